Source: an optimization exercise on an open RTL-to-GDS flow (aim: small area, a short achievable clock period and few clock cycles per item). Production flows keep margins and buffers that such runs may drop.
RTL that was checked went through simulation tests only; none was proved equivalent to the original.
Runs are listed by start time; runs that overlapped did not see each other's results, and the first one shown may already differ from the original design.
The series may have gaps, and a smaller design here may also do less where the tests do not look.
The RTL of runs 2, 26, 27 and 32 was laid out without a check of its function.

==> flow/design.v <==
`timescale 1ns/1ps
`default_nettype none
package fc_pkg;
  typedef logic signed [8-1:0] act_t;      
  typedef act_t [2-1:0] act_beat_t;         
  typedef logic signed [8-1:0] weight_t;
  typedef weight_t [3-1:0] weight_word_t;      
  typedef logic [3-1:0][8-1:0] lane_vec_t;
  typedef struct packed {
    logic [$clog2((6 / 3))-1:0] group;           
    lane_vec_t [2-1:0]     lanes;           
  } result_t;
  typedef struct packed {
    logic                  en;
    logic [3-1:0] addr;                    
    act_beat_t             data;
  } buf_wr_t;
endpackage
`default_nettype wire
`timescale 1ns/1ps
`default_nettype none
module fc_weight_fifo (
  input  logic                 clk,
  input  logic                 rst_n,
  input  logic                 in_valid,
  input  fc_pkg::weight_word_t in_data,
  output logic                 in_ready,
  output logic                 out_valid,
  output fc_pkg::weight_word_t out_data,
  input  logic                 out_ready
);
  localparam int DEPTH = 16;
  localparam int PTR_W = $clog2(DEPTH);
  fc_pkg::weight_word_t mem [DEPTH];
  logic [PTR_W-1:0] wr_ptr;
  logic [PTR_W-1:0] rd_ptr;
  logic [PTR_W:0]   count;     
  logic             push;
  logic             pop;
  assign in_ready  = (count != (PTR_W+1)'(DEPTH));    
  assign out_valid = (count != '0);
  assign out_data  = mem[rd_ptr];                     
  assign push = in_valid && in_ready;
  assign pop  = out_valid && out_ready;
  always_ff @(posedge clk)
  begin
    if (push)
      mem[wr_ptr] <= in_data;
  end
  always_ff @(posedge clk or negedge rst_n)
  begin
    if (!rst_n)
    begin
      wr_ptr <= '0;
      rd_ptr <= '0;
      count  <= '0;
    end
    else
    begin
      if (push)
        wr_ptr <= wr_ptr + 1'b1;    
      if (pop)
        rd_ptr <= rd_ptr + 1'b1;
      if (push && !pop)
        count <= count + 1'b1;
      else if (pop && !push)
        count <= count - 1'b1;
    end
  end
endmodule
`default_nettype wire
`timescale 1ns/1ps
`default_nettype none
module fc_act_writer (
  input  logic              clk,
  input  logic              rst_n,
  input  logic              act_valid,
  input  fc_pkg::act_beat_t act_data,
  output logic              act_ready,
  output fc_pkg::buf_wr_t   wr,
  output logic              fill_done,
  input  logic              fill_free
);
  logic [3-1:0] feat_cnt;    
  logic                  accept;
  logic                  last_beat;
  assign act_ready = fill_free;       
  assign accept    = act_valid && act_ready;
  assign last_beat = (feat_cnt == 3'(8-1));
  assign fill_done = accept && last_beat;
  always_comb
  begin
    wr      = '0;
    wr.en   = accept;
    wr.addr = feat_cnt;
    wr.data = act_data;
  end
  always_ff @(posedge clk or negedge rst_n)
  begin
    if (!rst_n)
      feat_cnt <= '0;
    else if (accept)
    begin
      if (last_beat)
        feat_cnt <= '0;               
      else
        feat_cnt <= feat_cnt + 1'b1;
    end
  end
endmodule
`default_nettype wire
`timescale 1ns/1ps
`default_nettype none
module fc_pingpong_buf (
  input  logic                  clk,
  input  logic                  rst_n,
  input  fc_pkg::buf_wr_t       wr,
  input  logic                  fill_done,
  input  logic                  bank_release,
  output logic                  fill_free,
  output logic                  comp_full,
  input  logic [3-1:0] rd_addr,
  output fc_pkg::act_beat_t     rd_data
);
  fc_pkg::act_beat_t mem [2][8];    
  logic [1:0] full;         
  logic       fill_ptr;     
  logic       comp_ptr;     
  assign fill_free = !full[fill_ptr];
  assign comp_full = full[comp_ptr];
  always_ff @(posedge clk)
  begin
    if (wr.en)
      mem[fill_ptr][wr.addr] <= wr.data;
  end
  always_ff @(posedge clk)
  begin
    rd_data <= mem[comp_ptr][rd_addr];
  end
  always_ff @(posedge clk or negedge rst_n)
  begin
    if (!rst_n)
    begin
      full     <= '0;
      fill_ptr <= 1'b0;
      comp_ptr <= 1'b0;    
    end
    else
    begin
      if (fill_done)
      begin
        full[fill_ptr] <= 1'b1;
        fill_ptr       <= ~fill_ptr;
      end
      if (bank_release)
      begin
        full[comp_ptr] <= 1'b0;
        comp_ptr       <= ~comp_ptr;
      end
    end
  end
endmodule
`default_nettype wire
`timescale 1ns/1ps
`default_nettype none
module fc_mac_engine (
  input  logic                  clk,
  input  logic                  rst_n,
  input  logic                  comp_full,
  output logic [3-1:0] rd_addr,
  input  fc_pkg::act_beat_t     rd_data,
  output logic                  bank_release,
  input  logic                  w_valid,
  input  fc_pkg::weight_word_t  w_data,
  output logic                  w_ready,
  output logic                  result_valid,
  output fc_pkg::result_t       result,
  input  logic                  result_ready
);
  localparam int GRP_W  = $clog2((6 / 3));
  localparam int PROD_W = 2 * 8;
  localparam int MAX_Q  = 2 ** (8 - 1) - 1;    
  localparam logic signed [24-1:0] MAX_Q_ACC = MAX_Q;
  logic [3-1:0] in_cnt;
  logic [GRP_W-1:0]      grp_cnt;
  logic                  issue;
  logic                  in_last;
  logic                  last_in_flight;
  logic                  s1_valid;
  logic                  s1_first;
  logic                  s1_last;
  logic [GRP_W-1:0]      s1_grp;
  logic [3*8-1:0]    s1_w;       
  logic [2*8-1:0] rd_flat;    
  assign rd_flat = rd_data;
  logic                  s2_valid;
  logic                  s2_first;
  logic                  s2_last;
  logic [GRP_W-1:0]      s2_grp;
  logic [GRP_W-1:0]                        res_grp;
  logic [2*3*8-1:0]  res_lanes;
  assign result = {res_grp, res_lanes};
  function automatic logic [8-1:0] requant(input logic signed [24-1:0] s);
    logic signed [24-1:0] q;
    q = s >>> 4;
    if (q < 0)
      requant = {8{1'b0}};
    else if (q > MAX_Q_ACC)
      requant = MAX_Q[8-1:0];
    else
      requant = q[8-1:0];
  endfunction
  assign last_in_flight = (s1_valid && s1_last) || (s2_valid && s2_last);
  assign issue   = comp_full && w_valid && !result_valid && !last_in_flight;
  assign w_ready = issue;                
  assign rd_addr = in_cnt;
  assign in_last = (in_cnt == 3'(8-1));
  always_ff @(posedge clk or negedge rst_n)
  begin
    if (!rst_n)
    begin
      in_cnt  <= '0;
      grp_cnt <= '0;
    end
    else if (issue)
    begin
      if (in_last)
      begin
        in_cnt <= '0;
        if (grp_cnt == GRP_W'((6 / 3)-1))
          grp_cnt <= '0;                 
        else
          grp_cnt <= grp_cnt + 1'b1;
      end
      else
        in_cnt <= in_cnt + 1'b1;
    end
  end
  always_ff @(posedge clk or negedge rst_n)
  begin
    if (!rst_n)
    begin
      s1_valid     <= 1'b0;
      s1_first     <= 1'b0;
      s1_last      <= 1'b0;
      s2_valid     <= 1'b0;
      s2_first     <= 1'b0;
      s2_last      <= 1'b0;
      result_valid <= 1'b0;
    end
    else
    begin
      s1_valid <= issue;
      s1_first <= issue && (in_cnt == '0);
      s1_last  <= issue && in_last;
      s2_valid <= s1_valid;
      s2_first <= s1_first;
      s2_last  <= s1_last;
      if (s2_valid && s2_last)
        result_valid <= 1'b1;
      else if (result_ready)
        result_valid <= 1'b0;
    end
  end
  always_ff @(posedge clk)
  begin
    s1_w   <= w_data;
    s1_grp <= grp_cnt;
    s2_grp <= s1_grp;
  end
  for (genvar b = 0; b < 2; b++)
  begin : g_img
    for (genvar j = 0; j < 3; j++)
    begin : g_lane
      localparam int LO = (b * 3 + j) * 8;
      logic signed [PROD_W-1:0]    prod;
      logic signed [24-1:0] acc;
      logic signed [24-1:0] sum;
      always_ff @(posedge clk)
        prod <= $signed(rd_flat[b*8 +: 8])
                * $signed(s1_w[j*8 +: 8]);
      logic signed [24-1:0] prod_x;
      assign prod_x = {{(24-PROD_W){prod[PROD_W-1]}}, prod};
      assign sum    = s2_first ? prod_x : acc + prod_x;
      always_ff @(posedge clk)
      begin
        if (s2_valid)
          acc <= sum;
        if (s2_valid && s2_last)
          res_lanes[LO +: 8] <= requant(sum);
      end
    end
  end
  always_ff @(posedge clk)
  begin
    if (s2_valid && s2_last)
      res_grp <= s2_grp;
  end
  assign bank_release = result_valid && result_ready
                        && (result.group == GRP_W'((6 / 3)-1));
endmodule
`default_nettype wire
`timescale 1ns/1ps
`default_nettype none
module fc_top (
  input  logic                 clk,
  input  logic                 rst_n,
  input  logic                 act_valid,
  input  fc_pkg::act_beat_t    act_data,
  output logic                 act_ready,
  input  logic                 weight_valid,
  input  fc_pkg::weight_word_t weight_data,
  output logic                 weight_ready,
  output logic                 result_valid,
  output fc_pkg::result_t      result,
  input  logic                 result_ready
);
  fc_pkg::buf_wr_t       wr;
  logic                  fill_done;
  logic                  fill_free;
  logic                  comp_full;
  logic                  bank_release;
  logic [3-1:0] rd_addr;
  fc_pkg::act_beat_t     rd_data;
  logic                  w_valid;
  fc_pkg::weight_word_t  w_data;
  logic                  w_ready;
  fc_weight_fifo u_weight_fifo (
    .clk       (clk),
    .rst_n     (rst_n),
    .in_valid  (weight_valid),
    .in_data   (weight_data),
    .in_ready  (weight_ready),
    .out_valid (w_valid),
    .out_data  (w_data),
    .out_ready (w_ready)
  );
  fc_act_writer u_act_writer (
    .clk       (clk),
    .rst_n     (rst_n),
    .act_valid (act_valid),
    .act_data  (act_data),
    .act_ready (act_ready),
    .wr        (wr),
    .fill_done (fill_done),
    .fill_free (fill_free)
  );
  fc_pingpong_buf u_pingpong_buf (
    .clk          (clk),
    .rst_n        (rst_n),
    .wr           (wr),
    .fill_done    (fill_done),
    .bank_release (bank_release),
    .fill_free    (fill_free),
    .comp_full    (comp_full),
    .rd_addr      (rd_addr),
    .rd_data      (rd_data)
  );
  fc_mac_engine u_mac_engine (
    .clk          (clk),
    .rst_n        (rst_n),
    .comp_full    (comp_full),
    .rd_addr      (rd_addr),
    .rd_data      (rd_data),       
    .bank_release (bank_release),
    .w_valid      (w_valid),
    .w_data       (w_data),
    .w_ready      (w_ready),
    .result_valid (result_valid),
    .result       (result),
    .result_ready (result_ready)
  );
endmodule
`default_nettype wire
==> flow/run.sh <==
#!/bin/bash
# synth_recipe.tcl (not shown) runs the flow's synth.tcl, then flattens the netlist and writes it again
# the make line also repeats each setting of config.mk as NAME=value (left out here)
make -C /OpenROAD-flow-scripts/flow DESIGN_CONFIG=/design/flow/config.mk WORK_HOME=/design/flow/orfs CLKGATE_MAP_FILE= SYNTH_SCRIPT=/design/flow/synth_recipe.tcl finish
==> flow/config.mk <==
export PLATFORM = sky130hd
export DESIGN_NAME = fc_top
export DESIGN_NICKNAME = fc_top
export VERILOG_FILES = /design/flow/design.v
export SDC_FILE = /design/flow/constraint.sdc
export NUM_CORES = 4
export LEC_CHECK = 0
export CAP_MARGIN = 20
export CORE_MARGIN = 2
export CORE_UTILIZATION = 40
export PLACE_DENSITY = 0.6
export SLEW_MARGIN = 20
==> flow/constraint.sdc <==
create_clock -name core_clock -period 6.0 [get_ports {clk}]
set_input_delay 1.2000 -clock core_clock [delete_from_list [all_inputs] [get_ports {clk}]]
set_output_delay 1.2000 -clock core_clock [all_outputs]
set_load 0.01 [all_outputs]
==> impl_results.md, run 1 <==
* Status: no timing/DRC/antenna violations
* EDFF count, synth at 833
* Count of different cell masters after synthesis at 103
* Average size of a mapped cell at 12.8 µm²
* Crit path max-delay family: adder cells
* Worst-margin pin slew at 1.08 ns
* Die area at 150,000 µm²
* Hold Crit Class: reg2reg
* Final min period at 5.34 ns
* Startpoint types: flip-flop
* F_max at 187 MHz
* CP Max Fanout at 24
* Max-cap viol count at 0
* XOR/XNOR Fraction of Synth Area at 0.0263
* R2R depth at 17
* CP max stage cell: dfxtp_1
* Area grow syn2layout at 12.2%
* CTS buffer count at 108
* CTS tree: done
* Fin crit share at 0.890
* Mux contribution to synthesized area at 0.0835
* Worst R2R Setup Slack at 0.66 ns
* Pin count of the biggest net entering global routing at 87
* DRT iter0 DRCs at 2,386
* Placer congestion estimate at 0.827
* Hold path depth at 0
* Port Buffers at 96
* Vias in the first global route at 36.6k
* Via Count at 35.5k
* Clock transition at path regs at 0.06 ns
* Most common flop cell mapped by yosys: edfxtp_1
* RSZ-0062 raised after global routing: false
* First-pass GRT wire length at 208,000 µm
* Crit path depth at 17
* Relative slew margins at 0.281
* FF+latch count, synth at 1,002
* Initial Util at 0.403
* Clock skew at 0.0549 ns
* Worst r2r dst: u_mac_engine.g_img[1].g_lane[1].prod[14]
* Most frequent cells in the layout: 833 x edfxtp_1, 556 x inv_1, 351 x nand2_1, 337 x fa_1, 329 x ha_1
* Hold Fails Final Rpt at 0
* Slew Limit Fails at 0
* Simple-gate area share of the yosys netlist at 0.0914
* CTS-repair resized insts at 0
* Clock Latency Late Sink at 0.75 ns
* Worst Setup EP: u_mac_engine.g_img[1].g_lane[1].prod[14]
* CP required at 6.61 ns
* CTS root buffer: clkbuf_16
* Commonest non-fill, non-tap cell in the layout: edfxtp_1
* Cell Chain, Critical Path: and2_1 > fa_1 > ha_1 > inv_1 > fa_1 > fa_1 > inv_1 > ha_1 > nor2b_1 > o21ai_0 > a21boi_0 > o21ai_0 > a21boi_0 > o21ai_0 > a21boi_0 > nor4_1 > a311o_1
* Area of the mapped netlist at 58,700 µm²
* Initial antenna violation count at 13
* DRT antenna net count at 0
* Gr ovfl total at 0
* DRC Markers at 0
* Clk buf depth at 3
* Min Hold Slack at 0.329 ns
* Detailed placement HPWL at 89,100 µm
* Critical path buffers and inverters at 2
* Core ar. at 146,000 µm²
* Compound-Gate Fraction of Synth Area at 0.0798
* Aggregate global-route resource usage at 0.177
* CP endpoint kind: flip-flop
* Die width at 387 µm
* Synth warn at 4
* Routed wire length at 131,000 µm
* Hold buffers post-CTS at 0
* Post-DR wirelength/cell at 19.6 µm
* Setup violations, final at 0
* Crit. Startpoint: u_pingpong_buf.rd_data[11]
* FP Rows at 140
* Die H at 387 µm
* Drt pass-1 iters at 5
* Placed inst area at 62,200 µm²
* Post-CTS Setup Bufs at 0
* Clock sinks at 1,002
* CP max stage delay at 1.03 ns
* Setup CP Type: reg2reg
* Synth async-reset ratio at 0.0309
* Worst EP arrival at 5.95 ns
* Final Instance Area at 65,900 µm²
* Vias per cell at 5.28
* Setup TNS at 0 ns
* Final net count at 5,413
* R2r startpoint: u_pingpong_buf.rd_data[11]
* Seq/Total Area, Yosys at 0.486
* Main combinational cell family by area after synthesis: adder cells
* H-Tree Depth at 3
* Layout cell share with drive strength beyond 1 at 0.108
* IO Pins at 97
* Adder-cell area share of the yosys netlist at 0.185
* Synthesized instance count at 4,590
==> synthesized netlist by cell type, types with 16 or more instances <==
library cell | instances | area [µm²]
edfxtp_1 | 833 | 25000
inv_1 | 557 | 2090
nand2_1 | 351 | 1320
fa_1 | 337 | 6750
ha_1 | 329 | 4120
and2_1 | 238 | 1490
nor2_1 | 215 | 807
mux4_2 | 200 | 4500
a21oi_1 | 146 | 731
o21ai_0 | 142 | 711
dfxtp_1 | 138 | 2760
xnor2_1 | 131 | 1150
clkbuf_1 | 129 | 484
nor3_1 | 61 | 305
a21o_1 | 50 | 375
nand3_1 | 49 | 245
xor2_1 | 45 | 394
o21a_1 | 39 | 293
a31oi_1 | 36 | 225
nor2b_1 | 35 | 219
nand2b_1 | 34 | 213
dfrtp_1 | 31 | 776
o21ai_1 | 30 | 150
a211oi_1 | 29 | 218
o211ai_1 | 27 | 203
buf_1 | 25 | 93.8
mux2i_1 | 24 | 240
a21boi_0 | 16 | 120
a41oi_1 | 16 | 140
nand4_1 | 16 | 100
o31ai_1 | 16 | 120
==> per-layer routing <==
metal / GRT usage / part of all wire / vias to the layer above
met3: 0.0288 / 0.045 / 202
met5: 0 / 0.00070 / -
met2: 0.299 / 0.48 / 719
li1: - / - / 16588
met1: 0.238 / 0.45 / 17930
met4: 0.0401 / 0.023 / 14
==> state kept, by name (all words and copies together) (netlist names), 2 cells and up <==
register	count
u_mac_engine.g_img.g_lane.prod	96
u_weight_fifo.count	5
u_act_writer.feat_cnt	3
u_weight_fifo.rd_ptr	4
u_weight_fifo.mem	384
u_weight_fifo.wr_ptr	4
u_mac_engine.res_lanes	48
u_pingpong_buf.mem	256
u_pingpong_buf.rd_data	16
u_mac_engine.in_cnt	3
u_mac_engine.s1_w	24
u_mac_engine.g_img.g_lane.acc	144
u_pingpong_buf.full	2
==> cell type report <==
type                            count  area, µm²
Fill cell                       13091      79900
Timing Repair Buffer              164       1680
Inverter                          558       2090
Clock buffer                      138       2900
Sequential cell                  1002      28600
Multi-Input combinational cell   2868      27500
Tap cell                         1917       2400
Antenna cell                        3       7.51
Clock inverter                     64        679
==> logic make-up (layout without fill, tap and decap cells) <==
logic type                 after synthesis  count (layout)
buffers and inverters                  725             924
adders and majority gates              666             666
muxes                                  238             238
AOI/OAI and AO/OA                      698             698
other                                    1               9
DFF                                   1002            1002
xor gates and xnor gates               176             176
and+or+nand+nor                       1084            1084
==> worst min path at each step <==
stage | startpoint | to | slack [ns]
after floorplan | u_mac_engine.s1_grp | u_mac_engine.s2_grp | 0.31
after global placement | u_mac_engine.s1_grp | u_mac_engine.s2_grp | 0.32
after detailed placement | u_mac_engine.s1_grp | u_mac_engine.s2_grp | 0.33
after CTS | u_mac_engine.s1_grp | u_mac_engine.s2_grp | 0.34
after global routing | u_mac_engine.s1_grp | u_mac_engine.s2_grp | 0.34
final | u_mac_engine.s1_grp | u_mac_engine.s2_grp | 0.33
==> metrics by stage <==
stage,utilization,setup slack [ns],std cells
2_1_floorplan,-,0.724,4595
3_3_place_gp,0.426,0.805,6498
3_5_place_dp,0.427,0.727,6505
4_1_cts,0.451,0.693,6707
5_1_grt,0.452,0.241,6711
6_report,0.452,0.661,6714
Testbench counts, summed over its fixed seeds: cycles 7,104, vectors 320.
Power of run 1 is left out: the tool's default activity adds up to more than one toggle a clock period on the data nets, which glitch-free logic cannot reach.
==> run 2, diff against run 1 <==
==> flow/design.v (replaced) <==
`timescale 1ns/1ps
`default_nettype none
package fc_pkg;
  typedef logic signed [8-1:0] act_t;      
  typedef act_t [2-1:0] act_beat_t;         
  typedef logic signed [8-1:0] weight_t;
  typedef weight_t [3-1:0] weight_word_t;      
  typedef logic [3-1:0][8-1:0] lane_vec_t;
  typedef struct packed {
    logic [$clog2((6 / 3))-1:0] group;           
    lane_vec_t [2-1:0]     lanes;           
  } result_t;
  typedef struct packed {
    logic                  en;
    logic [3-1:0] addr;                    
    act_beat_t             data;
  } buf_wr_t;
endpackage
`default_nettype wire
`timescale 1ns/1ps
`default_nettype none
module fc_mul_rows (
  input  logic [7:0]  a,
  input  logic [3:0]  one,
  input  logic [3:0]  two,
  input  logic [7:0]  w,
  output logic [15:0] row_a,
  output logic [15:0] row_b
);
  wire r0_0 = ((one[0] & w[0])) ^ a[1];
  wire r0_1 = ((one[0] & w[1]) | (two[0] & w[0])) ^ a[1];
  wire r0_2 = ((one[0] & w[2]) | (two[0] & w[1])) ^ a[1];
  wire r0_3 = ((one[0] & w[3]) | (two[0] & w[2])) ^ a[1];
  wire r0_4 = ((one[0] & w[4]) | (two[0] & w[3])) ^ a[1];
  wire r0_5 = ((one[0] & w[5]) | (two[0] & w[4])) ^ a[1];
  wire r0_6 = ((one[0] & w[6]) | (two[0] & w[5])) ^ a[1];
  wire r0_7 = ((one[0] & w[7]) | (two[0] & w[6])) ^ a[1];
  wire r0_8 = ((one[0] & w[7]) | (two[0] & w[7])) ^ a[1];
  wire rn0 = ~r0_8;
  wire r1_0 = ((one[1] & w[0])) ^ a[3];
  wire r1_1 = ((one[1] & w[1]) | (two[1] & w[0])) ^ a[3];
  wire r1_2 = ((one[1] & w[2]) | (two[1] & w[1])) ^ a[3];
  wire r1_3 = ((one[1] & w[3]) | (two[1] & w[2])) ^ a[3];
  wire r1_4 = ((one[1] & w[4]) | (two[1] & w[3])) ^ a[3];
  wire r1_5 = ((one[1] & w[5]) | (two[1] & w[4])) ^ a[3];
  wire r1_6 = ((one[1] & w[6]) | (two[1] & w[5])) ^ a[3];
  wire r1_7 = ((one[1] & w[7]) | (two[1] & w[6])) ^ a[3];
  wire r1_8 = ((one[1] & w[7]) | (two[1] & w[7])) ^ a[3];
  wire rn1 = ~r1_8;
  wire r2_0 = ((one[2] & w[0])) ^ a[5];
  wire r2_1 = ((one[2] & w[1]) | (two[2] & w[0])) ^ a[5];
  wire r2_2 = ((one[2] & w[2]) | (two[2] & w[1])) ^ a[5];
  wire r2_3 = ((one[2] & w[3]) | (two[2] & w[2])) ^ a[5];
  wire r2_4 = ((one[2] & w[4]) | (two[2] & w[3])) ^ a[5];
  wire r2_5 = ((one[2] & w[5]) | (two[2] & w[4])) ^ a[5];
  wire r2_6 = ((one[2] & w[6]) | (two[2] & w[5])) ^ a[5];
  wire r2_7 = ((one[2] & w[7]) | (two[2] & w[6])) ^ a[5];
  wire r2_8 = ((one[2] & w[7]) | (two[2] & w[7])) ^ a[5];
  wire rn2 = ~r2_8;
  wire r3_0 = ((one[3] & w[0])) ^ a[7];
  wire r3_1 = ((one[3] & w[1]) | (two[3] & w[0])) ^ a[7];
  wire r3_2 = ((one[3] & w[2]) | (two[3] & w[1])) ^ a[7];
  wire r3_3 = ((one[3] & w[3]) | (two[3] & w[2])) ^ a[7];
  wire r3_4 = ((one[3] & w[4]) | (two[3] & w[3])) ^ a[7];
  wire r3_5 = ((one[3] & w[5]) | (two[3] & w[4])) ^ a[7];
  wire r3_6 = ((one[3] & w[6]) | (two[3] & w[5])) ^ a[7];
  wire r3_7 = ((one[3] & w[7]) | (two[3] & w[6])) ^ a[7];
  wire r3_8 = ((one[3] & w[7]) | (two[3] & w[7])) ^ a[7];
  wire rn3 = ~r3_8;
  wire m1, m2;
  assign {m2, m1} = r0_6 + r1_4;
  wire m3, m4;
  assign {m4, m3} = r0_7 + r1_5;
  wire m5, m6;
  assign {m6, m5} = rn0 + r1_6 + r2_4;
  wire m7, m8;
  assign {m8, m7} = r1_7 + r2_5;
  wire m9, m10;
  assign {m10, m9} = r0_4 + r1_2;
  wire m11, m12;
  assign {m12, m11} = r0_5 + r1_3;
  wire m13, m14;
  assign {m14, m13} = m1 + r2_2 + r3_0;
  wire m15, m16;
  assign {m16, m15} = m2 + m3 + r2_3;
  wire m17, m18;
  assign {m18, m17} = m4 + m5 + r3_2;
  wire m19, m20;
  assign {m20, m19} = m6 + m7 + r3_3;
  wire m21, m22;
  assign {m22, m21} = m8 + rn1 + r2_6;
  wire m23, m24;
  assign {m24, m23} = r2_7 + r3_5;
  wire m25, m26;
  assign {m26, m25} = r0_2 + r1_0;
  wire m27, m28;
  assign {m28, m27} = r0_3 + r1_1;
  wire m29, m30;
  assign {m30, m29} = m9 + r2_0 + a[5];
  wire m31, m32;
  assign {m32, m31} = m10 + m11 + r2_1;
  wire m33, m34;
  assign {m34, m33} = m12 + m13 + a[7];
  wire m35, m36;
  assign {m36, m35} = m14 + m15 + r3_1;
  wire m37, m38;
  assign {m38, m37} = m16 + m17 + 1'b1;
  wire m39, m40;
  assign {m40, m39} = m18 + m19 + 1'b1;
  wire m41, m42;
  assign {m42, m41} = m20 + m21 + r3_4;
  wire m43, m44;
  assign {m44, m43} = m22 + m23 + 1'b1;
  wire m45, m46;
  assign {m46, m45} = m24 + rn2 + r3_6;
  wire m47, m48;
  assign {m48, m47} = r3_7 + 1'b1;
  assign row_a = {1'b0, m48, m46, m44, m42, m40, m38, m36, m34, m32, m30, m28, m26, m25, r0_1, r0_0};
  assign row_b = {1'b0, rn3, m47, m45, m43, m41, m39, m37, m35, m33, m31, m29, m27, a[3], 1'b0, a[1]};
endmodule
module fc_booth_enc (
  input  logic [7:0] a,
  output logic [3:0] one,
  output logic [3:0] two
);
  for (genvar k = 0; k < 4; k++)
  begin : g_dig
    logic lo;
    assign lo     = (k == 0) ? 1'b0 : a[2*k-1];
    assign one[k] = a[2*k] ^ lo;
    assign two[k] = (a[2*k+1] & ~a[2*k] & ~lo) | (~a[2*k+1] & a[2*k] & lo);
  end
endmodule
module fc_acc_add (
  input  logic [18:0] acc,
  input  logic [0:0]  cin,
  input  logic [15:0] row_a,
  input  logic [15:0] row_b,
  output logic [18:0] sum,
  output logic [0:0]  cout
);
  wire s1, s2;
  assign {s2, s1} = acc[0] + row_a[0];
  wire s3, s4;
  assign {s4, s3} = acc[1] + row_a[1];
  wire s5, s6;
  assign {s6, s5} = acc[2] + row_a[2] + row_b[2];
  wire s7, s8;
  assign {s8, s7} = acc[3] + row_a[3] + row_b[3];
  wire s9, s10;
  assign {s10, s9} = acc[4] + row_a[4] + row_b[4];
  wire s11, s12;
  assign {s12, s11} = acc[5] + row_a[5] + row_b[5];
  wire s13, s14;
  assign {s14, s13} = acc[6] + row_a[6] + row_b[6];
  wire s15, s16;
  assign {s16, s15} = acc[7] + row_a[7] + row_b[7];
  wire s17, s18;
  assign {s18, s17} = acc[8] + row_a[8] + row_b[8];
  wire s19, s20;
  assign {s20, s19} = acc[9] + row_a[9] + row_b[9];
  wire s21, s22;
  assign {s22, s21} = acc[10] + row_a[10] + row_b[10];
  wire s23, s24;
  assign {s24, s23} = acc[11] + row_a[11] + row_b[11];
  wire s25, s26;
  assign {s26, s25} = acc[12] + row_a[12] + row_b[12];
  wire s27, s28;
  assign {s28, s27} = acc[13] + row_a[13] + row_b[13];
  wire s29, s30;
  assign {s30, s29} = acc[14] + row_a[14] + row_b[14];
  wire s31, s32;
  assign {s32, s31} = acc[15] + 1'b1;
  wire s33, s34;
  assign {s34, s33} = acc[16] + 1'b1;
  wire s35, s36;
  assign {s36, s35} = acc[17] + 1'b1;
  wire s37, s38;
  assign {s38, s37} = acc[18] + 1'b1;
  wire [18:0] sa = {s36, s34, s32, s30, s28, s26, s24, s22, s20, s18, s16, s14, s12, s10, s8, s6, s4, s2, s1};
  wire [18:0] sb = {s37, s35, s33, s31, s29, s27, s25, s23, s21, s19, s17, s15, s13, s11, s9, s7, s5, s3, row_b[0]};
  assign {cout[0], sum[9:0]} = 11'(sa[9:0]) + 11'(sb[9:0]);
  assign sum[18:10] = sa[18:10] + sb[18:10] + 9'(cin[0]);
endmodule
module fc_acc_value (
  input  logic [18:0] acc,
  input  logic [0:0]  cq,
  output logic [18:0] v
);
  assign v = acc + ((19'(cq[0]) << 10));
endmodule
`default_nettype wire
`timescale 1ns/1ps
`default_nettype none
module fc_top (
  input  logic        clk,
  input  logic        rst_n,
  input  logic        act_valid,
  input  logic [15:0] act_data,
  output logic        act_ready,
  input  logic        weight_valid,
  input  logic [23:0] weight_data,
  output logic        weight_ready,
  output logic        result_valid,
  output logic [48:0] result,
  input  logic        result_ready
);
  logic [15:0] ring [8];        
  logic [2:0]  tk;              
  logic [2:0]  a_idx;           
  logic        a_ahead;         
  logic        wr;
  logic        idle;
  logic [2:0]  m_idx;           
  logic        m_ph;            
  logic        wx;              
  logic        w_last;
  logic [23:0] w_r;
  logic        s1_first, s1_last, s1_ph;
  logic        s2_last, s2_ph;
  logic        pend;            
  logic        pend_g;
  logic        res_load;
  assign idle = !a_ahead && (a_idx == 3'd0) && !m_ph && (m_idx == 3'd0);
  assign wr = act_valid && act_ready;
  assign wx     = weight_valid && weight_ready;
  assign w_last = (m_idx == 3'd7);
  assign res_load = pend && (!result_valid || result_ready);
  always_ff @(posedge clk)
  begin
    ring[0] <= wr ? act_data : ring[7];
    for (int k = 1; k < 8; k++)
      ring[k] <= ring[k-1];
    w_r <= wx ? weight_data : 24'd0;
  end
  logic [2:0] tk_n, a_idx_n, m_idx_n;
  logic       a_ahead_n, m_ph_n, pend_n, rv_n;
  always_comb
  begin
    tk_n      = (idle && !wr) ? 3'd0 : tk + 1'b1;
    a_idx_n   = a_idx + wr;
    a_ahead_n = a_ahead ^ ((wr && (a_idx == 3'd7)) != (wx && m_ph && w_last));
    m_idx_n   = m_idx + wx;
    m_ph_n    = m_ph ^ (wx && w_last);
    pend_n    = s2_last || (pend && !res_load);
    rv_n      = res_load || (result_valid && !result_ready);
  end
  logic [3:0] act_rdy_c, w_rdy_c;
  for (genvar c = 0; c < 4; c++)
  begin : g_rdy
    localparam bit WR = c[1];
    localparam bit WX = c[0];
    logic [2:0] tk_x, a_idx_x, m_idx_x;
    logic       a_ahead_x, m_ph_x;
    always_comb
    begin
      tk_x      = (idle && !WR) ? 3'd0 : tk + 1'b1;
      a_idx_x   = a_idx + WR;
      a_ahead_x = a_ahead ^ ((WR && (a_idx == 3'd7)) != (WX && m_ph && w_last));
      m_idx_x   = m_idx + WX;
      m_ph_x    = m_ph ^ (WX && w_last);
    end
    assign act_rdy_c[c] = (tk_x == a_idx_x)
                          && (!a_ahead_x || (m_ph_x && (m_idx_x > a_idx_x)));
    assign w_rdy_c[c]   = (tk_x - 3'd1 == m_idx_x)
                          && (m_ph_x || a_ahead_x || (a_idx_x > m_idx_x));
  end
  logic act_ready_n;    
  logic w_blk;
  assign w_blk = (wx ? w_last : (m_idx == 3'd0))
                 && (s2_last || pend || (result_valid && !result_ready));
  always_ff @(posedge clk or negedge rst_n)
  begin
    if (!rst_n)
    begin
      act_ready_n  <= 1'b0;
      weight_ready <= 1'b0;
    end
    else
    begin
      act_ready_n  <= !act_rdy_c[{wr, wx}];
      weight_ready <= w_rdy_c[{wr, wx}] && !w_blk;
    end
  end
  assign act_ready = !act_ready_n;
  always_ff @(posedge clk or negedge rst_n)
  begin
    if (!rst_n)
    begin
      tk           <= '0;
      a_idx        <= '0;
      a_ahead      <= 1'b0;
      m_idx        <= '0;
      m_ph         <= 1'b0;
      s1_first     <= 1'b0;
      s1_last      <= 1'b0;
      s2_last      <= 1'b0;
      pend         <= 1'b0;
      result_valid <= 1'b0;
    end
    else
    begin
      tk           <= tk_n;
      a_idx        <= a_idx_n;
      a_ahead      <= a_ahead_n;
      m_idx        <= m_idx_n;
      m_ph         <= m_ph_n;
      s1_first     <= wx && (m_idx == 3'd0);
      s1_last      <= wx && w_last;
      s2_last      <= s1_last;
      pend         <= pend_n;
      result_valid <= rv_n;
    end
  end
  always_ff @(posedge clk)
  begin
    s1_ph <= m_ph;
    s2_ph <= s1_ph;
    if (s2_last)
      pend_g <= s2_ph;
  end
  localparam int NCUT = 1;    
  logic [41:0] res_q;
  logic        res_g;
  for (genvar b = 0; b < 2; b++)
  begin : g_img
    logic [3:0] one_n, two_n, one_r, two_r;
    fc_booth_enc u_enc (
      .a   (ring[0][8*b +: 8]),
      .one (one_n),
      .two (two_n)
    );
    always_ff @(posedge clk)
    begin
      one_r <= one_n;
      two_r <= two_n;
    end
    for (genvar j = 0; j < 3; j++)
    begin : g_lane
      logic [15:0] row_a, row_b;
      logic [15:0] p_a, p_b;        
      logic [18:0] acc;
      logic [18:0] sum;
      logic        clr_l;           
      fc_mul_rows u_mul (
        .a     (ring[1][8*b +: 8]),
        .one   (one_r),
        .two   (two_r),
        .w     (w_r[8*j +: 8]),
        .row_a (row_a),
        .row_b (row_b)
      );
      localparam int L = (3 * b + j) % 4;
      logic clr_q;
      if (L < 2)
      begin : g_pos
        assign clr_l = clr_q;
        if (L == 0)
        begin : g_nr
          always_ff @(posedge clk)
            clr_q <= s1_first;
        end
        else
        begin : g_r
          always_ff @(posedge clk or negedge rst_n)
            if (!rst_n)
              clr_q <= 1'b0;
            else
              clr_q <= s1_first;
        end
      end
      else
      begin : g_neg
        assign clr_l = !clr_q;
        if (L == 2)
        begin : g_nr
          always_ff @(posedge clk)
            clr_q <= !s1_first;
        end
        else
        begin : g_r
          always_ff @(posedge clk or negedge rst_n)
            if (!rst_n)
              clr_q <= 1'b0;
            else
              clr_q <= !s1_first;
        end
      end
      logic [NCUT-1:0] cq, cout;
      logic [18:0]     accv;
      fc_acc_add u_add (
        .acc   (clr_l ? 19'd0 : acc),
        .cin   (clr_l ? NCUT'(0) : cq),
        .row_a (p_a),
        .row_b (p_b),
        .sum   (sum),
        .cout  (cout)
      );
      fc_acc_value u_val (
        .acc (acc),
        .cq  (cq),
        .v   (accv)
      );
      always_ff @(posedge clk)
      begin
        p_a <= row_a;
        p_b <= row_b;
        acc <= sum;
        cq  <= cout;
        if (res_load)
          res_q[7*(3*b+j) +: 7] <= accv[18] ? 7'd0
                                 : (|accv[17:11]) ? 7'd127
                                 : accv[10:4];
      end
    end
  end
  always_ff @(posedge clk)
  begin
    if (res_load)
      res_g <= pend_g;
  end
  assign result = {res_g,
                   1'b0, res_q[35 +: 7], 1'b0, res_q[28 +: 7], 1'b0, res_q[21 +: 7],
                   1'b0, res_q[14 +: 7], 1'b0, res_q[ 7 +: 7], 1'b0, res_q[ 0 +: 7]};
endmodule
`default_nettype wire
--- a/flow/config.mk
+++ b/flow/config.mk
@@ -5,8 +5,10 @@
 export SDC_FILE = /design/flow/constraint.sdc
 export NUM_CORES = 4
 export LEC_CHECK = 0
+export ABC_CLOCK_PERIOD_IN_PS = 2600
 export CAP_MARGIN = 20
 export CORE_MARGIN = 2
 export CORE_UTILIZATION = 40
 export PLACE_DENSITY = 0.6
+export SETUP_SLACK_MARGIN = 3.4
 export SLEW_MARGIN = 20
==> run 2 against run 1 <==
Non-clock buffer count increased by 26; maximum frequency increased by 82%; still clean on timing, DRC and antenna; die area decreased by 54%; first-iteration DRC count decreased by 56%; critical path depth decreased by 5; wire length decreased by 52%.
==> impl_results.md, run 2 <==
* Status: no timing/DRC/antenna violations
* Area of the mapped netlist at 26,800 µm²
* Final net count at 3,042
* Setup violations, final at 0
* Post-DR wirelength/cell at 17.7 µm
* Synth top area share at 0.338
* Commonest non-fill, non-tap cell in the layout: dfxtp_1
* CTS buffer count at 55
* Largest cells by area after synthesis: dfxtp_1 34%, fa_1 12%, ha_1 10%, xnor2_1 9.4%, edfxtp_1 4.9%
* Met1 Track Usage GR at 0.251
* Fin crit share at 0.490
* Initial antenna violation count at 3
* Port Buffers at 90
* Initial Util at 0.406
* EDFF count, synth at 44
* CP max stage delay at 0.45 ns
* Worst-margin pin slew at 1.00 ns
* Pin count of the biggest net entering global routing at 29
* Crit path max-delay family: adder cells
* Gr ovfl total at 0
* FP Rows at 94
* Layout cell share with drive strength beyond 1 at 0.184
* Vias in the first global route at 18.5k
* Clock Latency Late Sink at 0.60 ns
* Hold path depth at 0
* Count of different cell masters after synthesis at 63
* Die area at 69,000 µm²
* CP Max Fanout at 7
* CP endpoint kind: flip-flop
* Setup CP Type: reg2reg
* Cell Chain, Critical Path: buf_12 > buf_12 > buf_4 > nor2b_4 > fa_1 > ha_1 > a21o_1 > a21oi_2 > o21ai_2 > or4_4 > o311ai_2 > xnor2_1
* Hold Fails Final Rpt at 0
* Final min period at 2.94 ns
* IO Pins at 97
* Clk buf depth at 3
* Placer congestion estimate at 0.858
* Max-cap viol count at 0
* Clock transition at path regs at 0.06 ns
* R2R depth at 12
* F_max at 340 MHz
* Area grow syn2layout at 21.1%
* Synth async-reset ratio at 0.0388
* Relative slew margins at 0.333
* Placed inst area at 28,500 µm²
* Setup TNS at 0 ns
* Average size of a mapped cell at 10.7 µm²
* Critical path buffers and inverters at 3
* Routed wire length at 62,400 µm
* Worst EP arrival at 3.41 ns
* Die width at 263 µm
* Clock sinks at 516
* CTS tree: done
* Most common flop cell mapped by yosys: dfxtp_1
* Via Count at 17.7k
* Aggregate global-route resource usage at 0.179
* Die H at 263 µm
* Final Instance Area at 32,400 µm²
* FF+latch count, synth at 516
* Busiest layer in global routing: met2
* H-Tree Depth at 2
* CP max stage cell: fa_1
* DRT antenna net count at 0
* Drt pass-1 iters at 5
* Largest regs: ring (128), g_img.g_lane.acc (114), g_img.g_lane.p_a (90)
* Post-synth top area cell: dfxtp_1
* Core ar. at 66,000 µm²
* Vias per cell at 5.02
* Synth top cells by count: 452 x dfxtp_1, 288 x xnor2_1, 271 x inv_1
* Startpoint types: flip-flop
* Slew Limit Fails at 0
* Grt met3 use at 0.0303
* Synthesized instance count at 2,502
* Clock skew at 0.0125 ns
* Seq/Total Area, Yosys at 0.406
* Detailed placement HPWL at 41,800 µm
* Hold Crit Class: reg2reg
* Top reg by flops: ring
* Max FFs per register at 128
* CP required at 6.47 ns
* DRC Markers at 0
* First-pass GRT wire length at 99,900 µm
* CP most frequent cell: buf_12
* RSZ-0062 raised after global routing: true
* Crit path depth at 12
* GR Util met2 at 0.280
* Most frequent cells in the layout: 422 x dfxtp_1, 282 x xnor2_1, 245 x inv_1, 186 x ha_1, 168 x a22oi_1
* Hold buffers post-CTS at 0
* Top-count cell post-synth: dfxtp_1
* Synth warn at 3
* DRT iter0 DRCs at 1,045
* CTS root buffer: clkbuf_16
run 2: timing repair:
action,4_1_cts,5_1_grt
setup endpoints to repair,199,79
gates resized for setup,224,168
setup buffers,44,38
pin swaps,60,108
gates cloned,3,0
run 2: worst reg2reg max path, cell delays in order (launching register included):
cell	delay, ns
dfrtp_2	0.44
buf_12	0.15
buf_12	0.13
buf_4	0.14
nor2b_4	0.11
fa_1	0.45
ha_1	0.30
a21o_1	0.21
a21oi_2	0.19
o21ai_2	0.08
or4_4	0.41
o311ai_2	0.09
xnor2_1	0.12
run 2: through the flow:
step	utilization	hold slack (ns)	setup WS, ns	std cells
floorplan	-	0.310	3.26	2507
global route	0.491	0.328	2.96	3524
finish	0.491	0.324	3.06	3525
global placement	0.432	0.310	2.72	3339
detailed placement	0.432	0.312	2.63	3339
CTS	0.476	0.323	3.09	3486
run 2: cell families (layout without fill, tap and decap cells):
| kind of cell | after synthesis | after routing | share of synthesized area |
|---|---|---|---|
| adder cells (fa/ha/maj) | 380 | 380 | 0.223 |
| AO/OA/AOI/OAI | 418 | 418 | 0.109 |
| XOR/XNOR | 342 | 342 | 0.113 |
| AND/OR/NAND/NOR | 411 | 411 | 0.0797 |
| flip-flops | 516 | 516 | 0.406 |
| buffers and inverters | 410 | 563 | 0.0596 |
| multiplexers | 24 | 24 | 0.0100 |
| other | 1 | 7 | 0.000140 |
run 2: layout make-up:
cell class / instances / area (µm²)
fillers: 5825 / 33600
multi-input cells: 1581 / 15600
flip-flops and latches: 516 / 11000
repair buffers: 190 / 1800
clock buffers: 70 / 1600
well taps: 864 / 1080
inverters: 273 / 1050
clock inverters: 30 / 337
diodes: 1 / 2.50
run 2: path summary, 6_finish.rpt:
| path | startpoint | to | slack [ns] |
|---|---|---|---|
| setup / recovery | g_img[0].g_lane[1].clr_q | g_img[0].g_lane[1].acc[17] | 3.06 |
| max in group asynchronous | rst_n | weight_ready | 4.95 |
| hold reg to reg | ring[3][9] | ring[4][9] | 0.32 |
| setup reg to reg | g_img[0].g_lane[1].clr_q | g_img[0].g_lane[1].acc[17] | 3.06 |
| hold / removal | ring[3][9] | ring[4][9] | 0.32 |
| min in group asynchronous | rst_n | act_ready_n | 0.60 |
run 2: per-layer routing:
layer  up-vias  part of all wire  routed length [µm]
li1       8514                 -                   -
met1      8623              0.47               29300
met2       437              0.45               27800
met3       114             0.053                3300
met4         8             0.032                1970
met5         -           0.00079                  49
Power of run 2 is left out for the same reason.
==> run 3, diff against run 2 <==
--- a/flow/design.v
+++ b/flow/design.v
@@ -133,11 +133,11 @@
 endmodule
 module fc_acc_add (
   input  logic [18:0] acc,
-  input  logic [0:0]  cin,
+  input  logic [1:0]  cin,
   input  logic [15:0] row_a,
   input  logic [15:0] row_b,
   output logic [18:0] sum,
-  output logic [0:0]  cout
+  output logic [1:0]  cout
 );
   wire s1, s2;
   assign {s2, s1} = acc[0] + row_a[0];
@@ -179,15 +179,16 @@
   assign {s38, s37} = acc[18] + 1'b1;
   wire [18:0] sa = {s36, s34, s32, s30, s28, s26, s24, s22, s20, s18, s16, s14, s12, s10, s8, s6, s4, s2, s1};
   wire [18:0] sb = {s37, s35, s33, s31, s29, s27, s25, s23, s21, s19, s17, s15, s13, s11, s9, s7, s5, s3, row_b[0]};
-  assign {cout[0], sum[9:0]} = 11'(sa[9:0]) + 11'(sb[9:0]);
-  assign sum[18:10] = sa[18:10] + sb[18:10] + 9'(cin[0]);
+  assign {cout[0], sum[6:0]} = 8'(sa[6:0]) + 8'(sb[6:0]);
+  assign {cout[1], sum[12:7]} = 7'(sa[12:7]) + 7'(sb[12:7]) + 7'(cin[0]);
+  assign sum[18:13] = sa[18:13] + sb[18:13] + 6'(cin[1]);
 endmodule
 module fc_acc_value (
   input  logic [18:0] acc,
-  input  logic [0:0]  cq,
+  input  logic [1:0]  cq,
   output logic [18:0] v
 );
-  assign v = acc + ((19'(cq[0]) << 10));
+  assign v = acc + ((19'(cq[0]) << 7) | (19'(cq[1]) << 13));
 endmodule
 `default_nettype wire
 `timescale 1ns/1ps
@@ -319,7 +320,7 @@
     if (s2_last)
       pend_g <= s2_ph;
   end
-  localparam int NCUT = 1;    
+  localparam int NCUT = 2;    
   logic [41:0] res_q;
   logic        res_g;
   for (genvar b = 0; b < 2; b++)
==> run 3 against run 2 <==
Clock-buffer cell count rose by 7; critical path depth fell by 1; critical endpoint is now g_img[1].g_lane[2].cq[1]; critical path type unchanged; still clean on timing, DRC and antenna; final area shrank 3.2%; first-iteration DRC count decreased by 15%; wire length down 3.9%.
==> impl_results.md, run 3 <==
* Status: no timing/DRC/antenna violations
* Compound-Gate Fraction of Synth Area at 0.110
* Synthesized instance count at 2,498
* IO Pins at 97
* RSZ-0062 raised after global routing: true
* Post-synth top area cell: dfxtp_1
* H-Tree Depth at 2
* Largest cells by area after synthesis: dfxtp_1 34%, fa_1 13%, ha_1 10%, xnor2_1 9.1%, edfxtp_1 4.9%
* Hold path depth at 0
* CP endpoint kind: flip-flop
* Synth async-reset ratio at 0.0383
* Layout cell share with drive strength beyond 1 at 0.123
* R2r startpoint: g_img[0].g_lane[1].clr_q
* Crit. Startpoint: g_img[0].g_lane[1].clr_q
* Final Instance Area at 31,400 µm²
* Detailed placement HPWL at 41,300 µm
* Placed insts at 3,348
* FF+latch count, synth at 522
* Hold Crit Class: reg2reg
* Synth top area share at 0.339
* First-pass GRT wire length at 96,400 µm
* Adder-cell area share of the yosys netlist at 0.230
* CTS root buffer: clkbuf_16
* Pin count of the biggest net entering global routing at 29
* CTS tree: done
* Top-count cell post-synth: dfxtp_1
* Drt pass-1 iters at 6
* Worst R2R Setup Slack at 3.34 ns
* Worst r2r dst: g_img[1].g_lane[2].cq[1]
* Placer congestion estimate at 0.818
* Synth warn at 3
* EDFF count, synth at 44
* Setup TNS at 0 ns
* WHS Endpoint: ring[4][8]
* Core ar. at 67,000 µm²
* Area grow syn2layout at 16.2%
* Aggregate global-route resource usage at 0.172
* Average size of a mapped cell at 10.8 µm²
* Max-cap viol count at 0
* Count of different cell masters after synthesis at 57
* Synth top cells by count: 458 x dfxtp_1, 314 x inv_1, 282 x xnor2_1
* Commonest non-fill, non-tap cell in the layout: dfxtp_1
* Reg area at 11,100 µm²
* Multi-input combinational cell area at 14,700 µm²
* F_max at 376 MHz
* Clock skew at 0.0496 ns
* XOR/XNOR Fraction of Synth Area at 0.114
* HP Start: ring[3][8]
* Min Hold Slack at 0.283 ns
* Worst EP arrival at 3.21 ns
* Die area at 69,700 µm²
* Mux contribution to synthesized area at 0.00954
* Clk buf depth at 3
* Post-DR wirelength/cell at 17.1 µm
* Main combinational cell family by area after synthesis: adder cells
* CP Max Fanout at 5
* Max FFs per register at 128
* # fillers at 6,185
* Die H at 264 µm
* Slew Limit Fails at 0
* Setup CP Type: reg2reg
* Clock Latency Late Sink at 0.64 ns
* Clock sinks at 522
* Routed wire length at 59,900 µm
* Hold Fails Final Rpt at 0
* Initial Util at 0.403
* CTS buffer count at 55
* Vias per cell at 4.93
* Hold buffers post-CTS at 0
* Non-filler cells, final at 3,498
* DRT antenna net count at 0
* Area of the mapped netlist at 27,000 µm²
* Via Count at 17.2k
* CP required at 6.55 ns
* FP Rows at 95
* Top reg by flops: ring
* Final min period at 2.66 ns
* Worst-margin pin slew at 1.00 ns
* Port Buffers at 90
* DRT iter0 DRCs at 885
* R2R depth at 11
* Initial antenna violation count at 0
* Final net count at 3,015
* Relative slew margins at 0.331
* Setup violations, final at 0
* Startpoint types: flip-flop
* Most common flop cell mapped by yosys: dfxtp_1
* DRC Markers at 0
* Placed inst area at 28,600 µm²
* Gr ovfl total at 0
* Vias in the first global route at 18.0k
* Largest regs: ring (128), g_img.g_lane.acc (114), g_img.g_lane.p_a (90)
* Fin crit share at 0.444
* Clock transition at path regs at 0.07 ns
* Die width at 264 µm
* Most frequent cells in the layout: 430 x dfxtp_1, 300 x inv_1, 282 x xnor2_1, 210 x ha_1, 168 x a22oi_1
* Simple-gate area share of the yosys netlist at 0.0654
* Seq/Total Area, Yosys at 0.407
## run 3: changes by cell type after synthesis, moves of 13 or more
cell      delta
inv_1       +43
nor2_1      -31
nand2_1     -29
a21o_1      +27
a21oi_1     +26
nor3_1      -21
o21ai_0     -18
xor2_1      +15
nand3_1     -13
o21bai_1    +13
## run 3: worst max-delay path by stage
stage / depth (start not counted) / to
5_1_grt: 11 / g_img[1].g_lane[2].acc[12]
3_5_place_dp: 7 / weight_ready
4_1_cts: 10 / g_img[1].g_lane[2].cq[1]
3_3_place_gp: 7 / weight_ready
2_1_floorplan: 9 / g_img[0].g_lane[1].p_b[6]
6_report: 11 / g_img[1].g_lane[2].cq[1]
## run 3: logic make-up (layout without fill, tap and decap cells)
family          Yosys count  count (layout)
compound gates          434             434
xor+xnor                350             350
fa+ha+maj               392             392
buf+inv                 452             573
flops                   522             522
mux                      23              23
other cells               1               7
simple gates            324             324
## run 3: area by class of cell
class                           instances  area share
Antenna cell                            1   0.0000797
Clock buffer                           77      0.0517
Clock inverter                         26     0.00729
Inverter                              316      0.0379
Multi-Input combinational cell       1529       0.467
Sequential cell                       522       0.353
Tap cell                              873      0.0348
Timing Repair Buffer                  154      0.0480
## run 3: per-stage QoR
step | util | setup slack [ns]
2_1_floorplan | - | 3.41
3_3_place_gp | 0.427 | 2.67
3_5_place_dp | 0.427 | 2.61
4_1_cts | 0.459 | 3.32
5_1_grt | 0.468 | 3.25
6_report | 0.468 | 3.34
## run 3: repair_timing
item	CTS	global route
setup buffers	15	27
resized for setup	118	116
pin swaps	9	65
gates cloned	3	1
endpoints found under the setup margin	193	46
## run 3: per-layer routing
metal  track usage  vias up  part of all wire
li1              -     8338                 -
met1         0.244     8476              0.49
met2         0.271      343              0.45
met3        0.0298       77             0.048
met4        0.0435        0             0.021
met5             0        -                 0
## run 3: critical path, stage by stage (launching register included)
cell      delay, ns
dfrtp_2        0.47
buf_12         0.17
nor2b_4        0.04
fa_1           0.51
inv_2          0.04
fa_2           0.41
fa_2           0.38
inv_2          0.06
a21oi_2        0.04
o21bai_2       0.17
a21o_1         0.14
a21o_1         0.12
Testbench counts for the RTL of run 3, summed over its fixed seeds: cycles 5,160, vectors 320.
Power of run 3 is not shown: the default activity estimate is doubtful for this run.
==> run 4, diff against run 3 <==
==> flow/config.mk (replaced) <==
export PLATFORM = sky130hd
export DESIGN_NAME = fc_top
export DESIGN_NICKNAME = fc_top
export VERILOG_FILES = /design/flow/design.v
export SDC_FILE = /design/flow/constraint.sdc
export NUM_CORES = 4
export LEC_CHECK = 0
export ABC_CLOCK_PERIOD_IN_PS = 2300
export CAP_MARGIN = 20
export CORE_MARGIN = 2
export CORE_UTILIZATION = 40
export PLACE_DENSITY = 0.6
export SETUP_SLACK_MARGIN = 3.7
export SLEW_MARGIN = 20
==> run 4 against run 3 <==
Wire length grew 9.5%; global-route usage rose by 0.85 points; sequential share of layout area shrank 2.2 points; via count up 3.9%; die area is the same; critical path depth shrank 1; clock-buffer cell count fell by 2; largest cell class unchanged; area after synthesis unchanged.
==> impl_results.md, run 4 <==
* CTS root buffer: clkbuf_16
* Synth async-reset ratio at 0.0383
* Fin crit share at 0.430
* Average size of a mapped cell at 10.8 µm²
* Placer congestion estimate at 0.803
* Post-DR wirelength/cell at 18.1 µm
* Placed inst area at 28,800 µm²
* Clock Latency Late Sink at 0.63 ns
* Hold Crit Class: reg2reg
* Post-synth top area cell: dfxtp_1
* Worst-margin pin slew at 0.590 ns
* CP required at 6.49 ns
* Port Buffers at 90
* EDFF count, synth at 44
* Grt met3 use at 0.0306
* Worst EP arrival at 3.07 ns
* Initial antenna violation count at 4
* Layout cell share with drive strength beyond 1 at 0.246
* First-pass GRT wire length at 100,000 µm
* DRT antenna net count at 0
* Status: no timing/DRC/antenna violations
* Vias in the first global route at 18.6k
* Max FFs per register at 128
* Die width at 264 µm
* Slew Limit Fails at 0
* CP most frequent cell: a21o_1
* Count of different cell masters after synthesis at 57
* RSZ-0062 raised after global routing: true
* DRT iter0 DRCs at 953
* Vias per cell at 4.95
* H-Tree Depth at 2
* Area grow syn2layout at 24.7%
* DRC Markers at 0
* CTS buffer count at 56
* Relative slew margins at 0.606
* Hold buffers post-CTS at 0
* CP max stage cell: fa_1
* Synth top cells by count: 458 x dfxtp_1, 314 x inv_1, 282 x xnor2_1
* Setup TNS at 0 ns
* GR Util met2 at 0.287
* Die H at 264 µm
* Final Instance Area at 33,700 µm²
* Final net count at 3,137
* Aggregate global-route resource usage at 0.180
* Clk buf depth at 3
* Die area at 69,700 µm²
* Core ar. at 67,000 µm²
* CTS tree: done
* Met1 Track Usage GR at 0.249
* CP Max Fanout at 5
* Top-count cell post-synth: dfxtp_1
* Setup violations, final at 0
* FP Rows at 95
* Gr ovfl total at 0
* Hold Fails Final Rpt at 0
* Clock skew at 0.0237 ns
* Most common flop cell mapped by yosys: dfxtp_1
* Placed insts at 3,347
* Startpoint types: flip-flop
* CP max stage delay at 0.47 ns
* Top reg by flops: ring
* Synthesized instance count at 2,498
* Clock transition at path regs at 0.07 ns
* Drt pass-1 iters at 5
* Initial Util at 0.403
* Routed wire length at 65,600 µm
* Max-cap viol count at 0
* Via Count at 17.9k
* Most frequent cells in the layout: 413 x dfxtp_1, 282 x inv_1, 274 x xnor2_1, 177 x ha_1, 141 x a22oi_1
* Synth warn at 3
* Largest cells by area after synthesis: dfxtp_1 34%, fa_1 13%, ha_1 10%, xnor2_1 9.1%, edfxtp_1 4.9%
* Largest regs: ring (128), g_img.g_lane.acc (114), g_img.g_lane.p_a (90)
* CP endpoint kind: flip-flop
* Pin count of the biggest net entering global routing at 29
* Detailed placement HPWL at 40,300 µm
* Synth top area share at 0.339
* Commonest non-fill, non-tap cell in the layout: dfxtp_1
* Clock sinks at 522
* Busiest layer in global routing: met2
* Area of the mapped netlist at 27,000 µm²
* IO Pins at 97
* Diodes inserted at 0
* Cell Chain, Critical Path: buf_6 > buf_16 > buf_4 > nor2b_2 > fa_1 > ha_4 > a21oi_1 > o21bai_2 > a21o_1 > a21o_1
* Non-filler cells, final at 3,621
* Seq/Total Area, Yosys at 0.407
* FF+latch count, synth at 522
* Setup CP Type: reg2reg
* Final min period at 2.58 ns
* F_max at 388 MHz
* Core Util, Final at 0.503
[run 4: cell types whose count changed in the layout (fill, tap and decap cells not counted), sizes merged]
cell and delta:
buf +158, dlygate4sd2 -44, inv +8, clkinv -5
clkbuf +4, bufbuf +3, bufinv +2, clkdlybuf4s15 -2
diode -1
[run 4: worst max-delay path, delay by kind of cell (launching register included)]
kind	cells	cell delay [ns]
buf+inv	3	0.44
simple gates	1	0.14
compound gates	4	0.67
flops	1	0.44
fa+ha+maj	2	0.75
[run 4: through the flow]
step	hold slack (ns)	setup WS (ns)
6_report	0.321	3.42
3_5_place_dp	0.312	2.74
4_1_cts	0.323	3.38
5_1_grt	0.330	3.35
2_1_floorplan	0.310	3.58
3_3_place_gp	0.311	2.53
[run 4: cells by family after synthesis]
family / count (synthesis) / share of synthesized area
DFF: 522 / 0.407
and+or+nand+nor: 324 / 0.0654
AOI/OAI and AO/OA: 434 / 0.110
buffers and inverters: 452 / 0.0645
muxes: 23 / 0.00954
xor gates and xnor gates: 350 / 0.114
other: 1 / 0.000139
adders and majority gates: 392 / 0.230
[run 4: worst paths after layout]
check / startpoint / slack, ns / cells after the start / to
setup / recovery: g_img[0].g_lane[1].clr_q / 3.42 / 10 / g_img[1].g_lane[2].cq[1]
hold / removal: ring[6][3] / 0.32 / 0 / ring[7][3]
setup reg to reg: g_img[0].g_lane[1].clr_q / 3.42 / 10 / g_img[1].g_lane[2].cq[1]
hold reg to reg: ring[6][3] / 0.32 / 0 / ring[7][3]
max in group asynchronous: rst_n / 5.06 / 1 / g_img[1].g_lane[0].clr_q
min in group asynchronous: rst_n / 0.55 / 1 / tk[1]
[run 4: cell type report]
type,instances,area [µm²]
clock inverter,31,315
sequential,522,11100
tap,873,1090
fill,5940,33300
timing repair buffer,275,2670
multi-input combinational,1529,15600
clock buffer,75,1660
inverter,316,1210
[run 4: metal layers]
layer,up-vias,part of all wire
li1,8595,-
met1,8797,0.47
met2,420,0.46
met3,96,0.048
met4,0,0.026
met5,-,0
[run 4: timing repair]
action	in CTS	in global routing
cloned	6	5
setup endpoints to repair	241	140
pin swaps	82	137
setup buffers	80	77
resized for setup	423	171
Power of run 4 is not shown: the default activity estimate is doubtful for this run.
==> run 5, diff against run 4 <==
==> flow/config.mk (replaced) <==
export PLATFORM = sky130hd
export DESIGN_NAME = fc_top
export DESIGN_NICKNAME = fc_top
export VERILOG_FILES = /design/flow/design.v
export SDC_FILE = /design/flow/constraint.sdc
export NUM_CORES = 4
export LEC_CHECK = 0
export ABC_CLOCK_PERIOD_IN_PS = 2600
export CAP_MARGIN = 20
export CORE_MARGIN = 2
export CORE_UTILIZATION = 65
export PLACE_DENSITY = 0.75
export SETUP_SLACK_MARGIN = 3.4
export SLEW_MARGIN = 20
==> run 5 against run 4 <==
Still clean on timing, DRC and antenna; critical path depth rose by 2; core utilization rose by 25 points; first-iteration DRC count rose by 24%; worst hold slack improved by 0.0034 ns; die area fell by 38%; sequential cell count did not move; register-to-register slack got worse by 0.10 ns; non-clock buffer count fell by 122; clock-buffer cell count fell by 8; global-route usage rose by 9.6 points; area after synthesis did not move; critical path type unchanged.
==> impl_results.md, run 5 <==
* Setup violations, final at 0
* First-pass GRT wire length at 95,500 µm
* Worst EP arrival at 3.21 ns
* CP Max Fanout at 5
* Max-cap viol count at 0
* Drt pass-1 iters at 6
* Average size of a mapped cell at 10.8 µm²
* Diodes inserted at 0
* Aggregate global-route resource usage at 0.276
* Clk buf depth at 3
* Commonest non-fill, non-tap cell in the layout: dfxtp_1
* Largest regs: ring (128), g_img.g_lane.acc (114), g_img.g_lane.p_a (90)
* Hold buffers post-CTS at 0
* Seq/Total Area, Yosys at 0.407
* Relative slew margins at 0.362
* Synth warn at 3
* Gr ovfl total at 0
* CP most frequent cell: fa_2
* Clock Latency Late Sink at 0.61 ns
* Worst R2R Setup Slack at 3.32 ns
* Largest cells by area after synthesis: dfxtp_1 34%, fa_1 13%, ha_1 10%, xnor2_1 9.1%, edfxtp_1 4.9%
* Worst Setup EP: g_img[1].g_lane[2].cq[1]
* Routed wire length at 59,900 µm
* CTS buffer count at 53
* Final min period at 2.68 ns
* Core ar. at 40,900 µm²
* EDFF count, synth at 44
* Top reg by flops: ring
* Layout cell share with drive strength beyond 1 at 0.124
* Initial Util at 0.660
* Die area at 43,200 µm²
* Max FFs per register at 128
* Hold Fails Final Rpt at 0
* Worst r2r dst: g_img[1].g_lane[2].cq[1]
* Top-count cell post-synth: dfxtp_1
* Die width at 208 µm
* Area of the mapped netlist at 27,000 µm²
* CP max stage cell: dfrtp_2
* Fin crit share at 0.447
* Area grow syn2layout at 14.3%
* Via Count at 17.6k
* Synth top cells by count: 458 x dfxtp_1, 314 x inv_1, 282 x xnor2_1
* Cell Chain, Critical Path: buf_4 > buf_12 > buf_16 > nand2b_4 > fa_2 > fa_2 > fa_2 > inv_2 > a21oi_2 > o21bai_2 > a21o_1 > a21o_1
* F_max at 373 MHz
* IO Pins at 97
* Clock skew at 0.0269 ns
* H-Tree Depth at 2
* Status: no timing/DRC/antenna violations
* R2r startpoint: g_img[0].g_lane[1].clr_q
* Final net count at 3,012
* DRT iter0 DRCs at 1,177
* Detailed placement HPWL at 39,700 µm
* FF+latch count, synth at 522
* Synthesized instance count at 2,498
* CP required at 6.53 ns
* Setup CP Type: reg2reg
* Post-DR wirelength/cell at 19.0 µm
* Hold Crit Class: reg2reg
* CTS tree: done
* Most common flop cell mapped by yosys: dfxtp_1
* FP Rows at 74
* R2R depth at 12
* Initial antenna violation count at 1
* Startpoint types: flip-flop
* CP max stage delay at 0.43 ns
* Post-synth top area cell: dfxtp_1
* Hold path depth at 0
* Setup TNS at 0 ns
* Port Buffers at 90
* DRT antenna net count at 0
* Crit. Startpoint: g_img[0].g_lane[1].clr_q
* Clock sinks at 522
* Worst-margin pin slew at 0.956 ns
* Vias in the first global route at 18.3k
* Most frequent cells in the layout: 430 x dfxtp_1, 302 x inv_1, 281 x xnor2_1, 207 x ha_1, 168 x a22oi_1
* Count of different cell masters after synthesis at 57
* DRC Markers at 0
* CTS root buffer: clkbuf_16
* CP endpoint kind: flip-flop
* Synth async-reset ratio at 0.0383
* Pin count of the biggest net entering global routing at 37
* Placer congestion estimate at 0.864
* Slew Limit Fails at 0
* RSZ-0062 raised after global routing: true
* Vias per cell at 5.59
* Die H at 208 µm
* Clock transition at path regs at 0.07 ns
* Synth top area share at 0.339
==> run 5: cell counts after synthesis <==
Identical to the previous run, type by type.
==> run 5: worst max-delay path: cells and delay by family (launching register included) <==
kind | cells | cell delay, ns
compound gates | 4 | 0.45
fa+ha+maj | 3 | 1.10
buf+inv | 4 | 0.48
flops | 1 | 0.43
simple gates | 1 | 0.14
==> run 5: how the worst min path moves through the flow <==
stage                  endpoint         from  slack (ns)
global route         ring[5][2]   ring[4][2]        0.33
floorplan           ring[2][10]  ring[1][10]        0.31
detailed placement   ring[7][0]   ring[6][0]        0.31
CTS                  ring[3][0]   ring[2][0]        0.33
global placement    ring[5][12]  ring[4][12]        0.31
finish              ring[6][14]  ring[5][14]        0.32
==> run 5: cell type report <==
| type | count | area (µm²) |
|---|---|---|
| tap | 532 | 666 |
| clock inverter | 32 | 270 |
| inverter | 316 | 1190 |
| sequential | 522 | 11100 |
| timing repair buffer | 153 | 1490 |
| fill | 2781 | 10000 |
| multi-input combinational | 1529 | 14700 |
| clock buffer | 67 | 1480 |
==> run 5: kinds of logic (layout without fill, tap and decap cells) <==
kind of cell / after synthesis / after routing / synth area share
other cells: 1 / 6 / 0.000139
simple gates: 324 / 324 / 0.0654
compound gates: 434 / 434 / 0.110
buf+inv: 452 / 568 / 0.0645
mux: 23 / 23 / 0.00954
xor+xnor: 350 / 350 / 0.114
fa+ha+maj: 392 / 392 / 0.230
flops: 522 / 522 / 0.407
==> run 5: per-stage QoR <==
| step | utilization | worst slack [ns] | hold WS (ns) | instances | area, µm² |
|---|---|---|---|---|---|
| after floorplan | - | 3.41 | 0.310 | 2503 | 27100 |
| after global placement | 0.689 | 2.67 | 0.311 | 3006 | 28200 |
| after detailed placement | 0.689 | 2.57 | 0.312 | 3006 | 28200 |
| after CTS | 0.743 | 3.28 | 0.325 | 3132 | 30400 |
| after global routing | 0.755 | 3.23 | 0.327 | 3151 | 30900 |
| final | 0.755 | 3.32 | 0.325 | 3151 | 30900 |
==> run 5: what timing repair did <==
item                       in CTS  in global routing
gates cloned                    3                  2
setup endpoints to repair     181                 67
pin swaps                      19                 55
setup buffers                  24                 17
gates resized for setup       134                 91
==> run 5: per-layer routing <==
layer | global-route usage | part of all wire | up-vias | wire (µm)
li1 | - | - | 8319 | -
met1 | 0.386 | 0.45 | 8655 | 26800
met2 | 0.436 | 0.46 | 563 | 27800
met3 | 0.0447 | 0.060 | 91 | 3570
met4 | 0.101 | 0.030 | 0 | 1770
met5 | 0 | 0 | - | 0
Power of run 5 is not shown: the default activity estimate is doubtful for this run.
==> run 6, diff against run 5 <==
--- a/flow/config.mk
+++ b/flow/config.mk
@@ -8,7 +8,9 @@
 export ABC_CLOCK_PERIOD_IN_PS = 2600
 export CAP_MARGIN = 20
 export CORE_MARGIN = 2
-export CORE_UTILIZATION = 65
-export PLACE_DENSITY = 0.75
+export CORE_UTILIZATION = 40
+export CTS_BUF_LIST = sky130_fd_sc_hd__clkbuf_4 sky130_fd_sc_hd__clkbuf_8
+export CTS_CLUSTER_SIZE = 25
+export PLACE_DENSITY = 0.6
 export SETUP_SLACK_MARGIN = 3.4
 export SLEW_MARGIN = 20
==> run 6 against run 5 <==
Sequential share of layout area is 0.42 points lower; non-clock buffer count shrank 10; area after synthesis is the same; still clean on timing, DRC and antenna; first-iteration DRC count down 26%; sequential cell count unchanged; maximum frequency grew 0.88%; final area increased by 1.2%; critical path type unchanged; final cell count is 13% higher; core utilization shrank 29 points; die area is 61% higher; worst hold slack worse by 0.0077 ns.
==> impl_results.md, run 6 <==
* Vias in the first global route at 18.3k
* CP max stage delay at 0.51 ns
* Clock skew at 0.0379 ns
* Initial antenna violation count at 1
* Count of different cell masters after synthesis at 57
* FP Rows at 95
* Synth top area share at 0.339
* CP max stage cell: dfrtp_2
* CTS root buffer: clkbuf_8
* Synth warn at 3
* CP endpoint kind: flip-flop
* Setup CP Type: reg2reg
* Commonest non-fill, non-tap cell in the layout: dfxtp_1
* Startpoint types: flip-flop
* Dpl ws at 2.61 ns
* Synth top cells by count: 458 x dfxtp_1, 314 x inv_1, 282 x xnor2_1
* Die width at 264 µm
* Crit. Startpoint: g_img[0].g_lane[1].clr_q
* Worst-margin pin slew at 1.00 ns
* Post-DR wirelength/cell at 16.8 µm
* Cell Chain, Critical Path: buf_4 > buf_16 > nand2b_1 > fa_2 > fa_2 > fa_2 > inv_1 > a21o_1 > a21oi_1 > xnor2_1
* Most common flop cell mapped by yosys: dfxtp_1
* RSZ-0062 raised after global routing: true
* Core ar. at 67,000 µm²
* Fin crit share at 0.443
* R2r startpoint: g_img[0].g_lane[1].clr_q
* Aggregate global-route resource usage at 0.173
* DRT iter0 DRCs at 871
* Clock Latency Late Sink at 0.67 ns
* Min Hold Slack at 0.317 ns
* First-pass GRT wire length at 96,900 µm
* Post-synth top area cell: dfxtp_1
* Seq/Total Area, Yosys at 0.407
* Hold Fails Final Rpt at 0
* Port Buffers at 90
* Worst EP arrival at 3.19 ns
* Hold buffers post-CTS at 0
* R2R depth at 10
* Detailed placement HPWL at 41,300 µm
* Die area at 69,700 µm²
* H-Tree Depth at 3
* Relative slew margins at 0.331
* Gr ovfl total at 0
* Clock sinks at 522
* FF+latch count, synth at 522
* CTS tree: done
* Worst r2r dst: g_img[0].g_lane[1].acc[17]
* Largest cells by area after synthesis: dfxtp_1 34%, fa_1 13%, ha_1 10%, xnor2_1 9.1%, edfxtp_1 4.9%
* EDFF count, synth at 44
* Top-count cell post-synth: dfxtp_1
* Area of the mapped netlist at 27,000 µm²
* Layout cell share with drive strength beyond 1 at 0.134
* DRT antenna net count at 0
* Placer congestion estimate at 0.818
* Status: no timing/DRC/antenna violations
* Clock transition at path regs at 0.06 ns
* Final min period at 2.66 ns
* Top reg by flops: ring
* Initial Util at 0.403
* Hold Crit Class: reg2reg
* Most frequent cells in the layout: 429 x dfxtp_1, 303 x inv_1, 282 x xnor2_1, 212 x ha_1, 168 x a22oi_1
* Final net count at 3,036
* Vias per cell at 4.89
* Worst R2R Setup Slack at 3.34 ns
* IO Pins at 97
* Average size of a mapped cell at 10.8 µm²
* Setup TNS at 0 ns
* Via Count at 17.3k
* DRC Markers at 0
* Largest regs: ring (128), g_img.g_lane.acc (114), g_img.g_lane.p_a (90)
* Max FFs per register at 128
* Synthesized instance count at 2,498
* Routed wire length at 59,600 µm
* CP most frequent cell: fa_2
* Setup violations, final at 0
* Clk buf depth at 3
* Area grow syn2layout at 15.7%
* Slew Limit Fails at 0
* Worst Setup EP: g_img[0].g_lane[1].acc[17]
* Pin count of the biggest net entering global routing at 29
* CP required at 6.53 ns
* Synth async-reset ratio at 0.0383
* Max-cap viol count at 0
* Final worst setup slack at 3.34 ns
* Die H at 264 µm
* F_max at 376 MHz
* CTS buffer count at 87
* CP Max Fanout at 21
* Drt pass-1 iters at 5
[run 6: what timing repair did]
item / CTS / global route
cloned: 3 / 0
setup buffers: 15 / 17
resized for setup: 130 / 86
setup endpoints to repair: 168 / 75
pin swaps: 7 / 42
endpoints found under the hold margin: 0 / 0
[run 6: logic make-up (layout without fill, tap and decap cells)]
group,count (synthesis),after routing,synth area share
xor gates and xnor gates,350,350,0.114
and+or+nand+nor,324,324,0.0654
AOI/OAI and AO/OA,434,434,0.110
other,1,10,0.000139
adders and majority gates,392,392,0.230
muxes,23,23,0.00954
DFF,522,522,0.407
buffers and inverters,452,617,0.0645
[run 6: worst min-delay path by stage]
stage           startpoint     endpoint  slack [ns]  cells after the start
6_report       ring[2][14]  ring[3][14]        0.32                      0
5_1_grt        ring[3][10]  ring[4][10]        0.33                      0
4_1_cts        ring[5][13]  ring[6][13]        0.32                      0
3_5_place_dp    ring[3][0]   ring[4][0]        0.31                      0
3_3_place_gp   ring[6][13]  ring[7][13]        0.31                      0
2_1_floorplan  ring[1][10]  ring[2][10]        0.31                      0
[run 6: area by class of cell]
cell class	count	area [µm²]
multi-input cells	1529	14600
fillers	6210	35800
inverters	316	1200
clock inverters	19	225
repair buffers	143	1380
clock buffers	139	1730
diodes	4	10.0
flip-flops and latches	522	11100
well taps	873	1090
[run 6: critical path, delay by kind of cell, from the launching register on]
family / cells / cell delay [ns]
fa+ha+maj: 3 / 1.14
xor+xnor: 1 / 0.13
flops: 1 / 0.51
compound gates: 2 / 0.19
simple gates: 1 / 0.16
buf+inv: 3 / 0.41
[run 6: per-layer routing]
| metal | wire (µm) | GRT usage |
|---|---|---|
| met2 | 26600 | 0.268 |
| met1 | 29200 | 0.244 |
| met4 | 1210 | 0.0600 |
| met3 | 2610 | 0.0303 |
| met5 | 0 | 0 |
[run 6: stage by stage]
step / instance area, µm² / instances / util
2_1_floorplan: 27100 / 2503 / -
3_3_place_gp: 28600 / 3348 / 0.427
3_5_place_dp: 28600 / 3348 / 0.427
4_1_cts: 30900 / 3524 / 0.460
5_1_grt: 31300 / 3542 / 0.466
6_report: 31300 / 3545 / 0.466
Power of run 6 is not shown: the default activity estimate is doubtful for this run.
==> run 7, diff against run 6 <==
--- a/flow/config.mk
+++ b/flow/config.mk
@@ -12,5 +12,5 @@
 export CTS_BUF_LIST = sky130_fd_sc_hd__clkbuf_4 sky130_fd_sc_hd__clkbuf_8
 export CTS_CLUSTER_SIZE = 25
 export PLACE_DENSITY = 0.6
-export SETUP_SLACK_MARGIN = 3.4
+export SETUP_SLACK_MARGIN = 3.2
 export SLEW_MARGIN = 20
==> run 7 against run 6 <==
Maximum frequency shrank 2.7%; worst setup slack worse by 0.073 ns; clock-buffer cell count down 6; sequential cell count did not move; wire length fell by 1.1%; non-clock buffer count decreased by 29; critical path depth fell by 9.
==> impl_results.md, run 7 <==
* Status: no timing/DRC/antenna violations
* Vias per cell at 4.91
* Clk buf depth at 3
* Clock transition at path regs at 0.07 ns
* Drt pass-1 iters at 5
* Synth warn at 3
* Synth async-reset ratio at 0.0383
* F_max at 366 MHz
* Final net count at 3,006
* Core ar. at 67,000 µm²
* Largest cells by area after synthesis: dfxtp_1 34%, fa_1 13%, ha_1 10%, xnor2_1 9.1%, edfxtp_1 4.9%
* Fin crit share at 0.455
* FP Rows at 95
* Pin count of the biggest net entering global routing at 43
* Hold buffers post-CTS at 0
* Placer congestion estimate at 0.802
* Dpl ws at 2.64 ns
* Startpoint types: flip-flop
* Die width at 264 µm
* Port Buffers at 90
* Slew Limit Fails at 0
* CP endpoint kind: primary output
* Top reg by flops: ring
* Relative slew margins at 0.310
* Critical path buffers and inverters at 1
* Synth top area share at 0.339
* Setup TNS at 0 ns
* FF+latch count, synth at 522
* R2r startpoint: m_idx[0]
* Cell Chain, Critical Path: clkdlybuf4s50_1
* Post-synth top area cell: dfxtp_1
* Routed wire length at 58,900 µm
* Setup CP Type: reg2out
* DRT antenna net count at 0
* Most frequent cells in the layout: 430 x dfxtp_1, 314 x inv_1, 282 x xnor2_1, 218 x ha_1, 172 x fa_1
* Detailed placement HPWL at 41,500 µm
* Largest regs: ring (128), g_img.g_lane.acc (114), g_img.g_lane.p_a (90)
* Layout cell share with drive strength beyond 1 at 0.0970
* IO Pins at 97
* Reg area at 11,000 µm²
* Clock sinks at 522
* Via Count at 17.3k
* CP required at 4.80 ns
* CTS tree: done
* Hold Crit Class: reg2reg
* Die H at 264 µm
* Aggregate global-route resource usage at 0.171
* Initial antenna violation count at 1
* RSZ-0062 raised after global routing: true
* Clock skew at 0.0282 ns
* Area of the mapped netlist at 27,000 µm²
* HP Start: ring[3][1]
* Count of different cell masters after synthesis at 57
* Synthesized instance count at 2,498
* Initial Util at 0.403
* Final min period at 2.73 ns
* First-pass GRT wire length at 95,700 µm
* # fillers at 6,212
* CTS root buffer: clkbuf_8
* CP max stage delay at 0.55 ns
* EDFF count, synth at 44
* CP max stage cell: clkdlybuf4s50_1
* Area grow syn2layout at 13.4%
* Worst EP arrival at 1.53 ns
* Multi-input combinational cell area at 14,300 µm²
* Setup violations, final at 0
* Synth top cells by count: 458 x dfxtp_1, 314 x inv_1, 282 x xnor2_1
* Top-count cell post-synth: dfxtp_1
* Crit path max-delay family: buffers and inverters
* Hold Fails Final Rpt at 0
* DRC Markers at 0
* Average size of a mapped cell at 10.8 µm²
* Max-cap viol count at 0
* DRT iter0 DRCs at 1,082
* Post-DR wirelength/cell at 16.8 µm
* CP Max Fanout at 1
* Clock Latency Late Sink at 0.67 ns
* Worst-margin pin slew at 1.03 ns
* Max FFs per register at 128
* Commonest non-fill, non-tap cell in the layout: dfxtp_1
* Die area at 69,700 µm²
* Vias in the first global route at 18.2k
* Crit. Startpoint: res_q[18]
* CTS buffer count at 86
* H-Tree Depth at 3
* Final worst setup slack at 3.27 ns
* Most common flop cell mapped by yosys: dfxtp_1
* Gr ovfl total at 0
* Seq/Total Area, Yosys at 0.407
## run 7: cell families after synthesis
family | after synthesis | share of synthesized area
XOR/XNOR | 350 | 0.114
flip-flops | 522 | 0.407
adder cells (fa/ha/maj) | 392 | 0.230
AND/OR/NAND/NOR | 324 | 0.0654
AO/OA/AOI/OAI | 434 | 0.110
other | 1 | 0.000139
multiplexers | 23 | 0.00954
buffers and inverters | 452 | 0.0645
## run 7: final cells by class
cell class / instances / area share
Antenna cell: 1 / 0.0000816
Clock buffer: 133 / 0.0552
Clock inverter: 26 / 0.00674
Inverter: 316 / 0.0387
Multi-Input combinational cell: 1529 / 0.468
Sequential cell: 522 / 0.360
Tap cell: 873 / 0.0356
Timing Repair Buffer: 114 / 0.0355
## run 7: worst paths after layout
| kind | endpoint | slack, ns | cells after the start |
|---|---|---|---|
| max in group asynchronous | g_img[1].g_lane[0].clr_q | 5.06 | 1 |
| worst min register to register | ring[4][1] | 0.32 | 0 |
| worst max register to register | weight_ready | 3.27 | 9 |
| worst max-delay path | result[20] | 3.27 | 1 |
| worst min-delay path | ring[4][1] | 0.32 | 0 |
| min in group asynchronous | act_ready_n | 0.51 | 1 |
## run 7: repair_timing
action / in CTS / in global routing
endpoints found under the setup margin: 97 / 20
pin swaps: 0 / 1
setup buffers: 4 / 4
gates resized for setup: 43 / 23
hold endpoints to repair: 0 / 0
gates cloned: 0 / 1
## run 7: through the flow
step | utilization | cells | area [µm²] | hold slack, ns
after CTS | 0.456 | 3508 | 30500 | 0.319
after global placement | 0.427 | 3345 | 28600 | 0.311
after floorplan | - | 2503 | 27000 | 0.310
after global routing | 0.457 | 3514 | 30600 | 0.331
after detailed placement | 0.427 | 3345 | 28600 | 0.312
final | 0.457 | 3514 | 30600 | 0.319
## run 7: layer usage
metal	global-route usage	routed length (µm)	up-vias
li1	-	-	8333
met1	0.239	28400	8429
met2	0.262	25900	413
met3	0.0310	3050	94
met4	0.0670	1510	0
met5	0	0	-
Power of run 7 is not shown: the default activity estimate is doubtful for this run.
==> run 8, diff against run 7 <==
--- a/flow/config.mk
+++ b/flow/config.mk
@@ -12,5 +12,5 @@
 export CTS_BUF_LIST = sky130_fd_sc_hd__clkbuf_4 sky130_fd_sc_hd__clkbuf_8
 export CTS_CLUSTER_SIZE = 25
 export PLACE_DENSITY = 0.6
-export SETUP_SLACK_MARGIN = 3.2
+export SETUP_SLACK_MARGIN = 3.6
 export SLEW_MARGIN = 20
==> run 8 against run 7 <==
Still clean; wire length rose by 9.4%; via count increased by 4.0%; worst hold slack better by 0.00078 ns; global-route usage is 1.0 points higher; sequential share of layout area down 2.3 points; critical path depth grew 10; sequential cell count stayed put; die area is the same; maximum frequency is 4.9% higher.
==> impl_results.md, run 8 <==
* FP Rows at 95
* CP endpoint kind: flip-flop
* Average size of a mapped cell at 10.8 µm²
* Startpoint types: flip-flop
* Most frequent cells in the layout: 416 x dfxtp_1, 286 x inv_1, 280 x xnor2_1, 183 x ha_1, 164 x a22oi_1
* Vias per cell at 4.94
* Seq/Total Area, Yosys at 0.407
* Final net count at 3,126
* Top-count cell post-synth: dfxtp_1
* Detailed placement HPWL at 40,800 µm
* Aggregate global-route resource usage at 0.181
* Max FFs per register at 128
* Synth top cells by count: 458 x dfxtp_1, 314 x inv_1, 282 x xnor2_1
* Vias in the first global route at 18.7k
* Setup CP Type: reg2reg
* Clock sinks at 522
* Layout cell share with drive strength beyond 1 at 0.231
* Synth top area share at 0.339
* Area of the mapped netlist at 27,000 µm²
* Die area at 69,700 µm²
* Largest regs: ring (128), g_img.g_lane.acc (114), g_img.g_lane.p_a (90)
* Worst R2R Setup Slack at 3.40 ns
* Clk buf depth at 3
* Status: no timing/DRC/antenna violations
* Top reg by flops: ring
* Initial antenna violation count at 6
* Gr ovfl total at 0
* CP Max Fanout at 6
* RSZ-0062 raised after global routing: true
* Most common flop cell mapped by yosys: dfxtp_1
* IO Pins at 97
* DRC Markers at 0
* Hold buffers post-CTS at 0
* # fillers at 6,025
* First-pass GRT wire length at 100,000 µm
* HP Start: ring[4][8]
* Setup violations, final at 0
* Via Count at 18.0k
* Die width at 264 µm
* Area grow syn2layout at 22.2%
* Synth warn at 3
* CTS tree: done
* Clock Latency Late Sink at 0.69 ns
* Port Buffers at 90
* Max-cap viol count at 0
* Clock transition at path regs at 0.07 ns
* R2r startpoint: g_img[0].g_lane[1].clr_q
* Synth async-reset ratio at 0.0383
* Worst EP arrival at 3.21 ns
* Setup TNS at 0 ns
* Routed wire length at 64,500 µm
* Final min period at 2.60 ns
* Core ar. at 67,000 µm²
* Clock skew at 0.0206 ns
* Largest cells by area after synthesis: dfxtp_1 34%, fa_1 13%, ha_1 10%, xnor2_1 9.1%, edfxtp_1 4.9%
* Drt pass-1 iters at 5
* R2R depth at 11
* Hold path depth at 0
* Synthesized instance count at 2,498
* Commonest non-fill, non-tap cell in the layout: dfxtp_1
* Post-synth top area cell: dfxtp_1
* F_max at 384 MHz
* Die H at 264 µm
* Initial Util at 0.403
* WHS Endpoint: ring[5][8]
* Slew Limit Fails at 0
* Worst r2r dst: g_img[1].g_lane[2].acc[12]
* Post-DR wirelength/cell at 17.7 µm
* Placer congestion estimate at 0.834
* EDFF count, synth at 44
* DRT antenna net count at 0
* Fin crit share at 0.434
* Worst-margin pin slew at 0.983 ns
* H-Tree Depth at 3
* CTS root buffer: clkbuf_8
* Reg area at 11,100 µm²
* Count of different cell masters after synthesis at 57
* Hold Fails Final Rpt at 0
* Multi-input combinational cell area at 15,300 µm²
* Hold Crit Class: reg2reg
* FF+latch count, synth at 522
* Pin count of the biggest net entering global routing at 29
* DRT iter0 DRCs at 993
* CP required at 6.60 ns
* CTS buffer count at 90
* Relative slew margins at 0.341
## run 8: kinds of logic (layout without fill, tap and decap cells)
kind of cell	after synthesis	count (layout)	synth area share
buf+inv	452	710	0.0645
xor+xnor	350	350	0.114
simple gates	324	325	0.0654
mux	23	23	0.00954
flops	522	522	0.407
compound gates	434	434	0.110
fa+ha+maj	392	392	0.230
other cells	1	8	0.000139
## run 8: routing by layer
layer  vias up  wire length (µm)  GRT usage
met5         -                49          0
met4         6              1890     0.0683
met3       121              3650     0.0406
met2       439             29100      0.284
met1      8806             29800      0.243
li1       8586                 -          -
## run 8: timing repair
action / in CTS / in global routing
endpoints found under the setup margin: 243 / 157
gates resized for setup: 381 / 161
pin swaps: 91 / 127
gates cloned: 3 / 2
setup buffers: 61 / 60
## run 8: worst max path at each step
stage | from | to | slack (ns) | cells after the start
final | g_img[0].g_lane[1].clr_q | g_img[1].g_lane[2].acc[12] | 3.40 | 11
after floorplan | ring[1][13] | g_img[1].g_lane[0].p_b[8] | 3.56 | 8
after global routing | g_img[0].g_lane[1].clr_q | g_img[0].g_lane[1].cq[1] | 3.30 | 12
after global placement | weight_valid | weight_ready | 2.66 | 7
after CTS | g_img[0].g_lane[1].clr_q | g_img[1].g_lane[2].cq[1] | 3.41 | 11
after detailed placement | weight_valid | weight_ready | 2.64 | 7
## run 8: per-stage QoR
| step | area (µm²) | hold WS (ns) | utilization | cells | worst slack, ns |
|---|---|---|---|---|---|
| floorplan | 27300 | 0.310 | - | 2503 | 3.56 |
| global placement | 28700 | 0.310 | 0.427 | 3344 | 2.66 |
| detailed placement | 28700 | 0.312 | 0.427 | 3344 | 2.64 |
| CTS | 31800 | 0.320 | 0.474 | 3573 | 3.41 |
| global route | 33000 | 0.327 | 0.492 | 3636 | 3.30 |
| finish | 33000 | 0.319 | 0.492 | 3637 | 3.40 |
## run 8: area by class of cell
| type | count | area share |
|---|---|---|
| Multi-Input combinational cell | 1530 | 0.465 |
| Sequential cell | 522 | 0.337 |
| Timing Repair Buffer | 229 | 0.0634 |
| Clock buffer | 131 | 0.0514 |
| Inverter | 316 | 0.0365 |
| Tap cell | 873 | 0.0331 |
| Clock inverter | 34 | 0.0132 |
| Antenna cell | 2 | 0.000152 |
## run 8: critical path, stage by stage, from the launching register on
cell      delay, ns
dfrtp_2        0.45
buf_6          0.16
buf_16         0.15
buf_6          0.12
nor2b_4        0.11
fa_1           0.45
ha_1           0.31
a21o_1         0.19
a21oi_4        0.17
o21bai_1       0.08
a21oi_1        0.19
xnor2_1        0.14
Power of run 8 is not shown: the default activity estimate is doubtful for this run.
==> run 9, diff against run 8 <==
--- a/flow/design.v
+++ b/flow/design.v
@@ -72,51 +72,53 @@
   wire m3, m4;
   assign {m4, m3} = r0_7 + r1_5;
   wire m5, m6;
-  assign {m6, m5} = rn0 + r1_6 + r2_4;
+  assign {m6, m5} = r0_8 + r1_6;
   wire m7, m8;
-  assign {m8, m7} = r1_7 + r2_5;
+  assign {m8, m7} = r0_8 + r1_7;
   wire m9, m10;
-  assign {m10, m9} = r0_4 + r1_2;
+  assign {m10, m9} = rn0 + rn1;
   wire m11, m12;
-  assign {m12, m11} = r0_5 + r1_3;
+  assign {m12, m11} = r0_4 + r1_2;
   wire m13, m14;
-  assign {m14, m13} = m1 + r2_2 + r3_0;
+  assign {m14, m13} = r0_5 + r1_3;
   wire m15, m16;
-  assign {m16, m15} = m2 + m3 + r2_3;
+  assign {m16, m15} = m1 + r2_2 + r3_0;
   wire m17, m18;
-  assign {m18, m17} = m4 + m5 + r3_2;
+  assign {m18, m17} = m2 + m3 + r2_3;
   wire m19, m20;
-  assign {m20, m19} = m6 + m7 + r3_3;
+  assign {m20, m19} = m4 + m5 + r2_4;
   wire m21, m22;
-  assign {m22, m21} = m8 + rn1 + r2_6;
+  assign {m22, m21} = m6 + m7 + r2_5;
   wire m23, m24;
-  assign {m24, m23} = r2_7 + r3_5;
+  assign {m24, m23} = m8 + m9 + r2_6;
   wire m25, m26;
-  assign {m26, m25} = r0_2 + r1_0;
+  assign {m26, m25} = m10 + r2_7 + r3_5;
   wire m27, m28;
-  assign {m28, m27} = r0_3 + r1_1;
+  assign {m28, m27} = r0_2 + r1_0;
   wire m29, m30;
-  assign {m30, m29} = m9 + r2_0 + a[5];
+  assign {m30, m29} = r0_3 + r1_1;
   wire m31, m32;
-  assign {m32, m31} = m10 + m11 + r2_1;
+  assign {m32, m31} = m11 + r2_0 + a[5];
   wire m33, m34;
-  assign {m34, m33} = m12 + m13 + a[7];
+  assign {m34, m33} = m12 + m13 + r2_1;
   wire m35, m36;
-  assign {m36, m35} = m14 + m15 + r3_1;
+  assign {m36, m35} = m14 + m15 + a[7];
   wire m37, m38;
-  assign {m38, m37} = m16 + m17 + 1'b1;
+  assign {m38, m37} = m16 + m17 + r3_1;
   wire m39, m40;
-  assign {m40, m39} = m18 + m19 + 1'b1;
+  assign {m40, m39} = m18 + m19 + r3_2;
   wire m41, m42;
-  assign {m42, m41} = m20 + m21 + r3_4;
+  assign {m42, m41} = m20 + m21 + r3_3;
   wire m43, m44;
-  assign {m44, m43} = m22 + m23 + 1'b1;
+  assign {m44, m43} = m22 + m23 + r3_4;
   wire m45, m46;
-  assign {m46, m45} = m24 + rn2 + r3_6;
+  assign {m46, m45} = m24 + m25 + 1'b1;
   wire m47, m48;
-  assign {m48, m47} = r3_7 + 1'b1;
-  assign row_a = {1'b0, m48, m46, m44, m42, m40, m38, m36, m34, m32, m30, m28, m26, m25, r0_1, r0_0};
-  assign row_b = {1'b0, rn3, m47, m45, m43, m41, m39, m37, m35, m33, m31, m29, m27, a[3], 1'b0, a[1]};
+  assign {m48, m47} = m26 + rn2 + r3_6;
+  wire m49, m50;
+  assign {m50, m49} = r3_7 + 1'b1;
+  assign row_a = {1'b0, m50, m48, m46, m44, m42, m40, m38, m36, m34, m32, m30, m28, m27, r0_1, r0_0};
+  assign row_b = {1'b0, rn3, m49, m47, m45, m43, m41, m39, m37, m35, m33, m31, m29, a[3], 1'b0, a[1]};
 endmodule
 module fc_booth_enc (
   input  logic [7:0] a,
--- a/flow/config.mk
+++ b/flow/config.mk
@@ -8,9 +8,9 @@
 export ABC_CLOCK_PERIOD_IN_PS = 2600
 export CAP_MARGIN = 20
 export CORE_MARGIN = 2
-export CORE_UTILIZATION = 40
+export CORE_UTILIZATION = 55
 export CTS_BUF_LIST = sky130_fd_sc_hd__clkbuf_4 sky130_fd_sc_hd__clkbuf_8
 export CTS_CLUSTER_SIZE = 25
-export PLACE_DENSITY = 0.6
-export SETUP_SLACK_MARGIN = 3.6
+export PLACE_DENSITY = 0.7
+export SETUP_SLACK_MARGIN = 3.4
 export SLEW_MARGIN = 20
==> run 9 against run 8 <==
Maximum frequency down 2.2%; worst setup slack got worse by 0.058 ns; synthesized cell count down 2.8%; critical path depth up 3; still clean; sequential cell count stayed put; critical path type unchanged; clock-buffer cell count is 3 lower; first-iteration DRC count grew 16%; largest cell class unchanged; sequential share of layout area up 2.1 points.
==> impl_results.md, run 9 <==
* Most frequent cells in the layout: 431 x dfxtp_1, 282 x xnor2_1, 220 x inv_1, 206 x ha_1, 168 x a22oi_1
* R2R depth at 14
* R2r startpoint: m_idx[1]
* Routed wire length at 58,300 µm
* Area of the mapped netlist at 26,900 µm²
* Post-synth top area cell: dfxtp_1
* Synthesized instance count at 2,427
* Via Count at 17.3k
* Die area at 50,700 µm²
* CTS root buffer: clkbuf_8
* Max-cap viol count at 0
* EDFF count, synth at 44
* Largest regs: ring (128), g_img.g_lane.acc (114), g_img.g_lane.p_a (90)
* Initial Util at 0.553
* DRT antenna net count at 0
* Count of different cell masters after synthesis at 62
* Setup TNS at 0 ns
* Drt pass-1 iters at 6
* Worst R2R Setup Slack at 3.34 ns
* H-Tree Depth at 3
* Setup CP Type: reg2reg
* Die H at 225 µm
* CP endpoint kind: flip-flop
* Final min period at 2.66 ns
* Clock transition at path regs at 0.07 ns
* Pin count of the biggest net entering global routing at 30
* First-pass GRT wire length at 94,500 µm
* Largest cells by area after synthesis: dfxtp_1 34%, fa_1 14%, ha_1 9.9%, xnor2_1 9.2%, edfxtp_1 4.9%
* IO Pins at 97
* Worst EP arrival at 3.20 ns
* WHS Endpoint: ring[4][15]
* CTS tree: done
* Detailed placement HPWL at 38,500 µm
* Fin crit share at 0.444
* Clk buf depth at 3
* FP Rows at 81
* Vias in the first global route at 18.0k
* RSZ-0062 raised after global routing: true
* Gr ovfl total at 0
* Most common flop cell mapped by yosys: dfxtp_1
* CP Max Fanout at 3
* Synth top cells by count: 458 x dfxtp_1, 282 x xnor2_1, 229 x inv_1
* Commonest non-fill, non-tap cell in the layout: dfxtp_1
* Synth top area share at 0.341
* Hold path depth at 0
* Hold buffers post-CTS at 0
* Non-filler cells, final at 3,234
* Area grow syn2layout at 15.0%
* HP Start: ring[3][15]
* Placed insts at 3,025
* Layout cell share with drive strength beyond 1 at 0.140
* Die width at 225 µm
* CP required at 6.54 ns
* Hold Fails Final Rpt at 0
* Min Hold Slack at 0.324 ns
* FF+latch count, synth at 522
* Clock Latency Late Sink at 0.67 ns
* Setup violations, final at 0
* F_max at 376 MHz
* DRT iter0 DRCs at 1,155
* Final net count at 2,983
* Average size of a mapped cell at 11.1 µm²
* Core ar. at 48,600 µm²
* Placed inst area at 28,200 µm²
* DRC Markers at 0
* Hold Crit Class: reg2reg
* Synth async-reset ratio at 0.0383
* Aggregate global-route resource usage at 0.235
* Top reg by flops: ring
* Clock sinks at 522
* Relative slew margins at 0.433
* Clock skew at 0.0281 ns
* Port Buffers at 90
* CTS buffer count at 85
* Seq/Total Area, Yosys at 0.408
* Max FFs per register at 128
* Post-DR wirelength/cell at 18.0 µm
* Slew Limit Fails at 0
* Vias per cell at 5.36
* Startpoint types: flip-flop
* Final Instance Area at 31,000 µm²
* Worst-margin pin slew at 0.850 ns
* Worst r2r dst: weight_ready
* Initial antenna violation count at 3
* Placer congestion estimate at 0.856
* Top-count cell post-synth: dfxtp_1
* Status: no timing/DRC/antenna violations
* Synth warn at 3
==> run 9: changes by cell type after synthesis, moves of 5 or more <==
cell	change
fa_1	+12
clkbuf_1	+5
inv_1	-85
o21bai_1	+6
or4_1	+6
ha_1	-6
a21oi_1	+5
a21o_1	-12
and3_1	-6
==> run 9: routing by layer <==
metal | track usage | vias up | wire, µm
li1 | - | 8278 | -
met1 | 0.337 | 8507 | 27800
met2 | 0.358 | 471 | 25700
met3 | 0.0488 | 82 | 3510
met4 | 0.0763 | 0 | 1260
met5 | 0 | - | 0
==> run 9: through the flow <==
step	worst slack [ns]	utilization
final	3.34	0.636
after global routing	3.24	0.636
after CTS	3.37	0.628
after detailed placement	2.55	0.580
after global placement	2.56	0.580
after floorplan	3.41	-
==> run 9: worst max-delay path by stage <==
| stage | start | to | slack, ns | cells past startpoint |
|---|---|---|---|---|
| after CTS | weight_ready | weight_ready | 3.37 | 1 |
| after global routing | m_idx[1] | weight_ready | 3.24 | 14 |
| after detailed placement | weight_valid | weight_ready | 2.55 | 6 |
| after global placement | weight_valid | weight_ready | 2.56 | 6 |
| final | m_idx[1] | weight_ready | 3.34 | 14 |
| after floorplan | m_idx[0] | weight_ready | 3.41 | 13 |
==> run 9: kinds of logic (layout without fill, tap and decap cells) <==
logic type	after synthesis	in the layout	synth area share
muxes	26	26	0.0107
adders and majority gates	398	398	0.237
buffers and inverters	368	545	0.0529
DFF	522	522	0.408
AOI/OAI and AO/OA	436	436	0.110
and+or+nand+nor	324	324	0.0665
other	1	9	0.000139
xor gates and xnor gates	352	352	0.115
==> run 9: timing repair <==
action,4_1_cts,5_1_grt
setup endpoints to repair,180,74
gates cloned,3,0
pin swaps,24,44
setup buffers,27,20
gates resized for setup,133,69
==> run 9: layout make-up <==
class	instances	area [µm²]
well taps	622	778
clock buffers	128	1620
fillers	3812	17700
multi-input cells	1542	14800
diodes	3	7.51
repair buffers	158	1470
clock inverters	28	297
flip-flops and latches	522	11100
inverters	231	867
==> run 9: critical path, cell delays in order (launching register included) <==
cell	delay (ns)
dfrtp_2	0.42
inv_2	0.09
ha_4	0.13
nor2b_4	0.15
and4b_1	0.25
nor2_2	0.07
inv_2	0.10
ha_4	0.16
xor2_4	0.20
buf_6	0.12
nor2_2	0.03
o21bai_4	0.19
a211oi_2	0.29
a2111oi_2	0.07
o31a_1	0.28
Testbench counts for the RTL of run 9, summed over its fixed seeds: cycles 5,160, vectors 320.
Power of run 9 is not shown: the default activity estimate is doubtful for this run.
==> run 10, diff against run 9 <==
--- a/flow/config.mk
+++ b/flow/config.mk
@@ -8,9 +8,9 @@
 export ABC_CLOCK_PERIOD_IN_PS = 2600
 export CAP_MARGIN = 20
 export CORE_MARGIN = 2
-export CORE_UTILIZATION = 55
+export CORE_UTILIZATION = 40
 export CTS_BUF_LIST = sky130_fd_sc_hd__clkbuf_4 sky130_fd_sc_hd__clkbuf_8
 export CTS_CLUSTER_SIZE = 25
-export PLACE_DENSITY = 0.7
+export PLACE_DENSITY = 0.6
 export SETUP_SLACK_MARGIN = 3.4
 export SLEW_MARGIN = 20
==> run 10 against run 9 <==
Area after synthesis unchanged; maximum frequency rose by 2.8%; final cell count grew 7.8%; final area rose by 1.5%; worst hold slack worse by 0.0063 ns; die area grew 37%; largest cell class unchanged.
==> impl_results.md, run 10 <==
* Core ar. at 66,900 µm²
* Initial antenna violation count at 2
* DRT iter0 DRCs at 991
* Largest cells by area after synthesis: dfxtp_1 34%, fa_1 14%, ha_1 9.9%, xnor2_1 9.2%, edfxtp_1 4.9%
* Aggregate global-route resource usage at 0.175
* Pin count of the biggest net entering global routing at 44
* CP endpoint kind: flip-flop
* Die width at 263 µm
* Setup CP Type: reg2reg
* FF+latch count, synth at 522
* Worst-margin pin slew at 0.905 ns
* Crit. Startpoint: g_img[1].g_lane[0].clr_q
* Synth top area share at 0.341
* Setup violations, final at 0
* Top reg by flops: ring
* Initial Util at 0.402
* Reg area at 11,100 µm²
* FP Rows at 95
* IO Pins at 97
* Count of different cell masters after synthesis at 62
* Slew Limit Fails at 0
* Commonest non-fill, non-tap cell in the layout: dfxtp_1
* RSZ-0062 raised after global routing: true
* Top-count cell post-synth: dfxtp_1
* Fin crit share at 0.431
* Vias per cell at 4.97
* Clock transition at path regs at 0.07 ns
* Relative slew margins at 0.396
* Gr ovfl total at 0
* Final net count at 2,987
* Largest regs: ring (128), g_img.g_lane.acc (114), g_img.g_lane.p_a (90)
* DRC Markers at 0
* CTS root buffer: clkbuf_8
* R2r startpoint: g_img[1].g_lane[0].clr_q
* Clk buf depth at 3
* Most frequent cells in the layout: 429 x dfxtp_1, 282 x xnor2_1, 213 x inv_1, 199 x ha_1, 168 x a22oi_1
* Hold Crit Class: reg2reg
* Clock Latency Late Sink at 0.69 ns
* Die H at 263 µm
* Routed wire length at 60,400 µm
* Seq/Total Area, Yosys at 0.408
* Area grow syn2layout at 16.7%
* Worst R2R Setup Slack at 3.41 ns
* Most common flop cell mapped by yosys: dfxtp_1
* Drt pass-1 iters at 5
* Post-DR wirelength/cell at 17.3 µm
* H-Tree Depth at 3
* Worst r2r dst: g_img[1].g_lane[0].cq[1]
* Synthesized instance count at 2,427
* Hold Fails Final Rpt at 0
* DRT antenna net count at 0
* R2R depth at 10
* F_max at 386 MHz
* Worst EP arrival at 3.16 ns
* Setup TNS at 0 ns
* CTS tree: done
* Synth async-reset ratio at 0.0383
* Startpoint types: flip-flop
* Final min period at 2.59 ns
* Clock sinks at 522
* Status: no timing/DRC/antenna violations
* Port Buffers at 90
* Post-synth top area cell: dfxtp_1
* Max-cap viol count at 0
* Vias in the first global route at 18.1k
* CTS buffer count at 88
* Average size of a mapped cell at 11.1 µm²
* EDFF count, synth at 44
* Max FFs per register at 128
* Hold path depth at 0
* First-pass GRT wire length at 97,200 µm
* Die area at 69,400 µm²
* Detailed placement HPWL at 41,200 µm
* Synth top cells by count: 458 x dfxtp_1, 282 x xnor2_1, 229 x inv_1
* Area of the mapped netlist at 26,900 µm²
* CP required at 6.57 ns
* Worst Setup EP: g_img[1].g_lane[0].cq[1]
* Placer congestion estimate at 0.792
* Synth warn at 3
* Via Count at 17.3k
* Multi-input combinational cell area at 15,000 µm²
* Layout cell share with drive strength beyond 1 at 0.155
* # fillers at 6,067
* Clock skew at 0.0330 ns
* CP Max Fanout at 6
[run 10: worst min path at each step]
stage	from	endpoint	slack, ns
2_1_floorplan	ring[1][10]	ring[2][10]	0.31
3_3_place_gp	ring[6][13]	ring[7][13]	0.31
3_5_place_dp	ring[5][14]	ring[6][14]	0.31
4_1_cts	ring[6][0]	ring[7][0]	0.31
5_1_grt	ring[3][11]	ring[4][11]	0.33
6_report	ring[6][13]	ring[7][13]	0.32
[run 10: logic make-up after synthesis]
group | count (synthesis) | synth area share
flip-flops | 522 | 0.408
AO/OA/AOI/OAI | 436 | 0.110
adder cells (fa/ha/maj) | 398 | 0.237
buffers and inverters | 368 | 0.0529
XOR/XNOR | 352 | 0.115
AND/OR/NAND/NOR | 324 | 0.0665
multiplexers | 26 | 0.0107
other | 1 | 0.000139
[run 10: per-layer routing]
| metal | wire length [µm] | GRT usage | share of wire |
|---|---|---|---|
| met1 | 28600 | 0.240 | 0.47 |
| met2 | 27700 | 0.281 | 0.46 |
| met3 | 2730 | 0.0314 | 0.045 |
| met4 | 1410 | 0.0559 | 0.023 |
| met5 | 10 | 0 | 0.00017 |
[run 10: what timing repair did]
action	CTS	global route
hold buffers	0	0
setup buffers	25	24
resized for setup	165	96
pin swaps	21	58
endpoints found under the setup margin	186	63
cloned	2	0
[run 10: critical path, cell delays in order, from the launching register on]
cell and delay (ns):
dfrtp_4 0.52, and2_4 0.16, fa_1 0.51, fa_2 0.38
inv_2 0.07, fa_2 0.21, inv_1 0.04, a21o_1 0.16
a21oi_2 0.19, o21bai_1 0.08, a21o_1 0.17
[run 10: cell type report]
class,count,share of cell area
sequential,522,0.353
clock inverter,22,0.00880
inverter,231,0.0278
multi-input combinational,1542,0.476
tap,873,0.0348
timing repair buffer,159,0.0470
clock buffer,135,0.0531
antenna,3,0.000239
[run 10: through the flow]
stage	setup WS [ns]	hold WS, ns	util	area [µm²]	cells
after floorplan	3.41	0.310	-	27000	2432
after global placement	2.59	0.311	0.426	28500	3276
after detailed placement	2.45	0.312	0.426	28500	3276
after CTS	3.27	0.314	0.462	30900	3460
after global routing	3.31	0.328	0.470	31400	3485
final	3.41	0.317	0.470	31400	3487
Power of run 10 is not shown: the default activity estimate is doubtful for this run.
==> run 11, diff against run 10 <==
==> flow/flow/run.sh (new file) <==
#!/bin/bash
# The standard layout (standard.sh, unchanged synthesis and steps), with
# one change: the port buffers that placement inserts are plain buf_2 cells
# rather than the delay-cell buffers the resizer picks by default, which later
# repair (restricted to the same cell footprint) cannot resize.
set -euo pipefail
bash standard.sh "BUFFER_PORTS_ARGS=-buffer_cell sky130_fd_sc_hd__buf_2" finish > standard.log 2>&1
==> flow/standard.sh (new file) <==
#!/bin/bash
# synth_recipe.tcl (not shown) runs the flow's synth.tcl, then flattens the netlist and writes it again
# the make line also repeats each setting of config.mk as NAME=value (left out here)
make -C /OpenROAD-flow-scripts/flow DESIGN_CONFIG=/design/flow/config.mk WORK_HOME=/design/flow/orfs CLKGATE_MAP_FILE= SYNTH_SCRIPT=/design/flow/synth_recipe.tcl "${@:-finish}"
removed: flow/run.sh
==> run 11 against run 10 <==
First-iteration DRC count decreased by 12%; die area unchanged; clock-buffer cell count decreased by 2; final area decreased by 0.72%; critical endpoint is now weight_ready; critical path depth unchanged; global-route usage decreased by 0.14 points; sequential share of layout area increased by 0.29 points; core utilization decreased by 0.34 points; sequential cell count unchanged; synthesized cell count unchanged; non-clock buffer count increased by 2; worst hold slack got worse by 0.015 ns.
==> impl_results.md, run 11 <==
* Port Buffers at 90
* Compound-Gate Fraction of Synth Area at 0.110
* CP Max Fanout at 4
* Fin crit share at 0.438
* Most common flop cell mapped by yosys: dfxtp_1
* DRT antenna net count at 0
* Max FFs per register at 128
* Hold Crit Class: reg2reg
* Mux contribution to synthesized area at 0.0107
* CTS root buffer: clkbuf_8
* Max-cap viol count at 0
* Vias per cell at 4.95
* Synthesized instance count at 2,427
* Initial Util at 0.402
* Worst R2R Setup Slack at 3.37 ns
* Hold Fails Final Rpt at 0
* Most frequent cells in the layout: 429 x dfxtp_1, 280 x xnor2_1, 213 x inv_1, 196 x ha_1, 168 x a22oi_1
* IO Pins at 97
* Die width at 263 µm
* Top-count cell post-synth: dfxtp_1
* Setup violations, final at 0
* DRC Markers at 0
* Largest cells by area after synthesis: dfxtp_1 34%, fa_1 14%, ha_1 9.9%, xnor2_1 9.2%, edfxtp_1 4.9%
* Count of different cell masters after synthesis at 62
* Average size of a mapped cell at 11.1 µm²
* CTS tree: done
* Gr ovfl total at 0
* R2r startpoint: a_idx[0]
* Initial antenna violation count at 3
* CP max stage delay at 0.50 ns
* Seq/Total Area, Yosys at 0.408
* Startpoint types: flip-flop
* Final worst setup slack at 3.37 ns
* Area grow syn2layout at 15.9%
* Hold path depth at 0
* RSZ-0062 raised after global routing: true
* Via Count at 17.3k
* Post-DR wirelength/cell at 17.4 µm
* Slew Limit Fails at 0
* Placer congestion estimate at 0.827
* XOR/XNOR Fraction of Synth Area at 0.115
* Die H at 263 µm
* Commonest non-fill, non-tap cell in the layout: dfxtp_1
* Setup TNS at 0 ns
* Relative slew margins at 0.437
* FP Rows at 95
* Pin count of the biggest net entering global routing at 44
* Simple-gate area share of the yosys netlist at 0.0665
* FF+latch count, synth at 522
* CP endpoint kind: flip-flop
* HP Start: ring[4][4]
* EDFF count, synth at 44
* Synth top cells by count: 458 x dfxtp_1, 282 x xnor2_1, 229 x inv_1
* Main combinational cell family by area after synthesis: adder cells
* Final min period at 2.63 ns
* Core ar. at 66,900 µm²
* DRT iter0 DRCs at 873
* CP max stage cell: or4_1
* First-pass GRT wire length at 96,600 µm
* Clock Latency Late Sink at 0.69 ns
* Area of the mapped netlist at 26,900 µm²
* Aggregate global-route resource usage at 0.174
* R2R depth at 10
* Synth top area share at 0.341
* F_max at 380 MHz
* Clock sinks at 522
* CTS buffer count at 87
* CP most frequent cell: ha_4
* Cell Chain, Critical Path: buf_4 > ha_1 > ha_4 > ha_4 > nand2_1 > o21ai_2 > a21oi_1 > or4_1 > a31oi_1 > o31a_1
* Drt pass-1 iters at 5
* Adder-cell area share of the yosys netlist at 0.237
* Synth async-reset ratio at 0.0383
* Clock transition at path regs at 0.06 ns
* Detailed placement HPWL at 41,000 µm
* CP required at 6.62 ns
* Status: no timing/DRC/antenna violations
* # fillers at 6,078
* H-Tree Depth at 3
* Die area at 69,400 µm²
* Hold buffers post-CTS at 0
* Worst EP arrival at 3.24 ns
* Clk buf depth at 3
* Layout cell share with drive strength beyond 1 at 0.196
* Routed wire length at 60,600 µm
* Post-synth top area cell: dfxtp_1
* Largest regs: ring (128), g_img.g_lane.acc (114), g_img.g_lane.p_a (90)
* Dpl ws at 2.62 ns
* Top reg by flops: ring
* Worst-margin pin slew at 0.844 ns
* Setup CP Type: reg2reg
* Vias in the first global route at 18.1k
* Synth warn at 3
* Clock skew at 0.0343 ns
* WHS Endpoint: ring[5][4]
* Final net count at 2,988
* Worst r2r dst: weight_ready
-- run 11: changes by cell type in the layout (fill, tap and decap cells not counted), moves of 4 or more --
cell,change
buf_2,+86
clkdlybuf4s50_1,-42
dlygate4sd2_1,-26
clkdlybuf4s15_1,-18
a21oi_1,-9
a21oi_2,+9
fa_1,-5
fa_2,+5
clkbuf_8,-4
clkinv_2,+4
ha_4,+4
nor2b_1,-4
-- run 11: repair_timing --
action,4_1_cts,5_1_grt
gates resized for setup,104,105
setup endpoints to repair,135,46
pin swaps,16,70
gates cloned,3,2
setup buffers,21,28
-- run 11: logic make-up after synthesis --
kind of cell / count (synthesis)
AOI/OAI and AO/OA: 436
xor gates and xnor gates: 352
adders and majority gates: 398
buffers and inverters: 368
DFF: 522
muxes: 26
other: 1
and+or+nand+nor: 324
-- run 11: worst max-delay path by stage --
stage | from | end | slack, ns | cells after the start
floorplan | m_idx[0] | weight_ready | 3.41 | 13
global placement | g_img[0].g_lane[1].clr_q | g_img[1].g_lane[2].cq[1] | 2.69 | 11
detailed placement | g_img[0].g_lane[1].clr_q | g_img[1].g_lane[2].cq[1] | 2.62 | 11
CTS | g_img[0].g_lane[0].clr_q | g_img[0].g_lane[0].cq[1] | 3.34 | 11
global route | m_idx[0] | weight_ready | 3.26 | 12
finish | a_idx[0] | weight_ready | 3.37 | 10
-- run 11: cell type report --
type                       instances  area, µm²  area share
multi-input combinational       1542      15100       0.483
sequential                       522      11100       0.355
clock buffer                     133       1630      0.0522
timing repair buffer             161       1140      0.0366
tap                              873       1090      0.0350
inverter                         231        873      0.0280
clock inverter                    27        307     0.00982
antenna                            1       2.50   0.0000802
-- run 11: per-stage QoR --
step	area [µm²]	hold slack, ns	instances	utilization
3_3_place_gp	28100	0.313	3275	0.419
5_1_grt	31200	0.317	3490	0.466
2_1_floorplan	27000	0.310	2432	-
4_1_cts	30500	0.315	3459	0.456
6_report	31200	0.302	3490	0.466
3_5_place_dp	28100	0.312	3275	0.419
-- run 11: routing by layer --
metal  up-vias  track usage  wire (µm)
met2       364        0.276      27800
met4         2       0.0562       1320
met1      8488        0.241      28700
li1       8303            -          -
met3       103       0.0292       2750
met5         -            0         11
-- run 11: critical path: cells and delay by family (launching register included) --
family	cells	cell delay, ns
AO/OA/AOI/OAI	4	0.66
adder cells (fa/ha/maj)	3	0.76
buffers and inverters	1	0.15
flip-flops	1	0.43
AND/OR/NAND/NOR	2	0.56
Power of run 11 is not shown: the default activity estimate is doubtful for this run.
==> run 12, diff against run 11 <==
--- a/flow/config.mk
+++ b/flow/config.mk
@@ -12,5 +12,5 @@
 export CTS_BUF_LIST = sky130_fd_sc_hd__clkbuf_4 sky130_fd_sc_hd__clkbuf_8
 export CTS_CLUSTER_SIZE = 25
 export PLACE_DENSITY = 0.6
-export SETUP_SLACK_MARGIN = 3.4
+export SETUP_SLACK_MARGIN = 3.6
 export SLEW_MARGIN = 20
==> run 12 against run 11 <==
Sequential cell count unchanged; non-clock buffer count increased by 104; still clean on timing, DRC and antenna; largest cell class unchanged; maximum frequency up 1.4%; core utilization grew 2.2 points; clock-buffer cell count up 1; sequential share of layout area is 1.5 points lower; clock skew increased by 0.017 ns.
==> impl_results.md, run 12 <==
* Core ar. at 66,900 µm²
* IO Pins at 97
* Clock transition at path regs at 0.07 ns
* Worst EP arrival at 3.20 ns
* Die area at 69,400 µm²
* F_max at 386 MHz
* Largest regs: ring (128), g_img.g_lane.acc (114), g_img.g_lane.p_a (90)
* Area grow syn2layout at 21.4%
* Placer congestion estimate at 0.813
* Top-count cell post-synth: dfxtp_1
* Final min period at 2.59 ns
* FP Rows at 95
* Vias in the first global route at 18.9k
* R2R depth at 11
* Layout cell share with drive strength beyond 1 at 0.253
* DRT antenna net count at 0
* Hold Fails Final Rpt at 0
* CTS root buffer: clkbuf_8
* Pin count of the biggest net entering global routing at 44
* Port Buffers at 90
* Worst-margin pin slew at 0.725 ns
* Drt pass-1 iters at 6
* Synth top cells by count: 458 x dfxtp_1, 282 x xnor2_1, 229 x inv_1
* Routed wire length at 64,200 µm
* DRC Markers at 0
* H-Tree Depth at 3
* Clock sinks at 522
* Largest cells by area after synthesis: dfxtp_1 34%, fa_1 14%, ha_1 9.9%, xnor2_1 9.2%, edfxtp_1 4.9%
* Average size of a mapped cell at 11.1 µm²
* Post-synth top area cell: dfxtp_1
* EDFF count, synth at 44
* Status: no timing/DRC/antenna violations
* Relative slew margins at 0.517
* Via Count at 17.8k
* Synth async-reset ratio at 0.0383
* Crit. Startpoint: g_img[0].g_lane[1].clr_q
* Synth top area share at 0.341
* Setup CP Type: reg2reg
* Count of different cell masters after synthesis at 62
* Startpoint types: flip-flop
* Max-cap viol count at 0
* Synthesized instance count at 2,427
* FF+latch count, synth at 522
* CP required at 6.61 ns
* Area of the mapped netlist at 26,900 µm²
* Aggregate global-route resource usage at 0.183
* Vias per cell at 4.95
* Post-DR wirelength/cell at 17.9 µm
* HP Start: ring[4][8]
* Clk buf depth at 3
* Main combinational cell family by area after synthesis: adder cells
* CP endpoint kind: flip-flop
* # fillers at 5,938
* RSZ-0062 raised after global routing: true
* Initial Util at 0.402
* Initial antenna violation count at 5
* Slew Limit Fails at 0
* CTS buffer count at 88
* Seq/Total Area, Yosys at 0.408
* Mux contribution to synthesized area at 0.0107
* First-pass GRT wire length at 101,000 µm
* Setup violations, final at 0
* Top reg by flops: ring
* Max FFs per register at 128
* CP Max Fanout at 7
* Simple-gate area share of the yosys netlist at 0.0665
* Fin crit share at 0.432
* DRT iter0 DRCs at 879
* Hold path depth at 0
* Most common flop cell mapped by yosys: dfxtp_1
* Die H at 263 µm
* Commonest non-fill, non-tap cell in the layout: dfxtp_1
* Gr ovfl total at 0
* Compound-Gate Fraction of Synth Area at 0.110
* Hold Crit Class: reg2reg
* Synth warn at 3
* Clock skew at 0.0512 ns
* Most frequent cells in the layout: 418 x dfxtp_1, 275 x xnor2_1, 208 x inv_1, 188 x ha_1, 163 x a22oi_1
* R2r startpoint: g_img[0].g_lane[1].clr_q
* CTS tree: done
* Final net count at 3,093
* XOR/XNOR Fraction of Synth Area at 0.115
* Clock Latency Late Sink at 0.71 ns
* Adder-cell area share of the yosys netlist at 0.237
* Die width at 263 µm
* Detailed placement HPWL at 41,200 µm
* Setup TNS at 0 ns
==> run 12: metal layers <==
layer  GRT usage  routed length [µm]
met1       0.243               29300
met2       0.294               29400
met3      0.0400                3980
met4      0.0608                1590
met5           0                  25
==> run 12: cell families (layout without fill, tap and decap cells) <==
family,after synthesis,after routing
other cells,1,8
compound gates,436,436
fa+ha+maj,398,398
flops,522,522
buf+inv,368,659
xor+xnor,352,352
simple gates,324,324
mux,26,26
==> run 12: timing repair <==
action,in CTS,in global routing
pin swaps,95,102
cloned,4,0
hold buffers,0,0
gates resized for setup,198,112
endpoints found under the setup margin,227,130
setup buffers,79,76
==> run 12: worst max-delay path, stage by stage (launching register included) <==
cell,delay [ns]
dfrtp_4,0.47
buf_12,0.15
nor2b_4,0.04
fa_1,0.51
inv_2,0.04
fa_2,0.36
fa_2,0.36
inv_2,0.07
a21oi_2,0.04
o21bai_1,0.18
buf_4,0.14
xor2_1,0.12
==> run 12: cell type report <==
type / instances / area (µm²) / area share
Multi-Input combinational cell: 1542 / 15400 / 0.470
Sequential cell: 522 / 11100 / 0.340
Timing Repair Buffer: 265 / 2130 / 0.0652
Clock buffer: 134 / 1710 / 0.0524
Tap cell: 873 / 1090 / 0.0334
Inverter: 231 / 875 / 0.0268
Clock inverter: 29 / 385 / 0.0118
Antenna cell: 2 / 5.00 / 0.000153
==> run 12: path summary, 6_finish.rpt <==
path                            slack [ns]                         end
worst min-delay path                  0.30                  ring[5][8]
worst max-delay path                  3.41  g_img[1].g_lane[2].acc[11]
min in group asynchronous             0.50                result_valid
max in group asynchronous             5.03    g_img[1].g_lane[0].clr_q
worst max register to register        3.41  g_img[1].g_lane[2].acc[11]
worst min register to register        0.30                  ring[5][8]
==> run 12: stage by stage <==
step	util	area [µm²]	hold WS, ns	std cells	setup slack [ns]
after floorplan	-	27100	0.310	2432	3.51
final	0.488	32700	0.300	3598	3.41
after global placement	0.420	28100	0.312	3274	2.84
after global routing	0.488	32700	0.319	3597	3.25
after CTS	0.473	31700	0.309	3520	3.40
after detailed placement	0.420	28100	0.312	3274	2.75
Power of run 12 is not shown: the default activity estimate is doubtful for this run.
==> run 13, diff against run 12 <==
--- a/flow/design.v
+++ b/flow/design.v
@@ -220,6 +220,8 @@
   logic        w_last;
   logic [23:0] w_r;
   logic        s1_first, s1_last, s1_ph;
+  logic        s1_first_n;      
+  logic        s1_v, s1_z;      
   logic        s2_last, s2_ph;
   logic        pend;            
   logic        pend_g;
@@ -240,32 +242,52 @@
   logic       a_ahead_n, m_ph_n, pend_n, rv_n;
   always_comb
   begin
-    tk_n      = (idle && !wr) ? 3'd0 : tk + 1'b1;
-    a_idx_n   = a_idx + wr;
+    tk_n      = (idle && !wr) ? 3'd0 : tk1;
+    a_idx_n   = wr ? a1 : a_idx;
     a_ahead_n = a_ahead ^ ((wr && (a_idx == 3'd7)) != (wx && m_ph && w_last));
-    m_idx_n   = m_idx + wx;
+    m_idx_n   = wx ? m1 : m_idx;
     m_ph_n    = m_ph ^ (wx && w_last);
     pend_n    = s2_last || (pend && !res_load);
     rv_n      = res_load || (result_valid && !result_ready);
   end
   logic [3:0] act_rdy_c, w_rdy_c;
+  logic [2:0] tk1, a1, m1;
+  always_ff @(posedge clk or negedge rst_n)
+  begin
+    if (!rst_n)
+    begin
+      tk1 <= 3'd1;
+      a1  <= 3'd1;
+      m1  <= 3'd1;
+    end
+    else
+    begin
+      tk1 <= (idle && !wr) ? 3'd1 : tk1 + 1'b1;
+      if (wr)
+        a1 <= a1 + 1'b1;
+      if (wx)
+        m1 <= m1 + 1'b1;
+    end
+  end
   for (genvar c = 0; c < 4; c++)
   begin : g_rdy
     localparam bit WR = c[1];
     localparam bit WX = c[0];
     logic [2:0] tk_x, a_idx_x, m_idx_x;
     logic       a_ahead_x, m_ph_x;
+    logic [2:0] tkm1_x;    
     always_comb
     begin
-      tk_x      = (idle && !WR) ? 3'd0 : tk + 1'b1;
-      a_idx_x   = a_idx + WR;
+      tk_x      = (idle && !WR) ? 3'd0 : tk1;
+      tkm1_x    = (idle && !WR) ? 3'd7 : tk;
+      a_idx_x   = WR ? a1 : a_idx;
       a_ahead_x = a_ahead ^ ((WR && (a_idx == 3'd7)) != (WX && m_ph && w_last));
-      m_idx_x   = m_idx + WX;
+      m_idx_x   = WX ? m1 : m_idx;
       m_ph_x    = m_ph ^ (WX && w_last);
     end
     assign act_rdy_c[c] = (tk_x == a_idx_x)
                           && (!a_ahead_x || (m_ph_x && (m_idx_x > a_idx_x)));
-    assign w_rdy_c[c]   = (tk_x - 3'd1 == m_idx_x)
+    assign w_rdy_c[c]   = (tkm1_x == m_idx_x)
                           && (m_ph_x || a_ahead_x || (a_idx_x > m_idx_x));
   end
   logic act_ready_n;    
@@ -317,7 +339,10 @@
   end
   always_ff @(posedge clk)
   begin
-    s1_ph <= m_ph;
+    s1_ph      <= m_ph;
+    s1_first_n <= !(wx && (m_idx == 3'd0));
+    s1_v       <= wx;
+    s1_z       <= (m_idx == 3'd0);
     s2_ph <= s1_ph;
     if (s2_last)
       pend_g <= s2_ph;
@@ -353,41 +378,37 @@
         .row_a (row_a),
         .row_b (row_b)
       );
-      localparam int L = (3 * b + j) % 4;
+      localparam int L = 3 * b + j;
       logic clr_q;
-      if (L < 2)
-      begin : g_pos
+      if (L == 0)
+      begin : g_c0
+        always_ff @(posedge clk) clr_q <= s1_first;
+        assign clr_l = clr_q;
+      end
+      else if (L == 1)
+      begin : g_c1
+        always_ff @(posedge clk) clr_q <= !s1_first;
+        assign clr_l = !clr_q;
+      end
+      else if (L == 2)
+      begin : g_c2
+        always_ff @(posedge clk) clr_q <= s1_first_n;
+        assign clr_l = !clr_q;
+      end
+      else if (L == 3)
+      begin : g_c3
+        always_ff @(posedge clk) clr_q <= !s1_first_n;
+        assign clr_l = clr_q;
+      end
+      else if (L == 4)
+      begin : g_c4
+        always_ff @(posedge clk) clr_q <= s1_v && s1_z;
         assign clr_l = clr_q;
-        if (L == 0)
-        begin : g_nr
-          always_ff @(posedge clk)
-            clr_q <= s1_first;
-        end
-        else
-        begin : g_r
-          always_ff @(posedge clk or negedge rst_n)
-            if (!rst_n)
-              clr_q <= 1'b0;
-            else
-              clr_q <= s1_first;
-        end
       end
       else
-      begin : g_neg
+      begin : g_c5
+        always_ff @(posedge clk) clr_q <= !(s1_v && s1_z);
         assign clr_l = !clr_q;
-        if (L == 2)
-        begin : g_nr
-          always_ff @(posedge clk)
-            clr_q <= !s1_first;
-        end
-        else
-        begin : g_r
-          always_ff @(posedge clk or negedge rst_n)
-            if (!rst_n)
-              clr_q <= 1'b0;
-            else
-              clr_q <= !s1_first;
-        end
       end
       logic [NCUT-1:0] cq, cout;
       logic [18:0]     accv;
==> flow/run.sh (new file) <==
#!/bin/bash
# synth_recipe.tcl (not shown) runs the flow's synth.tcl, then flattens the netlist and writes it again
# the make line also repeats each setting of config.mk as NAME=value (left out here)
make -C /OpenROAD-flow-scripts/flow DESIGN_CONFIG=/design/flow/config.mk WORK_HOME=/design/flow/orfs CLKGATE_MAP_FILE= SYNTH_SCRIPT=/design/flow/synth_recipe.tcl finish
--- a/flow/config.mk
+++ b/flow/config.mk
@@ -12,5 +12,5 @@
 export CTS_BUF_LIST = sky130_fd_sc_hd__clkbuf_4 sky130_fd_sc_hd__clkbuf_8
 export CTS_CLUSTER_SIZE = 25
 export PLACE_DENSITY = 0.6
-export SETUP_SLACK_MARGIN = 3.6
+export SETUP_SLACK_MARGIN = 3.4
 export SLEW_MARGIN = 20
removed: flow/flow/run.sh
removed: flow/standard.sh
==> run 13 against run 12 <==
Non-clock buffer count fell by 142; final area fell by 3.6%; highest routed layer is now met4; sequential share of layout area rose by 2.1 points; sequential cell count rose by 14; clock skew fell by 0.013 ns; maximum frequency rose by 2.2%; first-iteration DRC count rose by 2.8%; still clean; critical path depth fell by 10; clock-buffer cell count fell by 3; wire length fell by 7.5%.
==> impl_results.md, run 13 <==
* Status: no timing/DRC/antenna violations
* Setup TNS at 0 ns
* Final min period at 2.54 ns
* EDFF count, synth at 44
* Clock sinks at 536
* Cell Chain, Critical Path: clkbuf_2
* FP Rows at 96
* Aggregate global-route resource usage at 0.171
* Synth top cells by count: 465 x dfxtp_1, 340 x inv_1, 272 x xnor2_1
* Core ar. at 68,500 µm²
* Initial antenna violation count at 2
* Detailed placement HPWL at 41,100 µm
* Top reg by flops: ring
* DRT iter0 DRCs at 904
* Synth warn at 3
* Worst EP arrival at 1.34 ns
* Via Count at 17.7k
* # fillers at 6,313
* Max-cap viol count at 0
* Initial Util at 0.403
* Final worst setup slack at 3.46 ns
* CP required at 4.80 ns
* Die width at 267 µm
* Drt pass-1 iters at 5
* Area of the mapped netlist at 27,600 µm²
* Pin count of the biggest net entering global routing at 44
* Count of different cell masters after synthesis at 65
* Most frequent cells in the layout: 432 x dfxtp_1, 339 x inv_1, 272 x xnor2_1, 202 x ha_1, 178 x fa_1
* Post-DR wirelength/cell at 16.4 µm
* Synthesized instance count at 2,581
* Routed wire length at 59,400 µm
* Relative slew margins at 0.343
* Setup violations, final at 0
* CTS root buffer: clkbuf_8
* Hold Fails Final Rpt at 0
* Synth top area share at 0.337
* Setup CP Type: reg2out
* Post-synth top area cell: dfxtp_1
* Dpl ws at 2.52 ns
* Top-count cell post-synth: dfxtp_1
* Clock transition at path regs at 0.06 ns
* Layout cell share with drive strength beyond 1 at 0.104
* FF+latch count, synth at 536
* CP Max Fanout at 2
* Average size of a mapped cell at 10.7 µm²
* Placer congestion estimate at 0.822
* Seq/Total Area, Yosys at 0.410
* Synth async-reset ratio at 0.0504
* Crit path max-delay family: flip-flops
* Die H at 267 µm
* First-pass GRT wire length at 96,800 µm
* Worst-margin pin slew at 0.983 ns
* Placed inst area at 29,200 µm²
* Gr ovfl total at 0
* Most common flop cell mapped by yosys: dfxtp_1
* Area grow syn2layout at 14.1%
* Max FFs per register at 128
* Final Instance Area at 31,500 µm²
* RSZ-0062 raised after global routing: true
* Commonest non-fill, non-tap cell in the layout: dfxtp_1
* CP endpoint kind: primary output
* CTS tree: done
* Clock skew at 0.0379 ns
* DRT antenna net count at 0
* Min Hold Slack at 0.305 ns
* Vias per cell at 4.90
* Vias in the first global route at 18.6k
* Final net count at 3,096
* Startpoint types: flip-flop
* Clk buf depth at 3
* Slew Limit Fails at 0
* Hold Crit Class: reg2reg
* Clock Latency Late Sink at 0.70 ns
* CP max stage delay at 0.50 ns
* Largest regs: ring (128), g_img.g_lane.acc (114), g_img.g_lane.p_a (90)
* CTS buffer count at 92
* IO Pins at 97
* DRC Markers at 0
* Largest cells by area after synthesis: dfxtp_1 34%, fa_1 13%, ha_1 9.2%, xnor2_1 8.6%, edfxtp_1 4.8%
* Critical path buffers and inverters at 1
* F_max at 394 MHz
* Fin crit share at 0.423
* Die area at 71,200 µm²
* H-Tree Depth at 3
* CP max stage cell: dfrtp_4
* Port Buffers at 90
==> run 13: timing repair <==
| action | in CTS | in global routing |
|---|---|---|
| hold endpoints to repair | 0 | 0 |
| hold buffers | 0 | 0 |
| setup buffers | 8 | 9 |
| pin swaps | 0 | 2 |
| resized for setup | 121 | 26 |
| endpoints found under the setup margin | 180 | 32 |
==> run 13: worst paths after layout <==
kind | slack (ns) | cells after the start | from | to
max | 3.46 | 1 | weight_ready | weight_ready
min | 0.30 | 0 | ring[5][3] | ring[6][3]
max reg2reg | 3.47 | 10 | g_img[0].g_lane[0].clr_q | g_img[0].g_lane[0].cq[1]
min reg2reg | 0.30 | 0 | ring[5][3] | ring[6][3]
max in group asynchronous | 4.79 | 2 | rst_n | m1[0]
min in group asynchronous | 0.90 | 2 | rst_n | m1[1]
==> run 13: routing by layer <==
layer	share of wire	GRT usage	routed length, µm
met1	0.47	0.234	27900
met2	0.45	0.269	26500
met3	0.064	0.0375	3820
met4	0.019	0.0542	1130
met5	0	0	0
==> run 13: layout make-up <==
cell class              instances  area, µm²  share of cell area
multi-input cells            1568      14500               0.460
inverters                     342       1290              0.0409
well taps                     882       1100              0.0350
flip-flops and latches        536      11400               0.362
clock buffers                 131       1670              0.0531
repair buffers                123       1110              0.0352
clock inverters                39        427              0.0135
diodes                          1       2.50           0.0000795
==> run 13: kinds of logic after synthesis <==
| family | Yosys count | synth area share |
|---|---|---|
| flip-flops | 536 | 0.410 |
| buffers and inverters | 482 | 0.0678 |
| AO/OA/AOI/OAI | 448 | 0.112 |
| adder cells (fa/ha/maj) | 388 | 0.226 |
| AND/OR/NAND/NOR | 371 | 0.0714 |
| XOR/XNOR | 347 | 0.110 |
| multiplexers | 8 | 0.00317 |
| other | 1 | 0.000136 |
==> run 13: through the flow <==
stage | std cells | util
after floorplan | 2586 | -
after global placement | 3434 | 0.426
after detailed placement | 3434 | 0.426
after CTS | 3612 | 0.458
after global routing | 3622 | 0.460
final | 3622 | 0.460
Testbench counts for the RTL of run 13, summed over its fixed seeds: cycles 5,160, vectors 320.
Power of run 13 is not shown: the default activity estimate is doubtful for this run.
==> run 14, diff against run 13 <==
==> flow/flow/run.sh (new file) <==
#!/bin/bash
# The standard layout (standard.sh, unchanged synthesis and steps), with
# one change: the port buffers that placement inserts are plain buf_2 cells
# rather than the delay-cell buffers the resizer picks by default, which later
# repair (restricted to the same cell footprint) cannot resize.
set -euo pipefail
bash standard.sh "BUFFER_PORTS_ARGS=-buffer_cell sky130_fd_sc_hd__buf_2" finish > standard.log 2>&1
==> flow/standard.sh (new file) <==
#!/bin/bash
# synth_recipe.tcl (not shown) runs the flow's synth.tcl, then flattens the netlist and writes it again
# the make line also repeats each setting of config.mk as NAME=value (left out here)
make -C /OpenROAD-flow-scripts/flow DESIGN_CONFIG=/design/flow/config.mk WORK_HOME=/design/flow/orfs CLKGATE_MAP_FILE= SYNTH_SCRIPT=/design/flow/synth_recipe.tcl "${@:-finish}"
removed: flow/run.sh
==> run 14 against run 13 <==
Critical path type unchanged; sequential cell count is the same; clock skew grew 0.0019 ns; maximum frequency shrank 2.5%; critical path depth is the same.
==> impl_results.md, run 14 <==
* Status: no timing/DRC/antenna violations
* Core ar. at 68,500 µm²
* Crit path max-delay family: flip-flops
* Setup violations, final at 0
* Final net count at 3,089
* Placed insts at 3,431
* Slew Limit Fails at 0
* DRT antenna net count at 0
* Clock skew at 0.0398 ns
* Average size of a mapped cell at 10.7 µm²
* CTS root buffer: clkbuf_8
* CP max stage cell: dfrtp_4
* CP max stage delay at 0.55 ns
* CP required at 4.80 ns
* Count of different cell masters after synthesis at 65
* Setup CP Type: reg2out
* Pin count of the biggest net entering global routing at 44
* Worst-margin pin slew at 1.07 ns
* Die area at 71,200 µm²
* Final Instance Area at 31,200 µm²
* Post-synth top area cell: dfxtp_1
* Seq/Total Area, Yosys at 0.410
* F_max at 384 MHz
* EDFF count, synth at 44
* DRC Markers at 0
* # fillers at 6,354
* CP Max Fanout at 14
* Startpoint types: flip-flop
* Placed inst area at 28,700 µm²
* Via Count at 17.6k
* CTS buffer count at 92
* DRT iter0 DRCs at 1,114
* Final min period at 2.60 ns
* CP endpoint kind: primary output
* Cell Chain, Critical Path: buf_2
* Clock transition at path regs at 0.06 ns
* Detailed placement HPWL at 41,700 µm
* H-Tree Depth at 3
* Initial antenna violation count at 1
* Aggregate global-route resource usage at 0.167
* Routed wire length at 58,500 µm
* CTS tree: done
* FF+latch count, synth at 536
* Drt pass-1 iters at 8
* Top-count cell post-synth: dfxtp_1
* Relative slew margins at 0.287
* Area of the mapped netlist at 27,600 µm²
* Non-filler cells, final at 3,621
* Die H at 267 µm
* Largest regs: ring (128), g_img.g_lane.acc (114), g_img.g_lane.p_a (90)
* Synth top cells by count: 465 x dfxtp_1, 340 x inv_1, 272 x xnor2_1
* Die width at 267 µm
* Most common flop cell mapped by yosys: dfxtp_1
* Critical path buffers and inverters at 1
* Top reg by flops: ring
* IO Pins at 97
* Post-DR wirelength/cell at 16.2 µm
* Most frequent cells in the layout: 429 x dfxtp_1, 338 x inv_1, 272 x xnor2_1, 202 x ha_1, 176 x fa_1
* Max-cap viol count at 0
* Area grow syn2layout at 12.9%
* Max FFs per register at 128
* Gr ovfl total at 0
* Hold Fails Final Rpt at 0
* First-pass GRT wire length at 94,600 µm
* Layout cell share with drive strength beyond 1 at 0.137
* Synth async-reset ratio at 0.0504
* Clk buf depth at 3
* FP Rows at 96
* Hold Crit Class: reg2reg
* Worst EP arrival at 1.40 ns
* Largest cells by area after synthesis: dfxtp_1 34%, fa_1 13%, ha_1 9.2%, xnor2_1 8.6%, edfxtp_1 4.8%
* RSZ-0062 raised after global routing: true
* Vias per cell at 4.87
* Synth top area share at 0.337
* Synth warn at 3
* Clock sinks at 536
* Setup TNS at 0 ns
* Fin crit share at 0.434
* Vias in the first global route at 18.2k
* Port Buffers at 90
* Clock Latency Late Sink at 0.69 ns
* Synthesized instance count at 2,581
* Initial Util at 0.403
* Commonest non-fill, non-tap cell in the layout: dfxtp_1
* Placer congestion estimate at 0.821
-- run 14: metal layers --
| metal | up-vias | part of all wire | wire (µm) | GRT usage |
|---|---|---|---|---|
| met3 | 83 | 0.045 | 2630 | 0.0270 |
| met1 | 8592 | 0.48 | 28000 | 0.231 |
| met2 | 390 | 0.45 | 26600 | 0.265 |
| met4 | 0 | 0.022 | 1300 | 0.0580 |
| met5 | - | 0 | 0 | 0 |
| li1 | 8554 | - | - | - |
-- run 14: path summary, 6_finish.rpt --
| kind | from | cells past startpoint | to | slack [ns] |
|---|---|---|---|---|
| hold / removal | ring[6][8] | 0 | ring[7][8] | 0.31 |
| setup reg to reg | g_img[0].two_r[1] | 7 | g_img[0].g_lane[0].p_b[6] | 3.50 |
| min in group asynchronous | rst_n | 1 | result_valid | 0.53 |
| max in group asynchronous | rst_n | 1 | weight_ready | 4.97 |
| setup / recovery | weight_ready | 1 | weight_ready | 3.40 |
| hold reg to reg | ring[6][8] | 0 | ring[7][8] | 0.31 |
-- run 14: logic make-up (layout without fill, tap and decap cells) --
group	count (synthesis)	count (layout)	share of synthesized area
DFF	536	536	0.410
buffers and inverters	482	631	0.0678
AOI/OAI and AO/OA	448	448	0.112
adders and majority gates	388	388	0.226
and+or+nand+nor	371	371	0.0714
xor gates and xnor gates	347	347	0.110
muxes	8	8	0.00317
other	1	10	0.000136
-- run 14: through the flow --
step	setup slack, ns	hold WS, ns	utilization
floorplan	3.42	0.310	-
global placement	3.09	0.311	0.419
detailed placement	3.02	0.312	0.419
CTS	3.22	0.301	0.453
global route	3.35	0.309	0.455
finish	3.40	0.314	0.455
-- run 14: timing repair --
item / CTS / global route
hold buffers: 0 / 0
resized for setup: 41 / 35
pin swaps: 0 / 1
endpoints found under the hold margin: 0 / 0
setup buffers: 3 / 10
setup endpoints to repair: 115 / 56
-- run 14: layout make-up --
cell class | instances | area, µm² | area share
Antenna cell | 4 | 10.0 | 0.000321
Timing Repair Buffer | 116 | 644 | 0.0207
Clock inverter | 35 | 448 | 0.0144
Tap cell | 882 | 1100 | 0.0354
Multi-Input combinational cell | 1568 | 14500 | 0.466
Inverter | 342 | 1290 | 0.0413
Sequential cell | 536 | 11400 | 0.366
Clock buffer | 138 | 1760 | 0.0565
Power of run 14 is not shown: the default activity estimate is doubtful for this run.
==> run 15, diff against run 14 <==
--- a/flow/design.v
+++ b/flow/design.v
@@ -182,8 +182,10 @@
   wire [18:0] sa = {s36, s34, s32, s30, s28, s26, s24, s22, s20, s18, s16, s14, s12, s10, s8, s6, s4, s2, s1};
   wire [18:0] sb = {s37, s35, s33, s31, s29, s27, s25, s23, s21, s19, s17, s15, s13, s11, s9, s7, s5, s3, row_b[0]};
   assign {cout[0], sum[6:0]} = 8'(sa[6:0]) + 8'(sb[6:0]);
-  assign {cout[1], sum[12:7]} = 7'(sa[12:7]) + 7'(sb[12:7]) + 7'(cin[0]);
-  assign sum[18:13] = sa[18:13] + sb[18:13] + 6'(cin[1]);
+  wire [7:0] g1 = {1'b0, sa[12:7], cin[0]} + {1'b0, sb[12:7], cin[0]};
+  assign {cout[1], sum[12:7]} = g1[7:1];
+  wire [7:0] g2 = {1'b0, sa[18:13], cin[1]} + {1'b0, sb[18:13], cin[1]};
+  assign sum[18:13] = g2[6:1];
 endmodule
 module fc_acc_value (
   input  logic [18:0] acc,
@@ -227,8 +229,8 @@
   logic        pend_g;
   logic        res_load;
   assign idle = !a_ahead && (a_idx == 3'd0) && !m_ph && (m_idx == 3'd0);
-  assign wr = act_valid && act_ready;
-  assign wx     = weight_valid && weight_ready;
+  assign wr = act_valid && a_rdy;
+  assign wx     = weight_valid && !w_rdy_n;
   assign w_last = (m_idx == 3'd7);
   assign res_load = pend && (!result_valid || result_ready);
   always_ff @(posedge clk)
@@ -291,6 +293,8 @@
                           && (m_ph_x || a_ahead_x || (a_idx_x > m_idx_x));
   end
   logic act_ready_n;    
+  logic a_rdy;          
+  logic w_rdy_n;        
   logic w_blk;
   assign w_blk = (wx ? w_last : (m_idx == 3'd0))
                  && (s2_last || pend || (result_valid && !result_ready));
@@ -300,11 +304,15 @@
     begin
       act_ready_n  <= 1'b0;
       weight_ready <= 1'b0;
+      a_rdy        <= 1'b1;
+      w_rdy_n      <= 1'b1;
     end
     else
     begin
       act_ready_n  <= !act_rdy_c[{wr, wx}];
       weight_ready <= w_rdy_c[{wr, wx}] && !w_blk;
+      a_rdy        <= act_rdy_c[{wr, wx}];
+      w_rdy_n      <= !(w_rdy_c[{wr, wx}] && !w_blk);
     end
   end
   assign act_ready = !act_ready_n;
==> run 15 against run 14 <==
Highest routed layer unchanged; maximum frequency grew 3.6%; final cell count grew 0.17%; global-route usage grew 0.090 points; die area grew 0.29%; clock skew shrank 0.0038 ns; still clean on timing, DRC and antenna; first-iteration DRC count shrank 19%; wire length grew 0.57%; core utilization shrank 0.096 points; final area is essentially flat; area after synthesis grew 0.30%; synthesized cell count shrank 1.4%.
==> impl_results.md, run 15 <==
* Max-cap viol count at 0
* Setup violations, final at 0
* Hold path depth at 0
* CP endpoint kind: flip-flop
* Area grow syn2layout at 12.5%
* Routed wire length at 58,900 µm
* Final net count at 3,051
* Clock skew at 0.0360 ns
* Placer congestion estimate at 0.845
* Detailed placement HPWL at 42,100 µm
* Synth warn at 3
* GR Util met2 at 0.271
* Seq/Total Area, Yosys at 0.410
* Most frequent cells in the layout: 432 x dfxtp_1, 290 x inv_1, 270 x xnor2_1, 214 x ha_1, 173 x fa_1
* H-Tree Depth at 3
* Clock sinks at 538
* Worst R2R Setup Slack at 3.49 ns
* FP Rows at 96
* Area of the mapped netlist at 27,700 µm²
* CP required at 6.60 ns
* Clock transition at path regs at 0.06 ns
* Met1 Track Usage GR at 0.225
* Die H at 267 µm
* CP max stage cell: dfxtp_2
* R2R depth at 7
* Setup TNS at 0 ns
* Average size of a mapped cell at 10.9 µm²
* Setup CP Type: reg2reg
* Status: no timing/DRC/antenna violations
* Final worst setup slack at 3.49 ns
* Worst-margin pin slew at 0.961 ns
* Gr ovfl total at 0
* Initial Util at 0.404
* Post-DR wirelength/cell at 16.2 µm
* Hold buffers post-CTS at 0
* CTS buffer count at 93
* Hold Fails Final Rpt at 0
* Count of different cell masters after synthesis at 75
* DRC Markers at 0
* Cell Chain, Critical Path: a22oi_1 > xnor2_1 > ha_1 > fa_1 > inv_1 > fa_1 > inv_1
* Die width at 267 µm
* First-pass GRT wire length at 95,300 µm
* Busiest layer in global routing: met2
* Port Buffers at 90
* # fillers at 6,376
* DRT iter0 DRCs at 899
* RSZ-0062 raised after global routing: true
* Die area at 71,400 µm²
* Vias in the first global route at 18.7k
* Dpl ws at 2.99 ns
* CTS tree: done
* Clock Latency Late Sink at 0.70 ns
* CTS root buffer: clkbuf_8
* Core ar. at 68,600 µm²
* CP Max Fanout at 16
* Largest regs: ring (128), g_img.g_lane.acc (114), g_img.g_lane.p_a (90)
* Max FFs per register at 128
* Relative slew margins at 0.358
* Initial antenna violation count at 3
* Startpoint types: flip-flop
* FF+latch count, synth at 538
* Via Count at 17.7k
* Worst r2r dst: g_img[0].g_lane[2].p_b[6]
* R2r startpoint: w_r[20]
* Pin count of the biggest net entering global routing at 44
* IO Pins at 97
* Drt pass-1 iters at 5
* Grt met3 use at 0.0314
* CP max stage delay at 0.62 ns
* Synthesized instance count at 2,544
* HP Start: ring[1][10]
* Layout cell share with drive strength beyond 1 at 0.142
* Top-count cell post-synth: dfxtp_1
* Worst EP arrival at 3.11 ns
* Most common flop cell mapped by yosys: dfxtp_1
* Aggregate global-route resource usage at 0.168
* Synth top area share at 0.336
* Hold Crit Class: reg2reg
* F_max at 398 MHz
* Vias per cell at 4.87
* Commonest non-fill, non-tap cell in the layout: dfxtp_1
* Clk buf depth at 3
* Post-synth top area cell: dfxtp_1
* Largest cells by area after synthesis: dfxtp_1 34%, fa_1 13%, ha_1 9.7%, xnor2_1 8.5%, edfxtp_1 4.8%
* Slew Limit Fails at 0
* Fin crit share at 0.419
* Top reg by flops: ring
* Core Util, Final at 0.454
* EDFF count, synth at 44
* Synth top cells by count: 465 x dfxtp_1, 291 x inv_1, 270 x xnor2_1
* Synth async-reset ratio at 0.0539
* WHS Endpoint: ring[2][10]
* Final min period at 2.51 ns
* DRT antenna net count at 0
[run 15: cell families after synthesis]
logic type	after synthesis	share of synthesized area
flops	538	0.410
compound gates	466	0.116
buf+inv	429	0.0601
fa+ha+maj	388	0.222
xor+xnor	351	0.112
simple gates	342	0.0680
mux	29	0.0117
other cells	1	0.000135
[run 15: worst max path at each step]
stage / from / end / slack, ns
finish: w_r[20] / g_img[0].g_lane[2].p_b[6] / 3.49
global route: g_img[1].g_lane[0].clr_q / g_img[1].g_lane[0].acc[18] / 3.40
detailed placement: ring[1][0] / g_img[0].g_lane[0].p_b[10] / 2.99
global placement: ring[1][0] / g_img[0].g_lane[0].p_b[10] / 3.00
floorplan: g_img[0].one_r[1] / g_img[0].g_lane[2].p_b[6] / 3.42
CTS: g_img[0].two_r[2] / g_img[0].g_lane[0].p_b[10] / 3.38
[run 15: layout make-up]
| type | instances | area [µm²] | area share |
|---|---|---|---|
| Sequential cell | 538 | 11400 | 0.367 |
| Clock buffer | 140 | 1760 | 0.0564 |
| Tap cell | 931 | 1160 | 0.0374 |
| Antenna cell | 3 | 7.51 | 0.000241 |
| Clock inverter | 30 | 353 | 0.0113 |
| Multi-Input combinational cell | 1582 | 14700 | 0.472 |
| Timing Repair Buffer | 109 | 613 | 0.0197 |
| Inverter | 294 | 1110 | 0.0355 |
[run 15: metrics by stage]
| stage | hold WS, ns | instance area (µm²) | instances |
|---|---|---|---|
| 2_1_floorplan | 0.310 | 27700 | 2549 |
| 3_3_place_gp | 0.311 | 28900 | 3448 |
| 3_5_place_dp | 0.312 | 28900 | 3448 |
| 4_1_cts | 0.319 | 31000 | 3618 |
| 5_1_grt | 0.323 | 31200 | 3625 |
| 6_report | 0.323 | 31200 | 3627 |
[run 15: metal layers]
metal	share of wire	routed length (µm)
met4	0.024	1430
met3	0.057	3370
met1	0.46	27100
met2	0.46	27000
met5	0	0
[run 15: timing repair]
item,4_1_cts,5_1_grt
resized for setup,34,24
setup buffers,0,6
endpoints found under the setup margin,120,61
pin swaps,0,3
[run 15: worst max-delay path, delay by kind of cell (launching register included)]
family                     cells  cell delay [ns]
buffers and inverters          2             0.08
adders and majority gates      3             1.36
xor gates and xnor gates       1             0.16
AOI/OAI and AO/OA              1             0.18
DFF                            1             0.62
Testbench counts for the RTL of run 15, summed over its fixed seeds: cycles 5,160, vectors 320.
Power of run 15 is not shown: the default activity estimate is doubtful for this run.
==> run 16, diff against run 15 <==
--- a/flow/config.mk
+++ b/flow/config.mk
@@ -12,5 +12,5 @@
 export CTS_BUF_LIST = sky130_fd_sc_hd__clkbuf_4 sky130_fd_sc_hd__clkbuf_8
 export CTS_CLUSTER_SIZE = 25
 export PLACE_DENSITY = 0.6
-export SETUP_SLACK_MARGIN = 3.4
+export SETUP_SLACK_MARGIN = 3.65
 export SLEW_MARGIN = 20
==> run 16 against run 15 <==
Via count rose by 3.6%; worst setup slack improved by 0.035 ns; final area rose by 4.6%; worst hold slack got worse by 0.017 ns; first-iteration DRC count rose by 3.3%; area after synthesis did not move; synthesized cell count did not move; register-to-register slack improved by 0.13 ns; critical path depth fell by 6; die area did not move; global-route usage rose by 0.81 points; largest cell class unchanged; highest routed layer is now met5.
==> impl_results.md, run 16 <==
* Area grow syn2layout at 17.6%
* Aggregate global-route resource usage at 0.176
* Synthesized instance count at 2,544
* Count of different cell masters after synthesis at 75
* Placer congestion estimate at 0.855
* Setup CP Type: reg2out
* Detailed placement HPWL at 42,500 µm
* Seq/Total Area, Yosys at 0.410
* Critical path buffers and inverters at 1
* Clock skew at 0.0350 ns
* Status: no timing/DRC/antenna violations
* Startpoint types: flip-flop
* Relative slew margins at 0.491
* CTS buffer count at 93
* # fillers at 6,245
* DRT iter0 DRCs at 929
* CP endpoint kind: primary output
* Post-synth top area cell: dfxtp_1
* Worst r2r dst: g_img[0].g_lane[0].p_b[10]
* DRT antenna net count at 0
* Clk buf depth at 3
* CTS root buffer: clkbuf_8
* FP Rows at 96
* Worst R2R Setup Slack at 3.62 ns
* Initial Util at 0.404
* Pin count of the biggest net entering global routing at 44
* DRC Markers at 0
* Drt pass-1 iters at 7
* Hold buffers post-CTS at 0
* CP max stage cell: edfxtp_1
* Die width at 267 µm
* Setup TNS at 0 ns
* Final net count at 3,138
* Via Count at 18.3k
* Crit path max-delay family: flip-flops
* Fin crit share at 0.413
* Largest regs: ring (128), g_img.g_lane.acc (114), g_img.g_lane.p_a (90)
* Crit path depth at 1
* Clock Latency Late Sink at 0.70 ns
* CP Max Fanout at 1
* CP required at 4.80 ns
* CP max stage delay at 0.42 ns
* FF+latch count, synth at 538
* Max-cap viol count at 0
* Top-count cell post-synth: dfxtp_1
* Layout cell share with drive strength beyond 1 at 0.220
* Slew Limit Fails at 0
* Core ar. at 68,600 µm²
* Largest cells by area after synthesis: dfxtp_1 34%, fa_1 13%, ha_1 9.7%, xnor2_1 8.5%, edfxtp_1 4.8%
* Post-DR wirelength/cell at 17.0 µm
* Clock transition at path regs at 0.06 ns
* Synth async-reset ratio at 0.0539
* H-Tree Depth at 3
* Hold path depth at 0
* R2R depth at 10
* Hold Fails Final Rpt at 0
* Setup violations, final at 0
* Top reg by flops: ring
* Most common flop cell mapped by yosys: dfxtp_1
* Vias in the first global route at 19.4k
* IO Pins at 97
* Reg area at 11,500 µm²
* Synth top area share at 0.336
* Final min period at 2.48 ns
* Initial antenna violation count at 7
* Max FFs per register at 128
* WHS Endpoint: ring[6][14]
* Average size of a mapped cell at 10.9 µm²
* HP Start: ring[5][14]
* Die H at 267 µm
* Clock sinks at 538
* Area of the mapped netlist at 27,700 µm²
* Multi-input combinational cell area at 15,300 µm²
* Port Buffers at 90
* R2r startpoint: g_img[0].two_r[0]
* RSZ-0062 raised after global routing: true
* Die area at 71,400 µm²
* F_max at 404 MHz
* Most frequent cells in the layout: 418 x dfxtp_1, 283 x inv_1, 266 x xnor2_1, 199 x ha_1, 148 x fa_1
* Hold Crit Class: reg2reg
* Vias per cell at 4.92
* Routed wire length at 63,300 µm
* Synth top cells by count: 465 x dfxtp_1, 291 x inv_1, 270 x xnor2_1
* CTS tree: done
* Worst EP arrival at 1.28 ns
* Worst-margin pin slew at 0.763 ns
* Synth warn at 3
* Cell Chain, Critical Path: buf_2
* Commonest non-fill, non-tap cell in the layout: dfxtp_1
* Gr ovfl total at 0
* First-pass GRT wire length at 99,700 µm
* EDFF count, synth at 44
[run 16: cell counts after synthesis]
Identical to the previous run, type by type.
[run 16: layer usage]
| metal | wire length [µm] | global-route usage | vias up |
|---|---|---|---|
| met5 | 23 | 0 | - |
| li1 | - | - | 8733 |
| met1 | 28900 | 0.234 | 9050 |
| met3 | 3470 | 0.0386 | 92 |
| met4 | 1260 | 0.0595 | 4 |
| met2 | 29600 | 0.284 | 398 |
[run 16: cell families after synthesis]
logic type,count (synthesis),synth area share
DFF,538,0.410
AOI/OAI and AO/OA,466,0.116
buffers and inverters,429,0.0601
adders and majority gates,388,0.222
xor gates and xnor gates,351,0.112
and+or+nand+nor,342,0.0680
muxes,29,0.0117
other,1,0.000135
[run 16: final cells by class]
class	count	share of cell area
repair buffers	196	0.0446
well taps	931	0.0358
inverters	294	0.0341
flip-flops and latches	538	0.353
clock inverters	36	0.0103
clock buffers	137	0.0527
diodes	1	0.0000768
multi-input cells	1582	0.470
[run 16: worst max path at each step]
| stage | startpoint | end | slack [ns] |
|---|---|---|---|
| finish | res_g | result[48] | 3.52 |
| global route | res_g | result[48] | 3.46 |
| CTS | res_g | result[48] | 3.46 |
| detailed placement | ring[1][0] | g_img[0].g_lane[0].p_b[10] | 2.99 |
| global placement | ring[1][0] | g_img[0].g_lane[0].p_b[10] | 3.02 |
| floorplan | w_r[12] | g_img[0].g_lane[1].p_b[6] | 3.65 |
[run 16: stage by stage]
| stage | cells | setup WS [ns] | hold slack (ns) | util | instance area (µm²) |
|---|---|---|---|---|---|
| 2_1_floorplan | 2549 | 3.65 | 0.310 | - | 27900 |
| 3_5_place_dp | 3450 | 2.99 | 0.312 | 0.421 | 28900 |
| 3_3_place_gp | 3450 | 3.02 | 0.311 | 0.421 | 28900 |
| 4_1_cts | 3657 | 3.46 | 0.314 | 0.458 | 31400 |
| 5_1_grt | 3715 | 3.46 | 0.318 | 0.475 | 32600 |
| 6_report | 3715 | 3.52 | 0.306 | 0.475 | 32600 |
[run 16: repair_timing]
item / in CTS / in global routing
endpoints found under the setup margin: 208 / 139
setup buffers: 34 / 55
pin swaps: 11 / 79
cloned: 0 / 2
resized for setup: 91 / 192
Power of run 16 is not shown: the default activity estimate is doubtful for this run.
==> run 17, diff against run 16 <==
--- a/flow/config.mk
+++ b/flow/config.mk
@@ -12,5 +12,5 @@
 export CTS_BUF_LIST = sky130_fd_sc_hd__clkbuf_4 sky130_fd_sc_hd__clkbuf_8
 export CTS_CLUSTER_SIZE = 25
 export PLACE_DENSITY = 0.6
-export SETUP_SLACK_MARGIN = 3.65
+export SETUP_SLACK_MARGIN = 3.75
 export SLEW_MARGIN = 20
==> run 17 against run 16 <==
Synthesized cell count unchanged; sequential share of layout area decreased by 1.2 points; register-to-register slack improved by 0.05 ns; clock skew increased by 0.0013 ns; global-route usage increased by 0.20 points; core utilization increased by 1.8 points; area after synthesis unchanged; non-clock buffer count increased by 54.
==> impl_results.md, run 17 <==
* Die H at 267 µm
* FF+latch count, synth at 538
* Top reg by flops: ring
* Via Count at 18.5k
* Worst-margin pin slew at 0.786 ns
* Initial antenna violation count at 2
* CTS tree: done
* Relative slew margins at 0.476
* Most frequent cells in the layout: 416 x dfxtp_1, 265 x xnor2_1, 257 x inv_1, 172 x ha_1
* Top-count cell post-synth: dfxtp_1
* Clock Latency Late Sink at 0.71 ns
* Core ar. at 68,600 µm²
* Drt pass-1 iters at 5
* CP endpoint kind: primary output
* Slew Limit Fails at 0
* Commonest non-fill, non-tap cell in the layout: dfxtp_1
* Setup TNS at 0 ns
* Clock transition at path regs at 0.06 ns
* Routed wire length at 63,300 µm
* CP Max Fanout at 1
* Average size of a mapped cell at 10.9 µm²
* Synthesized instance count at 2,544
* Setup violations, final at 0
* Vias per cell at 4.90
* Largest cells by area after synthesis: dfxtp_1 34%, fa_1 13%, ha_1 9.7%, xnor2_1 8.5%, edfxtp_1 4.8%
* H-Tree Depth at 3
* Largest regs: ring (128), g_img.g_lane.acc (114), g_img.g_lane.p_a (90)
* Area grow syn2layout at 22.1%
* Fin crit share at 0.410
* Crit path max-delay family: flip-flops
* CTS buffer count at 94
* Post-synth top area cell: dfxtp_1
* Worst EP arrival at 1.26 ns
* Setup CP Type: reg2out
* Port Buffers at 90
* Layout cell share with drive strength beyond 1 at 0.281
* # fillers at 6,095
* EDFF count, synth at 44
* Placer congestion estimate at 0.873
* RSZ-0062 raised after global routing: true
* Area of the mapped netlist at 27,700 µm²
* Vias in the first global route at 19.7k
* Die area at 71,400 µm²
* Synth top area share at 0.336
* Max-cap viol count at 0
* Cell Chain, Critical Path: buf_2
* Clock skew at 0.0363 ns
* Hold Crit Class: reg2reg
* Non-filler cells, final at 3,766
* Placed insts at 3,447
* Startpoint types: flip-flop
* IO Pins at 97
* Detailed placement HPWL at 41,300 µm
* Critical path buffers and inverters at 1
* Initial Util at 0.404
* Final net count at 3,193
* Post-DR wirelength/cell at 16.8 µm
* Aggregate global-route resource usage at 0.178
* FP Rows at 96
* F_max at 407 MHz
* Gr ovfl total at 0
* DRC Markers at 0
* CP max stage delay at 0.40 ns
* Synth warn at 3
* CP required at 4.80 ns
* Clk buf depth at 3
* Seq/Total Area, Yosys at 0.410
* Hold buffers post-CTS at 0
* Max FFs per register at 128
* Hold Fails Final Rpt at 0
* Die width at 267 µm
* DRT iter0 DRCs at 798
* Status: no timing/DRC/antenna violations
* Pin count of the biggest net entering global routing at 44
* Synth async-reset ratio at 0.0539
* Clock sinks at 538
* Synth top cells by count: 465 x dfxtp_1, 291 x inv_1, 270 x xnor2_1
* Count of different cell masters after synthesis at 75
* Most common flop cell mapped by yosys: dfxtp_1
* CP max stage cell: edfxtp_1
* CTS root buffer: clkbuf_8
* Final min period at 2.46 ns
* First-pass GRT wire length at 101,000 µm
* DRT antenna net count at 0
## run 17: cell counts after synthesis
Identical to the previous run, type by type.
## run 17: path summary, 6_finish.rpt
kind | from | endpoint | slack, ns | depth (start not counted)
worst max-delay path | res_g | result[48] | 3.54 | 1
worst min-delay path | ring[4][11] | ring[5][11] | 0.29 | 0
worst max register to register | g_img[1].two_r[0] | g_img[1].g_lane[2].p_b[7] | 3.67 | 8
worst min register to register | ring[4][11] | ring[5][11] | 0.29 | 0
max in group asynchronous | rst_n | m_idx[1] | 4.93 | 1
min in group asynchronous | rst_n | tk1[2] | 0.54 | 1
## run 17: worst reg2reg max path, cell delays in order, from the launching register on
cell,delay [ns]
dfxtp_4,0.40
buf_6,0.15
a22oi_2,0.17
xnor2_1,0.12
ha_2,0.32
inv_1,0.04
fa_1,0.49
inv_1,0.06
fa_2,0.51
## run 17: area by class of cell
type	count	area [µm²]	area share
Timing Repair Buffer	250	2020	0.0597
Sequential cell	538	11500	0.341
Antenna cell	2	5.00	0.000148
Tap cell	931	1160	0.0345
Multi-Input combinational cell	1582	15900	0.470
Clock inverter	33	399	0.0118
Inverter	294	1110	0.0328
Clock buffer	136	1700	0.0504
## run 17: cells by family after synthesis
group | after synthesis | synth area share
DFF | 538 | 0.410
other | 1 | 0.000135
AOI/OAI and AO/OA | 466 | 0.116
and+or+nand+nor | 342 | 0.0680
buffers and inverters | 429 | 0.0601
muxes | 29 | 0.0117
xor gates and xnor gates | 351 | 0.112
adders and majority gates | 388 | 0.222
## run 17: repair_timing
| item | in CTS | in global routing |
|---|---|---|
| cloned | 2 | 0 |
| setup buffers | 94 | 52 |
| pin swaps | 76 | 166 |
| gates resized for setup | 226 | 221 |
| endpoints found under the setup margin | 225 | 160 |
## run 17: through the flow
stage / worst slack (ns) / utilization / hold WS (ns) / cell area, µm²
after floorplan: 3.68 / - / 0.310 / 28000
after global placement: 2.97 / 0.422 / 0.311 / 28900
after detailed placement: 2.89 / 0.422 / 0.312 / 28900
after CTS: 3.47 / 0.474 / 0.290 / 32500
after global routing: 3.49 / 0.493 / 0.293 / 33800
final: 3.54 / 0.493 / 0.293 / 33800
## run 17: metal layers
| metal | wire length [µm] | GRT usage | vias up |
|---|---|---|---|
| met5 | 0 | 0 | - |
| met4 | 1730 | 0.0721 | 0 |
| met2 | 30100 | 0.293 | 419 |
| met3 | 3570 | 0.0427 | 112 |
| met1 | 27900 | 0.225 | 9096 |
| li1 | - | - | 8827 |
Power of run 17 is not shown: the default activity estimate is doubtful for this run.
==> run 18, diff against run 17 <==
--- a/flow/config.mk
+++ b/flow/config.mk
@@ -12,5 +12,5 @@
 export CTS_BUF_LIST = sky130_fd_sc_hd__clkbuf_4 sky130_fd_sc_hd__clkbuf_8
 export CTS_CLUSTER_SIZE = 25
 export PLACE_DENSITY = 0.6
-export SETUP_SLACK_MARGIN = 3.75
+export SETUP_SLACK_MARGIN = 3.55
 export SLEW_MARGIN = 20
==> run 18 against run 17 <==
Final cell count fell by 2.7%; via count shrank 3.0%; worst setup slack improved by 0.0064 ns; first-iteration DRC count up 13%.
==> impl_results.md, run 18 <==
* EDFF count, synth at 44
* Crit path max-delay family: flip-flops
* Layout cell share with drive strength beyond 1 at 0.170
* CP endpoint kind: primary output
* Non-filler cells, final at 3,663
* RSZ-0062 raised after global routing: true
* H-Tree Depth at 3
* Startpoint types: flip-flop
* Clock Latency Late Sink at 0.70 ns
* Seq/Total Area, Yosys at 0.410
* Setup CP Type: reg2out
* Die H at 267 µm
* DRT antenna net count at 0
* Die area at 71,400 µm²
* Worst-margin pin slew at 0.783 ns
* CTS root buffer: clkbuf_8
* Final min period at 2.45 ns
* Largest regs: ring (128), g_img.g_lane.acc (114), g_img.g_lane.p_a (90)
* Status: no timing/DRC/antenna violations
* Count of different cell masters after synthesis at 75
* Placed insts at 3,449
* Pin count of the biggest net entering global routing at 44
* Post-synth top area cell: dfxtp_1
* Aggregate global-route resource usage at 0.171
* Setup TNS at 0 ns
* DRT iter0 DRCs at 898
* Critical path buffers and inverters at 1
* Max-cap viol count at 0
* CP required at 4.80 ns
* Synth warn at 3
* Slew Limit Fails at 0
* Core ar. at 68,600 µm²
* IO Pins at 97
* Top-count cell post-synth: dfxtp_1
* Top reg by flops: ring
* Average size of a mapped cell at 10.9 µm²
* FP Rows at 96
* Hold Fails Final Rpt at 0
* Synth async-reset ratio at 0.0539
* Worst EP arrival at 1.25 ns
* Via Count at 17.9k
* Relative slew margins at 0.477
* Port Buffers at 90
* CTS buffer count at 93
* Setup violations, final at 0
* Clock sinks at 538
* Routed wire length at 60,800 µm
* Most common flop cell mapped by yosys: dfxtp_1
* Most frequent cells in the layout: 423 x dfxtp_1, 288 x inv_1, 267 x xnor2_1, 212 x ha_1, 167 x a22oi_1
* CP max stage delay at 0.41 ns
* Commonest non-fill, non-tap cell in the layout: dfxtp_1
* Clock transition at path regs at 0.07 ns
* FF+latch count, synth at 538
* Area of the mapped netlist at 27,700 µm²
* # fillers at 6,282
* Max FFs per register at 128
* Synthesized instance count at 2,544
* Hold Crit Class: reg2reg
* Clk buf depth at 3
* CTS tree: done
* Largest cells by area after synthesis: dfxtp_1 34%, fa_1 13%, ha_1 9.7%, xnor2_1 8.5%, edfxtp_1 4.8%
* CP Max Fanout at 1
* Synth top cells by count: 465 x dfxtp_1, 291 x inv_1, 270 x xnor2_1
* Initial Util at 0.404
* Hold buffers post-CTS at 0
* Synth top area share at 0.336
* CP max stage cell: edfxtp_1
* DRC Markers at 0
* First-pass GRT wire length at 96,800 µm
* Area grow syn2layout at 14.6%
* Vias per cell at 4.89
* Drt pass-1 iters at 5
* Placer congestion estimate at 0.851
* Fin crit share at 0.408
* Worst R2R Setup Slack at 3.59 ns
* Clock skew at 0.0290 ns
* Final net count at 3,088
* Die width at 267 µm
* Detailed placement HPWL at 42,300 µm
* Post-DR wirelength/cell at 16.6 µm
* Initial antenna violation count at 10
* Cell Chain, Critical Path: buf_2
* Gr ovfl total at 0
* F_max at 408 MHz
* Vias in the first global route at 18.6k
run 18: layout make-up:
cell class                      instances  area [µm²]  share of cell area
Sequential cell                       538       11500               0.362
Clock buffer                          131        1690              0.0533
Timing Repair Buffer                  146         913              0.0288
Antenna cell                            4        10.0            0.000315
Multi-Input combinational cell       1582       14900               0.468
Tap cell                              931        1160              0.0367
Clock inverter                         37         492              0.0155
Inverter                              294        1110              0.0351
run 18: worst paths after layout:
kind	cells past startpoint	end	startpoint
setup / recovery	1	result[48]	res_g
hold reg to reg	0	ring[3][14]	ring[2][14]
min in group asynchronous	1	m_idx[0]	rst_n
max in group asynchronous	1	s2_last	rst_n
setup reg to reg	9	g_img[0].g_lane[0].acc[12]	g_img[0].g_lane[0].clr_q
hold / removal	0	ring[3][14]	ring[2][14]
run 18: cells by family (layout without fill, tap and decap cells):
logic type                 Yosys count  after routing  share of synthesized area
xor gates and xnor gates           351            351                      0.112
AOI/OAI and AO/OA                  466            466                      0.116
other                                1             10                   0.000135
adders and majority gates          388            388                      0.222
muxes                               29             29                     0.0117
buffers and inverters              429            608                     0.0601
and+or+nand+nor                    342            342                     0.0680
DFF                                538            538                      0.410
run 18: routing by layer:
metal	global-route usage	vias to the layer above	routed length (µm)
met2	0.275	398	28000
met5	0	-	28
met1	0.229	8753	27700
met4	0.0562	6	1730
met3	0.0371	128	3290
li1	-	8615	-
run 18: metrics by stage:
step	setup slack, ns	instance area (µm²)	hold WS [ns]	util
floorplan	3.56	27700	0.310	-
global placement	2.98	28900	0.310	0.421
detailed placement	2.90	28900	0.312	0.421
CTS	3.48	31200	0.316	0.455
global route	3.48	31700	0.330	0.463
finish	3.55	31700	0.316	0.463
run 18: timing repair:
action	in CTS	in global routing
gates resized for setup	58	79
pin swaps	4	15
endpoints found under the setup margin	171	93
setup buffers	8	34
gates cloned	0	0
Power of run 18 is not shown: the default activity estimate is doubtful for this run.
==> run 19, diff against run 18 <==
--- a/flow/config.mk
+++ b/flow/config.mk
@@ -9,8 +9,6 @@
 export CAP_MARGIN = 20
 export CORE_MARGIN = 2
 export CORE_UTILIZATION = 40
-export CTS_BUF_LIST = sky130_fd_sc_hd__clkbuf_4 sky130_fd_sc_hd__clkbuf_8
-export CTS_CLUSTER_SIZE = 25
 export PLACE_DENSITY = 0.6
 export SETUP_SLACK_MARGIN = 3.55
 export SLEW_MARGIN = 20
==> run 19 against run 18 <==
Critical endpoint is now g_img[0].g_lane[0].acc[12]; sequential cell count did not move; core utilization is 0.16 points lower; clock-buffer cell count is 48 lower; register-to-register slack hardly changed; via count shrank 0.89%.
==> impl_results.md, run 19 <==
* Compound-Gate Fraction of Synth Area at 0.116
* Layout cell share with drive strength beyond 1 at 0.145
* Clock skew at 0.0158 ns
* Average size of a mapped cell at 10.9 µm²
* Startpoint types: flip-flop
* Gr ovfl total at 0
* Die width at 267 µm
* CTS root buffer: clkbuf_16
* Area of the mapped netlist at 27,700 µm²
* Relative slew margins at 0.482
* FP Rows at 96
* RSZ-0062 raised after global routing: true
* F_max at 415 MHz
* Clock transition at path regs at 0.06 ns
* Top-count cell post-synth: dfxtp_1
* Post-DR wirelength/cell at 16.7 µm
* Final min period at 2.41 ns
* Placer congestion estimate at 0.851
* Count of different cell masters after synthesis at 75
* Detailed placement HPWL at 42,300 µm
* Top reg by flops: ring
* Slew Limit Fails at 0
* CTS buffer count at 59
* DRT iter0 DRCs at 938
* EDFF count, synth at 44
* Initial antenna violation count at 9
* Max-cap viol count at 0
* Post-synth top area cell: dfxtp_1
* Largest cells by area after synthesis: dfxtp_1 34%, fa_1 13%, ha_1 9.7%, xnor2_1 8.5%, edfxtp_1 4.8%
* CP endpoint kind: flip-flop
* Critical path buffers and inverters at 2
* Cell Chain, Critical Path: buf_2 > buf_4 > nor2b_1 > fa_1 > ha_1 > a21oi_2 > o21bai_1 > a21oi_1 > xnor2_1
* Main combinational cell family by area after synthesis: adder cells
* Worst-margin pin slew at 0.776 ns
* Port Buffers at 90
* Initial Util at 0.404
* IO Pins at 97
* Most common flop cell mapped by yosys: dfxtp_1
* Largest regs: ring (128), g_img.g_lane.acc (114), g_img.g_lane.p_a (90)
* Via Count at 17.7k
* Commonest non-fill, non-tap cell in the layout: dfxtp_1
* First-pass GRT wire length at 96,300 µm
* Synth async-reset ratio at 0.0539
* Simple-gate area share of the yosys netlist at 0.0680
* Setup violations, final at 0
* Setup CP Type: reg2reg
* Synth warn at 3
* XOR/XNOR Fraction of Synth Area at 0.112
* Fin crit share at 0.402
* CP Max Fanout at 8
* Final net count at 3,053
* Seq/Total Area, Yosys at 0.410
* Die H at 267 µm
* Routed wire length at 60,400 µm
* Synth top area share at 0.336
* DRC Markers at 0
* Vias in the first global route at 18.4k
* Synth top cells by count: 465 x dfxtp_1, 291 x inv_1, 270 x xnor2_1
* Setup TNS at 0 ns
* Clk buf depth at 3
* Most frequent cells in the layout: 424 x dfxtp_1, 288 x inv_1, 268 x xnor2_1, 212 x ha_1, 168 x a22oi_1
* Adder-cell area share of the yosys netlist at 0.222
* Pin count of the biggest net entering global routing at 44
* Clock Latency Late Sink at 0.64 ns
* Synthesized instance count at 2,544
* Status: no timing/DRC/antenna violations
* Vias per cell at 4.92
* Worst EP arrival at 2.96 ns
* Aggregate global-route resource usage at 0.169
* Drt pass-1 iters at 5
* Max FFs per register at 128
* Clock sinks at 538
* Crit path max-delay family: adder cells
* CTS tree: done
* FF+latch count, synth at 538
* Mux contribution to synthesized area at 0.0117
* Hold Fails Final Rpt at 0
* DRT antenna net count at 0
* Core ar. at 68,600 µm²
* CP required at 6.55 ns
* CP max stage delay at 0.47 ns
* Die area at 71,400 µm²
* Area grow syn2layout at 14.2%
* Hold Crit Class: reg2reg
* H-Tree Depth at 2
* CP max stage cell: fa_1
run 19: cell types whose count changed in the layout (fill, tap and decap cells not counted), moves of 5 or more:
| cell | previous run | this run |
|---|---|---|
| clkbuf_4 | 19 | 2 |
| clkinv_2 | 18 | 12 |
| clkbuf_1 | 0 | 9 |
| clkbuf_8 | 114 | 12 |
| clkbuf_16 | 0 | 63 |
| bufinv_16 | 11 | 6 |
run 19: logic make-up after synthesis:
group	after synthesis
AO/OA/AOI/OAI	466
XOR/XNOR	351
adder cells (fa/ha/maj)	388
buffers and inverters	429
flip-flops	538
multiplexers	29
other	1
AND/OR/NAND/NOR	342
run 19: through the flow:
stage                util  area [µm²]  hold slack, ns  setup WS, ns  std cells
finish              0.461       31600           0.314          3.59       3607
global route        0.461       31600           0.324          3.48       3600
CTS                 0.454       31100           0.313          3.55       3569
global placement    0.421       28900           0.310          2.98       3449
floorplan               -       27700           0.310          3.56       2549
detailed placement  0.421       28900           0.312          2.90       3449
run 19: final cells by class:
cell class                 count  area [µm²]
timing repair buffer         145         906
sequential                   538       11500
clock buffer                  83        1760
inverter                     294        1110
antenna                        7        17.5
multi-input combinational   1582       14800
tap                          931        1160
clock inverter                27         335
fill                        6267       37000
run 19: worst paths after layout:
kind / startpoint / cells past startpoint / endpoint / slack, ns
max reg2reg: g_img[0].g_lane[0].clr_q / 9 / g_img[0].g_lane[0].acc[12] / 3.59
max in group asynchronous: rst_n / 1 / m1[1] / 4.94
min in group asynchronous: rst_n / 1 / a_idx[1] / 0.61
max: g_img[0].g_lane[0].clr_q / 9 / g_img[0].g_lane[0].acc[12] / 3.59
min: ring[4][1] / 0 / ring[5][1] / 0.31
min reg2reg: ring[4][1] / 0 / ring[5][1] / 0.31
run 19: what timing repair did:
action | 4_1_cts | 5_1_grt
endpoints found under the setup margin | 149 | 69
gates resized for setup | 57 | 71
hold buffers | 0 | 0
setup buffers | 10 | 31
cloned | 0 | 0
pin swaps | 4 | 17
run 19: per-layer routing:
metal | global-route usage | up-vias | share of wire
met4 | 0.0483 | 6 | 0.026
li1 | - | 8535 | -
met2 | 0.276 | 393 | 0.46
met3 | 0.0303 | 95 | 0.052
met5 | 0 | - | 0.00046
met1 | 0.230 | 8711 | 0.46
Power of run 19 is not shown: the default activity estimate is doubtful for this run.
==> run 20, diff against run 19 <==
--- a/flow/config.mk
+++ b/flow/config.mk
@@ -9,6 +9,9 @@
 export CAP_MARGIN = 20
 export CORE_MARGIN = 2
 export CORE_UTILIZATION = 40
+export CTS_BUF_LIST = sky130_fd_sc_hd__clkbuf_16
+export CTS_CLUSTER_DIAMETER = 100
+export CTS_CLUSTER_SIZE = 30
 export PLACE_DENSITY = 0.6
 export SETUP_SLACK_MARGIN = 3.55
 export SLEW_MARGIN = 20
==> run 20 against run 19 <==
Synthesized cell count unchanged; maximum frequency up 0.83%; final area down 3.5%; final cell count down 1.7%; critical path depth unchanged; global-route usage down 0.43 points; sequential cell count unchanged; critical path type unchanged.
==> impl_results.md, run 20 <==
* # fillers at 6,387
* Fin crit share at 0.398
* Clk buf depth at 3
* Vias in the first global route at 17.9k
* Hold buffers post-CTS at 0
* Hold Crit Class: reg2reg
* Slew Limit Fails at 0
* IO Pins at 97
* Setup TNS at 0 ns
* Worst r2r dst: g_img[0].g_lane[0].acc[12]
* Top-count cell post-synth: dfxtp_1
* Most frequent cells in the layout: 423 x dfxtp_1, 293 x inv_1, 269 x xnor2_1, 213 x ha_1, 167 x a22oi_1
* FF+latch count, synth at 538
* CTS tree: done
* Most common flop cell mapped by yosys: dfxtp_1
* Final min period at 2.39 ns
* Detailed placement HPWL at 42,300 µm
* Clock Latency Late Sink at 0.61 ns
* Count of different cell masters after synthesis at 75
* Die area at 71,400 µm²
* Area grow syn2layout at 10.2%
* Min Hold Slack at 0.311 ns
* Core ar. at 68,600 µm²
* Hold Fails Final Rpt at 0
* Gr ovfl total at 0
* DRC Markers at 0
* Die width at 267 µm
* Hold path depth at 0
* Setup CP Type: reg2reg
* First-pass GRT wire length at 94,600 µm
* Max-cap viol count at 0
* Placer congestion estimate at 0.851
* Routed wire length at 59,400 µm
* Die H at 267 µm
* Clock skew at 0.0322 ns
* Max FFs per register at 128
* R2R depth at 9
* Clock sinks at 538
* RSZ-0062 raised after global routing: true
* Post-DR wirelength/cell at 16.8 µm
* H-Tree Depth at 1
* Startpoint types: flip-flop
* WHS Endpoint: ring[5][5]
* Largest regs: ring (128), g_img.g_lane.acc (114), g_img.g_lane.p_a (90)
* Aggregate global-route resource usage at 0.165
* Layout cell share with drive strength beyond 1 at 0.129
* Clock transition at path regs at 0.11 ns
* Post-synth top area cell: dfxtp_1
* Via Count at 17.5k
* Vias per cell at 4.93
* Initial antenna violation count at 9
* Top reg by flops: ring
* Drt pass-1 iters at 7
* Port Buffers at 90
* Initial Util at 0.404
* R2r startpoint: g_img[0].g_lane[0].clr_q
* Pin count of the biggest net entering global routing at 44
* Synth top cells by count: 465 x dfxtp_1, 291 x inv_1, 270 x xnor2_1
* Average size of a mapped cell at 10.9 µm²
* EDFF count, synth at 44
* Synth async-reset ratio at 0.0539
* Worst-margin pin slew at 0.785 ns
* Worst EP arrival at 2.92 ns
* Largest cells by area after synthesis: dfxtp_1 34%, fa_1 13%, ha_1 9.7%, xnor2_1 8.5%, edfxtp_1 4.8%
* Seq/Total Area, Yosys at 0.410
* Final net count at 3,021
* Synth top area share at 0.336
* HP Start: ring[4][5]
* Area of the mapped netlist at 27,700 µm²
* CTS buffer count at 28
* CP endpoint kind: flip-flop
* Commonest non-fill, non-tap cell in the layout: dfxtp_1
* CTS root buffer: clkbuf_16
* DRT antenna net count at 0
* Setup violations, final at 0
* CP required at 6.53 ns
* Relative slew margins at 0.476
* DRT iter0 DRCs at 917
* Worst R2R Setup Slack at 3.61 ns
* F_max at 418 MHz
* FP Rows at 96
* CP Max Fanout at 7
* Status: no timing/DRC/antenna violations
* Synth warn at 3
* Synthesized instance count at 2,544
## run 20: what timing repair did
item	4_1_cts	5_1_grt
pin swaps	1	21
setup buffers	10	30
cloned	0	0
endpoints found under the setup margin	149	67
gates resized for setup	60	72
## run 20: cell families (layout without fill, tap and decap cells)
kind of cell / Yosys count / in the layout / share of synthesized area
compound gates: 466 / 466 / 0.116
xor+xnor: 351 / 351 / 0.112
fa+ha+maj: 388 / 388 / 0.222
buf+inv: 429 / 490 / 0.0601
flops: 538 / 538 / 0.410
mux: 29 / 29 / 0.0117
other cells: 1 / 9 / 0.000135
simple gates: 342 / 342 / 0.0680
## run 20: worst max path at each step
stage                                        start                    endpoint  slack [ns]  cells after the start
after global routing             g_img[1].two_r[0]  g_img[1].g_lane[2].p_b[10]        3.50                      8
after CTS                        g_img[0].two_r[0]  g_img[0].g_lane[0].p_b[10]        3.52                      8
after global placement                  ring[1][0]  g_img[0].g_lane[0].p_b[10]        2.98                      8
final                     g_img[0].g_lane[0].clr_q  g_img[0].g_lane[0].acc[12]        3.61                      9
after floorplan                            w_r[20]   g_img[0].g_lane[2].p_b[6]        3.56                      9
after detailed placement                ring[1][0]  g_img[0].g_lane[0].p_b[10]        2.90                      8
## run 20: stage by stage
step / setup WS (ns) / cell area (µm²) / cells / util
floorplan: 3.56 / 27700 / 2549 / -
global placement: 2.98 / 28900 / 3449 / 0.421
detailed placement: 2.90 / 28900 / 3449 / 0.421
CTS: 3.52 / 30100 / 3511 / 0.439
global route: 3.50 / 30500 / 3541 / 0.445
finish: 3.61 / 30500 / 3544 / 0.445
## run 20: layout make-up
class | instances | area (µm²) | area share
Inverter | 294 | 1110 | 0.0365
Clock inverter | 22 | 263 | 0.00861
Antenna cell | 3 | 7.51 | 0.000246
Tap cell | 931 | 1160 | 0.0382
Sequential cell | 538 | 11500 | 0.377
Timing Repair Buffer | 144 | 883 | 0.0290
Clock buffer | 30 | 751 | 0.0246
Multi-Input combinational cell | 1582 | 14800 | 0.486
## run 20: layer usage
layer	up-vias	global-route usage	routed length [µm]
met4	6	0.0369	1240
met5	-	0	28
met3	75	0.0227	2920
met2	342	0.272	27500
li1	8439	-	-
met1	8598	0.230	27700
## run 20: worst max-delay path, cell delays in order (launching register included)
cell and delay (ns):
dfxtp_4 0.39, buf_4 0.17, buf_4 0.15, nor2b_1 0.20, fa_1 0.46, ha_1 0.36, a21oi_2 0.18, o21bai_1 0.08
a21oi_1 0.18, xnor2_1 0.15
Power of run 20 is not shown: the default activity estimate is doubtful for this run.
==> run 21, diff against run 20 <==
--- a/flow/config.mk
+++ b/flow/config.mk
@@ -13,5 +13,5 @@
 export CTS_CLUSTER_DIAMETER = 100
 export CTS_CLUSTER_SIZE = 30
 export PLACE_DENSITY = 0.6
-export SETUP_SLACK_MARGIN = 3.55
+export SETUP_SLACK_MARGIN = 3.65
 export SLEW_MARGIN = 20
==> run 21 against run 20 <==
Still clean on timing, DRC and antenna; non-clock buffer count rose by 53; synthesized cell count did not move; critical path depth fell by 8; sequential cell count did not move; global-route usage rose by 0.37 points; critical path type is now reg2out; critical endpoint is now result[48]; largest cell class unchanged.
==> impl_results.md, run 21 <==
* Status: no timing/DRC/antenna violations
* Aggregate global-route resource usage at 0.169
* CP required at 4.80 ns
* Worst EP arrival at 1.21 ns
* Final min period at 2.41 ns
* Relative slew margins at 0.486
* Initial antenna violation count at 6
* Hold Fails Final Rpt at 0
* Gr ovfl total at 0
* CP Max Fanout at 1
* Hold buffers post-CTS at 0
* Worst R2R Setup Slack at 3.63 ns
* Commonest non-fill, non-tap cell in the layout: dfxtp_1
* Max FFs per register at 128
* Area of the mapped netlist at 27,700 µm²
* Met1 Wirelength at 28,700 µm
* Met3 wire length at 2780 µm
* Die area at 71,400 µm²
* Top-count cell post-synth: dfxtp_1
* Slew Limit Fails at 0
* Setup CP Type: reg2out
* Most frequent cells in the layout: 416 x dfxtp_1, 294 x inv_1, 267 x xnor2_1, 197 x ha_1, 152 x fa_1
* Post-synth top area cell: dfxtp_1
* Final net count at 3,070
* Synthesized instance count at 2,544
* FP Rows at 96
* RSZ-0062 raised after global routing: true
* DRT iter0 DRCs at 935
* CTS buffer count at 24
* Clock Latency Late Sink at 0.61 ns
* Max-cap viol count at 0
* Multi-input combinational cell area at 15,300 µm²
* Clk buf depth at 3
* Pin count of the biggest net entering global routing at 44
* Worst-margin pin slew at 0.771 ns
* Startpoint types: flip-flop
* Setup TNS at 0 ns
* Port Buffers at 90
* Die width at 267 µm
* Average size of a mapped cell at 10.9 µm²
* F_max at 415 MHz
* Largest regs: ring (128), g_img.g_lane.acc (114), g_img.g_lane.p_a (90)
* H-Tree Depth at 1
* Area grow syn2layout at 12.7%
* Hold Crit Class: reg2reg
* Drt pass-1 iters at 5
* Min Hold Slack at 0.328 ns
* DRC Markers at 0
* Placer congestion estimate at 0.855
* Synth top cells by count: 465 x dfxtp_1, 291 x inv_1, 270 x xnor2_1
* Vias in the first global route at 18.6k
* Setup violations, final at 0
* Die H at 267 µm
* FF+latch count, synth at 538
* Highest metal used: met5
* Synth async-reset ratio at 0.0539
* CP endpoint kind: primary output
* CP max stage delay at 0.44 ns
* Vias per cell at 4.97
* Critical path buffers and inverters at 1
* Hold path depth at 0
* Reg area at 11,500 µm²
* Layout cell share with drive strength beyond 1 at 0.178
* EDFF count, synth at 44
* Clock sinks at 538
* CP max stage cell: edfxtp_1
* Most common flop cell mapped by yosys: dfxtp_1
* R2R depth at 10
* Initial Util at 0.404
* # fillers at 6,332
* Synth top area share at 0.336
* Fin crit share at 0.402
* WL met2 at 28,800 µm
* Cell Chain, Critical Path: buf_2
* Top reg by flops: ring
* CTS tree: done
* Diodes inserted at 0
* Crit path max-delay family: flip-flops
* Post-DR wirelength/cell at 17.1 µm
* DRT antenna net count at 0
* IO Pins at 97
* Synth warn at 3
* Detailed placement HPWL at 42,500 µm
* Via Count at 17.8k
* First-pass GRT wire length at 96,800 µm
* Count of different cell masters after synthesis at 75
* Seq/Total Area, Yosys at 0.410
* Crit path depth at 1
* CTS root buffer: clkbuf_16
* Core ar. at 68,600 µm²
* Clock skew at 0.0269 ns
* Routed wire length at 61,400 µm
* Largest cells by area after synthesis: dfxtp_1 34%, fa_1 13%, ha_1 9.7%, xnor2_1 8.5%, edfxtp_1 4.8%
* Clock transition at path regs at 0.12 ns
## run 21: cell families after synthesis
logic type,share of synthesized area
mux,0.0117
simple gates,0.0680
buf+inv,0.0601
compound gates,0.116
fa+ha+maj,0.222
flops,0.410
xor+xnor,0.112
other cells,0.000135
## run 21: stage by stage
stage | setup WS, ns | cell area, µm² | utilization | instances
finish | 3.59 | 31200 | 0.455 | 3585
CTS | 3.57 | 30200 | 0.440 | 3534
global route | 3.47 | 31200 | 0.455 | 3585
detailed placement | 2.99 | 28900 | 0.421 | 3450
floorplan | 3.65 | 27900 | - | 2549
global placement | 3.02 | 28900 | 0.421 | 3450
## run 21: routing by layer
layer  track usage  up-vias
li1              -     8525
met1         0.235     8883
met2         0.280      346
met3        0.0214       66
met4        0.0375        2
met5             0        -
## run 21: cell type report
cell class	instances	share of cell area
repair buffers	197	0.0442
flip-flops and latches	538	0.369
clock buffers	24	0.0192
inverters	294	0.0356
multi-input cells	1582	0.490
well taps	931	0.0373
clock inverters	19	0.00493
## run 21: path summary, 6_finish.rpt
path | from | to
max | res_g | result[48]
min | ring[6][9] | ring[7][9]
max reg2reg | g_img[0].g_lane[2].clr_q | g_img[0].g_lane[2].acc[12]
min reg2reg | ring[6][9] | ring[7][9]
max in group asynchronous | rst_n | m1[2]
min in group asynchronous | rst_n | weight_ready
## run 21: what timing repair did
action / in CTS / in global routing
pin swaps: 16 / 91
gates resized for setup: 97 / 169
cloned: 0 / 2
setup endpoints to repair: 199 / 138
setup buffers: 41 / 49
endpoints found under the hold margin: 0 / 0
Power of run 21 is not shown: the default activity estimate is doubtful for this run.
==> run 22, diff against run 21 <==
--- a/flow/config.mk
+++ b/flow/config.mk
@@ -11,7 +11,7 @@
 export CORE_UTILIZATION = 40
 export CTS_BUF_LIST = sky130_fd_sc_hd__clkbuf_16
 export CTS_CLUSTER_DIAMETER = 100
-export CTS_CLUSTER_SIZE = 30
+export CTS_CLUSTER_SIZE = 26
 export PLACE_DENSITY = 0.6
-export SETUP_SLACK_MARGIN = 3.65
+export SETUP_SLACK_MARGIN = 3.55
 export SLEW_MARGIN = 20
==> run 22 against run 21 <==
Still clean; non-clock buffer count down 53; clock-buffer cell count up 5; critical path depth is the same; sequential cell count is the same; final area fell by 2.3%; clock skew fell by 0.0019 ns; critical endpoint unchanged.
==> impl_results.md, run 22 <==
* CP endpoint kind: primary output
* Most common flop cell mapped by yosys: dfxtp_1
* Final net count at 3,022
* HP Start: ring[6][5]
* IO Pins at 97
* Clock sinks at 538
* Average size of a mapped cell at 10.9 µm²
* Port Buffers at 90
* Max-cap viol count at 0
* Placer congestion estimate at 0.851
* First-pass GRT wire length at 94,700 µm
* CP max stage cell: edfxtp_1
* Synth top area share at 0.336
* RSZ-0062 raised after global routing: true
* Initial Util at 0.404
* Aggregate global-route resource usage at 0.165
* F_max at 415 MHz
* Synth top cells by count: 465 x dfxtp_1, 291 x inv_1, 270 x xnor2_1
* WHS Endpoint: ring[7][5]
* Hold path depth at 0
* R2R depth at 9
* Critical path buffers and inverters at 1
* Core ar. at 68,600 µm²
* H-Tree Depth at 1
* Initial antenna violation count at 9
* DRT antenna net count at 0
* Pin count of the biggest net entering global routing at 44
* Status: no timing/DRC/antenna violations
* Clock skew at 0.0250 ns
* CTS root buffer: clkbuf_16
* FP Rows at 96
* CP max stage delay at 0.43 ns
* Startpoint types: flip-flop
* Max FFs per register at 128
* Drt pass-1 iters at 5
* Setup violations, final at 0
* Commonest non-fill, non-tap cell in the layout: dfxtp_1
* Fin crit share at 0.401
* Most frequent cells in the layout: 423 x dfxtp_1, 298 x inv_1, 270 x xnor2_1, 212 x ha_1, 166 x a22oi_1
* CP Max Fanout at 1
* Synth warn at 3
* Vias in the first global route at 17.8k
* EDFF count, synth at 44
* Die area at 71,400 µm²
* Post-synth top area cell: dfxtp_1
* Top reg by flops: ring
* Worst EP arrival at 1.21 ns
* Clock transition at path regs at 0.10 ns
* Die width at 267 µm
* Setup TNS at 0 ns
* Hold buffers post-CTS at 0
* FF+latch count, synth at 538
* Clock Latency Late Sink at 0.62 ns
* R2r startpoint: ring[1][1]
* Vias per cell at 4.91
* Setup CP Type: reg2out
* Count of different cell masters after synthesis at 75
* Crit path max-delay family: flip-flops
* CTS buffer count at 29
* Synth async-reset ratio at 0.0539
* Cell Chain, Critical Path: buf_2
* Worst r2r dst: g_img[0].g_lane[0].p_b[10]
* Post-DR wirelength/cell at 16.7 µm
* Via Count at 17.4k
* Routed wire length at 59,300 µm
* Largest regs: ring (128), g_img.g_lane.acc (114), g_img.g_lane.p_a (90)
* Final min period at 2.41 ns
* Top-count cell post-synth: dfxtp_1
* DRT iter0 DRCs at 999
* Worst R2R Setup Slack at 3.59 ns
* CP required at 4.80 ns
* Min Hold Slack at 0.319 ns
* Area of the mapped netlist at 27,700 µm²
* Die H at 267 µm
* DRC Markers at 0
* Synthesized instance count at 2,544
* Worst-margin pin slew at 0.760 ns
* Seq/Total Area, Yosys at 0.410
* CTS tree: done
* Gr ovfl total at 0
* Area grow syn2layout at 10.1%
* Slew Limit Fails at 0
* Largest cells by area after synthesis: dfxtp_1 34%, fa_1 13%, ha_1 9.7%, xnor2_1 8.5%, edfxtp_1 4.8%
* Hold Crit Class: reg2reg
* Clk buf depth at 3
* Detailed placement HPWL at 42,300 µm
* Hold Fails Final Rpt at 0
* Relative slew margins at 0.492
* Layout cell share with drive strength beyond 1 at 0.127
run 22: final cells by class:
| class | count | area [µm²] |
|---|---|---|
| multi-input combinational | 1582 | 14800 |
| clock inverter | 25 | 259 |
| clock buffer | 29 | 726 |
| timing repair buffer | 144 | 886 |
| fill | 6400 | 38100 |
| inverter | 294 | 1110 |
| antenna | 8 | 20.0 |
| tap | 931 | 1160 |
| sequential | 538 | 11500 |
run 22: how the worst max path moves through the flow:
stage	startpoint	to	slack, ns	cells after the start
after floorplan	w_r[20]	g_img[0].g_lane[2].p_b[6]	3.56	9
after global placement	ring[1][0]	g_img[0].g_lane[0].p_b[10]	2.98	8
after detailed placement	ring[1][0]	g_img[0].g_lane[0].p_b[10]	2.90	8
after CTS	g_img[0].two_r[0]	g_img[0].g_lane[0].p_b[10]	3.50	8
after global routing	g_img[1].two_r[0]	g_img[1].g_lane[2].p_b[10]	3.51	8
final	res_g	result[48]	3.59	1
run 22: cell families (layout without fill, tap and decap cells):
logic type	count (synthesis)	in the layout	share of synthesized area
XOR/XNOR	351	351	0.112
AND/OR/NAND/NOR	342	342	0.0680
AO/OA/AOI/OAI	466	466	0.116
multiplexers	29	29	0.0117
adder cells (fa/ha/maj)	388	388	0.222
flip-flops	538	538	0.410
buffers and inverters	429	492	0.0601
other	1	14	0.000135
run 22: what timing repair did:
| action | in CTS | in global routing |
|---|---|---|
| setup buffers | 7 | 33 |
| setup endpoints to repair | 149 | 71 |
| gates resized for setup | 59 | 70 |
| pin swaps | 1 | 13 |
run 22: through the flow:
step,instance area (µm²),util,cells,worst slack (ns)
after floorplan,27700,-,2549,3.56
after global placement,28900,0.421,3449,2.98
after detailed placement,28900,0.421,3449,2.90
after CTS,30000,0.438,3510,3.50
after global routing,30500,0.444,3543,3.51
final,30500,0.445,3551,3.59
run 22: metal layers:
layer / share of wire / track usage
met1: 0.46 / 0.231
met2: 0.46 / 0.270
met3: 0.051 / 0.0242
met4: 0.022 / 0.0383
met5: 0.00047 / 0
Power of run 22 is not shown: the default activity estimate is doubtful for this run.
==> run 23, diff against run 22 <==
--- a/flow/design.v
+++ b/flow/design.v
@@ -235,10 +235,10 @@
   assign res_load = pend && (!result_valid || result_ready);
   always_ff @(posedge clk)
   begin
-    ring[0] <= wr ? act_data : ring[7];
+    ring[0] <= (act_valid && a_rdy_d) ? act_data : ring[7];
     for (int k = 1; k < 8; k++)
       ring[k] <= ring[k-1];
-    w_r <= wx ? weight_data : 24'd0;
+    w_r <= (weight_valid && w_rdy_d) ? weight_data : 24'd0;
   end
   logic [2:0] tk_n, a_idx_n, m_idx_n;
   logic       a_ahead_n, m_ph_n, pend_n, rv_n;
@@ -295,6 +295,8 @@
   logic act_ready_n;    
   logic a_rdy;          
   logic w_rdy_n;        
+  logic a_rdy_d;        
+  logic w_rdy_d;        
   logic w_blk;
   assign w_blk = (wx ? w_last : (m_idx == 3'd0))
                  && (s2_last || pend || (result_valid && !result_ready));
@@ -315,6 +317,11 @@
       w_rdy_n      <= !(w_rdy_c[{wr, wx}] && !w_blk);
     end
   end
+  always_ff @(posedge clk)
+  begin
+    a_rdy_d <= act_rdy_c[{wr, wx}];
+    w_rdy_d <= w_rdy_c[{wr, wx}] && !w_blk;
+  end
   assign act_ready = !act_ready_n;
   always_ff @(posedge clk or negedge rst_n)
   begin
--- a/flow/config.mk
+++ b/flow/config.mk
@@ -9,9 +9,9 @@
 export CAP_MARGIN = 20
 export CORE_MARGIN = 2
 export CORE_UTILIZATION = 40
-export CTS_BUF_LIST = sky130_fd_sc_hd__clkbuf_16
-export CTS_CLUSTER_DIAMETER = 100
-export CTS_CLUSTER_SIZE = 26
+export CTS_BUF_LIST = sky130_fd_sc_hd__clkbuf_8 sky130_fd_sc_hd__clkbuf_16
+export CTS_CLUSTER_DIAMETER = 80
+export CTS_CLUSTER_SIZE = 24
 export PLACE_DENSITY = 0.6
 export SETUP_SLACK_MARGIN = 3.55
 export SLEW_MARGIN = 20
==> run 23 against run 22 <==
Maximum frequency is 0.51% higher; wire length up 1.5%; sequential share of layout area barely moved; die area decreased by 0.36%; clock skew grew 0.010 ns; still clean on timing, DRC and antenna; sequential cell count is 2 higher; area after synthesis is 0.37% lower.
==> impl_results.md, run 23 <==
* CTS tree: done
* Detailed placement HPWL at 41,900 µm
* Max-cap viol count at 0
* Top-count cell post-synth: dfxtp_1
* Setup CP Type: reg2reg
* Post-DR wirelength/cell at 17.1 µm
* CP endpoint kind: flip-flop
* Port Buffers at 90
* Hold Crit Class: reg2reg
* # fillers at 6,291
* Clk buf depth at 3
* Vias per cell at 5.02
* H-Tree Depth at 2
* Synth warn at 3
* Simple-gate area share of the yosys netlist at 0.0643
* Crit path depth at 9
* Status: no timing/DRC/antenna violations
* DRC Markers at 0
* Average size of a mapped cell at 10.8 µm²
* Relative slew margins at 0.361
* First-pass GRT wire length at 94,500 µm
* Reg area at 11,500 µm²
* Max FFs per register at 128
* Clock Latency Late Sink at 0.59 ns
* Final min period at 2.40 ns
* Largest regs: ring (128), g_img.g_lane.acc (114), g_img.g_lane.p_a (90)
* Setup violations, final at 0
* DRT iter0 DRCs at 916
* R2r startpoint: g_img[1].two_r[0]
* Clock sinks at 540
* Final net count at 3,047
* FF+latch count, synth at 540
* Aggregate global-route resource usage at 0.167
* EDFF count, synth at 44
* Crit. Startpoint: g_img[1].two_r[0]
* Via Count at 17.7k
* CP required at 6.44 ns
* Cell Chain, Critical Path: buf_12 > o21ai_0 > xnor2_1 > buf_4 > ha_1 > inv_1 > fa_1 > inv_1 > fa_1
* Slew Limit Fails at 0
* Grt met3 use at 0.0243
* RSZ-0062 raised after global routing: true
* Seq/Total Area, Yosys at 0.413
* Diodes inserted at 0
* Drt pass-1 iters at 5
* R2R depth at 9
* Die width at 267 µm
* Worst R2R Setup Slack at 3.60 ns
* Routed wire length at 60,100 µm
* Synthesized instance count at 2,556
* Worst r2r dst: g_img[1].g_lane[1].p_b[8]
* Post-synth top area cell: dfxtp_1
* Initial antenna violation count at 0
* GR Util met2 at 0.281
* Hold buffers post-CTS at 0
* Critical path buffers and inverters at 4
* F_max at 417 MHz
* Clock skew at 0.0353 ns
* Pin count of the biggest net entering global routing at 44
* Adder-cell area share of the yosys netlist at 0.223
* Fin crit share at 0.399
* Commonest non-fill, non-tap cell in the layout: dfxtp_1
* Gr ovfl total at 0
* Crit path max-delay family: adder cells
* Die H at 267 µm
* Mux contribution to synthesized area at 0.0106
* CP Max Fanout at 7
* Largest cells by area after synthesis: dfxtp_1 34%, fa_1 13%, ha_1 9.7%, xnor2_1 8.5%, edfxtp_1 4.8%
* CTS root buffer: clkbuf_16
* Most common flop cell mapped by yosys: dfxtp_1
* Core ar. at 68,500 µm²
* Worst EP arrival at 2.84 ns
* Multi-input combinational cell area at 14,600 µm²
* Startpoint types: flip-flop
* Most frequent cells in the layout: 427 x dfxtp_1, 302 x inv_1, 267 x xnor2_1, 214 x ha_1, 168 x a22oi_1
* Area of the mapped netlist at 27,600 µm²
* Synth top area share at 0.339
* Vias in the first global route at 18.0k
* Area grow syn2layout at 10.9%
* Synth top cells by count: 467 x dfxtp_1, 301 x inv_1, 267 x xnor2_1
* Initial Util at 0.403
* CTS buffer count at 34
* Busiest layer in global routing: met2
* Compound-Gate Fraction of Synth Area at 0.115
* CP max stage cell: fa_1
* Placer congestion estimate at 0.829
* Die area at 71,100 µm²
* Synth async-reset ratio at 0.0537
* Setup TNS at 0 ns
* Main combinational cell family by area after synthesis: adder cells
* Layout cell share with drive strength beyond 1 at 0.128
* Clock transition at path regs at 0.10 ns
* Top reg by flops: ring
* Worst Setup EP: g_img[1].g_lane[1].p_b[8]
* CP max stage delay at 0.47 ns
* DRT antenna net count at 0
* FP Rows at 96
* IO Pins at 97
* Worst-margin pin slew at 0.956 ns
* XOR/XNOR Fraction of Synth Area at 0.111
* Count of different cell masters after synthesis at 65
* Met1 Track Usage GR at 0.226
* Hold Fails Final Rpt at 0
==> run 23: layout make-up <==
class                      instances  area share
clock inverter                    26     0.00912
sequential                       540       0.377
inverter                         305      0.0378
clock buffer                      35      0.0286
multi-input combinational       1577       0.478
tap                              882      0.0361
timing repair buffer             156      0.0337
==> run 23: cell families (layout without fill, tap and decap cells) <==
family | count (synthesis) | count (layout)
compound gates | 474 | 474
mux | 26 | 26
buf+inv | 444 | 522
other cells | 1 | 6
xor+xnor | 350 | 350
flops | 540 | 540
simple gates | 333 | 333
fa+ha+maj | 388 | 388
==> run 23: worst reg2reg max path, delay by kind of cell, from the launching register on <==
family / cells / cell delay [ns]
buf+inv: 4 / 0.39
fa+ha+maj: 3 / 1.18
xor+xnor: 1 / 0.12
compound gates: 1 / 0.20
flops: 1 / 0.38
==> run 23: how the worst min path moves through the flow <==
stage,from,to,slack [ns],cells past startpoint
after global routing,ring[6][1],ring[7][1],0.32,0
after global placement,ring[5][12],ring[6][12],0.31,0
after floorplan,ring[1][10],ring[2][10],0.31,0
after CTS,ring[6][1],ring[7][1],0.32,0
final,ring[6][1],ring[7][1],0.31,0
after detailed placement,ring[1][2],ring[2][2],0.31,0
==> run 23: repair_timing <==
item / in CTS / in global routing
resized for setup: 69 / 68
pin swaps: 3 / 23
setup endpoints to repair: 154 / 53
setup buffers: 17 / 33
==> run 23: layer usage <==
metal,wire (µm),part of all wire
met5,0,0
met3,2580,0.043
met1,28100,0.47
met2,28400,0.47
met4,1100,0.018
==> run 23: metrics by stage <==
step / setup slack [ns] / util / hold slack (ns) / cells / instance area, µm²
6_report: 3.60 / 0.447 / 0.314 / 3521 / 30600
5_1_grt: 3.48 / 0.447 / 0.322 / 3521 / 30600
4_1_cts: 3.56 / 0.440 / 0.317 / 3488 / 30200
3_5_place_dp: 2.89 / 0.419 / 0.312 / 3410 / 28700
3_3_place_gp: 3.01 / 0.419 / 0.312 / 3410 / 28700
2_1_floorplan: 3.55 / - / 0.310 / 2561 / 27700
Testbench counts for the RTL of run 23, summed over its fixed seeds: cycles 5,160, vectors 320.
Power of run 23 is not shown: the default activity estimate is doubtful for this run.
==> run 24, diff against run 23 <==
--- a/flow/design.v
+++ b/flow/design.v
@@ -235,10 +235,10 @@
   assign res_load = pend && (!result_valid || result_ready);
   always_ff @(posedge clk)
   begin
-    ring[0] <= (act_valid && a_rdy_d) ? act_data : ring[7];
+    ring[0] <= wr ? act_data : ring[7];
     for (int k = 1; k < 8; k++)
       ring[k] <= ring[k-1];
-    w_r <= (weight_valid && w_rdy_d) ? weight_data : 24'd0;
+    w_r <= wx ? weight_data : 24'd0;
   end
   logic [2:0] tk_n, a_idx_n, m_idx_n;
   logic       a_ahead_n, m_ph_n, pend_n, rv_n;
@@ -295,8 +295,6 @@
   logic act_ready_n;    
   logic a_rdy;          
   logic w_rdy_n;        
-  logic a_rdy_d;        
-  logic w_rdy_d;        
   logic w_blk;
   assign w_blk = (wx ? w_last : (m_idx == 3'd0))
                  && (s2_last || pend || (result_valid && !result_ready));
@@ -317,11 +315,6 @@
       w_rdy_n      <= !(w_rdy_c[{wr, wx}] && !w_blk);
     end
   end
-  always_ff @(posedge clk)
-  begin
-    a_rdy_d <= act_rdy_c[{wr, wx}];
-    w_rdy_d <= w_rdy_c[{wr, wx}] && !w_blk;
-  end
   assign act_ready = !act_ready_n;
   always_ff @(posedge clk or negedge rst_n)
   begin
==> run 24 against run 23 <==
Final cell count is 1.0% higher; wire length is 1.2% lower; die area is 0.36% higher; sequential cell count is 2 lower; clock skew is 0.0074 ns lower; critical path depth is 1 lower; non-clock buffer count is 13 lower; sequential share of layout area is 0.33 points lower; maximum frequency is 0.35% higher; worst setup slack better by 0.0083 ns; synthesized cell count is 0.47% lower; worst hold slack worse by 0.0038 ns; critical path type unchanged.
==> impl_results.md, run 24 <==
* Final net count at 3,028
* Gr ovfl total at 0
* Via Count at 17.5k
* Max-cap viol count at 0
* Core ar. at 68,600 µm²
* Crit. Startpoint: ring[1][0]
* Die area at 71,400 µm²
* # fillers at 6,377
* Status: no timing/DRC/antenna violations
* Worst EP arrival at 2.86 ns
* Startpoint types: flip-flop
* DRT antenna net count at 0
* Worst-margin pin slew at 0.784 ns
* Worst R2R Setup Slack at 3.61 ns
* Synth top area share at 0.336
* Most common flop cell mapped by yosys: dfxtp_1
* CTS root buffer: clkbuf_16
* Die width at 267 µm
* Min Hold Slack at 0.310 ns
* Port Buffers at 90
* Hold Fails Final Rpt at 0
* CTS buffer count at 36
* Post-synth top area cell: dfxtp_1
* Final Instance Area at 30,700 µm²
* Average size of a mapped cell at 10.9 µm²
* FF+latch count, synth at 538
* Vias per cell at 4.92
* Setup TNS at 0 ns
* Pin count of the biggest net entering global routing at 44
* CTS tree: done
* Setup violations, final at 0
* Post-DR wirelength/cell at 16.7 µm
* Hold Crit Class: reg2reg
* Most frequent cells in the layout: 424 x dfxtp_1, 294 x inv_1, 268 x xnor2_1, 212 x ha_1, 168 x a22oi_1
* Clock sinks at 538
* FP Rows at 96
* Placer congestion estimate at 0.851
* Synth warn at 3
* F_max at 419 MHz
* Slew Limit Fails at 0
* Die H at 267 µm
* Clk buf depth at 3
* IO Pins at 97
* Area of the mapped netlist at 27,700 µm²
* DRC Markers at 0
* DRT iter0 DRCs at 889
* Final min period at 2.39 ns
* Worst Setup EP: g_img[0].g_lane[0].p_b[10]
* RSZ-0062 raised after global routing: true
* Synth async-reset ratio at 0.0539
* Largest cells by area after synthesis: dfxtp_1 34%, fa_1 13%, ha_1 9.7%, xnor2_1 8.5%, edfxtp_1 4.8%
* EDFF count, synth at 44
* Multi-input combinational cell area at 14,800 µm²
* Placed inst area at 28,900 µm²
* CP Max Fanout at 15
* Aggregate global-route resource usage at 0.167
* CP endpoint kind: flip-flop
* Layout cell share with drive strength beyond 1 at 0.132
* R2R depth at 8
* CP required at 6.47 ns
* Area grow syn2layout at 11.0%
* Max FFs per register at 128
* Initial Util at 0.404
* Core Util, Final at 0.448
* H-Tree Depth at 2
* Clock skew at 0.0279 ns
* Top-count cell post-synth: dfxtp_1
* Top reg by flops: ring
* Clock transition at path regs at 0.10 ns
* Drt pass-1 iters at 5
* Relative slew margins at 0.477
* Seq/Total Area, Yosys at 0.410
* Clock Latency Late Sink at 0.59 ns
* Detailed placement HPWL at 42,300 µm
* Synth top cells by count: 465 x dfxtp_1, 291 x inv_1, 270 x xnor2_1
* R2r startpoint: ring[1][0]
* Synthesized instance count at 2,544
* Worst r2r dst: g_img[0].g_lane[0].p_b[10]
* Initial antenna violation count at 9
* Reg area at 11,500 µm²
* Largest regs: ring (128), g_img.g_lane.acc (114), g_img.g_lane.p_a (90)
* Routed wire length at 59,400 µm
* First-pass GRT wire length at 95,200 µm
* Setup CP Type: reg2reg
* Fin crit share at 0.398
* Commonest non-fill, non-tap cell in the layout: dfxtp_1
* Vias in the first global route at 18.0k
* Count of different cell masters after synthesis at 75
-- run 24: cell types whose count changed in the layout (fill, tap and decap cells not counted), moves of 5 or more --
cell	change
and2_1	+29
and3_1	-24
inv_1	-8
nand2b_1	+8
o21ai_1	-7
buf_4	-5
clkbuf_4	-5
diode_2	+5
nand2_1	-5
-- run 24: final cells by class --
class | count | share of cell area
Multi-Input combinational cell | 1582 | 0.483
Clock inverter | 25 | 0.00883
Inverter | 294 | 0.0362
Tap cell | 931 | 0.0379
Clock buffer | 39 | 0.0314
Timing Repair Buffer | 143 | 0.0290
Sequential cell | 538 | 0.374
Antenna cell | 5 | 0.000407
-- run 24: worst max-delay path: stages, from the launching register on --
cell and delay [ns]:
dfxtp_4 0.42, o21ai_0 0.31, xnor2_2 0.18, buf_4 0.15, ha_1 0.15, inv_1 0.06, fa_1 0.53, inv_1 0.06
fa_1 0.44
-- run 24: cell families (layout without fill, tap and decap cells) --
logic type,count (synthesis),count (layout),share of synthesized area
XOR/XNOR,351,351,0.112
other,1,11,0.000135
buffers and inverters,429,501,0.0601
AND/OR/NAND/NOR,342,342,0.0680
AO/OA/AOI/OAI,466,466,0.116
multiplexers,29,29,0.0117
flip-flops,538,538,0.410
adder cells (fa/ha/maj),388,388,0.222
-- run 24: how the worst min path moves through the flow --
stage | start | slack (ns) | cells past startpoint | to
floorplan | ring[1][10] | 0.31 | 0 | ring[2][10]
global placement | ring[6][2] | 0.31 | 0 | ring[7][2]
detailed placement | ring[1][10] | 0.31 | 0 | ring[2][10]
CTS | ring[4][12] | 0.31 | 0 | ring[5][12]
global route | ring[4][12] | 0.32 | 0 | ring[5][12]
finish | ring[4][12] | 0.31 | 0 | ring[5][12]
-- run 24: stage by stage --
step	setup slack (ns)	std cells
2_1_floorplan	3.56	2549
3_3_place_gp	2.98	3449
3_5_place_dp	2.90	3449
4_1_cts	3.55	3520
5_1_grt	3.49	3552
6_report	3.61	3557
-- run 24: timing repair --
action / CTS / global route
pin swaps: 1 / 16
setup buffers: 7 / 32
setup endpoints to repair: 150 / 70
cloned: 0 / 0
resized for setup: 57 / 71
hold buffers: 0 / 0
-- run 24: metal layers --
metal	global-route usage	wire length, µm	vias up
met4	0.0478	1360	6
met3	0.0251	2810	72
met2	0.273	27600	322
li1	-	-	8464
met5	0	28	-
met1	0.230	27600	8654
Testbench counts for the RTL of run 24, summed over its fixed seeds: cycles 5,160, vectors 320.
Power of run 24 is not shown: the default activity estimate is doubtful for this run.
==> run 25, diff against run 24 <==
--- a/flow/design.v
+++ b/flow/design.v
@@ -235,10 +235,10 @@
   assign res_load = pend && (!result_valid || result_ready);
   always_ff @(posedge clk)
   begin
-    ring[0] <= wr ? act_data : ring[7];
+    ring[0] <= (act_valid && a_rdy_d) ? act_data : ring[7];
     for (int k = 1; k < 8; k++)
       ring[k] <= ring[k-1];
-    w_r <= wx ? weight_data : 24'd0;
+    w_r <= (weight_valid && w_rdy_d) ? weight_data : 24'd0;
   end
   logic [2:0] tk_n, a_idx_n, m_idx_n;
   logic       a_ahead_n, m_ph_n, pend_n, rv_n;
@@ -295,6 +295,8 @@
   logic act_ready_n;    
   logic a_rdy;          
   logic w_rdy_n;        
+  logic a_rdy_d;        
+  logic w_rdy_d;        
   logic w_blk;
   assign w_blk = (wx ? w_last : (m_idx == 3'd0))
                  && (s2_last || pend || (result_valid && !result_ready));
@@ -315,6 +317,11 @@
       w_rdy_n      <= !(w_rdy_c[{wr, wx}] && !w_blk);
     end
   end
+  always_ff @(posedge clk)
+  begin
+    a_rdy_d <= act_rdy_c[{wr, wx}];
+    w_rdy_d <= w_rdy_c[{wr, wx}] && !w_blk;
+  end
   assign act_ready = !act_ready_n;
   always_ff @(posedge clk or negedge rst_n)
   begin
--- a/flow/config.mk
+++ b/flow/config.mk
@@ -8,10 +8,10 @@
 export ABC_CLOCK_PERIOD_IN_PS = 2600
 export CAP_MARGIN = 20
 export CORE_MARGIN = 2
-export CORE_UTILIZATION = 40
+export CORE_UTILIZATION = 55
 export CTS_BUF_LIST = sky130_fd_sc_hd__clkbuf_8 sky130_fd_sc_hd__clkbuf_16
 export CTS_CLUSTER_DIAMETER = 80
 export CTS_CLUSTER_SIZE = 24
-export PLACE_DENSITY = 0.6
+export PLACE_DENSITY = 0.7
 export SETUP_SLACK_MARGIN = 3.55
 export SLEW_MARGIN = 20
==> run 25 against run 24 <==
Still clean; core utilization is 16 points higher; area after synthesis is 0.37% lower; clock-buffer cell count is 4 lower; worst setup slack worse by 0.076 ns; via count is 1.1% higher; final area is 1.8% lower; first-iteration DRC count is 44% higher; die area is 27% lower; sequential share of layout area is 0.82 points higher; clock skew is 0.0013 ns lower; highest routed layer unchanged.
==> impl_results.md, run 25 <==
* CTS tree: done
* Average size of a mapped cell at 10.8 µm²
* FF+latch count, synth at 540
* Clock skew at 0.0265 ns
* Drt pass-1 iters at 5
* DRT iter0 DRCs at 1,279
* Die H at 228 µm
* Largest regs: ring (128), g_img.g_lane.acc (114), g_img.g_lane.p_a (90)
* Gr ovfl total at 0
* First-pass GRT wire length at 93,600 µm
* Most frequent cells in the layout: 425 x dfxtp_1, 304 x inv_1, 266 x xnor2_1, 211 x ha_1, 168 x fa_1
* DRC Markers at 0
* Initial Util at 0.553
* Clock Latency Late Sink at 0.62 ns
* R2R depth at 10
* Post-synth top area cell: dfxtp_1
* Synth async-reset ratio at 0.0537
* Final min period at 2.46 ns
* Clock sinks at 540
* FP Rows at 82
* Setup TNS at 0 ns
* Worst-margin pin slew at 0.897 ns
* Seq/Total Area, Yosys at 0.413
* CP Max Fanout at 3
* Die width at 228 µm
* Synthesized instance count at 2,556
* Status: no timing/DRC/antenna violations
* Setup violations, final at 0
* Count of different cell masters after synthesis at 65
* Slew Limit Fails at 0
* Relative slew margins at 0.401
* Hold Fails Final Rpt at 0
* RSZ-0062 raised after global routing: true
* EDFF count, synth at 44
* Vias per cell at 5.36
* Top-count cell post-synth: dfxtp_1
* Hold Crit Class: reg2reg
* Setup CP Type: reg2reg
* Placer congestion estimate at 0.804
* Hold buffers post-CTS at 0
* Max-cap viol count at 0
* Vias in the first global route at 18.3k
* Post-DR wirelength/cell at 17.5 µm
* Pin count of the biggest net entering global routing at 37
* CP required at 6.55 ns
* Hold path depth at 0
* Area grow syn2layout at 9.42%
* Layout cell share with drive strength beyond 1 at 0.126
* Synth warn at 3
* CTS buffer count at 31
* CP endpoint kind: flip-flop
* DRT antenna net count at 0
* Via Count at 17.7k
* Top reg by flops: ring
* Aggregate global-route resource usage at 0.220
* Core ar. at 49,900 µm²
* Largest cells by area after synthesis: dfxtp_1 34%, fa_1 13%, ha_1 9.7%, xnor2_1 8.5%, edfxtp_1 4.8%
* Startpoint types: flip-flop
* Commonest non-fill, non-tap cell in the layout: dfxtp_1
* Most common flop cell mapped by yosys: dfxtp_1
* Area of the mapped netlist at 27,600 µm²
* Clock transition at path regs at 0.10 ns
* Port Buffers at 90
* CTS root buffer: clkbuf_16
* F_max at 406 MHz
* Die area at 52,000 µm²
* Routed wire length at 57,900 µm
* Final net count at 3,041
* Synth top area share at 0.339
* Fin crit share at 0.410
* Synth top cells by count: 467 x dfxtp_1, 301 x inv_1, 267 x xnor2_1
* IO Pins at 97
* Worst EP arrival at 3.02 ns
* H-Tree Depth at 1
* Max FFs per register at 128
* Initial antenna violation count at 4
* Clk buf depth at 3
* Detailed placement HPWL at 40,400 µm
[run 25: final timing paths]
kind	from	end	slack [ns]
setup / recovery	ring[2][3]	g_img[0].g_lane[2].acc[6]	3.54
hold / removal	ring[6][0]	ring[7][0]	0.33
setup reg to reg	ring[2][3]	g_img[0].g_lane[2].acc[6]	3.54
hold reg to reg	ring[6][0]	ring[7][0]	0.33
max in group asynchronous	rst_n	m_ph	4.97
min in group asynchronous	rst_n	a_idx[2]	0.60
[run 25: metal layers]
layer | share of wire | GRT usage | up-vias
met3 | 0.058 | 0.0340 | 80
met2 | 0.46 | 0.361 | 440
li1 | - | - | 8502
met5 | 0.00022 | 0 | -
met1 | 0.46 | 0.308 | 8690
met4 | 0.021 | 0.0515 | 2
[run 25: worst max-delay path: stages, from the launching register on]
cell and delay [ns]:
dfxtp_2 0.36, clkinvlp_4 0.18, buf_4 0.19, fa_1 0.53, inv_1 0.04, ha_1 0.33
a21oi_1 0.15, o21bai_1 0.11, a21o_1 0.19, a21oi_1 0.18, xnor2_1 0.14
[run 25: layout make-up]
type	count	area (µm²)
multi-input combinational	1577	14700
antenna	1	2.50
timing repair buffer	153	971
clock buffer	35	842
fill	4062	19700
tap	672	841
inverter	305	1170
clock inverter	20	180
sequential	540	11500
[run 25: logic make-up after synthesis]
kind of cell / count (synthesis) / synth area share
DFF: 540 / 0.413
AOI/OAI and AO/OA: 474 / 0.115
buffers and inverters: 444 / 0.0622
adders and majority gates: 388 / 0.223
xor gates and xnor gates: 350 / 0.111
and+or+nand+nor: 333 / 0.0643
muxes: 26 / 0.0106
other: 1 / 0.000136
[run 25: repair_timing]
action / 4_1_cts / 5_1_grt
cloned: 0 / 0
setup buffers: 9 / 40
pin swaps: 4 / 26
gates resized for setup: 61 / 82
endpoints found under the setup margin: 144 / 69
[run 25: per-stage QoR]
step / hold WS (ns) / setup slack (ns) / cell area, µm² / cells / util
6_report: 0.329 / 3.54 / 30200 / 3303 / 0.606
5_1_grt: 0.333 / 3.48 / 30200 / 3302 / 0.605
4_1_cts: 0.329 / 3.53 / 29600 / 3262 / 0.594
3_5_place_dp: 0.312 / 2.91 / 28400 / 3198 / 0.570
3_3_place_gp: 0.311 / 3.00 / 28400 / 3198 / 0.570
2_1_floorplan: 0.310 / 3.55 / 27700 / 2561 / -
Testbench counts for the RTL of run 25, summed over its fixed seeds: cycles 5,160, vectors 320.
Power of run 25 is not shown: the default activity estimate is doubtful for this run.
==> run 26, diff against run 25 <==
==> flow/design.v (replaced) <==
`timescale 1ns/1ps
`default_nettype none
package fc_pkg;
  typedef logic signed [8-1:0] act_t;      
  typedef act_t [2-1:0] act_beat_t;         
  typedef logic signed [8-1:0] weight_t;
  typedef weight_t [3-1:0] weight_word_t;      
  typedef logic [3-1:0][8-1:0] lane_vec_t;
  typedef struct packed {
    logic [$clog2((6 / 3))-1:0] group;           
    lane_vec_t [2-1:0]     lanes;           
  } result_t;
  typedef struct packed {
    logic                  en;
    logic [3-1:0] addr;                    
    act_beat_t             data;
  } buf_wr_t;
endpackage
`default_nettype wire
`timescale 1ns/1ps
`default_nettype none
module fc_mac_cs (
  input  logic [7:0]  a,
  input  logic [2:0]  one,
  input  logic [2:0]  two,
  input  logic [3:0]  sel3,
  input  logic [7:0]  w,
  input  logic [8:0]  nw,
  input  logic [18:0] s,
  input  logic [18:0] c,
  output logic [18:0] s_n,
  output logic [18:0] c_n
);
  wire r0_0 = ((one[0] & w[0])) ^ a[1];
  wire r0_1 = ((one[0] & w[1]) | (two[0] & w[0])) ^ a[1];
  wire r0_2 = ((one[0] & w[2]) | (two[0] & w[1])) ^ a[1];
  wire r0_3 = ((one[0] & w[3]) | (two[0] & w[2])) ^ a[1];
  wire r0_4 = ((one[0] & w[4]) | (two[0] & w[3])) ^ a[1];
  wire r0_5 = ((one[0] & w[5]) | (two[0] & w[4])) ^ a[1];
  wire r0_6 = ((one[0] & w[6]) | (two[0] & w[5])) ^ a[1];
  wire r0_7 = ((one[0] & w[7]) | (two[0] & w[6])) ^ a[1];
  wire r0_8 = ((one[0] & w[7]) | (two[0] & w[7])) ^ a[1];
  wire rn0 = ~r0_8;
  wire r1_0 = ((one[1] & w[0])) ^ a[3];
  wire r1_1 = ((one[1] & w[1]) | (two[1] & w[0])) ^ a[3];
  wire r1_2 = ((one[1] & w[2]) | (two[1] & w[1])) ^ a[3];
  wire r1_3 = ((one[1] & w[3]) | (two[1] & w[2])) ^ a[3];
  wire r1_4 = ((one[1] & w[4]) | (two[1] & w[3])) ^ a[3];
  wire r1_5 = ((one[1] & w[5]) | (two[1] & w[4])) ^ a[3];
  wire r1_6 = ((one[1] & w[6]) | (two[1] & w[5])) ^ a[3];
  wire r1_7 = ((one[1] & w[7]) | (two[1] & w[6])) ^ a[3];
  wire r1_8 = ((one[1] & w[7]) | (two[1] & w[7])) ^ a[3];
  wire rn1 = ~r1_8;
  wire r2_0 = ((one[2] & w[0])) ^ a[5];
  wire r2_1 = ((one[2] & w[1]) | (two[2] & w[0])) ^ a[5];
  wire r2_2 = ((one[2] & w[2]) | (two[2] & w[1])) ^ a[5];
  wire r2_3 = ((one[2] & w[3]) | (two[2] & w[2])) ^ a[5];
  wire r2_4 = ((one[2] & w[4]) | (two[2] & w[3])) ^ a[5];
  wire r2_5 = ((one[2] & w[5]) | (two[2] & w[4])) ^ a[5];
  wire r2_6 = ((one[2] & w[6]) | (two[2] & w[5])) ^ a[5];
  wire r2_7 = ((one[2] & w[7]) | (two[2] & w[6])) ^ a[5];
  wire r2_8 = ((one[2] & w[7]) | (two[2] & w[7])) ^ a[5];
  wire rn2 = ~r2_8;
  wire r3_0 = (sel3[0] & w[0]) | (sel3[2] & nw[0]);
  wire r3_1 = (sel3[0] & w[1]) | (sel3[2] & nw[1]) | (sel3[1] & w[0]) | (sel3[3] & nw[0]);
  wire r3_2 = (sel3[0] & w[2]) | (sel3[2] & nw[2]) | (sel3[1] & w[1]) | (sel3[3] & nw[1]);
  wire r3_3 = (sel3[0] & w[3]) | (sel3[2] & nw[3]) | (sel3[1] & w[2]) | (sel3[3] & nw[2]);
  wire r3_4 = (sel3[0] & w[4]) | (sel3[2] & nw[4]) | (sel3[1] & w[3]) | (sel3[3] & nw[3]);
  wire r3_5 = (sel3[0] & w[5]) | (sel3[2] & nw[5]) | (sel3[1] & w[4]) | (sel3[3] & nw[4]);
  wire r3_6 = (sel3[0] & w[6]) | (sel3[2] & nw[6]) | (sel3[1] & w[5]) | (sel3[3] & nw[5]);
  wire r3_7 = (sel3[0] & w[7]) | (sel3[2] & nw[7]) | (sel3[1] & w[6]) | (sel3[3] & nw[6]);
  wire r3_8 = (sel3[0] & w[7]) | (sel3[2] & nw[8]) | (sel3[1] & w[7]) | (sel3[3] & nw[7]);
  wire r3_9 = (sel3[0] & w[7]) | (sel3[2] & nw[8]) | (sel3[1] & w[7]) | (sel3[3] & nw[8]);
  wire rn3 = ~r3_9;
  wire t1, t2;
  assign {t2, t1} = r0_2 + r1_0;
  wire t3, t4;
  assign {t4, t3} = r0_3 + r1_1;
  wire t5, t6;
  assign {t6, t5} = r0_4 + r1_2 + r2_0;
  wire t7, t8;
  assign {t8, t7} = a[5] + s[4];
  wire t9, t10;
  assign {t10, t9} = r0_5 + r1_3 + r2_1;
  wire t11, t12;
  assign {t12, t11} = s[5] + c[5];
  wire t13, t14;
  assign {t14, t13} = r0_6 + r1_4 + r2_2;
  wire t15, t16;
  assign {t16, t15} = r3_0 + s[6] + c[6];
  wire t17, t18;
  assign {t18, t17} = r0_7 + r1_5 + r2_3;
  wire t19, t20;
  assign {t20, t19} = r3_1 + s[7] + c[7];
  wire t21, t22;
  assign {t22, t21} = r0_8 + r1_6 + r2_4;
  wire t23, t24;
  assign {t24, t23} = r3_2 + s[8] + c[8];
  wire t25, t26;
  assign {t26, t25} = r0_8 + r1_7 + r2_5;
  wire t27, t28;
  assign {t28, t27} = r3_3 + s[9] + c[9];
  wire t29, t30;
  assign {t30, t29} = rn0 + rn1 + r2_6;
  wire t31, t32;
  assign {t32, t31} = r3_4 + s[10] + c[10];
  wire t33, t34;
  assign {t34, t33} = r2_7 + r3_5 + s[11];
  wire t35, t36;
  assign {t36, t35} = c[11] + 1'b1;
  wire t37, t38;
  assign {t38, t37} = rn2 + r3_6 + s[12];
  wire t39, t40;
  assign {t40, t39} = r3_7 + s[13];
  wire t41, t42;
  assign {t42, t41} = r3_8 + s[14];
  wire t43, t44;
  assign {t44, t43} = r0_0 + a[1];
  wire t45, t46;
  assign {t46, t45} = r0_1 + s[1];
  wire t47, t48;
  assign {t48, t47} = t1 + a[3] + s[2];
  wire t49, t50;
  assign {t50, t49} = t2 + t3 + s[3];
  wire t51, t52;
  assign {t52, t51} = t4 + t5 + t7;
  wire t53, t54;
  assign {t54, t53} = t6 + t8 + t9;
  wire t55, t56;
  assign {t56, t55} = t10 + t12 + t13;
  wire t57, t58;
  assign {t58, t57} = t14 + t16 + t17;
  wire t59, t60;
  assign {t60, t59} = t18 + t20 + t21;
  wire t61, t62;
  assign {t62, t61} = t22 + t24 + t25;
  wire t63, t64;
  assign {t64, t63} = t26 + t28 + t29;
  wire t65, t66;
  assign {t66, t65} = t30 + t32 + t33;
  wire t67, t68;
  assign {t68, t67} = t34 + t36 + t37;
  wire t69, t70;
  assign {t70, t69} = t38 + t39 + c[13];
  wire t71, t72;
  assign {t72, t71} = t40 + t41 + c[14];
  wire t73, t74;
  assign {t74, t73} = t42 + rn3 + s[15];
  wire t75, t76;
  assign {t76, t75} = s[16] + c[16];
  wire t77, t78;
  assign {t78, t77} = s[17] + c[17];
  wire t79, t80;
  assign {t80, t79} = s[18] + c[18];
  wire t81, t82;
  assign {t82, t81} = t43 + s[0];
  wire t83, t84;
  assign {t84, t83} = t44 + t45 + c[1];
  wire t85, t86;
  assign {t86, t85} = t46 + t47 + c[2];
  wire t87, t88;
  assign {t88, t87} = t48 + t49 + c[3];
  wire t89, t90;
  assign {t90, t89} = t50 + t51 + c[4];
  wire t91, t92;
  assign {t92, t91} = t52 + t53 + t11;
  wire t93, t94;
  assign {t94, t93} = t54 + t55 + t15;
  wire t95, t96;
  assign {t96, t95} = t56 + t57 + t19;
  wire t97, t98;
  assign {t98, t97} = t58 + t59 + t23;
  wire t99, t100;
  assign {t100, t99} = t60 + t61 + t27;
  wire t101, t102;
  assign {t102, t101} = t62 + t63 + t31;
  wire t103, t104;
  assign {t104, t103} = t64 + t65 + t35;
  wire t105, t106;
  assign {t106, t105} = t66 + t67 + c[12];
  wire t107, t108;
  assign {t108, t107} = t68 + t69 + 1'b1;
  wire t109, t110;
  assign {t110, t109} = t70 + t71 + 1'b1;
  wire t111, t112;
  assign {t112, t111} = t72 + t73 + c[15];
  wire t113, t114;
  assign {t114, t113} = t74 + t75 + 1'b1;
  wire t115, t116;
  assign {t116, t115} = t76 + t77 + 1'b1;
  wire t117, t118;
  assign {t118, t117} = t78 + t79 + 1'b1;
  assign s_n = {t116, t114, t112, t110, t108, t106, t104, t102, t100, t98, t96, t94, t92, t90, t88, t86, t84, t82, t81};
  assign c_n = {t117, t115, t113, t111, t109, t107, t105, t103, t101, t99, t97, t95, t93, t91, t89, t87, t85, t83, c[0]};
endmodule
module fc_booth_enc (
  input  logic [7:0] a,
  output logic [2:0] one,
  output logic [2:0] two,
  output logic [3:0] sel3
);
  for (genvar k = 0; k < 3; k++)
  begin : g_dig
    logic lo;
    assign lo     = (k == 0) ? 1'b0 : a[2*k-1];
    assign one[k] = a[2*k] ^ lo;
    assign two[k] = (a[2*k+1] & ~a[2*k] & ~lo) | (~a[2*k+1] & a[2*k] & lo);
  end
  logic one3, two3;
  assign one3 = a[6] ^ a[5];
  assign two3 = (a[7] & ~a[6] & ~a[5]) | (~a[7] & a[6] & a[5]);
  assign sel3 = {two3 & a[7], one3 & a[7], two3 & ~a[7], one3 & ~a[7]};
endmodule
`default_nettype wire
`timescale 1ns/1ps
`default_nettype none
module fc_top (
  input  logic        clk,
  input  logic        rst_n,
  input  logic        act_valid,
  input  logic [15:0] act_data,
  output logic        act_ready,
  input  logic        weight_valid,
  input  logic [23:0] weight_data,
  output logic        weight_ready,
  output logic        result_valid,
  output logic [48:0] result,
  input  logic        result_ready
);
  logic [15:0] ring [8];        
  logic [2:0]  tk;              
  logic [2:0]  a_idx;           
  logic        a_ahead;         
  logic        wr;
  logic        idle;
  logic [2:0]  m_idx;           
  logic        m_ph;            
  logic        wx;              
  logic        w_last;
  logic [23:0] w_r;
  logic [8:0]  nw_r [3];        
  logic        s1_last, s1_ph;
  logic        pend;            
  logic        pend_g;
  logic        res_load;
  assign idle = !a_ahead && (a_idx == 3'd0) && !m_ph && (m_idx == 3'd0);
  assign wr = act_valid && a_rdy;
  assign wx     = weight_valid && !w_rdy_n;
  assign w_last = (m_idx == 3'd7);
  assign res_load = pend && (!result_valid || result_ready);
  always_ff @(posedge clk)
  begin
    ring[0] <= (act_valid && a_rdy_d) ? act_data : ring[7];
    for (int k = 1; k < 8; k++)
      ring[k] <= ring[k-1];
    w_r <= (weight_valid && w_rdy_d) ? weight_data : 24'd0;
    for (int j = 0; j < 3; j++)
      nw_r[j] <= (weight_valid && w_rdy_d) ? -{weight_data[8*j+7], weight_data[8*j +: 8]} : 9'd0;
  end
  logic [2:0] tk_n, a_idx_n, m_idx_n;
  logic       a_ahead_n, m_ph_n, pend_n, rv_n;
  always_comb
  begin
    tk_n      = (idle && !wr) ? 3'd0 : tk1;
    a_idx_n   = wr ? a1 : a_idx;
    a_ahead_n = a_ahead ^ ((wr && (a_idx == 3'd7)) != (wx && m_ph && w_last));
    m_idx_n   = wx ? m1 : m_idx;
    m_ph_n    = m_ph ^ (wx && w_last);
    pend_n    = s1_last || (pend && !res_load);
    rv_n      = res_load || (result_valid && !result_ready);
  end
  logic [3:0] act_rdy_c, w_rdy_c;
  logic [2:0] tk1, a1, m1;
  always_ff @(posedge clk or negedge rst_n)
  begin
    if (!rst_n)
    begin
      tk1 <= 3'd1;
      a1  <= 3'd1;
      m1  <= 3'd1;
    end
    else
    begin
      tk1 <= (idle && !wr) ? 3'd1 : tk1 + 1'b1;
      if (wr)
        a1 <= a1 + 1'b1;
      if (wx)
        m1 <= m1 + 1'b1;
    end
  end
  for (genvar c = 0; c < 4; c++)
  begin : g_rdy
    localparam bit WR = c[1];
    localparam bit WX = c[0];
    logic [2:0] tk_x, a_idx_x, m_idx_x;
    logic       a_ahead_x, m_ph_x;
    logic [2:0] tkm1_x;    
    always_comb
    begin
      tk_x      = (idle && !WR) ? 3'd0 : tk1;
      tkm1_x    = (idle && !WR) ? 3'd7 : tk;
      a_idx_x   = WR ? a1 : a_idx;
      a_ahead_x = a_ahead ^ ((WR && (a_idx == 3'd7)) != (WX && m_ph && w_last));
      m_idx_x   = WX ? m1 : m_idx;
      m_ph_x    = m_ph ^ (WX && w_last);
    end
    assign act_rdy_c[c] = (tk_x == a_idx_x)
                          && (!a_ahead_x || (m_ph_x && (m_idx_x > a_idx_x)));
    assign w_rdy_c[c]   = (tkm1_x == m_idx_x)
                          && (m_ph_x || a_ahead_x || (a_idx_x > m_idx_x));
  end
  logic act_ready_n;    
  logic a_rdy;          
  logic w_rdy_n;        
  logic a_rdy_d;        
  logic w_rdy_d;        
  logic w_blk;
  assign w_blk = (wx ? w_last : (m_idx == 3'd0))
                 && (s1_last || pend || (result_valid && !result_ready));
  always_ff @(posedge clk or negedge rst_n)
  begin
    if (!rst_n)
    begin
      act_ready_n  <= 1'b0;
      weight_ready <= 1'b0;
      a_rdy        <= 1'b1;
      w_rdy_n      <= 1'b1;
    end
    else
    begin
      act_ready_n  <= !act_rdy_c[{wr, wx}];
      weight_ready <= w_rdy_c[{wr, wx}] && !w_blk;
      a_rdy        <= act_rdy_c[{wr, wx}];
      w_rdy_n      <= !(w_rdy_c[{wr, wx}] && !w_blk);
    end
  end
  always_ff @(posedge clk)
  begin
    a_rdy_d <= act_rdy_c[{wr, wx}];
    w_rdy_d <= w_rdy_c[{wr, wx}] && !w_blk;
  end
  assign act_ready = !act_ready_n;
  always_ff @(posedge clk or negedge rst_n)
  begin
    if (!rst_n)
    begin
      tk           <= '0;
      a_idx        <= '0;
      a_ahead      <= 1'b0;
      m_idx        <= '0;
      m_ph         <= 1'b0;
      s1_last      <= 1'b0;
      pend         <= 1'b0;
      result_valid <= 1'b0;
    end
    else
    begin
      tk           <= tk_n;
      a_idx        <= a_idx_n;
      a_ahead      <= a_ahead_n;
      m_idx        <= m_idx_n;
      m_ph         <= m_ph_n;
      s1_last      <= wx && w_last;
      pend         <= pend_n;
      result_valid <= rv_n;
    end
  end
  always_ff @(posedge clk)
  begin
    s1_ph <= m_ph;
    if (s1_last)
      pend_g <= s1_ph;
  end
  logic [41:0] res_q;
  logic        res_g;
  for (genvar b = 0; b < 2; b++)
  begin : g_img
    logic [2:0] one_n, two_n, one_r, two_r;
    logic [3:0] sel3_n, sel3_r;
    fc_booth_enc u_enc (
      .a    (ring[0][8*b +: 8]),
      .one  (one_n),
      .two  (two_n),
      .sel3 (sel3_n)
    );
    always_ff @(posedge clk)
    begin
      one_r  <= one_n;
      two_r  <= two_n;
      sel3_r <= sel3_n;
    end
    for (genvar j = 0; j < 3; j++)
    begin : g_lane
      logic [18:0] acc_s, acc_c;
      logic [18:0] s_n, c_n;
      logic [18:0] accv;
      logic        clr_l;           
      localparam int L = 3 * b + j;
      logic clr_q;
      if (L == 0)
      begin : g_c0
        always_ff @(posedge clk) clr_q <= wx && (m_idx == 3'd0);
        assign clr_l = clr_q;
      end
      else if (L == 1)
      begin : g_c1
        always_ff @(posedge clk) clr_q <= !(wx && (m_idx == 3'd0));
        assign clr_l = !clr_q;
      end
      else if (L == 2)
      begin : g_c2
        always_ff @(posedge clk) clr_q <= weight_valid && w_rdy_d && (m_idx == 3'd0);
        assign clr_l = clr_q;
      end
      else if (L == 3)
      begin : g_c3
        always_ff @(posedge clk) clr_q <= !(weight_valid && w_rdy_d && (m_idx == 3'd0));
        assign clr_l = !clr_q;
      end
      else if (L == 4)
      begin : g_c4
        always_ff @(posedge clk) clr_q <= weight_valid && weight_ready && (m_idx == 3'd0);
        assign clr_l = clr_q;
      end
      else
      begin : g_c5
        always_ff @(posedge clk) clr_q <= !(weight_valid && weight_ready && (m_idx == 3'd0));
        assign clr_l = !clr_q;
      end
      fc_mac_cs u_mac (
        .a    (ring[1][8*b +: 8]),
        .one  (one_r),
        .two  (two_r),
        .sel3 (sel3_r),
        .w    (w_r[8*j +: 8]),
        .nw   (nw_r[j]),
        .s    (clr_l ? 19'd0 : acc_s),
        .c    (clr_l ? 19'd0 : acc_c),
        .s_n  (s_n),
        .c_n  (c_n)
      );
      assign accv = acc_s + acc_c;
      always_ff @(posedge clk)
      begin
        acc_s <= s_n;
        acc_c <= c_n;
        if (res_load)
          res_q[7*(3*b+j) +: 7] <= accv[18] ? 7'd0
                                 : (|accv[17:11]) ? 7'd127
                                 : accv[10:4];
      end
    end
  end
  always_ff @(posedge clk)
  begin
    if (res_load)
      res_g <= pend_g;
  end
  assign result = {res_g,
                   1'b0, res_q[35 +: 7], 1'b0, res_q[28 +: 7], 1'b0, res_q[21 +: 7],
                   1'b0, res_q[14 +: 7], 1'b0, res_q[ 7 +: 7], 1'b0, res_q[ 0 +: 7]};
endmodule
`default_nettype wire
--- a/flow/config.mk
+++ b/flow/config.mk
@@ -8,10 +8,10 @@
 export ABC_CLOCK_PERIOD_IN_PS = 2600
 export CAP_MARGIN = 20
 export CORE_MARGIN = 2
-export CORE_UTILIZATION = 55
+export CORE_UTILIZATION = 40
 export CTS_BUF_LIST = sky130_fd_sc_hd__clkbuf_8 sky130_fd_sc_hd__clkbuf_16
 export CTS_CLUSTER_DIAMETER = 80
 export CTS_CLUSTER_SIZE = 24
-export PLACE_DENSITY = 0.7
+export PLACE_DENSITY = 0.6
 export SETUP_SLACK_MARGIN = 3.55
 export SLEW_MARGIN = 20
==> run 26 against run 25 <==
Still clean; via count is 21% higher; first-iteration DRC count is 2.1% lower; register-to-register slack worse by 0.22 ns; clock skew is 0.025 ns higher; final area is 24% higher; critical endpoint is now g_img[0].g_lane[1].acc_c[8]; largest cell class unchanged.
==> impl_results.md, run 26 <==
* Status: no timing/DRC/antenna violations
* # fillers at 6,335
* Routed wire length at 77,600 µm
* Synth top area share at 0.288
* WL met2 at 35,800 µm
* Aggregate global-route resource usage at 0.201
* Multi-input combinational cell area at 19,500 µm²
* IO Pins at 97
* Initial antenna violation count at 8
* Max-cap viol count at 0
* FF+latch count, synth at 496
* Port Buffers at 90
* Average size of a mapped cell at 10.0 µm²
* DRT antenna net count at 0
* Hold Crit Class: reg2reg
* Layout cell share with drive strength beyond 1 at 0.302
* Setup TNS at 0 ns
* R2R depth at 8
* Core ar. at 73,100 µm²
* Drt pass-1 iters at 16
* Dpl ws at 2.72 ns
* H-Tree Depth at 1
* Gr ovfl total at 0
* Die area at 76,200 µm²
* Clock sinks at 496
* Area of the mapped netlist at 29,600 µm²
* Initial Util at 0.405
* Startpoint types: flip-flop
* Max FFs per register at 128
* Crit. Startpoint: g_img[0].one_r[2]
* Final min period at 2.68 ns
* CTS root buffer: clkbuf_16
* Clock transition at path regs at 0.10 ns
* Via Count at 21.4k
* R2r startpoint: g_img[0].one_r[2]
* F_max at 373 MHz
* First-pass GRT wire length at 121,000 µm
* Clock skew at 0.0517 ns
* Final worst setup slack at 3.32 ns
* Vias in the first global route at 22.4k
* CP Max Fanout at 7
* Slew Limit Fails at 0
* Worst r2r dst: g_img[0].g_lane[1].acc_c[8]
* RSZ-0062 raised after global routing: true
* CP required at 6.58 ns
* Vias per cell at 5.19
* HP Start: ring[6][1]
* Largest regs: ring (128), g_img.g_lane.acc_s (114), g_img.g_lane.acc_c (108)
* Seq/Total Area, Yosys at 0.355
* Clock Latency Late Sink at 0.65 ns
* Met3 wire length at 6090 µm
* CP endpoint kind: flip-flop
* Relative slew margins at 0.346
* Hold Fails Final Rpt at 0
* Met1 Wirelength at 32,500 µm
* Setup violations, final at 0
* Pin count of the biggest net entering global routing at 44
* Largest cells by area after synthesis: dfxtp_1 29%, fa_1 17%, ha_1 8.7%, inv_1 5.4%, a22oi_1 5.1%
* WHS Endpoint: ring[7][1]
* Worst EP arrival at 3.26 ns
* Worst-margin pin slew at 0.979 ns
* Hold path depth at 0
* DRC Markers at 0
* Highest metal used: met5
* Reg area at 10,800 µm²
* DRT iter0 DRCs at 1,252
* Hold buffers post-CTS at 0
* Synth top cells by count: 425 x dfxtp_1, 425 x inv_1, 246 x fa_1
* FP Rows at 99
* Most frequent cells in the layout: 398 x inv_1, 336 x dfxtp_1, 175 x ha_1, 172 x fa_1, 135 x nand2_1
* Detailed placement HPWL at 50,100 µm
* Area grow syn2layout at 26.7%
* CTS buffer count at 31
* CTS tree: done
* Die H at 276 µm
* Final net count at 3,638
* Synthesized instance count at 2,950
* Commonest non-fill, non-tap cell in the layout: inv_1
* Most common flop cell mapped by yosys: dfxtp_1
* Setup CP Type: reg2reg
* Placer congestion estimate at 0.852
* Clk buf depth at 3
* Post-synth top area cell: dfxtp_1
* Synth warn at 5
* Top reg by flops: ring
* EDFF count, synth at 44
* Worst R2R Setup Slack at 3.32 ns
* Count of different cell masters after synthesis at 81
* Fin crit share at 0.447
* Die width at 276 µm
* Post-DR wirelength/cell at 18.8 µm
* Synth async-reset ratio at 0.0544
==> run 26: worst max-delay path: stages (launching register included) <==
cell and delay (ns):
dfxtp_4 0.42, buf_16 0.17, a22oi_2 0.27, xnor2_2 0.12
fa_1 0.53, inv_1 0.05, fa_1 0.48, inv_1 0.06
fa_2 0.51
==> run 26: layer usage <==
metal	GRT usage	vias to the layer above
met5	0	-
met4	0.0758	10
met3	0.0492	180
met2	0.324	643
met1	0.260	10570
li1	-	9999
==> run 26: cells by family (layout without fill, tap and decap cells) <==
| logic type | Yosys count | count (layout) | synth area share |
|---|---|---|---|
| buf+inv | 586 | 797 | 0.0753 |
| xor+xnor | 262 | 262 | 0.0775 |
| fa+ha+maj | 451 | 451 | 0.253 |
| other cells | 1 | 7 | 0.000127 |
| flops | 496 | 496 | 0.355 |
| mux | 24 | 24 | 0.00892 |
| simple gates | 606 | 606 | 0.106 |
| compound gates | 524 | 524 | 0.124 |
==> run 26: area by class of cell <==
type	instances	area share
multi-input combinational	1873	0.519
sequential	496	0.287
timing repair buffer	313	0.0898
inverter	427	0.0430
tap	959	0.0320
clock buffer	36	0.0228
clock inverter	21	0.00661
antenna	1	0.0000667
==> run 26: metrics by stage <==
step	utilization	hold WS, ns	instance area [µm²]	cells
floorplan	-	0.310	31200	2955
global placement	0.430	0.311	31400	3858
detailed placement	0.431	0.312	31500	3859
CTS	0.493	0.312	36000	4075
global route	0.513	0.313	37500	4125
finish	0.513	0.312	37500	4126
==> run 26: worst max path at each step <==
stage	to	slack, ns	cells past startpoint
after floorplan	g_img[1].g_lane[0].acc_c[7]	3.42	9
after global placement	g_img[0].g_lane[0].acc_c[10]	2.78	6
after detailed placement	g_img[0].g_lane[0].acc_c[10]	2.72	6
after CTS	g_img[1].g_lane[0].acc_c[8]	3.33	8
after global routing	res_q[10]	3.23	9
final	g_img[0].g_lane[1].acc_c[8]	3.32	8
==> run 26: what timing repair did <==
action                     4_1_cts  5_1_grt
setup endpoints to repair      213      175
gates cloned                    17        3
gates resized for setup        389      214
pin swaps                      211      182
setup buffers                  142       47
Power of run 26 is not shown: the default activity estimate is doubtful for this run.
==> run 27, diff against run 26 <==
==> flow/design.v (replaced) <==
`timescale 1ns/1ps
`default_nettype none
package fc_pkg;
  typedef logic signed [8-1:0] act_t;      
  typedef act_t [2-1:0] act_beat_t;         
  typedef logic signed [8-1:0] weight_t;
  typedef weight_t [3-1:0] weight_word_t;      
  typedef logic [3-1:0][8-1:0] lane_vec_t;
  typedef struct packed {
    logic [$clog2((6 / 3))-1:0] group;           
    lane_vec_t [2-1:0]     lanes;           
  } result_t;
  typedef struct packed {
    logic                  en;
    logic [3-1:0] addr;                    
    act_beat_t             data;
  } buf_wr_t;
endpackage
`default_nettype wire
`timescale 1ns/1ps
`default_nettype none
module fc_mul_rows (
  input  logic [7:0]  a,
  input  logic [3:0]  one,
  input  logic [3:0]  two,
  input  logic [7:0]  w,
  output logic [15:0] row_a,
  output logic [15:0] row_b
);
  wire r0_0 = ((one[0] & w[0])) ^ a[1];
  wire r0_1 = ((one[0] & w[1]) | (two[0] & w[0])) ^ a[1];
  wire r0_2 = ((one[0] & w[2]) | (two[0] & w[1])) ^ a[1];
  wire r0_3 = ((one[0] & w[3]) | (two[0] & w[2])) ^ a[1];
  wire r0_4 = ((one[0] & w[4]) | (two[0] & w[3])) ^ a[1];
  wire r0_5 = ((one[0] & w[5]) | (two[0] & w[4])) ^ a[1];
  wire r0_6 = ((one[0] & w[6]) | (two[0] & w[5])) ^ a[1];
  wire r0_7 = ((one[0] & w[7]) | (two[0] & w[6])) ^ a[1];
  wire r0_8 = ((one[0] & w[7]) | (two[0] & w[7])) ^ a[1];
  wire rn0 = ~r0_8;
  wire r1_0 = ((one[1] & w[0])) ^ a[3];
  wire r1_1 = ((one[1] & w[1]) | (two[1] & w[0])) ^ a[3];
  wire r1_2 = ((one[1] & w[2]) | (two[1] & w[1])) ^ a[3];
  wire r1_3 = ((one[1] & w[3]) | (two[1] & w[2])) ^ a[3];
  wire r1_4 = ((one[1] & w[4]) | (two[1] & w[3])) ^ a[3];
  wire r1_5 = ((one[1] & w[5]) | (two[1] & w[4])) ^ a[3];
  wire r1_6 = ((one[1] & w[6]) | (two[1] & w[5])) ^ a[3];
  wire r1_7 = ((one[1] & w[7]) | (two[1] & w[6])) ^ a[3];
  wire r1_8 = ((one[1] & w[7]) | (two[1] & w[7])) ^ a[3];
  wire rn1 = ~r1_8;
  wire r2_0 = ((one[2] & w[0])) ^ a[5];
  wire r2_1 = ((one[2] & w[1]) | (two[2] & w[0])) ^ a[5];
  wire r2_2 = ((one[2] & w[2]) | (two[2] & w[1])) ^ a[5];
  wire r2_3 = ((one[2] & w[3]) | (two[2] & w[2])) ^ a[5];
  wire r2_4 = ((one[2] & w[4]) | (two[2] & w[3])) ^ a[5];
  wire r2_5 = ((one[2] & w[5]) | (two[2] & w[4])) ^ a[5];
  wire r2_6 = ((one[2] & w[6]) | (two[2] & w[5])) ^ a[5];
  wire r2_7 = ((one[2] & w[7]) | (two[2] & w[6])) ^ a[5];
  wire r2_8 = ((one[2] & w[7]) | (two[2] & w[7])) ^ a[5];
  wire rn2 = ~r2_8;
  wire r3_0 = ((one[3] & w[0])) ^ a[7];
  wire r3_1 = ((one[3] & w[1]) | (two[3] & w[0])) ^ a[7];
  wire r3_2 = ((one[3] & w[2]) | (two[3] & w[1])) ^ a[7];
  wire r3_3 = ((one[3] & w[3]) | (two[3] & w[2])) ^ a[7];
  wire r3_4 = ((one[3] & w[4]) | (two[3] & w[3])) ^ a[7];
  wire r3_5 = ((one[3] & w[5]) | (two[3] & w[4])) ^ a[7];
  wire r3_6 = ((one[3] & w[6]) | (two[3] & w[5])) ^ a[7];
  wire r3_7 = ((one[3] & w[7]) | (two[3] & w[6])) ^ a[7];
  wire r3_8 = ((one[3] & w[7]) | (two[3] & w[7])) ^ a[7];
  wire rn3 = ~r3_8;
  wire m1, m2;
  assign {m2, m1} = r0_6 + r1_4;
  wire m3, m4;
  assign {m4, m3} = r0_7 + r1_5;
  wire m5, m6;
  assign {m6, m5} = r0_8 + r1_6;
  wire m7, m8;
  assign {m8, m7} = r0_8 + r1_7;
  wire m9, m10;
  assign {m10, m9} = rn0 + rn1;
  wire m11, m12;
  assign {m12, m11} = r0_4 + r1_2;
  wire m13, m14;
  assign {m14, m13} = r0_5 + r1_3;
  wire m15, m16;
  assign {m16, m15} = m1 + r2_2 + r3_0;
  wire m17, m18;
  assign {m18, m17} = m2 + m3 + r2_3;
  wire m19, m20;
  assign {m20, m19} = m4 + m5 + r2_4;
  wire m21, m22;
  assign {m22, m21} = m6 + m7 + r2_5;
  wire m23, m24;
  assign {m24, m23} = m8 + m9 + r2_6;
  wire m25, m26;
  assign {m26, m25} = m10 + r2_7 + r3_5;
  wire m27, m28;
  assign {m28, m27} = r0_2 + r1_0;
  wire m29, m30;
  assign {m30, m29} = r0_3 + r1_1;
  wire m31, m32;
  assign {m32, m31} = m11 + r2_0 + a[5];
  wire m33, m34;
  assign {m34, m33} = m12 + m13 + r2_1;
  wire m35, m36;
  assign {m36, m35} = m14 + m15 + a[7];
  wire m37, m38;
  assign {m38, m37} = m16 + m17 + r3_1;
  wire m39, m40;
  assign {m40, m39} = m18 + m19 + r3_2;
  wire m41, m42;
  assign {m42, m41} = m20 + m21 + r3_3;
  wire m43, m44;
  assign {m44, m43} = m22 + m23 + r3_4;
  wire m45, m46;
  assign {m46, m45} = m24 + m25 + 1'b1;
  wire m47, m48;
  assign {m48, m47} = m26 + rn2 + r3_6;
  wire m49, m50;
  assign {m50, m49} = r3_7 + 1'b1;
  assign row_a = {1'b0, m50, m48, m46, m44, m42, m40, m38, m36, m34, m32, m30, m28, m27, r0_1, r0_0};
  assign row_b = {1'b0, rn3, m49, m47, m45, m43, m41, m39, m37, m35, m33, m31, m29, a[3], 1'b0, a[1]};
endmodule
module fc_booth_enc (
  input  logic [7:0] a,
  output logic [3:0] one,
  output logic [3:0] two
);
  for (genvar k = 0; k < 4; k++)
  begin : g_dig
    logic lo;
    assign lo     = (k == 0) ? 1'b0 : a[2*k-1];
    assign one[k] = a[2*k] ^ lo;
    assign two[k] = (a[2*k+1] & ~a[2*k] & ~lo) | (~a[2*k+1] & a[2*k] & lo);
  end
endmodule
module fc_acc_add (
  input  logic [18:0] acc,
  input  logic [1:0]  cin,
  input  logic [15:0] row_a,
  input  logic [15:0] row_b,
  output logic [18:0] sum,
  output logic [1:0]  cout
);
  wire s1, s2;
  assign {s2, s1} = acc[0] + row_a[0];
  wire s3, s4;
  assign {s4, s3} = acc[1] + row_a[1];
  wire s5, s6;
  assign {s6, s5} = acc[2] + row_a[2] + row_b[2];
  wire s7, s8;
  assign {s8, s7} = acc[3] + row_a[3] + row_b[3];
  wire s9, s10;
  assign {s10, s9} = acc[4] + row_a[4] + row_b[4];
  wire s11, s12;
  assign {s12, s11} = acc[5] + row_a[5] + row_b[5];
  wire s13, s14;
  assign {s14, s13} = acc[6] + row_a[6] + row_b[6];
  wire s15, s16;
  assign {s16, s15} = acc[7] + row_a[7] + row_b[7];
  wire s17, s18;
  assign {s18, s17} = acc[8] + row_a[8] + row_b[8];
  wire s19, s20;
  assign {s20, s19} = acc[9] + row_a[9] + row_b[9];
  wire s21, s22;
  assign {s22, s21} = acc[10] + row_a[10] + row_b[10];
  wire s23, s24;
  assign {s24, s23} = acc[11] + row_a[11] + row_b[11];
  wire s25, s26;
  assign {s26, s25} = acc[12] + row_a[12] + row_b[12];
  wire s27, s28;
  assign {s28, s27} = acc[13] + row_a[13] + row_b[13];
  wire s29, s30;
  assign {s30, s29} = acc[14] + row_a[14] + row_b[14];
  wire s31, s32;
  assign {s32, s31} = acc[15] + 1'b1;
  wire s33, s34;
  assign {s34, s33} = acc[16] + 1'b1;
  wire s35, s36;
  assign {s36, s35} = acc[17] + 1'b1;
  wire s37, s38;
  assign {s38, s37} = acc[18] + 1'b1;
  wire [18:0] sa = {s36, s34, s32, s30, s28, s26, s24, s22, s20, s18, s16, s14, s12, s10, s8, s6, s4, s2, s1};
  wire [18:0] sb = {s37, s35, s33, s31, s29, s27, s25, s23, s21, s19, s17, s15, s13, s11, s9, s7, s5, s3, row_b[0]};
  assign {cout[0], sum[6:0]} = 8'(sa[6:0]) + 8'(sb[6:0]);
  wire [7:0] g1 = {1'b0, sa[12:7], cin[0]} + {1'b0, sb[12:7], cin[0]};
  assign {cout[1], sum[12:7]} = g1[7:1];
  wire [7:0] g2 = {1'b0, sa[18:13], cin[1]} + {1'b0, sb[18:13], cin[1]};
  assign sum[18:13] = g2[6:1];
endmodule
`default_nettype wire
`timescale 1ns/1ps
`default_nettype none
module fc_top (
  input  logic        clk,
  input  logic        rst_n,
  input  logic        act_valid,
  input  logic [15:0] act_data,
  output logic        act_ready,
  input  logic        weight_valid,
  input  logic [23:0] weight_data,
  output logic        weight_ready,
  output logic        result_valid,
  output logic [48:0] result,
  input  logic        result_ready
);
  logic [15:0] ring [8];        
  logic [2:0]  tk;              
  logic [2:0]  a_idx;           
  logic        a_ahead;         
  logic        wr;
  logic        idle;
  logic [2:0]  m_idx;           
  logic        m_ph;            
  logic        wx;              
  logic        w_last;
  logic [23:0] w_r;
  logic        s1_first, s1_last, s1_ph;
  logic        s1_first_n;      
  logic        s1_v, s1_z;      
  logic        s2_last, s2_ph;
  logic        pend;            
  logic        pend_g;
  logic        res_load;
  assign idle = !a_ahead && (a_idx == 3'd0) && !m_ph && (m_idx == 3'd0);
  assign wr = act_valid && a_rdy;
  assign wx     = weight_valid && !w_rdy_n;
  assign w_last = (m_idx == 3'd7);
  assign res_load = pend && (!result_valid || result_ready);
  always_ff @(posedge clk)
  begin
    ring[0] <= (act_valid && a_rdy_d) ? act_data : ring[7];
    for (int k = 1; k < 8; k++)
      ring[k] <= ring[k-1];
    w_r <= (weight_valid && w_rdy_d) ? weight_data : 24'd0;
  end
  logic [2:0] tk_n, a_idx_n, m_idx_n;
  logic       a_ahead_n, m_ph_n, pend_n, rv_n;
  always_comb
  begin
    tk_n      = (idle && !wr) ? 3'd0 : tk1;
    a_idx_n   = wr ? a1 : a_idx;
    a_ahead_n = a_ahead ^ ((wr && (a_idx == 3'd7)) != (wx && m_ph && w_last));
    m_idx_n   = wx ? m1 : m_idx;
    m_ph_n    = m_ph ^ (wx && w_last);
    pend_n    = s2_last || (pend && !res_load);
    rv_n      = res_load || (result_valid && !result_ready);
  end
  logic [3:0] act_rdy_c, w_rdy_c;
  logic [2:0] tk1, a1, m1;
  always_ff @(posedge clk or negedge rst_n)
  begin
    if (!rst_n)
    begin
      tk1 <= 3'd1;
      a1  <= 3'd1;
      m1  <= 3'd1;
    end
    else
    begin
      tk1 <= (idle && !wr) ? 3'd1 : tk1 + 1'b1;
      if (wr)
        a1 <= a1 + 1'b1;
      if (wx)
        m1 <= m1 + 1'b1;
    end
  end
  for (genvar c = 0; c < 4; c++)
  begin : g_rdy
    localparam bit WR = c[1];
    localparam bit WX = c[0];
    logic [2:0] tk_x, a_idx_x, m_idx_x;
    logic       a_ahead_x, m_ph_x;
    logic [2:0] tkm1_x;    
    always_comb
    begin
      tk_x      = (idle && !WR) ? 3'd0 : tk1;
      tkm1_x    = (idle && !WR) ? 3'd7 : tk;
      a_idx_x   = WR ? a1 : a_idx;
      a_ahead_x = a_ahead ^ ((WR && (a_idx == 3'd7)) != (WX && m_ph && w_last));
      m_idx_x   = WX ? m1 : m_idx;
      m_ph_x    = m_ph ^ (WX && w_last);
    end
    assign act_rdy_c[c] = (tk_x == a_idx_x)
                          && (!a_ahead_x || (m_ph_x && (m_idx_x > a_idx_x)));
    assign w_rdy_c[c]   = (tkm1_x == m_idx_x)
                          && (m_ph_x || a_ahead_x || (a_idx_x > m_idx_x));
  end
  logic act_ready_n;    
  logic a_rdy;          
  logic w_rdy_n;        
  logic a_rdy_d;        
  logic w_rdy_d;        
  logic w_blk;
  assign w_blk = (wx ? w_last : (m_idx == 3'd0))
                 && (s2_last || pend || (result_valid && !result_ready));
  always_ff @(posedge clk or negedge rst_n)
  begin
    if (!rst_n)
    begin
      act_ready_n  <= 1'b0;
      weight_ready <= 1'b0;
      a_rdy        <= 1'b1;
      w_rdy_n      <= 1'b1;
    end
    else
    begin
      act_ready_n  <= !act_rdy_c[{wr, wx}];
      weight_ready <= w_rdy_c[{wr, wx}] && !w_blk;
      a_rdy        <= act_rdy_c[{wr, wx}];
      w_rdy_n      <= !(w_rdy_c[{wr, wx}] && !w_blk);
    end
  end
  always_ff @(posedge clk)
  begin
    a_rdy_d <= act_rdy_c[{wr, wx}];
    w_rdy_d <= w_rdy_c[{wr, wx}] && !w_blk;
  end
  assign act_ready = !act_ready_n;
  always_ff @(posedge clk or negedge rst_n)
  begin
    if (!rst_n)
    begin
      tk           <= '0;
      a_idx        <= '0;
      a_ahead      <= 1'b0;
      m_idx        <= '0;
      m_ph         <= 1'b0;
      s1_first     <= 1'b0;
      s1_last      <= 1'b0;
      s2_last      <= 1'b0;
      pend         <= 1'b0;
      result_valid <= 1'b0;
    end
    else
    begin
      tk           <= tk_n;
      a_idx        <= a_idx_n;
      a_ahead      <= a_ahead_n;
      m_idx        <= m_idx_n;
      m_ph         <= m_ph_n;
      s1_first     <= wx && (m_idx == 3'd0);
      s1_last      <= wx && w_last;
      s2_last      <= s1_last;
      pend         <= pend_n;
      result_valid <= rv_n;
    end
  end
  always_ff @(posedge clk)
  begin
    s1_ph      <= m_ph;
    s1_first_n <= !(wx && (m_idx == 3'd0));
    s1_v       <= wx;
    s1_z       <= (m_idx == 3'd0);
    s2_ph <= s1_ph;
    if (s2_last)
      pend_g <= s2_ph;
  end
  localparam int NCUT = 2;    
  logic [41:0] res_q;
  logic        res_g;
  for (genvar b = 0; b < 2; b++)
  begin : g_img
    logic [3:0] one_n, two_n, one_r, two_r;
    fc_booth_enc u_enc (
      .a   (ring[0][8*b +: 8]),
      .one (one_n),
      .two (two_n)
    );
    always_ff @(posedge clk)
    begin
      one_r <= one_n;
      two_r <= two_n;
    end
    for (genvar j = 0; j < 3; j++)
    begin : g_lane
      logic [15:0] row_a, row_b;
      logic [15:0] p_a, p_b;        
      logic [18:0] acc;
      logic [18:0] sum;
      logic        clr_l;           
      fc_mul_rows u_mul (
        .a     (ring[1][8*b +: 8]),
        .one   (one_r),
        .two   (two_r),
        .w     (w_r[8*j +: 8]),
        .row_a (row_a),
        .row_b (row_b)
      );
      localparam int L = 3 * b + j;
      logic clr_q;
      if (L == 0)
      begin : g_c0
        always_ff @(posedge clk) clr_q <= s1_first;
        assign clr_l = clr_q;
      end
      else if (L == 1)
      begin : g_c1
        always_ff @(posedge clk) clr_q <= !s1_first;
        assign clr_l = !clr_q;
      end
      else if (L == 2)
      begin : g_c2
        always_ff @(posedge clk) clr_q <= s1_first_n;
        assign clr_l = !clr_q;
      end
      else if (L == 3)
      begin : g_c3
        always_ff @(posedge clk) clr_q <= !s1_first_n;
        assign clr_l = clr_q;
      end
      else if (L == 4)
      begin : g_c4
        always_ff @(posedge clk) clr_q <= s1_v && s1_z;
        assign clr_l = clr_q;
      end
      else
      begin : g_c5
        always_ff @(posedge clk) clr_q <= !(s1_v && s1_z);
        assign clr_l = !clr_q;
      end
      logic [NCUT-1:0] cq, cout;
      fc_acc_add u_add (
        .acc   (clr_l ? 19'd0 : acc),
        .cin   (clr_l ? NCUT'(0) : cq),
        .row_a (p_a),
        .row_b (p_b),
        .sum   (sum),
        .cout  (cout)
      );
      logic [3:0] v_mid;           
      logic       c11;
      logic [7:0] h;
      logic       h_m4, h_m1, h_m5;  
      logic       v_neg, v_zero;   
      logic [6:0] q;
      assign {c11, v_mid} = {1'b0, acc[10:7]} + cq[0];
      assign h    = acc[18:11];
      assign h_m4 = &h[7:2];
      assign h_m1 = h_m4 && h[1] && h[0];
      assign h_m5 = (h == 8'b1111_1011);
      always_comb
      begin
        case ({cq[1], c11})
          2'b00:   begin v_neg = h[7];                    v_zero = (h == 8'd0);          end
          2'b01:   begin v_neg = h[7] && !h_m1;           v_zero = h_m1;                 end
          2'b10:   begin v_neg = h[7] && !h_m4;           v_zero = (h == 8'b1111_1100);  end
          default: begin v_neg = h[7] && !(h_m4 || h_m5); v_zero = h_m5;                 end
        endcase
        q = v_neg ? 7'd0 : !v_zero ? 7'd127 : {v_mid, acc[6:4]};
      end
      always_ff @(posedge clk)
      begin
        p_a <= row_a;
        p_b <= row_b;
        acc <= sum;
        cq  <= cout;
        if (res_load)
          res_q[7*(3*b+j) +: 7] <= q;
      end
    end
  end
  always_ff @(posedge clk)
  begin
    if (res_load)
      res_g <= pend_g;
  end
  assign result = {res_g,
                   1'b0, res_q[35 +: 7], 1'b0, res_q[28 +: 7], 1'b0, res_q[21 +: 7],
                   1'b0, res_q[14 +: 7], 1'b0, res_q[ 7 +: 7], 1'b0, res_q[ 0 +: 7]};
endmodule
`default_nettype wire
==> run 27 against run 26 <==
Still clean on timing, DRC and antenna; worst setup slack improved by 0.23 ns; synthesized cell count is 8.9% lower; wire length is 20% lower; sequential share of layout area rose by 7.3 points; critical endpoint is now g_img[0].g_lane[2].acc[18]; highest routed layer unchanged.
==> impl_results.md, run 27 <==
* Status: no timing/DRC/antenna violations
* Max-cap viol count at 0
* Die area at 73,300 µm²
* Setup violations, final at 0
* Clock sinks at 540
* Hold Crit Class: reg2reg
* Worst-margin pin slew at 1.06 ns
* Final net count at 3,206
* CTS buffer count at 35
* DRC Markers at 0
* H-Tree Depth at 2
* FP Rows at 97
* # fillers at 6,452
* Most frequent cells in the layout: 423 x dfxtp_1, 303 x inv_1, 242 x xnor2_1, 213 x ha_1, 168 x a22oi_1
* Layout cell share with drive strength beyond 1 at 0.155
* Initial antenna violation count at 3
* Synth warn at 3
* Core ar. at 70,300 µm²
* Synth top area share at 0.329
* Port Buffers at 90
* Final min period at 2.46 ns
* CP endpoint kind: flip-flop
* Slew Limit Fails at 0
* Clock transition at path regs at 0.09 ns
* Post-DR wirelength/cell at 16.6 µm
* Relative slew margins at 0.290
* Seq/Total Area, Yosys at 0.401
* Synth top cells by count: 467 x dfxtp_1, 311 x inv_1, 242 x xnor2_1
* Top-count cell post-synth: dfxtp_1
* Hold Fails Final Rpt at 0
* Hold buffers post-CTS at 0
* FF+latch count, synth at 540
* Detailed placement HPWL at 43,500 µm
* Largest regs: ring (128), g_img.g_lane.acc (114), g_img.g_lane.p_a (90)
* DRT antenna net count at 0
* Synthesized instance count at 2,686
* Setup TNS at 0 ns
* EDFF count, synth at 44
* Aggregate global-route resource usage at 0.166
* Synth async-reset ratio at 0.0537
* CTS root buffer: clkbuf_16
* Area grow syn2layout at 12.7%
* Die H at 271 µm
* Pin count of the biggest net entering global routing at 44
* Largest cells by area after synthesis: dfxtp_1 33%, fa_1 12%, ha_1 10%, xnor2_1 7.5%, edfxtp_1 4.6%
* Initial Util at 0.405
* Most common flop cell mapped by yosys: dfxtp_1
* Setup CP Type: reg2reg
* CP Max Fanout at 7
* RSZ-0062 raised after global routing: true
* Max FFs per register at 128
* Routed wire length at 61,800 µm
* Count of different cell masters after synthesis at 68
* Reg area at 11,500 µm²
* Via Count at 18.5k
* F_max at 407 MHz
* Clock Latency Late Sink at 0.59 ns
* Average size of a mapped cell at 10.6 µm²
* First-pass GRT wire length at 98,800 µm
* Core Util, Final at 0.456
* CTS tree: done
* Startpoint types: flip-flop
* Post-synth top area cell: dfxtp_1
* Commonest non-fill, non-tap cell in the layout: dfxtp_1
* Fin crit share at 0.409
* Gr ovfl total at 0
* Worst EP arrival at 2.95 ns
* Multi-input combinational cell area at 15,900 µm²
* Top reg by flops: ring
* Vias in the first global route at 19.1k
* Clock skew at 0.0287 ns
* DRT iter0 DRCs at 967
* Placer congestion estimate at 0.814
* CP required at 6.50 ns
* Clk buf depth at 3
* Diodes inserted at 0
* Vias per cell at 4.97
* IO Pins at 97
* Die width at 271 µm
* Drt pass-1 iters at 5
* Area of the mapped netlist at 28,400 µm²
run 27: changes by cell type after synthesis, sizes merged, moves of 26 or more:
cell and delta:
xnor2 +98, inv -114, clkbuf -27, fa -72, o21a +27, dfxtp +42
and2 -43, a22oi -33, nand2 -55, nand3 +26, nor2b -34, nor2 -31
xor2 -45, ha +27
run 27: logic make-up (layout without fill, tap and decap cells):
kind of cell             count (synthesis)  after routing  share of synthesized area
XOR/XNOR                               315            315                     0.0970
multiplexers                            32             32                     0.0123
AND/OR/NAND/NOR                        458            458                     0.0867
adder cells (fa/ha/maj)                412            412                      0.227
flip-flops                             540            540                      0.401
AO/OA/AOI/OAI                          478            478                      0.115
buffers and inverters                  450            538                     0.0612
other                                    1              6                   0.000132
run 27: per-layer routing:
layer	GRT usage	share of wire	vias to the layer above
met5	0	0.00018	-
met4	0.0420	0.018	2
met3	0.0237	0.042	63
met2	0.274	0.47	331
met1	0.227	0.47	9058
li1	-	-	9048
run 27: cell type report:
type | count | area share
Tap cell | 940 | 0.0367
Clock buffer | 37 | 0.0289
Clock inverter | 24 | 0.00886
Timing Repair Buffer | 164 | 0.0331
Sequential cell | 540 | 0.360
Inverter | 313 | 0.0368
Multi-Input combinational cell | 1701 | 0.496
run 27: worst paths after layout:
path,start,end,slack (ns),depth (start not counted)
max,g_img[0].g_lane[2].clr_q,g_img[0].g_lane[2].acc[18],3.54,11
min,ring[5][8],ring[6][8],0.31,0
max reg2reg,g_img[0].g_lane[2].clr_q,g_img[0].g_lane[2].acc[18],3.54,11
min reg2reg,ring[5][8],ring[6][8],0.31,0
max in group asynchronous,rst_n,m1[1],4.94,1
min in group asynchronous,rst_n,s1_last,0.63,1
run 27: per-stage QoR:
stage               hold WS (ns)  cells  setup slack (ns)  area, µm²
finish                     0.311   3719              3.54      32100
global route               0.326   3719              3.46      32100
CTS                        0.313   3688              3.44      31300
detailed placement         0.312   3599              2.88      29600
global placement           0.311   3599              3.00      29600
floorplan                  0.310   2691              3.49      28500
run 27: critical path: stages, from the launching register on:
cell and delay (ns):
dfxtp_4 0.39, buf_6 0.14, and2_4 0.14, fa_2 0.40, inv_2 0.08, fa_2 0.23, nor2b_4 0.05, o21ai_2 0.16
a21boi_2 0.07, buf_4 0.14, o211a_1 0.25, a2111oi_4 0.32
run 27: what timing repair did:
action / CTS / global route
endpoints found under the setup margin: 162 / 102
setup buffers: 28 / 31
cloned: 0 / 0
gates resized for setup: 113 / 137
pin swaps: 19 / 46
Power of run 27 is not shown: the default activity estimate is doubtful for this run.
==> run 28, diff against run 27 <==
--- a/flow/design.v
+++ b/flow/design.v
@@ -187,6 +187,13 @@
   wire [7:0] g2 = {1'b0, sa[18:13], cin[1]} + {1'b0, sb[18:13], cin[1]};
   assign sum[18:13] = g2[6:1];
 endmodule
+module fc_acc_value (
+  input  logic [18:0] acc,
+  input  logic [1:0]  cq,
+  output logic [18:0] v
+);
+  assign v = acc + ((19'(cq[0]) << 7) | (19'(cq[1]) << 13));
+endmodule
 `default_nettype wire
 `timescale 1ns/1ps
 `default_nettype none
@@ -419,6 +426,7 @@
         assign clr_l = !clr_q;
       end
       logic [NCUT-1:0] cq, cout;
+      logic [18:0]     accv;
       fc_acc_add u_add (
         .acc   (clr_l ? 19'd0 : acc),
         .cin   (clr_l ? NCUT'(0) : cq),
@@ -427,27 +435,11 @@
         .sum   (sum),
         .cout  (cout)
       );
-      logic [3:0] v_mid;           
-      logic       c11;
-      logic [7:0] h;
-      logic       h_m4, h_m1, h_m5;  
-      logic       v_neg, v_zero;   
-      logic [6:0] q;
-      assign {c11, v_mid} = {1'b0, acc[10:7]} + cq[0];
-      assign h    = acc[18:11];
-      assign h_m4 = &h[7:2];
-      assign h_m1 = h_m4 && h[1] && h[0];
-      assign h_m5 = (h == 8'b1111_1011);
-      always_comb
-      begin
-        case ({cq[1], c11})
-          2'b00:   begin v_neg = h[7];                    v_zero = (h == 8'd0);          end
-          2'b01:   begin v_neg = h[7] && !h_m1;           v_zero = h_m1;                 end
-          2'b10:   begin v_neg = h[7] && !h_m4;           v_zero = (h == 8'b1111_1100);  end
-          default: begin v_neg = h[7] && !(h_m4 || h_m5); v_zero = h_m5;                 end
-        endcase
-        q = v_neg ? 7'd0 : !v_zero ? 7'd127 : {v_mid, acc[6:4]};
-      end
+      fc_acc_value u_val (
+        .acc (acc),
+        .cq  (cq),
+        .v   (accv)
+      );
       always_ff @(posedge clk)
       begin
         p_a <= row_a;
@@ -455,7 +447,9 @@
         acc <= sum;
         cq  <= cout;
         if (res_load)
-          res_q[7*(3*b+j) +: 7] <= q;
+          res_q[7*(3*b+j) +: 7] <= accv[18] ? 7'd0
+                                 : (|accv[17:11]) ? 7'd127
+                                 : accv[10:4];
       end
     end
   end
--- a/flow/config.mk
+++ b/flow/config.mk
@@ -13,5 +13,5 @@
 export CTS_CLUSTER_DIAMETER = 80
 export CTS_CLUSTER_SIZE = 24
 export PLACE_DENSITY = 0.6
-export SETUP_SLACK_MARGIN = 3.55
+export SETUP_SLACK_MARGIN = 3.5
 export SLEW_MARGIN = 20
==> run 28 against run 27 <==
Synthesized cell count fell by 4.8%; worst setup slack improved by 0.011 ns; highest routed layer is now met4; maximum frequency rose by 0.47%; critical endpoint is now g_img[1].g_lane[0].cq[0]; sequential share of layout area rose by 1.9 points; core utilization fell by 1.3 points; sequential cell count did not move.
==> impl_results.md, run 28 <==
* RSZ-0062 raised after global routing: true
* Largest cells by area after synthesis: dfxtp_1 34%, fa_1 13%, ha_1 9.7%, xnor2_1 8.5%, edfxtp_1 4.8%
* CTS buffer count at 34
* Drt pass-1 iters at 5
* Area grow syn2layout at 9.92%
* CP max stage cell: fa_1
* Clock skew at 0.0240 ns
* CP Max Fanout at 3
* DRC Markers at 0
* Detailed placement HPWL at 42,100 µm
* Setup TNS at 0 ns
* Commonest non-fill, non-tap cell in the layout: dfxtp_1
* Hold buffers post-CTS at 0
* Largest regs: ring (128), g_img.g_lane.acc (114), g_img.g_lane.p_a (90)
* Die width at 267 µm
* DRT antenna net count at 0
* First-pass GRT wire length at 95,200 µm
* Hold Fails Final Rpt at 0
* Post-DR wirelength/cell at 16.9 µm
* CP max stage delay at 0.58 ns
* Final min period at 2.44 ns
* CP required at 6.44 ns
* FP Rows at 96
* Via Count at 17.6k
* Setup violations, final at 0
* Vias per cell at 5.02
* Count of different cell masters after synthesis at 65
* Clock sinks at 540
* Post-synth top area cell: dfxtp_1
* Synth top cells by count: 467 x dfxtp_1, 301 x inv_1, 267 x xnor2_1
* Clock transition at path regs at 0.10 ns
* Final net count at 3,032
* Vias in the first global route at 18.3k
* Core ar. at 68,500 µm²
* Placer congestion estimate at 0.833
* Most frequent cells in the layout: 433 x dfxtp_1, 299 x inv_1, 267 x xnor2_1, 214 x ha_1
* Top reg by flops: ring
* Seq/Total Area, Yosys at 0.413
* Top-count cell post-synth: dfxtp_1
* H-Tree Depth at 2
* Slew Limit Fails at 0
* Worst-margin pin slew at 0.908 ns
* Startpoint types: flip-flop
* Max FFs per register at 128
* Initial antenna violation count at 4
* Worst EP arrival at 2.88 ns
* Die H at 267 µm
* Hold Crit Class: reg2reg
* CTS tree: done
* Synthesized instance count at 2,556
* Clk buf depth at 3
* FF+latch count, synth at 540
* Setup CP Type: reg2reg
* Aggregate global-route resource usage at 0.167
* Status: no timing/DRC/antenna violations
* Cell Chain, Critical Path: clkinvlp_4 > fa_1 > inv_1 > ha_1 > a21oi_1 > o21bai_1 > a21oi_1 > o21ai_0
* Diodes inserted at 0
* CTS root buffer: clkbuf_16
* DRT iter0 DRCs at 978
* Most common flop cell mapped by yosys: dfxtp_1
* Initial Util at 0.403
* # fillers at 6,404
* Pin count of the biggest net entering global routing at 44
* IO Pins at 97
* Synth top area share at 0.339
* Die area at 71,100 µm²
* CP most frequent cell: a21oi_1
* EDFF count, synth at 44
* Max-cap viol count at 0
* Average size of a mapped cell at 10.8 µm²
* CP endpoint kind: flip-flop
* Area of the mapped netlist at 27,600 µm²
* Gr ovfl total at 0
* Relative slew margins at 0.393
* Layout cell share with drive strength beyond 1 at 0.114
* F_max at 409 MHz
* Synth async-reset ratio at 0.0537
* Fin crit share at 0.407
* Synth warn at 3
* Port Buffers at 90
* Min Hold Slack at 0.324 ns
* Routed wire length at 59,200 µm
* Clock Latency Late Sink at 0.57 ns
[run 28: cell types whose count changed in the layout (fill, tap and decap cells not counted), sizes merged, moves of 13 or more]
cell,before,now
nand3,41,17
nor2,65,24
nand2b,37,23
ha,232,214
xnor2,242,267
a21boi,16,2
o21ai,89,70
buf,162,141
inv,326,313
nor2b,67,48
nor3,19,2
a21oi,66,90
o21bai,8,24
[run 28: kinds of logic (layout without fill, tap and decap cells)]
group	after synthesis	count (layout)	share of synthesized area
adders and majority gates	388	388	0.223
DFF	540	540	0.413
xor gates and xnor gates	350	350	0.111
AOI/OAI and AO/OA	474	474	0.115
buffers and inverters	444	504	0.0622
other	1	6	0.000136
and+or+nand+nor	333	333	0.0643
muxes	26	26	0.0106
[run 28: worst max-delay path: cells and delay by family (launching register included)]
family          cells  cell delay, ns
flops               1            0.37
buf+inv             2            0.30
fa+ha+maj           2            0.90
compound gates      4            0.74
[run 28: cell type report]
type,count,area [µm²],share of cell area
multi-input combinational,1577,14600,0.480
tap,882,1100,0.0364
clock inverter,21,231,0.00763
clock buffer,37,915,0.0302
timing repair buffer,141,866,0.0285
sequential,540,11500,0.379
inverter,305,1160,0.0383
[run 28: worst paths after layout]
path                        startpoint                        to  slack (ns)  depth (start not counted)
setup / recovery           ring[2][11]  g_img[1].g_lane[0].cq[0]        3.56                          8
hold / removal             ring[6][10]               ring[7][10]        0.32                          0
setup reg to reg           ring[2][11]  g_img[1].g_lane[0].cq[0]        3.56                          8
hold reg to reg            ring[6][10]               ring[7][10]        0.32                          0
max in group asynchronous        rst_n              result_valid        4.91                          1
min in group asynchronous        rst_n                    tk1[1]        0.66                          1
[run 28: what timing repair did]
| action | 4_1_cts | 5_1_grt |
|---|---|---|
| gates resized for setup | 57 | 39 |
| setup buffers | 7 | 29 |
| pin swaps | 0 | 16 |
| hold endpoints to repair | 0 | 0 |
| setup endpoints to repair | 145 | 43 |
[run 28: layer usage]
| metal | global-route usage | vias up | routed length (µm) |
|---|---|---|---|
| li1 | - | 8483 | - |
| met1 | 0.222 | 8667 | 26900 |
| met2 | 0.284 | 367 | 28000 |
| met3 | 0.0256 | 67 | 3130 |
| met4 | 0.0413 | 0 | 1120 |
| met5 | 0 | - | 0 |
[run 28: metrics by stage]
stage          worst slack (ns)  instances  utilization  instance area (µm²)
2_1_floorplan              3.50       2561            -                27600
3_3_place_gp               2.96       3409        0.419                28700
3_5_place_dp               2.86       3409        0.419                28700
4_1_cts                    3.45       3474        0.438                30000
5_1_grt                    3.45       3503        0.443                30300
6_report                   3.56       3503        0.443                30300
Testbench counts for the RTL of run 28, summed over its fixed seeds: cycles 5,160, vectors 320.
Power of run 28 is not shown: the default activity estimate is doubtful for this run.
==> run 29, diff against run 28 <==
--- a/flow/config.mk
+++ b/flow/config.mk
@@ -13,5 +13,5 @@
 export CTS_CLUSTER_DIAMETER = 80
 export CTS_CLUSTER_SIZE = 24
 export PLACE_DENSITY = 0.6
-export SETUP_SLACK_MARGIN = 3.5
+export SETUP_SLACK_MARGIN = 3.65
 export SLEW_MARGIN = 20
==> run 29 against run 28 <==
Final cell count rose by 2.4%; worst setup slack better by 0.060 ns; sequential share of layout area shrank 1.7 points; wire length is 7.7% higher; global-route usage rose by 1.1 points; via count increased by 2.7%; synthesized cell count did not move; clock-buffer cell count increased by 3; critical path depth down 7; die area did not move; critical endpoint is now result[16]; largest cell class unchanged; highest routed layer is now met5.
==> impl_results.md, run 29 <==
* EDFF count, synth at 44
* Placed insts at 3,413
* Synthesized instance count at 2,556
* DRT iter0 DRCs at 928
* Routed wire length at 63,700 µm
* Largest regs: ring (128), g_img.g_lane.acc (114), g_img.g_lane.p_a (90)
* Max-cap viol count at 0
* CTS buffer count at 35
* Main combinational cell family by area after synthesis: adder cells
* Largest cells by area after synthesis: dfxtp_1 34%, fa_1 13%, ha_1 9.7%, xnor2_1 8.5%, edfxtp_1 4.8%
* CP max stage cell: edfxtp_1
* Adder-cell area share of the yosys netlist at 0.223
* IO Pins at 97
* Detailed placement HPWL at 42,000 µm
* Critical path buffers and inverters at 1
* Setup TNS at 0 ns
* Final Instance Area at 31,900 µm²
* Startpoint types: flip-flop
* CP Max Fanout at 1
* Seq/Total Area, Yosys at 0.413
* Hold Fails Final Rpt at 0
* CP endpoint kind: primary output
* HP Start: ring[4][10]
* Compound-Gate Fraction of Synth Area at 0.115
* Clock Latency Late Sink at 0.57 ns
* Drt pass-1 iters at 6
* First-pass GRT wire length at 101,000 µm
* Initial Util at 0.403
* Fin crit share at 0.397
* Area of the mapped netlist at 27,600 µm²
* Synth warn at 3
* Synth async-reset ratio at 0.0537
* Clock sinks at 540
* Slew Limit Fails at 0
* F_max at 419 MHz
* FF+latch count, synth at 540
* XOR/XNOR Fraction of Synth Area at 0.111
* Crit path max-delay family: flip-flops
* Die H at 267 µm
* Commonest non-fill, non-tap cell in the layout: dfxtp_1
* Die width at 267 µm
* CP max stage delay at 0.44 ns
* Synth top cells by count: 467 x dfxtp_1, 301 x inv_1, 267 x xnor2_1
* Pin count of the biggest net entering global routing at 44
* Vias in the first global route at 18.7k
* Worst EP arrival at 1.18 ns
* Most frequent cells in the layout: 422 x dfxtp_1, 300 x inv_1, 264 x xnor2_1, 195 x ha_1, 154 x fa_1
* Hold buffers post-CTS at 0
* H-Tree Depth at 2
* Relative slew margins at 0.345
* Port Buffers at 90
* Vias per cell at 5.03
* Placer congestion estimate at 0.893
* Final min period at 2.38 ns
* Count of different cell masters after synthesis at 65
* DRC Markers at 0
* R2r startpoint: g_img[0].g_lane[1].clr_q
* Post-synth top area cell: dfxtp_1
* Worst-margin pin slew at 0.981 ns
* FP Rows at 96
* Layout cell share with drive strength beyond 1 at 0.186
* RSZ-0062 raised after global routing: true
* Placed inst area at 28,800 µm²
* Setup CP Type: reg2out
* Gr ovfl total at 0
* Top reg by flops: ring
* Non-filler cells, final at 3,586
* Simple-gate area share of the yosys netlist at 0.0643
* Average size of a mapped cell at 10.8 µm²
* Via Count at 18.1k
* Die area at 71,100 µm²
* CP required at 4.80 ns
* Setup violations, final at 0
* CTS tree: done
* Status: no timing/DRC/antenna violations
* Most common flop cell mapped by yosys: dfxtp_1
* Diodes inserted at 0
* # fillers at 6,262
* Synth top area share at 0.339
* Max FFs per register at 128
* Cell Chain, Critical Path: buf_2
* Final net count at 3,112
* DRT antenna net count at 0
* Core ar. at 68,500 µm²
* CTS root buffer: clkbuf_16
* Mux contribution to synthesized area at 0.0106
* Initial antenna violation count at 2
* Clock skew at 0.0223 ns
* Area grow syn2layout at 15.5%
* Top-count cell post-synth: dfxtp_1
* Clk buf depth at 3
* Hold Crit Class: reg2reg
* Post-DR wirelength/cell at 17.8 µm
* Aggregate global-route resource usage at 0.179
* Clock transition at path regs at 0.09 ns
* Crit. Startpoint: res_q[14]
[run 29: cell count changes in the layout (fill, tap and decap cells not counted), sizes merged]
cell    before  now
buf        141  215
bufbuf       0    1
clkbuf      37   44
clkinv      10    5
inv        313  319
[run 29: cell type report]
type | instances | area [µm²] | area share
Sequential cell | 540 | 11500 | 0.362
Clock inverter | 22 | 220 | 0.00691
Clock buffer | 40 | 990 | 0.0311
Tap cell | 882 | 1100 | 0.0346
Multi-Input combinational cell | 1577 | 15100 | 0.475
Inverter | 305 | 1170 | 0.0367
Timing Repair Buffer | 220 | 1720 | 0.0539
[run 29: worst paths after layout]
kind | endpoint | slack, ns | depth (start not counted)
setup / recovery | result[16] | 3.62 | 1
hold / removal | ring[5][10] | 0.32 | 0
setup reg to reg | g_img[0].g_lane[1].acc[11] | 3.63 | 8
hold reg to reg | ring[5][10] | 0.32 | 0
max in group asynchronous | m_idx[1] | 4.91 | 1
min in group asynchronous | pend | 0.65 | 1
[run 29: per-layer routing]
| metal | GRT usage | part of all wire | vias up | wire, µm |
|---|---|---|---|---|
| li1 | - | - | 8645 | - |
| met4 | 0.0465 | 0.023 | 2 | 1450 |
| met3 | 0.0295 | 0.053 | 80 | 3380 |
| met1 | 0.241 | 0.46 | 8958 | 29000 |
| met5 | 0 | 0.00011 | - | 7 |
| met2 | 0.297 | 0.47 | 368 | 29900 |
[run 29: repair_timing]
action	4_1_cts	5_1_grt
setup buffers	58	49
pin swaps	22	86
gates resized for setup	122	155
setup endpoints to repair	172	101
gates cloned	2	2
[run 29: logic make-up after synthesis]
| logic type | after synthesis |
|---|---|
| multiplexers | 26 |
| AO/OA/AOI/OAI | 474 |
| flip-flops | 540 |
| buffers and inverters | 444 |
| adder cells (fa/ha/maj) | 388 |
| other | 1 |
| XOR/XNOR | 350 |
| AND/OR/NAND/NOR | 333 |
[run 29: per-stage QoR]
| stage | hold slack, ns | worst slack (ns) | utilization |
|---|---|---|---|
| after CTS | 0.319 | 3.56 | 0.451 |
| after floorplan | 0.310 | 3.63 | - |
| after global routing | 0.331 | 3.54 | 0.465 |
| final | 0.323 | 3.62 | 0.465 |
| after detailed placement | 0.312 | 2.71 | 0.420 |
| after global placement | 0.310 | 2.95 | 0.420 |
Power of run 29 is not shown: the default activity estimate is doubtful for this run.
==> run 30, diff against run 29 <==
--- a/flow/config.mk
+++ b/flow/config.mk
@@ -13,5 +13,5 @@
 export CTS_CLUSTER_DIAMETER = 80
 export CTS_CLUSTER_SIZE = 24
 export PLACE_DENSITY = 0.6
-export SETUP_SLACK_MARGIN = 3.65
+export SETUP_SLACK_MARGIN = 3.7
 export SLEW_MARGIN = 20
==> run 30 against run 29 <==
Sequential share of layout area fell by 0.37 points; highest routed layer unchanged; area after synthesis did not move; via count rose by 0.64%; global-route usage fell by 0.46 points; still clean; critical endpoint is now result[10].
==> impl_results.md, run 30 <==
* Startpoint types: flip-flop
* Port Buffers at 90
* R2r startpoint: g_img[0].g_lane[1].clr_q
* Hold path depth at 0
* Final net count at 3,142
* Synth top cells by count: 467 x dfxtp_1, 301 x inv_1, 267 x xnor2_1
* DRT iter0 DRCs at 1,074
* CTS tree: done
* R2R depth at 9
* Die H at 267 µm
* First-pass GRT wire length at 98,800 µm
* Synth top area share at 0.339
* Drt pass-1 iters at 5
* Highest metal used: met5
* Placer congestion estimate at 0.826
* Worst r2r dst: g_img[0].g_lane[1].acc[6]
* Average size of a mapped cell at 10.8 µm²
* Met1 Wirelength at 27,600 µm
* Clock transition at path regs at 0.08 ns
* FF+latch count, synth at 540
* Critical path buffers and inverters at 1
* Top reg by flops: ring
* Die width at 267 µm
* Clk buf depth at 3
* Reg area at 11,500 µm²
* Setup violations, final at 0
* Largest cells by area after synthesis: dfxtp_1 34%, fa_1 13%, ha_1 9.7%, xnor2_1 8.5%, edfxtp_1 4.8%
* CP endpoint kind: primary output
* Aggregate global-route resource usage at 0.174
* CTS buffer count at 35
* Gr ovfl total at 0
* Area grow syn2layout at 16.8%
* Relative slew margins at 0.423
* Final min period at 2.32 ns
* DRC Markers at 0
* Synth async-reset ratio at 0.0537
* FP Rows at 96
* Core Util, Final at 0.471
* Routed wire length at 62,400 µm
* Core ar. at 68,500 µm²
* Clock Latency Late Sink at 0.59 ns
* Initial antenna violation count at 4
* EDFF count, synth at 44
* Cell Chain, Critical Path: buf_2
* Worst R2R Setup Slack at 3.68 ns
* DRT antenna net count at 0
* Vias per cell at 5.02
* Largest regs: ring (128), g_img.g_lane.acc (114), g_img.g_lane.p_a (90)
* Slew Limit Fails at 0
* Detailed placement HPWL at 41,500 µm
* Placed inst area at 28,800 µm²
* Multi-input combinational cell area at 15,400 µm²
* Count of different cell masters after synthesis at 65
* HP Start: ring[4][10]
* CTS root buffer: clkbuf_16
* Max-cap viol count at 0
* CP required at 4.80 ns
* Final Instance Area at 32,200 µm²
* Synth warn at 3
* Area of the mapped netlist at 27,600 µm²
* Fin crit share at 0.387
* Hold Fails Final Rpt at 0
* Top-count cell post-synth: dfxtp_1
* Clock sinks at 540
* WHS Endpoint: ring[5][10]
* Status: no timing/DRC/antenna violations
* Worst EP arrival at 1.12 ns
* Worst-margin pin slew at 0.864 ns
* Clock skew at 0.0261 ns
* WL met2 at 30,100 µm
* Met3 wire length at 3010 µm
* Seq/Total Area, Yosys at 0.413
* # fillers at 6,248
* Crit path max-delay family: flip-flops
* Setup TNS at 0 ns
* IO Pins at 97
* Post-synth top area cell: dfxtp_1
* CP Max Fanout at 1
* Most frequent cells in the layout: 420 x dfxtp_1, 288 x inv_1, 260 x xnor2_1, 188 x ha_1, 149 x fa_1
* Hold Crit Class: reg2reg
* F_max at 430 MHz
* Post-DR wirelength/cell at 17.3 µm
* CP max stage delay at 0.40 ns
* Via Count at 18.2k
* Layout cell share with drive strength beyond 1 at 0.216
* Pin count of the biggest net entering global routing at 44
* Initial Util at 0.403
* Vias in the first global route at 19.0k
* Commonest non-fill, non-tap cell in the layout: dfxtp_1
* Synthesized instance count at 2,556
* Die area at 71,100 µm²
* Most common flop cell mapped by yosys: dfxtp_1
* H-Tree Depth at 2
* RSZ-0062 raised after global routing: true
* CP max stage cell: edfxtp_1
* Crit path depth at 1
* Setup CP Type: reg2out
* Max FFs per register at 128
run 30: cell counts after synthesis:
Identical to the previous run, type by type.
run 30: kinds of logic after synthesis:
family / after synthesis / synth area share
buf+inv: 444 / 0.0622
compound gates: 474 / 0.115
xor+xnor: 350 / 0.111
mux: 26 / 0.0106
other cells: 1 / 0.000136
fa+ha+maj: 388 / 0.223
simple gates: 333 / 0.0643
flops: 540 / 0.413
run 30: final cells by class:
type | instances | share of cell area
Clock inverter | 25 | 0.00672
Multi-Input combinational cell | 1577 | 0.478
Clock buffer | 36 | 0.0280
Timing Repair Buffer | 250 | 0.0587
Antenna cell | 1 | 0.0000776
Tap cell | 882 | 0.0342
Sequential cell | 540 | 0.358
Inverter | 305 | 0.0362
run 30: what timing repair did:
action,4_1_cts,5_1_grt
hold buffers,0,0
cloned,1,1
setup endpoints to repair,210,156
pin swaps,72,121
gates resized for setup,156,186
setup buffers,81,59
run 30: through the flow:
| stage | setup WS (ns) | hold WS (ns) | cells |
|---|---|---|---|
| floorplan | 3.65 | 0.310 | 2561 |
| CTS | 3.63 | 0.329 | 3554 |
| global route | 3.60 | 0.336 | 3615 |
| global placement | 3.06 | 0.310 | 3411 |
| finish | 3.68 | 0.329 | 3616 |
| detailed placement | 3.02 | 0.312 | 3411 |
run 30: how the worst max path moves through the flow:
stage                                         from                         end  slack, ns
after floorplan                         ring[1][8]   g_img[1].g_lane[0].p_b[6]       3.65
after global placement                  ring[1][0]  g_img[0].g_lane[2].p_b[10]       3.06
after detailed placement              weight_valid                weight_ready       3.02
after CTS                 g_img[0].g_lane[1].clr_q  g_img[0].g_lane[1].acc[12]       3.63
after global routing      g_img[1].g_lane[0].clr_q  g_img[1].g_lane[0].acc[11]       3.60
final                                     res_q[9]                  result[10]       3.68
run 30: routing by layer:
metal / global-route usage / vias up
met5: 0 / -
met4: 0.0542 / 2
met3: 0.0254 / 97
met1: 0.226 / 9015
li1: - / 8713
met2: 0.299 / 342
Power of run 30 is not shown: the default activity estimate is doubtful for this run.
==> run 31, diff against run 30 <==
--- a/flow/config.mk
+++ b/flow/config.mk
@@ -13,5 +13,5 @@
 export CTS_CLUSTER_DIAMETER = 80
 export CTS_CLUSTER_SIZE = 24
 export PLACE_DENSITY = 0.6
-export SETUP_SLACK_MARGIN = 3.7
+export SETUP_SLACK_MARGIN = 3.6
 export SLEW_MARGIN = 20
==> run 31 against run 30 <==
Worst hold slack worse by 0.014 ns; critical path depth unchanged; final area down 4.3%; first-iteration DRC count down 11%; core utilization down 2.0 points; sequential share of layout area up 1.5 points; critical path type unchanged; synthesized cell count unchanged; worst setup slack worse by 0.063 ns.
==> impl_results.md, run 31 <==
* Max FFs per register at 128
* Clock skew at 0.0247 ns
* Setup CP Type: reg2out
* Synth top area share at 0.339
* Detailed placement HPWL at 43,300 µm
* Diodes inserted at 0
* Drt pass-1 iters at 5
* Gr ovfl total at 0
* Vias in the first global route at 18.4k
* CP Max Fanout at 1
* Post-DR wirelength/cell at 17.5 µm
* Clk buf depth at 3
* Most common flop cell mapped by yosys: dfxtp_1
* Via Count at 17.6k
* Placer congestion estimate at 0.799
* DRC Markers at 0
* Synth top cells by count: 467 x dfxtp_1, 301 x inv_1, 267 x xnor2_1
* Top-count cell post-synth: dfxtp_1
* Commonest non-fill, non-tap cell in the layout: dfxtp_1
* Max-cap viol count at 0
* DRT antenna net count at 0
* FF+latch count, synth at 540
* Count of different cell masters after synthesis at 65
* Die area at 71,100 µm²
* Clock sinks at 540
* H-Tree Depth at 1
* Clock Latency Late Sink at 0.64 ns
* Setup violations, final at 0
* RSZ-0062 raised after global routing: true
* R2R depth at 9
* Largest regs: ring (128), g_img.g_lane.acc (114), g_img.g_lane.p_a (90)
* Die H at 267 µm
* HP Start: ring[3][7]
* Most frequent cells in the layout: 423 x dfxtp_1, 302 x inv_1, 261 x xnor2_1, 205 x ha_1, 164 x a22oi_1
* Synthesized instance count at 2,556
* Area grow syn2layout at 11.8%
* CTS tree: done
* Aggregate global-route resource usage at 0.172
* DRT iter0 DRCs at 955
* Hold Fails Final Rpt at 0
* EDFF count, synth at 44
* Average size of a mapped cell at 10.8 µm²
* Vias per cell at 5.00
* CP max stage delay at 0.40 ns
* R2r startpoint: ring[1][0]
* Largest cells by area after synthesis: dfxtp_1 34%, fa_1 13%, ha_1 9.7%, xnor2_1 8.5%, edfxtp_1 4.8%
* CTS root buffer: clkbuf_16
* Hold buffers post-CTS at 0
* Startpoint types: flip-flop
* Initial Util at 0.403
* Slew Limit Fails at 0
* Setup TNS at 0 ns
* CTS buffer count at 31
* FP Rows at 96
* F_max at 419 MHz
* Final net count at 3,057
* Crit path depth at 1
* Worst-margin pin slew at 0.981 ns
* Layout cell share with drive strength beyond 1 at 0.149
* Initial antenna violation count at 2
* Seq/Total Area, Yosys at 0.413
* Port Buffers at 90
* WHS Endpoint: ring[4][7]
* Routed wire length at 61,600 µm
* CP required at 4.80 ns
* Core ar. at 68,500 µm²
* IO Pins at 97
* CP endpoint kind: primary output
* Worst R2R Setup Slack at 3.67 ns
* Status: no timing/DRC/antenna violations
* Relative slew margins at 0.344
* Crit path max-delay family: flip-flops
* Critical path buffers and inverters at 1
* Final min period at 2.39 ns
* Worst EP arrival at 1.19 ns
* CP max stage cell: edfxtp_1
* Fin crit share at 0.398
* Post-synth top area cell: dfxtp_1
* Hold Crit Class: reg2reg
* Pin count of the biggest net entering global routing at 44
* Synth async-reset ratio at 0.0537
* Cell Chain, Critical Path: buf_2
* Die width at 267 µm
* Clock transition at path regs at 0.10 ns
* Area of the mapped netlist at 27,600 µm²
* First-pass GRT wire length at 97,900 µm
* Top reg by flops: ring
* Hold path depth at 0
* Synth warn at 3
* Worst r2r dst: g_img[0].g_lane[2].p_b[10]
-- run 31: cell count changes in the layout (fill, tap and decap cells not counted), moves of 12 or more --
cell	delta
a21oi_1	+22
a21oi_2	-20
a22oi_1	+22
a22oi_2	-22
buf_4	-63
ha_1	+17
ha_4	-12
inv_1	+14
inv_2	-14
-- run 31: worst max path at each step --
| stage | endpoint | startpoint |
|---|---|---|
| after floorplan | g_img[1].g_lane[0].cq[1] | g_img[1].g_lane[0].clr_q |
| after global placement | weight_ready | weight_valid |
| after detailed placement | weight_ready | weight_valid |
| after CTS | result[12] | res_q[11] |
| after global routing | g_img[0].g_lane[1].acc[12] | g_img[0].g_lane[1].clr_q |
| final | result[12] | res_q[11] |
-- run 31: area by class of cell --
| class | instances | area, µm² |
|---|---|---|
| clock inverter | 20 | 215 |
| multi-input combinational | 1577 | 14900 |
| timing repair buffer | 169 | 1190 |
| sequential | 540 | 11500 |
| inverter | 305 | 1160 |
| fill | 6389 | 37600 |
| tap | 882 | 1100 |
| clock buffer | 31 | 776 |
-- run 31: cell families after synthesis --
kind of cell    count (synthesis)  share of synthesized area
flops                         540                      0.413
compound gates                474                      0.115
buf+inv                       444                     0.0622
fa+ha+maj                     388                      0.223
xor+xnor                      350                      0.111
simple gates                  333                     0.0643
mux                            26                     0.0106
other cells                     1                   0.000136
-- run 31: what timing repair did --
item / 4_1_cts / 5_1_grt
pin swaps: 7 / 35
gates resized for setup: 81 / 138
endpoints found under the setup margin: 171 / 85
setup buffers: 27 / 34
-- run 31: stage by stage --
| stage | util | hold slack (ns) | cell area, µm² | cells | setup WS (ns) |
|---|---|---|---|---|---|
| 2_1_floorplan | - | 0.310 | 27700 | 2561 | 3.60 |
| 3_3_place_gp | 0.420 | 0.311 | 28700 | 3412 | 2.99 |
| 3_5_place_dp | 0.420 | 0.312 | 28700 | 3412 | 2.95 |
| 4_1_cts | 0.440 | 0.319 | 30100 | 3490 | 3.54 |
| 5_1_grt | 0.451 | 0.318 | 30900 | 3524 | 3.53 |
| 6_report | 0.451 | 0.316 | 30900 | 3524 | 3.61 |
-- run 31: layer usage --
metal | wire, µm | track usage | vias to the layer above | share of wire
met5 | 0 | 0 | - | 0
met4 | 1550 | 0.0469 | 0 | 0.025
met3 | 2770 | 0.0219 | 80 | 0.045
met2 | 29100 | 0.288 | 343 | 0.47
met1 | 28100 | 0.234 | 8664 | 0.46
li1 | - | - | 8527 | -
Power of run 31 is not shown: the default activity estimate is doubtful for this run.
==> run 32, diff against run 31 <==
--- a/flow/design.v
+++ b/flow/design.v
@@ -135,11 +135,11 @@
 endmodule
 module fc_acc_add (
   input  logic [18:0] acc,
-  input  logic [1:0]  cin,
+  input  logic [2:0]  cin,
   input  logic [15:0] row_a,
   input  logic [15:0] row_b,
   output logic [18:0] sum,
-  output logic [1:0]  cout
+  output logic [2:0]  cout
 );
   wire s1, s2;
   assign {s2, s1} = acc[0] + row_a[0];
@@ -181,18 +181,20 @@
   assign {s38, s37} = acc[18] + 1'b1;
   wire [18:0] sa = {s36, s34, s32, s30, s28, s26, s24, s22, s20, s18, s16, s14, s12, s10, s8, s6, s4, s2, s1};
   wire [18:0] sb = {s37, s35, s33, s31, s29, s27, s25, s23, s21, s19, s17, s15, s13, s11, s9, s7, s5, s3, row_b[0]};
-  assign {cout[0], sum[6:0]} = 8'(sa[6:0]) + 8'(sb[6:0]);
-  wire [7:0] g1 = {1'b0, sa[12:7], cin[0]} + {1'b0, sb[12:7], cin[0]};
-  assign {cout[1], sum[12:7]} = g1[7:1];
-  wire [7:0] g2 = {1'b0, sa[18:13], cin[1]} + {1'b0, sb[18:13], cin[1]};
-  assign sum[18:13] = g2[6:1];
+  assign {cout[0], sum[4:0]} = 6'(sa[4:0]) + 6'(sb[4:0]);
+  wire [6:0] g1 = {1'b0, sa[9:5], cin[0]} + {1'b0, sb[9:5], cin[0]};
+  assign {cout[1], sum[9:5]} = g1[6:1];
+  wire [6:0] g2 = {1'b0, sa[14:10], cin[1]} + {1'b0, sb[14:10], cin[1]};
+  assign {cout[2], sum[14:10]} = g2[6:1];
+  wire [5:0] g3 = {1'b0, sa[18:15], cin[2]} + {1'b0, sb[18:15], cin[2]};
+  assign sum[18:15] = g3[4:1];
 endmodule
 module fc_acc_value (
   input  logic [18:0] acc,
-  input  logic [1:0]  cq,
+  input  logic [2:0]  cq,
   output logic [18:0] v
 );
-  assign v = acc + ((19'(cq[0]) << 7) | (19'(cq[1]) << 13));
+  assign v = acc + ((19'(cq[0]) << 5) | (19'(cq[1]) << 10) | (19'(cq[2]) << 15));
 endmodule
 `default_nettype wire
 `timescale 1ns/1ps
@@ -362,7 +364,7 @@
     if (s2_last)
       pend_g <= s2_ph;
   end
-  localparam int NCUT = 2;    
+  localparam int NCUT = 3;    
   logic [41:0] res_q;
   logic        res_g;
   for (genvar b = 0; b < 2; b++)
==> run 32 against run 31 <==
Still clean on timing, DRC and antenna; sequential share of layout area down 1.0 points; maximum frequency down 0.80%; clock skew about the same; final cell count up 3.8%; final area up 4.0%; register-to-register slack worse by 0.08 ns; global-route usage down 0.24 points; highest routed layer unchanged.
==> impl_results.md, run 32 <==
* R2R depth at 9
* First-pass GRT wire length at 100,000 µm
* Synthesized instance count at 2,613
* CTS root buffer: clkbuf_16
* Vias in the first global route at 19.2k
* Main combinational cell family by area after synthesis: adder cells
* Clock transition at path regs at 0.09 ns
* Clock Latency Late Sink at 0.59 ns
* # fillers at 6,520
* Largest cells by area after synthesis: dfxtp_1 33%, fa_1 13%, ha_1 9.7%, xnor2_1 8.8%, edfxtp_1 4.7%
* Final worst setup slack at 3.59 ns
* Post-DR wirelength/cell at 17.4 µm
* Setup violations, final at 0
* Drt pass-1 iters at 6
* Area of the mapped netlist at 28,300 µm²
* Simple-gate area share of the yosys netlist at 0.0711
* Clock sinks at 546
* CP max stage delay at 0.55 ns
* Die area at 72,900 µm²
* H-Tree Depth at 2
* Layout cell share with drive strength beyond 1 at 0.148
* Synth warn at 3
* CP max stage cell: fa_1
* Commonest non-fill, non-tap cell in the layout: dfxtp_1
* Worst r2r dst: g_img[1].g_lane[2].p_b[7]
* Placed insts at 3,527
* Die H at 270 µm
* RSZ-0062 raised after global routing: true
* Hold path depth at 0
* Worst R2R Setup Slack at 3.59 ns
* CTS buffer count at 36
* Max-cap viol count at 0
* Hold Fails Final Rpt at 0
* CP required at 6.54 ns
* CP Max Fanout at 5
* DRC Markers at 0
* EDFF count, synth at 44
* Count of different cell masters after synthesis at 70
* Startpoint types: flip-flop
* HP Start: ring[1][2]
* Initial antenna violation count at 0
* Most frequent cells in the layout: 433 x dfxtp_1, 278 x xnor2_1, 269 x inv_1, 211 x ha_1, 178 x fa_1
* Most common flop cell mapped by yosys: dfxtp_1
* Area grow syn2layout at 13.3%
* Detailed placement HPWL at 42,700 µm
* Slew Limit Fails at 0
* Post-synth top area cell: dfxtp_1
* WHS Endpoint: ring[2][2]
* Port Buffers at 90
* Largest regs: ring (128), g_img.g_lane.acc (114), g_img.g_lane.p_a (90)
* Cell Chain, Critical Path: buf_12 > buf_6 > a22oi_2 > xnor2_1 > ha_1 > inv_2 > fa_1 > inv_2 > fa_2
* Worst-margin pin slew at 0.867 ns
* Gr ovfl total at 0
* Fin crit share at 0.401
* Multi-input combinational cell area at 15,500 µm²
* Mux contribution to synthesized area at 0.0103
* Top reg by flops: ring
* Diodes inserted at 0
* CP most frequent cell: inv_2
* Hold Crit Class: reg2reg
* Clock skew at 0.0250 ns
* Compound-Gate Fraction of Synth Area at 0.115
* Dpl ws at 2.86 ns
* CTS tree: done
* R2r startpoint: ring[1][8]
* Clk buf depth at 3
* Synth top area share at 0.334
* CP endpoint kind: flip-flop
* Die width at 270 µm
* Setup TNS at 0 ns
* DRT iter0 DRCs at 1,091
* Top-count cell post-synth: dfxtp_1
* Status: no timing/DRC/antenna violations
* Vias per cell at 5.05
* Max FFs per register at 128
* DRT antenna net count at 0
* Seq/Total Area, Yosys at 0.407
* Worst EP arrival at 2.95 ns
* Setup CP Type: reg2reg
* Placer congestion estimate at 0.826
* Reg area at 11,600 µm²
* Aggregate global-route resource usage at 0.170
* Pin count of the biggest net entering global routing at 44
* Average size of a mapped cell at 10.8 µm²
* Non-filler cells, final at 3,658
* XOR/XNOR Fraction of Synth Area at 0.115
* Final net count at 3,139
* F_max at 416 MHz
* Relative slew margins at 0.421
* Final min period at 2.41 ns
* IO Pins at 97
* Synth async-reset ratio at 0.0531
* FP Rows at 97
* Core ar. at 70,000 µm²
* FF+latch count, synth at 546
* Hold buffers post-CTS at 0
* Initial Util at 0.404
* Via Count at 18.5k
* Synth top cells by count: 473 x dfxtp_1, 283 x xnor2_1, 275 x inv_1
* Routed wire length at 63,600 µm
* Adder-cell area share of the yosys netlist at 0.224
==> run 32: kinds of logic after synthesis <==
kind of cell	after synthesis
compound gates	479
xor+xnor	373
fa+ha+maj	400
buf+inv	419
flops	546
mux	26
other cells	1
simple gates	369
==> run 32: how the worst max path moves through the flow <==
stage | slack [ns] | from | to
floorplan | 3.60 | g_img[0].g_lane[1].clr_q | g_img[0].g_lane[1].cq[1]
global placement | 2.90 | ring[1][0] | g_img[0].g_lane[0].p_b[10]
detailed placement | 2.86 | ring[1][0] | g_img[0].g_lane[1].p_b[10]
CTS | 3.57 | res_g | result[48]
global route | 3.47 | g_img[1].g_lane[0].clr_q | g_img[1].g_lane[0].acc[14]
finish | 3.59 | ring[1][8] | g_img[1].g_lane[2].p_b[7]
==> run 32: metrics by stage <==
stage                     hold slack, ns   util  cell area [µm²]
after CTS                          0.326  0.447            31300
after global routing               0.339  0.458            32100
after global placement             0.310  0.422            29600
after detailed placement           0.312  0.422            29600
final                              0.325  0.458            32100
after floorplan                    0.310      -            28400
==> run 32: layer usage <==
layer / wire length [µm] / track usage
met5: 0 / 0
met4: 1190 / 0.0424
met3: 3390 / 0.0236
met2: 30400 / 0.290
met1: 28600 / 0.226
==> run 32: final cells by class <==
| type | instances | area share |
|---|---|---|
| multi-input cells | 1653 | 0.485 |
| flip-flops and latches | 546 | 0.363 |
| repair buffers | 179 | 0.0424 |
| well taps | 940 | 0.0367 |
| inverters | 278 | 0.0328 |
| clock buffers | 37 | 0.0285 |
| clock inverters | 25 | 0.0117 |
==> run 32: what timing repair did <==
action                                  CTS  global route
endpoints found under the hold margin     0             0
pin swaps                                12            35
endpoints found under the setup margin  179            84
resized for setup                        77            97
setup buffers                            27            37
gates cloned                              0             5
==> run 32: critical path, delay by kind of cell (launching register included) <==
family          cells  cell delay (ns)
flops               1             0.37
compound gates      1             0.18
xor+xnor            1             0.10
fa+ha+maj           3             1.34
buf+inv             4             0.35
Power of run 32 is not shown: the default activity estimate is doubtful for this run.
==> run 33, diff against run 32 <==
--- a/flow/design.v
+++ b/flow/design.v
@@ -135,11 +135,11 @@
 endmodule
 module fc_acc_add (
   input  logic [18:0] acc,
-  input  logic [2:0]  cin,
+  input  logic [1:0]  cin,
   input  logic [15:0] row_a,
   input  logic [15:0] row_b,
   output logic [18:0] sum,
-  output logic [2:0]  cout
+  output logic [1:0]  cout
 );
   wire s1, s2;
   assign {s2, s1} = acc[0] + row_a[0];
@@ -181,20 +181,18 @@
   assign {s38, s37} = acc[18] + 1'b1;
   wire [18:0] sa = {s36, s34, s32, s30, s28, s26, s24, s22, s20, s18, s16, s14, s12, s10, s8, s6, s4, s2, s1};
   wire [18:0] sb = {s37, s35, s33, s31, s29, s27, s25, s23, s21, s19, s17, s15, s13, s11, s9, s7, s5, s3, row_b[0]};
-  assign {cout[0], sum[4:0]} = 6'(sa[4:0]) + 6'(sb[4:0]);
-  wire [6:0] g1 = {1'b0, sa[9:5], cin[0]} + {1'b0, sb[9:5], cin[0]};
-  assign {cout[1], sum[9:5]} = g1[6:1];
-  wire [6:0] g2 = {1'b0, sa[14:10], cin[1]} + {1'b0, sb[14:10], cin[1]};
-  assign {cout[2], sum[14:10]} = g2[6:1];
-  wire [5:0] g3 = {1'b0, sa[18:15], cin[2]} + {1'b0, sb[18:15], cin[2]};
-  assign sum[18:15] = g3[4:1];
+  assign {cout[0], sum[6:0]} = 8'(sa[6:0]) + 8'(sb[6:0]);
+  wire [7:0] g1 = {1'b0, sa[12:7], cin[0]} + {1'b0, sb[12:7], cin[0]};
+  assign {cout[1], sum[12:7]} = g1[7:1];
+  wire [7:0] g2 = {1'b0, sa[18:13], cin[1]} + {1'b0, sb[18:13], cin[1]};
+  assign sum[18:13] = g2[6:1];
 endmodule
 module fc_acc_value (
   input  logic [18:0] acc,
-  input  logic [2:0]  cq,
+  input  logic [1:0]  cq,
   output logic [18:0] v
 );
-  assign v = acc + ((19'(cq[0]) << 5) | (19'(cq[1]) << 10) | (19'(cq[2]) << 15));
+  assign v = acc + ((19'(cq[0]) << 7) | (19'(cq[1]) << 13));
 endmodule
 `default_nettype wire
 `timescale 1ns/1ps
@@ -364,7 +362,7 @@
     if (s2_last)
       pend_g <= s2_ph;
   end
-  localparam int NCUT = 3;    
+  localparam int NCUT = 2;    
   logic [41:0] res_q;
   logic        res_g;
   for (genvar b = 0; b < 2; b++)
--- a/flow/config.mk
+++ b/flow/config.mk
@@ -13,5 +13,6 @@
 export CTS_CLUSTER_DIAMETER = 80
 export CTS_CLUSTER_SIZE = 24
 export PLACE_DENSITY = 0.6
-export SETUP_SLACK_MARGIN = 3.6
+export SETUP_SLACK_MARGIN = 3.7
 export SLEW_MARGIN = 20
+export TNS_END_PERCENT = 10
==> run 33 against run 32 <==
Die area decreased by 2.5%; still clean on timing, DRC and antenna; first-iteration DRC count is 13% lower; non-clock buffer count grew 8; clock skew is 0.012 ns lower; critical path type is now reg2out; final cell count is 2.8% lower.
==> impl_results.md, run 33 <==
* Status: no timing/DRC/antenna violations
* CP endpoint kind: primary output
* CTS tree: done
* Busiest layer in global routing: met2
* DRC Markers at 0
* Layout cell share with drive strength beyond 1 at 0.164
* Startpoint types: flip-flop
* Critical path buffers and inverters at 1
* Top-count cell post-synth: dfxtp_1
* CP max stage cell: edfxtp_1
* Slew Limit Fails at 0
* Diodes inserted at 0
* Initial Util at 0.403
* Die H at 267 µm
* CTS buffer count at 35
* GR Util met2 at 0.297
* RSZ-0062 raised after global routing: true
* Count of different cell masters after synthesis at 65
* Synth top area share at 0.339
* Max-cap viol count at 0
* Grt met3 use at 0.0234
* DRT iter0 DRCs at 954
* Initial antenna violation count at 2
* Synth warn at 3
* Hold buffers post-CTS at 0
* Most common flop cell mapped by yosys: dfxtp_1
* Die width at 267 µm
* Synth async-reset ratio at 0.0537
* First-pass GRT wire length at 97,900 µm
* DRT antenna net count at 0
* Relative slew margins at 0.322
* Area grow syn2layout at 13.5%
* Max FFs per register at 128
* # fillers at 6,332
* Via Count at 18.1k
* Clock transition at path regs at 0.09 ns
* Largest cells by area after synthesis: dfxtp_1 34%, fa_1 13%, ha_1 9.7%, xnor2_1 8.5%, edfxtp_1 4.8%
* Pin count of the biggest net entering global routing at 44
* CP max stage delay at 0.43 ns
* Gr ovfl total at 0
* Routed wire length at 61,800 µm
* Hold Crit Class: reg2reg
* Average size of a mapped cell at 10.8 µm²
* Top reg by flops: ring
* Final Instance Area at 31,300 µm²
* FP Rows at 96
* Clock Latency Late Sink at 0.59 ns
* F_max at 421 MHz
* Synthesized instance count at 2,556
* Setup violations, final at 0
* Met1 Track Usage GR at 0.231
* Core ar. at 68,500 µm²
* Detailed placement HPWL at 43,000 µm
* Aggregate global-route resource usage at 0.174
* Worst EP arrival at 1.18 ns
* Crit path max-delay family: flip-flops
* Vias in the first global route at 18.5k
* Clock sinks at 540
* CTS root buffer: clkbuf_16
* Most frequent cells in the layout: 422 x dfxtp_1, 294 x inv_1, 265 x xnor2_1, 203 x ha_1, 161 x a22oi_1
* CP required at 4.80 ns
* Post-synth top area cell: dfxtp_1
* Worst-margin pin slew at 1.01 ns
* Post-DR wirelength/cell at 17.4 µm
* Largest regs: ring (128), g_img.g_lane.acc (114), g_img.g_lane.p_a (90)
* Vias per cell at 5.09
* Placed inst area at 28,700 µm²
* CP Max Fanout at 1
* Fin crit share at 0.396
* Setup TNS at 0 ns
* Clock skew at 0.0126 ns
* Final min period at 2.38 ns
* Final net count at 3,079
* Port Buffers at 90
* Area of the mapped netlist at 27,600 µm²
* Drt pass-1 iters at 5
* H-Tree Depth at 2
* Commonest non-fill, non-tap cell in the layout: dfxtp_1
* Hold Fails Final Rpt at 0
* Clk buf depth at 3
* Setup CP Type: reg2out
* FF+latch count, synth at 540
* Placer congestion estimate at 0.854
* Synth top cells by count: 467 x dfxtp_1, 301 x inv_1, 267 x xnor2_1
* Cell Chain, Critical Path: buf_2
* IO Pins at 97
* EDFF count, synth at 44
* Die area at 71,100 µm²
* Seq/Total Area, Yosys at 0.413
==> run 33: cell count changes in the layout (fill, tap and decap cells not counted), moves of 11 or more <==
cell / previous run / this run
nor2b_1: 52 / 40
xnor2_1: 278 / 265
a21o_1: 56 / 29
dfxtp_1: 433 / 422
fa_2: 2 / 15
a21oi_1: 87 / 62
fa_1: 178 / 159
inv_1: 269 / 294
o21a_1: 1 / 48
a21oi_2: 17 / 28
nand3_1: 35 / 17
==> run 33: cell families (layout without fill, tap and decap cells) <==
logic type	Yosys count	in the layout	synth area share
AOI/OAI and AO/OA	474	474	0.115
xor gates and xnor gates	350	350	0.111
adders and majority gates	388	388	0.223
buffers and inverters	444	555	0.0622
DFF	540	540	0.413
muxes	26	26	0.0106
other	1	6	0.000136
and+or+nand+nor	333	333	0.0643
==> run 33: worst register-to-register path: cells and delay by family, from the launching register on <==
kind                       cells  cell delay (ns)
adders and majority gates      3             1.30
DFF                            1             0.37
buffers and inverters          4             0.35
AOI/OAI and AO/OA              1             0.17
xor gates and xnor gates       1             0.09
==> run 33: layer usage <==
layer | vias to the layer above | share of wire
li1 | 8577 | -
met1 | 8956 | 0.45
met2 | 461 | 0.48
met3 | 97 | 0.049
met4 | 0 | 0.022
met5 | - | 0
==> run 33: path summary, 6_finish.rpt <==
path | startpoint | endpoint | slack, ns | depth (start not counted)
setup / recovery | res_q[16] | result[18] | 3.62 | 1
min in group asynchronous | rst_n | weight_ready | 0.64 | 1
hold / removal | ring[5][6] | ring[6][6] | 0.33 | 0
setup reg to reg | ring[1][8] | g_img[1].g_lane[1].p_b[6] | 3.63 | 9
hold reg to reg | ring[5][6] | ring[6][6] | 0.33 | 0
max in group asynchronous | rst_n | a1[2] | 4.93 | 1
==> run 33: repair_timing <==
item | 4_1_cts | 5_1_grt
resized for setup | 111 | 118
setup buffers | 43 | 34
pin swaps | 26 | 61
endpoints found under the setup margin | 216 | 159
cloned | 1 | 1
==> run 33: final cells by class <==
cell class                 instances  area, µm²  share of cell area
multi-input combinational       1577      14900               0.476
inverter                         305       1170              0.0374
clock buffer                      39        942              0.0301
timing repair buffer             187       1400              0.0447
clock inverter                    24        277             0.00883
sequential                       540      11500               0.368
tap                              882       1100              0.0352
==> run 33: per-stage QoR <==
step                setup WS, ns  hold WS, ns   util  instances
floorplan                   3.60        0.310      -       2561
global placement            2.99        0.312  0.420       3412
global route                3.56        0.337  0.458       3554
CTS                         3.59        0.331  0.447       3519
finish                      3.62        0.330  0.458       3554
detailed placement          2.89        0.312  0.420       3412
Testbench counts for the RTL of run 33, summed over its fixed seeds: cycles 5,160, vectors 320.
Power of run 33 is not shown: the default activity estimate is doubtful for this run.
==> run 34, diff against run 33 <==
--- a/flow/config.mk
+++ b/flow/config.mk
@@ -13,6 +13,6 @@
 export CTS_CLUSTER_DIAMETER = 80
 export CTS_CLUSTER_SIZE = 24
 export PLACE_DENSITY = 0.6
-export SETUP_SLACK_MARGIN = 3.7
+export SETUP_SLACK_MARGIN = 3.6
 export SLEW_MARGIN = 20
 export TNS_END_PERCENT = 10
==> run 34 against run 33 <==
Clock skew increased by 0.019 ns; area after synthesis unchanged; core utilization decreased by 0.94 points.
==> impl_results.md, run 34 <==
* Port Buffers at 90
* Startpoint types: flip-flop
* Post-DR wirelength/cell at 17.3 µm
* Setup TNS at 0 ns
* CP max stage delay at 0.53 ns
* Max FFs per register at 128
* Final net count at 3,049
* Area of the mapped netlist at 27,600 µm²
* Clk buf depth at 3
* Crit path max-delay family: adder cells
* Initial Util at 0.403
* Die H at 267 µm
* Die width at 267 µm
* Synth warn at 3
* Busiest layer in global routing: met2
* Seq/Total Area, Yosys at 0.413
* Grt met3 use at 0.0258
* IO Pins at 97
* EDFF count, synth at 44
* GR Util met2 at 0.297
* Vias in the first global route at 18.5k
* Average size of a mapped cell at 10.8 µm²
* Compound-Gate Fraction of Synth Area at 0.115
* H-Tree Depth at 2
* CP required at 6.50 ns
* Main combinational cell family by area after synthesis: adder cells
* Synth async-reset ratio at 0.0537
* Core ar. at 68,500 µm²
* Largest cells by area after synthesis: dfxtp_1 34%, fa_1 13%, ha_1 9.7%, xnor2_1 8.5%, edfxtp_1 4.8%
* Critical path buffers and inverters at 3
* CTS buffer count at 34
* Post-synth top area cell: dfxtp_1
* CTS root buffer: clkbuf_16
* Clock Latency Late Sink at 0.60 ns
* Relative slew margins at 0.344
* R2R depth at 8
* First-pass GRT wire length at 98,500 µm
* Worst r2r dst: g_img[0].g_lane[0].p_b[6]
* DRT antenna net count at 0
* Clock skew at 0.0313 ns
* CP Max Fanout at 16
* DRC Markers at 0
* Gr ovfl total at 0
* Layout cell share with drive strength beyond 1 at 0.133
* Adder-cell area share of the yosys netlist at 0.223
* Diodes inserted at 0
* Top reg by flops: ring
* Setup CP Type: reg2reg
* Final min period at 2.39 ns
* Via Count at 17.6k
* Initial antenna violation count at 0
* Synth top cells by count: 467 x dfxtp_1, 301 x inv_1, 267 x xnor2_1
* Worst-margin pin slew at 0.981 ns
* Hold Crit Class: reg2reg
* CP endpoint kind: flip-flop
* Synthesized instance count at 2,556
* FP Rows at 96
* Placer congestion estimate at 0.807
* Vias per cell at 4.99
* R2r startpoint: w_r[4]
* Setup violations, final at 0
* Most frequent cells in the layout: 431 x dfxtp_1, 303 x inv_1, 266 x xnor2_1, 210 x ha_1, 167 x a22oi_1
* Area grow syn2layout at 11.2%
* Drt pass-1 iters at 5
* Max-cap viol count at 0
* Fin crit share at 0.398
* Largest regs: ring (128), g_img.g_lane.acc (114), g_img.g_lane.p_a (90)
* RSZ-0062 raised after global routing: true
* CTS tree: done
* Cell Chain, Critical Path: buf_4 > a22oi_1 > xnor2_1 > ha_1 > fa_1 > inv_1 > fa_1 > inv_1
* CP max stage cell: fa_1
* Worst R2R Setup Slack at 3.61 ns
* Detailed placement HPWL at 43,100 µm
* Mux contribution to synthesized area at 0.0106
* Hold Fails Final Rpt at 0
* Hold path depth at 0
* Synth top area share at 0.339
* WHS Endpoint: ring[5][5]
* HP Start: ring[4][5]
* FF+latch count, synth at 540
* Status: no timing/DRC/antenna violations
* F_max at 419 MHz
* Clock transition at path regs at 0.09 ns
* DRT iter0 DRCs at 1,029
* Worst EP arrival at 2.89 ns
* Met1 Track Usage GR at 0.233
* Die area at 71,100 µm²
* Commonest non-fill, non-tap cell in the layout: dfxtp_1
* Pin count of the biggest net entering global routing at 44
* Most common flop cell mapped by yosys: dfxtp_1
* Top-count cell post-synth: dfxtp_1
* Simple-gate area share of the yosys netlist at 0.0643
* Aggregate global-route resource usage at 0.174
* Routed wire length at 60,900 µm
* Slew Limit Fails at 0
* # fillers at 6,452
* Count of different cell masters after synthesis at 65
* XOR/XNOR Fraction of Synth Area at 0.111
* Clock sinks at 540
[run 34: changes by cell type in the layout (fill, tap and decap cells not counted), moves of 6 or more]
cell,delta
buf_4,-15
dfxtp_1,+9
fa_1,+7
ha_1,+7
a21oi_1,+8
dfxtp_2,-8
fa_2,-7
a22oi_2,-6
a22oi_1,+6
a21oi_2,-8
inv_2,-7
inv_1,+9
[run 34: kinds of logic (layout without fill, tap and decap cells)]
kind of cell | Yosys count | count (layout)
AO/OA/AOI/OAI | 474 | 474
AND/OR/NAND/NOR | 333 | 333
buffers and inverters | 444 | 524
other | 1 | 6
adder cells (fa/ha/maj) | 388 | 388
multiplexers | 26 | 26
flip-flops | 540 | 540
XOR/XNOR | 350 | 350
[run 34: worst max path at each step]
stage	from	end	slack, ns	cells past startpoint
2_1_floorplan	ring[1][3]	g_img[0].g_lane[0].p_b[6]	3.23	8
3_3_place_gp	weight_valid	weight_ready	2.94	8
3_5_place_dp	weight_valid	weight_ready	2.86	8
4_1_cts	ring[2][3]	g_img[0].g_lane[1].acc[6]	3.56	9
5_1_grt	g_img[0].g_lane[0].clr_q	g_img[0].g_lane[0].acc[18]	3.52	10
6_report	w_r[4]	g_img[0].g_lane[0].p_b[6]	3.61	8
[run 34: per-stage QoR]
step,std cells,utilization,instance area [µm²],setup WS (ns),hold slack (ns)
2_1_floorplan,2561,-,27600,3.23,0.310
3_3_place_gp,3412,0.420,28700,2.94,0.310
3_5_place_dp,3412,0.420,28700,2.86,0.312
4_1_cts,3501,0.442,30300,3.56,0.325
5_1_grt,3523,0.448,30700,3.52,0.324
6_report,3523,0.448,30700,3.61,0.323
[run 34: worst register-to-register path, cell delays in order (launching register included)]
cell and delay [ns]:
dfxtp_1 0.33, buf_4 0.24, a22oi_1 0.13, xnor2_1 0.14, ha_1 0.33, fa_1 0.54
inv_1 0.05, fa_1 0.49, inv_1 0.04
[run 34: timing repair]
item	4_1_cts	5_1_grt
resized for setup	79	66
hold endpoints to repair	0	0
endpoints found under the setup margin	164	87
setup buffers	28	22
hold buffers	0	0
pin swaps	6	30
[run 34: routing by layer]
| metal | vias to the layer above | wire length (µm) |
|---|---|---|
| met4 | 0 | 1300 |
| met3 | 74 | 2790 |
| met5 | - | 0 |
| met1 | 8736 | 27600 |
| li1 | 8508 | - |
| met2 | 272 | 29200 |
[run 34: layout make-up]
type,count,area [µm²],area share
multi-input combinational,1577,14700,0.479
sequential,540,11500,0.375
inverter,305,1170,0.0380
tap,882,1100,0.0360
timing repair buffer,158,1040,0.0340
clock buffer,37,892,0.0291
clock inverter,24,264,0.00860
Power of run 34 is not shown: the default activity estimate is doubtful for this run.
==> run 35, diff against run 34 <==
--- a/flow/config.mk
+++ b/flow/config.mk
@@ -8,11 +8,10 @@
 export ABC_CLOCK_PERIOD_IN_PS = 2600
 export CAP_MARGIN = 20
 export CORE_MARGIN = 2
-export CORE_UTILIZATION = 40
+export CORE_UTILIZATION = 47
 export CTS_BUF_LIST = sky130_fd_sc_hd__clkbuf_8 sky130_fd_sc_hd__clkbuf_16
 export CTS_CLUSTER_DIAMETER = 80
 export CTS_CLUSTER_SIZE = 24
-export PLACE_DENSITY = 0.6
+export PLACE_DENSITY = 0.65
 export SETUP_SLACK_MARGIN = 3.6
 export SLEW_MARGIN = 20
-export TNS_END_PERCENT = 10
==> run 35 against run 34 <==
Sequential share of layout area grew 0.17 points; still clean on timing, DRC and antenna; first-iteration DRC count down 1.8%; core utilization is 8.1 points higher; critical path type is now reg2out; global-route usage is 2.2 points higher; register-to-register slack improved by 0.03 ns; clock-buffer cell count is 1 lower.
==> impl_results.md, run 35 <==
* Worst-margin pin slew at 0.967 ns
* CP max stage delay at 0.45 ns
* Cell Chain, Critical Path: buf_6
* CP required at 4.80 ns
* Startpoint types: flip-flop
* HP Start: ring[3][6]
* Synthesized instance count at 2,556
* Critical path buffers and inverters at 1
* Max FFs per register at 128
* Die H at 246 µm
* Routed wire length at 59,200 µm
* Diodes inserted at 0
* Fin crit share at 0.397
* Gr ovfl total at 0
* Synth top area share at 0.339
* EDFF count, synth at 44
* FF+latch count, synth at 540
* R2r startpoint: g_img[0].two_r[1]
* # fillers at 5,066
* Reg area at 11,500 µm²
* First-pass GRT wire length at 94,900 µm
* Clk buf depth at 3
* CP max stage cell: edfxtp_1
* Final min period at 2.38 ns
* DRT iter0 DRCs at 1,010
* Vias in the first global route at 18.1k
* Detailed placement HPWL at 41,200 µm
* WHS Endpoint: ring[4][6]
* RSZ-0062 raised after global routing: true
* Core ar. at 57,900 µm²
* Port Buffers at 90
* FP Rows at 88
* Initial antenna violation count at 2
* CP endpoint kind: primary output
* Max-cap viol count at 0
* Seq/Total Area, Yosys at 0.413
* Drt pass-1 iters at 5
* Post-DR wirelength/cell at 17.4 µm
* CP Max Fanout at 1
* Top reg by flops: ring
* Hold Fails Final Rpt at 0
* R2R depth at 6
* Clock sinks at 540
* Top-count cell post-synth: dfxtp_1
* Area of the mapped netlist at 27,600 µm²
* Pin count of the biggest net entering global routing at 33
* Initial Util at 0.476
* Most frequent cells in the layout: 417 x dfxtp_1, 304 x inv_1, 267 x xnor2_1, 206 x ha_1, 167 x a22oi_1
* Hold path depth at 0
* Die area at 60,700 µm²
* Synth async-reset ratio at 0.0537
* Vias per cell at 5.18
* Core Util, Final at 0.529
* IO Pins at 97
* Relative slew margins at 0.354
* Synth warn at 3
* F_max at 420 MHz
* CTS tree: done
* Worst r2r dst: g_img[0].g_lane[1].p_b[8]
* Final net count at 3,051
* Setup TNS at 0 ns
* Clock skew at 0.0265 ns
* Via Count at 17.7k
* Synth top cells by count: 467 x dfxtp_1, 301 x inv_1, 267 x xnor2_1
* Slew Limit Fails at 0
* Count of different cell masters after synthesis at 65
* Largest regs: ring (128), g_img.g_lane.acc (114), g_img.g_lane.p_a (90)
* Largest cells by area after synthesis: dfxtp_1 34%, fa_1 13%, ha_1 9.7%, xnor2_1 8.5%, edfxtp_1 4.8%
* CTS buffer count at 34
* Multi-input combinational cell area at 14,800 µm²
* Worst EP arrival at 1.18 ns
* Hold Crit Class: reg2reg
* Layout cell share with drive strength beyond 1 at 0.144
* Worst R2R Setup Slack at 3.64 ns
* Crit path max-delay family: flip-flops
* Area grow syn2layout at 11.0%
* Status: no timing/DRC/antenna violations
* Clock transition at path regs at 0.09 ns
* CTS root buffer: clkbuf_16
* Crit path depth at 1
* Hold buffers post-CTS at 0
* DRC Markers at 0
* Commonest non-fill, non-tap cell in the layout: dfxtp_1
* DRT antenna net count at 0
* Most common flop cell mapped by yosys: dfxtp_1
* Placer congestion estimate at 0.831
* Setup violations, final at 0
* Setup CP Type: reg2out
* Clock Latency Late Sink at 0.58 ns
* Die width at 246 µm
* H-Tree Depth at 2
* Aggregate global-route resource usage at 0.196
* Average size of a mapped cell at 10.8 µm²
* Post-synth top area cell: dfxtp_1
## run 35: cell counts after synthesis
Identical to the previous run, type by type.
## run 35: worst max path at each step
| stage | slack [ns] | start | endpoint |
|---|---|---|---|
| after floorplan | 3.60 | g_img[1].g_lane[0].clr_q | g_img[1].g_lane[0].cq[1] |
| after global placement | 3.06 | weight_valid | weight_ready |
| after detailed placement | 2.82 | weight_valid | weight_ready |
| after CTS | 3.58 | ring[2][11] | g_img[1].g_lane[2].acc[6] |
| after global routing | 3.54 | g_img[0].g_lane[0].clr_q | g_img[0].g_lane[0].acc[6] |
| final | 3.62 | res_g | result[48] |
## run 35: repair_timing
item / 4_1_cts / 5_1_grt
endpoints found under the hold margin: 0 / 0
setup buffers: 27 / 30
endpoints found under the setup margin: 154 / 85
gates resized for setup: 91 / 99
pin swaps: 12 / 35
## run 35: area by class of cell
type,instances,share of cell area
multi-input cells,1577,0.483
flip-flops and latches,540,0.377
inverters,305,0.0381
repair buffers,160,0.0341
well taps,765,0.0313
clock buffers,36,0.0290
clock inverters,24,0.00723
## run 35: cells by family (layout without fill, tap and decap cells)
kind of cell,count (synthesis),in the layout,share of synthesized area
multiplexers,26,26,0.0106
XOR/XNOR,350,350,0.111
other,1,6,0.000136
flip-flops,540,540,0.413
adder cells (fa/ha/maj),388,388,0.223
AO/OA/AOI/OAI,474,474,0.115
AND/OR/NAND/NOR,333,333,0.0643
buffers and inverters,444,525,0.0622
## run 35: routing by layer
layer	GRT usage	up-vias	share of wire
met5	0	-	0
met4	0.0620	0	0.026
met3	0.0357	84	0.057
met2	0.309	412	0.44
met1	0.274	8623	0.47
li1	-	8535	-
## run 35: worst reg2reg max path: stages (launching register included)
cell and delay (ns):
dfxtp_4 0.46, buf_4 0.23, a22oi_1 0.11, xnor2_1 0.22, ha_1 0.30, fa_1 0.51
fa_1 0.40
## run 35: through the flow
step | area [µm²] | hold WS, ns | std cells | worst slack, ns
2_1_floorplan | 27700 | 0.310 | 2561 | 3.60
3_3_place_gp | 28600 | 0.310 | 3290 | 3.06
3_5_place_dp | 28600 | 0.312 | 3290 | 2.82
4_1_cts | 30100 | 0.319 | 3377 | 3.58
5_1_grt | 30600 | 0.319 | 3407 | 3.54
6_report | 30600 | 0.323 | 3407 | 3.62
Power of run 35 is not shown: the default activity estimate is doubtful for this run.
==> run 36, diff against run 35 <==
--- a/flow/config.mk
+++ b/flow/config.mk
@@ -8,10 +8,10 @@
 export ABC_CLOCK_PERIOD_IN_PS = 2600
 export CAP_MARGIN = 20
 export CORE_MARGIN = 2
-export CORE_UTILIZATION = 47
+export CORE_UTILIZATION = 40
 export CTS_BUF_LIST = sky130_fd_sc_hd__clkbuf_8 sky130_fd_sc_hd__clkbuf_16
 export CTS_CLUSTER_DIAMETER = 80
 export CTS_CLUSTER_SIZE = 24
-export PLACE_DENSITY = 0.65
+export PLACE_DENSITY = 0.7
 export SETUP_SLACK_MARGIN = 3.6
 export SLEW_MARGIN = 20
==> run 36 against run 35 <==
Still clean; maximum frequency shrank 1.1%; area after synthesis is the same; sequential share of layout area is essentially flat; die area grew 17%; register-to-register slack is essentially flat; final area grew 0.11%; core utilization shrank 8.1 points.
==> impl_results.md, run 36 <==
* Crit. Startpoint: res_q[8]
* Relative slew margins at 0.350
* Layout cell share with drive strength beyond 1 at 0.144
* Worst Setup EP: result[9]
* Vias in the first global route at 17.7k
* Pin count of the biggest net entering global routing at 30
* Synth top area share at 0.339
* Mux contribution to synthesized area at 0.0106
* Top reg by flops: ring
* Max FFs per register at 128
* Adder-cell area share of the yosys netlist at 0.223
* R2r startpoint: ring[2][3]
* XOR/XNOR Fraction of Synth Area at 0.111
* Clock sinks at 540
* Area grow syn2layout at 11.1%
* First-pass GRT wire length at 93,100 µm
* Largest regs: ring (128), g_img.g_lane.acc (114), g_img.g_lane.p_a (90)
* Placed insts at 3,406
* Hold buffers post-CTS at 0
* CP max stage cell: edfxtp_1
* Post-synth top area cell: dfxtp_1
* Startpoint types: flip-flop
* Post-DR wirelength/cell at 16.6 µm
* Count of different cell masters after synthesis at 65
* Average size of a mapped cell at 10.8 µm²
* Final net count at 3,054
* Drt pass-1 iters at 5
* FP Rows at 96
* Max-cap viol count at 0
* Setup TNS at 0 ns
* CP Max Fanout at 1
* Top-count cell post-synth: dfxtp_1
* EDFF count, synth at 44
* Clock transition at path regs at 0.10 ns
* DRT iter0 DRCs at 1,012
* Die H at 267 µm
* Slew Limit Fails at 0
* Synthesized instance count at 2,556
* Final min period at 2.41 ns
* Crit path depth at 1
* Status: no timing/DRC/antenna violations
* Compound-Gate Fraction of Synth Area at 0.115
* Via Count at 17.5k
* Area of the mapped netlist at 27,600 µm²
* Largest cells by area after synthesis: dfxtp_1 34%, fa_1 13%, ha_1 9.7%, xnor2_1 8.5%, edfxtp_1 4.8%
* Clock Latency Late Sink at 0.61 ns
* Main combinational cell family by area after synthesis: adder cells
* Commonest non-fill, non-tap cell in the layout: dfxtp_1
* Fin crit share at 0.401
* Setup violations, final at 0
* IO Pins at 97
* Clk buf depth at 3
* Most frequent cells in the layout: 415 x dfxtp_1, 308 x inv_1, 266 x xnor2_1, 205 x ha_1, 166 x a22oi_1
* Dpl ws at 2.93 ns
* Aggregate global-route resource usage at 0.162
* Worst EP arrival at 1.21 ns
* H-Tree Depth at 1
* Die width at 267 µm
* Synth async-reset ratio at 0.0537
* CP endpoint kind: primary output
* Worst-margin pin slew at 0.973 ns
* Port Buffers at 90
* F_max at 415 MHz
* Synth top cells by count: 467 x dfxtp_1, 301 x inv_1, 267 x xnor2_1
* RSZ-0062 raised after global routing: true
* DRT antenna net count at 0
* Setup CP Type: reg2out
* CTS tree: done
* Placer congestion estimate at 0.901
* Detailed placement HPWL at 40,100 µm
* Core ar. at 68,500 µm²
* Most common flop cell mapped by yosys: dfxtp_1
* Worst R2R Setup Slack at 3.65 ns
* Critical path buffers and inverters at 1
* Final worst setup slack at 3.59 ns
* Worst r2r dst: g_img[0].g_lane[1].acc[6]
* FF+latch count, synth at 540
* R2R depth at 10
* Die area at 71,100 µm²
* Seq/Total Area, Yosys at 0.413
* Initial antenna violation count at 2
* CP required at 4.80 ns
* Non-filler cells, final at 3,523
* Crit path max-delay family: flip-flops
* CP max stage delay at 0.44 ns
* CTS buffer count at 28
* Vias per cell at 4.98
* Gr ovfl total at 0
* Synth warn at 3
* HP Start: ring[6][12]
* Hold Fails Final Rpt at 0
* CTS root buffer: clkbuf_16
* Simple-gate area share of the yosys netlist at 0.0643
* Clock skew at 0.0204 ns
* Initial Util at 0.403
* Routed wire length at 58,300 µm
* DRC Markers at 0
* Cell Chain, Critical Path: buf_2
* Hold Crit Class: reg2reg
[run 36: cell types whose count changed in the layout (fill, tap and decap cells not counted), sizes merged]
cell,delta
buf,+11
clkbuf,-6
clkinv,-4
clkinvlp,+1
diode,+2
inv,-5
[run 36: logic make-up after synthesis]
| kind of cell | count (synthesis) |
|---|---|
| compound gates | 474 |
| xor+xnor | 350 |
| simple gates | 333 |
| buf+inv | 444 |
| flops | 540 |
| other cells | 1 |
| mux | 26 |
| fa+ha+maj | 388 |
[run 36: area by class of cell]
cell class / count / area (µm²)
fillers: 6254 / 37800
diodes: 2 / 5.00
well taps: 882 / 1100
multi-input cells: 1577 / 14800
clock buffers: 32 / 767
clock inverters: 16 / 106
inverters: 305 / 1170
repair buffers: 169 / 1120
flip-flops and latches: 540 / 11500
[run 36: through the flow]
stage                     hold slack (ns)  instance area [µm²]  utilization
final                               0.318                30700        0.448
after global routing                0.329                30700        0.448
after CTS                           0.327                30000        0.438
after detailed placement            0.312                28700        0.419
after global placement              0.311                28700        0.419
after floorplan                     0.310                27700            -
[run 36: per-layer routing]
| layer | up-vias | track usage | share of wire |
|---|---|---|---|
| met4 | 2 | 0.0452 | 0.024 |
| met2 | 453 | 0.255 | 0.44 |
| met5 | - | 0 | 0.00022 |
| li1 | 8519 | - | - |
| met3 | 91 | 0.0226 | 0.061 |
| met1 | 8478 | 0.234 | 0.47 |
[run 36: worst min-delay path by stage]
| stage | slack [ns] | cells after the start | end |
|---|---|---|---|
| after CTS | 0.33 | 0 | ring[6][2] |
| after floorplan | 0.31 | 0 | ring[2][10] |
| after global routing | 0.33 | 0 | ring[7][12] |
| after global placement | 0.31 | 0 | ring[7][5] |
| final | 0.32 | 0 | ring[7][12] |
| after detailed placement | 0.31 | 0 | ring[6][10] |
[run 36: repair_timing]
item                                    CTS  global route
gates resized for setup                  86           114
pin swaps                                 8            39
setup buffers                            30            37
endpoints found under the setup margin  168            80
Power of run 36 is not shown: the default activity estimate is doubtful for this run.
==> run 37, diff against run 36 <==
==> flow/run.sh (new file) <==
#!/bin/bash
# synth_recipe.tcl (not shown) runs the flow's synth.tcl, then flattens the netlist and writes it again
# the make line also repeats each setting of config.mk as NAME=value (left out here)
make -C /OpenROAD-flow-scripts/flow DESIGN_CONFIG=/design/flow/config.mk WORK_HOME=/design/flow/orfs CLKGATE_MAP_FILE= SYNTH_SCRIPT=/design/flow/synth_recipe.tcl finish
--- a/flow/config.mk
+++ b/flow/config.mk
@@ -12,6 +12,6 @@
 export CTS_BUF_LIST = sky130_fd_sc_hd__clkbuf_8 sky130_fd_sc_hd__clkbuf_16
 export CTS_CLUSTER_DIAMETER = 80
 export CTS_CLUSTER_SIZE = 24
-export PLACE_DENSITY = 0.7
+export PLACE_DENSITY = 0.6
 export SETUP_SLACK_MARGIN = 3.6
 export SLEW_MARGIN = 20
removed: flow/flow/run.sh
removed: flow/standard.sh
==> run 37 against run 36 <==
Still clean on timing, DRC and antenna; via count is 1.4% higher; maximum frequency is 1.5% lower; critical path depth unchanged; clock-buffer cell count rose by 1; clock skew increased by 0.0031 ns; worst setup slack lost 0.035 ns; worst hold slack lost 0.010 ns.
==> impl_results.md, run 37 <==
* Status: no timing/DRC/antenna violations
* Top reg by flops: ring
* Worst-margin pin slew at 0.689 ns
* Relative slew margins at 0.540
* Initial antenna violation count at 0
* Commonest non-fill, non-tap cell in the layout: dfxtp_1
* Gr ovfl total at 0
* RSZ-0062 raised after global routing: true
* Via Count at 17.8k
* Routed wire length at 62,900 µm
* Synthesized instance count at 2,556
* Port Buffers at 90
* CP max stage cell: edfxtp_1
* Clock skew at 0.0235 ns
* Count of different cell masters after synthesis at 65
* Worst R2R Setup Slack at 3.62 ns
* CTS tree: done
* Max FFs per register at 128
* DRT antenna net count at 0
* Synth async-reset ratio at 0.0537
* Startpoint types: flip-flop
* Synth warn at 3
* Largest cells by area after synthesis: dfxtp_1 34%, fa_1 13%, ha_1 9.7%, xnor2_1 8.5%, edfxtp_1 4.8%
* CP Max Fanout at 1
* Setup TNS at 0 ns
* Drt pass-1 iters at 5
* CTS buffer count at 31
* Seq/Total Area, Yosys at 0.413
* Largest regs: ring (128), g_img.g_lane.acc (114), g_img.g_lane.p_a (90)
* Clock transition at path regs at 0.10 ns
* Slew Limit Fails at 0
* Pin count of the biggest net entering global routing at 34
* Area grow syn2layout at 13.3%
* First-pass GRT wire length at 98,600 µm
* Fin crit share at 0.407
* Max-cap viol count at 0
* Placer congestion estimate at 0.807
* H-Tree Depth at 1
* R2r startpoint: ring[1][0]
* Initial Util at 0.403
* # fillers at 6,396
* FF+latch count, synth at 540
* Crit path max-delay family: flip-flops
* Post-DR wirelength/cell at 17.8 µm
* Synth top cells by count: 467 x dfxtp_1, 301 x inv_1, 267 x xnor2_1
* Top-count cell post-synth: dfxtp_1
* Worst EP arrival at 1.24 ns
* Aggregate global-route resource usage at 0.174
* Post-synth top area cell: dfxtp_1
* FP Rows at 96
* DRT iter0 DRCs at 1,016
* Die area at 71,100 µm²
* Hold path depth at 0
* R2R depth at 9
* Hold Crit Class: reg2reg
* Most common flop cell mapped by yosys: dfxtp_1
* Clock Latency Late Sink at 0.63 ns
* F_max at 409 MHz
* Vias per cell at 5.02
* Area of the mapped netlist at 27,600 µm²
* Clock sinks at 540
* Worst r2r dst: g_img[0].g_lane[2].p_b[10]
* EDFF count, synth at 44
* Die H at 267 µm
* CP max stage delay at 0.45 ns
* Cell Chain, Critical Path: buf_2
* HP Start: ring[2][6]
* IO Pins at 97
* Final min period at 2.44 ns
* Die width at 267 µm
* CP endpoint kind: primary output
* Detailed placement HPWL at 43,200 µm
* Setup CP Type: reg2out
* WHS Endpoint: ring[3][6]
* Layout cell share with drive strength beyond 1 at 0.141
* CP required at 4.80 ns
* Hold Fails Final Rpt at 0
* Most frequent cells in the layout: 423 x dfxtp_1, 298 x inv_1, 267 x xnor2_1, 204 x ha_1, 157 x fa_1
* Core ar. at 68,500 µm²
* Final net count at 3,073
* Setup violations, final at 0
* Synth top area share at 0.339
* Vias in the first global route at 18.4k
* Average size of a mapped cell at 10.8 µm²
* Clk buf depth at 3
* DRC Markers at 0
* CTS root buffer: clkbuf_16
* Critical path buffers and inverters at 1
==> run 37: routing by layer <==
metal | up-vias | routed length [µm] | global-route usage
met5 | - | 0 | 0
met4 | 0 | 1720 | 0.0560
met3 | 93 | 2760 | 0.0235
met2 | 344 | 29700 | 0.293
met1 | 8791 | 28700 | 0.232
li1 | 8564 | - | -
==> run 37: through the flow <==
step                area, µm²  worst slack, ns  hold slack (ns)  std cells   util
detailed placement      29200             2.06            0.312       3412  0.426
global placement        29200             2.15            0.311       3412  0.426
finish                  31300             3.56            0.308       3541  0.456
floorplan               27700             3.60            0.310       2561      -
global route            31300             3.48            0.313       3540  0.456
CTS                     30400             3.52            0.312       3491  0.444
==> run 37: final cells by class <==
cell class / instances / area [µm²] / share of cell area
Multi-Input combinational cell: 1577 / 14900 / 0.477
Sequential cell: 540 / 11500 / 0.369
Timing Repair Buffer: 185 / 1560 / 0.0498
Inverter: 305 / 1170 / 0.0373
Tap cell: 882 / 1100 / 0.0353
Clock buffer: 33 / 815 / 0.0261
Clock inverter: 18 / 180 / 0.00576
Antenna cell: 1 / 2.50 / 0.0000801
==> run 37: logic make-up after synthesis <==
logic type	count (synthesis)	synth area share
flops	540	0.413
mux	26	0.0106
fa+ha+maj	388	0.223
xor+xnor	350	0.111
other cells	1	0.000136
compound gates	474	0.115
simple gates	333	0.0643
buf+inv	444	0.0622
==> run 37: worst max path at each step <==
stage	startpoint	endpoint	slack (ns)	depth (start not counted)
after detailed placement	weight_valid	weight_ready	2.06	7
after floorplan	g_img[1].g_lane[0].clr_q	g_img[1].g_lane[0].cq[1]	3.60	11
after global placement	weight_valid	weight_ready	2.15	8
final	res_q[15]	result[17]	3.56	1
after CTS	res_q[15]	result[17]	3.52	1
after global routing	g_img[0].g_lane[2].clr_q	g_img[0].g_lane[2].acc[18]	3.48	12
==> run 37: timing repair <==
| item | 4_1_cts | 5_1_grt |
|---|---|---|
| resized for setup | 275 | 141 |
| setup endpoints to repair | 255 | 132 |
| pin swaps | 8 | 57 |
| hold buffers | 0 | 0 |
| gates cloned | 0 | 1 |
| setup buffers | 28 | 48 |
Power of run 37 is not shown: the default activity estimate is doubtful for this run.

-- static timing again, ports no longer ideal --
The results above use ideal ports. As a check the final layouts listed here were re-extracted and re-timed, cells and wires unchanged.
Step 1 assumes that a clkbuf_16 drives the clock port and a buf_2 every other input.
Step 2 moves the port delays by t, midway between the first and last clock arrival at a register: inputs arrive t later, outputs are due t later. That takes back most of the time a late clock gives input paths.
Slacks: no drivers / after step 1 / after step 2; pairs: no drivers / after step 1.
run	t, ns	slack for setup (ns)	worst slew at a driven data input, ns	pins driven straight from the clock port
run 1	0.793	0.661 / 0.661 / 0.661	0.14	1
run 2	0.651	3.062 / 3.062 / 3.062	0.08	1
run 3	0.672	3.338 / 3.338 / 2.850	0.04	1
run 4	0.674	3.420 / 3.420 / 3.208	0.04	1
run 5	0.649	3.319 / 3.319 / 2.928	0.05	1
run 6	0.708	3.342 / 3.342 / 2.839	0.04	1
run 7	0.718	3.269 / 3.210 / 2.634	0.04	1
run 8	0.738	3.397 / 3.397 / 3.000	0.09	1
run 9	0.708	3.339 / 3.339 / 2.847	0.11	1
run 10	0.736	3.411 / 3.408 / 2.806	0.11	1
run 11	0.734	3.371 / 3.371 / 3.132	0.10	1
run 12	0.740	3.407 / 3.393 / 3.049	0.12	1
run 13	0.740	3.462 / 3.402 / 3.032	0.04	1
run 14	0.733	3.398 / 3.339 / 3.161	0.05	1
run 15	0.742	3.488 / 3.463 / 3.077	0.13	1
run 16	0.742	3.523 / 3.467 / 3.114	0.12	1
run 17	0.757	3.543 / 3.480 / 3.138	0.05	1
run 18	0.738	3.549 / 3.492 / 3.023	0.12	1
run 19	0.687	3.590 / 3.539 / 3.033	0.13	1
run 20	0.653	3.610 / 3.551 / 3.056	0.12	1
run 21	0.655	3.590 / 3.532 / 3.117	0.13	1
run 22	0.667	3.592 / 3.533 / 3.071	0.13	1
run 23	0.634	3.605 / 3.555 / 3.089	0.04	1
run 24	0.633	3.613 / 3.578 / 3.063	0.13	1
run 25	0.661	3.537 / 3.537 / 3.109	0.06	1
run 26	0.691	3.320 / 3.320 / 3.068	0.12	1
run 27	0.641	3.545 / 3.545 / 3.102	0.09	1
run 28	0.615	3.556 / 3.556 / 3.111	0.05	1
run 29	0.622	3.616 / 3.556 / 3.149	0.06	1
run 30	0.634	3.676 / 3.617 / 3.247	0.08	1
run 31	0.686	3.614 / 3.550 / 3.152	0.05	1
run 32	0.646	3.594 / 3.547 / 3.147	0.06	1
run 33	0.643	3.622 / 3.560 / 3.146	0.04	1
run 34	0.643	3.612 / 3.576 / 3.090	0.04	1
run 35	0.627	3.618 / 3.558 / 3.127	0.04	1
run 36	0.651	3.592 / 3.533 / 3.133	0.10	1
run 37	0.682	3.556 / 3.496 / 3.033	0.04	1
After both steps every run listed still meets setup and hold. For run 7, which loses most, drivers alone change the setup slack by -0.059 ns; drivers and shift together by -0.635 ns.
